Background: an optimization exercise with open tools, aiming at small area, a short achievable clock period and few clock cycles. Do not read the settings as production practice. At most, simulation tests tie the RTL to the original design; equivalence was not proved. Runs are listed by start time; runs that overlapped did not see each other's results, and the first one shown may already differ from the original design. Not every run is shown, and edits may drop behaviour that the tests do not exercise. Only the layout flow was run in runs 2 to 5, 11 and 16; the RTL was not checked for function there. Power figures rest on the tool's default switching activity, not on a simulated workload.

File: flow/run.sh
#!/bin/bash
# synth_recipe.tcl (not shown) runs the flow's synth.tcl, then flattens the netlist and writes it again
# the make line also repeats each setting of config.mk as NAME=value (left out here)
make -C /OpenROAD-flow-scripts/flow DESIGN_CONFIG=/design/flow/config.mk WORK_HOME=/design/flow/orfs CLKGATE_MAP_FILE= SYNTH_SCRIPT=/design/flow/synth_recipe.tcl finish
File: flow/config.mk
export PLATFORM = sky130hd
export DESIGN_NAME = concealment_top
export DESIGN_NICKNAME = concealment_top
export VERILOG_FILES = /design/flow/design.v
export SDC_FILE = /design/flow/constraint.sdc
export NUM_CORES = 4
export LEC_CHECK = 0
export CAP_MARGIN = 20
export CORE_MARGIN = 2
export CORE_UTILIZATION = 40
export SLEW_MARGIN = 20
File: flow/constraint.sdc
create_clock -name core_clock -period 9.0 [get_ports {clock}]
set_input_delay 1.8000 -clock core_clock [delete_from_list [all_inputs] [get_ports {clock}]]
set_output_delay 1.8000 -clock core_clock [all_outputs]
set_load 0.01 [all_outputs]
File: flow/design.v
package conceal_pkg;
    typedef enum logic [1:0] {
        SIZE_16 = 2'd0,
        SIZE_32 = 2'd1,
        SIZE_64 = 2'd2
    } packet_size_e;
    typedef enum logic [2:0] {
        SEQ_IDLE,
        SEQ_FETCH,
        SEQ_CHECK,
        SEQ_CONCEAL,
        SEQ_FINISH
    } seq_state_e;
    typedef enum logic [1:0] {
        PORT_IDLE,
        PORT_READ,
        PORT_AVERAGE,
        PORT_WRITE
    } port_state_e;
    typedef struct packed {
        logic                     cyc;
        logic                     stb;
        logic                     we;
        logic [16-1:0] adr;
        logic [8-1:0]      dat;
    } pix_wb_req_t;
    typedef struct packed {
        logic                ack;
        logic [8-1:0] dat;
    } pix_wb_rsp_t;
    typedef struct packed {
        logic               cyc;
        logic               stb;
        logic [8-1:0] adr;
    } flag_wb_req_t;
    typedef struct packed {
        logic               ack;
        logic [16-1:0] dat;
    } flag_wb_rsp_t;
    typedef struct packed {
        logic at_top;
        logic at_bottom;
        logic at_left;
        logic at_right;
    } edge_flags_t;
    typedef struct packed {
        logic [16-1:0] adr;
        edge_flags_t              edges;
    } conceal_job_t;
    typedef struct packed {
        logic [8-1:0] nw;
        logic [8-1:0] n;
        logic [8-1:0] ne;
        logic [8-1:0] w;
        logic [8-1:0] e;
        logic [8-1:0] sw;
        logic [8-1:0] s;
        logic [8-1:0] se;
    } neighbours_t;
endpackage
`timescale 1ns/1ps
module frame_sequencer (
    input  logic                      clock,
    input  logic                      reset,
    input  logic                      start,
    input  conceal_pkg::packet_size_e size,
    output logic                      done,
    output conceal_pkg::flag_wb_req_t flag_req,
    input  conceal_pkg::flag_wb_rsp_t flag_rsp,
    output conceal_pkg::conceal_job_t job,
    output logic                      job_valid,
    input  logic                      job_done
);
    localparam int COL_W = $clog2(256);
    conceal_pkg::seq_state_e   state;
    conceal_pkg::packet_size_e size_q;
    logic [16-1:0]        flag_word;
    logic [8-1:0]        line;
    logic [3:0]                packet;
    logic [5:0]                pixel;
    logic [3:0]                packet_last;
    logic [5:0]                pixel_last;
    logic [6:0]                pix_per_packet;
    logic [COL_W-1:0]          column;
    logic                      packet_flagged;
    logic                      advance;
    always_comb begin
        case (size_q)
            conceal_pkg::SIZE_32: begin
                pix_per_packet = 7'd32;
                packet_last    = 4'd7;
            end
            conceal_pkg::SIZE_64: begin
                pix_per_packet = 7'd64;
                packet_last    = 4'd3;
            end
            default: begin
                pix_per_packet = 7'd16;
                packet_last    = 4'd15;
            end
        endcase
    end
    assign pixel_last = 6'(pix_per_packet - 7'd1);
    assign column = COL_W'(packet) * COL_W'(pix_per_packet) + COL_W'(pixel);
    assign packet_flagged = flag_word[16 - 1 - packet];
    always_comb begin
        case (state)
            conceal_pkg::SEQ_CHECK:   advance = !packet_flagged;
            conceal_pkg::SEQ_CONCEAL: advance = job_done && (pixel == pixel_last);
            default:                  advance = 1'b0;
        endcase
    end
    always_ff @(posedge clock or negedge reset) begin
        if (!reset) begin
            state     <= conceal_pkg::SEQ_IDLE;
            size_q    <= conceal_pkg::SIZE_16;
            line      <= '0;
            packet    <= '0;
            pixel     <= '0;
            job_valid <= 1'b0;
        end else begin
            case (state)
                conceal_pkg::SEQ_IDLE: begin
                    if (start) begin
                        size_q <= size;
                        line   <= '0;
                        packet <= '0;
                        pixel  <= '0;
                        state  <= conceal_pkg::SEQ_FETCH;
                    end
                end
                conceal_pkg::SEQ_FETCH: begin
                    if (flag_rsp.ack) begin
                        state <= conceal_pkg::SEQ_CHECK;
                    end
                end
                conceal_pkg::SEQ_CHECK: begin
                    if (packet_flagged) begin
                        job_valid <= 1'b1;
                        state     <= conceal_pkg::SEQ_CONCEAL;
                    end
                end
                conceal_pkg::SEQ_CONCEAL: begin
                    if (job_done) begin
                        job_valid <= 1'b0;
                        if (!advance) begin
                            pixel <= pixel + 6'd1;
                            state <= conceal_pkg::SEQ_CHECK;
                        end
                    end
                end
                default: begin
                    state <= conceal_pkg::SEQ_IDLE;
                end
            endcase
            if (advance) begin
                pixel <= '0;
                if (packet == packet_last) begin
                    packet <= '0;
                    if (line == 8'(240 - 1)) begin
                        state <= conceal_pkg::SEQ_FINISH;
                    end else begin
                        line  <= line + 1'b1;
                        state <= conceal_pkg::SEQ_FETCH;
                    end
                end else begin
                    packet <= packet + 4'd1;
                    state  <= conceal_pkg::SEQ_CHECK;
                end
            end
        end
    end
    always_ff @(posedge clock) begin
        if (state == conceal_pkg::SEQ_FETCH && flag_rsp.ack) begin
            flag_word <= flag_rsp.dat;
        end
    end
    assign flag_req.cyc = (state == conceal_pkg::SEQ_FETCH);
    assign flag_req.stb = (state == conceal_pkg::SEQ_FETCH);
    assign flag_req.adr = line;
    assign job.adr = 16'(line) * 16'(256)
                   + 16'(column);
    assign job.edges.at_top    = (line == '0);
    assign job.edges.at_bottom = (line == 8'(240 - 1));
    assign job.edges.at_left   = (column == '0);
    assign job.edges.at_right  = (column == COL_W'(256 - 1));
    assign done = (state == conceal_pkg::SEQ_FINISH);
endmodule
`timescale 1ns/1ps
module pixel_port (
    input  logic                      clock,
    input  logic                      reset,
    input  conceal_pkg::conceal_job_t job,
    input  logic                      job_valid,
    output logic                      job_done,
    output conceal_pkg::pix_wb_req_t  pix_req,
    input  conceal_pkg::pix_wb_rsp_t  pix_rsp,
    output conceal_pkg::neighbours_t  nbrs,
    output conceal_pkg::edge_flags_t  edges,
    output logic                      sum_start,
    input  logic [8-1:0]       average,
    input  logic                      average_valid
);
    localparam logic [16-1:0] LINE_STEP = 16'(256);
    conceal_pkg::port_state_e  state;
    conceal_pkg::conceal_job_t job_q;
    logic [7:0]                pending;
    logic [7:0]                pending_next;
    logic [2:0]                cur_idx;
    logic [16-1:0]  nbr_adr;
    logic                      cyc_q;
    logic                      accept;
    function automatic logic [7:0] present_mask(conceal_pkg::edge_flags_t e);
        logic [7:0] m;
        m[0] = !e.at_top && !e.at_left;
        m[1] = !e.at_top;
        m[2] = !e.at_top && !e.at_right;
        m[3] = !e.at_left;
        m[4] = !e.at_right;
        m[5] = !e.at_bottom && !e.at_left;
        m[6] = !e.at_bottom;
        m[7] = !e.at_bottom && !e.at_right;
        present_mask = m;
    endfunction
    always_comb begin
        cur_idx = 3'd0;
        for (int i = 7; i >= 0; i = i - 1) begin
            if (pending[i]) begin
                cur_idx = 3'(i);
            end
        end
    end
    assign pending_next = pending & ~(8'd1 << cur_idx);
    always_comb begin
        case (cur_idx)
            3'd0:    nbr_adr = job_q.adr - LINE_STEP - 1'b1;
            3'd1:    nbr_adr = job_q.adr - LINE_STEP;
            3'd2:    nbr_adr = job_q.adr - LINE_STEP + 1'b1;
            3'd3:    nbr_adr = job_q.adr - 1'b1;
            3'd4:    nbr_adr = job_q.adr + 1'b1;
            3'd5:    nbr_adr = job_q.adr + LINE_STEP - 1'b1;
            3'd6:    nbr_adr = job_q.adr + LINE_STEP;
            default: nbr_adr = job_q.adr + LINE_STEP + 1'b1;
        endcase
    end
    assign accept = (state == conceal_pkg::PORT_IDLE) && job_valid && !job_done;
    always_ff @(posedge clock or negedge reset) begin
        if (!reset) begin
            state     <= conceal_pkg::PORT_IDLE;
            pending   <= '0;
            cyc_q     <= 1'b0;
            sum_start <= 1'b0;
            job_done  <= 1'b0;
        end else begin
            sum_start <= 1'b0;
            job_done  <= 1'b0;
            case (state)
                conceal_pkg::PORT_IDLE: begin
                    if (accept) begin
                        pending <= present_mask(job.edges);
                        cyc_q   <= 1'b1;
                        state   <= conceal_pkg::PORT_READ;
                    end
                end
                conceal_pkg::PORT_READ: begin
                    if (!cyc_q) begin
                        cyc_q <= 1'b1;
                    end else if (pix_rsp.ack) begin
                        cyc_q   <= 1'b0;
                        pending <= pending_next;
                        if (pending_next == '0) begin
                            sum_start <= 1'b1;
                            state     <= conceal_pkg::PORT_AVERAGE;
                        end
                    end
                end
                conceal_pkg::PORT_AVERAGE: begin
                    if (average_valid) begin
                        cyc_q <= 1'b1;
                        state <= conceal_pkg::PORT_WRITE;
                    end
                end
                default: begin
                    if (pix_rsp.ack) begin
                        cyc_q    <= 1'b0;
                        job_done <= 1'b1;
                        state    <= conceal_pkg::PORT_IDLE;
                    end
                end
            endcase
        end
    end
    always_ff @(posedge clock) begin
        if (accept) begin
            job_q <= job;
        end
        if (state == conceal_pkg::PORT_READ && cyc_q && pix_rsp.ack) begin
            case (cur_idx)
                3'd0:    nbrs.nw <= pix_rsp.dat;
                3'd1:    nbrs.n  <= pix_rsp.dat;
                3'd2:    nbrs.ne <= pix_rsp.dat;
                3'd3:    nbrs.w  <= pix_rsp.dat;
                3'd4:    nbrs.e  <= pix_rsp.dat;
                3'd5:    nbrs.sw <= pix_rsp.dat;
                3'd6:    nbrs.s  <= pix_rsp.dat;
                default: nbrs.se <= pix_rsp.dat;
            endcase
        end
    end
    assign edges = job_q.edges;
    assign pix_req.cyc = cyc_q;
    assign pix_req.stb = cyc_q;
    assign pix_req.we  = cyc_q && (state == conceal_pkg::PORT_WRITE);
    assign pix_req.adr = (state == conceal_pkg::PORT_WRITE) ? job_q.adr : nbr_adr;
    assign pix_req.dat = average;
endmodule
`timescale 1ns/1ps
module neighbour_average (
    input  logic                     clock,
    input  logic                     reset,
    input  conceal_pkg::neighbours_t nbrs,
    input  conceal_pkg::edge_flags_t edges,
    input  logic                     sum_start,
    output logic [8-1:0]      average,
    output logic                     average_valid
);
    localparam int SUM_W = 8 + 3;
    logic [SUM_W-1:0] nw, n, ne, w, e, sw, s, se;
    logic [SUM_W-1:0] sum;
    assign nw = SUM_W'(nbrs.nw);
    assign n  = SUM_W'(nbrs.n);
    assign ne = SUM_W'(nbrs.ne);
    assign w  = SUM_W'(nbrs.w);
    assign e  = SUM_W'(nbrs.e);
    assign sw = SUM_W'(nbrs.sw);
    assign s  = SUM_W'(nbrs.s);
    assign se = SUM_W'(nbrs.se);
    always_comb begin
        case ({edges.at_top, edges.at_bottom, edges.at_left, edges.at_right})
            4'b1010: sum = 3 * e + 3 * s + 2 * se;
            4'b1001: sum = 3 * w + 3 * s + 2 * sw;
            4'b0110: sum = 3 * n + 3 * e + 2 * ne;
            4'b0101: sum = 3 * w + 3 * n + 2 * nw;
            4'b1000: sum = 2 * w + sw + 2 * s + se + 2 * e;
            4'b0100: sum = 2 * w + nw + 2 * n + ne + 2 * e;
            4'b0010: sum = 2 * n + ne + 2 * e + se + 2 * s;
            4'b0001: sum = 2 * n + nw + 2 * w + sw + 2 * s;
            default: sum = nw + n + ne + w + e + sw + s + se;
        endcase
    end
    always_ff @(posedge clock or negedge reset) begin
        if (!reset) begin
            average_valid <= 1'b0;
        end else begin
            average_valid <= sum_start;
        end
    end
    always_ff @(posedge clock) begin
        if (sum_start) begin
            average <= sum[SUM_W-1:3];
        end
    end
endmodule
`timescale 1ns/1ps
module concealment_top (
    input  logic                     clock,
    input  logic                     reset,
    input  logic                     start,
    input  logic [1:0]               size,
    output logic                     done,
    output logic                     pix_cyc,
    output logic                     pix_stb,
    output logic                     pix_we,
    output logic [16-1:0] pix_adr,
    output logic [8-1:0]      pix_dat_w,
    input  logic                     pix_ack,
    input  logic [8-1:0]      pix_dat_r,
    output logic                     flag_cyc,
    output logic                     flag_stb,
    output logic [8-1:0]       flag_adr,
    input  logic                     flag_ack,
    input  logic [16-1:0]       flag_dat
);
    conceal_pkg::pix_wb_req_t  pix_req;
    conceal_pkg::pix_wb_rsp_t  pix_rsp;
    conceal_pkg::flag_wb_req_t flag_req;
    conceal_pkg::flag_wb_rsp_t flag_rsp;
    conceal_pkg::conceal_job_t job;
    conceal_pkg::neighbours_t  nbrs;
    conceal_pkg::edge_flags_t  edges;
    logic                      job_valid;
    logic                      job_done;
    logic                      sum_start;
    logic [8-1:0]       average;
    logic                      average_valid;
    assign pix_cyc      = pix_req.cyc;
    assign pix_stb      = pix_req.stb;
    assign pix_we       = pix_req.we;
    assign pix_adr      = pix_req.adr;
    assign pix_dat_w    = pix_req.dat;
    assign pix_rsp.ack  = pix_ack;
    assign pix_rsp.dat  = pix_dat_r;
    assign flag_cyc     = flag_req.cyc;
    assign flag_stb     = flag_req.stb;
    assign flag_adr     = flag_req.adr;
    assign flag_rsp.ack = flag_ack;
    assign flag_rsp.dat = flag_dat;
    frame_sequencer i_frame_sequencer (
        .clock     (clock),
        .reset     (reset),
        .start     (start),
        .size      (conceal_pkg::packet_size_e'(size)),
        .done      (done),
        .flag_req  (flag_req),
        .flag_rsp  (flag_rsp),
        .job       (job),
        .job_valid (job_valid),
        .job_done  (job_done)
    );
    pixel_port i_pixel_port (
        .clock         (clock),
        .reset         (reset),
        .job           (job),
        .job_valid     (job_valid),
        .job_done      (job_done),
        .pix_req       (pix_req),
        .pix_rsp       (pix_rsp),
        .nbrs          (nbrs),
        .edges         (edges),
        .sum_start     (sum_start),
        .average       (average),
        .average_valid (average_valid)
    );
    neighbour_average i_neighbour_average (
        .clock         (clock),
        .reset         (reset),
        .nbrs          (nbrs),
        .edges         (edges),
        .sum_start     (sum_start),
        .average       (average),
        .average_valid (average_valid)
    );
endmodule
==> impl_metrics.json, run 1 <==
{
  "cts.sinks": 146,
  "tns_ns": 0,
  "regToRegSetupSlack_ns": 2.89,
  "vias": 13860,
  "dpl.hpwl_mm": 41.43,
  "worstRegToRegCells": 24,
  "tightestPinTransition_ns": 1.099,
  "grt_use_met1_pct": 30.46,
  "synth_seq_cells": 146,
  "cp-start-kind": "register",
  "cts_inserted_buffers": 17,
  "vias_per_cell": 5.522,
  "min_delay_path_depth": 1,
  "final_cell_mix": "inv_1, ha_1, fa_1, a21oi_1, edfxtp_1",
  "worst_setup_path_end_kind": "output port",
  "row_count": 76,
  "r2r_start": "i_pixel_port.nbrs[48]$_DFFE_PP_",
  "finalHoldViolCount": 0,
  "layout-drive-gt1-share_pct": 3.174,
  "antenna_found_initial": 2,
  "syn_nets": 2227,
  "rsz0062_at_grt": "no",
  "grt_pass1_wl_mm": 79.11,
  "clockBufferDepth": 2,
  "final_max_slew_viol_count": 0,
  "cts_root_buf": "clkbuf_16",
  "die_area_sq_mm": 0.04519,
  "hp-class": "register to register",
  "grt_use_met3_pct": 2.969,
  "wl_mm": 50.04,
  "finalInstanceArea_sq_mm": 0.01926,
  "synth-edff-count": 108,
  "ctsResizeCount": 0,
  "ys_seq_area_share_pct": 24.10,
  "layout_commonest_cell": "inv_1",
  "layout.nets": 2277,
  "globalplace.congestion": 0.9439,
  "firstDrtPassIters": 5,
  "htreeDepth": 4,
  "hold_end": "i_frame_sequencer.packet[3]$_DFFE_PN0P_",
  "place_area_sq_mm": 0.01865,
  "start_util_pct": 40.48,
  "worstPathRequired_ns": 7.20,
  "finalCritPeriodShare_pct": 75.72,
  "irDropWorstVdd_mv": 0.2343,
  "relSlewSlack_pct": 26.44,
  "grt_pass1_vias": 14140,
  "r2r-end": "i_neighbour_average.average[7]$_DFFE_PP_",
  "power_density_mw_per_mm2": 306.5,
  "async_flop_share_pct": 26.03,
  "clk_pin_slew_ns": 0.06,
  "grt_max_degree": 39,
  "postRouteAntennaNets": 0,
  "max_freq_mhz": 146.7,
  "p_leak_nw": 8.543,
  "grt_use_total_pct": 23.08,
  "io_pins": 69,
  "hold_buffers": 0,
  "maxCapViolCount": 0,
  "critPathLaunch": "i_pixel_port.pending[2]$_DFFE_PN0P_",
  "busiest_layer": "met2",
  "setup_viol": 0,
  "avgSynthCellArea_sq_um": 9.360,
  "hp-start": "i_frame_sequencer.packet[3]$_DFFE_PN0P_",
  "wl_per_cell_um": 19.95,
  "grt-ovfl-total": 0,
  "gr-usage-met2_pct": 39.42,
  "synth.yosys.warnings": 3,
  "cts_setup_buffers": 0,
  "area_delta_synth_final_pct": 10.66,
  "syn_inst": 1859,
  "fin_worst_skew_ns": 0.01568,
  "die_y_um": 212.6,
  "clock_latency_ns": 0.44,
  "status": "complete, no violations",
  "drt_iter0_drc": 946,
  "die_w_um": 212.6,
  "fin_crit_ns": 6.815,
  "cts_tree": "done",
  "cp_max_fo": 15,
  "ys.flop_type": "edfxtp_1",
  "arrival_ns": 5.01,
  "portBuffers": 68,
  "core_sq_mm": 0.04298,
  "yosysUniqueCellTypes": 84,
  "path_class": "register to output port",
  "synthesis.area_sq_mm": 0.01740,
  "drc": 0
}
-- per-layer routing --
metal | part of all wire [%] | routed length [um]
met2 | 48 | 24120
met4 | 2.4 | 1206
met5 | 0.032 | 16
met3 | 5.6 | 2794
met1 | 44 | 21900
-- per-stage QoR --
step / utilization [%] / power, mW / setup WS (ns) / cells / hold WS, ns
floorplan: - / 3.914 / 3.435 / 1859 / 0.4706
global placement: 43.35 / 5.040 / 2.820 / 2474 / 0.5085
detailed placement: 43.38 / 5.090 / 2.674 / 2475 / 0.5295
CTS: 44.79 / 5.863 / 2.198 / 2507 / 0.5453
global route: 44.79 / 6.383 / 1.814 / 2507 / 0.5864
finish: 44.80 / 5.902 / 2.185 / 2509 / 0.5605
-- power breakdown --
| part | internal [mW] | leakage, nW | switching, mW |
|---|---|---|---|
| combinational | 1.66 | 6.78 | 2.29 |
| sequential | 0.922 | 1.48 | 0.292 |
| clock | 0.444 | 0.287 | 0.301 |
-- synthesized netlist by cell type (12+ instances only) --
master,number,area [sq um]
a211oi_1,14,105.1
a21o_1,45,337.8
a21oi_1,126,630.6
a22oi_1,12,90.09
a31oi_1,14,87.58
and2_1,14,87.58
clkbuf_1,24,90.09
dfrtp_1,38,950.9
edfxtp_1,108,3243
fa_1,140,2803
ha_1,197,2465
inv_1,302,1134
nand2_1,95,356.6
nand2b_1,18,112.6
nand3_1,41,205.2
nor2_1,103,386.6
nor2b_1,27,168.9
nor3_1,45,225.2
o211ai_1,14,105.1
o21ai_0,78,390.4
o21bai_1,29,217.7
o22ai_1,23,143.9
xnor2_1,105,919.6
xor2_1,63,551.8
-- state kept, by name, summed over array words and instances (netlist names) --
| signal | count |
|---|---|
| i_frame_sequencer.packet | 4 |
| i_pixel_port.job_q | 20 |
| i_frame_sequencer.state | 3 |
| i_pixel_port.sum_start | 1 |
| i_frame_sequencer.job_valid | 1 |
| i_pixel_port.nbrs | 64 |
| i_neighbour_average.average_valid | 1 |
| i_neighbour_average.average | 8 |
| i_frame_sequencer.line | 8 |
| i_frame_sequencer.pixel | 6 |
| i_frame_sequencer.size_q | 2 |
| i_pixel_port.job_done | 1 |
| i_pixel_port.cyc_q | 1 |
| i_pixel_port.state | 2 |
| i_frame_sequencer.flag_word | 16 |
| i_pixel_port.pending | 8 |
-- critical path: stages (launching register included) --
cell,delay (ns)
dfrtp_1,0.50
or3_1,0.49
nor2_1,0.20
nand3_1,0.27
inv_1,0.49
ha_1,0.27
nor2b_1,0.19
o31ai_1,0.15
a2111oi_0,0.73
nor2_1,0.12
a31oi_1,0.20
xor2_1,0.17
nand2_1,0.07
a32oi_1,0.17
clkdlybuf4s50_1,0.55
-- logic make-up (layout without fill, tap and decap cells) --
group,after synthesis,count (layout),synth area share (%)
compound gates,451,451,17.01
buf+inv,348,411,7.852
fa+ha+maj,338,338,30.33
flops,146,146,24.10
simple gates,391,391,10.93
other cells,0,2,0
xor+xnor,168,168,8.456
mux,17,17,1.316
-- layout make-up --
class                      instances  area, sq um
fill                            4180        23730
multi-input combinational       1365        11850
timing repair buffer              75        732.0
clock inverter                    12        157.7
sequential                       146         4194
clock buffer                      20        446.7
tap                              585        732.0
antenna                            2        5.005
inverter                         304         1141
-- worst max path at each step --
stage                     slack (ns)                                       end
after global routing            1.81                               pix_adr[12]
after CTS                       2.20                               pix_adr[12]
final                           2.19                               pix_adr[14]
after global placement          2.82                               pix_adr[14]
after detailed placement        2.67                               pix_adr[12]
after floorplan                 3.43  i_neighbour_average.average[7]$_DFFE_PP_
Testbench counts, summed over its fixed seeds: cycles 2,349,667.
==> run 2, diff against run 1 <==
==> flow/design.v (replaced) <==
package conceal_pkg;
    typedef enum logic [1:0] {
        SIZE_16 = 2'd0,
        SIZE_32 = 2'd1,
        SIZE_64 = 2'd2
    } packet_size_e;
    typedef enum logic [2:0] {
        SEQ_IDLE,
        SEQ_FETCH,
        SEQ_CHECK,
        SEQ_CONCEAL,
        SEQ_FINISH
    } seq_state_e;
    typedef enum logic [1:0] {
        PORT_IDLE,
        PORT_READ,
        PORT_AVERAGE,
        PORT_WRITE
    } port_state_e;
    typedef struct packed {
        logic                     cyc;
        logic                     stb;
        logic                     we;
        logic [16-1:0] adr;
        logic [8-1:0]      dat;
    } pix_wb_req_t;
    typedef struct packed {
        logic                ack;
        logic [8-1:0] dat;
    } pix_wb_rsp_t;
    typedef struct packed {
        logic               cyc;
        logic               stb;
        logic [8-1:0] adr;
    } flag_wb_req_t;
    typedef struct packed {
        logic               ack;
        logic [16-1:0] dat;
    } flag_wb_rsp_t;
    typedef struct packed {
        logic at_top;
        logic at_bottom;
        logic at_left;
        logic at_right;
    } edge_flags_t;
    typedef struct packed {
        logic [16-1:0] adr;
        edge_flags_t              edges;
    } conceal_job_t;
    typedef struct packed {
        logic [8-1:0] nw;
        logic [8-1:0] n;
        logic [8-1:0] ne;
        logic [8-1:0] w;
        logic [8-1:0] e;
        logic [8-1:0] sw;
        logic [8-1:0] s;
        logic [8-1:0] se;
    } neighbours_t;
endpackage
`timescale 1ns/1ps
module concealment_top (
    input  logic                     clock,
    input  logic                     reset,
    input  logic                     start,
    input  logic [1:0]               size,
    output logic                     done,
    output logic                     pix_cyc,
    output logic                     pix_stb,
    output logic                     pix_we,
    output logic [16-1:0] pix_adr,
    output logic [8-1:0]      pix_dat_w,
    input  logic                     pix_ack,
    input  logic [8-1:0]      pix_dat_r,
    output logic                     flag_cyc,
    output logic                     flag_stb,
    output logic [8-1:0]       flag_adr,
    input  logic                     flag_ack,
    input  logic [16-1:0]       flag_dat
);
    localparam logic [2:0] S_IDLE = 3'd0;
    localparam logic [2:0] S_FLAG = 3'd1;
    localparam logic [2:0] S_SCAN = 3'd2;
    localparam logic [2:0] S_RD   = 3'd3;
    localparam logic [2:0] S_WR   = 3'd4;
    localparam logic [2:0] S_GAP  = 3'd5;
    localparam logic [2:0] S_C255 = 3'd6;
    localparam logic [2:0] S_DONE = 3'd7;
    localparam logic [1:0] PH_A = 2'd0;
    localparam logic [1:0] PH_B = 2'd1;
    localparam logic [1:0] PH_M = 2'd2;
    localparam logic [1:0] R_T = 2'd0;
    localparam logic [1:0] R_B = 2'd1;
    localparam logic [1:0] R_M = 2'd2;
    logic [2:0]  st;
    logic [1:0]  ph;
    logic [1:0]  row;
    logic [1:0]  size_q;
    logic [7:0]  line;
    logic [7:0]  rc;         
    logic [15:0] segf;       
    logic        wpend;      
    logic        wfinal;     
    logic        cmp_q;      
    logic        cyc_q, we_q, fcyc_q, done_q;
    logic [15:0] adr_q;
    logic [7:0]  t0, t1, t2, b0, b1, b2, m2, wv;
    logic        tp, bp;
    assign tp = (line != 8'd0);
    assign bp = (line != 8'd239);
    logic       eT, eB, eL, eR;
    logic [7:0] o_nw, o_n, o_ne, o_w, o_e, o_sw, o_s, o_se;
    logic [10:0] sum;
    assign eT = !tp;
    assign eB = !bp;
    assign eL = (rc == 8'd2);
    assign eR = (st == S_C255);
    always_comb begin
        if (eT && eL)      o_nw = b2;
        else if (eT)       o_nw = wv;
        else if (eL)       o_nw = t1;
        else               o_nw = t0;
        o_n = eT ? b1 : t1;
        if (eT && eR)      o_ne = b0;
        else if (eT)       o_ne = m2;
        else if (eR)       o_ne = t1;
        else               o_ne = t2;
        o_w = eL ? m2 : wv;
        o_e = eR ? wv : m2;
        if (eB && eL)      o_sw = t2;
        else if (eB)       o_sw = wv;
        else if (eL)       o_sw = b1;
        else               o_sw = b0;
        o_s = eB ? t1 : b1;
        if (eB && eR)      o_se = t0;
        else if (eB)       o_se = m2;
        else if (eR)       o_se = b1;
        else               o_se = b2;
        sum = 11'(o_nw) + 11'(o_n) + 11'(o_ne) + 11'(o_w)
            + 11'(o_e) + 11'(o_sw) + 11'(o_s) + 11'(o_se);
    end
    logic [3:0]  first_seg;
    logic        any_seg;
    logic [15:0] seg_exp;
    logic [1:0]  first_row;
    logic        need_mid;
    logic        nr_valid;
    logic [1:0]  nr;
    logic        is_first;
    logic        cont;
    logic [7:0]  rc_inc, rc_m2, c0;
    logic [7:0]  line_m1, line_p1;
    always_comb begin
        first_seg = 4'd0;
        for (int i = 15; i >= 0; i = i - 1) begin
            if (segf[i]) first_seg = 4'(i);
        end
    end
    assign any_seg = (segf != 16'd0);
    always_comb begin
        for (int i = 0; i < 16; i = i + 1) begin
            case (size_q)
                2'd1:    seg_exp[i] = flag_dat[15 - i / 2];
                2'd2:    seg_exp[i] = flag_dat[15 - i / 4];
                default: seg_exp[i] = flag_dat[15 - i];
            endcase
        end
    end
    assign first_row = tp ? R_T : R_B;
    assign need_mid  = (ph != PH_B);
    always_comb begin
        nr_valid = 1'b0;
        nr       = R_M;
        case (row)
            R_T: begin
                if (bp) begin
                    nr_valid = 1'b1;
                    nr       = R_B;
                end else begin
                    nr_valid = need_mid;
                end
            end
            R_B:     nr_valid = need_mid;
            default: nr_valid = 1'b0;
        endcase
    end
    assign is_first = (row == R_T) || (!tp && row == R_B);
    assign rc_inc  = rc + 8'd1;
    assign rc_m2   = rc - 8'd2;
    assign c0      = {first_seg, 4'd0};
    assign line_m1 = line - 8'd1;
    assign line_p1 = line + 8'd1;
    assign cont    = (rc[3:0] != 4'd0) || segf[rc[7:4]];
    function automatic logic [7:0] row_line(input logic [1:0] r, input logic [7:0] lm1,
                                            input logic [7:0] l, input logic [7:0] lp1);
        case (r)
            R_T:     row_line = lm1;
            R_B:     row_line = lp1;
            default: row_line = l;
        endcase
    endfunction
    always_ff @(posedge clock or negedge reset) begin
        if (!reset) begin
            st     <= S_IDLE;
            cyc_q  <= 1'b0;
            fcyc_q <= 1'b0;
            done_q <= 1'b0;
            wpend  <= 1'b0;
            cmp_q  <= 1'b0;
        end else begin
            cmp_q  <= 1'b0;
            done_q <= 1'b0;
            if (cmp_q || st == S_C255) begin
                wpend <= 1'b1;
            end
            case (st)
                S_IDLE: begin
                    if (start) begin
                        fcyc_q <= 1'b1;
                        st     <= S_FLAG;
                    end
                end
                S_FLAG: begin
                    if (flag_ack) begin
                        fcyc_q <= 1'b0;
                        st     <= S_SCAN;
                    end
                end
                S_SCAN: begin
                    wpend <= 1'b0;
                    if (!any_seg) begin
                        if (!bp) begin
                            done_q <= 1'b1;
                            st     <= S_DONE;
                        end else begin
                            fcyc_q <= 1'b1;
                            st     <= S_FLAG;
                        end
                    end else begin
                        cyc_q <= 1'b1;
                        st    <= S_RD;
                    end
                end
                S_RD: begin
                    if (pix_ack) begin
                        if (is_first && wpend && ph == PH_M) begin
                            st <= S_WR;
                        end else if (!nr_valid && ph == PH_M) begin
                            cmp_q <= 1'b1;
                            if (!cont || rc == 8'd255) begin
                                cyc_q <= 1'b0;
                                st    <= S_GAP;
                            end
                        end
                    end
                end
                S_WR: begin
                    if (pix_ack) begin
                        wpend <= 1'b0;
                        if (wfinal) begin
                            cyc_q <= 1'b0;
                            st    <= (rc == 8'd0) ? S_C255 : S_SCAN;
                        end else begin
                            st <= S_RD;
                        end
                    end
                end
                S_GAP: begin
                    cyc_q <= 1'b1;
                    st    <= S_WR;
                end
                S_C255: begin
                    cyc_q <= 1'b1;
                    st    <= S_WR;
                end
                default: begin
                    st <= S_IDLE;
                end
            endcase
        end
    end
    always_ff @(posedge clock) begin
        case (st)
            S_IDLE: begin
                if (start) begin
                    size_q <= size;
                    line   <= 8'd0;
                end
            end
            S_FLAG: begin
                if (flag_ack) segf <= seg_exp;
            end
            S_SCAN: begin
                if (!any_seg) begin
                    if (bp) line <= line_p1;
                end else begin
                    segf[first_seg] <= 1'b0;
                    we_q <= 1'b0;
                    row  <= first_row;
                    if (first_seg != 4'd0) begin
                        ph    <= PH_A;
                        rc    <= c0 - 8'd1;
                        adr_q <= {tp ? line_m1 : line_p1, c0 - 8'd1};
                    end else begin
                        ph    <= PH_B;
                        rc    <= c0;
                        adr_q <= {tp ? line_m1 : line_p1, c0};
                    end
                end
            end
            S_RD: begin
                if (pix_ack) begin
                    case ({ph, row})
                        {PH_A, R_T}: t0 <= pix_dat_r;
                        {PH_A, R_B}: b0 <= pix_dat_r;
                        {PH_A, R_M}: wv <= pix_dat_r;
                        {PH_B, R_T}: t1 <= pix_dat_r;
                        {PH_B, R_B}: b1 <= pix_dat_r;
                        {PH_M, R_T}: t2 <= pix_dat_r;
                        {PH_M, R_B}: b2 <= pix_dat_r;
                        {PH_M, R_M}: m2 <= pix_dat_r;
                        default: ;
                    endcase
                    if (is_first && wpend && ph == PH_M) begin
                        row    <= nr;
                        we_q   <= 1'b1;
                        wfinal <= 1'b0;
                        adr_q  <= {line, rc_m2};
                    end else if (nr_valid) begin
                        row   <= nr;
                        adr_q <= {row_line(nr, line_m1, line, line_p1), rc};
                    end else begin
                        rc  <= rc_inc;
                        row <= first_row;
                        if (ph == PH_A) begin
                            ph    <= PH_B;
                            adr_q <= {tp ? line_m1 : line_p1, rc_inc};
                        end else if (ph == PH_B) begin
                            ph    <= PH_M;
                            adr_q <= {tp ? line_m1 : line_p1, rc_inc};
                        end else if (cont && rc != 8'd255) begin
                            if (rc[3:0] == 4'd0) segf[rc[7:4]] <= 1'b0;
                            adr_q <= {tp ? line_m1 : line_p1, rc_inc};
                        end
                    end
                end
            end
            S_WR: begin
                if (pix_ack) begin
                    we_q  <= 1'b0;
                    adr_q <= {row_line(row, line_m1, line, line_p1), rc};
                end
            end
            S_GAP: begin
                we_q   <= 1'b1;
                wfinal <= 1'b1;
                adr_q  <= {line, rc_m2};
            end
            S_C255: begin
                we_q   <= 1'b1;
                wfinal <= 1'b1;
                rc     <= rc_inc;
                adr_q  <= {line, 8'd255};
            end
            default: ;
        endcase
        if (cmp_q || st == S_C255) begin
            t0 <= t1;
            t1 <= t2;
            b0 <= b1;
            b1 <= b2;
            wv <= sum[10:3];
        end
    end
    assign done      = done_q;
    assign pix_cyc   = cyc_q;
    assign pix_stb   = cyc_q;
    assign pix_we    = we_q;
    assign pix_adr   = adr_q;
    assign pix_dat_w = wv;
    assign flag_cyc  = fcyc_q;
    assign flag_stb  = fcyc_q;
    assign flag_adr  = line;
endmodule
==> run 2 against run 1 <==
  * Core utilization up 1.4 points
  * Design area down 36%
  * Setup slack worse by 0.31 ns
  * First-iteration DRC count down 4.4%
  * Final cell count down 38%
  * Fmax down 4.3%
  * Critical path type is now register to register
==> impl_metrics.json, run 2 <==
{
  "status": "complete, no violations",
  "synth_area_leaders": "edfxtp_1, fa_1, nand2_1",
  "wl_mm": 31.46,
  "n_antenna_cell": 0,
  "clockBufferDepth": 2,
  "synth-edff-count": 120,
  "path_cells": "inv_1 > ha_1 > nand2b_1 > nor2_1 > nand3_1 > nand2_1 > a21boi_0 > fa_1 > inv_1 > fa_1 > fa_1 > inv_1 > fa_1 > inv_1 > fa_1 > a21o_1 > a21oi_1 > o21bai_1 > a21oi_1 > nor2b_1 > o41a_1",
  "synth_common_cells": "nand2_1, edfxtp_1, inv_1",
  "drt_iter0_drc": 904,
  "wl_per_cell_um": 20.26,
  "yosys.cell_count.top_type": "nand2_1",
  "final_max_slew_viol_count": 0,
  "die_y_um": 167.9,
  "portBuffers": 68,
  "postRouteAntennaNets": 0,
  "htreeDepth": 4,
  "antenna_found_initial": 0,
  "cts_inserted_buffers": 17,
  "grt_use_total_pct": 22.72,
  "worstPathRequired_ns": 9.18,
  "timing.final.ws_setup_ns": 1.877,
  "cp-start-kind": "register",
  "vias": 9114,
  "layout.nets": 1307,
  "row_count": 60,
  "synthesis.area_sq_mm": 0.01075,
  "synth_top_area_share_pct": 33.52,
  "cts_tree": "done",
  "core_sq_mm": 0.02665,
  "layout-drive-gt1-share_pct": 9.901,
  "power_density_mw_per_mm2": 424.6,
  "grt_pass1_wl_mm": 49.97,
  "irDropWorstVdd_mv": 0.2842,
  "synth.yosys.warnings": 1,
  "p_total_mw": 5.229,
  "avgSynthCellArea_sq_um": 9.243,
  "max_freq_mhz": 140.4,
  "clock_latency_ns": 0.44,
  "syn_inst": 1163,
  "relSlewSlack_pct": 28.04,
  "clk_pin_slew_ns": 0.06,
  "area_delta_synth_final_pct": 14.56,
  "worst_setup_path_end_kind": "register",
  "slowest_stage": "nand3_1",
  "setup_viol": 0,
  "async_flop_share_pct": 6.250,
  "reg_top3": "adr_q: 16 flops, segf: 16 flops",
  "fin_util_pct": 46.21,
  "tightestPinTransition_ns": 1.068,
  "ys.flop_type": "edfxtp_1",
  "start_util_pct": 40.33,
  "finalCritPeriodShare_pct": 79.15,
  "synth_seq_cells": 128,
  "io_pins": 69,
  "yosysTopAreaCell": "edfxtp_1",
  "dpl.hpwl_mm": 22.94,
  "vias_per_cell": 5.869,
  "hp-class": "register to register",
  "ctsResizeCount": 0,
  "die_area_sq_mm": 0.02820,
  "grt_pass1_vias": 8975,
  "hold_buffers": 0,
  "arrival_ns": 7.30,
  "finalHoldViolCount": 0,
  "globalplace.congestion": 0.9059,
  "grt-ovfl-total": 0,
  "fin_crit_ns": 7.123,
  "cp_max_fo": 25,
  "cts.sinks": 128,
  "path_class": "register to register",
  "slowest_delay_ns": 0.84,
  "drc": 0,
  "cts_root_buf": "clkbuf_16",
  "tns_ns": 0,
  "yosysUniqueCellTypes": 91,
  "cpMostUsedCell": "fa_1",
  "p_leak_nw": 4.793,
  "layout_commonest_cell": "nand2_1",
  "ys_seq_area_share_pct": 35.39,
  "firstDrtPassIters": 5,
  "final_cell_mix": "nand2_1, edfxtp_1, inv_1, nor2_1, o21ai_0",
  "die_w_um": 167.9,
  "grt_max_degree": 37,
  "fin_worst_skew_ns": 0.01616,
  "cts_setup_buffers": 0,
  "syn_nets": 1271,
  "pre_cts_ws_ns": 1.995,
  "rsz0062_at_grt": "no",
  "maxCapViolCount": 0
}
-- run 2: changes by cell type after synthesis, moves of 19 or more --
cell | before | now
a21o_1 | 45 | 18
a21oi_1 | 126 | 67
dfrtp_1 | 38 | 8
fa_1 | 140 | 46
ha_1 | 197 | 31
inv_1 | 302 | 92
nand2_1 | 95 | 207
nor2_1 | 103 | 84
nor2b_1 | 27 | 8
nor3_1 | 45 | 18
o21bai_1 | 29 | 4
xnor2_1 | 105 | 25
xor2_1 | 63 | 8
-- run 2: path summary, 6_finish.rpt --
path	start	endpoint	slack (ns)	depth (start not counted)
min in group asynchronous	reset	done_q$_DFF_PN0_	1.67	1
worst min register to register	fcyc_q$_DFFE_PN0P_	fcyc_q$_DFFE_PN0P_	0.54	1
worst min-delay path	fcyc_q$_DFFE_PN0P_	fcyc_q$_DFFE_PN0P_	0.54	1
worst max-delay path	rc[4]$_DFFE_PP_	wv[7]$_DFFE_PP_	1.88	21
max in group asynchronous	reset	wpend$_DFF_PN0_	7.03	1
worst max register to register	rc[4]$_DFFE_PP_	wv[7]$_DFFE_PP_	1.88	21
-- run 2: through the flow --
stage / cells / hold WS (ns) / cell area, sq um
3_3_place_gp: 1520 / 0.5286 / 11680
2_1_floorplan: 1163 / 0.5363 / 10750
4_1_cts: 1553 / 0.5501 / 12310
6_report: 1553 / 0.5386 / 12310
3_5_place_dp: 1521 / 0.5255 / 11690
5_1_grt: 1553 / 0.6091 / 12310
-- run 2: area by class of cell --
| type | count | area (sq um) |
|---|---|---|
| Clock inverter | 15 | 200.2 |
| Tap cell | 341 | 426.7 |
| Clock buffer | 17 | 425.4 |
| Timing Repair Buffer | 82 | 785.8 |
| Sequential cell | 128 | 3804 |
| Multi-Input combinational cell | 877 | 6324 |
| Inverter | 93 | 349.1 |
| Fill cell | 2548 | 14340 |
-- run 2: power breakdown --
part / internal (mW) / total (mW) / switching, mW / leakage (nW)
clock network: 0.446 / 0.753 / 0.306 / 0.306
registers: 0.955 / 1.25 / 0.296 / 1.21
logic: 1.34 / 3.23 / 1.88 / 3.27
-- run 2: critical path, delay by kind of cell, from the launching register on --
kind | cells | cell delay, ns
adders and majority gates | 6 | 2.69
and+or+nand+nor | 5 | 1.72
AOI/OAI and AO/OA | 6 | 1.35
DFF | 1 | 0.65
buffers and inverters | 4 | 0.43
-- run 2: logic make-up (layout without fill, tap and decap cells) --
logic type	Yosys count	in the layout	share of synthesized area [%]
flip-flops	128	128	35.39
XOR/XNOR	33	33	2.689
buffers and inverters	158	207	6.099
AND/OR/NAND/NOR	436	436	18.95
adder cells (fa/ha/maj)	77	77	12.18
AO/OA/AOI/OAI	281	281	17.61
multiplexers	50	50	7.089
-- run 2: metal layers --
layer,global-route usage (%),wire (um)
met5,0,0
met4,6.805,656
met1,31.21,13940
met3,3.573,1928
met2,37.17,14930
==> run 3, diff against run 2 <==
==> flow/design.v (replaced) <==
package conceal_pkg;
    typedef enum logic [1:0] {
        SIZE_16 = 2'd0,
        SIZE_32 = 2'd1,
        SIZE_64 = 2'd2
    } packet_size_e;
    typedef enum logic [2:0] {
        SEQ_IDLE,
        SEQ_FETCH,
        SEQ_CHECK,
        SEQ_CONCEAL,
        SEQ_FINISH
    } seq_state_e;
    typedef enum logic [1:0] {
        PORT_IDLE,
        PORT_READ,
        PORT_AVERAGE,
        PORT_WRITE
    } port_state_e;
    typedef struct packed {
        logic                     cyc;
        logic                     stb;
        logic                     we;
        logic [16-1:0] adr;
        logic [8-1:0]      dat;
    } pix_wb_req_t;
    typedef struct packed {
        logic                ack;
        logic [8-1:0] dat;
    } pix_wb_rsp_t;
    typedef struct packed {
        logic               cyc;
        logic               stb;
        logic [8-1:0] adr;
    } flag_wb_req_t;
    typedef struct packed {
        logic               ack;
        logic [16-1:0] dat;
    } flag_wb_rsp_t;
    typedef struct packed {
        logic at_top;
        logic at_bottom;
        logic at_left;
        logic at_right;
    } edge_flags_t;
    typedef struct packed {
        logic [16-1:0] adr;
        edge_flags_t              edges;
    } conceal_job_t;
    typedef struct packed {
        logic [8-1:0] nw;
        logic [8-1:0] n;
        logic [8-1:0] ne;
        logic [8-1:0] w;
        logic [8-1:0] e;
        logic [8-1:0] sw;
        logic [8-1:0] s;
        logic [8-1:0] se;
    } neighbours_t;
endpackage
`timescale 1ns/1ps
module concealment_top (
    input  logic                     clock,
    input  logic                     reset,
    input  logic                     start,
    input  logic [1:0]               size,
    output logic                     done,
    output logic                     pix_cyc,
    output logic                     pix_stb,
    output logic                     pix_we,
    output logic [16-1:0] pix_adr,
    output logic [8-1:0]      pix_dat_w,
    input  logic                     pix_ack,
    input  logic [8-1:0]      pix_dat_r,
    output logic                     flag_cyc,
    output logic                     flag_stb,
    output logic [8-1:0]       flag_adr,
    input  logic                     flag_ack,
    input  logic [16-1:0]       flag_dat
);
    localparam logic [2:0] S_IDLE = 3'd0;
    localparam logic [2:0] S_FLAG = 3'd1;
    localparam logic [2:0] S_SCAN = 3'd2;
    localparam logic [2:0] S_BUS  = 3'd3;
    localparam logic [2:0] S_DONE = 3'd4;
    localparam logic [1:0] PH_A = 2'd0;
    localparam logic [1:0] PH_B = 2'd1;
    localparam logic [1:0] PH_M = 2'd2;
    localparam logic [1:0] R_T = 2'd0;
    localparam logic [1:0] R_B = 2'd1;
    localparam logic [1:0] R_M = 2'd2;
    logic [2:0]  st;
    logic [1:0]  size_q;
    logic [7:0]  line;
    logic [15:0] segf;       
    logic        cyc_q, we_q, fcyc_q, done_q;
    logic [15:0] adr_q;
    logic        it_v;
    logic [1:0]  it_ph, it_row;
    logic [7:0]  rc;
    logic [1:0]  tag_ph, tag_row;
    logic        tag_first, tag_last;
    logic        proc_v;
    logic [1:0]  ptag_ph, ptag_row;
    logic        ptag_first, ptag_last;
    logic [7:0]  din;
    logic [8:0]  cs0, cs1, cs2;
    logic        cs2_ok;
    logic [7:0]  ev;
    logic        e_ok;
    logic [7:0]  wv;         
    logic        wpend;      
    logic        ops_act;
    logic [6:0]  pend;
    logic [10:0] acc;
    logic [7:0]  pc;         
    logic        tp, bp;
    assign tp = (line != 8'd0);
    assign bp = (line != 8'd239);
    logic       eK, eL, eR;
    logic [6:0] en, avail, sel;
    logic [9:0] opnd;
    logic [9:0] fin_opnd;
    logic [10:0] acc_sum;
    logic       ops_left, fin_now, op_now;
    logic [2:0] npend;
    assign eK = !tp || !bp;
    assign eL = (pc == 8'd0);
    assign eR = (pc == 8'd255);
    assign en[0] = !eL;
    assign en[1] = 1'b1;
    assign en[2] = eK && (eL || eR);
    assign en[3] = !eL;
    assign en[4] = !eL && eK && eR;
    assign en[5] = !eR;
    assign en[6] = !eR && eK && eL;
    assign avail = pend & en & {e_ok, cs2_ok, 5'b11111};
    always_comb begin
        sel = 7'd0;
        for (int i = 6; i >= 0; i = i - 1) begin
            if (avail[i]) sel = 7'(1) << i;
        end
    end
    always_comb begin
        opnd = 10'd0;
        if (sel[0]) opnd = (eR && eK) ? {cs0, 1'b0} : {1'b0, cs0};
        if (sel[1]) opnd = (eK || eL || eR) ? {cs1, 1'b0} : {1'b0, cs1};
        if (sel[2]) opnd = {1'b0, cs1};
        if (sel[3]) opnd = (eK || eR) ? {1'b0, wv, 1'b0} : {2'b0, wv};
        if (sel[4]) opnd = {2'b0, wv};
        if (sel[5]) opnd = (eK && eL) ? {cs2, 1'b0} : {1'b0, cs2};
        if (sel[6]) opnd = {2'b0, ev};
    end
    assign fin_opnd = eR ? 10'd0 : ((eK || eL) ? {1'b0, ev, 1'b0} : {2'b0, ev});
    assign ops_left = ((pend & en) != 7'd0);
    assign fin_now  = ops_act && !ops_left && (e_ok || eR) && !wpend;
    assign op_now   = ops_act && (avail != 7'd0);
    assign acc_sum  = acc + 11'(fin_now ? fin_opnd : opnd);
    always_comb begin
        npend = 3'd0;
        for (int i = 0; i < 7; i = i + 1) begin
            npend = npend + 3'(pend[i] & en[i]);
        end
    end
    logic [3:0]  first_seg;
    logic        any_seg;
    logic [15:0] seg_exp;
    logic [15:0] seg_done;
    logic [1:0]  first_row;
    logic        need_mid;
    logic        nr_valid;
    logic [1:0]  nr;
    logic        it_first, it_last;
    logic        cont;
    logic [7:0]  rc_inc, c0, pc_m1;
    logic [7:0]  line_m1, line_p1, rd_line;
    logic        slot_free, w_inflight, wreq, rd_guard, rd_ok, run_done;
    logic        ld_now, start_ops;
    always_comb begin
        first_seg = 4'd0;
        for (int i = 15; i >= 0; i = i - 1) begin
            if (segf[i]) first_seg = 4'(i);
        end
    end
    assign any_seg = (segf != 16'd0);
    always_comb begin
        for (int i = 0; i < 16; i = i + 1) begin
            case (size_q)
                2'd1:    seg_exp[i] = flag_dat[15 - i / 2];
                2'd2:    seg_exp[i] = flag_dat[15 - i / 4];
                default: seg_exp[i] = flag_dat[15 - i];
            endcase
            seg_done[i] = (4'(i) <= rc[7:4]);
        end
    end
    assign first_row = tp ? R_T : R_B;
    assign need_mid  = (it_ph != PH_B);
    always_comb begin
        nr_valid = 1'b0;
        nr       = R_M;
        case (it_row)
            R_T: begin
                if (bp) begin
                    nr_valid = 1'b1;
                    nr       = R_B;
                end else begin
                    nr_valid = need_mid;
                end
            end
            R_B:     nr_valid = need_mid;
            default: nr_valid = 1'b0;
        endcase
    end
    assign it_first = (it_row == first_row);
    assign it_last  = (it_row == R_B) || (it_row == R_T && !bp);
    assign rc_inc  = rc + 8'd1;
    assign c0      = {first_seg, 4'd0};
    assign pc_m1   = pc - 8'd1;
    assign line_m1 = line - 8'd1;
    assign line_p1 = line + 8'd1;
    assign rd_line = (it_row == R_T) ? line_m1 : (it_row == R_B) ? line_p1 : line;
    assign cont    = (rc[3:0] != 4'd0) || segf[rc[7:4]];
    assign slot_free  = !cyc_q || pix_ack;
    assign w_inflight = cyc_q && we_q;
    assign wreq       = wpend && !w_inflight;
    assign rd_guard   = (it_ph == PH_M) && it_first && ops_act && (npend > 3'd3);
    assign rd_ok      = it_v && !rd_guard;
    assign run_done   = pix_ack && w_inflight && !it_v && !ops_act;
    assign ld_now    = proc_v && (ptag_row != R_M);
    assign start_ops = (ld_now && ptag_first && ptag_ph == PH_M)
                     || (fin_now && pc == 8'd254);
    always_ff @(posedge clock or negedge reset) begin
        if (!reset) begin
            st      <= S_IDLE;
            cyc_q   <= 1'b0;
            fcyc_q  <= 1'b0;
            done_q  <= 1'b0;
            wpend   <= 1'b0;
            ops_act <= 1'b0;
            proc_v  <= 1'b0;
            e_ok    <= 1'b0;
            cs2_ok  <= 1'b0;
            it_v    <= 1'b0;
        end else begin
            done_q <= 1'b0;
            proc_v <= 1'b0;
            if (fin_now) begin
                ops_act <= 1'b0;
                e_ok    <= 1'b0;
                wpend   <= 1'b1;
            end
            if (start_ops) begin
                ops_act <= 1'b1;
            end
            if (ld_now && ptag_ph == PH_M) begin
                cs2_ok <= ptag_last;
            end
            case (st)
                S_IDLE: begin
                    if (start) begin
                        fcyc_q <= 1'b1;
                        st     <= S_FLAG;
                    end
                end
                S_FLAG: begin
                    if (flag_ack) begin
                        fcyc_q <= 1'b0;
                        st     <= S_SCAN;
                    end
                end
                S_SCAN: begin
                    wpend   <= 1'b0;
                    ops_act <= 1'b0;
                    e_ok    <= 1'b0;
                    if (!any_seg) begin
                        if (!bp) begin
                            done_q <= 1'b1;
                            st     <= S_DONE;
                        end else begin
                            fcyc_q <= 1'b1;
                            st     <= S_FLAG;
                        end
                    end else begin
                        it_v <= 1'b1;
                        st   <= S_BUS;
                    end
                end
                S_BUS: begin
                    if (pix_ack && cyc_q) begin
                        if (we_q) begin
                            wpend <= 1'b0;
                        end else begin
                            proc_v <= (tag_row != R_M);
                            if (tag_row == R_M && tag_ph == PH_M) e_ok <= 1'b1;
                        end
                    end
                    if (slot_free) begin
                        if (wreq) begin
                            cyc_q <= 1'b1;
                        end else if (rd_ok) begin
                            cyc_q <= 1'b1;
                            if (!nr_valid && it_ph == PH_M && !(cont && rc != 8'd255)) begin
                                it_v <= 1'b0;
                            end
                        end else begin
                            cyc_q <= 1'b0;
                            if (run_done) st <= S_SCAN;
                        end
                    end
                end
                default: begin
                    st <= S_IDLE;
                end
            endcase
        end
    end
    always_ff @(posedge clock) begin
        case (st)
            S_IDLE: begin
                if (start) begin
                    size_q <= size;
                    line   <= 8'd0;
                end
            end
            S_FLAG: begin
                if (flag_ack) segf <= seg_exp;
            end
            S_SCAN: begin
                acc <= 11'd0;
                pc  <= c0;
                if (!any_seg) begin
                    if (bp) line <= line_p1;
                end else begin
                    it_row <= first_row;
                    if (first_seg != 4'd0) begin
                        it_ph <= PH_A;
                        rc    <= c0 - 8'd1;
                    end else begin
                        it_ph <= PH_B;
                        rc    <= c0;
                    end
                end
            end
            S_BUS: begin
                if (slot_free) begin
                    if (wreq) begin
                        we_q  <= 1'b1;
                        adr_q <= {line, pc_m1};
                    end else if (rd_ok) begin
                        we_q      <= 1'b0;
                        adr_q     <= {rd_line, rc};
                        tag_ph    <= it_ph;
                        tag_row   <= it_row;
                        tag_first <= it_first;
                        tag_last  <= it_last;
                        if (nr_valid) begin
                            it_row <= nr;
                        end else begin
                            it_row <= first_row;
                            if (it_ph == PH_A) begin
                                it_ph <= PH_B;
                                rc    <= rc_inc;
                            end else if (it_ph == PH_B) begin
                                it_ph <= PH_M;
                                rc    <= rc_inc;
                            end else if (cont && rc != 8'd255) begin
                                rc <= rc_inc;
                            end
                        end
                    end else if (run_done) begin
                        segf <= segf & ~seg_done;
                    end
                end
                if (pix_ack && cyc_q && !we_q) begin
                    ptag_ph    <= tag_ph;
                    ptag_row   <= tag_row;
                    ptag_first <= tag_first;
                    ptag_last  <= tag_last;
                    din        <= pix_dat_r;
                    if (tag_row == R_M) begin
                        if (tag_ph == PH_A) wv <= pix_dat_r;
                        else                ev <= pix_dat_r;
                    end
                end
            end
            default: ;
        endcase
        if (ld_now) begin
            cs2 <= (ptag_first ? 9'd0 : cs2) + 9'(din);
            if (ptag_first) begin
                cs0 <= cs1;
                cs1 <= cs2;
            end
        end
        if (fin_now) begin
            wv  <= acc_sum[10:3];
            acc <= 11'd0;
            pc  <= pc + 8'd1;
            if (pc == 8'd254) begin
                cs0 <= cs1;
                cs1 <= cs2;
            end
        end else if (op_now) begin
            acc <= acc_sum;
            pend <= pend & ~sel;
        end
        if (start_ops) begin
            pend <= 7'h7f;
        end
    end
    assign done      = done_q;
    assign pix_cyc   = cyc_q;
    assign pix_stb   = cyc_q;
    assign pix_we    = we_q;
    assign pix_adr   = adr_q;
    assign pix_dat_w = wv;
    assign flag_cyc  = fcyc_q;
    assign flag_stb  = fcyc_q;
    assign flag_adr  = line;
endmodule
==> run 3 against run 2 <==
  * Core utilization is 1.3 points higher
  * Critical endpoint is now wv[6]$_DFFE_PP_
  * Synthesized cell count is 15% lower
  * Fmax is 30% higher
  * Clock power is 2% higher
  * First-iteration DRC count is 30% lower
  * Die area is 11% lower
  * Worst hold slack worse by 0.10 ns
  * Global-route usage is 1.8 points lower
  * Critical path depth is 5 lower
==> impl_metrics.json, run 3 <==
{
  "power_density_mw_per_mm2": 300.9,
  "synth_top_area_share_pct": 34.06,
  "vias": 7818,
  "setup_viol": 0,
  "htreeDepth": 4,
  "dr_wl_met3_mm": 1.646,
  "crit_family": "compound AO/OA/AOI/OAI gates",
  "worstPathRequired_ns": 9.18,
  "die_area_sq_mm": 0.02506,
  "syn_nets": 1058,
  "grt_pass1_vias": 7522,
  "synth-edff-count": 108,
  "grt-ovfl-total": 0,
  "path_class": "register to register",
  "cp_max_fo": 10,
  "arrival_ns": 5.67,
  "tns_ns": 0,
  "clk_pin_slew_ns": 0.06,
  "maxCapViolCount": 0,
  "die_y_um": 158.3,
  "synth_area_leaders": "edfxtp_1, dfxtp_1, ha_1",
  "syn_inst": 989,
  "postRouteAntennaNets": 0,
  "cts_inserted_buffers": 17,
  "start_util_pct": 40.69,
  "wl_mm": 25.27,
  "portBuffers": 68,
  "layout.nets": 1105,
  "yosysTopAreaCell": "edfxtp_1",
  "synth.yosys.warnings": 1,
  "final_cell_mix": "nand2_1, edfxtp_1, clkdlybuf4s50_1, nor2_1, o21ai_0",
  "fin_worst_skew_ns": 0.01809,
  "drc": 0,
  "dpl.hpwl_mm": 18.51,
  "max_freq_mhz": 182.4,
  "layout_commonest_cell": "nand2_1",
  "slowest_delay_ns": 0.96,
  "cts_tree": "done",
  "hold_buffers": 0,
  "hp-class": "register to register",
  "status": "complete, no violations",
  "reg_top3": "adr_q: 16 flops, segf: 16 flops, acc: 11 flops",
  "grt_use_total_pct": 20.88,
  "finalCritPeriodShare_pct": 60.90,
  "synth_common_cells": "nand2_1, edfxtp_1, nor2_1",
  "cp-start-kind": "register",
  "p_leak_nw": 4.182,
  "avgSynthCellArea_sq_um": 9.629,
  "fin_crit_ns": 5.481,
  "pre_cts_ws_ns": 3.633,
  "irDropWorstVdd_mv": 0.1351,
  "critical_path_buf_inv_count": 1,
  "rsz0062_at_grt": "no",
  "clockBufferDepth": 2,
  "routed-wl-met2_mm": 11.64,
  "drt_iter0_drc": 634,
  "layout-drive-gt1-share_pct": 7.912,
  "area_delta_synth_final_pct": 16.66,
  "clock_latency_ns": 0.43,
  "yosysUniqueCellTypes": 73,
  "slowest_stage": "nor4_2",
  "fin_hold_ws_ns": 0.4337,
  "antenna_found_initial": 0,
  "placed_cells": 1336,
  "cts_root_buf": "clkbuf_16",
  "synthesis.area_sq_mm": 0.009523,
  "instances_no_fill": 1368,
  "grt_pass1_wl_mm": 40.61,
  "vias_per_cell": 5.715,
  "wl_met1_mm": 11.50,
  "timing.final.ws_setup_ns": 3.519,
  "relSlewSlack_pct": 24.23,
  "tightestPinTransition_ns": 1.127,
  "firstDrtPassIters": 6,
  "path_cells": "inv_1 > ha_1 > or3b_2 > o21ai_1 > ha_1 > nand4_1 > nor4_2 > a21oi_1 > a22oi_1 > ha_1 > a21oi_1 > o211ai_1 > a31o_2 > a21oi_1 > xnor2_1 > mux2_2",
  "io_pins": 69,
  "async_flop_share_pct": 7.692,
  "yosys.cell_count.top_type": "nand2_1",
  "globalplace.congestion": 0.9076,
  "synth_seq_cells": 156,
  "core_sq_mm": 0.02340,
  "worst_setup_path_end_kind": "register",
  "row_count": 56,
  "die_w_um": 158.3,
  "finalHoldViolCount": 0,
  "ys_seq_area_share_pct": 44.78,
  "ctsResizeCount": 0,
  "n_fill_cell": 2251,
  "p_total_mw": 3.343,
  "ys.flop_type": "edfxtp_1",
  "n_antenna_cell": 0,
  "dr.max_layer_used": "met4",
  "wl_per_cell_um": 18.47,
  "grt_max_degree": 38,
  "cts_setup_buffers": 0,
  "final_max_slew_viol_count": 0,
  "cts.sinks": 156
}
-- run 3: changes by cell type after synthesis, sizes merged, moves of 8 or more --
cell	before	now
edfxtp	120	108
a31oi	16	6
buf	29	13
nand2	210	111
mux4	20	3
o21ai	78	66
nor2	87	66
mux2	9	24
inv	92	49
a21o	18	10
a21oi	70	56
fa	46	4
dfxtp	0	36
nand3	41	56
-- run 3: stage by stage --
step           utilization, %  area [sq um]
2_1_floorplan               -          9523
3_3_place_gp            44.78         10480
3_5_place_dp            44.81         10490
4_1_cts                 47.47         11110
5_1_grt                 47.47         11110
6_report                47.47         11110
-- run 3: final timing paths --
kind	from	endpoint	slack [ns]	cells after the start
min reg2reg	tag_last$_DFFE_PP_	ptag_last$_DFFE_PP_	0.43	0
max reg2reg	pc[0]$_SDFFCE_PP0P_	wv[6]$_DFFE_PP_	3.52	16
min	tag_last$_DFFE_PP_	ptag_last$_DFFE_PP_	0.43	0
min in group asynchronous	reset	fcyc_q$_DFFE_PN0P_	1.75	1
max in group asynchronous	reset	cs2_ok$_DFFE_PN0P_	6.85	1
max	pc[0]$_SDFFCE_PP0P_	wv[6]$_DFFE_PP_	3.52	16
-- run 3: final cells by class --
type / count / area (sq um) / area share, %
Clock inverter: 10 / 167.7 / 1.509
Sequential cell: 156 / 4264 / 38.38
Tap cell: 319 / 399.1 / 3.593
Multi-Input combinational cell: 731 / 4862 / 43.77
Clock buffer: 22 / 454.2 / 4.088
Timing Repair Buffer: 81 / 778.2 / 7.005
Inverter: 49 / 183.9 / 1.656
-- run 3: routing by layer --
layer	track usage, %	up-vias
li1	-	3765
met1	28.72	3751
met2	33.62	272
met3	4.083	30
met4	5.963	0
met5	0	-
-- run 3: logic make-up (layout without fill, tap and decap cells) --
kind of cell               count (synthesis)  count (layout)  share of synthesized area [%]
AOI/OAI and AO/OA                        232             232                          16.10
xor gates and xnor gates                  47              47                          4.323
buffers and inverters                    102             162                          4.336
DFF                                      156             156                          44.78
and+or+nand+nor                          360             360                          18.78
muxes                                     54              54                          6.385
adders and majority gates                 38              38                          5.308
-- run 3: where the power goes --
part	total, mW	internal (mW)	switching (mW)
combinational	1.28	0.567	0.717
clock	0.766	0.474	0.293
sequential	1.29	1.06	0.237
==> run 4, diff against run 3 <==
--- a/flow/design.v
+++ b/flow/design.v
@@ -98,11 +98,9 @@
     logic        it_v;
     logic [1:0]  it_ph, it_row;
     logic [7:0]  rc;
-    logic [1:0]  tag_ph, tag_row;
-    logic        tag_first, tag_last;
+    logic        tag_tb, tag_ev, tag_wv, tag_pm, tag_first, tag_last;
     logic        proc_v;
-    logic [1:0]  ptag_ph, ptag_row;
-    logic        ptag_first, ptag_last;
+    logic        ptag_pm, ptag_first, ptag_last;
     logic [7:0]  din;
     logic [8:0]  cs0, cs1, cs2;
     logic        cs2_ok;
@@ -114,19 +112,15 @@
     logic [6:0]  pend;
     logic [10:0] acc;
     logic [7:0]  pc;         
-    logic        tp, bp;
-    assign tp = (line != 8'd0);
-    assign bp = (line != 8'd239);
-    logic       eK, eL, eR;
-    logic [6:0] en, avail, sel;
+    logic        tp, bp;       
+    logic        eL, eR;       
+    logic       eK;
+    logic [7:0] en, avail, sel;
+    logic [4:0] early;
     logic [9:0] opnd;
-    logic [9:0] fin_opnd;
     logic [10:0] acc_sum;
-    logic       ops_left, fin_now, op_now;
-    logic [2:0] npend;
+    logic       fin_now, op_now;
     assign eK = !tp || !bp;
-    assign eL = (pc == 8'd0);
-    assign eR = (pc == 8'd255);
     assign en[0] = !eL;
     assign en[1] = 1'b1;
     assign en[2] = eK && (eL || eR);
@@ -134,11 +128,13 @@
     assign en[4] = !eL && eK && eR;
     assign en[5] = !eR;
     assign en[6] = !eR && eK && eL;
-    assign avail = pend & en & {e_ok, cs2_ok, 5'b11111};
+    assign en[7]     = 1'b1;
+    assign avail[6:0] = {7{ops_act}} & pend & en[6:0] & {e_ok, cs2_ok, 5'b11111};
+    assign avail[7]  = ops_act && ((pend & en[6:0]) == 7'd0) && (e_ok || eR) && !wpend;
     always_comb begin
-        sel = 7'd0;
-        for (int i = 6; i >= 0; i = i - 1) begin
-            if (avail[i]) sel = 7'(1) << i;
+        sel = 8'd0;
+        for (int i = 7; i >= 0; i = i - 1) begin
+            if (avail[i]) sel = 8'(1) << i;
         end
     end
     always_comb begin
@@ -150,18 +146,12 @@
         if (sel[4]) opnd = {2'b0, wv};
         if (sel[5]) opnd = (eK && eL) ? {cs2, 1'b0} : {1'b0, cs2};
         if (sel[6]) opnd = {2'b0, ev};
+        if (sel[7]) opnd = eR ? 10'd0 : ((eK || eL) ? {1'b0, ev, 1'b0} : {2'b0, ev});
     end
-    assign fin_opnd = eR ? 10'd0 : ((eK || eL) ? {1'b0, ev, 1'b0} : {2'b0, ev});
-    assign ops_left = ((pend & en) != 7'd0);
-    assign fin_now  = ops_act && !ops_left && (e_ok || eR) && !wpend;
-    assign op_now   = ops_act && (avail != 7'd0);
-    assign acc_sum  = acc + 11'(fin_now ? fin_opnd : opnd);
-    always_comb begin
-        npend = 3'd0;
-        for (int i = 0; i < 7; i = i + 1) begin
-            npend = npend + 3'(pend[i] & en[i]);
-        end
-    end
+    assign fin_now  = avail[7];
+    assign op_now   = (avail[6:0] != 7'd0);
+    assign acc_sum  = acc + 11'(opnd);
+    assign early    = pend[4:0] & en[4:0];
     logic [3:0]  first_seg;
     logic        any_seg;
     logic [15:0] seg_exp;
@@ -223,11 +213,12 @@
     assign slot_free  = !cyc_q || pix_ack;
     assign w_inflight = cyc_q && we_q;
     assign wreq       = wpend && !w_inflight;
-    assign rd_guard   = (it_ph == PH_M) && it_first && ops_act && (npend > 3'd3);
+    assign rd_guard   = (it_ph == PH_M) && it_first && ops_act
+                      && ((early & (early - 5'd1)) != 5'd0);
     assign rd_ok      = it_v && !rd_guard;
     assign run_done   = pix_ack && w_inflight && !it_v && !ops_act;
-    assign ld_now    = proc_v && (ptag_row != R_M);
-    assign start_ops = (ld_now && ptag_first && ptag_ph == PH_M)
+    assign ld_now    = proc_v;
+    assign start_ops = (ld_now && ptag_first && ptag_pm)
                      || (fin_now && pc == 8'd254);
     always_ff @(posedge clock or negedge reset) begin
         if (!reset) begin
@@ -252,7 +243,7 @@
             if (start_ops) begin
                 ops_act <= 1'b1;
             end
-            if (ld_now && ptag_ph == PH_M) begin
+            if (ld_now && ptag_pm) begin
                 cs2_ok <= ptag_last;
             end
             case (st)
@@ -286,13 +277,10 @@
                     end
                 end
                 S_BUS: begin
-                    if (pix_ack && cyc_q) begin
-                        if (we_q) begin
-                            wpend <= 1'b0;
-                        end else begin
-                            proc_v <= (tag_row != R_M);
-                            if (tag_row == R_M && tag_ph == PH_M) e_ok <= 1'b1;
-                        end
+                    if (pix_ack) begin
+                        if (we_q) wpend <= 1'b0;
+                        if (tag_tb) proc_v <= 1'b1;
+                        if (tag_ev) e_ok <= 1'b1;
                     end
                     if (slot_free) begin
                         if (wreq) begin
@@ -320,6 +308,8 @@
                 if (start) begin
                     size_q <= size;
                     line   <= 8'd0;
+                    tp     <= 1'b0;
+                    bp     <= 1'b1;
                 end
             end
             S_FLAG: begin
@@ -328,8 +318,14 @@
             S_SCAN: begin
                 acc <= 11'd0;
                 pc  <= c0;
+                eL  <= (first_seg == 4'd0);
+                eR  <= 1'b0;
                 if (!any_seg) begin
-                    if (bp) line <= line_p1;
+                    if (bp) begin
+                        line <= line_p1;
+                        tp   <= 1'b1;
+                        bp   <= (line_p1 != 8'd239);
+                    end
                 end else begin
                     it_row <= first_row;
                     if (first_seg != 4'd0) begin
@@ -342,49 +338,46 @@
                 end
             end
             S_BUS: begin
-                if (slot_free) begin
-                    if (wreq) begin
-                        we_q  <= 1'b1;
-                        adr_q <= {line, pc_m1};
-                    end else if (rd_ok) begin
-                        we_q      <= 1'b0;
-                        adr_q     <= {rd_line, rc};
-                        tag_ph    <= it_ph;
-                        tag_row   <= it_row;
-                        tag_first <= it_first;
-                        tag_last  <= it_last;
-                        if (nr_valid) begin
-                            it_row <= nr;
-                        end else begin
-                            it_row <= first_row;
-                            if (it_ph == PH_A) begin
-                                it_ph <= PH_B;
-                                rc    <= rc_inc;
-                            end else if (it_ph == PH_B) begin
-                                it_ph <= PH_M;
-                                rc    <= rc_inc;
-                            end else if (cont && rc != 8'd255) begin
-                                rc <= rc_inc;
-                            end
+                if (slot_free && !wreq && rd_ok) begin
+                    if (nr_valid) begin
+                        it_row <= nr;
+                    end else begin
+                        it_row <= first_row;
+                        if (it_ph == PH_A) begin
+                            it_ph <= PH_B;
+                            rc    <= rc_inc;
+                        end else if (it_ph == PH_B) begin
+                            it_ph <= PH_M;
+                            rc    <= rc_inc;
+                        end else if (cont && rc != 8'd255) begin
+                            rc <= rc_inc;
                         end
-                    end else if (run_done) begin
-                        segf <= segf & ~seg_done;
                     end
                 end
-                if (pix_ack && cyc_q && !we_q) begin
-                    ptag_ph    <= tag_ph;
-                    ptag_row   <= tag_row;
+                if (slot_free && !wreq && !rd_ok && run_done) begin
+                    segf <= segf & ~seg_done;
+                end
+                if (pix_ack) begin
+                    ptag_pm    <= tag_pm;
                     ptag_first <= tag_first;
                     ptag_last  <= tag_last;
                     din        <= pix_dat_r;
-                    if (tag_row == R_M) begin
-                        if (tag_ph == PH_A) wv <= pix_dat_r;
-                        else                ev <= pix_dat_r;
-                    end
+                    if (tag_wv) wv <= pix_dat_r;
+                    if (tag_ev) ev <= pix_dat_r;
                 end
             end
             default: ;
         endcase
+        if (slot_free) begin
+            we_q      <= wreq;
+            adr_q     <= wreq ? {line, pc_m1} : {rd_line, rc};
+            tag_tb    <= (st == S_BUS) && !wreq && rd_ok && (it_row != R_M);
+            tag_ev    <= (st == S_BUS) && !wreq && rd_ok && (it_row == R_M) && (it_ph == PH_M);
+            tag_wv    <= (st == S_BUS) && !wreq && rd_ok && (it_row == R_M) && (it_ph == PH_A);
+            tag_pm    <= (it_ph == PH_M);
+            tag_first <= it_first;
+            tag_last  <= it_last;
+        end
         if (ld_now) begin
             cs2 <= (ptag_first ? 9'd0 : cs2) + 9'(din);
             if (ptag_first) begin
@@ -396,13 +389,15 @@
             wv  <= acc_sum[10:3];
             acc <= 11'd0;
             pc  <= pc + 8'd1;
+            eL  <= 1'b0;
+            eR  <= (pc == 8'd254);
             if (pc == 8'd254) begin
                 cs0 <= cs1;
                 cs1 <= cs2;
             end
         end else if (op_now) begin
             acc <= acc_sum;
-            pend <= pend & ~sel;
+            pend <= pend & ~sel[6:0];
         end
         if (start_ops) begin
             pend <= 7'h7f;
==> run 4 against run 3 <==
  * Critical path depth down 1
  * Via count decreased by 7.2%
  * Die area is 3.3% lower
  * Combinational power increased by 6%
  * Wire length down 7.3%
  * Still clean on timing, DRC and antenna
  * Core utilization is 0.30 points lower
  * Design area down 3.9%
  * Global-route usage down 1.1 points
  * Sequential share of layout area grew 1.7 points
  * Register-to-register slack improved by 0.83 ns
  * Largest power group unchanged
  * First-iteration DRC count shrank 7.4%
  * Final cell count down 6.8%
==> impl_metrics.json, run 4 <==
{
  "status": "complete, no violations",
  "vias_per_cell": 5.691,
  "hold_buffers": 0,
  "tightestPinTransition_ns": 0.9249,
  "finalHoldViolCount": 0,
  "vias": 7256,
  "synth_top_area_share_pct": 35.24,
  "cts_root_buf": "clkbuf_16",
  "syn_nets": 998,
  "yosys.cell_count.top_type": "edfxtp_1",
  "layout-drive-gt1-share_pct": 7.576,
  "cts_inserted_buffers": 17,
  "synth.yosys.warnings": 1,
  "ys.flop_type": "edfxtp_1",
  "critical_path_buf_inv_count": 1,
  "avgSynthCellArea_sq_um": 9.844,
  "globalplace.congestion": 0.8936,
  "rsz0062_at_grt": "no",
  "die_y_um": 155.7,
  "relSlewSlack_pct": 38.05,
  "cts_setup_buffers": 0,
  "grt_max_degree": 30,
  "start_util_pct": 40.65,
  "syn_inst": 935,
  "fin_crit_ns": 4.650,
  "synth_common_cells": "edfxtp_1, nand2_1, nor2_1",
  "crit_family": "simple AND/OR/NAND/NOR gates",
  "die_area_sq_mm": 0.02424,
  "cpMostUsedCell": "o21ai_0",
  "max_freq_mhz": 215.1,
  "timing.final.ws_setup_ns": 4.350,
  "grt_pass1_vias": 7030,
  "clk_pin_slew_ns": 0.07,
  "n_antenna_cell": 0,
  "hp-class": "register to register",
  "area_delta_synth_final_pct": 16.04,
  "io_pins": 69,
  "final_cell_mix": "edfxtp_1, nand2_1, nor2_1, clkdlybuf4s50_1, o21ai_0",
  "fin_worst_skew_ns": 0.01083,
  "grt-ovfl-total": 0,
  "htreeDepth": 4,
  "firstDrtPassIters": 5,
  "p_leak_nw": 4.125,
  "ys_seq_area_share_pct": 46.55,
  "slowest_stage": "or4_1",
  "reg_top3": "adr_q: 16 flops, segf: 16 flops, acc: 11 flops",
  "grt_pass1_wl_mm": 37.57,
  "portBuffers": 68,
  "path_cells": "a21bo_1 > nor3_1 > or4_1 > nor3_1 > o21ai_0 > nand3_1 > ha_1 > inv_1 > fa_1 > nor2b_1 > o31a_1 > o22ai_1 > o21ai_0 > xnor2_1 > o21ai_0",
  "dpl.hpwl_mm": 17.18,
  "finalCritPeriodShare_pct": 51.66,
  "setup_viol": 0,
  "arrival_ns": 4.79,
  "ctsResizeCount": 0,
  "irDropWorstVdd_mv": 0.1154,
  "clockBufferDepth": 2,
  "final_max_slew_viol_count": 0,
  "layout_commonest_cell": "edfxtp_1",
  "slowest_delay_ns": 0.92,
  "cts_tree": "done",
  "layout.nets": 1040,
  "cp_max_fo": 25,
  "clock_latency_ns": 0.44,
  "yosysTopAreaCell": "edfxtp_1",
  "cts.sinks": 157,
  "drc": 0,
  "maxCapViolCount": 0,
  "async_flop_share_pct": 7.643,
  "yosysUniqueCellTypes": 78,
  "synth_area_leaders": "edfxtp_1, dfxtp_1, ha_1",
  "worstPathRequired_ns": 9.14,
  "core_sq_mm": 0.02264,
  "power_density_mw_per_mm2": 334.7,
  "drt_iter0_drc": 587,
  "synthesis.area_sq_mm": 0.009204,
  "fin_hold_ws_ns": 0.4211,
  "postRouteAntennaNets": 0,
  "wl_mm": 23.44,
  "synth_seq_cells": 157,
  "tns_ns": 0,
  "grt_use_total_pct": 19.81,
  "die_w_um": 155.7,
  "pre_cts_ws_ns": 4.402,
  "worst_setup_path_end_kind": "register",
  "path_class": "register to register",
  "wl_per_cell_um": 18.38,
  "cp-start-kind": "register",
  "row_count": 55,
  "antenna_found_initial": 0,
  "synth-edff-count": 108
}
[run 4: cell types whose count changed in the layout (fill, tap and decap cells not counted), moves of 6 or more]
| cell | delta |
|---|---|
| inv_1 | -16 |
| mux2_4 | +10 |
| or4_1 | -6 |
| a21oi_1 | +8 |
| nand3_1 | -27 |
| nor2b_1 | +7 |
| a222oi_1 | +7 |
| nand2_1 | -17 |
| buf_4 | -7 |
| nor2_1 | +14 |
| mux2_2 | -12 |
| nor3_1 | +6 |
[run 4: routing by layer]
layer | track usage [%] | up-vias | part of all wire (%)
met5 | 0 | - | 0
met4 | 6.815 | 0 | 2.1
met3 | 3.250 | 30 | 4.9
met2 | 33.63 | 203 | 48
met1 | 25.72 | 3479 | 45
li1 | - | 3544 | -
[run 4: path summary, 6_finish.rpt]
| kind | from | end | slack, ns | depth (start not counted) |
|---|---|---|---|---|
| worst max-delay path | bp$_SDFFCE_PN1P_ | wv[7]$_DFFE_PP_ | 4.35 | 15 |
| worst min-delay path | tag_first$_DFFE_PN_ | ptag_first$_DFFE_PP_ | 0.42 | 0 |
| worst max register to register | bp$_SDFFCE_PN1P_ | wv[7]$_DFFE_PP_ | 4.35 | 15 |
| worst min register to register | tag_first$_DFFE_PN_ | ptag_first$_DFFE_PP_ | 0.42 | 0 |
| max in group asynchronous | reset | e_ok$_DFF_PN0_ | 6.89 | 1 |
| min in group asynchronous | reset | done_q$_DFF_PN0_ | 1.73 | 1 |
[run 4: cells by family after synthesis]
kind of cell               synth area share, %
buffers and inverters                    3.874
adders and majority gates                4.513
DFF                                      46.55
muxes                                    6.797
and+or+nand+nor                          17.50
xor gates and xnor gates                 4.282
AOI/OAI and AO/OA                        16.49
[run 4: cell type report]
class / count / area, sq um
clock inverters: 14 / 182.7
fillers: 2158 / 11960
inverters: 33 / 123.9
repair buffers: 74 / 725.7
well taps: 285 / 356.6
flip-flops and latches: 157 / 4284
clock buffers: 18 / 429.2
multi-input cells: 694 / 4578
[run 4: where the power goes]
part	internal [mW]	switching, mW	total (mW)
Sequential	1.13	0.323	1.45
Combinational	0.617	0.744	1.36
Clock	0.443	0.319	0.762
[run 4: metrics by stage]
stage                     utilization (%)  instance area (sq um)  total power [mW]  cells
final                               47.17                  10680             3.575   1275
after global routing                47.17                  10680             3.816   1275
after CTS                           47.13                  10670             3.588   1275
after detailed placement            44.43                  10060             2.816   1243
after global placement              44.43                  10060             2.796   1243
after floorplan                         -                   9204             2.370    935
==> run 5, diff against run 4 <==
--- a/flow/config.mk
+++ b/flow/config.mk
@@ -5,7 +5,9 @@
 export SDC_FILE = /design/flow/constraint.sdc
 export NUM_CORES = 4
 export LEC_CHECK = 0
+export ABC_CLOCK_PERIOD_IN_PS = 3000
 export CAP_MARGIN = 20
 export CORE_MARGIN = 2
 export CORE_UTILIZATION = 40
+export SETUP_SLACK_MARGIN = 5
 export SLEW_MARGIN = 20
==> run 5 against run 4 <==
  * Still clean on timing, DRC and antenna
  * Global-route usage is 0.39 points higher
  * Synthesized area stayed put
  * Wire length increased by 3.1%
  * Via count increased by 1.6%
  * Setup slack better by 0.84 ns
  * Clock power rose by 0.5%
  * Sequential power barely moved
  * Sequential share of layout area is 0.77 points lower
  * First-iteration DRC count grew 18%
  * Die area is the same
  * Fmax increased by 22%
  * Synthesized cell count did not move
  * Largest power group unchanged
  * Highest routed layer unchanged
==> impl_metrics.json, run 5 <==
{
  "layout_commonest_cell": "edfxtp_1",
  "vias_per_cell": 5.704,
  "power_density_mw_per_mm2": 333.2,
  "fin_worst_skew_ns": 0.01122,
  "globalplace.congestion": 0.8936,
  "yosysTopAreaCell": "edfxtp_1",
  "synth_top_area_share_pct": 35.24,
  "final_max_slew_viol_count": 0,
  "multi_input_area_sq_mm": 0.004657,
  "die_w_um": 155.7,
  "synthesis.area_sq_mm": 0.009204,
  "combPwrFrac_pct": 38.8,
  "fin_util_pct": 48.12,
  "p_clk_share_pct": 21.1,
  "pwr-share-seq_pct": 40.1,
  "timing.final.ws_setup_ns": 5.195,
  "cts_root_buf": "clkbuf_16",
  "postRouteAntennaNets": 0,
  "cts_inserted_buffers": 17,
  "grt_max_degree": 30,
  "row_count": 55,
  "reg_top3": "adr_q: 16 flops, segf: 16 flops, acc: 11 flops",
  "cp-start-kind": "register",
  "slowest_delay_ns": 0.69,
  "synth-edff-count": 108,
  "n_antenna_cell": 0,
  "clockBufferDepth": 2,
  "final_cell_mix": "edfxtp_1, nand2_1, nor2_1, clkdlybuf4s50_1",
  "tightestPinTransition_ns": 0.9306,
  "synth_area_leaders": "edfxtp_1, dfxtp_1, ha_1",
  "slowest_stage": "a21boi_1",
  "max_freq_mhz": 262.8,
  "cp_max_fo": 7,
  "rsz0062_at_grt": "yes",
  "switchingPower_mw": 1.420,
  "seqCellArea_sq_mm": 0.004287,
  "n_fill_cell": 2141,
  "wl_per_cell_um": 18.70,
  "synth_seq_cells": 157,
  "p_int_mw": 2.210,
  "tns_ns": 0,
  "grt_use_total_pct": 20.20,
  "syn_nets": 998,
  "yosysUniqueCellTypes": 78,
  "vias": 7370,
  "cts_tree": "done",
  "layout-drive-gt1-share_pct": 10.13,
  "start_util_pct": 40.65,
  "finalInstanceArea_sq_mm": 0.01089,
  "fin_hold_ws_ns": 0.4209,
  "pre_cts_ws_ns": 4.402,
  "worst_setup_path_end_kind": "register",
  "firstDrtPassIters": 7,
  "syn_inst": 935,
  "grt-ovfl-total": 0,
  "finalHoldViolCount": 0,
  "ys_seq_area_share_pct": 46.55,
  "dpl.hpwl_mm": 17.18,
  "io_pins": 69,
  "synth.yosys.warnings": 1,
  "async_flop_share_pct": 7.643,
  "relSlewSlack_pct": 37.67,
  "path_cells": "buf_4 > a21boi_1 > mux2i_1 > o22ai_1 > a21o_1 > a21oi_1 > a21oi_1 > ha_1 > or4_1 > o22ai_1 > o21ai_2 > mux2_2 > a211oi_1",
  "drt_iter0_drc": 690,
  "drc": 0,
  "ys.flop_type": "edfxtp_1",
  "irDropWorstVdd_mv": 0.1164,
  "clock_latency_ns": 0.44,
  "hold_buffers": 0,
  "setup_viol": 0,
  "clk_pin_slew_ns": 0.07,
  "p_leak_nw": 4.214,
  "arrival_ns": 4.15,
  "finalCritPeriodShare_pct": 42.28,
  "antenna_found_initial": 0,
  "avgSynthCellArea_sq_um": 9.844,
  "die_area_sq_mm": 0.02424,
  "area_delta_synth_final_pct": 18.37,
  "grt_pass1_vias": 7137,
  "status": "complete, no violations",
  "grt_pass1_wl_mm": 38.23,
  "htreeDepth": 4,
  "synth_common_cells": "edfxtp_1, nand2_1, nor2_1",
  "worstPathRequired_ns": 9.35,
  "maxCapViolCount": 0,
  "layout.nets": 1057,
  "yosys.cell_count.top_type": "edfxtp_1",
  "p_sw_share_pct": 39.12,
  "die_y_um": 155.7,
  "place_area_sq_mm": 0.01006,
  "hp-class": "register to register",
  "wl_mm": 24.16,
  "fin_crit_ns": 3.805,
  "portBuffers": 68,
  "core_sq_mm": 0.02264,
  "cts.sinks": 157,
  "path_class": "register to register"
}
## run 5: area by class of cell
class                           count  area share [%]
Multi-Input combinational cell    695           42.75
Timing Repair Buffer               90           7.879
Tap cell                          285           3.273
Clock inverter                     14           1.677
Clock buffer                       18           3.939
Inverter                           33           1.137
Sequential cell                   157           39.35
## run 5: per-stage QoR
step,total power [mW],instances
floorplan,2.370,935
global placement,2.796,1243
detailed placement,2.816,1243
CTS,3.607,1283
global route,3.865,1292
finish,3.629,1292
## run 5: cell families after synthesis
logic type / count (synthesis) / share of synthesized area [%]
muxes: 51 / 6.797
adders and majority gates: 32 / 4.513
xor gates and xnor gates: 45 / 4.282
DFF: 157 / 46.55
buffers and inverters: 84 / 3.874
and+or+nand+nor: 329 / 17.50
AOI/OAI and AO/OA: 237 / 16.49
## run 5: path summary, 6_finish.rpt
check | from | to | slack (ns) | cells after the start
max | bp$_SDFFCE_PN1P_ | acc[10]$_SDFFE_PN0P_ | 5.19 | 13
min | tag_first$_DFFE_PN_ | ptag_first$_DFFE_PP_ | 0.42 | 0
max reg2reg | bp$_SDFFCE_PN1P_ | acc[10]$_SDFFE_PN0P_ | 5.19 | 13
min reg2reg | tag_first$_DFFE_PN_ | ptag_first$_DFFE_PP_ | 0.42 | 0
max in group asynchronous | reset | ops_act$_DFFE_PN0P_ | 6.85 | 1
min in group asynchronous | reset | done_q$_DFF_PN0_ | 1.73 | 1
## run 5: layer usage
| metal | up-vias | global-route usage, % | share of wire [%] |
|---|---|---|---|
| met3 | 38 | 3.278 | 4.5 |
| met5 | - | 0 | 0 |
| met4 | 0 | 7.296 | 2.4 |
| met2 | 197 | 34.45 | 49 |
| met1 | 3563 | 25.97 | 44 |
| li1 | 3572 | - | - |
## run 5: power groups by stage
| stage | registers, mW | clock network, mW | logic [mW] |
|---|---|---|---|
| after floorplan | 1.31 | 0 | 1.06 |
| after global placement | 1.46 | 0 | 1.34 |
| after detailed placement | 1.46 | 0 | 1.36 |
| after CTS | 1.45 | 0.776 | 1.38 |
| after global routing | 1.49 | 0.805 | 1.57 |
| final | 1.45 | 0.766 | 1.41 |
## run 5: what timing repair did
action	CTS	global route
gates cloned	1	0
endpoints found under the setup margin	16	10
pin swaps	1	3
setup buffers	7	9
gates resized for setup	8	9
## run 5: worst max-delay path, delay by kind of cell (launching register included)
family / cells / cell delay (ns)
AOI/OAI and AO/OA: 8 / 1.84
muxes: 2 / 0.53
DFF: 1 / 0.48
and+or+nand+nor: 1 / 0.42
adders and majority gates: 1 / 0.24
buffers and inverters: 1 / 0.20
==> run 6, diff against run 5 <==
--- a/flow/design.v
+++ b/flow/design.v
@@ -109,49 +109,55 @@
     logic [7:0]  wv;         
     logic        wpend;      
     logic        ops_act;
-    logic [6:0]  pend;
+    logic [8:0]  pend;       
+    logic        fin_e1, fin_e2;
     logic [10:0] acc;
     logic [7:0]  pc;         
     logic        tp, bp;       
     logic        eL, eR;       
-    logic       eK;
-    logic [7:0] en, avail, sel;
-    logic [4:0] early;
-    logic [9:0] opnd;
+    logic        eK, nL, nR;
+    logic [8:0]  mask;
+    logic        mask_e1, mask_e2;
+    logic [8:0]  avail, sel;
+    logic [5:0]  early;
+    logic [9:0]  opnd;
     logic [10:0] acc_sum;
-    logic       fin_now, op_now;
+    logic        fin_now, op_now;
+    logic [1:0]  wa, wb, wd, we_, wf;
     assign eK = !tp || !bp;
-    assign en[0] = !eL;
-    assign en[1] = 1'b1;
-    assign en[2] = eK && (eL || eR);
-    assign en[3] = !eL;
-    assign en[4] = !eL && eK && eR;
-    assign en[5] = !eR;
-    assign en[6] = !eR && eK && eL;
-    assign en[7]     = 1'b1;
-    assign avail[6:0] = {7{ops_act}} & pend & en[6:0] & {e_ok, cs2_ok, 5'b11111};
-    assign avail[7]  = ops_act && ((pend & en[6:0]) == 7'd0) && (e_ok || eR) && !wpend;
+    assign nL = fin_now ? 1'b0 : eL;
+    assign nR = fin_now ? (pc == 8'd254) : eR;
+    assign wa  = nL ? 2'd0 : ((eK && nR) ? 2'd2 : 2'd1);
+    assign wb  = 2'd1 + 2'(eK || nL || nR) + 2'(eK && (nL || nR));
+    assign wd  = nR ? 2'd0 : ((eK && nL) ? 2'd2 : 2'd1);
+    assign we_ = nL ? 2'd0 : (2'd1 + 2'(eK || nR) + 2'(eK && nR));
+    assign wf  = nR ? 2'd0 : (2'd1 + 2'(eK || nL) + 2'(eK && nL));
+    assign mask = {wf == 2'd3, wd[1], wd[0], we_[1], we_[0], wb[1], wb[0], wa[1], wa[0]};
+    assign mask_e1 = (wf == 2'd1);
+    assign mask_e2 = (wf[1]);
+    assign avail = pend & {e_ok, cs2_ok, cs2_ok, 6'b111111};
+    assign fin_now = ops_act && (pend == 9'd0) && (e_ok || !(fin_e1 || fin_e2)) && !wpend;
+    assign op_now  = (avail != 9'd0);
     always_comb begin
-        sel = 8'd0;
-        for (int i = 7; i >= 0; i = i - 1) begin
-            if (avail[i]) sel = 8'(1) << i;
+        sel = 9'd0;
+        for (int i = 8; i >= 0; i = i - 1) begin
+            if (avail[i]) sel = 9'(1) << i;
         end
     end
     always_comb begin
-        opnd = 10'd0;
-        if (sel[0]) opnd = (eR && eK) ? {cs0, 1'b0} : {1'b0, cs0};
-        if (sel[1]) opnd = (eK || eL || eR) ? {cs1, 1'b0} : {1'b0, cs1};
-        if (sel[2]) opnd = {1'b0, cs1};
-        if (sel[3]) opnd = (eK || eR) ? {1'b0, wv, 1'b0} : {2'b0, wv};
-        if (sel[4]) opnd = {2'b0, wv};
-        if (sel[5]) opnd = (eK && eL) ? {cs2, 1'b0} : {1'b0, cs2};
-        if (sel[6]) opnd = {2'b0, ev};
-        if (sel[7]) opnd = eR ? 10'd0 : ((eK || eL) ? {1'b0, ev, 1'b0} : {2'b0, ev});
+        opnd = ({10{sel[0]}} & {1'b0, cs0})
+             | ({10{sel[1]}} & {cs0, 1'b0})
+             | ({10{sel[2]}} & {1'b0, cs1})
+             | ({10{sel[3]}} & {cs1, 1'b0})
+             | ({10{sel[4]}} & {2'b0, wv})
+             | ({10{sel[5]}} & {1'b0, wv, 1'b0})
+             | ({10{sel[6]}} & {1'b0, cs2})
+             | ({10{sel[7]}} & {cs2, 1'b0})
+             | ({10{sel[8] || (fin_now && fin_e1)}} & {2'b0, ev})
+             | ({10{fin_now && fin_e2}} & {1'b0, ev, 1'b0});
     end
-    assign fin_now  = avail[7];
-    assign op_now   = (avail[6:0] != 7'd0);
-    assign acc_sum  = acc + 11'(opnd);
-    assign early    = pend[4:0] & en[4:0];
+    assign acc_sum = acc + 11'(opnd);
+    assign early   = pend[5:0];
     logic [3:0]  first_seg;
     logic        any_seg;
     logic [15:0] seg_exp;
@@ -212,9 +218,9 @@
     assign cont    = (rc[3:0] != 4'd0) || segf[rc[7:4]];
     assign slot_free  = !cyc_q || pix_ack;
     assign w_inflight = cyc_q && we_q;
-    assign wreq       = wpend && !w_inflight;
+    assign wreq       = (wpend && !w_inflight) || fin_now;
     assign rd_guard   = (it_ph == PH_M) && it_first && ops_act
-                      && ((early & (early - 5'd1)) != 5'd0);
+                      && ((early & (early - 6'd1)) != 6'd0);
     assign rd_ok      = it_v && !rd_guard;
     assign run_done   = pix_ack && w_inflight && !it_v && !ops_act;
     assign ld_now    = proc_v;
@@ -358,10 +364,6 @@
                     segf <= segf & ~seg_done;
                 end
                 if (pix_ack) begin
-                    ptag_pm    <= tag_pm;
-                    ptag_first <= tag_first;
-                    ptag_last  <= tag_last;
-                    din        <= pix_dat_r;
                     if (tag_wv) wv <= pix_dat_r;
                     if (tag_ev) ev <= pix_dat_r;
                 end
@@ -370,7 +372,7 @@
         endcase
         if (slot_free) begin
             we_q      <= wreq;
-            adr_q     <= wreq ? {line, pc_m1} : {rd_line, rc};
+            adr_q     <= wreq ? {line, fin_now ? pc : pc_m1} : {rd_line, rc};
             tag_tb    <= (st == S_BUS) && !wreq && rd_ok && (it_row != R_M);
             tag_ev    <= (st == S_BUS) && !wreq && rd_ok && (it_row == R_M) && (it_ph == PH_M);
             tag_wv    <= (st == S_BUS) && !wreq && rd_ok && (it_row == R_M) && (it_ph == PH_A);
@@ -378,6 +380,10 @@
             tag_first <= it_first;
             tag_last  <= it_last;
         end
+        din        <= pix_dat_r;
+        ptag_pm    <= tag_pm;
+        ptag_first <= tag_first;
+        ptag_last  <= tag_last;
         if (ld_now) begin
             cs2 <= (ptag_first ? 9'd0 : cs2) + 9'(din);
             if (ptag_first) begin
@@ -396,11 +402,16 @@
                 cs1 <= cs2;
             end
         end else if (op_now) begin
-            acc <= acc_sum;
-            pend <= pend & ~sel[6:0];
+            acc  <= acc_sum;
+            pend <= pend & ~sel;
         end
         if (start_ops) begin
-            pend <= 7'h7f;
+            pend   <= mask;
+            fin_e1 <= mask_e1;
+            fin_e2 <= mask_e2;
+        end
+        if (st == S_SCAN) begin
+            pend <= 9'd0;
         end
     end
     assign done      = done_q;
--- a/flow/config.mk
+++ b/flow/config.mk
@@ -5,7 +5,6 @@
 export SDC_FILE = /design/flow/constraint.sdc
 export NUM_CORES = 4
 export LEC_CHECK = 0
-export ABC_CLOCK_PERIOD_IN_PS = 3000
 export CAP_MARGIN = 20
 export CORE_MARGIN = 2
 export CORE_UTILIZATION = 40
==> run 6 against run 5 <==
  * Clock-buffer cell count down 1
  * Power down 13%
  * Synthesized area down 3.7%
  * Worst hold slack worse by 0.080 ns
  * Critical path depth unchanged
  * Clock skew down 0.0026 ns
  * Largest cell class is now sequential cells
  * Non-clock buffer count down 18
  * Die area down 3.6%
  * Register-to-register slack about the same
  * Sequential power down 6%
  * Clock power down 6.7%
==> impl_metrics.json, run 6 <==
{
  "status": "complete, no violations",
  "wl_mm": 21.82,
  "final_cell_mix": "edfxtp_1, nand2_1, nor2_1, clkdlybuf4s50_1, a21oi_1",
  "synth_compound_area_share_pct": 15.96,
  "slowest_stage": "dfxtp_4",
  "core_sq_mm": 0.02182,
  "n_antenna_cell": 0,
  "hp-class": "register to register",
  "finalCritPeriodShare_pct": 42.22,
  "fin_crit_ns": 3.800,
  "clk_pin_slew_ns": 0.07,
  "drt_iter0_drc": 526,
  "io_pins": 69,
  "worstPathRequired_ns": 9.18,
  "tns_ns": 0,
  "fin_util_pct": 47.39,
  "p_leak_nw": 3.926,
  "synth_comb_area_leader": "simple AND/OR/NAND/NOR gates",
  "max_freq_mhz": 263.2,
  "worst_setup_path_end_kind": "register",
  "power_density_mw_per_mm2": 307.0,
  "reg_top3": "adr_q: 16 flops, segf: 16 flops, acc: 11 flops",
  "yosysTopAreaCell": "edfxtp_1",
  "synth-edff-count": 99,
  "postRouteAntennaNets": 0,
  "die_w_um": 152.9,
  "htreeDepth": 4,
  "vias_per_cell": 5.651,
  "cpMostUsedCell": "a221o_1",
  "grt_pass1_wl_mm": 34.77,
  "ys_seq_area_share_pct": 48.20,
  "synth_top_area_share_pct": 33.53,
  "grt_use_total_pct": 18.62,
  "cp_max_fo": 24,
  "synthesis.area_sq_mm": 0.008867,
  "portBuffers": 68,
  "fin_worst_skew_ns": 0.008627,
  "p_total_mw": 3.175,
  "antenna_found_initial": 0,
  "drc": 0,
  "relSlewSlack_pct": 31.04,
  "syn_inst": 889,
  "p_int_mw": 1.972,
  "irDropWorstVdd_mv": 0.1652,
  "cts_root_buf": "clkbuf_16",
  "crit_family": "compound AO/OA/AOI/OAI gates",
  "tightestPinTransition_ns": 1.028,
  "layout_commonest_cell": "edfxtp_1",
  "switchingPower_mw": 1.203,
  "synth_xor_area_share_pct": 4.247,
  "yosys.cell_count.top_type": "edfxtp_1",
  "arrival_ns": 3.98,
  "synthMuxAreaShare_pct": 4.007,
  "final_max_slew_viol_count": 0,
  "row_count": 54,
  "cts_tree": "done",
  "synth_common_cells": "edfxtp_1, nand2_1, nor2_1",
  "die_y_um": 152.9,
  "setup_viol": 0,
  "grt_max_degree": 25,
  "area_delta_synth_final_pct": 16.64,
  "critical_path_buf_inv_count": 0,
  "synth.yosys.warnings": 1,
  "combPwrFrac_pct": 34.3,
  "slowest_delay_ns": 0.48,
  "start_util_pct": 40.63,
  "rsz0062_at_grt": "yes",
  "clockBufferDepth": 2,
  "vias": 6940,
  "die_area_sq_mm": 0.02338,
  "synth_area_leaders": "edfxtp_1, dfxtp_1, ha_1",
  "globalplace.congestion": 0.8293,
  "firstDrtPassIters": 6,
  "path_cells": "nor3_2 > and2_1 > a221o_1 > a221o_1 > a211o_1 > ha_1 > a211oi_1 > o21bai_1 > or3_1 > a31oi_1 > o21ai_0 > xor2_1 > mux2_2",
  "yosysUniqueCellTypes": 78,
  "finalHoldViolCount": 0,
  "dpl.hpwl_mm": 15.64,
  "maxCapViolCount": 0,
  "pwr-share-seq_pct": 43.2,
  "ys.flop_type": "edfxtp_1",
  "p_sw_share_pct": 37.88,
  "grt-ovfl-total": 0,
  "grt_pass1_vias": 6491,
  "n_fill_cell": 2081,
  "cp-start-kind": "register",
  "p_clk_share_pct": 22.5,
  "layout-drive-gt1-share_pct": 8.861,
  "cts_inserted_buffers": 17,
  "synth_simple_gate_area_share_pct": 18.24,
  "synth_seq_cells": 161,
  "wl_per_cell_um": 17.77,
  "clock_latency_ns": 0.43,
  "path_class": "register to register",
  "synth-adder-area-share_pct": 5.517,
  "layout.nets": 1003,
  "syn_nets": 957,
  "async_flop_share_pct": 7.453,
  "cts.sinks": 161,
  "avgSynthCellArea_sq_um": 9.974
}
[run 6: changes by cell type in the layout (fill, tap and decap cells not counted), moves of 8 or more]
| cell | delta |
|---|---|
| dfxtp_1 | +10 |
| a21oi_1 | -9 |
| edfxtp_1 | -9 |
| mux2i_1 | -21 |
| a221o_1 | +12 |
| o21ai_0 | -10 |
| mux2_4 | -10 |
| a22oi_1 | +15 |
| nor3_1 | -8 |
| buf_4 | -17 |
[run 6: timing repair]
action,CTS,global route
hold endpoints to repair,0,0
endpoints found under the setup margin,2,5
pin swaps,0,1
hold buffers,0,0
resized for setup,2,8
setup buffers,0,1
[run 6: worst register-to-register path, cell delays in order (launching register included)]
cell and delay, ns:
dfxtp_4 0.48, nor3_2 0.10, and2_1 0.27, a221o_1 0.36, a221o_1 0.26, a211o_1 0.26, ha_1 0.30, a211oi_1 0.24
o21bai_1 0.12, or3_1 0.31, a31oi_1 0.24, o21ai_0 0.16, xor2_1 0.17, mux2_2 0.27
[run 6: layout make-up]
class | instances | area [sq um] | share of cell area [%]
timing repair buffer | 72 | 710.7 | 6.872
inverter | 38 | 142.6 | 1.379
multi-input combinational | 645 | 4283 | 41.41
sequential | 161 | 4284 | 41.42
clock buffer | 17 | 425.4 | 4.113
clock inverter | 15 | 146.4 | 1.415
tap | 280 | 350.3 | 3.387
[run 6: cell families after synthesis]
logic type               Yosys count
adder cells (fa/ha/maj)           38
AND/OR/NAND/NOR                  322
XOR/XNOR                          43
buffers and inverters             83
flip-flops                       161
AO/OA/AOI/OAI                    213
multiplexers                      29
[run 6: per-layer routing]
metal | part of all wire, % | track usage, %
met5 | 0 | 0
met3 | 5.2 | 4.083
met2 | 45 | 28.93
met4 | 2.7 | 7.055
met1 | 47 | 25.55
[run 6: path summary, 6_finish.rpt]
path | startpoint | end | slack, ns | depth (start not counted)
setup / recovery | pend[0]$_SDFFE_PP0P_ | wv[6]$_DFFE_PP_ | 5.20 | 13
hold / removal | tag_first$_DFFE_PN_ | ptag_first$_DFF_P_ | 0.34 | 0
setup reg to reg | pend[0]$_SDFFE_PP0P_ | wv[6]$_DFFE_PP_ | 5.20 | 13
hold reg to reg | tag_first$_DFFE_PN_ | ptag_first$_DFF_P_ | 0.34 | 0
max in group asynchronous | reset | ops_act$_DFFE_PN0P_ | 6.80 | 1
min in group asynchronous | reset | st[2]$_DFFE_PN0P_ | 1.77 | 1
[run 6: power by group through the flow]
stage          Combinational, mW  Clock [mW]  Sequential, mW
6_report                    1.09       0.715            1.37
5_1_grt                     1.22       0.755            1.41
4_1_cts                     1.10       0.729            1.37
3_5_place_dp                1.09           0            1.38
3_3_place_gp                1.08           0            1.38
2_1_floorplan              0.826           0            1.25
[run 6: per-stage QoR]
stage / instance area [sq um] / instances / hold slack, ns / setup WS (ns)
floorplan: 8867 / 889 / 0.3233 / 5.252
global placement: 9729 / 1195 / 0.3247 / 4.909
detailed placement: 9729 / 1195 / 0.3269 / 4.785
CTS: 10300 / 1227 / 0.3419 / 5.050
global route: 10340 / 1228 / 0.3561 / 4.994
finish: 10340 / 1228 / 0.3411 / 5.200
Testbench counts for the RTL of run 6, summed over its fixed seeds: cycles 704,777.
==> run 7, diff against run 6 <==
--- a/flow/config.mk
+++ b/flow/config.mk
@@ -5,6 +5,7 @@
 export SDC_FILE = /design/flow/constraint.sdc
 export NUM_CORES = 4
 export LEC_CHECK = 0
+export ABC_CLOCK_PERIOD_IN_PS = 3000
 export CAP_MARGIN = 20
 export CORE_MARGIN = 2
 export CORE_UTILIZATION = 40
==> run 7 against run 6 <==
  * Final cell count stayed put
  * Register-to-register slack hardly changed
  * Clock power hardly changed
  * Sequential cell count stayed put
  * Sequential share of layout area stayed put
  * Clock-buffer cell count stayed put
  * Combinational power hardly changed
  * Worst hold slack stayed put
  * First-iteration DRC count stayed put
  * Design area stayed put
  * Non-clock buffer count stayed put
  * Highest routed layer unchanged
==> impl_metrics.json, run 7 <==
{
  "vias_per_cell": 5.651,
  "fin_crit_ns": 3.800,
  "arrival_ns": 3.98,
  "vias": 6940,
  "grt_use_total_pct": 18.62,
  "r2r-end": "wv[6]$_DFFE_PP_",
  "p_leak_nw": 3.926,
  "status": "complete, no violations",
  "cts_root_buf": "clkbuf_16",
  "reg_top3": "adr_q: 16 flops, segf: 16 flops, acc: 11 flops",
  "clockBufferDepth": 2,
  "tightestPinTransition_ns": 1.028,
  "wl_mm": 21.82,
  "clk_pin_slew_ns": 0.07,
  "synth.yosys.warnings": 1,
  "syn_nets": 957,
  "synth-edff-count": 99,
  "final_cell_mix": "edfxtp_1, nand2_1, nor2_1, clkdlybuf4s50_1, a21oi_1",
  "n_antenna_cell": 0,
  "htreeDepth": 4,
  "grt_max_degree": 25,
  "start_util_pct": 40.63,
  "avgSynthCellArea_sq_um": 9.974,
  "drc": 0,
  "setup_viol": 0,
  "portBuffers": 68,
  "final_max_slew_viol_count": 0,
  "path_class": "register to register",
  "r2r_start": "pend[0]$_SDFFE_PP0P_",
  "globalplace.congestion": 0.8293,
  "hp-start": "tag_first$_DFFE_PN_",
  "cts_tree": "done",
  "layout_commonest_cell": "edfxtp_1",
  "regToRegSetupSlack_ns": 5.20,
  "synth_common_cells": "edfxtp_1, nand2_1, nor2_1",
  "dpl.hpwl_mm": 15.64,
  "finalCritPeriodShare_pct": 42.22,
  "cts.sinks": 161,
  "maxCapViolCount": 0,
  "ys.flop_type": "edfxtp_1",
  "grt_pass1_vias": 6491,
  "core_sq_mm": 0.02182,
  "synth_seq_cells": 161,
  "slowest_delay_ns": 0.48,
  "die_area_sq_mm": 0.02338,
  "cp-start-kind": "register",
  "slowest_stage": "dfxtp_4",
  "yosys.cell_count.top_type": "edfxtp_1",
  "io_pins": 69,
  "die_y_um": 152.9,
  "fin_worst_skew_ns": 0.008627,
  "tns_ns": 0,
  "relSlewSlack_pct": 31.04,
  "synthesis.area_sq_mm": 0.008867,
  "grt-ovfl-total": 0,
  "hold_buffers": 0,
  "finalInstanceArea_sq_mm": 0.01034,
  "worstRegToRegCells": 13,
  "die_w_um": 152.9,
  "synth_top_area_share_pct": 33.53,
  "async_flop_share_pct": 7.453,
  "place_area_sq_mm": 0.009729,
  "row_count": 54,
  "postRouteAntennaNets": 0,
  "critical_path_buf_inv_count": 0,
  "antenna_found_initial": 0,
  "yosysUniqueCellTypes": 78,
  "finalHoldViolCount": 0,
  "layout.nets": 1003,
  "cts_inserted_buffers": 17,
  "path_cells": "nor3_2 > and2_1 > a221o_1 > a221o_1 > a211o_1 > ha_1 > a211oi_1 > o21bai_1 > or3_1 > a31oi_1 > o21ai_0 > xor2_1 > mux2_2",
  "crit_family": "compound AO/OA/AOI/OAI gates",
  "grt_pass1_wl_mm": 34.77,
  "synth_area_leaders": "edfxtp_1, dfxtp_1, ha_1",
  "worstPathRequired_ns": 9.18,
  "firstDrtPassIters": 6,
  "irDropWorstVdd_mv": 0.1652,
  "syn_inst": 889,
  "rsz0062_at_grt": "yes",
  "area_delta_synth_final_pct": 16.64,
  "drt_iter0_drc": 526,
  "max_freq_mhz": 263.2,
  "min_delay_path_depth": 0,
  "wl_per_cell_um": 17.77,
  "hp-class": "register to register",
  "power_density_mw_per_mm2": 307.0,
  "ys_seq_area_share_pct": 48.20,
  "worst_setup_path_end_kind": "register",
  "layout-drive-gt1-share_pct": 8.861,
  "cpMostUsedCell": "a221o_1",
  "yosysTopAreaCell": "edfxtp_1",
  "cp_max_fo": 24,
  "hold_end": "ptag_first$_DFF_P_",
  "clock_latency_ns": 0.43
}
## run 7: cell counts after synthesis
No cell type changed its count.
## run 7: kinds of logic after synthesis
| logic type | share of synthesized area (%) |
|---|---|
| compound gates | 15.96 |
| xor+xnor | 4.247 |
| fa+ha+maj | 5.517 |
| buf+inv | 3.824 |
| flops | 48.20 |
| mux | 4.007 |
| simple gates | 18.24 |
## run 7: area by class of cell
cell class,instances,area [sq um]
inverters,38,142.6
clock buffers,17,425.4
fillers,2081,11480
well taps,280,350.3
repair buffers,72,710.7
flip-flops and latches,161,4284
clock inverters,15,146.4
multi-input cells,645,4283
## run 7: what timing repair did
action	in CTS	in global routing
setup endpoints to repair	2	5
cloned	0	0
pin swaps	0	1
resized for setup	2	8
setup buffers	0	1
## run 7: through the flow
| stage | hold WS (ns) | setup slack, ns | cells | utilization, % | power (mW) |
|---|---|---|---|---|---|
| 2_1_floorplan | 0.3233 | 5.252 | 889 | - | 2.071 |
| 3_3_place_gp | 0.3247 | 4.909 | 1195 | 44.58 | 2.458 |
| 3_5_place_dp | 0.3269 | 4.785 | 1195 | 44.58 | 2.468 |
| 4_1_cts | 0.3419 | 5.050 | 1227 | 47.21 | 3.193 |
| 5_1_grt | 0.3561 | 4.994 | 1228 | 47.39 | 3.377 |
| 6_report | 0.3411 | 5.200 | 1228 | 47.39 | 3.175 |
## run 7: worst max-delay path by stage
| stage | start | endpoint | slack, ns | cells after the start |
|---|---|---|---|---|
| finish | pend[0]$_SDFFE_PP0P_ | wv[6]$_DFFE_PP_ | 5.20 | 13 |
| global route | pend[2]$_SDFFE_PP0P_ | wv[6]$_DFFE_PP_ | 4.99 | 13 |
| CTS | pend[0]$_SDFFE_PP0P_ | wv[6]$_DFFE_PP_ | 5.05 | 13 |
| detailed placement | pix_ack | segf[12]$_DFFE_PP_ | 4.78 | 4 |
| global placement | pend[0]$_SDFFE_PP0P_ | wv[6]$_DFFE_PP_ | 4.91 | 13 |
| floorplan | pix_ack | segf[0]$_DFFE_PP_ | 5.25 | 3 |
## run 7: per-layer routing
layer	wire length (um)	track usage, %
met1	10320	25.55
met2	9792	28.93
met3	1127	4.083
met4	580	7.055
met5	0	0
## run 7: report_power, final
part	internal, mW	switching (mW)	leakage (nW)
sequential	1.08	0.287	1.49
clock	0.390	0.325	0.282
combinational	0.499	0.591	2.16
==> run 8, diff against run 7 <==
--- a/flow/design.v
+++ b/flow/design.v
@@ -92,15 +92,17 @@
     logic [2:0]  st;
     logic [1:0]  size_q;
     logic [7:0]  line;
+    logic        tp, bp;     
     logic [15:0] segf;       
     logic        cyc_q, we_q, fcyc_q, done_q;
     logic [15:0] adr_q;
     logic        it_v;
     logic [1:0]  it_ph, it_row;
     logic [7:0]  rc;
+    logic        rd_iss;     
     logic        tag_tb, tag_ev, tag_wv, tag_pm, tag_first, tag_last;
+    logic        ptag_tb, ptag_ev, ptag_wv, ptag_pm, ptag_first, ptag_last;
     logic        proc_v;
-    logic        ptag_pm, ptag_first, ptag_last;
     logic [7:0]  din;
     logic [8:0]  cs0, cs1, cs2;
     logic        cs2_ok;
@@ -111,10 +113,11 @@
     logic        ops_act;
     logic [8:0]  pend;       
     logic        fin_e1, fin_e2;
+    logic [9:0]  opnd_q;     
+    logic        op_q, fin_q;
     logic [10:0] acc;
     logic [7:0]  pc;         
-    logic        tp, bp;       
-    logic        eL, eR;       
+    logic        eL, eR;     
     logic        eK, nL, nR;
     logic [8:0]  mask;
     logic        mask_e1, mask_e2;
@@ -125,16 +128,16 @@
     logic        fin_now, op_now;
     logic [1:0]  wa, wb, wd, we_, wf;
     assign eK = !tp || !bp;
-    assign nL = fin_now ? 1'b0 : eL;
-    assign nR = fin_now ? (pc == 8'd254) : eR;
+    assign nL  = fin_now ? 1'b0 : eL;
+    assign nR  = fin_now ? (pc == 8'd254) : eR;
     assign wa  = nL ? 2'd0 : ((eK && nR) ? 2'd2 : 2'd1);
     assign wb  = 2'd1 + 2'(eK || nL || nR) + 2'(eK && (nL || nR));
     assign wd  = nR ? 2'd0 : ((eK && nL) ? 2'd2 : 2'd1);
     assign we_ = nL ? 2'd0 : (2'd1 + 2'(eK || nR) + 2'(eK && nR));
     assign wf  = nR ? 2'd0 : (2'd1 + 2'(eK || nL) + 2'(eK && nL));
-    assign mask = {wf == 2'd3, wd[1], wd[0], we_[1], we_[0], wb[1], wb[0], wa[1], wa[0]};
+    assign mask    = {wf == 2'd3, wd[1], wd[0], we_[1], we_[0], wb[1], wb[0], wa[1], wa[0]};
     assign mask_e1 = (wf == 2'd1);
-    assign mask_e2 = (wf[1]);
+    assign mask_e2 = wf[1];
     assign avail = pend & {e_ok, cs2_ok, cs2_ok, 6'b111111};
     assign fin_now = ops_act && (pend == 9'd0) && (e_ok || !(fin_e1 || fin_e2)) && !wpend;
     assign op_now  = (avail != 9'd0);
@@ -156,7 +159,7 @@
              | ({10{sel[8] || (fin_now && fin_e1)}} & {2'b0, ev})
              | ({10{fin_now && fin_e2}} & {1'b0, ev, 1'b0});
     end
-    assign acc_sum = acc + 11'(opnd);
+    assign acc_sum = acc + 11'(opnd_q);
     assign early   = pend[5:0];
     logic [3:0]  first_seg;
     logic        any_seg;
@@ -170,7 +173,7 @@
     logic        cont;
     logic [7:0]  rc_inc, c0, pc_m1;
     logic [7:0]  line_m1, line_p1, rd_line;
-    logic        slot_free, w_inflight, wreq, rd_guard, rd_ok, run_done;
+    logic        slot_free, w_inflight, wreq, rd_guard, rd_ok, rd_go, run_done;
     logic        ld_now, start_ops;
     always_comb begin
         first_seg = 4'd0;
@@ -218,12 +221,13 @@
     assign cont    = (rc[3:0] != 4'd0) || segf[rc[7:4]];
     assign slot_free  = !cyc_q || pix_ack;
     assign w_inflight = cyc_q && we_q;
-    assign wreq       = (wpend && !w_inflight) || fin_now;
+    assign wreq       = (wpend && !w_inflight) || fin_q;
     assign rd_guard   = (it_ph == PH_M) && it_first && ops_act
                       && ((early & (early - 6'd1)) != 6'd0);
-    assign rd_ok      = it_v && !rd_guard;
+    assign rd_ok      = (st == S_BUS) && it_v && !rd_iss && !rd_guard;
+    assign rd_go      = !wreq && rd_ok;
     assign run_done   = pix_ack && w_inflight && !it_v && !ops_act;
-    assign ld_now    = proc_v;
+    assign ld_now    = proc_v && ptag_tb;
     assign start_ops = (ld_now && ptag_first && ptag_pm)
                      || (fin_now && pc == 8'd254);
     always_ff @(posedge clock or negedge reset) begin
@@ -238,13 +242,26 @@
             e_ok    <= 1'b0;
             cs2_ok  <= 1'b0;
             it_v    <= 1'b0;
+            rd_iss  <= 1'b0;
+            op_q    <= 1'b0;
+            fin_q   <= 1'b0;
         end else begin
             done_q <= 1'b0;
-            proc_v <= 1'b0;
+            proc_v <= pix_ack && cyc_q && !we_q;
+            op_q   <= op_now && ops_act;
+            fin_q  <= fin_now;
+            if (slot_free) begin
+                cyc_q  <= wreq || rd_ok;
+                rd_iss <= rd_go;
+            end else begin
+                rd_iss <= 1'b0;
+            end
             if (fin_now) begin
                 ops_act <= 1'b0;
                 e_ok    <= 1'b0;
-                wpend   <= 1'b1;
+            end
+            if (fin_q) begin
+                wpend <= 1'b1;
             end
             if (start_ops) begin
                 ops_act <= 1'b1;
@@ -252,6 +269,15 @@
             if (ld_now && ptag_pm) begin
                 cs2_ok <= ptag_last;
             end
+            if (proc_v && ptag_ev) begin
+                e_ok <= 1'b1;
+            end
+            if (pix_ack && w_inflight) begin
+                wpend <= 1'b0;
+            end
+            if (rd_iss && !nr_valid && it_ph == PH_M && !(cont && rc != 8'd255)) begin
+                it_v <= 1'b0;
+            end
             case (st)
                 S_IDLE: begin
                     if (start) begin
@@ -283,24 +309,7 @@
                     end
                 end
                 S_BUS: begin
-                    if (pix_ack) begin
-                        if (we_q) wpend <= 1'b0;
-                        if (tag_tb) proc_v <= 1'b1;
-                        if (tag_ev) e_ok <= 1'b1;
-                    end
-                    if (slot_free) begin
-                        if (wreq) begin
-                            cyc_q <= 1'b1;
-                        end else if (rd_ok) begin
-                            cyc_q <= 1'b1;
-                            if (!nr_valid && it_ph == PH_M && !(cont && rc != 8'd255)) begin
-                                it_v <= 1'b0;
-                            end
-                        end else begin
-                            cyc_q <= 1'b0;
-                            if (run_done) st <= S_SCAN;
-                        end
-                    end
+                    if (run_done) st <= S_SCAN;
                 end
                 default: begin
                     st <= S_IDLE;
@@ -309,81 +318,77 @@
         end
     end
     always_ff @(posedge clock) begin
-        case (st)
-            S_IDLE: begin
-                if (start) begin
-                    size_q <= size;
-                    line   <= 8'd0;
-                    tp     <= 1'b0;
-                    bp     <= 1'b1;
-                end
-            end
-            S_FLAG: begin
-                if (flag_ack) segf <= seg_exp;
-            end
-            S_SCAN: begin
-                acc <= 11'd0;
-                pc  <= c0;
-                eL  <= (first_seg == 4'd0);
-                eR  <= 1'b0;
-                if (!any_seg) begin
-                    if (bp) begin
-                        line <= line_p1;
-                        tp   <= 1'b1;
-                        bp   <= (line_p1 != 8'd239);
-                    end
-                end else begin
-                    it_row <= first_row;
-                    if (first_seg != 4'd0) begin
-                        it_ph <= PH_A;
-                        rc    <= c0 - 8'd1;
-                    end else begin
-                        it_ph <= PH_B;
-                        rc    <= c0;
-                    end
-                end
-            end
-            S_BUS: begin
-                if (slot_free && !wreq && rd_ok) begin
-                    if (nr_valid) begin
-                        it_row <= nr;
-                    end else begin
-                        it_row <= first_row;
-                        if (it_ph == PH_A) begin
-                            it_ph <= PH_B;
-                            rc    <= rc_inc;
-                        end else if (it_ph == PH_B) begin
-                            it_ph <= PH_M;
-                            rc    <= rc_inc;
-                        end else if (cont && rc != 8'd255) begin
-                            rc <= rc_inc;
-                        end
-                    end
-                end
-                if (slot_free && !wreq && !rd_ok && run_done) begin
-                    segf <= segf & ~seg_done;
-                end
-                if (pix_ack) begin
-                    if (tag_wv) wv <= pix_dat_r;
-                    if (tag_ev) ev <= pix_dat_r;
-                end
-            end
-            default: ;
-        endcase
         if (slot_free) begin
             we_q      <= wreq;
-            adr_q     <= wreq ? {line, fin_now ? pc : pc_m1} : {rd_line, rc};
-            tag_tb    <= (st == S_BUS) && !wreq && rd_ok && (it_row != R_M);
-            tag_ev    <= (st == S_BUS) && !wreq && rd_ok && (it_row == R_M) && (it_ph == PH_M);
-            tag_wv    <= (st == S_BUS) && !wreq && rd_ok && (it_row == R_M) && (it_ph == PH_A);
+            adr_q     <= wreq ? {line, pc_m1} : {rd_line, rc};
+            tag_tb    <= (it_row != R_M);
+            tag_ev    <= (it_row == R_M) && (it_ph == PH_M);
+            tag_wv    <= (it_row == R_M) && (it_ph == PH_A);
             tag_pm    <= (it_ph == PH_M);
             tag_first <= it_first;
             tag_last  <= it_last;
         end
         din        <= pix_dat_r;
+        ptag_tb    <= tag_tb;
+        ptag_ev    <= tag_ev;
+        ptag_wv    <= tag_wv;
         ptag_pm    <= tag_pm;
         ptag_first <= tag_first;
         ptag_last  <= tag_last;
+        if (st == S_IDLE && start) begin
+            size_q <= size;
+            line   <= 8'd0;
+            tp     <= 1'b0;
+            bp     <= 1'b1;
+        end
+        if (flag_ack) begin
+            segf <= seg_exp;
+        end
+        if (st == S_SCAN) begin
+            acc  <= 11'd0;
+            pend <= 9'd0;
+            pc   <= c0;
+            eL   <= (first_seg == 4'd0);
+            eR   <= 1'b0;
+            if (!any_seg) begin
+                if (bp) begin
+                    line <= line_p1;
+                    tp   <= 1'b1;
+                    bp   <= (line_p1 != 8'd239);
+                end
+            end else begin
+                it_row <= first_row;
+                if (first_seg != 4'd0) begin
+                    it_ph <= PH_A;
+                    rc    <= c0 - 8'd1;
+                end else begin
+                    it_ph <= PH_B;
+                    rc    <= c0;
+                end
+            end
+        end
+        if (rd_iss) begin
+            if (nr_valid) begin
+                it_row <= nr;
+            end else begin
+                it_row <= first_row;
+                if (it_ph == PH_A) begin
+                    it_ph <= PH_B;
+                    rc    <= rc_inc;
+                end else if (it_ph == PH_B) begin
+                    it_ph <= PH_M;
+                    rc    <= rc_inc;
+                end else if (cont && rc != 8'd255) begin
+                    rc <= rc_inc;
+                end else begin
+                    segf <= segf & ~seg_done;
+                end
+            end
+        end
+        if (proc_v) begin
+            if (ptag_wv) wv <= din;
+            if (ptag_ev) ev <= din;
+        end
         if (ld_now) begin
             cs2 <= (ptag_first ? 9'd0 : cs2) + 9'(din);
             if (ptag_first) begin
@@ -391,18 +396,16 @@
                 cs1 <= cs2;
             end
         end
+        opnd_q <= opnd;
         if (fin_now) begin
-            wv  <= acc_sum[10:3];
-            acc <= 11'd0;
-            pc  <= pc + 8'd1;
-            eL  <= 1'b0;
-            eR  <= (pc == 8'd254);
+            pc <= pc + 8'd1;
+            eL <= 1'b0;
+            eR <= (pc == 8'd254);
             if (pc == 8'd254) begin
                 cs0 <= cs1;
                 cs1 <= cs2;
             end
-        end else if (op_now) begin
-            acc  <= acc_sum;
+        end else if (op_now && ops_act) begin
             pend <= pend & ~sel;
         end
         if (start_ops) begin
@@ -410,8 +413,11 @@
             fin_e1 <= mask_e1;
             fin_e2 <= mask_e2;
         end
-        if (st == S_SCAN) begin
-            pend <= 9'd0;
+        if (fin_q) begin
+            wv  <= acc_sum[10:3];
+            acc <= 11'd0;
+        end else if (op_q) begin
+            acc <= acc_sum;
         end
     end
     assign done      = done_q;
--- a/flow/config.mk
+++ b/flow/config.mk
@@ -5,7 +5,7 @@
 export SDC_FILE = /design/flow/constraint.sdc
 export NUM_CORES = 4
 export LEC_CHECK = 0
-export ABC_CLOCK_PERIOD_IN_PS = 3000
+export ABC_AREA = 1
 export CAP_MARGIN = 20
 export CORE_MARGIN = 2
 export CORE_UTILIZATION = 40
==> run 8 against run 7 <==
  * Still clean on timing, DRC and antenna
  * Clock-buffer cell count grew 5
  * Power up 15%
  * Via count grew 13%
  * Critical path depth shrank 8
  * Sequential share of layout area decreased by 1.7 points
  * Clock power rose by 3%
  * Core utilization down 0.12 points
  * Synthesized area rose by 3.8%
  * Fmax up 4.3%
  * Combinational power is 37% higher
  * Wire length grew 12%
  * First-iteration DRC count increased by 8.4%
  * Largest cell class unchanged
  * Highest routed layer unchanged
==> impl_metrics.json, run 8 <==
{
  "status": "complete, no violations",
  "postRouteAntennaNets": 0,
  "synth_area_leaders": "dfxtp_1, edfxtp_1, nand2_1",
  "grt_max_degree": 37,
  "hp-class": "register to register",
  "r2r_start": "rc[5]$_DFF_P_",
  "max_freq_mhz": 274.5,
  "dpl.hpwl_mm": 18.13,
  "die_y_um": 155.7,
  "async_flop_share_pct": 8.475,
  "die_area_sq_mm": 0.02423,
  "r2r-end": "segf[1]$_DFF_P_",
  "placed_cells": 1450,
  "clockBufferDepth": 2,
  "slowest_delay_ns": 0.78,
  "antenna_found_initial": 0,
  "hold_buffers": 0,
  "ctsResizeCount": 0,
  "power_density_mw_per_mm2": 340.4,
  "cts_root_buf": "clkbuf_16",
  "wl_met1_mm": 11.00,
  "cp-start-kind": "input pin",
  "synth_top_area_share_pct": 21.54,
  "cp-endpoint": "st[0]$_DFFE_PN0P_",
  "syn_nets": 1190,
  "rsz0062_at_grt": "no",
  "final_max_slew_viol_count": 0,
  "firstDrtPassIters": 5,
  "avgSynthCellArea_sq_um": 8.200,
  "irDropWorstVdd_mv": 0.1144,
  "synth.yosys.warnings": 1,
  "layout_commonest_cell": "nand2_1",
  "tightestPinTransition_ns": 0.9085,
  "p_leak_nw": 4.532,
  "cts_setup_buffers": 0,
  "yosys.cell_count.top_type": "nand2_1",
  "n_antenna_cell": 0,
  "grt_pass1_wl_mm": 39.92,
  "row_count": 55,
  "clock_latency_ns": 0.44,
  "cts.sinks": 177,
  "drc": 0,
  "synth_seq_cells": 177,
  "maxCapViolCount": 0,
  "area_delta_synth_final_pct": 16.32,
  "reg_top3": "adr_q: 16 flops, segf: 16 flops, acc: 11 flops",
  "finalCritPeriodShare_pct": 40.48,
  "globalplace.congestion": 0.8991,
  "yosysUniqueCellTypes": 54,
  "setup_viol": 0,
  "dr.max_layer_used": "met4",
  "clk_pin_slew_ns": 0.07,
  "start_util_pct": 40.64,
  "fin_worst_skew_ns": 0.01060,
  "vias_per_cell": 5.297,
  "routed-wl-met2_mm": 11.82,
  "path_class": "input pin to register",
  "yosysTopAreaCell": "dfxtp_1",
  "ys.flop_type": "dfxtp_1",
  "ys_seq_area_share_pct": 46.19,
  "cts_inserted_buffers": 17,
  "finalHoldViolCount": 0,
  "wl_per_cell_um": 16.52,
  "critPathLaunch": "flag_ack",
  "core_sq_mm": 0.02264,
  "layout-drive-gt1-share_pct": 5.347,
  "io_pins": 69,
  "die_w_um": 155.7,
  "path_cells": "clkdlybuf4s50_1 > clkinv_1 > nand3_1 > o21ai_0 > o311ai_0",
  "grt-ovfl-total": 0,
  "fin_crit_ns": 3.644,
  "syn_inst": 1122,
  "regToRegSetupSlack_ns": 6.08,
  "synthesis.area_sq_mm": 0.009200,
  "relSlewSlack_pct": 39.37,
  "worstRegToRegCells": 12,
  "grt_use_total_pct": 20.84,
  "dr_wl_met3_mm": 1.125,
  "final_cell_mix": "nand2_1, inv_1, dfxtp_1, o21ai_0, nor2_1",
  "synth-edff-count": 63,
  "worst_setup_path_end_kind": "register",
  "portBuffers": 68,
  "n_fill_cell": 2248,
  "worstPathRequired_ns": 9.32,
  "arrival_ns": 3.97,
  "cts_tree": "done",
  "grt_pass1_vias": 7705,
  "tns_ns": 0,
  "vias": 7850,
  "instances_no_fill": 1482,
  "wl_mm": 24.49,
  "cp_max_fo": 18,
  "htreeDepth": 4,
  "drt_iter0_drc": 570,
  "layout.nets": 1252,
  "slowest_stage": "clkdlybuf4s50_1",
  "synth_common_cells": "nand2_1, inv_1, dfxtp_1"
}
-- run 8: metal layers --
| layer | track usage [%] | vias up |
|---|---|---|
| met3 | 3.611 | 37 |
| met4 | 6.772 | 0 |
| met2 | 35.80 | 199 |
| li1 | - | 3950 |
| met1 | 26.70 | 3664 |
| met5 | 0 | - |
-- run 8: critical path, delay by kind of cell --
kind,cells,cell delay (ns)
and+or+nand+nor,1,0.28
buffers and inverters,2,1.41
AOI/OAI and AO/OA,2,0.47
-- run 8: logic make-up (layout without fill, tap and decap cells) --
| group | Yosys count | after routing | share of synthesized area, % |
|---|---|---|---|
| compound gates | 279 | 279 | 18.07 |
| xor+xnor | 37 | 37 | 3.522 |
| fa+ha+maj | 37 | 37 | 5.195 |
| buf+inv | 197 | 272 | 8.337 |
| flops | 177 | 177 | 46.19 |
| mux | 1 | 1 | 0.1224 |
| simple gates | 394 | 394 | 18.56 |
-- run 8: worst min-delay path by stage --
stage,slack (ns),to,from,depth (start not counted)
floorplan,0.32,ptag_ev$_DFF_P_,tag_ev$_DFFE_PP_,0
global placement,0.33,ptag_pm$_DFF_P_,tag_pm$_DFFE_PP_,0
detailed placement,0.33,ptag_last$_DFF_P_,tag_last$_DFFE_PP_,0
CTS,0.34,ptag_pm$_DFF_P_,tag_pm$_DFFE_PP_,0
global route,0.35,ptag_tb$_DFF_P_,tag_tb$_DFFE_PP_,0
finish,0.34,ptag_tb$_DFF_P_,tag_tb$_DFFE_PP_,0
-- run 8: layout make-up --
| class | instances | area, sq um | area share (%) |
|---|---|---|---|
| flip-flops and latches | 177 | 4249 | 39.71 |
| multi-input cells | 748 | 4184 | 39.10 |
| repair buffers | 73 | 718.2 | 6.711 |
| inverters | 167 | 628.1 | 5.869 |
| clock buffers | 22 | 465.4 | 4.349 |
| well taps | 285 | 356.6 | 3.332 |
| clock inverters | 10 | 100.1 | 0.9353 |
-- run 8: report_power, final --
| group | internal, mW | switching [mW] | leakage, nW |
|---|---|---|---|
| sequential | 1.16 | 0.252 | 1.61 |
| clock | 0.402 | 0.332 | 0.275 |
| combinational | 0.565 | 0.929 | 2.65 |
-- run 8: metrics by stage --
step           hold WS [ns]  area (sq um)  worst slack (ns)  power, mW  utilization [%]
2_1_floorplan        0.3233          9200             6.308      2.391                -
3_3_place_gp         0.3263         10140             4.986      2.908            44.77
3_5_place_dp         0.3269         10140             4.946      2.920            44.77
4_1_cts              0.3428         10700             5.404      3.658            47.27
5_1_grt              0.3458         10700             5.094      3.920            47.27
6_report             0.3417         10700             5.356      3.643            47.27
Testbench counts for the RTL of run 8, summed over its fixed seeds: cycles 709,561.
==> run 9, diff against run 8 <==
--- a/flow/config.mk
+++ b/flow/config.mk
@@ -5,7 +5,7 @@
 export SDC_FILE = /design/flow/constraint.sdc
 export NUM_CORES = 4
 export LEC_CHECK = 0
-export ABC_AREA = 1
+export ABC_CLOCK_PERIOD_IN_PS = 3000
 export CAP_MARGIN = 20
 export CORE_MARGIN = 2
 export CORE_UTILIZATION = 40
==> run 9 against run 8 <==
  * Critical endpoint is now flag_adr[0]
  * Final cell count shrank 10%
  * Power shrank 8.2%
  * Largest power group is now sequential cells
  * Still clean
  * Highest routed layer unchanged
  * Clock skew is essentially flat
  * Critical path type is now register to output port
  * Clock power shrank 6.9%
==> impl_metrics.json, run 9 <==
{
  "syn_nets": 1061,
  "synth.yosys.warnings": 1,
  "synth_comb_area_leader": "simple AND/OR/NAND/NOR gates",
  "layout.nets": 1098,
  "row_count": 55,
  "hp-class": "register to register",
  "core_sq_mm": 0.02271,
  "grt-ovfl-total": 0,
  "die_y_um": 156.5,
  "avgSynthCellArea_sq_um": 9.368,
  "rsz0062_at_grt": "no",
  "ctsResizeCount": 0,
  "setup_viol": 0,
  "reg_top3": "adr_q: 16 flops, segf: 16 flops, acc: 11 flops",
  "htreeDepth": 4,
  "firstDrtPassIters": 5,
  "antenna_found_initial": 0,
  "wl_mm": 22.90,
  "grt_pass1_wl_mm": 37.09,
  "fin_worst_skew_ns": 0.01041,
  "tns_ns": 0,
  "cts_setup_buffers": 0,
  "synth_simple_gate_area_share_pct": 18.28,
  "final_cell_mix": "nor2_1, dfxtp_1, nand2_1, clkdlybuf4s50_1, a21oi_1",
  "grt_max_degree": 27,
  "relSlewSlack_pct": 39.94,
  "cts_root_buf": "clkbuf_16",
  "yosysTopAreaCell": "dfxtp_1",
  "synth_area_leaders": "dfxtp_1, edfxtp_1, ha_1",
  "synth_xor_area_share_pct": 3.766,
  "globalplace.congestion": 0.8473,
  "cp-start-kind": "register",
  "crit_family": "buffers and inverters",
  "path_class": "register to output port",
  "power_density_mw_per_mm2": 313.7,
  "syn_inst": 993,
  "ys.flop_type": "dfxtp_1",
  "layout-drive-gt1-share_pct": 7.958,
  "vias": 7392,
  "io_pins": 69,
  "status": "complete, no violations",
  "cts_inserted_buffers": 17,
  "die_area_sq_mm": 0.02449,
  "synthesis.area_sq_mm": 0.009303,
  "synthMuxAreaShare_pct": 5.003,
  "regToRegSetupSlack_ns": 5.85,
  "async_flop_share_pct": 8.475,
  "worst_setup_path_end_kind": "output port",
  "irDropWorstVdd_mv": 0.1451,
  "slowest_delay_ns": 0.62,
  "yosysUniqueCellTypes": 78,
  "worstPathRequired_ns": 7.20,
  "synth_top_area_share_pct": 21.30,
  "drc": 0,
  "yosys.cell_count.top_type": "nor2_1",
  "clockBufferDepth": 2,
  "die_w_um": 156.5,
  "path_cells": "clkdlybuf4s50_1",
  "arrival_ns": 1.61,
  "vias_per_cell": 5.566,
  "synth_compound_area_share_pct": 17.77,
  "cts_tree": "done",
  "critical_path_buf_inv_count": 1,
  "tightestPinTransition_ns": 0.8933,
  "final_max_slew_viol_count": 0,
  "postRouteAntennaNets": 0,
  "p_total_mw": 3.343,
  "synth_seq_cells": 177,
  "wl_per_cell_um": 17.24,
  "placed_cells": 1296,
  "finalCritPeriodShare_pct": 37.89,
  "area_delta_synth_final_pct": 14.55,
  "start_util_pct": 40.96,
  "synth-adder-area-share_pct": 5.245,
  "seqCellArea_sq_mm": 0.004249,
  "fin_crit_ns": 3.410,
  "multi_input_area_sq_mm": 0.004657,
  "fin_util_pct": 46.93,
  "grt_pass1_vias": 7025,
  "grt_use_total_pct": 19.11,
  "drt_iter0_drc": 450,
  "cts.sinks": 177,
  "hold_buffers": 0,
  "layout_commonest_cell": "nor2_1",
  "finalHoldViolCount": 0,
  "synth-edff-count": 63,
  "n_antenna_cell": 0,
  "synth_common_cells": "nor2_1, dfxtp_1, nand2_1",
  "n_fill_cell": 2153,
  "clock_latency_ns": 0.43,
  "portBuffers": 68,
  "dpl.hpwl_mm": 16.70,
  "slowest_stage": "clkdlybuf4s50_1",
  "ys_seq_area_share_pct": 45.68,
  "cp_max_fo": 10,
  "clk_pin_slew_ns": 0.07,
  "instances_no_fill": 1328,
  "p_leak_nw": 4.261,
  "maxCapViolCount": 0,
  "max_freq_mhz": 293.3
}
## run 9: changes by cell type after synthesis, moves of 18 or more
cell      previous run  this run
o22ai_1             25         7
clkbuf_1            16        44
inv_1              157        36
nor2_1              85       104
nand3_1             53        30
a22oi_1              4        30
xnor2_1             11        29
o21ai_0             91        61
nand2_1            200        93
## run 9: where the power goes
part           internal, mW  switching, mW  total (mW)
clock network         0.360          0.323       0.683
registers              1.13          0.298        1.43
logic                 0.570          0.661        1.23
## run 9: cells by family (layout without fill, tap and decap cells)
| family | after synthesis | count (layout) |
|---|---|---|
| multiplexers | 37 | 37 |
| adder cells (fa/ha/maj) | 38 | 38 |
| AO/OA/AOI/OAI | 254 | 254 |
| buffers and inverters | 96 | 146 |
| flip-flops | 177 | 177 |
| XOR/XNOR | 40 | 40 |
| AND/OR/NAND/NOR | 351 | 351 |
## run 9: worst paths after layout
kind	startpoint	end	cells past startpoint
max in group asynchronous	reset	e_ok$_DFFE_PN0P_	1
min reg2reg	tag_tb$_DFFE_PP_	ptag_tb$_DFF_P_	0
max	line[0]$_DFF_P_	flag_adr[0]	1
min in group asynchronous	reset	cs2_ok$_DFFE_PN0P_	1
max reg2reg	rc[4]$_DFF_P_	rc[6]$_DFF_P_	7
min	tag_tb$_DFFE_PP_	ptag_tb$_DFF_P_	0
## run 9: through the flow
stage          hold slack (ns)  setup slack (ns)  instance area [sq um]
2_1_floorplan           0.3233             6.180                   9303
3_3_place_gp            0.3255             5.350                  10130
3_5_place_dp            0.3328             5.284                  10130
4_1_cts                 0.3466             5.577                  10660
5_1_grt                 0.3549             5.517                  10660
6_report                0.3460             5.590                  10660
## run 9: cell type report
cell class,count,area share [%]
clock buffers,19,4.156
clock inverters,13,0.7749
inverters,42,1.479
multi-input cells,720,43.70
flip-flops and latches,177,39.87
well taps,285,3.346
repair buffers,72,6.669
## run 9: layer usage
metal  vias to the layer above  routed length [um]  GRT usage [%]
met5                         -                   0              0
li1                       3687                   -              -
met2                       132               10780          31.05
met3                        24                 698          3.683
met4                         0                 333          5.461
met1                      3549               11090          25.97
==> run 10, diff against run 9 <==
--- a/flow/config.mk
+++ b/flow/config.mk
@@ -5,9 +5,9 @@
 export SDC_FILE = /design/flow/constraint.sdc
 export NUM_CORES = 4
 export LEC_CHECK = 0
-export ABC_CLOCK_PERIOD_IN_PS = 3000
 export CAP_MARGIN = 20
 export CORE_MARGIN = 2
 export CORE_UTILIZATION = 40
+export CTS_BUF_LIST = sky130_fd_sc_hd__clkbuf_8
 export SETUP_SLACK_MARGIN = 5
 export SLEW_MARGIN = 20
==> run 10 against run 9 <==
  * Sequential share of layout area grew 0.73 points
  * Still clean on timing, DRC and antenna
  * Synthesized cell count did not move
  * Sequential cell count did not move
  * Fmax down 1.3%
  * Clock skew increased by 0.0048 ns
  * Non-clock buffer count unchanged
==> impl_metrics.json, run 10 <==
{
  "status": "complete, no violations",
  "synth_top_area_share_pct": 21.30,
  "cp-start-kind": "register",
  "slowest_delay_ns": 0.62,
  "synth_simple_gate_area_share_pct": 18.28,
  "synthMuxAreaShare_pct": 5.003,
  "ys_seq_area_share_pct": 45.68,
  "synth_compound_area_share_pct": 17.77,
  "synth_xor_area_share_pct": 3.766,
  "cts.sinks": 177,
  "postRouteAntennaNets": 0,
  "synth_seq_cells": 177,
  "critical_path_buf_inv_count": 1,
  "wl_mm": 22.86,
  "cts_tree": "done",
  "crit_family": "buffers and inverters",
  "die_y_um": 156.5,
  "synth_area_leaders": "dfxtp_1, edfxtp_1, ha_1",
  "cp_num_cells": 1,
  "portBuffers": 68,
  "synth_comb_area_leader": "simple AND/OR/NAND/NOR gates",
  "r2r_start": "rc[4]$_DFF_P_",
  "antenna_found_initial": 0,
  "n_fill_cell": 2179,
  "ys.flop_type": "dfxtp_1",
  "yosysUniqueCellTypes": 78,
  "hold_end": "ptag_wv$_DFF_P_",
  "setup_viol": 0,
  "synth-adder-area-share_pct": 5.245,
  "grt_pass1_vias": 7006,
  "avgSynthCellArea_sq_um": 9.368,
  "cts_inserted_buffers": 17,
  "vias": 7385,
  "syn_nets": 1061,
  "rsz0062_at_grt": "no",
  "regToRegSetupSlack_ns": 5.81,
  "die_area_sq_mm": 0.02449,
  "synth-edff-count": 63,
  "syn_inst": 993,
  "layout_commonest_cell": "nor2_1",
  "synth_common_cells": "nor2_1, dfxtp_1, nand2_1",
  "vias_per_cell": 5.561,
  "wl_per_cell_um": 17.21,
  "globalplace.congestion": 0.8473,
  "worstRegToRegCells": 7,
  "area_delta_synth_final_pct": 12.49,
  "grt_use_total_pct": 19.03,
  "cts_root_buf": "clkbuf_8",
  "hp-start": "tag_wv$_DFFE_PP_",
  "synth.yosys.warnings": 1,
  "p_total_mw": 3.155,
  "clock_latency_ns": 0.47,
  "synthesis.area_sq_mm": 0.009303,
  "tns_ns": 0,
  "die_w_um": 156.5,
  "layout-drive-gt1-share_pct": 7.958,
  "n_antenna_cell": 0,
  "hp-class": "register to register",
  "grt_pass1_wl_mm": 37.00,
  "fin_crit_ns": 3.454,
  "layout.nets": 1098,
  "relSlewSlack_pct": 38.10,
  "arrival_ns": 1.65,
  "dpl.hpwl_mm": 16.70,
  "yosys.cell_count.top_type": "nor2_1",
  "htreeDepth": 4,
  "fin_worst_skew_ns": 0.01526,
  "firstDrtPassIters": 5,
  "final_cell_mix": "nor2_1, dfxtp_1, nand2_1, clkdlybuf4s50_1, a21oi_1",
  "min_delay_path_depth": 0,
  "grt_max_degree": 27,
  "finalHoldViolCount": 0,
  "row_count": 55,
  "worstPathRequired_ns": 7.20,
  "drt_iter0_drc": 463,
  "finalCritPeriodShare_pct": 38.38,
  "worst_setup_path_end_kind": "output port",
  "io_pins": 69,
  "reg_top3": "adr_q: 16 flops, segf: 16 flops, acc: 11 flops",
  "tightestPinTransition_ns": 0.9272,
  "start_util_pct": 40.96,
  "cp_max_fo": 10,
  "ctsResizeCount": 0,
  "slowest_stage": "clkdlybuf4s50_1",
  "core_sq_mm": 0.02271,
  "final_max_slew_viol_count": 0,
  "r2r-end": "rc[6]$_DFF_P_",
  "hold_buffers": 0,
  "clockBufferDepth": 2,
  "p_leak_nw": 4.177,
  "cts_setup_buffers": 0,
  "path_class": "register to output port",
  "path_cells": "clkdlybuf4s50_1",
  "async_flop_share_pct": 8.475,
  "grt-ovfl-total": 0,
  "clk_pin_slew_ns": 0.09,
  "maxCapViolCount": 0,
  "multi_input_area_sq_mm": 0.004657,
  "irDropWorstVdd_mv": 0.1394,
  "yosysTopAreaCell": "dfxtp_1",
  "drc": 0,
  "power_density_mw_per_mm2": 301.5,
  "max_freq_mhz": 289.5,
  "seqCellArea_sq_mm": 0.004249
}
[run 10: cell counts after synthesis]
No cell type changed its count.
[run 10: metrics by stage]
| step | cell area [sq um] | utilization (%) | setup slack, ns | hold slack (ns) | instances |
|---|---|---|---|---|---|
| after global routing | 10470 | 46.08 | 5.463 | 0.3625 | 1328 |
| final | 10470 | 46.08 | 5.546 | 0.3496 | 1328 |
| after global placement | 10130 | 44.61 | 5.350 | 0.3255 | 1296 |
| after detailed placement | 10130 | 44.61 | 5.284 | 0.3328 | 1296 |
| after floorplan | 9303 | - | 6.180 | 0.3233 | 993 |
| after CTS | 10470 | 46.08 | 5.524 | 0.3536 | 1328 |
[run 10: area by class of cell]
class,count,share of cell area (%)
clock inverters,14,0.8250
clock buffers,18,2.367
well taps,285,3.407
flip-flops and latches,177,40.60
repair buffers,72,6.791
multi-input cells,720,44.50
inverters,42,1.506
[run 10: worst max-delay path by stage]
stage                                from                 end  slack (ns)
after floorplan                   pix_ack  adr_q[0]$_DFFE_PP_        6.18
after global placement           flag_ack     segf[5]$_DFF_P_        5.35
after detailed placement         flag_ack     segf[5]$_DFF_P_        5.28
after CTS                 line[1]$_DFF_P_         flag_adr[1]        5.52
after global routing      line[0]$_DFF_P_         flag_adr[0]        5.46
final                     line[0]$_DFF_P_         flag_adr[0]        5.55
[run 10: worst reg2reg max path, stage by stage (launching register included)]
cell,delay (ns)
dfxtp_1,0.94
mux4_2,0.38
nor2_1,0.06
o2111a_1,0.30
o31ai_1,0.78
or2_1,0.30
a21oi_1,0.09
nor3_1,0.25
[run 10: kinds of logic after synthesis]
family	Yosys count
AO/OA/AOI/OAI	254
XOR/XNOR	40
buffers and inverters	96
adder cells (fa/ha/maj)	38
multiplexers	37
AND/OR/NAND/NOR	351
flip-flops	177
[run 10: per-layer routing]
metal	track usage [%]	share of wire [%]	up-vias
li1	-	-	3673
met3	3.323	3.6	23
met5	0	0	-
met1	25.99	48	3546
met4	5.330	1.4	0
met2	31.07	47	143
[run 10: report_power, final]
group          switching [mW]  total [mW]  internal, mW
combinational           0.662        1.23         0.570
clock                   0.298       0.495         0.197
sequential              0.298        1.43          1.13
==> run 11, diff against run 10 <==
--- a/flow/design.v
+++ b/flow/design.v
@@ -100,8 +100,9 @@
     logic [1:0]  it_ph, it_row;
     logic [7:0]  rc;
     logic        rd_iss;     
-    logic        tag_tb, tag_ev, tag_wv, tag_pm, tag_first, tag_last;
-    logic        ptag_tb, ptag_ev, ptag_wv, ptag_pm, ptag_first, ptag_last;
+    logic        tag_m, tag_pm, tag_first, tag_last;
+    logic        ptag_m, ptag_pm, ptag_first, ptag_last;
+    logic        ptag_tb, ptag_ev, ptag_wv;
     logic        proc_v;
     logic [7:0]  din;
     logic [8:0]  cs0, cs1, cs2;
@@ -116,7 +117,7 @@
     logic [9:0]  opnd_q;     
     logic        op_q, fin_q;
     logic [10:0] acc;
-    logic [7:0]  pc;         
+    logic [7:0]  pcw;        
     logic        eL, eR;     
     logic        eK, nL, nR;
     logic [8:0]  mask;
@@ -129,7 +130,7 @@
     logic [1:0]  wa, wb, wd, we_, wf;
     assign eK = !tp || !bp;
     assign nL  = fin_now ? 1'b0 : eL;
-    assign nR  = fin_now ? (pc == 8'd254) : eR;
+    assign nR  = fin_now ? (pcw == 8'd253) : eR;
     assign wa  = nL ? 2'd0 : ((eK && nR) ? 2'd2 : 2'd1);
     assign wb  = 2'd1 + 2'(eK || nL || nR) + 2'(eK && (nL || nR));
     assign wd  = nR ? 2'd0 : ((eK && nL) ? 2'd2 : 2'd1);
@@ -171,7 +172,7 @@
     logic [1:0]  nr;
     logic        it_first, it_last;
     logic        cont;
-    logic [7:0]  rc_inc, c0, pc_m1;
+    logic [7:0]  rc_inc, c0, c0_m1;
     logic [7:0]  line_m1, line_p1, rd_line;
     logic        slot_free, w_inflight, wreq, rd_guard, rd_ok, rd_go, run_done;
     logic        ld_now, start_ops;
@@ -214,7 +215,7 @@
     assign it_last  = (it_row == R_B) || (it_row == R_T && !bp);
     assign rc_inc  = rc + 8'd1;
     assign c0      = {first_seg, 4'd0};
-    assign pc_m1   = pc - 8'd1;
+    assign c0_m1   = {first_seg - 4'd1, 4'hf};
     assign line_m1 = line - 8'd1;
     assign line_p1 = line + 8'd1;
     assign rd_line = (it_row == R_T) ? line_m1 : (it_row == R_B) ? line_p1 : line;
@@ -224,12 +225,15 @@
     assign wreq       = (wpend && !w_inflight) || fin_q;
     assign rd_guard   = (it_ph == PH_M) && it_first && ops_act
                       && ((early & (early - 6'd1)) != 6'd0);
-    assign rd_ok      = (st == S_BUS) && it_v && !rd_iss && !rd_guard;
+    assign rd_ok      = (st == S_BUS) && it_v && !rd_guard;
     assign rd_go      = !wreq && rd_ok;
     assign run_done   = pix_ack && w_inflight && !it_v && !ops_act;
+    assign ptag_tb   = !ptag_m;
+    assign ptag_ev   = ptag_m && ptag_pm;
+    assign ptag_wv   = ptag_m && !ptag_pm;
     assign ld_now    = proc_v && ptag_tb;
     assign start_ops = (ld_now && ptag_first && ptag_pm)
-                     || (fin_now && pc == 8'd254);
+                     || (fin_now && pcw == 8'd253);
     always_ff @(posedge clock or negedge reset) begin
         if (!reset) begin
             st      <= S_IDLE;
@@ -320,18 +324,14 @@
     always_ff @(posedge clock) begin
         if (slot_free) begin
             we_q      <= wreq;
-            adr_q     <= wreq ? {line, pc_m1} : {rd_line, rc};
-            tag_tb    <= (it_row != R_M);
-            tag_ev    <= (it_row == R_M) && (it_ph == PH_M);
-            tag_wv    <= (it_row == R_M) && (it_ph == PH_A);
+            adr_q     <= wreq ? {line, pcw} : {rd_line, rc};
+            tag_m     <= (it_row == R_M);
             tag_pm    <= (it_ph == PH_M);
             tag_first <= it_first;
             tag_last  <= it_last;
         end
         din        <= pix_dat_r;
-        ptag_tb    <= tag_tb;
-        ptag_ev    <= tag_ev;
-        ptag_wv    <= tag_wv;
+        ptag_m     <= tag_m;
         ptag_pm    <= tag_pm;
         ptag_first <= tag_first;
         ptag_last  <= tag_last;
@@ -347,7 +347,7 @@
         if (st == S_SCAN) begin
             acc  <= 11'd0;
             pend <= 9'd0;
-            pc   <= c0;
+            pcw  <= c0_m1;
             eL   <= (first_seg == 4'd0);
             eR   <= 1'b0;
             if (!any_seg) begin
@@ -360,7 +360,7 @@
                 it_row <= first_row;
                 if (first_seg != 4'd0) begin
                     it_ph <= PH_A;
-                    rc    <= c0 - 8'd1;
+                    rc    <= c0_m1;
                 end else begin
                     it_ph <= PH_B;
                     rc    <= c0;
@@ -398,10 +398,10 @@
         end
         opnd_q <= opnd;
         if (fin_now) begin
-            pc <= pc + 8'd1;
-            eL <= 1'b0;
-            eR <= (pc == 8'd254);
-            if (pc == 8'd254) begin
+            pcw <= pcw + 8'd1;
+            eL  <= 1'b0;
+            eR  <= (pcw == 8'd253);
+            if (pcw == 8'd253) begin
                 cs0 <= cs1;
                 cs1 <= cs2;
             end
--- a/flow/config.mk
+++ b/flow/config.mk
@@ -5,9 +5,9 @@
 export SDC_FILE = /design/flow/constraint.sdc
 export NUM_CORES = 4
 export LEC_CHECK = 0
+export ABC_CLOCK_PERIOD_IN_PS = 3000
 export CAP_MARGIN = 20
 export CORE_MARGIN = 2
 export CORE_UTILIZATION = 40
-export CTS_BUF_LIST = sky130_fd_sc_hd__clkbuf_8
 export SETUP_SLACK_MARGIN = 5
 export SLEW_MARGIN = 20
==> run 11 against run 10 <==
  * Final cell count is 5.6% lower
  * Sequential power shrank 6%
  * First-iteration DRC count down 7.3%
  * Combinational power is 15% lower
  * Still clean
  * Clock skew is essentially flat
  * Clock-buffer cell count increased by 3
  * Sequential share of layout area fell by 0.37 points
  * Design area down 1.5%
  * Synthesized area fell by 4.1%
  * Clock power increased by 39%
==> impl_metrics.json, run 11 <==
{
  "n_antenna_cell": 0,
  "vias": 7050,
  "hold_buffers": 0,
  "slowest_delay_ns": 0.62,
  "critPathLaunch": "line[0]$_DFF_P_",
  "wl_mm": 21.50,
  "io_pins": 69,
  "dpl.hpwl_mm": 15.50,
  "postRouteAntennaNets": 0,
  "grt_pass1_vias": 6820,
  "clockBufferDepth": 2,
  "p_clk_share_pct": 22.3,
  "max_freq_mhz": 293.4,
  "synth_area_leaders": "dfxtp_1, edfxtp_1, ha_1",
  "maxCapViolCount": 0,
  "grt_use_total_pct": 18.61,
  "combPwrFrac_pct": 34.0,
  "clk_pin_slew_ns": 0.06,
  "worstRegToRegCells": 7,
  "drt_iter0_drc": 429,
  "cp-start-kind": "register",
  "critical_path_buf_inv_count": 1,
  "ys_seq_area_share_pct": 46.53,
  "path_class": "register to output port",
  "cts_tree": "done",
  "yosysTopAreaCell": "dfxtp_1",
  "arrival_ns": 1.61,
  "die_w_um": 153.3,
  "crit_family": "buffers and inverters",
  "reg_top3": "adr_q: 16 flops, segf: 16 flops, acc: 11 flops",
  "drc": 0,
  "core_sq_mm": 0.02182,
  "layout_commonest_cell": "dfxtp_1",
  "setup_viol": 0,
  "htreeDepth": 4,
  "fin_crit_ns": 3.409,
  "relSlewSlack_pct": 34.40,
  "grt-ovfl-total": 0,
  "antenna_found_initial": 0,
  "layout-drive-gt1-share_pct": 8.325,
  "switchingPower_mw": 1.114,
  "worst_setup_path_end_kind": "output port",
  "path_cells": "clkdlybuf4s50_1",
  "p_leak_nw": 4.072,
  "irDropWorstVdd_mv": 0.1044,
  "rsz0062_at_grt": "no",
  "cts.sinks": 173,
  "synth_common_cells": "dfxtp_1, nand2_1, nor2_1",
  "syn_nets": 988,
  "finalCritPeriodShare_pct": 37.87,
  "cts_setup_buffers": 0,
  "r2r_start": "rc[4]$_DFF_P_",
  "vias_per_cell": 5.626,
  "cp_num_cells": 1,
  "cp-endpoint": "flag_adr[0]",
  "hp-class": "register to register",
  "clock_latency_ns": 0.43,
  "pwr-share-seq_pct": 43.7,
  "synth.yosys.warnings": 1,
  "ctsResizeCount": 0,
  "async_flop_share_pct": 8.671,
  "ys.flop_type": "dfxtp_1",
  "power_density_mw_per_mm2": 298.9,
  "timing.final.ws_setup_ns": 5.591,
  "synthesis.area_sq_mm": 0.008917,
  "area_delta_synth_final_pct": 15.64,
  "r2r-end": "segf[4]$_DFF_P_",
  "regToRegSetupSlack_ns": 5.96,
  "p_sw_share_pct": 36.15,
  "die_y_um": 153.3,
  "cp_max_fo": 11,
  "avgSynthCellArea_sq_um": 9.682,
  "p_int_mw": 1.968,
  "synth-edff-count": 61,
  "finalHoldViolCount": 0,
  "yosysUniqueCellTypes": 73,
  "die_area_sq_mm": 0.02350,
  "final_cell_mix": "dfxtp_1, nand2_1, nor2_1, clkdlybuf4s50_1",
  "firstDrtPassIters": 5,
  "cts_inserted_buffers": 17,
  "layout.nets": 1027,
  "wl_per_cell_um": 17.15,
  "portBuffers": 68,
  "worstPathRequired_ns": 7.20,
  "final_max_slew_viol_count": 0,
  "tns_ns": 0,
  "cts_root_buf": "clkbuf_16",
  "tightestPinTransition_ns": 0.9841,
  "fin_worst_skew_ns": 0.01506,
  "status": "complete, no violations",
  "synth_seq_cells": 173,
  "synth_top_area_share_pct": 21.78,
  "yosys.cell_count.top_type": "dfxtp_1",
  "globalplace.congestion": 0.8419,
  "slowest_stage": "clkdlybuf4s50_1",
  "start_util_pct": 40.86,
  "syn_inst": 921,
  "row_count": 54,
  "grt_pass1_wl_mm": 35.64,
  "grt_max_degree": 31,
  "pre_cts_ws_ns": 5.194
}
==> run 11: cell count changes after synthesis, moves of 7 or more <==
cell / change
mux2_2: +17
mux2_4: -10
o21ai_1: +16
nor3_1: -7
nor2_1: -33
nand3_1: -7
a221o_1: -7
xnor2_1: -7
nor2b_1: +8
o221ai_1: +7
o21ai_0: -35
==> run 11: stage by stage <==
stage | total power, mW | hold slack (ns) | cells | instance area [sq um] | utilization [%]
2_1_floorplan | 2.056 | 0.3233 | 921 | 8917 | -
3_3_place_gp | 2.402 | 0.3248 | 1221 | 9757 | 44.71
3_5_place_dp | 2.410 | 0.3269 | 1221 | 9764 | 44.74
4_1_cts | 3.110 | 0.3429 | 1253 | 10310 | 47.25
5_1_grt | 3.307 | 0.3472 | 1253 | 10310 | 47.25
6_report | 3.082 | 0.3427 | 1253 | 10310 | 47.25
==> run 11: layer usage <==
| layer | vias up | global-route usage, % | share of wire [%] |
|---|---|---|---|
| met1 | 3404 | 25.62 | 47 |
| li1 | 3462 | - | - |
| met5 | - | 0 | 0 |
| met3 | 21 | 3.090 | 3.5 |
| met4 | 0 | 5.820 | 1.5 |
| met2 | 163 | 30.04 | 48 |
==> run 11: worst min path at each step <==
stage | end | slack (ns) | startpoint | cells after the start
final | ptag_m$_DFF_P_ | 0.34 | tag_m$_DFFE_PP_ | 0
after global routing | ptag_first$_DFF_P_ | 0.35 | tag_first$_DFFE_PP_ | 0
after CTS | ptag_m$_DFF_P_ | 0.34 | tag_m$_DFFE_PP_ | 0
after detailed placement | ptag_m$_DFF_P_ | 0.33 | tag_m$_DFFE_PP_ | 0
after global placement | ptag_last$_DFF_P_ | 0.32 | tag_last$_DFFE_PP_ | 0
after floorplan | ptag_first$_DFF_P_ | 0.32 | tag_first$_DFFE_PP_ | 0
==> run 11: logic make-up after synthesis <==
| family | count (synthesis) | share of synthesized area, % |
|---|---|---|
| simple gates | 299 | 16.36 |
| compound gates | 244 | 18.30 |
| flops | 173 | 46.53 |
| buf+inv | 89 | 4.041 |
| mux | 45 | 6.104 |
| fa+ha+maj | 37 | 5.332 |
| xor+xnor | 34 | 3.339 |
==> run 11: power by group through the flow <==
stage	Combinational [mW]	Clock (mW)	Sequential, mW
4_1_cts	1.06	0.704	1.35
3_3_place_gp	1.04	0	1.36
3_5_place_dp	1.05	0	1.36
2_1_floorplan	0.816	0	1.24
6_report	1.05	0.688	1.35
5_1_grt	1.18	0.737	1.38
==> run 11: layout make-up <==
type / count / area (sq um)
multi-input cells: 659 / 4415
fillers: 2073 / 11510
repair buffers: 72 / 710.7
clock buffers: 21 / 483.0
well taps: 280 / 350.3
flip-flops and latches: 173 / 4149
clock inverters: 11 / 65.06
inverters: 37 / 138.9
==> run 12, diff against run 11 <==
--- a/flow/design.v
+++ b/flow/design.v
@@ -92,6 +92,7 @@
     logic [2:0]  st;
     logic [1:0]  size_q;
     logic [7:0]  line;
+    logic [7:0]  fadr_q;     
     logic        tp, bp;     
     logic [15:0] segf;       
     logic        cyc_q, we_q, fcyc_q, done_q;
@@ -338,10 +339,11 @@
         if (st == S_IDLE && start) begin
             size_q <= size;
             line   <= 8'd0;
+            fadr_q <= 8'd0;
             tp     <= 1'b0;
             bp     <= 1'b1;
         end
-        if (flag_ack) begin
+        if (st == S_FLAG) begin
             segf <= seg_exp;
         end
         if (st == S_SCAN) begin
@@ -352,8 +354,9 @@
             eR   <= 1'b0;
             if (!any_seg) begin
                 if (bp) begin
-                    line <= line_p1;
-                    tp   <= 1'b1;
+                    line   <= line_p1;
+                    fadr_q <= line_p1;
+                    tp     <= 1'b1;
                     bp   <= (line_p1 != 8'd239);
                 end
             end else begin
@@ -428,5 +431,5 @@
     assign pix_dat_w = wv;
     assign flag_cyc  = fcyc_q;
     assign flag_stb  = fcyc_q;
-    assign flag_adr  = line;
+    assign flag_adr  = fadr_q;
 endmodule
==> run 12 against run 11 <==
  * Fmax rose by 2.8%
  * Worst hold slack improved by 0.00070 ns
  * Clock power rose by 12%
  * Via count rose by 2.1%
  * Synthesized area rose by 4.0%
  * First-iteration DRC count rose by 16%
  * Global-route usage barely moved
  * Register-to-register slack improved by 0.08 ns
  * Largest cell class unchanged
==> impl_metrics.json, run 12 <==
{
  "final_max_slew_viol_count": 0,
  "syn_inst": 958,
  "synth_area_leaders": "dfxtp_1, edfxtp_1, ha_1",
  "combPwrFrac_pct": 32.1,
  "switchingPower_mw": 1.098,
  "grt_use_met3_pct": 4.320,
  "wl_per_cell_um": 16.99,
  "critical_path_buf_inv_count": 1,
  "clk_pin_slew_ns": 0.07,
  "r2r_start": "pend[0]$_DFF_P_",
  "layout_commonest_cell": "dfxtp_1",
  "avgSynthCellArea_sq_um": 9.678,
  "hp-class": "register to register",
  "antenna_found_initial": 0,
  "max_freq_mhz": 301.5,
  "vias": 7200,
  "synth.yosys.warnings": 1,
  "die_y_um": 156.2,
  "syn_nets": 1025,
  "arrival_ns": 1.52,
  "p_total_mw": 3.117,
  "maxCapViolCount": 0,
  "pwr-share-seq_pct": 43.1,
  "synth_common_cells": "dfxtp_1, nand2_1, nor2_1",
  "instances_no_fill": 1299,
  "synth_top_area_share_pct": 22.67,
  "grt_pass1_vias": 7110,
  "htreeDepth": 4,
  "drt_iter0_drc": 499,
  "cp_max_fo": 6,
  "yosysUniqueCellTypes": 74,
  "yosysTopAreaCell": "dfxtp_1",
  "firstDrtPassIters": 5,
  "cts.sinks": 181,
  "p_sw_share_pct": 35.23,
  "slowest_delay_ns": 0.60,
  "rsz0062_at_grt": "no",
  "n_antenna_cell": 0,
  "p_leak_nw": 4.138,
  "tightestPinTransition_ns": 1.012,
  "hold_buffers": 0,
  "grt_pass1_wl_mm": 36.09,
  "placed_cells": 1267,
  "worstPathRequired_ns": 7.20,
  "ys_seq_area_share_pct": 46.48,
  "finalCritPeriodShare_pct": 36.86,
  "finalHoldViolCount": 0,
  "relSlewSlack_pct": 32.54,
  "critPathLaunch": "cyc_q$_DFFE_PN0P_",
  "postRouteAntennaNets": 0,
  "area_delta_synth_final_pct": 15.90,
  "path_cells": "clkdlybuf4s50_1",
  "tns_ns": 0,
  "grt_max_degree": 26,
  "globalplace.congestion": 0.8395,
  "synth_seq_cells": 181,
  "gr-usage-met2_pct": 32.12,
  "pre_cts_ws_ns": 5.384,
  "synth-edff-count": 61,
  "layout-drive-gt1-share_pct": 9.369,
  "cts_inserted_buffers": 17,
  "busiest_layer": "met2",
  "p_int_mw": 2.019,
  "hp-start": "tag_m$_DFFE_PP_",
  "die_area_sq_mm": 0.02441,
  "grt_use_total_pct": 18.64,
  "io_pins": 69,
  "die_w_um": 156.2,
  "clock_latency_ns": 0.43,
  "vias_per_cell": 5.543,
  "clockBufferDepth": 2,
  "dpl.hpwl_mm": 16.14,
  "fin_crit_ns": 3.317,
  "p_clk_share_pct": 24.8,
  "timing.final.ws_setup_ns": 5.683,
  "setup_viol": 0,
  "drc": 0,
  "cts_setup_buffers": 0,
  "status": "complete, no violations",
  "wl_mm": 22.08,
  "power_density_mw_per_mm2": 290.0,
  "fin_worst_skew_ns": 0.01009,
  "final_cell_mix": "dfxtp_1, nand2_1, nor2_1, clkdlybuf4s50_1, o21ai_0",
  "cts_tree": "done",
  "core_sq_mm": 0.02271,
  "synthesis.area_sq_mm": 0.009271,
  "crit_family": "buffers and inverters",
  "row_count": 55,
  "async_flop_share_pct": 8.287,
  "path_class": "register to output port",
  "yosys.cell_count.top_type": "dfxtp_1",
  "irDropWorstVdd_mv": 0.1265,
  "ctsResizeCount": 0,
  "slowest_stage": "clkdlybuf4s50_1",
  "grt-ovfl-total": 0,
  "start_util_pct": 40.83,
  "worst_setup_path_end_kind": "output port",
  "cp-start-kind": "register",
  "reg_top3": "adr_q: 16 flops, segf: 16 flops, acc: 11 flops",
  "layout.nets": 1068,
  "grt_use_met1_pct": 23.59,
  "ys.flop_type": "dfxtp_1",
  "cts_root_buf": "clkbuf_16",
  "portBuffers": 68
}
==> run 12: cell types whose count changed after synthesis, moves of 6 or more <==
| cell | previous run | this run |
|---|---|---|
| o21ai_0 | 26 | 66 |
| o21ai_1 | 19 | 0 |
| a21oi_1 | 61 | 43 |
| nand3_1 | 23 | 38 |
| a22oi_1 | 31 | 20 |
| nand4_1 | 13 | 3 |
| a211oi_1 | 9 | 1 |
| dfxtp_1 | 97 | 105 |
| nor2_1 | 71 | 79 |
| xnor2_1 | 22 | 29 |
| nand2b_1 | 13 | 19 |
==> run 12: cell families after synthesis <==
logic type      share of synthesized area, %
simple gates                           17.71
flops                                  46.48
buf+inv                                3.779
fa+ha+maj                              5.128
compound gates                         17.50
xor+xnor                               3.590
mux                                    5.816
==> run 12: stage by stage <==
step	instance area [sq um]	hold slack, ns	util, %
2_1_floorplan	9271	0.3233	-
3_3_place_gp	10130	0.3246	44.61
3_5_place_dp	10130	0.3269	44.61
4_1_cts	10740	0.3432	47.28
5_1_grt	10750	0.3495	47.32
6_report	10750	0.3434	47.32
==> run 12: power by group through the flow <==
stage	logic (mW)	registers (mW)	clock network (mW)
after global routing	1.12	1.38	0.818
after CTS	1.01	1.34	0.785
after global placement	0.988	1.35	0
final	1.00	1.34	0.771
after floorplan	0.779	1.26	0
after detailed placement	1.00	1.36	0
==> run 12: layer usage <==
metal	up-vias	share of wire (%)
met2	170	49
li1	3580	-
met1	3430	45
met3	20	4.8
met5	-	0
met4	0	1.4
==> run 12: path summary, 6_finish.rpt <==
path                                 endpoint  slack, ns  depth (start not counted)
setup / recovery                      pix_cyc       5.68                          1
hold / removal                 ptag_m$_DFF_P_       0.34                          0
setup reg to reg              pend[2]$_DFF_P_       6.04                          9
hold reg to reg                ptag_m$_DFF_P_       0.34                          0
max in group asynchronous    e_ok$_DFFE_PN0P_       6.71                          1
min in group asynchronous  fcyc_q$_DFFE_PN0P_       1.81                          1
==> run 12: layout make-up <==
| cell class | count | area, sq um |
|---|---|---|
| clock buffers | 20 | 467.9 |
| clock inverters | 12 | 138.9 |
| fillers | 2198 | 11960 |
| inverters | 34 | 127.6 |
| multi-input cells | 693 | 4619 |
| flip-flops and latches | 181 | 4309 |
| well taps | 285 | 356.6 |
| repair buffers | 74 | 725.7 |
Testbench counts for the RTL of run 12, summed over its fixed seeds: cycles 709,561.
==> run 13, diff against run 12 <==
==> flow/flow/run.sh (new file) <==
#!/bin/bash
set -euo pipefail
export SETUP_SLACK_MARGIN=6.2
bash standard.sh > standard.log 2>&1
==> flow/standard.sh (new file) <==
#!/bin/bash
# synth_recipe.tcl (not shown) runs the flow's synth.tcl, then flattens the netlist and writes it again
# the make line also repeats each setting of config.mk as NAME=value (left out here)
make -C /OpenROAD-flow-scripts/flow DESIGN_CONFIG=/design/flow/config.mk WORK_HOME=/design/flow/orfs CLKGATE_MAP_FILE= SYNTH_SCRIPT=/design/flow/synth_recipe.tcl "${@:-finish}"
--- a/flow/config.mk
+++ b/flow/config.mk
@@ -5,9 +5,7 @@
 export SDC_FILE = /design/flow/constraint.sdc
 export NUM_CORES = 4
 export LEC_CHECK = 0
-export ABC_CLOCK_PERIOD_IN_PS = 3000
 export CAP_MARGIN = 20
 export CORE_MARGIN = 2
 export CORE_UTILIZATION = 40
-export SETUP_SLACK_MARGIN = 5
 export SLEW_MARGIN = 20
removed: flow/run.sh
==> run 13 against run 12 <==
  * Still clean
  * Die area stayed put
  * Global-route usage rose by 0.12 points
  * Critical endpoint is now pix_dat_w[3]
  * Sequential share of layout area barely moved
  * Sequential cell count stayed put
  * Clock power about the same
  * Non-clock buffer count grew 18
  * Wire length increased by 1.0%
  * Largest power group unchanged
  * Fmax is 16% higher
  * Largest cell class unchanged
  * Highest routed layer unchanged
==> impl_metrics.json, run 13 <==
{
  "status": "complete, no violations",
  "firstDrtPassIters": 5,
  "synth.yosys.warnings": 1,
  "portBuffers": 68,
  "cts_root_buf": "clkbuf_16",
  "worstPathRequired_ns": 7.20,
  "syn_nets": 1025,
  "pre_cts_ws_ns": 5.384,
  "dpl.hpwl_mm": 16.14,
  "layout_commonest_cell": "nand2_1",
  "area_delta_synth_final_pct": 16.27,
  "io_pins": 69,
  "power_density_mw_per_mm2": 291.3,
  "p_leak_nw": 4.238,
  "final_cell_mix": "nand2_1, dfxtp_1, nor2_1, o21ai_0, edfxtp_1",
  "critical_path_buf_inv_count": 1,
  "yosysUniqueCellTypes": 74,
  "final_max_slew_viol_count": 0,
  "synth_seq_cells": 181,
  "slowest_stage": "edfxtp_1",
  "ys_seq_area_share_pct": 46.48,
  "yosysTopAreaCell": "dfxtp_1",
  "cts.sinks": 181,
  "path_class": "register to output port",
  "wl_met1_mm": 9.952,
  "arrival_ns": 1.06,
  "globalplace.congestion": 0.8395,
  "worst_setup_path_end_kind": "output port",
  "hp-class": "register to register",
  "path_cells": "buf_6",
  "avgSynthCellArea_sq_um": 9.678,
  "synthesis.area_sq_mm": 0.009271,
  "instances_no_fill": 1317,
  "layout.nets": 1086,
  "n_antenna_cell": 0,
  "die_y_um": 156.2,
  "drt_iter0_drc": 553,
  "core_sq_mm": 0.02271,
  "reg_top3": "adr_q: 16 flops, segf: 16 flops, acc: 11 flops",
  "async_flop_share_pct": 8.287,
  "htreeDepth": 4,
  "fin_crit_ns": 2.856,
  "yosys.cell_count.top_type": "dfxtp_1",
  "tns_ns": 0,
  "n_fill_cell": 2199,
  "wl_mm": 22.30,
  "clk_pin_slew_ns": 0.07,
  "placed_cells": 1267,
  "irDropWorstVdd_mv": 0.1270,
  "slowest_delay_ns": 0.47,
  "vias_per_cell": 5.534,
  "max_freq_mhz": 350.1,
  "rsz0062_at_grt": "yes",
  "grt_pass1_vias": 7215,
  "drc": 0,
  "timing.final.ws_setup_ns": 6.144,
  "finalCritPeriodShare_pct": 31.74,
  "relSlewSlack_pct": 31.76,
  "antenna_found_initial": 0,
  "synth-edff-count": 61,
  "dr.max_layer_used": "met4",
  "fin_worst_skew_ns": 0.01050,
  "vias": 7288,
  "clock_latency_ns": 0.43,
  "tightestPinTransition_ns": 1.024,
  "ys.flop_type": "dfxtp_1",
  "maxCapViolCount": 0,
  "cts_inserted_buffers": 17,
  "die_area_sq_mm": 0.02441,
  "setup_viol": 0,
  "cp-start-kind": "register",
  "dr_wl_met3_mm": 1.050,
  "crit_family": "flip-flops",
  "syn_inst": 958,
  "clockBufferDepth": 2,
  "postRouteAntennaNets": 0,
  "cts_tree": "done",
  "synth_area_leaders": "dfxtp_1, edfxtp_1, ha_1",
  "place_area_sq_mm": 0.01013,
  "routed-wl-met2_mm": 10.92,
  "synth_common_cells": "dfxtp_1, nand2_1, nor2_1",
  "finalHoldViolCount": 0,
  "finalInstanceArea_sq_mm": 0.01078,
  "synth_top_area_share_pct": 22.67,
  "start_util_pct": 40.83,
  "grt-ovfl-total": 0,
  "row_count": 55,
  "wl_per_cell_um": 16.93,
  "hold_buffers": 0,
  "grt_use_total_pct": 18.77,
  "grt_max_degree": 26,
  "grt_pass1_wl_mm": 36.36,
  "cp_max_fo": 2,
  "die_w_um": 156.2,
  "layout-drive-gt1-share_pct": 16.38
}
run 13: cell counts after synthesis:
Identical to the previous run, type by type.
run 13: final timing paths:
| check | startpoint | end | slack (ns) | depth (start not counted) |
|---|---|---|---|---|
| worst max-delay path | wv[3]$_DFFE_PP_ | pix_dat_w[3] | 6.14 | 1 |
| worst min-delay path | tag_m$_DFFE_PP_ | ptag_m$_DFF_P_ | 0.34 | 0 |
| worst max register to register | rc[4]$_DFF_P_ | rc[4]$_DFF_P_ | 6.34 | 7 |
| worst min register to register | tag_m$_DFFE_PP_ | ptag_m$_DFF_P_ | 0.34 | 0 |
| max in group asynchronous | reset | cyc_q$_DFFE_PN0P_ | 6.68 | 1 |
| min in group asynchronous | reset | fcyc_q$_DFFE_PN0P_ | 1.80 | 1 |
run 13: cells by family (layout without fill, tap and decap cells):
family,Yosys count,after routing,synth area share (%)
AOI/OAI and AO/OA,238,238,17.50
xor gates and xnor gates,38,38,3.590
buffers and inverters,84,158,3.779
and+or+nand+nor,333,333,17.71
adders and majority gates,37,37,5.128
muxes,47,47,5.816
DFF,181,181,46.48
run 13: routing by layer:
layer | up-vias | GRT usage [%]
met2 | 188 | 32.28
met3 | 24 | 4.237
met4 | 0 | 5.111
met1 | 3464 | 23.73
met5 | - | 0
li1 | 3612 | -
run 13: cell type report:
| type | count | area [sq um] | area share, % |
|---|---|---|---|
| repair buffers | 92 | 703.2 | 6.523 |
| flip-flops and latches | 181 | 4322 | 40.09 |
| clock buffers | 20 | 467.9 | 4.341 |
| clock inverters | 12 | 138.9 | 1.288 |
| inverters | 34 | 127.6 | 1.184 |
| well taps | 285 | 356.6 | 3.308 |
| multi-input cells | 693 | 4664 | 43.27 |
run 13: what timing repair did:
item,CTS,global route
setup buffers,13,5
pin swaps,1,0
endpoints found under the setup margin,112,86
resized for setup,161,22
run 13: through the flow:
| stage | hold WS, ns | power [mW] | utilization (%) |
|---|---|---|---|
| floorplan | 0.3233 | 2.036 | - |
| global placement | 0.3246 | 2.342 | 44.61 |
| detailed placement | 0.3269 | 2.361 | 44.61 |
| CTS | 0.3432 | 3.137 | 47.09 |
| global route | 0.3495 | 3.340 | 47.47 |
| finish | 0.3419 | 3.141 | 47.47 |
run 13: power breakdown:
part / leakage [nW] / total [mW] / switching [mW] / internal, mW
registers: 1.60 / 1.34 / 0.233 / 1.10
logic: 2.35 / 1.03 / 0.547 / 0.485
clock network: 0.290 / 0.771 / 0.333 / 0.438
total: 4.24 / 3.14 / 1.11 / 2.03
==> run 14, diff against run 13 <==
==> flow/flow/run.sh (replaced) <==
#!/bin/bash
set -euo pipefail
export SETUP_SLACK_MARGIN=6.6
bash standard.sh > standard.log 2>&1
==> run 14 against run 13 <==
  * Still clean on timing, DRC and antenna
  * Synthesized area unchanged
  * Final cell count up 1.5%
  * Setup slack gained 0.018 ns
  * Critical path type unchanged
  * Critical endpoint is now pix_dat_w[6]
  * Largest cell class unchanged
  * Highest routed layer unchanged
==> impl_metrics.json, run 14 <==
{
  "status": "complete, no violations",
  "ys.flop_type": "dfxtp_1",
  "p_sw_share_pct": 35.13,
  "relSlewSlack_pct": 39.26,
  "synth_area_leaders": "dfxtp_1, edfxtp_1, ha_1",
  "cts_tree": "done",
  "hp-class": "register to register",
  "combPwrFrac_pct": 33.9,
  "async_flop_share_pct": 8.287,
  "finalHoldViolCount": 0,
  "pwr-share-seq_pct": 40.9,
  "tightestPinTransition_ns": 0.9092,
  "core_sq_mm": 0.02271,
  "start_util_pct": 40.83,
  "portBuffers": 68,
  "drc": 0,
  "irDropWorstVdd_mv": 0.1233,
  "r2r_start": "rc[4]$_DFF_P_",
  "final_cell_mix": "nand2_1, dfxtp_1, nor2_1, edfxtp_1, o21ai_0",
  "hold_buffers": 0,
  "arrival_ns": 1.04,
  "synth-edff-count": 61,
  "wl_per_cell_um": 16.97,
  "path_class": "register to output port",
  "htreeDepth": 4,
  "cp-endpoint": "pix_dat_w[6]",
  "die_w_um": 156.2,
  "vias": 7421,
  "globalplace.congestion": 0.8573,
  "synth_simple_gate_area_share_pct": 17.71,
  "cp-start-kind": "register",
  "synth.yosys.warnings": 1,
  "reg_top3": "adr_q: 16 flops, segf: 16 flops, acc: 11 flops",
  "synth_top_area_share_pct": 22.67,
  "grt_max_degree": 26,
  "postRouteAntennaNets": 0,
  "regToRegSetupSlack_ns": 6.68,
  "io_pins": 69,
  "cp_max_fo": 2,
  "p_clk_share_pct": 25.2,
  "worstRegToRegCells": 7,
  "cp_num_cells": 1,
  "power_density_mw_per_mm2": 288.4,
  "avgSynthCellArea_sq_um": 9.678,
  "vias_per_cell": 5.550,
  "layout-drive-gt1-share_pct": 22.72,
  "yosysTopAreaCell": "dfxtp_1",
  "wl_mm": 22.69,
  "cts_inserted_buffers": 17,
  "layout.nets": 1106,
  "die_area_sq_mm": 0.02441,
  "n_antenna_cell": 0,
  "grt_pass1_vias": 7143,
  "grt-ovfl-total": 0,
  "synth_common_cells": "dfxtp_1, nand2_1, nor2_1",
  "syn_inst": 958,
  "layout_commonest_cell": "nand2_1",
  "dpl.hpwl_mm": 15.67,
  "clockBufferDepth": 2,
  "tns_ns": 0,
  "synth_seq_cells": 181,
  "final_max_slew_viol_count": 0,
  "clk_pin_slew_ns": 0.07,
  "critical_path_buf_inv_count": 1,
  "p_leak_nw": 4.453,
  "maxCapViolCount": 0,
  "yosysUniqueCellTypes": 74,
  "grt_use_total_pct": 19.06,
  "switchingPower_mw": 1.140,
  "syn_nets": 1025,
  "area_delta_synth_final_pct": 21.40,
  "cts_root_buf": "clkbuf_16",
  "slowest_delay_ns": 0.44,
  "instances_no_fill": 1337,
  "fin_util_pct": 49.56,
  "r2r-end": "rc[4]$_DFF_P_",
  "crit_family": "flip-flops",
  "synth_compound_area_share_pct": 17.50,
  "fin_worst_skew_ns": 0.01227,
  "cts.sinks": 181,
  "antenna_found_initial": 0,
  "path_cells": "buf_2",
  "clock_latency_ns": 0.43,
  "ys_seq_area_share_pct": 46.48,
  "timing.final.ws_setup_ns": 6.162,
  "worstPathRequired_ns": 7.20,
  "drt_iter0_drc": 609,
  "synthMuxAreaShare_pct": 5.816,
  "synth_xor_area_share_pct": 3.590,
  "max_freq_mhz": 352.4,
  "pre_cts_ws_ns": 5.690,
  "place_area_sq_mm": 0.01018,
  "p_total_mw": 3.246,
  "slowest_stage": "edfxtp_1",
  "setup_viol": 0,
  "synthesis.area_sq_mm": 0.009271,
  "fin_crit_ns": 2.838,
  "placed_cells": 1266,
  "finalInstanceArea_sq_mm": 0.01126,
  "die_y_um": 156.2,
  "synth-adder-area-share_pct": 5.128,
  "fin_hold_ws_ns": 0.3458,
  "rsz0062_at_grt": "yes",
  "grt_pass1_wl_mm": 37.12,
  "row_count": 55,
  "firstDrtPassIters": 5,
  "critPathLaunch": "wv[6]$_DFFE_PP_",
  "p_int_mw": 2.106,
  "synth_comb_area_leader": "simple AND/OR/NAND/NOR gates",
  "yosys.cell_count.top_type": "dfxtp_1",
  "finalCritPeriodShare_pct": 31.53,
  "worst_setup_path_end_kind": "output port"
}
run 14: timing repair:
item                       in CTS  in global routing
gates resized for setup       224                 48
pin swaps                      13                 10
setup endpoints to repair     168                122
gates cloned                    2                  0
setup buffers                  28                  9
run 14: worst min-delay path by stage:
stage,start,end,slack [ns],cells after the start
after floorplan,tag_first$_DFFE_PP_,ptag_first$_DFF_P_,0.32,0
after global placement,tag_pm$_DFFE_PP_,ptag_pm$_DFF_P_,0.33,0
after detailed placement,tag_first$_DFFE_PP_,ptag_first$_DFF_P_,0.33,0
after CTS,tag_first$_DFFE_PP_,ptag_first$_DFF_P_,0.35,0
after global routing,tag_first$_DFFE_PP_,ptag_first$_DFF_P_,0.35,0
final,tag_first$_DFFE_PP_,ptag_first$_DFF_P_,0.35,0
run 14: layer usage:
| layer | GRT usage (%) | vias up | part of all wire (%) |
|---|---|---|---|
| met2 | 32.58 | 161 | 49 |
| li1 | - | 3681 | - |
| met1 | 24.37 | 3549 | 45 |
| met3 | 3.905 | 30 | 4.0 |
| met4 | 5.548 | 0 | 1.7 |
| met5 | 0 | - | 0 |
run 14: kinds of logic after synthesis:
logic type / after synthesis
AOI/OAI and AO/OA: 238
DFF: 181
adders and majority gates: 37
and+or+nand+nor: 333
muxes: 47
xor gates and xnor gates: 38
buffers and inverters: 84
run 14: layout make-up:
class / instances / area (sq um)
Fill cell: 2150 / 11450
Timing Repair Buffer: 110 / 884.6
Clock buffer: 21 / 493.0
Inverter: 34 / 130.1
Sequential cell: 181 / 4354
Tap cell: 285 / 356.6
Multi-Input combinational cell: 695 / 4881
Clock inverter: 11 / 156.4
run 14: power by group through the flow:
| stage | clock, mW | combinational (mW) | sequential, mW |
|---|---|---|---|
| after global routing | 0.865 | 1.23 | 1.36 |
| final | 0.818 | 1.10 | 1.33 |
| after floorplan | 0 | 0.781 | 1.26 |
| after CTS | 0.830 | 1.06 | 1.32 |
| after global placement | 0 | 0.980 | 1.35 |
| after detailed placement | 0 | 0.999 | 1.36 |
==> run 15, diff against run 14 <==
==> flow/flow/run.sh (replaced) <==
#!/bin/bash
set -euo pipefail
export SETUP_SLACK_MARGIN=6.2
bash standard.sh > standard.log 2>&1
--- a/flow/config.mk
+++ b/flow/config.mk
@@ -8,4 +8,5 @@
 export CAP_MARGIN = 20
 export CORE_MARGIN = 2
 export CORE_UTILIZATION = 40
+export CTS_CLUSTER_SIZE = 50
 export SLEW_MARGIN = 20
==> run 15 against run 14 <==
  * Highest routed layer unchanged
  * Clock-buffer cell count shrank 1
  * Sequential share of layout area increased by 1.4 points
  * Synthesized area is the same
  * Power is 3.3% lower
  * Still clean on timing, DRC and antenna
  * Core utilization fell by 2.1 points
  * Combinational power down 6%
  * Largest power group unchanged
  * Design area fell by 4.2%
  * Fmax down 0.64%
==> impl_metrics.json, run 15 <==
{
  "final_cell_mix": "nand2_1, dfxtp_1, nor2_1, o21ai_0, edfxtp_1",
  "grt_use_total_pct": 18.77,
  "ys_seq_area_share_pct": 46.48,
  "cts.sinks": 181,
  "io_pins": 69,
  "wl_mm": 22.30,
  "slowest_delay_ns": 0.47,
  "finalCritPeriodShare_pct": 31.74,
  "drc": 0,
  "setup_viol": 0,
  "hp-class": "register to register",
  "relSlewSlack_pct": 31.76,
  "async_flop_share_pct": 8.287,
  "clock_latency_ns": 0.43,
  "yosysUniqueCellTypes": 74,
  "avgSynthCellArea_sq_um": 9.678,
  "layout-drive-gt1-share_pct": 16.38,
  "start_util_pct": 40.83,
  "path_class": "register to output port",
  "rsz0062_at_grt": "yes",
  "n_antenna_cell": 0,
  "arrival_ns": 1.06,
  "synth_common_cells": "dfxtp_1, nand2_1, nor2_1",
  "yosys.cell_count.top_type": "dfxtp_1",
  "cts_inserted_buffers": 17,
  "syn_inst": 958,
  "synth-edff-count": 61,
  "cp_max_fo": 2,
  "p_leak_nw": 4.238,
  "dpl.hpwl_mm": 16.14,
  "hold_buffers": 0,
  "synth.yosys.warnings": 1,
  "firstDrtPassIters": 5,
  "row_count": 55,
  "layout_commonest_cell": "nand2_1",
  "power_density_mw_per_mm2": 291.3,
  "min_delay_path_depth": 0,
  "tightestPinTransition_ns": 1.024,
  "core_sq_mm": 0.02271,
  "maxCapViolCount": 0,
  "hp-start": "tag_m$_DFFE_PP_",
  "synthesis.area_sq_mm": 0.009271,
  "grt_pass1_wl_mm": 36.36,
  "die_area_sq_mm": 0.02441,
  "htreeDepth": 4,
  "regToRegSetupSlack_ns": 6.34,
  "postRouteAntennaNets": 0,
  "finalHoldViolCount": 0,
  "synth_top_area_share_pct": 22.67,
  "portBuffers": 68,
  "grt_pass1_vias": 7215,
  "syn_nets": 1025,
  "clockBufferDepth": 2,
  "worstPathRequired_ns": 7.20,
  "crit_family": "flip-flops",
  "die_w_um": 156.2,
  "synth_seq_cells": 181,
  "grt_max_degree": 26,
  "fin_worst_skew_ns": 0.01050,
  "grt-ovfl-total": 0,
  "critical_path_buf_inv_count": 1,
  "status": "complete, no violations",
  "synth_area_leaders": "dfxtp_1, edfxtp_1, ha_1",
  "path_cells": "buf_6",
  "drt_iter0_drc": 553,
  "cp-start-kind": "register",
  "max_freq_mhz": 350.1,
  "die_y_um": 156.2,
  "layout.nets": 1086,
  "reg_top3": "adr_q: 16 flops, segf: 16 flops, acc: 11 flops",
  "yosysTopAreaCell": "dfxtp_1",
  "cts_root_buf": "clkbuf_16",
  "r2r-end": "rc[4]$_DFF_P_",
  "final_max_slew_viol_count": 0,
  "globalplace.congestion": 0.8395,
  "clk_pin_slew_ns": 0.07,
  "slowest_stage": "edfxtp_1",
  "r2r_start": "rc[4]$_DFF_P_",
  "place_area_sq_mm": 0.01013,
  "worstRegToRegCells": 7,
  "finalInstanceArea_sq_mm": 0.01078,
  "wl_per_cell_um": 16.93,
  "irDropWorstVdd_mv": 0.1270,
  "hold_end": "ptag_m$_DFF_P_",
  "ys.flop_type": "dfxtp_1",
  "area_delta_synth_final_pct": 16.27,
  "tns_ns": 0,
  "worst_setup_path_end_kind": "output port",
  "fin_crit_ns": 2.856,
  "antenna_found_initial": 0,
  "vias": 7288,
  "cts_tree": "done",
  "vias_per_cell": 5.534
}
## run 15: how the worst max path moves through the flow
stage | endpoint | depth (start not counted) | startpoint
finish | pix_dat_w[3] | 1 | wv[3]$_DFFE_PP_
global placement | adr_q[1]$_DFFE_PP_ | 2 | pix_ack
global route | pix_dat_w[7] | 1 | wv[7]$_DFFE_PP_
detailed placement | adr_q[2]$_DFFE_PP_ | 2 | pix_ack
CTS | pix_cyc | 1 | cyc_q$_DFFE_PN0P_
floorplan | adr_q[0]$_DFFE_PP_ | 1 | pix_ack
## run 15: timing repair
action / 4_1_cts / 5_1_grt
resized for setup: 161 / 22
pin swaps: 1 / 0
setup buffers: 13 / 5
setup endpoints to repair: 112 / 86
## run 15: cell families after synthesis
family | after synthesis | synth area share [%]
AO/OA/AOI/OAI | 238 | 17.50
XOR/XNOR | 38 | 3.590
adder cells (fa/ha/maj) | 37 | 5.128
buffers and inverters | 84 | 3.779
flip-flops | 181 | 46.48
multiplexers | 47 | 5.816
AND/OR/NAND/NOR | 333 | 17.71
## run 15: where the power goes
| group | total, mW | switching (mW) | internal, mW |
|---|---|---|---|
| Combinational | 1.03 | 0.547 | 0.485 |
| Clock | 0.771 | 0.333 | 0.438 |
| Sequential | 1.34 | 0.233 | 1.10 |
| Total | 3.14 | 1.11 | 2.03 |
## run 15: cell type report
type	instances	area [sq um]
Sequential cell	181	4322
Clock buffer	20	467.9
Tap cell	285	356.6
Inverter	34	127.6
Fill cell	2199	11930
Multi-Input combinational cell	693	4664
Clock inverter	12	138.9
Timing Repair Buffer	92	703.2
## run 15: per-stage QoR
stage	cells	hold WS, ns	worst slack, ns	power [mW]	utilization [%]
after floorplan	958	0.3233	6.230	2.036	-
after global placement	1267	0.3246	5.402	2.342	44.61
after detailed placement	1267	0.3269	5.384	2.361	44.61
after CTS	1312	0.3432	6.024	3.137	47.09
after global routing	1317	0.3495	6.125	3.340	47.47
final	1317	0.3419	6.144	3.141	47.47
## run 15: layer usage
metal	vias to the layer above	global-route usage [%]	part of all wire, %
li1	3612	-	-
met1	3464	23.73	45
met2	188	32.28	49
met3	24	4.237	4.7
met4	0	5.111	1.7
met5	-	0	0
==> run 16, diff against run 15 <==
--- a/flow/design.v
+++ b/flow/design.v
@@ -228,7 +228,7 @@
                       && ((early & (early - 6'd1)) != 6'd0);
     assign rd_ok      = (st == S_BUS) && it_v && !rd_guard;
     assign rd_go      = !wreq && rd_ok;
-    assign run_done   = pix_ack && w_inflight && !it_v && !ops_act;
+    assign run_done   = slot_free && wreq && !it_v && !ops_act && (st == S_BUS);
     assign ptag_tb   = !ptag_m;
     assign ptag_ev   = ptag_m && ptag_pm;
     assign ptag_wv   = ptag_m && !ptag_pm;
@@ -285,6 +285,7 @@
             end
             case (st)
                 S_IDLE: begin
+                    wpend <= 1'b0;
                     if (start) begin
                         fcyc_q <= 1'b1;
                         st     <= S_FLAG;
@@ -297,13 +298,14 @@
                     end
                 end
                 S_SCAN: begin
-                    wpend   <= 1'b0;
                     ops_act <= 1'b0;
                     e_ok    <= 1'b0;
                     if (!any_seg) begin
                         if (!bp) begin
-                            done_q <= 1'b1;
-                            st     <= S_DONE;
+                            if (!cyc_q) begin
+                                done_q <= 1'b1;
+                                st     <= S_DONE;
+                            end
                         end else begin
                             fcyc_q <= 1'b1;
                             st     <= S_FLAG;
--- a/flow/config.mk
+++ b/flow/config.mk
@@ -8,5 +8,4 @@
 export CAP_MARGIN = 20
 export CORE_MARGIN = 2
 export CORE_UTILIZATION = 40
-export CTS_CLUSTER_SIZE = 50
 export SLEW_MARGIN = 20
==> run 16 against run 15 <==
  * Still clean on timing, DRC and antenna
  * Critical path depth stayed put
  * Core utilization is 0.48 points lower
  * Design area is 1.4% higher
  * Global-route usage is 0.43 points higher
  * Clock power is 3.0% lower
  * Non-clock buffer count is 5 lower
  * Clock-buffer cell count is 3 lower
  * Die area is 1.1% higher
  * Via count is 3.5% higher
  * Synthesized cell count is 2.9% higher
  * Setup slack worse by 0.046 ns
  * Critical endpoint is now pix_dat_w[7]
  * Highest routed layer unchanged
==> impl_metrics.json, run 16 <==
{
  "final_max_slew_viol_count": 0,
  "critical_path_buf_inv_count": 1,
  "path_class": "register to output port",
  "wl_per_cell_um": 16.72,
  "multi_input_area_sq_mm": 0.004820,
  "n_fill_cell": 2288,
  "finalHoldViolCount": 0,
  "p_int_mw": 2.010,
  "clock_latency_ns": 0.44,
  "layout_commonest_cell": "nand2_1",
  "drc": 0,
  "vias": 7545,
  "grt_max_degree": 26,
  "yosysTopAreaCell": "dfxtp_1",
  "hp-class": "register to register",
  "tightestPinTransition_ns": 0.9452,
  "drt_iter0_drc": 495,
  "grt_pass1_wl_mm": 37.36,
  "area_delta_synth_final_pct": 16.57,
  "combPwrFrac_pct": 35.7,
  "p_sw_share_pct": 39.19,
  "synth_compound_area_share_pct": 18.08,
  "dpl.hpwl_mm": 16.65,
  "htreeDepth": 4,
  "layout.nets": 1110,
  "postRouteAntennaNets": 0,
  "p_clk_share_pct": 22.6,
  "wl_mm": 23.03,
  "slowest_delay_ns": 0.48,
  "switchingPower_mw": 1.295,
  "rsz0062_at_grt": "yes",
  "regToRegSetupSlack_ns": 6.35,
  "avgSynthCellArea_sq_um": 9.510,
  "async_flop_share_pct": 8.287,
  "cts_tree": "done",
  "cts.sinks": 181,
  "worst_setup_path_end_kind": "output port",
  "start_util_pct": 40.31,
  "cp-start-kind": "register",
  "portBuffers": 68,
  "min_delay_path_depth": 0,
  "relSlewSlack_pct": 36.85,
  "ys.flop_type": "dfxtp_1",
  "cts_inserted_buffers": 17,
  "worstRegToRegCells": 9,
  "slowest_stage": "edfxtp_1",
  "cp_max_fo": 3,
  "grt-ovfl-total": 0,
  "antenna_found_initial": 1,
  "synthMuxAreaShare_pct": 4.857,
  "busiest_layer": "met2",
  "tns_ns": 0,
  "hold_end": "ptag_m$_DFF_P_",
  "worstPathRequired_ns": 7.20,
  "grt_use_total_pct": 19.20,
  "synth-edff-count": 61,
  "fin_hold_ws_ns": 0.3441,
  "setup_viol": 0,
  "gr-usage-met2_pct": 31.37,
  "p_total_mw": 3.305,
  "synth.yosys.warnings": 1,
  "r2r-end": "wv[7]$_DFFE_PP_",
  "synth_comb_area_leader": "simple AND/OR/NAND/NOR gates",
  "core_sq_mm": 0.02326,
  "p_leak_nw": 4.449,
  "synth_seq_cells": 181,
  "maxCapViolCount": 0,
  "die_w_um": 157.1,
  "irDropWorstVdd_mv": 0.1493,
  "cts_root_buf": "clkbuf_16",
  "final_cell_mix": "nand2_1, dfxtp_1, nor2_1, o21ai_0, edfxtp_1",
  "status": "complete, no violations",
  "reg_top3": "adr_q: 16 flops, segf: 16 flops, acc: 11 flops",
  "seqCellArea_sq_mm": 0.004325,
  "synthesis.area_sq_mm": 0.009376,
  "ys_seq_area_share_pct": 45.96,
  "syn_inst": 986,
  "die_y_um": 157.1,
  "grt_pass1_vias": 7236,
  "crit_family": "flip-flops",
  "arrival_ns": 1.10,
  "r2r_start": "opnd_q[0]$_DFF_P_",
  "row_count": 56,
  "fin_crit_ns": 2.902,
  "grt_use_met1_pct": 25.78,
  "finalCritPeriodShare_pct": 32.24,
  "synth-adder-area-share_pct": 5.071,
  "clk_pin_slew_ns": 0.07,
  "path_cells": "buf_2",
  "hp-start": "tag_m$_DFFE_PN_",
  "die_area_sq_mm": 0.02468,
  "clockBufferDepth": 2,
  "grt_use_met3_pct": 3.469,
  "firstDrtPassIters": 7,
  "synth_area_leaders": "dfxtp_1, edfxtp_1, nand2_1",
  "vias_per_cell": 5.479,
  "max_freq_mhz": 344.6,
  "synth_common_cells": "nand2_1, dfxtp_1, nor2_1",
  "yosys.cell_count.top_type": "nand2_1",
  "synth_simple_gate_area_share_pct": 18.88,
  "syn_nets": 1053,
  "io_pins": 69,
  "yosysUniqueCellTypes": 80,
  "pwr-share-seq_pct": 41.6,
  "synth_xor_area_share_pct": 3.550,
  "synth_top_area_share_pct": 22.42,
  "fin_worst_skew_ns": 0.01523,
  "globalplace.congestion": 0.8384,
  "layout-drive-gt1-share_pct": 15.06,
  "power_density_mw_per_mm2": 302.3
}
-- run 16: power groups by stage --
stage	Combinational (mW)	Sequential, mW	Clock (mW)
after floorplan	0.898	1.28	0
after global placement	1.16	1.39	0
after detailed placement	1.17	1.39	0
after CTS	1.17	1.37	0.766
after global routing	1.33	1.41	0.799
final	1.18	1.38	0.748
-- run 16: cells by family (layout without fill, tap and decap cells) --
logic type	count (synthesis)	count (layout)
AND/OR/NAND/NOR	355	356
AO/OA/AOI/OAI	255	255
flip-flops	181	181
buffers and inverters	82	151
XOR/XNOR	38	38
multiplexers	38	38
adder cells (fa/ha/maj)	37	37
other	0	2
-- run 16: cell type report --
cell class              count  share of cell area, %
diodes                      2                0.04579
well taps                 319                  3.652
inverters                  32                  1.122
flip-flops and latches    181                  39.57
repair buffers             87                  5.987
multi-input cells         724                  44.09
clock buffers              17                  3.892
clock inverters            15                  1.637
-- run 16: per-layer routing --
layer	wire, um	share of wire [%]
met1	10490	46
met2	10900	47
met3	1165	5.1
met4	469	2.0
met5	0	0
-- run 16: worst max-delay path by stage --
stage,startpoint,to,slack (ns),cells after the start
final,wv[7]$_DFFE_PP_,pix_dat_w[7],6.10,1
after global routing,wv[7]$_DFFE_PP_,pix_dat_w[7],6.06,1
after CTS,cyc_q$_DFFE_PN0N_,pix_cyc,6.06,1
after detailed placement,start,line[5]$_DFF_P_,5.21,6
after global placement,start,line[7]$_DFF_P_,5.26,6
after floorplan,start,line[5]$_DFF_P_,6.20,6
-- run 16: what timing repair did --
action | in CTS | in global routing
setup buffers | 11 | 4
hold buffers | 0 | 0
pin swaps | 0 | 1
resized for setup | 168 | 15
setup endpoints to repair | 54 | 40
hold endpoints to repair | 0 | 0
cloned | 0 | 1
-- run 16: metrics by stage --
step           cells  utilization (%)  worst slack (ns)  instance area (sq um)
2_1_floorplan    986                -             6.202                   9379
3_3_place_gp    1327            44.15             5.256                  10270
3_5_place_dp    1327            44.15             5.207                  10270
4_1_cts         1370            46.60             6.061                  10840
5_1_grt         1375            46.97             6.062                  10930
6_report        1377            46.99             6.098                  10930
==> run 17, diff against run 16 <==
--- a/flow/design.v
+++ b/flow/design.v
@@ -79,7 +79,6 @@
     input  logic [16-1:0]       flag_dat
 );
     localparam logic [2:0] S_IDLE = 3'd0;
-    localparam logic [2:0] S_FLAG = 3'd1;
     localparam logic [2:0] S_SCAN = 3'd2;
     localparam logic [2:0] S_BUS  = 3'd3;
     localparam logic [2:0] S_DONE = 3'd4;
@@ -93,16 +92,18 @@
     logic [1:0]  size_q;
     logic [7:0]  line;
     logic [7:0]  fadr_q;     
+    logic        nxt;        
     logic        tp, bp;     
     logic [15:0] segf;       
     logic        cyc_q, we_q, fcyc_q, done_q;
     logic [15:0] adr_q;
     logic        it_v;
     logic [1:0]  it_ph, it_row;
+    logic        it_pm1;     
     logic [7:0]  rc;
     logic        rd_iss;     
-    logic        tag_m, tag_pm, tag_first, tag_last;
-    logic        ptag_m, ptag_pm, ptag_first, ptag_last;
+    logic        tag_m, tag_pm, tag_first, tag_last, tag_c1;
+    logic        ptag_m, ptag_pm, ptag_first, ptag_last, ptag_c1;
     logic        ptag_tb, ptag_ev, ptag_wv;
     logic        proc_v;
     logic [7:0]  din;
@@ -120,7 +121,7 @@
     logic [10:0] acc;
     logic [7:0]  pcw;        
     logic        eL, eR;     
-    logic        eK, nL, nR;
+    logic        eK, nL, nR, start1;
     logic [8:0]  mask;
     logic        mask_e1, mask_e2;
     logic [8:0]  avail, sel;
@@ -130,8 +131,8 @@
     logic        fin_now, op_now;
     logic [1:0]  wa, wb, wd, we_, wf;
     assign eK = !tp || !bp;
-    assign nL  = fin_now ? 1'b0 : eL;
-    assign nR  = fin_now ? (pcw == 8'd253) : eR;
+    assign nL  = start1 ? (rc == 8'd1) : (fin_now ? 1'b0 : eL);
+    assign nR  = start1 ? 1'b0 : (fin_now ? (pcw == 8'd253) : eR);
     assign wa  = nL ? 2'd0 : ((eK && nR) ? 2'd2 : 2'd1);
     assign wb  = 2'd1 + 2'(eK || nL || nR) + 2'(eK && (nL || nR));
     assign wd  = nR ? 2'd0 : ((eK && nL) ? 2'd2 : 2'd1);
@@ -175,7 +176,9 @@
     logic        cont;
     logic [7:0]  rc_inc, c0, c0_m1;
     logic [7:0]  line_m1, line_p1, rd_line;
-    logic        slot_free, w_inflight, wreq, rd_guard, rd_ok, rd_go, run_done;
+    logic        slot_free, w_inflight, wreq, rd_guard, rd_hold, rd_ok, rd_go, run_done;
+    logic        srch, init_it, pf_bus, tp_n;
+    logic [1:0]  first_row_n;
     logic        ld_now, start_ops;
     always_comb begin
         first_seg = 4'd0;
@@ -224,15 +227,21 @@
     assign slot_free  = !cyc_q || pix_ack;
     assign w_inflight = cyc_q && we_q;
     assign wreq       = (wpend && !w_inflight) || fin_q;
-    assign rd_guard   = (it_ph == PH_M) && it_first && ops_act
-                      && ((early & (early - 6'd1)) != 6'd0);
-    assign rd_ok      = (st == S_BUS) && it_v && !rd_guard;
+    assign rd_guard   = it_first && ops_act && ((early & (early - 6'd1)) != 6'd0);
+    assign rd_hold    = (it_ph == PH_A) && (it_row == R_M) && (ops_act || wpend || fin_q);
+    assign rd_ok      = (st == S_BUS) && it_v && !rd_guard && !rd_hold;
     assign rd_go      = !wreq && rd_ok;
     assign run_done   = slot_free && wreq && !it_v && !ops_act && (st == S_BUS);
+    assign srch       = (st == S_BUS) && !it_v && !rd_iss && any_seg && !fcyc_q && !nxt;
+    assign init_it    = ((st == S_SCAN) && !fcyc_q && any_seg) || srch;
+    assign pf_bus     = (st == S_BUS) && !it_v && !rd_iss && !any_seg && !fcyc_q && !nxt && bp;
+    assign tp_n        = nxt ? (line_p1 != 8'd0) : tp;
+    assign first_row_n = tp_n ? R_T : R_B;
     assign ptag_tb   = !ptag_m;
     assign ptag_ev   = ptag_m && ptag_pm;
     assign ptag_wv   = ptag_m && !ptag_pm;
     assign ld_now    = proc_v && ptag_tb;
+    assign start1    = ld_now && ptag_first && ptag_c1;
     assign start_ops = (ld_now && ptag_first && ptag_pm)
                      || (fin_now && pcw == 8'd253);
     always_ff @(posedge clock or negedge reset) begin
@@ -277,6 +286,10 @@
             if (proc_v && ptag_ev) begin
                 e_ok <= 1'b1;
             end
+            if (flag_ack) begin
+                fcyc_q <= 1'b0;
+                nxt    <= 1'b1;
+            end
             if (pix_ack && w_inflight) begin
                 wpend <= 1'b0;
             end
@@ -286,36 +299,37 @@
             case (st)
                 S_IDLE: begin
                     wpend <= 1'b0;
+                    nxt   <= 1'b0;
                     if (start) begin
                         fcyc_q <= 1'b1;
-                        st     <= S_FLAG;
-                    end
-                end
-                S_FLAG: begin
-                    if (flag_ack) begin
-                        fcyc_q <= 1'b0;
                         st     <= S_SCAN;
                     end
                 end
                 S_SCAN: begin
                     ops_act <= 1'b0;
                     e_ok    <= 1'b0;
-                    if (!any_seg) begin
-                        if (!bp) begin
-                            if (!cyc_q) begin
-                                done_q <= 1'b1;
-                                st     <= S_DONE;
-                            end
-                        end else begin
+                    if (fcyc_q) begin
+                    end else if (nxt) begin
+                        nxt <= 1'b0;
+                        if (any_seg) begin
+                            it_v <= 1'b1;
+                            st   <= S_BUS;
+                        end else if (line_p1 != 8'd239) begin
                             fcyc_q <= 1'b1;
-                            st     <= S_FLAG;
                         end
-                    end else begin
+                    end else if (any_seg) begin
                         it_v <= 1'b1;
                         st   <= S_BUS;
+                    end else if (bp) begin
+                        fcyc_q <= 1'b1;
+                    end else if (!cyc_q) begin
+                        done_q <= 1'b1;
+                        st     <= S_DONE;
                     end
                 end
                 S_BUS: begin
+                    if (srch) it_v <= 1'b1;
+                    if (pf_bus) fcyc_q <= 1'b1;
                     if (run_done) st <= S_SCAN;
                 end
                 default: begin
@@ -332,44 +346,48 @@
             tag_pm    <= (it_ph == PH_M);
             tag_first <= it_first;
             tag_last  <= it_last;
+            tag_c1    <= it_pm1;
         end
         din        <= pix_dat_r;
         ptag_m     <= tag_m;
         ptag_pm    <= tag_pm;
         ptag_first <= tag_first;
         ptag_last  <= tag_last;
+        ptag_c1    <= tag_c1;
         if (st == S_IDLE && start) begin
             size_q <= size;
-            line   <= 8'd0;
+            line   <= 8'hff;      
             fadr_q <= 8'd0;
-            tp     <= 1'b0;
-            bp     <= 1'b1;
         end
-        if (st == S_FLAG) begin
+        if (fcyc_q) begin
             segf <= seg_exp;
         end
-        if (st == S_SCAN) begin
+        if (st == S_IDLE) begin
             acc  <= 11'd0;
             pend <= 9'd0;
-            pcw  <= c0_m1;
-            eL   <= (first_seg == 4'd0);
-            eR   <= 1'b0;
-            if (!any_seg) begin
-                if (bp) begin
-                    line   <= line_p1;
-                    fadr_q <= line_p1;
-                    tp     <= 1'b1;
-                    bp   <= (line_p1 != 8'd239);
-                end
+        end
+        if (st == S_SCAN && !fcyc_q) begin
+            if (nxt) begin
+                line <= line_p1;
+                tp   <= (line_p1 != 8'd0);
+                bp   <= (line_p1 != 8'd239);
+                if (!any_seg) fadr_q <= fadr_q + 8'd1;
+            end else if (!any_seg) begin
+                fadr_q <= line_p1;
+            end
+        end
+        if (pf_bus) begin
+            fadr_q <= line_p1;
+        end
+        if (init_it) begin
+            it_row <= first_row_n;
+            it_pm1 <= 1'b0;
+            if (first_seg != 4'd0) begin
+                it_ph <= PH_A;
+                rc    <= c0_m1;
             end else begin
-                it_row <= first_row;
-                if (first_seg != 4'd0) begin
-                    it_ph <= PH_A;
-                    rc    <= c0_m1;
-                end else begin
-                    it_ph <= PH_B;
-                    rc    <= c0;
-                end
+                it_ph <= PH_B;
+                rc    <= c0;
             end
         end
         if (rd_iss) begin
@@ -381,10 +399,12 @@
                     it_ph <= PH_B;
                     rc    <= rc_inc;
                 end else if (it_ph == PH_B) begin
-                    it_ph <= PH_M;
-                    rc    <= rc_inc;
+                    it_ph  <= PH_M;
+                    it_pm1 <= 1'b1;
+                    rc     <= rc_inc;
                 end else if (cont && rc != 8'd255) begin
-                    rc <= rc_inc;
+                    it_pm1 <= 1'b0;
+                    rc     <= rc_inc;
                 end else begin
                     segf <= segf & ~seg_done;
                 end
@@ -413,6 +433,11 @@
         end else if (op_now && ops_act) begin
             pend <= pend & ~sel;
         end
+        if (start1) begin
+            pcw <= rc - 8'd2;
+            eL  <= (rc == 8'd1);
+            eR  <= 1'b0;
+        end
         if (start_ops) begin
             pend   <= mask;
             fin_e1 <= mask_e1;
==> run 17 against run 16 <==
  * Sequential share of layout area is 0.90 points lower
  * Critical path depth unchanged
  * Combinational power up 11%
  * Critical endpoint is now flag_cyc
==> impl_metrics.json, run 17 <==
{
  "final_max_slew_viol_count": 0,
  "finalCritPeriodShare_pct": 31.85,
  "clk_pin_slew_ns": 0.07,
  "grt_pass1_vias": 7738,
  "worstRegToRegCells": 7,
  "p_clk_share_pct": 21.1,
  "die_y_um": 161.1,
  "final_cell_mix": "nand2_1, dfxtp_1, nor2_1, a21oi_1, edfxtp_1",
  "relSlewSlack_pct": 32.46,
  "pwr-share-seq_pct": 42.4,
  "max_freq_mhz": 348.8,
  "drc": 0,
  "synth_area_leaders": "dfxtp_1, edfxtp_1, ha_1",
  "synth.yosys.warnings": 1,
  "portBuffers": 68,
  "path_class": "register to output port",
  "irDropWorstVdd_mv": 0.1269,
  "vias": 7962,
  "clock_latency_ns": 0.44,
  "combPwrFrac_pct": 36.5,
  "wl_per_cell_um": 17.29,
  "worstPathRequired_ns": 7.20,
  "synth_common_cells": "dfxtp_1, nand2_1, nor2_1",
  "avgSynthCellArea_sq_um": 9.495,
  "slowest_delay_ns": 0.49,
  "n_antenna_cell": 0,
  "tns_ns": 0,
  "start_util_pct": 40.69,
  "hold_end": "ptag_last$_DFF_P_",
  "status": "complete, no violations",
  "p_leak_nw": 4.625,
  "synth_simple_gate_area_share_pct": 17.96,
  "htreeDepth": 4,
  "cts_root_buf": "clkbuf_16",
  "cts_inserted_buffers": 17,
  "arrival_ns": 1.07,
  "synth-adder-area-share_pct": 5.225,
  "synth_comb_area_leader": "compound AO/OA/AOI/OAI gates",
  "synth_xor_area_share_pct": 3.817,
  "p_sw_share_pct": 39.10,
  "power_density_mw_per_mm2": 311.5,
  "regToRegSetupSlack_ns": 6.34,
  "grt_use_met1_pct": 26.88,
  "slowest_stage": "dfrtp_4",
  "gr-usage-met2_pct": 32.52,
  "p_int_mw": 2.184,
  "cp-start-kind": "register",
  "synthesis.area_sq_mm": 0.009866,
  "grt_use_total_pct": 19.63,
  "synth_compound_area_share_pct": 18.38,
  "syn_nets": 1110,
  "firstDrtPassIters": 5,
  "core_sq_mm": 0.02425,
  "r2r_start": "rc[6]$_DFF_P_",
  "die_area_sq_mm": 0.02594,
  "ys.flop_type": "dfxtp_1",
  "synth-edff-count": 64,
  "n_fill_cell": 2395,
  "fin_worst_skew_ns": 0.01525,
  "busiest_layer": "met2",
  "fin_crit_ns": 2.867,
  "placed_cells": 1377,
  "drt_iter0_drc": 516,
  "maxCapViolCount": 0,
  "grt-ovfl-total": 0,
  "io_pins": 69,
  "area_delta_synth_final_pct": 16.68,
  "path_cells": "buf_2",
  "wl_mm": 24.94,
  "synth_seq_cells": 185,
  "layout.nets": 1176,
  "instances_no_fill": 1442,
  "postRouteAntennaNets": 0,
  "layout-drive-gt1-share_pct": 16.64,
  "row_count": 57,
  "hp-class": "register to register",
  "hp-start": "tag_last$_DFFE_PN_",
  "synthMuxAreaShare_pct": 5.644,
  "async_flop_share_pct": 8.108,
  "dpl.hpwl_mm": 17.35,
  "grt_pass1_wl_mm": 40.87,
  "finalHoldViolCount": 0,
  "synth_top_area_share_pct": 21.51,
  "hold_buffers": 0,
  "yosysTopAreaCell": "dfxtp_1",
  "yosysUniqueCellTypes": 79,
  "layout_commonest_cell": "nand2_1",
  "antenna_found_initial": 0,
  "syn_inst": 1039,
  "cts_tree": "done",
  "min_delay_path_depth": 0,
  "cp_max_fo": 3,
  "r2r-end": "rc[7]$_DFF_P_",
  "die_w_um": 161.1,
  "crit_family": "flip-flops",
  "tightestPinTransition_ns": 1.011,
  "globalplace.congestion": 0.8192,
  "worst_setup_path_end_kind": "output port",
  "setup_viol": 0,
  "grt_max_degree": 29,
  "clockBufferDepth": 2,
  "grt_use_met3_pct": 3.210,
  "rsz0062_at_grt": "yes",
  "yosys.cell_count.top_type": "dfxtp_1",
  "switchingPower_mw": 1.402,
  "vias_per_cell": 5.521,
  "critical_path_buf_inv_count": 1,
  "ys_seq_area_share_pct": 44.79,
  "reg_top3": "adr_q: 16 flops, segf: 16 flops, acc: 11 flops",
  "cts.sinks": 185
}
-- run 17: area by class of cell --
cell class              instances  area (sq um)  area share [%]
clock buffers                  19         475.5           4.130
clock inverters                13         122.6           1.065
inverters                      43         163.9           1.424
multi-input cells             754          5099           44.29
flip-flops and latches        185          4452           38.67
well taps                     324         405.4           3.522
repair buffers                104         793.3           6.891
-- run 17: stage by stage --
stage / worst slack [ns] / util [%] / hold slack, ns / power (mW) / instance area [sq um]
2_1_floorplan: 6.203 / - / 0.3233 / 2.396 / 9868
3_3_place_gp: 5.598 / 44.26 / 0.3237 / 2.802 / 10730
3_5_place_dp: 5.555 / 44.26 / 0.3269 / 2.819 / 10730
4_1_cts: 6.113 / 46.85 / 0.3437 / 3.573 / 11360
5_1_grt: 6.101 / 47.47 / 0.3506 / 3.837 / 11510
6_report: 6.133 / 47.47 / 0.3436 / 3.585 / 11510
-- run 17: power by group through the flow --
stage	sequential [mW]	clock [mW]	combinational [mW]
floorplan	1.37	0	1.02
global placement	1.53	0	1.27
detailed placement	1.53	0	1.29
CTS	1.51	0.775	1.29
global route	1.57	0.809	1.46
finish	1.52	0.758	1.31
-- run 17: worst register-to-register path: stages (launching register included) --
cell	delay [ns]
dfxtp_2	0.57
mux2_2	0.40
a32o_1	0.29
o32ai_4	0.48
a21oi_4	0.21
nor2_1	0.32
nand3_1	0.15
o221a_2	0.15
-- run 17: timing repair --
action | CTS | global route
hold endpoints to repair | 0 | 0
resized for setup | 179 | 15
setup buffers | 20 | 12
cloned | 0 | 1
pin swaps | 0 | 5
endpoints found under the setup margin | 77 | 43
-- run 17: routing by layer --
metal | up-vias | routed length (um)
met4 | 0 | 305
met5 | - | 0
met1 | 3815 | 11760
met3 | 22 | 1022
met2 | 184 | 11850
li1 | 3941 | -
-- run 17: how the worst max path moves through the flow --
stage	startpoint	end	slack [ns]	cells past startpoint
6_report	fcyc_q$_DFF_PN0_	flag_cyc	6.13	1
5_1_grt	fcyc_q$_DFF_PN0_	flag_stb	6.10	1
4_1_cts	fcyc_q$_DFF_PN0_	flag_cyc	6.11	1
3_5_place_dp	fcyc_q$_DFF_PN0_	flag_cyc	5.55	1
3_3_place_gp	fcyc_q$_DFF_PN0_	flag_stb	5.60	1
2_1_floorplan	proc_v$_DFF_PN0_	pend[2]$_DFF_P_	6.20	10
-- run 17: logic make-up (layout without fill, tap and decap cells) --
logic type / after synthesis / count (layout)
AO/OA/AOI/OAI: 271 / 271
buffers and inverters: 101 / 179
multiplexers: 45 / 45
flip-flops: 185 / 185
AND/OR/NAND/NOR: 354 / 355
adder cells (fa/ha/maj): 40 / 40
XOR/XNOR: 43 / 43
Testbench counts for the RTL of run 17, summed over its fixed seeds: cycles 697,370.
==> run 18, diff against run 17 <==
--- a/flow/config.mk
+++ b/flow/config.mk
@@ -7,5 +7,5 @@
 export LEC_CHECK = 0
 export CAP_MARGIN = 20
 export CORE_MARGIN = 2
-export CORE_UTILIZATION = 40
+export CORE_UTILIZATION = 60
 export SLEW_MARGIN = 20
==> run 18 against run 17 <==
  * Design area shrank 1.5%
  * Synthesized area stayed put
  * Worst hold slack worse by 0.012 ns
  * Clock power up 2%
  * Wire length shrank 0.48%
==> impl_metrics.json, run 18 <==
{
  "wl_per_cell_um": 18.70,
  "synth_top_area_share_pct": 21.51,
  "seqCellArea_sq_mm": 0.004443,
  "worst_setup_path_end_kind": "output port",
  "relSlewSlack_pct": 37.88,
  "tightestPinTransition_ns": 0.9247,
  "reg_top3": "adr_q: 16 flops, segf: 16 flops, acc: 11 flops",
  "cp_max_fo": 3,
  "hp-start": "tag_m$_DFFE_PN_",
  "tns_ns": 0,
  "critical_path_buf_inv_count": 1,
  "grt_use_total_pct": 28.63,
  "r2r_start": "rc[7]$_DFF_P_",
  "finalHoldViolCount": 0,
  "max_freq_mhz": 349.5,
  "portBuffers": 68,
  "n_antenna_cell": 0,
  "layout.nets": 1169,
  "synth_seq_cells": 185,
  "cts.sinks": 185,
  "r2r-end": "rc[6]$_DFF_P_",
  "layout_commonest_cell": "nand2_1",
  "wl_mm": 24.82,
  "p_sw_share_pct": 37.97,
  "cts_root_buf": "clkbuf_16",
  "die_w_um": 132.2,
  "setup_viol": 0,
  "globalplace.congestion": 0.8683,
  "final_max_slew_viol_count": 0,
  "postRouteAntennaNets": 0,
  "avgSynthCellArea_sq_um": 9.495,
  "yosys.cell_count.top_type": "dfxtp_1",
  "fin_hold_ws_ns": 0.3314,
  "instances_no_fill": 1327,
  "final_cell_mix": "nand2_1, dfxtp_1, nor2_1, a21oi_1, edfxtp_1",
  "slowest_stage": "dfrtp_4",
  "row_count": 46,
  "pwr-share-seq_pct": 42.8,
  "vias_per_cell": 6.139,
  "antenna_found_initial": 0,
  "grt_max_degree": 26,
  "clock_latency_ns": 0.43,
  "start_util_pct": 61.66,
  "layout-drive-gt1-share_pct": 16.02,
  "grt_pass1_vias": 7656,
  "clk_pin_slew_ns": 0.07,
  "core_sq_mm": 0.01600,
  "grt-ovfl-total": 0,
  "grt_pass1_wl_mm": 39.99,
  "syn_inst": 1039,
  "htreeDepth": 4,
  "placed_cells": 1267,
  "clockBufferDepth": 2,
  "multi_input_area_sq_mm": 0.005107,
  "pre_cts_ws_ns": 5.512,
  "irDropWorstVdd_mv": 0.1763,
  "finalCritPeriodShare_pct": 31.79,
  "fin_crit_ns": 2.861,
  "area_delta_synth_final_pct": 14.98,
  "p_clk_share_pct": 21.5,
  "crit_family": "flip-flops",
  "maxCapViolCount": 0,
  "fin_util_pct": 70.89,
  "cp-start-kind": "register",
  "arrival_ns": 1.06,
  "hold_buffers": 0,
  "yosysTopAreaCell": "dfxtp_1",
  "die_y_um": 132.2,
  "fin_worst_skew_ns": 0.01127,
  "synth_area_leaders": "dfxtp_1, edfxtp_1, ha_1",
  "dpl.hpwl_mm": 17.07,
  "status": "complete, no violations",
  "slowest_delay_ns": 0.50,
  "worstRegToRegCells": 7,
  "async_flop_share_pct": 8.108,
  "synthesis.area_sq_mm": 0.009866,
  "die_area_sq_mm": 0.01748,
  "ys.flop_type": "dfxtp_1",
  "synth.yosys.warnings": 1,
  "vias": 8147,
  "path_class": "register to output port",
  "firstDrtPassIters": 5,
  "place_area_sq_mm": 0.01059,
  "p_total_mw": 3.587,
  "rsz0062_at_grt": "yes",
  "hp-class": "register to register",
  "cts_tree": "done",
  "min_delay_path_depth": 0,
  "timing.final.ws_setup_ns": 6.139,
  "drc": 0,
  "critPathLaunch": "fcyc_q$_DFF_PN0_",
  "synth_common_cells": "dfxtp_1, nand2_1, nor2_1",
  "combPwrFrac_pct": 35.7,
  "worstPathRequired_ns": 7.20,
  "cts_inserted_buffers": 17,
  "hold_end": "ptag_m$_DFF_P_",
  "p_leak_nw": 4.587,
  "path_cells": "buf_6",
  "drt_iter0_drc": 790,
  "io_pins": 69,
  "yosysUniqueCellTypes": 79,
  "ys_seq_area_share_pct": 44.79,
  "power_density_mw_per_mm2": 316.2,
  "synth-edff-count": 64,
  "syn_nets": 1110,
  "switchingPower_mw": 1.362,
  "finalInstanceArea_sq_mm": 0.01134,
  "n_fill_cell": 1303,
  "regToRegSetupSlack_ns": 6.29,
  "p_int_mw": 2.225
}
run 18: power groups by stage:
stage	sequential [mW]	clock, mW	combinational [mW]
2_1_floorplan	1.37	0	1.02
3_3_place_gp	1.53	0	1.23
3_5_place_dp	1.53	0	1.26
4_1_cts	1.52	0.779	1.26
5_1_grt	1.58	0.814	1.42
6_report	1.54	0.770	1.28
run 18: cell families (layout without fill, tap and decap cells):
group	after synthesis	in the layout	synth area share, %
AO/OA/AOI/OAI	271	271	18.38
XOR/XNOR	43	43	3.817
adder cells (fa/ha/maj)	40	40	5.225
buffers and inverters	101	172	4.185
flip-flops	185	185	44.79
multiplexers	45	45	5.644
AND/OR/NAND/NOR	354	355	17.96
run 18: layout make-up:
cell class              instances  area share (%)
clock buffers                  21           4.070
clock inverters                11           1.257
inverters                      43           1.445
multi-input cells             754           45.03
flip-flops and latches        185           39.17
well taps                     216           2.383
repair buffers                 97           6.651
run 18: per-layer routing:
metal | GRT usage [%] | part of all wire (%) | vias up | wire length [um]
met4 | 7.706 | 1.4 | 0 | 342
met2 | 43.14 | 45 | 315 | 11200
li1 | - | - | 3923 | -
met5 | 0 | 0 | - | 0
met3 | 6.498 | 7.7 | 29 | 1899
met1 | 41.76 | 46 | 3880 | 11380
run 18: worst max path at each step:
stage                            to  slack (ns)  cells past startpoint
floorplan           pend[2]$_DFF_P_        6.20                     10
global placement           flag_stb        5.58                      1
detailed placement  pend[2]$_DFF_P_        5.51                      9
CTS                        flag_cyc        6.11                      1
global route               flag_stb        6.11                      1
finish                     flag_cyc        6.14                      1
run 18: repair_timing:
item,4_1_cts,5_1_grt
pin swaps,2,4
endpoints found under the setup margin,91,43
cloned,1,0
setup buffers,18,9
resized for setup,170,19
==> run 19, diff against run 18 <==
--- a/flow/design.v
+++ b/flow/design.v
@@ -79,6 +79,7 @@
     input  logic [16-1:0]       flag_dat
 );
     localparam logic [2:0] S_IDLE = 3'd0;
+    localparam logic [2:0] S_FLAG = 3'd1;
     localparam logic [2:0] S_SCAN = 3'd2;
     localparam logic [2:0] S_BUS  = 3'd3;
     localparam logic [2:0] S_DONE = 3'd4;
@@ -91,8 +92,6 @@
     logic [2:0]  st;
     logic [1:0]  size_q;
     logic [7:0]  line;
-    logic [7:0]  fadr_q;     
-    logic        nxt;        
     logic        tp, bp;     
     logic [15:0] segf;       
     logic        cyc_q, we_q, fcyc_q, done_q;
@@ -117,7 +116,7 @@
     logic [8:0]  pend;       
     logic        fin_e1, fin_e2;
     logic [9:0]  opnd_q;     
-    logic        op_q, fin_q;
+    logic        fin_q;
     logic [10:0] acc;
     logic [7:0]  pcw;        
     logic        eL, eR;     
@@ -177,8 +176,7 @@
     logic [7:0]  rc_inc, c0, c0_m1;
     logic [7:0]  line_m1, line_p1, rd_line;
     logic        slot_free, w_inflight, wreq, rd_guard, rd_hold, rd_ok, rd_go, run_done;
-    logic        srch, init_it, pf_bus, tp_n;
-    logic [1:0]  first_row_n;
+    logic        srch, init_it;
     logic        ld_now, start_ops;
     always_comb begin
         first_seg = 4'd0;
@@ -232,11 +230,8 @@
     assign rd_ok      = (st == S_BUS) && it_v && !rd_guard && !rd_hold;
     assign rd_go      = !wreq && rd_ok;
     assign run_done   = slot_free && wreq && !it_v && !ops_act && (st == S_BUS);
-    assign srch       = (st == S_BUS) && !it_v && !rd_iss && any_seg && !fcyc_q && !nxt;
-    assign init_it    = ((st == S_SCAN) && !fcyc_q && any_seg) || srch;
-    assign pf_bus     = (st == S_BUS) && !it_v && !rd_iss && !any_seg && !fcyc_q && !nxt && bp;
-    assign tp_n        = nxt ? (line_p1 != 8'd0) : tp;
-    assign first_row_n = tp_n ? R_T : R_B;
+    assign srch       = (st == S_BUS) && !it_v && !rd_iss && any_seg;
+    assign init_it    = ((st == S_SCAN) && any_seg) || srch;
     assign ptag_tb   = !ptag_m;
     assign ptag_ev   = ptag_m && ptag_pm;
     assign ptag_wv   = ptag_m && !ptag_pm;
@@ -257,12 +252,10 @@
             cs2_ok  <= 1'b0;
             it_v    <= 1'b0;
             rd_iss  <= 1'b0;
-            op_q    <= 1'b0;
             fin_q   <= 1'b0;
         end else begin
             done_q <= 1'b0;
             proc_v <= pix_ack && cyc_q && !we_q;
-            op_q   <= op_now && ops_act;
             fin_q  <= fin_now;
             if (slot_free) begin
                 cyc_q  <= wreq || rd_ok;
@@ -286,10 +279,6 @@
             if (proc_v && ptag_ev) begin
                 e_ok <= 1'b1;
             end
-            if (flag_ack) begin
-                fcyc_q <= 1'b0;
-                nxt    <= 1'b1;
-            end
             if (pix_ack && w_inflight) begin
                 wpend <= 1'b0;
             end
@@ -299,37 +288,37 @@
             case (st)
                 S_IDLE: begin
                     wpend <= 1'b0;
-                    nxt   <= 1'b0;
                     if (start) begin
                         fcyc_q <= 1'b1;
+                        st     <= S_FLAG;
+                    end
+                end
+                S_FLAG: begin
+                    if (flag_ack) begin
+                        fcyc_q <= 1'b0;
                         st     <= S_SCAN;
                     end
                 end
                 S_SCAN: begin
                     ops_act <= 1'b0;
                     e_ok    <= 1'b0;
-                    if (fcyc_q) begin
-                    end else if (nxt) begin
-                        nxt <= 1'b0;
-                        if (any_seg) begin
-                            it_v <= 1'b1;
-                            st   <= S_BUS;
-                        end else if (line_p1 != 8'd239) begin
+                    if (!any_seg) begin
+                        if (!bp) begin
+                            if (!cyc_q) begin
+                                done_q <= 1'b1;
+                                st     <= S_DONE;
+                            end
+                        end else begin
                             fcyc_q <= 1'b1;
+                            st     <= S_FLAG;
                         end
-                    end else if (any_seg) begin
+                    end else begin
                         it_v <= 1'b1;
                         st   <= S_BUS;
-                    end else if (bp) begin
-                        fcyc_q <= 1'b1;
-                    end else if (!cyc_q) begin
-                        done_q <= 1'b1;
-                        st     <= S_DONE;
                     end
                 end
                 S_BUS: begin
                     if (srch) it_v <= 1'b1;
-                    if (pf_bus) fcyc_q <= 1'b1;
                     if (run_done) st <= S_SCAN;
                 end
                 default: begin
@@ -356,31 +345,23 @@
         ptag_c1    <= tag_c1;
         if (st == S_IDLE && start) begin
             size_q <= size;
-            line   <= 8'hff;      
-            fadr_q <= 8'd0;
+            line   <= 8'd0;
+            tp     <= 1'b0;
+            bp     <= 1'b1;
         end
-        if (fcyc_q) begin
+        if (st == S_FLAG) begin
             segf <= seg_exp;
         end
         if (st == S_IDLE) begin
-            acc  <= 11'd0;
             pend <= 9'd0;
         end
-        if (st == S_SCAN && !fcyc_q) begin
-            if (nxt) begin
-                line <= line_p1;
-                tp   <= (line_p1 != 8'd0);
-                bp   <= (line_p1 != 8'd239);
-                if (!any_seg) fadr_q <= fadr_q + 8'd1;
-            end else if (!any_seg) begin
-                fadr_q <= line_p1;
-            end
-        end
-        if (pf_bus) begin
-            fadr_q <= line_p1;
+        if (st == S_SCAN && !any_seg && bp) begin
+            line   <= line_p1;
+            tp     <= 1'b1;
+            bp     <= (line_p1 != 8'd239);
         end
         if (init_it) begin
-            it_row <= first_row_n;
+            it_row <= first_row;
             it_pm1 <= 1'b0;
             if (first_seg != 4'd0) begin
                 it_ph <= PH_A;
@@ -444,9 +425,11 @@
             fin_e2 <= mask_e2;
         end
         if (fin_q) begin
-            wv  <= acc_sum[10:3];
+            wv <= acc_sum[10:3];
+        end
+        if (fin_q || st == S_IDLE) begin
             acc <= 11'd0;
-        end else if (op_q) begin
+        end else begin
             acc <= acc_sum;
         end
     end
@@ -458,5 +441,5 @@
     assign pix_dat_w = wv;
     assign flag_cyc  = fcyc_q;
     assign flag_stb  = fcyc_q;
-    assign flag_adr  = fadr_q;
+    assign flag_adr  = line;
 endmodule
--- a/flow/config.mk
+++ b/flow/config.mk
@@ -7,5 +7,5 @@
 export LEC_CHECK = 0
 export CAP_MARGIN = 20
 export CORE_MARGIN = 2
-export CORE_UTILIZATION = 60
+export CORE_UTILIZATION = 40
 export SLEW_MARGIN = 20
==> run 19 against run 18 <==
  * Design area fell by 5.9%
  * Setup slack got worse by 0.029 ns
  * Sequential share of layout area up 0.95 points
  * Die area up 38%
  * Clock-buffer cell count fell by 3
  * Combinational power up 6%
  * Sequential power shrank 4%
  * Synthesized cell count is 12% lower
  * Global-route usage decreased by 9.6 points
  * Register-to-register slack improved by 0.04 ns
  * Critical path type unchanged
  * Largest power group unchanged
==> impl_metrics.json, run 19 <==
{
  "final_cell_mix": "dfxtp_1, nor2_1, nand2_1, edfxtp_1, o21ai_0",
  "pre_cts_ws_ns": 5.287,
  "synth_common_cells": "dfxtp_1, nor2_1, nand2_1",
  "worstPathRequired_ns": 7.20,
  "status": "complete, no violations",
  "synth_top_area_share_pct": 23.03,
  "tightestPinTransition_ns": 0.9925,
  "setup_viol": 0,
  "dr_wl_met3_mm": 1.133,
  "final_max_slew_viol_count": 0,
  "n_antenna_cell": 0,
  "instances_no_fill": 1279,
  "grt_pass1_wl_mm": 35.97,
  "grt_use_total_pct": 19.05,
  "syn_inst": 910,
  "critical_path_buf_inv_count": 1,
  "cts_root_buf": "clkbuf_16",
  "wl_met1_mm": 10.92,
  "fin_hold_ws_ns": 0.3460,
  "wl_per_cell_um": 17.54,
  "slowest_delay_ns": 0.47,
  "synth.yosys.warnings": 1,
  "dpl.hpwl_mm": 15.78,
  "syn_nets": 980,
  "wl_mm": 22.44,
  "yosysTopAreaCell": "edfxtp_1",
  "clockBufferDepth": 2,
  "ys.flop_type": "dfxtp_1",
  "grt_pass1_vias": 6834,
  "routed-wl-met2_mm": 10.05,
  "tns_ns": 0,
  "finalHoldViolCount": 0,
  "htreeDepth": 4,
  "cp-start-kind": "register",
  "finalInstanceArea_sq_mm": 0.01067,
  "avgSynthCellArea_sq_um": 10.03,
  "hold_buffers": 0,
  "p_total_mw": 3.609,
  "vias_per_cell": 5.501,
  "start_util_pct": 40.56,
  "slowest_stage": "edfxtp_1",
  "finalCritPeriodShare_pct": 32.12,
  "crit_family": "flip-flops",
  "layout.nets": 1051,
  "path_cells": "buf_2",
  "relSlewSlack_pct": 33.33,
  "cp_max_fo": 2,
  "synth_area_leaders": "edfxtp_1, dfxtp_1, ha_1",
  "dr.max_layer_used": "met4",
  "synthesis.area_sq_mm": 0.009128,
  "synth-edff-count": 70,
  "fin_crit_ns": 2.891,
  "path_class": "register to output port",
  "grt-ovfl-total": 0,
  "ys_seq_area_share_pct": 46.83,
  "drc": 0,
  "cts.sinks": 175,
  "antenna_found_initial": 0,
  "power_density_mw_per_mm2": 338.2,
  "layout_commonest_cell": "dfxtp_1",
  "grt_max_degree": 28,
  "synth_seq_cells": 175,
  "firstDrtPassIters": 6,
  "globalplace.congestion": 0.8345,
  "hp-class": "register to register",
  "postRouteAntennaNets": 0,
  "fin_worst_skew_ns": 0.009552,
  "drt_iter0_drc": 549,
  "die_w_um": 155.1,
  "maxCapViolCount": 0,
  "area_delta_synth_final_pct": 16.92,
  "reg_top3": "adr_q: 16 flops, segf: 16 flops, acc: 11 flops",
  "worst_setup_path_end_kind": "output port",
  "rsz0062_at_grt": "yes",
  "clk_pin_slew_ns": 0.07,
  "io_pins": 69,
  "cts_inserted_buffers": 17,
  "die_area_sq_mm": 0.02404,
  "place_area_sq_mm": 0.01001,
  "clock_latency_ns": 0.44,
  "irDropWorstVdd_mv": 0.1442,
  "max_freq_mhz": 345.9,
  "die_y_um": 155.1,
  "placed_cells": 1222,
  "p_leak_nw": 4.232,
  "vias": 7036,
  "cts_tree": "done",
  "n_fill_cell": 2113,
  "arrival_ns": 1.09,
  "core_sq_mm": 0.02250,
  "fin_util_pct": 47.42,
  "portBuffers": 68,
  "async_flop_share_pct": 8.000,
  "yosysUniqueCellTypes": 84,
  "timing.final.ws_setup_ns": 6.109,
  "row_count": 55,
  "yosys.cell_count.top_type": "dfxtp_1",
  "layout-drive-gt1-share_pct": 16.40
}
-- run 19: cell count changes after synthesis, sizes merged, moves of 10 or more --
cell,previous run,this run
nand2,101,75
a221o,12,2
dfxtp,106,91
a21oi,68,48
and3,17,6
nor2b,18,32
nor2,91,75
clkbuf,46,32
-- run 19: area by class of cell --
cell class | instances | area (sq um) | area share (%)
multi-input cells | 651 | 4557 | 42.70
clock inverters | 14 | 180.2 | 1.688
well taps | 285 | 356.6 | 3.342
repair buffers | 95 | 713.2 | 6.683
flip-flops and latches | 175 | 4282 | 40.12
clock buffers | 18 | 429.2 | 4.022
inverters | 41 | 153.9 | 1.442
-- run 19: what timing repair did --
item | CTS | global route
hold endpoints to repair | 0 | 0
endpoints found under the setup margin | 73 | 59
gates resized for setup | 161 | 12
pin swaps | 0 | 2
setup buffers | 19 | 5
gates cloned | 1 | 0
-- run 19: kinds of logic (layout without fill, tap and decap cells) --
logic type | after synthesis | after routing | share of synthesized area, %
buffers and inverters | 85 | 168 | 3.893
XOR/XNOR | 41 | 41 | 3.934
multiplexers | 45 | 45 | 6.059
adder cells (fa/ha/maj) | 40 | 40 | 5.620
AND/OR/NAND/NOR | 298 | 299 | 16.76
AO/OA/AOI/OAI | 226 | 226 | 16.90
flip-flops | 175 | 175 | 46.83
-- run 19: report_power, final --
group	internal, mW	switching [mW]	total, mW	leakage, nW
clock	0.443	0.328	0.772	0.300
combinational	0.655	0.704	1.36	2.34
sequential	1.15	0.327	1.48	1.60
total	2.25	1.36	3.61	4.23
-- run 19: per-layer routing --
metal | vias to the layer above | track usage, %
met5 | - | 0
met4 | 0 | 5.820
met3 | 26 | 3.148
met2 | 182 | 29.67
met1 | 3352 | 27.22
li1 | 3476 | -
-- run 19: worst paths after layout --
check                                    end  slack, ns  depth (start not counted)                  start
setup / recovery                 flag_adr[7]       6.11                          1  line[7]$_SDFFCE_PN0P_
hold / removal               ptag_c1$_DFF_P_       0.35                          0       tag_c1$_DFFE_PN_
setup reg to reg             pend[2]$_DFF_P_       6.33                          9       proc_v$_DFF_PN0_
hold reg to reg              ptag_c1$_DFF_P_       0.35                          0       tag_c1$_DFFE_PN_
max in group asynchronous  cyc_q$_DFFE_PN0N_       6.66                          1                  reset
min in group asynchronous   proc_v$_DFF_PN0_       1.81                          1                  reset
Testbench counts for the RTL of run 19, summed over its fixed seeds: cycles 702,652.
==> run 20, diff against run 19 <==
--- a/flow/config.mk
+++ b/flow/config.mk
@@ -8,4 +8,6 @@
 export CAP_MARGIN = 20
 export CORE_MARGIN = 2
 export CORE_UTILIZATION = 40
+export CTS_CLUSTER_DIAMETER = 200
+export CTS_CLUSTER_SIZE = 40
 export SLEW_MARGIN = 20
==> run 20 against run 19 <==
  * Non-clock buffer count is the same
  * Design area is the same
  * Synthesized area is the same
  * Critical path type unchanged
  * Power is the same
  * Core utilization is the same
  * Global-route usage is the same
  * Sequential share of layout area is the same
  * Still clean
  * Synthesized cell count is the same
  * Via count is the same
==> impl_metrics.json, run 20 <==
{
  "status": "complete, no violations",
  "hold_buffers": 0,
  "path_cells": "buf_2",
  "core_sq_mm": 0.02250,
  "avgSynthCellArea_sq_um": 10.03,
  "r2r_start": "proc_v$_DFF_PN0_",
  "grt_max_degree": 28,
  "yosys.cell_count.top_type": "dfxtp_1",
  "cp-start-kind": "register",
  "synth_seq_cells": 175,
  "dpl.hpwl_mm": 15.78,
  "clk_pin_slew_ns": 0.07,
  "p_leak_nw": 4.232,
  "n_fill_cell": 2113,
  "cts_root_buf": "clkbuf_16",
  "critical_path_buf_inv_count": 1,
  "drc": 0,
  "cts_inserted_buffers": 17,
  "antenna_found_initial": 0,
  "synth_comb_area_leader": "compound AO/OA/AOI/OAI gates",
  "start_util_pct": 40.56,
  "p_total_mw": 3.609,
  "fin_crit_ns": 2.891,
  "synth_area_leaders": "edfxtp_1, dfxtp_1, ha_1",
  "clock_latency_ns": 0.44,
  "worst_setup_path_end_kind": "output port",
  "async_flop_share_pct": 8.000,
  "reg_top3": "adr_q: 16 flops, segf: 16 flops, acc: 11 flops",
  "ys.flop_type": "dfxtp_1",
  "relSlewSlack_pct": 33.33,
  "synth-edff-count": 70,
  "n_antenna_cell": 0,
  "layout-drive-gt1-share_pct": 16.40,
  "area_delta_synth_final_pct": 16.92,
  "tns_ns": 0,
  "path_class": "register to output port",
  "instances_no_fill": 1279,
  "slowest_stage": "edfxtp_1",
  "syn_nets": 980,
  "slowest_delay_ns": 0.47,
  "synth-adder-area-share_pct": 5.620,
  "globalplace.congestion": 0.8345,
  "cts.sinks": 175,
  "postRouteAntennaNets": 0,
  "die_area_sq_mm": 0.02404,
  "seqCellArea_sq_mm": 0.004282,
  "row_count": 55,
  "synth_compound_area_share_pct": 16.90,
  "cts_tree": "done",
  "power_density_mw_per_mm2": 338.2,
  "fin_hold_ws_ns": 0.3460,
  "synth_common_cells": "dfxtp_1, nor2_1, nand2_1",
  "drt_iter0_drc": 549,
  "die_w_um": 155.1,
  "vias_per_cell": 5.501,
  "grt-ovfl-total": 0,
  "tightestPinTransition_ns": 0.9925,
  "yosysTopAreaCell": "edfxtp_1",
  "rsz0062_at_grt": "yes",
  "synthMuxAreaShare_pct": 6.059,
  "io_pins": 69,
  "final_cell_mix": "dfxtp_1, nor2_1, nand2_1, edfxtp_1, o21ai_0",
  "vias": 7036,
  "setup_viol": 0,
  "wl_mm": 22.44,
  "critPathLaunch": "line[7]$_SDFFCE_PN0P_",
  "final_max_slew_viol_count": 0,
  "finalCritPeriodShare_pct": 32.12,
  "wl_per_cell_um": 17.54,
  "portBuffers": 68,
  "yosysUniqueCellTypes": 84,
  "grt_pass1_vias": 6834,
  "synthesis.area_sq_mm": 0.009128,
  "syn_inst": 910,
  "clockBufferDepth": 2,
  "htreeDepth": 4,
  "layout_commonest_cell": "dfxtp_1",
  "synth_xor_area_share_pct": 3.934,
  "grt_pass1_wl_mm": 35.97,
  "placed_cells": 1222,
  "cp_max_fo": 2,
  "die_y_um": 155.1,
  "maxCapViolCount": 0,
  "irDropWorstVdd_mv": 0.1442,
  "firstDrtPassIters": 6,
  "finalHoldViolCount": 0,
  "layout.nets": 1051,
  "worstPathRequired_ns": 7.20,
  "grt_use_total_pct": 19.05,
  "hp-class": "register to register",
  "ys_seq_area_share_pct": 46.83,
  "fin_worst_skew_ns": 0.009552,
  "hp-start": "tag_c1$_DFFE_PN_",
  "max_freq_mhz": 345.9,
  "arrival_ns": 1.09,
  "synth_top_area_share_pct": 23.03,
  "multi_input_area_sq_mm": 0.004557,
  "synth.yosys.warnings": 1,
  "crit_family": "flip-flops",
  "synth_simple_gate_area_share_pct": 16.76
}
==> run 20: cell counts in the layout (fill, tap and decap cells not counted) <==
Identical to the previous run, type by type.
==> run 20: power breakdown <==
| group | switching (mW) | leakage [nW] | internal, mW |
|---|---|---|---|
| logic | 0.704 | 2.34 | 0.655 |
| registers | 0.327 | 1.60 | 1.15 |
| clock network | 0.328 | 0.300 | 0.443 |
| total | 1.36 | 4.23 | 2.25 |
==> run 20: area by class of cell <==
type | instances | area share [%]
well taps | 285 | 3.342
clock buffers | 18 | 4.022
flip-flops and latches | 175 | 40.12
multi-input cells | 651 | 42.70
inverters | 41 | 1.442
clock inverters | 14 | 1.688
repair buffers | 95 | 6.683
==> run 20: what timing repair did <==
action | 4_1_cts | 5_1_grt
setup endpoints to repair | 73 | 59
gates resized for setup | 161 | 12
cloned | 1 | 0
setup buffers | 19 | 5
pin swaps | 0 | 2
==> run 20: final timing paths <==
check	endpoint	slack, ns	depth (start not counted)
setup reg to reg	pend[2]$_DFF_P_	6.33	9
max in group asynchronous	cyc_q$_DFFE_PN0N_	6.66	1
hold / removal	ptag_c1$_DFF_P_	0.35	0
hold reg to reg	ptag_c1$_DFF_P_	0.35	0
setup / recovery	flag_adr[7]	6.11	1
min in group asynchronous	proc_v$_DFF_PN0_	1.81	1
==> run 20: through the flow <==
step | setup slack, ns | utilization (%) | instance area, sq um
floorplan | 6.050 | - | 9148
global placement | 5.359 | 44.46 | 10010
detailed placement | 5.287 | 44.46 | 10010
CTS | 6.102 | 47.07 | 10590
global route | 6.093 | 47.42 | 10670
finish | 6.109 | 47.42 | 10670
==> run 20: kinds of logic after synthesis <==
kind of cell    after synthesis
mux                          45
compound gates              226
simple gates                298
flops                       175
xor+xnor                     41
buf+inv                      85
fa+ha+maj                    40
==> run 20: metal layers <==
layer	part of all wire, %	wire length, um	vias to the layer above	track usage [%]
met1	49	10920	3352	27.22
met5	0	0	-	0
met3	5.0	1133	26	3.148
met2	45	10050	182	29.67
met4	1.5	335	0	5.820
li1	-	-	3476	-
==> run 21, diff against run 20 <==
--- a/flow/config.mk
+++ b/flow/config.mk
@@ -8,6 +8,5 @@
 export CAP_MARGIN = 20
 export CORE_MARGIN = 2
 export CORE_UTILIZATION = 40
-export CTS_CLUSTER_DIAMETER = 200
-export CTS_CLUSTER_SIZE = 40
+export CTS_BUF_LIST = sky130_fd_sc_hd__clkbuf_8
 export SLEW_MARGIN = 20
==> run 21 against run 20 <==
  * Clock-buffer cell count down 1
  * Critical endpoint is now pix_dat_w[7]
  * Global-route usage about the same
  * Sequential share of layout area up 0.75 points
  * Sequential cell count unchanged
  * Critical path depth unchanged
  * Fmax down 0.83%
  * Synthesized area unchanged
  * Worst hold slack better by 0.0036 ns
  * Non-clock buffer count down 1
  * Final cell count about the same
==> impl_metrics.json, run 21 <==
{
  "status": "complete, no violations",
  "synth_area_leaders": "edfxtp_1, dfxtp_1, ha_1",
  "grt_pass1_wl_mm": 36.01,
  "seqCellArea_sq_mm": 0.004282,
  "clock_latency_ns": 0.47,
  "core_sq_mm": 0.02250,
  "avgSynthCellArea_sq_um": 10.03,
  "setup_viol": 0,
  "yosysTopAreaCell": "edfxtp_1",
  "p_total_mw": 3.415,
  "cts.sinks": 175,
  "drt_iter0_drc": 557,
  "synth_top_area_share_pct": 23.03,
  "ys_seq_area_share_pct": 46.83,
  "vias": 7037,
  "hp-class": "register to register",
  "max_freq_mhz": 343.1,
  "globalplace.congestion": 0.8345,
  "io_pins": 69,
  "worstPathRequired_ns": 7.20,
  "start_util_pct": 40.56,
  "synth_simple_gate_area_share_pct": 16.76,
  "clockBufferDepth": 2,
  "wl_met1_mm": 10.96,
  "finalHoldViolCount": 0,
  "cp-start-kind": "register",
  "synth_seq_cells": 175,
  "dr.max_layer_used": "met4",
  "fin_crit_ns": 2.915,
  "tns_ns": 0,
  "place_area_sq_mm": 0.01001,
  "drc": 0,
  "routed-wl-met2_mm": 10.03,
  "wl_mm": 22.40,
  "synth_xor_area_share_pct": 3.934,
  "yosysUniqueCellTypes": 84,
  "synthMuxAreaShare_pct": 6.059,
  "hold_buffers": 0,
  "cts_tree": "done",
  "synth.yosys.warnings": 1,
  "htreeDepth": 4,
  "final_cell_mix": "dfxtp_1, nor2_1, nand2_1, edfxtp_1, o21ai_0",
  "worst_setup_path_end_kind": "output port",
  "n_fill_cell": 2146,
  "arrival_ns": 1.11,
  "async_flop_share_pct": 8.000,
  "cp_max_fo": 2,
  "fin_hold_ws_ns": 0.3496,
  "synth_comb_area_leader": "compound AO/OA/AOI/OAI gates",
  "postRouteAntennaNets": 0,
  "timing.final.ws_setup_ns": 6.085,
  "firstDrtPassIters": 6,
  "final_max_slew_viol_count": 0,
  "synth_common_cells": "dfxtp_1, nor2_1, nand2_1",
  "layout_commonest_cell": "dfxtp_1",
  "grt_max_degree": 28,
  "syn_inst": 910,
  "wl_per_cell_um": 17.53,
  "finalInstanceArea_sq_mm": 0.01048,
  "slowest_delay_ns": 0.47,
  "p_leak_nw": 4.146,
  "power_density_mw_per_mm2": 325.9,
  "synthesis.area_sq_mm": 0.009128,
  "tightestPinTransition_ns": 1.017,
  "irDropWorstVdd_mv": 0.1151,
  "critical_path_buf_inv_count": 1,
  "reg_top3": "adr_q: 16 flops, segf: 16 flops, acc: 11 flops",
  "yosys.cell_count.top_type": "dfxtp_1",
  "cts_inserted_buffers": 17,
  "antenna_found_initial": 0,
  "fin_worst_skew_ns": 0.01274,
  "rsz0062_at_grt": "yes",
  "dpl.hpwl_mm": 15.78,
  "grt_pass1_vias": 6842,
  "grt_use_total_pct": 19.05,
  "area_delta_synth_final_pct": 14.78,
  "synth_compound_area_share_pct": 16.90,
  "placed_cells": 1222,
  "slowest_stage": "edfxtp_1",
  "die_y_um": 155.1,
  "crit_family": "flip-flops",
  "path_class": "register to output port",
  "synth-edff-count": 70,
  "path_cells": "buf_2",
  "instances_no_fill": 1278,
  "clk_pin_slew_ns": 0.10,
  "ys.flop_type": "dfxtp_1",
  "layout.nets": 1050,
  "pre_cts_ws_ns": 5.287,
  "relSlewSlack_pct": 31.66,
  "die_w_um": 155.1,
  "maxCapViolCount": 0,
  "vias_per_cell": 5.506,
  "n_antenna_cell": 0,
  "dr_wl_met3_mm": 1.105,
  "portBuffers": 68,
  "die_area_sq_mm": 0.02404,
  "finalCritPeriodShare_pct": 32.39,
  "synth-adder-area-share_pct": 5.620,
  "multi_input_area_sq_mm": 0.004561,
  "layout-drive-gt1-share_pct": 16.41,
  "cts_root_buf": "clkbuf_8",
  "fin_util_pct": 46.56,
  "syn_nets": 980,
  "grt-ovfl-total": 0,
  "row_count": 55
}
## run 21: cell counts after synthesis
No cell type changed its count.
## run 21: area by class of cell
class	count	area share, %
clock buffers	17	2.233
clock inverters	15	1.756
inverters	41	1.469
multi-input cells	651	43.53
flip-flops and latches	175	40.87
well taps	285	3.404
repair buffers	94	6.736
## run 21: what timing repair did
item / CTS / global route
endpoints found under the setup margin: 66 / 62
setup buffers: 19 / 4
gates cloned: 1 / 0
resized for setup: 163 / 8
pin swaps: 0 / 4
## run 21: final timing paths
| kind | to | depth (start not counted) | from | slack (ns) |
|---|---|---|---|---|
| setup / recovery | pix_dat_w[7] | 1 | wv[7]$_DFFE_PP_ | 6.09 |
| hold / removal | ptag_c1$_DFF_P_ | 0 | tag_c1$_DFFE_PN_ | 0.35 |
| setup reg to reg | rc[6]$_DFF_P_ | 7 | rc[7]$_DFF_P_ | 6.35 |
| hold reg to reg | ptag_c1$_DFF_P_ | 0 | tag_c1$_DFFE_PN_ | 0.35 |
| max in group asynchronous | cyc_q$_DFFE_PN0N_ | 1 | reset | 6.67 |
| min in group asynchronous | proc_v$_DFF_PN0_ | 1 | reset | 1.79 |
## run 21: report_power, final
part	leakage, nW	total [mW]	switching, mW	internal, mW
Combinational	2.33	1.36	0.702	0.656
Clock	0.217	0.580	0.300	0.280
Sequential	1.60	1.48	0.328	1.15
Total	4.15	3.41	1.33	2.08
## run 21: layer usage
layer / GRT usage (%) / vias to the layer above
met5: 0 / -
met4: 4.894 / 0
met3: 3.649 / 24
met2: 29.86 / 176
met1: 27.12 / 3368
li1: - / 3469
## run 21: kinds of logic (layout without fill, tap and decap cells)
family                   after synthesis  after routing
adder cells (fa/ha/maj)               40             40
multiplexers                          45             45
buffers and inverters                 85            167
flip-flops                           175            175
AO/OA/AOI/OAI                        226            226
AND/OR/NAND/NOR                      298            299
XOR/XNOR                              41             41
==> run 22, diff against run 21 <==
--- a/flow/design.v
+++ b/flow/design.v
@@ -108,23 +108,22 @@
     logic [7:0]  din;
     logic [8:0]  cs0, cs1, cs2;
     logic        cs2_ok;
-    logic [7:0]  ev;
-    logic        e_ok;
+    logic        e_ok;       
     logic [7:0]  wv;         
     logic        wpend;      
     logic        ops_act;
-    logic [8:0]  pend;       
-    logic        fin_e1, fin_e2;
+    logic [7:0]  pend;       
+    logic        fin_e1, fin_e2, fin_e3;
     logic [9:0]  opnd_q;     
     logic        fin_q;
     logic [10:0] acc;
     logic [7:0]  pcw;        
     logic        eL, eR;     
     logic        eK, nL, nR, start1;
-    logic [8:0]  mask;
+    logic [7:0]  mask;
     logic        mask_e1, mask_e2;
-    logic [8:0]  avail, sel;
-    logic [5:0]  early;
+    logic [7:0]  avail, sel;
+    logic        e_force;
     logic [9:0]  opnd;
     logic [10:0] acc_sum;
     logic        fin_now, op_now;
@@ -137,17 +136,20 @@
     assign wd  = nR ? 2'd0 : ((eK && nL) ? 2'd2 : 2'd1);
     assign we_ = nL ? 2'd0 : (2'd1 + 2'(eK || nR) + 2'(eK && nR));
     assign wf  = nR ? 2'd0 : (2'd1 + 2'(eK || nL) + 2'(eK && nL));
-    assign mask    = {wf == 2'd3, wd[1], wd[0], we_[1], we_[0], wb[1], wb[0], wa[1], wa[0]};
+    assign mask    = {wd[1], wd[0], we_[1], we_[0], wb[1], wb[0], wa[1], wa[0]};
     assign mask_e1 = (wf == 2'd1);
     assign mask_e2 = wf[1];
-    assign avail = pend & {e_ok, cs2_ok, cs2_ok, 6'b111111};
-    assign fin_now = ops_act && (pend == 9'd0) && (e_ok || !(fin_e1 || fin_e2)) && !wpend;
-    assign op_now  = (avail != 9'd0);
+    assign e_force = proc_v && ptag_ev;
+    assign avail   = pend & {cs2_ok, cs2_ok, 6'b111111};
+    assign fin_now = ops_act && (pend == 8'd0) && (e_ok || !(fin_e1 || fin_e2)) && !wpend
+                   && !e_force;
+    assign op_now  = !e_force && (avail != 8'd0);
     always_comb begin
-        sel = 9'd0;
-        for (int i = 8; i >= 0; i = i - 1) begin
-            if (avail[i]) sel = 9'(1) << i;
+        sel = 8'd0;
+        for (int i = 7; i >= 0; i = i - 1) begin
+            if (avail[i]) sel = 8'(1) << i;
         end
+        if (e_force) sel = 8'd0;
     end
     always_comb begin
         opnd = ({10{sel[0]}} & {1'b0, cs0})
@@ -158,11 +160,10 @@
              | ({10{sel[5]}} & {1'b0, wv, 1'b0})
              | ({10{sel[6]}} & {1'b0, cs2})
              | ({10{sel[7]}} & {cs2, 1'b0})
-             | ({10{sel[8] || (fin_now && fin_e1)}} & {2'b0, ev})
-             | ({10{fin_now && fin_e2}} & {1'b0, ev, 1'b0});
+             | ({10{e_force && fin_e1}} & {2'b0, din})
+             | ({10{e_force && fin_e2}} & {1'b0, din, 1'b0});
     end
     assign acc_sum = acc + 11'(opnd_q);
-    assign early   = pend[5:0];
     logic [3:0]  first_seg;
     logic        any_seg;
     logic [15:0] seg_exp;
@@ -225,7 +226,7 @@
     assign slot_free  = !cyc_q || pix_ack;
     assign w_inflight = cyc_q && we_q;
     assign wreq       = (wpend && !w_inflight) || fin_q;
-    assign rd_guard   = it_first && ops_act && ((early & (early - 6'd1)) != 6'd0);
+    assign rd_guard   = it_first && ops_act && ((pend & (pend - 8'd1)) != 8'd0);
     assign rd_hold    = (it_ph == PH_A) && (it_row == R_M) && (ops_act || wpend || fin_q);
     assign rd_ok      = (st == S_BUS) && it_v && !rd_guard && !rd_hold;
     assign rd_go      = !wreq && rd_ok;
@@ -353,7 +354,7 @@
             segf <= seg_exp;
         end
         if (st == S_IDLE) begin
-            pend <= 9'd0;
+            pend <= 8'd0;
         end
         if (st == S_SCAN && !any_seg && bp) begin
             line   <= line_p1;
@@ -393,7 +394,7 @@
         end
         if (proc_v) begin
             if (ptag_wv) wv <= din;
-            if (ptag_ev) ev <= din;
+            if (ptag_ev && fin_e3) wv <= din;
         end
         if (ld_now) begin
             cs2 <= (ptag_first ? 9'd0 : cs2) + 9'(din);
@@ -413,6 +414,8 @@
             end
         end else if (op_now && ops_act) begin
             pend <= pend & ~sel;
+        end else if (e_force && fin_e3) begin
+            pend[4] <= 1'b1;
         end
         if (start1) begin
             pcw <= rc - 8'd2;
@@ -423,6 +426,7 @@
             pend   <= mask;
             fin_e1 <= mask_e1;
             fin_e2 <= mask_e2;
+            fin_e3 <= (wf == 2'd3);
         end
         if (fin_q) begin
             wv <= acc_sum[10:3];
--- a/flow/config.mk
+++ b/flow/config.mk
@@ -8,5 +8,4 @@
 export CAP_MARGIN = 20
 export CORE_MARGIN = 2
 export CORE_UTILIZATION = 40
-export CTS_BUF_LIST = sky130_fd_sc_hd__clkbuf_8
 export SLEW_MARGIN = 20
==> run 22 against run 21 <==
  * Power up 3.8%
  * Sequential power shrank 3%
  * Sequential cell count decreased by 8
  * Synthesized area is 1.1% lower
  * Critical path type unchanged
  * Synthesized cell count rose by 4.9%
  * Still clean on timing, DRC and antenna
  * Largest cell class unchanged
  * Combinational power rose by 5%
  * Sequential share of layout area is 2.6 points lower
  * Critical path depth is 1 higher
  * Clock power rose by 17%
  * First-iteration DRC count is 6.3% lower
==> impl_metrics.json, run 22 <==
{
  "status": "complete, no violations",
  "ys_seq_area_share_pct": 44.81,
  "vias_per_cell": 5.578,
  "synth_compound_area_share_pct": 16.87,
  "hp-class": "register to register",
  "postRouteAntennaNets": 0,
  "die_y_um": 154.2,
  "r2r_start": "pend[0]$_DFF_P_",
  "finalInstanceArea_sq_mm": 0.01060,
  "synthMuxAreaShare_pct": 5.019,
  "clock_latency_ns": 0.43,
  "synth_top_area_share_pct": 20.96,
  "critPathLaunch": "cyc_q$_DFFE_PN0N_",
  "n_antenna_cell": 0,
  "grt_max_degree": 24,
  "reg_top3": "adr_q: 16 flops, segf: 16 flops, acc: 11 flops",
  "drt_iter0_drc": 522,
  "setup_viol": 0,
  "max_freq_mhz": 347.6,
  "arrival_ns": 1.08,
  "slowest_delay_ns": 0.43,
  "power_density_mw_per_mm2": 334.4,
  "wl_mm": 23.48,
  "vias": 7413,
  "drc": 0,
  "finalCritPeriodShare_pct": 31.97,
  "path_class": "register to output port",
  "p_leak_nw": 4.247,
  "rsz0062_at_grt": "yes",
  "yosysUniqueCellTypes": 80,
  "path_cells": "buf_6 > buf_6",
  "wl_per_cell_um": 17.67,
  "worstRegToRegCells": 8,
  "synth-edff-count": 63,
  "maxCapViolCount": 0,
  "cp_max_fo": 3,
  "p_total_mw": 3.543,
  "cts_root_buf": "clkbuf_16",
  "synth_simple_gate_area_share_pct": 19.46,
  "cp-endpoint": "pix_cyc",
  "clockBufferDepth": 2,
  "final_max_slew_viol_count": 0,
  "regToRegSetupSlack_ns": 6.36,
  "instances_no_fill": 1329,
  "cpMostUsedCell": "buf_6",
  "synth_seq_cells": 167,
  "avgSynthCellArea_sq_um": 9.450,
  "core_sq_mm": 0.02196,
  "firstDrtPassIters": 5,
  "cts_tree": "done",
  "layout_commonest_cell": "nand2_1",
  "antenna_found_initial": 0,
  "cts_inserted_buffers": 17,
  "ys.flop_type": "dfxtp_1",
  "yosysTopAreaCell": "edfxtp_1",
  "grt_use_total_pct": 20.27,
  "synth_area_leaders": "edfxtp_1, dfxtp_1, ha_1",
  "layout.nets": 1106,
  "multi_input_area_sq_mm": 0.004707,
  "r2r-end": "pend[2]$_DFF_P_",
  "cp-start-kind": "register",
  "cts.sinks": 167,
  "synth-adder-area-share_pct": 5.795,
  "area_delta_synth_final_pct": 17.41,
  "syn_nets": 1025,
  "slowest_stage": "dfrtp_2",
  "dpl.hpwl_mm": 16.39,
  "grt-ovfl-total": 0,
  "globalplace.congestion": 0.8634,
  "grt_pass1_vias": 7143,
  "finalHoldViolCount": 0,
  "fin_hold_ws_ns": 0.3439,
  "seqCellArea_sq_mm": 0.004051,
  "die_area_sq_mm": 0.02378,
  "crit_family": "flip-flops",
  "io_pins": 69,
  "irDropWorstVdd_mv": 0.1662,
  "synth_common_cells": "nand2_1, dfxtp_1, nor2_1",
  "n_fill_cell": 2083,
  "synth.yosys.warnings": 1,
  "async_flop_share_pct": 8.383,
  "worst_setup_path_end_kind": "output port",
  "row_count": 54,
  "tns_ns": 0,
  "syn_inst": 955,
  "tightestPinTransition_ns": 0.9509,
  "yosys.cell_count.top_type": "nand2_1",
  "portBuffers": 68,
  "fin_crit_ns": 2.877,
  "grt_pass1_wl_mm": 38.25,
  "critical_path_buf_inv_count": 2,
  "htreeDepth": 4,
  "placed_cells": 1261,
  "clk_pin_slew_ns": 0.06,
  "die_w_um": 154.2,
  "final_cell_mix": "nand2_1, dfxtp_1, nor2_1, edfxtp_1, a21oi_1",
  "hold_buffers": 0,
  "start_util_pct": 41.10,
  "fin_worst_skew_ns": 0.01429,
  "place_area_sq_mm": 0.009886,
  "synthesis.area_sq_mm": 0.009025,
  "worstPathRequired_ns": 7.20,
  "synth_xor_area_share_pct": 3.979,
  "layout-drive-gt1-share_pct": 16.87,
  "synth_comb_area_leader": "simple AND/OR/NAND/NOR gates",
  "relSlewSlack_pct": 36.47,
  "cp_num_cells": 2
}
## run 22: routing by layer
layer	part of all wire, %	vias to the layer above	track usage [%]
met4	1.7	0	6.676
met3	3.5	29	3.222
met1	46	3582	26.67
li1	-	3636	-
met5	0	-	0
met2	49	166	34.21
## run 22: cell type report
class                   count  area share (%)
multi-input cells         706           44.42
flip-flops and latches    167           38.23
repair buffers            109           7.687
clock buffers              19           4.180
well taps                 280           3.306
inverters                  35           1.240
clock inverters            13          0.9328
## run 22: kinds of logic (layout without fill, tap and decap cells)
family / count (synthesis) / count (layout)
XOR/XNOR: 41 / 41
adder cells (fa/ha/maj): 41 / 41
multiplexers: 37 / 37
AO/OA/AOI/OAI: 226 / 226
flip-flops: 167 / 167
AND/OR/NAND/NOR: 360 / 361
buffers and inverters: 83 / 176
## run 22: metrics by stage
step | utilization, % | worst slack, ns
2_1_floorplan | - | 6.051
3_3_place_gp | 45.02 | 5.326
3_5_place_dp | 45.02 | 5.322
4_1_cts | 47.54 | 6.028
5_1_grt | 48.26 | 6.086
6_report | 48.26 | 6.123
## run 22: power breakdown
part / total, mW / internal (mW) / switching [mW] / leakage (nW)
clock network: 0.680 / 0.363 / 0.317 / 0.260
registers: 1.43 / 1.11 / 0.324 / 1.53
logic: 1.43 / 0.690 / 0.743 / 2.46
## run 22: repair_timing
action	in CTS	in global routing
resized for setup	158	21
cloned	1	0
endpoints found under the setup margin	79	82
pin swaps	1	3
setup buffers	23	12
## run 22: worst min-delay path by stage
stage / from / endpoint / slack (ns) / cells after the start
2_1_floorplan: tag_c1$_DFFE_PN_ / ptag_c1$_DFF_P_ / 0.32 / 0
3_3_place_gp: tag_first$_DFFE_PN_ / ptag_first$_DFF_P_ / 0.32 / 0
3_5_place_dp: tag_c1$_DFFE_PN_ / ptag_c1$_DFF_P_ / 0.33 / 0
4_1_cts: tag_c1$_DFFE_PN_ / ptag_c1$_DFF_P_ / 0.34 / 0
5_1_grt: tag_c1$_DFFE_PN_ / ptag_c1$_DFF_P_ / 0.35 / 0
6_report: tag_last$_DFFE_PN_ / ptag_last$_DFF_P_ / 0.34 / 0
Testbench counts for the RTL of run 22, summed over its fixed seeds: cycles 704,808.
==> run 23, diff against run 22 <==
--- a/flow/config.mk
+++ b/flow/config.mk
@@ -8,4 +8,5 @@
 export CAP_MARGIN = 20
 export CORE_MARGIN = 2
 export CORE_UTILIZATION = 40
+export CTS_BUF_LIST = sky130_fd_sc_hd__clkbuf_8
 export SLEW_MARGIN = 20
==> run 23 against run 22 <==
  * Wire length decreased by 0.70%
  * Clock skew about the same
  * Largest power group unchanged
  * Synthesized cell count unchanged
  * Worst hold slack gained 0.0047 ns
  * Final cell count unchanged
  * Register-to-register slack barely moved
  * First-iteration DRC count is 0.96% lower
  * Still clean
  * Design area shrank 1.9%
  * Core utilization fell by 0.93 points
  * Setup slack worse by 0.041 ns
==> impl_metrics.json, run 23 <==
{
  "yosysUniqueCellTypes": 80,
  "row_count": 54,
  "path_class": "register to output port",
  "fin_hold_ws_ns": 0.3486,
  "yosysTopAreaCell": "edfxtp_1",
  "yosys.cell_count.top_type": "nand2_1",
  "cts_inserted_buffers": 17,
  "final_cell_mix": "nand2_1, dfxtp_1, nor2_1, edfxtp_1, a21oi_1",
  "wl_per_cell_um": 17.54,
  "hold_end": "ptag_c1$_DFF_P_",
  "die_y_um": 154.2,
  "async_flop_share_pct": 8.383,
  "synth.yosys.warnings": 1,
  "synthesis.area_sq_mm": 0.009025,
  "layout_commonest_cell": "nand2_1",
  "ys_seq_area_share_pct": 44.81,
  "clock_latency_ns": 0.46,
  "grt_pass1_wl_mm": 37.83,
  "tns_ns": 0,
  "vias_per_cell": 5.610,
  "irDropWorstVdd_mv": 0.1640,
  "ys.flop_type": "dfxtp_1",
  "grt_pass1_vias": 7070,
  "antenna_found_initial": 0,
  "n_fill_cell": 2117,
  "reg_top3": "adr_q: 16 flops, segf: 16 flops, acc: 11 flops",
  "tightestPinTransition_ns": 0.8809,
  "worstPathRequired_ns": 7.20,
  "core_sq_mm": 0.02196,
  "worstRegToRegCells": 8,
  "layout.nets": 1106,
  "cts_tree": "done",
  "worst_setup_path_end_kind": "output port",
  "area_delta_synth_final_pct": 15.15,
  "p_leak_nw": 4.162,
  "syn_inst": 955,
  "instances_no_fill": 1329,
  "synth_seq_cells": 167,
  "min_delay_path_depth": 0,
  "maxCapViolCount": 0,
  "hp-start": "tag_c1$_DFFE_PN_",
  "fin_crit_ns": 2.918,
  "hold_buffers": 0,
  "io_pins": 69,
  "crit_family": "flip-flops",
  "cpMostUsedCell": "buf_6",
  "placed_cells": 1261,
  "synth_common_cells": "nand2_1, dfxtp_1, nor2_1",
  "n_antenna_cell": 0,
  "regToRegSetupSlack_ns": 6.35,
  "max_freq_mhz": 342.7,
  "power_density_mw_per_mm2": 322.3,
  "synth_area_leaders": "edfxtp_1, dfxtp_1, ha_1",
  "wl_mm": 23.32,
  "drt_iter0_drc": 517,
  "cp-start-kind": "register",
  "grt_max_degree": 24,
  "status": "complete, no violations",
  "cts_root_buf": "clkbuf_8",
  "rsz0062_at_grt": "yes",
  "firstDrtPassIters": 5,
  "r2r_start": "pend[0]$_DFF_P_",
  "dpl.hpwl_mm": 16.39,
  "die_w_um": 154.2,
  "clockBufferDepth": 2,
  "htreeDepth": 4,
  "cp_max_fo": 3,
  "r2r-end": "pend[2]$_DFF_P_",
  "hp-class": "register to register",
  "portBuffers": 68,
  "clk_pin_slew_ns": 0.09,
  "start_util_pct": 41.10,
  "vias": 7456,
  "finalCritPeriodShare_pct": 32.42,
  "cts.sinks": 167,
  "grt_use_total_pct": 19.96,
  "syn_nets": 1025,
  "avgSynthCellArea_sq_um": 9.450,
  "die_area_sq_mm": 0.02378,
  "critical_path_buf_inv_count": 2,
  "arrival_ns": 1.12,
  "setup_viol": 0,
  "fin_worst_skew_ns": 0.01460,
  "layout-drive-gt1-share_pct": 16.87,
  "path_cells": "buf_6 > buf_6",
  "synth_top_area_share_pct": 20.96,
  "finalHoldViolCount": 0,
  "final_max_slew_viol_count": 0,
  "slowest_delay_ns": 0.44,
  "globalplace.congestion": 0.8634,
  "postRouteAntennaNets": 0,
  "synth-edff-count": 63,
  "slowest_stage": "dfrtp_2",
  "grt-ovfl-total": 0,
  "drc": 0,
  "relSlewSlack_pct": 41.15
}
==> run 23: worst max-delay path by stage <==
stage | depth (start not counted) | startpoint | end
2_1_floorplan | 6 | pix_ack | st[0]$_DFFE_PN0P_
5_1_grt | 2 | cyc_q$_DFFE_PN0N_ | pix_cyc
3_3_place_gp | 7 | pix_ack | st[0]$_DFFE_PN0P_
6_report | 2 | cyc_q$_DFFE_PN0N_ | pix_cyc
4_1_cts | 1 | cyc_q$_DFFE_PN0N_ | pix_stb
3_5_place_dp | 7 | pix_ack | st[0]$_DFFE_PN0P_
==> run 23: area by class of cell <==
| type | count | area (sq um) | share of cell area [%] |
|---|---|---|---|
| clock inverter | 14 | 102.6 | 0.9872 |
| clock buffer | 18 | 247.7 | 2.384 |
| sequential | 167 | 4051 | 38.98 |
| timing repair buffer | 109 | 814.5 | 7.838 |
| multi-input combinational | 706 | 4695 | 45.17 |
| inverter | 35 | 131.4 | 1.264 |
| tap | 280 | 350.3 | 3.371 |
==> run 23: where the power goes <==
part	internal, mW	leakage, nW	switching (mW)
Sequential	1.10	1.53	0.322
Combinational	0.688	2.46	0.740
Clock	0.200	0.177	0.295
Total	1.99	4.16	1.36
==> run 23: what timing repair did <==
item / in CTS / in global routing
setup endpoints to repair: 80 / 84
cloned: 1 / 0
hold endpoints to repair: 0 / 0
pin swaps: 1 / 2
resized for setup: 160 / 17
setup buffers: 24 / 11
==> run 23: layer usage <==
layer	GRT usage (%)	part of all wire [%]
met1	26.39	46
met2	34.04	49
met3	3.530	3.7
met4	4.895	1.5
met5	0	0
==> run 23: kinds of logic after synthesis <==
logic type | share of synthesized area (%)
DFF | 44.81
adders and majority gates | 5.795
buffers and inverters | 4.062
muxes | 5.019
AOI/OAI and AO/OA | 16.87
xor gates and xnor gates | 3.979
and+or+nand+nor | 19.47
==> run 23: through the flow <==
step	utilization, %	worst slack (ns)	cell area (sq um)	total power [mW]
CTS	46.75	6.001	10260	3.345
finish	47.33	6.082	10390	3.349
floorplan	-	6.051	9045	2.428
detailed placement	45.02	5.322	9886	2.851
global placement	45.02	5.326	9886	2.828
global route	47.33	6.042	10390	3.630
==> run 23: worst register-to-register path, cell delays in order, from the launching register on <==
cell and delay, ns:
dfxtp_2 0.41, or4_4 0.59, nor3_4 0.27, o2111ai_4 0.21, and2_0 0.25, o21a_4 0.24, o21ai_0 0.22, ha_1 0.27
a21oi_1 0.12
==> run 24, diff against run 23 <==
--- a/flow/design.v
+++ b/flow/design.v
@@ -101,8 +101,8 @@
     logic        it_pm1;     
     logic [7:0]  rc;
     logic        rd_iss;     
-    logic        tag_m, tag_pm, tag_first, tag_last, tag_c1;
-    logic        ptag_m, ptag_pm, ptag_first, ptag_last, ptag_c1;
+    logic        tag_m, tag_pm, tag_first, tag_c1;
+    logic        ptag_m, ptag_pm, ptag_first, ptag_c1;
     logic        ptag_tb, ptag_ev, ptag_wv;
     logic        proc_v;
     logic [7:0]  din;
@@ -172,7 +172,7 @@
     logic        need_mid;
     logic        nr_valid;
     logic [1:0]  nr;
-    logic        it_first, it_last;
+    logic        it_first;
     logic        cont;
     logic [7:0]  rc_inc, c0, c0_m1;
     logic [7:0]  line_m1, line_p1, rd_line;
@@ -215,7 +215,6 @@
         endcase
     end
     assign it_first = (it_row == first_row);
-    assign it_last  = (it_row == R_B) || (it_row == R_T && !bp);
     assign rc_inc  = rc + 8'd1;
     assign c0      = {first_seg, 4'd0};
     assign c0_m1   = {first_seg - 4'd1, 4'hf};
@@ -275,7 +274,7 @@
                 ops_act <= 1'b1;
             end
             if (ld_now && ptag_pm) begin
-                cs2_ok <= ptag_last;
+                cs2_ok <= !ptag_first || eK;
             end
             if (proc_v && ptag_ev) begin
                 e_ok <= 1'b1;
@@ -335,14 +334,12 @@
             tag_m     <= (it_row == R_M);
             tag_pm    <= (it_ph == PH_M);
             tag_first <= it_first;
-            tag_last  <= it_last;
             tag_c1    <= it_pm1;
         end
         din        <= pix_dat_r;
         ptag_m     <= tag_m;
         ptag_pm    <= tag_pm;
         ptag_first <= tag_first;
-        ptag_last  <= tag_last;
         ptag_c1    <= tag_c1;
         if (st == S_IDLE && start) begin
             size_q <= size;
==> run 24 against run 23 <==
  * Final cell count down 3.4%
  * Worst hold slack worse by 0.0020 ns
  * Non-clock buffer count decreased by 12
  * Design area fell by 1.9%
  * Clock skew rose by 0.0029 ns
  * Clock power is 2% higher
  * Critical endpoint is now flag_adr[6]
  * Still clean on timing, DRC and antenna
==> impl_metrics.json, run 24 <==
{
  "drc": 0,
  "arrival_ns": 1.05,
  "antenna_found_initial": 0,
  "synth_seq_cells": 165,
  "slowest_stage": "edfxtp_1",
  "yosysUniqueCellTypes": 82,
  "clockBufferDepth": 2,
  "die_w_um": 152.5,
  "synth_top_area_share_pct": 21.10,
  "yosys.cell_count.top_type": "dfxtp_1",
  "vias_per_cell": 5.499,
  "relSlewSlack_pct": 39.93,
  "path_cells": "buf_2",
  "wl_per_cell_um": 16.99,
  "globalplace.congestion": 0.8335,
  "drt_iter0_drc": 395,
  "synth-edff-count": 62,
  "crit_family": "flip-flops",
  "irDropWorstVdd_mv": 0.1111,
  "cts_tree": "done",
  "path_class": "register to output port",
  "cp_max_fo": 2,
  "grt_use_total_pct": 18.99,
  "syn_nets": 989,
  "start_util_pct": 40.56,
  "maxCapViolCount": 0,
  "die_area_sq_mm": 0.02326,
  "clk_pin_slew_ns": 0.09,
  "grt_pass1_wl_mm": 35.85,
  "firstDrtPassIters": 6,
  "fin_worst_skew_ns": 0.01753,
  "rsz0062_at_grt": "yes",
  "grt_max_degree": 25,
  "layout_commonest_cell": "nand2_1",
  "postRouteAntennaNets": 0,
  "grt-ovfl-total": 0,
  "yosysTopAreaCell": "edfxtp_1",
  "worst_setup_path_end_kind": "output port",
  "finalHoldViolCount": 0,
  "layout.nets": 1061,
  "setup_viol": 0,
  "slowest_delay_ns": 0.43,
  "max_freq_mhz": 350.7,
  "hp-class": "register to register",
  "fin_crit_ns": 2.852,
  "clock_latency_ns": 0.46,
  "synthesis.area_sq_mm": 0.008823,
  "cp-start-kind": "register",
  "async_flop_share_pct": 8.485,
  "status": "complete, no violations",
  "portBuffers": 68,
  "vias": 7061,
  "cts_root_buf": "clkbuf_8",
  "wl_mm": 21.82,
  "io_pins": 69,
  "dpl.hpwl_mm": 15.39,
  "synth_area_leaders": "edfxtp_1, dfxtp_1, ha_1",
  "tightestPinTransition_ns": 0.9011,
  "htreeDepth": 4,
  "n_antenna_cell": 0,
  "row_count": 54,
  "avgSynthCellArea_sq_um": 9.601,
  "core_sq_mm": 0.02176,
  "p_total_mw": 3.246,
  "area_delta_synth_final_pct": 15.57,
  "tns_ns": 0,
  "ys.flop_type": "dfxtp_1",
  "finalCritPeriodShare_pct": 31.69,
  "syn_inst": 919,
  "die_y_um": 152.5,
  "cts.sinks": 165,
  "ys_seq_area_share_pct": 45.26,
  "grt_pass1_vias": 6869,
  "critical_path_buf_inv_count": 1,
  "synth.yosys.warnings": 1,
  "synth_common_cells": "dfxtp_1, nand2_1, nor2_1",
  "power_density_mw_per_mm2": 318.3,
  "p_leak_nw": 3.968,
  "cts_inserted_buffers": 17,
  "layout-drive-gt1-share_pct": 15.74,
  "worstPathRequired_ns": 7.20,
  "reg_top3": "adr_q: 16 flops, segf: 16 flops, acc: 11 flops",
  "final_cell_mix": "nand2_1, dfxtp_1, nor2_1, edfxtp_1, a21oi_1",
  "final_max_slew_viol_count": 0
}
[run 24: changes by cell type in the layout (fill, tap and decap cells not counted), sizes merged, moves of 5 or more]
cell / delta
a31oi: -8
nand2: -20
nor2: -11
nor3: +5
o211ai: +8
o21ai: -5
a21oi: +6
a22oi: -5
o22ai: -5
buf: -12
a22o: +6
[run 24: cells by family after synthesis]
logic type | count (synthesis) | share of synthesized area, %
adders and majority gates | 41 | 5.927
muxes | 43 | 5.757
buffers and inverters | 81 | 3.814
xor gates and xnor gates | 39 | 3.871
DFF | 165 | 45.26
AOI/OAI and AO/OA | 219 | 16.69
and+or+nand+nor | 331 | 18.68
[run 24: cell type report]
cell class,instances,area (sq um)
clock buffers,17,234.0
clock inverters,15,132.6
fillers,2119,11560
repair buffers,97,723.2
inverters,36,135.1
flip-flops and latches,165,4010
well taps,280,350.3
multi-input cells,674,4612
[run 24: per-stage QoR]
stage | hold slack, ns | utilization (%) | area [sq um] | setup slack, ns | cells
finish | 0.3466 | 46.87 | 10200 | 6.148 | 1284
global route | 0.3569 | 46.87 | 10200 | 6.095 | 1284
CTS | 0.3489 | 46.33 | 10080 | 6.106 | 1277
detailed placement | 0.3269 | 44.56 | 9694 | 5.485 | 1225
global placement | 0.3245 | 44.56 | 9694 | 5.526 | 1225
floorplan | 0.3233 | - | 8842 | 6.190 | 919
[run 24: what timing repair did]
action                                  in CTS  in global routing
endpoints found under the setup margin      96                 68
setup buffers                               19                  7
gates cloned                                 1                  0
hold buffers                                 0                  0
gates resized for setup                    170                 15
pin swaps                                    1                  4
[run 24: where the power goes]
part	total, mW	leakage [nW]	switching [mW]	internal (mW)
Sequential	1.42	1.51	0.331	1.09
Combinational	1.31	2.28	0.677	0.638
Clock	0.507	0.179	0.288	0.220
[run 24: routing by layer]
metal | wire length [um] | track usage (%)
met5 | 0 | 0
met1 | 10330 | 25.55
met4 | 411 | 7.143
met3 | 916 | 3.669
met2 | 10160 | 30.50
[run 24: worst paths after layout]
path                            slack (ns)  cells past startpoint                end                  start
worst max-delay path                  6.15                      1        flag_adr[6]  line[6]$_SDFFCE_PN0P_
worst min-delay path                  0.35                      0    ptag_c1$_DFF_P_       tag_c1$_DFFE_PN_
worst max register to register        6.34                      8    pend[2]$_DFF_P_        pend[0]$_DFF_P_
worst min register to register        0.35                      0    ptag_c1$_DFF_P_       tag_c1$_DFFE_PN_
max in group asynchronous             6.74                      1  cyc_q$_DFFE_PN0N_                  reset
min in group asynchronous             1.77                      1   rd_iss$_DFF_PN0_                  reset
Testbench counts for the RTL of run 24, summed over its fixed seeds: cycles 704,808.
==> run 25, diff against run 24 <==
--- a/flow/design.v
+++ b/flow/design.v
@@ -98,11 +98,11 @@
     logic [15:0] adr_q;
     logic        it_v;
     logic [1:0]  it_ph, it_row;
-    logic        it_pm1;     
+    logic        run_first;  
     logic [7:0]  rc;
     logic        rd_iss;     
-    logic        tag_m, tag_pm, tag_first, tag_c1;
-    logic        ptag_m, ptag_pm, ptag_first, ptag_c1;
+    logic        tag_m, tag_pm, tag_first;
+    logic        ptag_m, ptag_pm, ptag_first;
     logic        ptag_tb, ptag_ev, ptag_wv;
     logic        proc_v;
     logic [7:0]  din;
@@ -113,15 +113,14 @@
     logic        wpend;      
     logic        ops_act;
     logic [7:0]  pend;       
+    logic [1:0]  wf_q;       
     logic        fin_e1, fin_e2, fin_e3;
     logic [9:0]  opnd_q;     
     logic        fin_q;
     logic [10:0] acc;
     logic [7:0]  pcw;        
-    logic        eL, eR;     
     logic        eK, nL, nR, start1;
     logic [7:0]  mask;
-    logic        mask_e1, mask_e2;
     logic [7:0]  avail, sel;
     logic        e_force;
     logic [9:0]  opnd;
@@ -129,16 +128,17 @@
     logic        fin_now, op_now;
     logic [1:0]  wa, wb, wd, we_, wf;
     assign eK = !tp || !bp;
-    assign nL  = start1 ? (rc == 8'd1) : (fin_now ? 1'b0 : eL);
-    assign nR  = start1 ? 1'b0 : (fin_now ? (pcw == 8'd253) : eR);
+    assign nL  = start1 && (rc == 8'd1);
+    assign nR  = fin_now && (pcw == 8'd253);
+    assign fin_e1 = (wf_q == 2'd1);
+    assign fin_e2 = wf_q[1];
+    assign fin_e3 = (wf_q == 2'd3);
     assign wa  = nL ? 2'd0 : ((eK && nR) ? 2'd2 : 2'd1);
     assign wb  = 2'd1 + 2'(eK || nL || nR) + 2'(eK && (nL || nR));
     assign wd  = nR ? 2'd0 : ((eK && nL) ? 2'd2 : 2'd1);
     assign we_ = nL ? 2'd0 : (2'd1 + 2'(eK || nR) + 2'(eK && nR));
     assign wf  = nR ? 2'd0 : (2'd1 + 2'(eK || nL) + 2'(eK && nL));
     assign mask    = {wd[1], wd[0], we_[1], we_[0], wb[1], wb[0], wa[1], wa[0]};
-    assign mask_e1 = (wf == 2'd1);
-    assign mask_e2 = wf[1];
     assign e_force = proc_v && ptag_ev;
     assign avail   = pend & {cs2_ok, cs2_ok, 6'b111111};
     assign fin_now = ops_act && (pend == 8'd0) && (e_ok || !(fin_e1 || fin_e2)) && !wpend
@@ -236,7 +236,7 @@
     assign ptag_ev   = ptag_m && ptag_pm;
     assign ptag_wv   = ptag_m && !ptag_pm;
     assign ld_now    = proc_v && ptag_tb;
-    assign start1    = ld_now && ptag_first && ptag_c1;
+    assign start1    = ld_now && ptag_first && ptag_pm && run_first;
     assign start_ops = (ld_now && ptag_first && ptag_pm)
                      || (fin_now && pcw == 8'd253);
     always_ff @(posedge clock or negedge reset) begin
@@ -334,13 +334,11 @@
             tag_m     <= (it_row == R_M);
             tag_pm    <= (it_ph == PH_M);
             tag_first <= it_first;
-            tag_c1    <= it_pm1;
         end
         din        <= pix_dat_r;
         ptag_m     <= tag_m;
         ptag_pm    <= tag_pm;
         ptag_first <= tag_first;
-        ptag_c1    <= tag_c1;
         if (st == S_IDLE && start) begin
             size_q <= size;
             line   <= 8'd0;
@@ -359,8 +357,8 @@
             bp     <= (line_p1 != 8'd239);
         end
         if (init_it) begin
-            it_row <= first_row;
-            it_pm1 <= 1'b0;
+            it_row    <= first_row;
+            run_first <= 1'b1;
             if (first_seg != 4'd0) begin
                 it_ph <= PH_A;
                 rc    <= c0_m1;
@@ -379,10 +377,8 @@
                     rc    <= rc_inc;
                 end else if (it_ph == PH_B) begin
                     it_ph  <= PH_M;
-                    it_pm1 <= 1'b1;
                     rc     <= rc_inc;
                 end else if (cont && rc != 8'd255) begin
-                    it_pm1 <= 1'b0;
                     rc     <= rc_inc;
                 end else begin
                     segf <= segf & ~seg_done;
@@ -403,8 +399,6 @@
         opnd_q <= opnd;
         if (fin_now) begin
             pcw <= pcw + 8'd1;
-            eL  <= 1'b0;
-            eR  <= (pcw == 8'd253);
             if (pcw == 8'd253) begin
                 cs0 <= cs1;
                 cs1 <= cs2;
@@ -416,14 +410,11 @@
         end
         if (start1) begin
             pcw <= rc - 8'd2;
-            eL  <= (rc == 8'd1);
-            eR  <= 1'b0;
+            run_first <= 1'b0;
         end
         if (start_ops) begin
             pend   <= mask;
-            fin_e1 <= mask_e1;
-            fin_e2 <= mask_e2;
-            fin_e3 <= (wf == 2'd3);
+            wf_q <= wf;
         end
         if (fin_q) begin
             wv <= acc_sum[10:3];
==> run 25 against run 24 <==
  * Clock power increased by 5.5%
  * Clock skew decreased by 0.0043 ns
  * Sequential share of layout area decreased by 0.94 points
  * Sequential cell count decreased by 5
  * Final cell count about the same
  * Still clean
  * Combinational power about the same
  * Largest cell class unchanged
  * Fmax decreased by 2.7%
  * Synthesized area decreased by 1.5%
  * Power decreased by 1.5%
  * Critical path type unchanged
  * Clock-buffer cell count unchanged
  * Global-route usage increased by 1.1 points
==> impl_metrics.json, run 25 <==
{
  "status": "complete, no violations",
  "clk_pin_slew_ns": 0.09,
  "cp_max_fo": 2,
  "p_total_mw": 3.196,
  "power_density_mw_per_mm2": 315.5,
  "tightestPinTransition_ns": 0.8861,
  "row_count": 53,
  "p_int_mw": 1.914,
  "wl_mm": 22.22,
  "clock_latency_ns": 0.46,
  "cts_inserted_buffers": 17,
  "grt_max_degree": 24,
  "p_sw_share_pct": 40.11,
  "yosys.cell_count.top_type": "nand2_1",
  "n_antenna_cell": 0,
  "start_util_pct": 41.07,
  "die_w_um": 151.4,
  "globalplace.congestion": 0.8729,
  "cp-start-kind": "register",
  "fin_worst_skew_ns": 0.01322,
  "path_cells": "buf_2",
  "clockBufferDepth": 2,
  "crit_family": "flip-flops",
  "path_class": "register to output port",
  "async_flop_share_pct": 8.750,
  "tns_ns": 0,
  "die_area_sq_mm": 0.02291,
  "arrival_ns": 1.13,
  "hold_end": "ptag_pm$_DFF_P_",
  "postRouteAntennaNets": 0,
  "avgSynthCellArea_sq_um": 9.473,
  "synth-edff-count": 60,
  "r2r-end": "pend[4]$_DFF_P_",
  "area_delta_synth_final_pct": 16.59,
  "die_y_um": 151.4,
  "yosysUniqueCellTypes": 76,
  "htreeDepth": 4,
  "instances_no_fill": 1283,
  "final_max_slew_viol_count": 0,
  "pwr-share-seq_pct": 42.4,
  "syn_inst": 917,
  "reg_top3": "adr_q: 16 flops, segf: 16 flops, acc: 11 flops",
  "layout.nets": 1064,
  "ys.flop_type": "dfxtp_1",
  "dpl.hpwl_mm": 15.79,
  "slowest_stage": "edfxtp_1",
  "synth.yosys.warnings": 1,
  "setup_viol": 0,
  "vias": 7185,
  "grt_use_total_pct": 20.10,
  "cts_root_buf": "clkbuf_8",
  "hp-class": "register to register",
  "cts.sinks": 160,
  "hp-start": "tag_pm$_DFFE_PN_",
  "io_pins": 69,
  "vias_per_cell": 5.600,
  "relSlewSlack_pct": 40.93,
  "wl_per_cell_um": 17.32,
  "rsz0062_at_grt": "yes",
  "p_leak_nw": 4.041,
  "final_cell_mix": "nand2_1, dfxtp_1, nor2_1, edfxtp_1, a21oi_1",
  "drt_iter0_drc": 545,
  "r2r_start": "pend[0]$_DFF_P_",
  "critical_path_buf_inv_count": 1,
  "core_sq_mm": 0.02115,
  "hold_buffers": 0,
  "min_delay_path_depth": 0,
  "layout-drive-gt1-share_pct": 17.06,
  "finalInstanceArea_sq_mm": 0.01013,
  "yosysTopAreaCell": "edfxtp_1",
  "finalCritPeriodShare_pct": 32.56,
  "synth_common_cells": "nand2_1, dfxtp_1, nor2_1",
  "firstDrtPassIters": 5,
  "cts_tree": "done",
  "antenna_found_initial": 0,
  "grt_pass1_wl_mm": 36.02,
  "switchingPower_mw": 1.282,
  "worst_setup_path_end_kind": "output port",
  "combPwrFrac_pct": 40.9,
  "finalHoldViolCount": 0,
  "slowest_delay_ns": 0.49,
  "irDropWorstVdd_mv": 0.09723,
  "synthesis.area_sq_mm": 0.008687,
  "portBuffers": 68,
  "worstRegToRegCells": 7,
  "layout_commonest_cell": "nand2_1",
  "place_area_sq_mm": 0.009548,
  "worstPathRequired_ns": 7.20,
  "regToRegSetupSlack_ns": 6.32,
  "synth_top_area_share_pct": 20.74,
  "syn_nets": 986,
  "placed_cells": 1220,
  "max_freq_mhz": 341.2,
  "p_clk_share_pct": 16.7,
  "drc": 0,
  "grt-ovfl-total": 0,
  "grt_pass1_vias": 6823,
  "synth_seq_cells": 160,
  "fin_crit_ns": 2.931,
  "maxCapViolCount": 0,
  "ys_seq_area_share_pct": 44.59,
  "synth_area_leaders": "edfxtp_1, dfxtp_1, ha_1"
}
==> run 25: changes by cell type after synthesis, sizes merged, moves of 5 or more <==
cell and change:
a22o -5, o21a -6, inv +7, a222oi +5
xor2 +7, nand2 +8, a32o -6, o22ai +10
nor2b +11, nor3 -13
==> run 25: area by class of cell <==
cell class / instances / area, sq um
clock buffer: 17 / 234.0
tap: 275 / 344.1
sequential: 160 / 3887
inverter: 42 / 162.7
multi-input combinational: 674 / 4581
timing repair buffer: 100 / 760.7
clock inverter: 15 / 158.9
fill: 2009 / 11030
==> run 25: kinds of logic after synthesis <==
kind of cell	count (synthesis)	synth area share (%)
multiplexers	36	4.839
XOR/XNOR	42	4.234
flip-flops	160	44.59
buffers and inverters	85	4.234
AO/OA/AOI/OAI	219	16.88
AND/OR/NAND/NOR	335	19.34
adder cells (fa/ha/maj)	40	5.876
==> run 25: what timing repair did <==
item | 4_1_cts | 5_1_grt
cloned | 1 | 1
setup buffers | 24 | 5
gates resized for setup | 162 | 21
pin swaps | 1 | 5
setup endpoints to repair | 100 | 102
==> run 25: power groups by stage <==
stage               sequential (mW)  combinational (mW)  clock (mW)
floorplan                      1.22                1.02           0
global placement               1.36                1.26           0
detailed placement             1.36                1.28           0
CTS                            1.34                1.28       0.549
global route                   1.39                1.45       0.580
finish                         1.35                1.31       0.535
==> run 25: stage by stage <==
stage	utilization, %	hold WS, ns	setup WS (ns)
CTS	47.23	0.3470	6.025
detailed placement	45.14	0.3269	5.512
floorplan	-	0.3233	6.236
finish	47.88	0.3466	6.069
global route	47.88	0.3630	6.004
global placement	45.14	0.3241	5.553
==> run 25: metal layers <==
layer	GRT usage, %	vias up	share of wire (%)
li1	-	3505	-
met1	28.09	3443	48
met2	31.22	209	46
met3	4.458	28	5.4
met4	5.841	0	1.2
met5	0	-	0
==> run 25: worst max-delay path by stage <==
stage / slack (ns) / startpoint / to / depth (start not counted)
3_3_place_gp: 5.55 / pix_ack / st[0]$_DFFE_PN0P_ / 7
6_report: 6.07 / we_q$_DFFE_PN_ / pix_we / 1
2_1_floorplan: 6.24 / pix_ack / st[0]$_DFFE_PN0P_ / 6
3_5_place_dp: 5.51 / pix_ack / st[0]$_DFFE_PN0P_ / 7
4_1_cts: 6.02 / we_q$_DFFE_PN_ / pix_we / 1
5_1_grt: 6.00 / we_q$_DFFE_PN_ / pix_we / 1
Testbench counts for the RTL of run 25, summed over its fixed seeds: cycles 704,808.
==> run 26, diff against run 25 <==
--- a/flow/design.v
+++ b/flow/design.v
@@ -128,7 +128,7 @@
     logic        fin_now, op_now;
     logic [1:0]  wa, wb, wd, we_, wf;
     assign eK = !tp || !bp;
-    assign nL  = start1 && (rc == 8'd1);
+    assign nL  = start1 && (rc[7:4] == 4'd0);
     assign nR  = fin_now && (pcw == 8'd253);
     assign fin_e1 = (wf_q == 2'd1);
     assign fin_e2 = wf_q[1];
@@ -409,7 +409,7 @@
             pend[4] <= 1'b1;
         end
         if (start1) begin
-            pcw <= rc - 8'd2;
+            pcw <= {rc[7:4] - 4'd1, 4'hf};
             run_first <= 1'b0;
         end
         if (start_ops) begin
==> run 26 against run 25 <==
  * Still clean on timing, DRC and antenna
  * Largest cell class unchanged
  * Setup slack better by 0.0068 ns
  * Die area shrank 1.5%
  * Clock power decreased by 7.9%
  * Via count decreased by 2.4%
  * Core utilization shrank 0.63 points
  * Sequential cell count did not move
  * Clock-buffer cell count grew 1
  * Power is 0.40% lower
  * Fmax increased by 0.23%
  * Highest routed layer unchanged
==> impl_metrics.json, run 26 <==
{
  "synth_common_cells": "nand2_1, dfxtp_1, nor2_1",
  "timing.final.ws_setup_ns": 6.076,
  "io_pins": 69,
  "syn_nets": 984,
  "yosysUniqueCellTypes": 72,
  "r2r-end": "cs1[0]$_DFF_P_",
  "r2r_start": "wpend$_DFFE_PN0P_",
  "cp_max_fo": 2,
  "grt_use_met1_pct": 28.86,
  "worst_setup_path_end_kind": "output port",
  "vias": 7014,
  "fin_worst_skew_ns": 0.02301,
  "die_w_um": 150.2,
  "drc": 0,
  "tns_ns": 0,
  "yosysTopAreaCell": "dfxtp_1",
  "tightestPinTransition_ns": 0.8557,
  "synth_comb_area_leader": "simple AND/OR/NAND/NOR gates",
  "critPathLaunch": "cyc_q$_DFFE_PN0N_",
  "cts.sinks": 160,
  "wl_per_cell_um": 16.66,
  "cp-start-kind": "register",
  "avgSynthCellArea_sq_um": 9.377,
  "finalCritPeriodShare_pct": 32.49,
  "postRouteAntennaNets": 0,
  "grt-ovfl-total": 0,
  "dpl.hpwl_mm": 15.18,
  "arrival_ns": 1.12,
  "reg_top3": "adr_q: 16 flops, segf: 16 flops, acc: 11 flops",
  "path_class": "register to output port",
  "yosys.cell_count.top_type": "nand2_1",
  "die_y_um": 150.2,
  "ys_seq_area_share_pct": 44.83,
  "place_area_sq_mm": 0.009464,
  "fin_hold_ws_ns": 0.3423,
  "cp_num_cells": 2,
  "clock_latency_ns": 0.47,
  "row_count": 53,
  "busiest_layer": "met2",
  "synth_compound_area_share_pct": 17.34,
  "antenna_found_initial": 1,
  "p_total_mw": 3.183,
  "synth_top_area_share_pct": 21.07,
  "crit_family": "flip-flops",
  "grt_use_total_pct": 19.42,
  "placed_cells": 1217,
  "n_antenna_cell": 0,
  "layout_commonest_cell": "nand2_1",
  "power_density_mw_per_mm2": 320.5,
  "finalInstanceArea_sq_mm": 0.009932,
  "grt_pass1_vias": 6560,
  "firstDrtPassIters": 6,
  "rsz0062_at_grt": "yes",
  "portBuffers": 68,
  "relSlewSlack_pct": 42.89,
  "path_cells": "buf_6 > buf_6",
  "cp-endpoint": "pix_stb",
  "synth_seq_cells": 160,
  "worstRegToRegCells": 6,
  "clk_pin_slew_ns": 0.08,
  "synth-adder-area-share_pct": 6.408,
  "synth_xor_area_share_pct": 3.892,
  "n_fill_cell": 2051,
  "async_flop_share_pct": 8.750,
  "synth.yosys.warnings": 1,
  "hp-class": "register to register",
  "gr-usage-met2_pct": 28.93,
  "slowest_delay_ns": 0.43,
  "grt_max_degree": 22,
  "synth-edff-count": 56,
  "cts_inserted_buffers": 17,
  "regToRegSetupSlack_ns": 6.33,
  "die_area_sq_mm": 0.02257,
  "finalHoldViolCount": 0,
  "cpMostUsedCell": "buf_6",
  "layout-drive-gt1-share_pct": 15.78,
  "instances_no_fill": 1276,
  "max_freq_mhz": 342.0,
  "grt_pass1_wl_mm": 34.32,
  "fin_util_pct": 47.25,
  "critical_path_buf_inv_count": 2,
  "synthMuxAreaShare_pct": 4.711,
  "worstPathRequired_ns": 7.20,
  "synth_simple_gate_area_share_pct": 18.61,
  "maxCapViolCount": 0,
  "clockBufferDepth": 2,
  "vias_per_cell": 5.497,
  "ys.flop_type": "dfxtp_1",
  "core_sq_mm": 0.02102,
  "fin_crit_ns": 2.924,
  "status": "complete, no violations",
  "drt_iter0_drc": 489,
  "area_delta_synth_final_pct": 16.14,
  "final_max_slew_viol_count": 0,
  "htreeDepth": 4,
  "start_util_pct": 40.68,
  "slowest_stage": "dfrtp_2",
  "grt_use_met3_pct": 3.212,
  "pre_cts_ws_ns": 5.424,
  "setup_viol": 0,
  "synthesis.area_sq_mm": 0.008552,
  "cts_tree": "done",
  "layout.nets": 1060,
  "synth_area_leaders": "dfxtp_1, edfxtp_1, ha_1",
  "final_cell_mix": "nand2_1, dfxtp_1, nor2_1, o21ai_0, edfxtp_1",
  "cts_root_buf": "clkbuf_8",
  "irDropWorstVdd_mv": 0.1956,
  "globalplace.congestion": 0.8531,
  "wl_mm": 21.26,
  "syn_inst": 912,
  "p_leak_nw": 3.994
}
[run 26: layer usage]
metal  vias to the layer above  wire, um
met3                        14      1026
met2                       175      9373
li1                       3479         -
met1                      3346     10680
met4                         0       176
met5                         -         0
[run 26: cell type report]
type | instances | area [sq um] | share of cell area [%]
multi-input cells | 666 | 4478 | 45.09
flip-flops and latches | 160 | 3849 | 38.75
repair buffers | 99 | 740.7 | 7.458
well taps | 275 | 344.1 | 3.464
clock buffers | 18 | 247.7 | 2.494
inverters | 44 | 170.2 | 1.713
clock inverters | 14 | 102.6 | 1.033
[run 26: worst register-to-register path, stage by stage (launching register included)]
cell and delay, ns:
dfrtp_1 0.43, or4b_4 0.49, or4_4 0.49, or2_4 0.29, or2_4 0.32, nand2_8 0.18, mux2_2 0.36
[run 26: worst min-delay path by stage]
stage                        start                 end  slack, ns  cells past startpoint
2_1_floorplan  tag_first$_DFFE_PN_  ptag_first$_DFF_P_       0.32                      0
3_3_place_gp   tag_first$_DFFE_PN_  ptag_first$_DFF_P_       0.32                      0
3_5_place_dp   tag_first$_DFFE_PN_  ptag_first$_DFF_P_       0.33                      0
4_1_cts        tag_first$_DFFE_PN_  ptag_first$_DFF_P_       0.35                      0
5_1_grt            tag_m$_DFFE_PN_      ptag_m$_DFF_P_       0.35                      0
6_report       tag_first$_DFFE_PN_  ptag_first$_DFF_P_       0.34                      0
[run 26: repair_timing]
item | CTS | global route
cloned | 0 | 0
hold buffers | 0 | 0
setup buffers | 19 | 8
endpoints found under the setup margin | 93 | 95
pin swaps | 2 | 6
gates resized for setup | 164 | 23
[run 26: kinds of logic (layout without fill, tap and decap cells)]
family          Yosys count  in the layout
simple gates            322            322
buf+inv                  86            175
xor+xnor                 38             38
fa+ha+maj                43             43
mux                      37             37
flops                   160            160
compound gates          226            226
[run 26: where the power goes]
group	switching, mW	internal, mW	total (mW)
sequential	0.310	1.06	1.37
clock	0.273	0.220	0.493
combinational	0.694	0.625	1.32
Testbench counts for the RTL of run 26, summed over its fixed seeds: cycles 704,808.
==> run 27, diff against run 26 <==
--- a/flow/design.v
+++ b/flow/design.v
@@ -413,7 +413,7 @@
             run_first <= 1'b0;
         end
         if (start_ops) begin
-            pend   <= mask;
+            pend <= mask;
             wf_q <= wf;
         end
         if (fin_q) begin
==> run 27 against run 26 <==
  * Design area unchanged
  * Still clean
  * Critical path depth unchanged
  * Final cell count unchanged
  * Critical path type unchanged
==> impl_metrics.json, run 27 <==
{
  "final_cell_mix": "nand2_1, dfxtp_1, nor2_1, o21ai_0, edfxtp_1",
  "tns_ns": 0,
  "final_max_slew_viol_count": 0,
  "n_fill_cell": 2051,
  "syn_nets": 984,
  "ys_seq_area_share_pct": 44.83,
  "ys.flop_type": "dfxtp_1",
  "grt_use_total_pct": 19.42,
  "globalplace.congestion": 0.8531,
  "critPathLaunch": "cyc_q$_DFFE_PN0N_",
  "layout.nets": 1060,
  "layout-drive-gt1-share_pct": 15.78,
  "n_antenna_cell": 0,
  "area_delta_synth_final_pct": 16.14,
  "place_area_sq_mm": 0.009464,
  "grt_max_degree": 22,
  "status": "complete, no violations",
  "start_util_pct": 40.68,
  "die_area_sq_mm": 0.02257,
  "power_density_mw_per_mm2": 320.5,
  "grt_pass1_vias": 6560,
  "instances_no_fill": 1276,
  "avgSynthCellArea_sq_um": 9.377,
  "synthesis.area_sq_mm": 0.008552,
  "arrival_ns": 1.12,
  "layout_commonest_cell": "nand2_1",
  "cp-start-kind": "register",
  "drc": 0,
  "path_class": "register to output port",
  "synth-edff-count": 56,
  "synth_area_leaders": "dfxtp_1, edfxtp_1, ha_1",
  "reg_top3": "adr_q: 16 flops, segf: 16 flops, acc: 11 flops",
  "clk_pin_slew_ns": 0.08,
  "htreeDepth": 4,
  "row_count": 53,
  "min_delay_path_depth": 0,
  "grt-ovfl-total": 0,
  "cp_max_fo": 2,
  "cts_tree": "done",
  "cts_inserted_buffers": 17,
  "hp-start": "tag_first$_DFFE_PN_",
  "postRouteAntennaNets": 0,
  "multi_input_area_sq_mm": 0.004478,
  "grt_pass1_wl_mm": 34.32,
  "synth_common_cells": "nand2_1, dfxtp_1, nor2_1",
  "finalInstanceArea_sq_mm": 0.009932,
  "syn_inst": 912,
  "synth_top_area_share_pct": 21.07,
  "synth_seq_cells": 160,
  "async_flop_share_pct": 8.750,
  "fin_worst_skew_ns": 0.02301,
  "drt_iter0_drc": 489,
  "antenna_found_initial": 1,
  "dpl.hpwl_mm": 15.18,
  "p_total_mw": 3.183,
  "wl_mm": 21.26,
  "firstDrtPassIters": 6,
  "tightestPinTransition_ns": 0.8557,
  "clock_latency_ns": 0.47,
  "irDropWorstVdd_mv": 0.1956,
  "rsz0062_at_grt": "yes",
  "die_w_um": 150.2,
  "finalHoldViolCount": 0,
  "synth.yosys.warnings": 1,
  "vias_per_cell": 5.497,
  "relSlewSlack_pct": 42.89,
  "cts.sinks": 160,
  "worstRegToRegCells": 6,
  "core_sq_mm": 0.02102,
  "max_freq_mhz": 342.0,
  "cts_root_buf": "clkbuf_8",
  "worst_setup_path_end_kind": "output port",
  "wl_per_cell_um": 16.66,
  "maxCapViolCount": 0,
  "vias": 7014,
  "yosysTopAreaCell": "dfxtp_1",
  "hp-class": "register to register",
  "fin_crit_ns": 2.924,
  "hold_buffers": 0,
  "seqCellArea_sq_mm": 0.003849,
  "finalCritPeriodShare_pct": 32.49,
  "r2r_start": "wpend$_DFFE_PN0P_",
  "worstPathRequired_ns": 7.20,
  "yosys.cell_count.top_type": "nand2_1",
  "die_y_um": 150.2,
  "p_leak_nw": 3.994,
  "setup_viol": 0,
  "io_pins": 69,
  "placed_cells": 1217,
  "portBuffers": 68,
  "clockBufferDepth": 2,
  "yosysUniqueCellTypes": 72
}
==> run 27: cell counts in the layout (fill, tap and decap cells not counted) <==
Identical to the previous run, type by type.
==> run 27: worst paths after layout <==
check | end | slack (ns)
max in group asynchronous | ops_act$_DFFE_PN0P_ | 6.76
min reg2reg | ptag_first$_DFF_P_ | 0.34
max | pix_stb | 6.08
min | ptag_first$_DFF_P_ | 0.34
max reg2reg | cs1[0]$_DFF_P_ | 6.33
min in group asynchronous | st[1]$_DFFE_PN0P_ | 1.75
==> run 27: worst max-delay path, stage by stage (launching register included) <==
cell and delay (ns):
dfrtp_2 0.43, buf_6 0.12, buf_6 0.11
==> run 27: what timing repair did <==
item,in CTS,in global routing
gates resized for setup,164,23
pin swaps,2,6
endpoints found under the setup margin,93,95
setup buffers,19,8
==> run 27: logic make-up after synthesis <==
| family | synth area share, % |
|---|---|
| compound gates | 17.34 |
| xor+xnor | 3.892 |
| fa+ha+maj | 6.408 |
| buf+inv | 4.213 |
| flops | 44.83 |
| mux | 4.711 |
| simple gates | 18.61 |
==> run 27: per-stage QoR <==
step | worst slack, ns | hold WS (ns) | utilization (%)
global placement | 5.473 | 0.3239 | 45.02
floorplan | 6.115 | 0.3233 | -
global route | 6.036 | 0.3524 | 47.25
CTS | 6.041 | 0.3463 | 46.64
detailed placement | 5.424 | 0.3269 | 45.02
finish | 6.076 | 0.3423 | 47.25
==> run 27: per-layer routing <==
layer | vias up | GRT usage [%] | wire length (um)
met5 | - | 0 | 0
li1 | 3479 | - | -
met2 | 175 | 28.93 | 9373
met1 | 3346 | 28.86 | 10680
met3 | 14 | 3.212 | 1026
met4 | 0 | 5.755 | 176
==> run 27: cell type report <==
class	instances	area share (%)
Tap cell	275	3.464
Multi-Input combinational cell	666	45.09
Timing Repair Buffer	99	7.458
Inverter	44	1.713
Clock buffer	18	2.494
Clock inverter	14	1.033
Sequential cell	160	38.75
==> run 27: power by group <==
| part | total, mW | internal, mW | switching (mW) |
|---|---|---|---|
| sequential | 1.37 | 1.06 | 0.310 |
| clock | 0.493 | 0.220 | 0.273 |
| combinational | 1.32 | 0.625 | 0.694 |
Testbench counts for the RTL of run 27, summed over its fixed seeds: cycles 704,808.

-- separate check: timing with driven ports --
No port has a modelled driver above. Below, the same layouts with a new extraction and two added sets of constraints. Step 1 (the two cells are an assumption about what drives the block):
set clk [get_ports {clock}]
set_driving_cell -lib_cell sky130_fd_sc_hd__clkbuf_16 $clk
set_driving_cell -lib_cell sky130_fd_sc_hd__buf_2 [delete_from_list [all_inputs] $clk]
Step 2 times the ports against the registers' clock, not the clock port: input delays grow and output delays shrink by t, the midpoint of the rising clock arrivals with the driver on. a / b / c = no drivers / after step 1 / after step 2; a / b = the first two.
run | t, ns | slack for setup (ns) | clock arrival spread, ns
run 1 | 0.489 | 2.185 / 2.130 / 2.620 | 0.015 / 0.015
run 2 | 0.478 | 1.877 / 1.877 / 1.877 | 0.018 / 0.018
run 3 | 0.471 | 3.519 / 3.519 / 3.519 | 0.019 / 0.019
run 4 | 0.477 | 4.350 / 4.350 / 4.350 | 0.011 / 0.011
run 5 | 0.477 | 5.195 / 5.195 / 4.961 | 0.011 / 0.012
run 6 | 0.477 | 5.200 / 5.200 / 4.841 | 0.009 / 0.009
run 7 | 0.477 | 5.200 / 5.200 / 4.841 | 0.009 / 0.009
run 8 | 0.481 | 5.356 / 5.382 / 4.901 | 0.012 / 0.013
run 9 | 0.474 | 5.590 / 5.544 / 5.259 | 0.010 / 0.011
run 10 | 0.500 | 5.546 / 5.505 / 5.276 | 0.015 / 0.015
run 11 | 0.464 | 5.591 / 5.546 / 5.162 | 0.015 / 0.015
run 12 | 0.473 | 5.683 / 5.635 / 5.411 | 0.015 / 0.015
run 13 | 0.472 | 6.144 / 6.096 / 5.834 | 0.016 / 0.016
run 14 | 0.470 | 6.162 / 6.118 / 6.103 | 0.016 / 0.016
run 15 | 0.472 | 6.144 / 6.096 / 5.834 | 0.016 / 0.016
run 16 | 0.480 | 6.098 / 6.054 / 5.888 | 0.018 / 0.019
run 17 | 0.477 | 6.133 / 6.084 / 5.796 | 0.015 / 0.015
run 18 | 0.473 | 6.139 / 6.092 / 5.809 | 0.011 / 0.011
run 19 | 0.478 | 6.109 / 6.064 / 5.873 | 0.011 / 0.011
run 20 | 0.478 | 6.109 / 6.064 / 5.873 | 0.011 / 0.011
run 21 | 0.503 | 6.085 / 6.042 / 5.773 | 0.014 / 0.014
run 22 | 0.470 | 6.123 / 6.076 / 5.779 | 0.015 / 0.015
run 23 | 0.495 | 6.082 / 6.042 / 5.732 | 0.015 / 0.014
run 24 | 0.495 | 6.148 / 6.107 / 5.765 | 0.018 / 0.017
run 25 | 0.493 | 6.069 / 6.027 / 5.803 | 0.016 / 0.017
run 26 | 0.499 | 6.076 / 6.035 / 5.810 | 0.023 / 0.023
run 27 | 0.499 | 6.076 / 6.035 / 5.810 | 0.023 / 0.023
After both steps every run listed still meets setup and hold. The setup slack of run 8, which loses most, moves by +0.026 ns with the drivers and by -0.455 ns with both steps.
